Context: an optimization exercise on an open-source flow, tuned for small area. The choices shown serve that exercise and are no tape-out recipe. At most, simulation tests tie the RTL to the original design; equivalence was not proved. The runs stand in the order in which they began. Some may have run side by side, so a run need not build on the results above it, and the first need not be the original design. Not every run is shown, and edits may drop behaviour that the tests do not exercise. The RTL of runs 1, 7 to 9, 18, 19, 22 and 23 was laid out without a check of its function. Power and IR drop assume default switching activity.

### constraint.sdc
create_clock -name core_clock -period 5.0 [get_ports {clk_i}]
set_input_delay 1.0000 -clock core_clock [delete_from_list [all_inputs] [get_ports {clk_i}]]
set_output_delay 1.0000 -clock core_clock [all_outputs]
set_load 0.01 [all_outputs]
### config.mk
export PLATFORM = sky130hd
export DESIGN_NAME = bus_sniffer
export DESIGN_NICKNAME = bus_sniffer
export VERILOG_FILES = /design/flow/design.v
export SDC_FILE = /design/flow/constraint.sdc
export NUM_CORES = 4
export LEC_CHECK = 0
export CAP_MARGIN = 20
export CORE_MARGIN = 2
export CORE_UTILIZATION = 40
export PLACE_DENSITY = 0.6
export SLEW_MARGIN = 20
### run.sh
#!/bin/bash
# synth_recipe.tcl (not shown) runs the flow's synth.tcl, then flattens the netlist and writes it again
# the make line also repeats each setting of config.mk as NAME=value (left out here)
make -C /OpenROAD-flow-scripts/flow DESIGN_CONFIG=/design/flow/config.mk WORK_HOME=/design/flow/orfs CLKGATE_MAP_FILE= SYNTH_SCRIPT=/design/flow/synth_recipe.tcl finish
### design.v
package sniffer_pkg;
  typedef logic [32-1:0] addr_t;
  typedef logic [32-1:0] data_t;
  typedef logic [4-1:0] be_t;
  typedef logic [32-1:0] ts_t;
  typedef logic [7:0] src_id_t;
  localparam int ReservedW = 128 - 8 - 32 - 32
                             - 32 - 4 - 3;
  typedef struct packed {
    src_id_t              source_id;     
    ts_t                  timestamp;     
    addr_t                address;       
    data_t                data;          
    be_t                  byte_enable;   
    logic                 we;            
    logic                 valid;         
    logic                 gnt;           
    logic [ReservedW-1:0] reserved;      
  } frame_t;
  typedef enum logic {
    IDLE,
    SHIFT
  } ser_state_e;
endpackage
module event_capture (
  input  logic                clk_i,
  input  logic                rst_ni,
  input  logic                instr_req_i,
  input  sniffer_pkg::addr_t  instr_addr_i,
  input  sniffer_pkg::data_t  instr_wdata_i,
  input  sniffer_pkg::be_t    instr_be_i,
  input  logic                instr_we_i,
  input  logic                instr_rvalid_i,
  input  sniffer_pkg::data_t  instr_rdata_i,
  input  logic                instr_gnt_i,
  input  logic                data_req_i,
  input  sniffer_pkg::addr_t  data_addr_i,
  input  sniffer_pkg::data_t  data_wdata_i,
  input  sniffer_pkg::be_t    data_be_i,
  input  logic                data_we_i,
  input  logic                data_rvalid_i,
  input  sniffer_pkg::data_t  data_rdata_i,
  input  logic                data_gnt_i,
  output logic                push_o,
  output sniffer_pkg::frame_t frame_o
);
  sniffer_pkg::ts_t ts_q;
  always_ff @(posedge clk_i or negedge rst_ni) begin
    if (!rst_ni) begin
      ts_q <= '0;
    end else begin
      ts_q <= ts_q + sniffer_pkg::ts_t'(1);   
    end
  end
  function automatic sniffer_pkg::frame_t build_frame(
    input sniffer_pkg::src_id_t id,
    input sniffer_pkg::ts_t     ts,
    input sniffer_pkg::addr_t   addr,
    input sniffer_pkg::data_t   data,
    input sniffer_pkg::be_t     be,
    input logic    we,
    input logic    gnt
  );
    sniffer_pkg::frame_t f;
    f             = '0;
    f.source_id   = id;
    f.timestamp   = ts;
    f.address     = addr;
    f.data        = data;
    f.byte_enable = be;
    f.we          = we;
    f.valid       = 1'b1;
    f.gnt         = gnt;
    f.reserved    = '0;
    build_frame = f;
  endfunction
  always_comb begin
    push_o  = 1'b1;
    frame_o = '0;
    if (instr_req_i) begin
      frame_o = build_frame(8'h01, ts_q, instr_addr_i,
                            instr_wdata_i, instr_be_i, instr_we_i, 1'b1);
    end else if (instr_rvalid_i) begin
      frame_o = build_frame(8'h02, ts_q, '0,
                            instr_rdata_i, '0, 1'b0, instr_gnt_i);
    end else if (data_req_i) begin
      frame_o = build_frame(8'h03, ts_q, data_addr_i,
                            data_wdata_i, data_be_i, data_we_i, 1'b1);
    end else if (data_rvalid_i) begin
      frame_o = build_frame(8'h04, ts_q, '0,
                            data_rdata_i, '0, 1'b0, data_gnt_i);
    end else begin
      push_o = 1'b0;   
    end
  end
endmodule
module frame_fifo #(
  parameter int Depth = 16
) (
  input  logic                clk_i,
  input  logic                rst_ni,
  input  logic                push_i,
  input  sniffer_pkg::frame_t frame_i,
  input  logic                pop_i,
  output sniffer_pkg::frame_t frame_o,
  output logic                empty_o
);
  localparam int PtrW = $clog2(Depth);
  logic [128-1:0] mem_q [Depth];   
  logic [PtrW-1:0] wr_ptr_q;
  logic [PtrW-1:0] rd_ptr_q;
  logic [PtrW:0]   count_q;    
  logic            full;
  logic            push_ok;
  assign full    = (count_q == (PtrW + 1)'(Depth));
  assign push_ok = push_i && !full;
  assign empty_o = (count_q == '0);
  assign frame_o = mem_q[rd_ptr_q];   
  always_ff @(posedge clk_i) begin
    if (push_ok) begin
      mem_q[wr_ptr_q] <= frame_i;
    end
  end
  always_ff @(posedge clk_i or negedge rst_ni) begin
    if (!rst_ni) begin
      wr_ptr_q <= '0;
      rd_ptr_q <= '0;
      count_q  <= '0;
    end else begin
      if (push_ok) begin
        wr_ptr_q <= wr_ptr_q + 1'b1;   
      end
      if (pop_i) begin
        rd_ptr_q <= rd_ptr_q + 1'b1;
      end
      case ({push_ok, pop_i})
        2'b10:   count_q <= count_q + 1'b1;
        2'b01:   count_q <= count_q - 1'b1;
        default: count_q <= count_q;   
      endcase
    end
  end
endmodule
module frame_serializer (
  input  logic                clk_i,
  input  logic                rst_ni,
  input  logic                empty_i,
  input  sniffer_pkg::frame_t frame_i,
  output logic                pop_o,
  output logic                sniffer_tdo_o,
  output logic                sniffer_valid_o
);
  localparam int CntW = $clog2(128);
  sniffer_pkg::ser_state_e                  state_q;
  sniffer_pkg::ser_state_e                  state_d;
  logic [128-1:0] shift_q;
  logic [CntW-1:0]             bit_cnt_q;
  logic                        last_bit;
  logic                        tdo_q;
  logic                        valid_q;
  assign pop_o    = (state_q == sniffer_pkg::IDLE) && !empty_i;   
  assign last_bit = (bit_cnt_q == CntW'(128 - 1));
  always_comb begin
    state_d = state_q;
    case (state_q)
      sniffer_pkg::IDLE: begin
        if (!empty_i) begin
          state_d = sniffer_pkg::SHIFT;
        end
      end
      sniffer_pkg::SHIFT: begin
        if (last_bit) begin
          state_d = sniffer_pkg::IDLE;
        end
      end
      default: state_d = sniffer_pkg::IDLE;
    endcase
  end
  always_ff @(posedge clk_i or negedge rst_ni) begin
    if (!rst_ni) begin
      state_q   <= sniffer_pkg::IDLE;
      bit_cnt_q <= '0;
      tdo_q     <= 1'b0;
      valid_q   <= 1'b0;
    end else begin
      state_q <= state_d;
      if (state_q == sniffer_pkg::SHIFT) begin
        tdo_q     <= shift_q[0];
        valid_q   <= 1'b1;
        bit_cnt_q <= bit_cnt_q + 1'b1;   
      end else begin
        tdo_q     <= 1'b0;   
        valid_q   <= 1'b0;
        bit_cnt_q <= '0;
      end
    end
  end
  always_ff @(posedge clk_i) begin
    if (pop_o) begin
      shift_q <= frame_i;
    end else if (state_q == sniffer_pkg::SHIFT) begin
      shift_q <= {1'b0, shift_q[128-1:1]};
    end
  end
  assign sniffer_tdo_o   = tdo_q;
  assign sniffer_valid_o = valid_q;
endmodule
module bus_sniffer (
  input  logic                clk_i,
  input  logic                rst_ni,
  input  logic                instr_req_i,
  input  sniffer_pkg::addr_t  instr_addr_i,
  input  sniffer_pkg::data_t  instr_wdata_i,
  input  sniffer_pkg::be_t    instr_be_i,
  input  logic                instr_we_i,
  input  logic                instr_rvalid_i,
  input  sniffer_pkg::data_t  instr_rdata_i,
  input  logic                instr_gnt_i,
  input  logic                data_req_i,
  input  sniffer_pkg::addr_t  data_addr_i,
  input  sniffer_pkg::data_t  data_wdata_i,
  input  sniffer_pkg::be_t    data_be_i,
  input  logic                data_we_i,
  input  logic                data_rvalid_i,
  input  sniffer_pkg::data_t  data_rdata_i,
  input  logic                data_gnt_i,
  output logic                sniffer_tdo_o,
  output logic                sniffer_valid_o
);
  logic   push;
  sniffer_pkg::frame_t cap_frame;
  logic   pop;
  logic   empty;
  sniffer_pkg::frame_t head_frame;
  event_capture u_capture (
    .clk_i     (clk_i),
    .rst_ni    (rst_ni),
    .instr_req_i(instr_req_i),
    .instr_addr_i(instr_addr_i),
    .instr_wdata_i(instr_wdata_i),
    .instr_be_i(instr_be_i),
    .instr_we_i(instr_we_i),
    .instr_rvalid_i(instr_rvalid_i),
    .instr_rdata_i(instr_rdata_i),
    .instr_gnt_i(instr_gnt_i),
    .data_req_i(data_req_i),
    .data_addr_i(data_addr_i),
    .data_wdata_i(data_wdata_i),
    .data_be_i (data_be_i),
    .data_we_i (data_we_i),
    .data_rvalid_i(data_rvalid_i),
    .data_rdata_i(data_rdata_i),
    .data_gnt_i(data_gnt_i),
    .push_o    (push),
    .frame_o   (cap_frame)
  );
  frame_fifo #(
    .Depth (16)
  ) u_fifo (
    .clk_i   (clk_i),
    .rst_ni  (rst_ni),
    .push_i  (push),
    .frame_i (cap_frame),
    .pop_i   (pop),
    .frame_o (head_frame),
    .empty_o (empty)
  );
  frame_serializer u_serializer (
    .clk_i           (clk_i),
    .rst_ni          (rst_ni),
    .empty_i         (empty),
    .frame_i         (head_frame),
    .pop_o           (pop),
    .sniffer_tdo_o   (sniffer_tdo_o),
    .sniffer_valid_o (sniffer_valid_o)
  );
endmodule
==> notes.md, run 1 <==
- Worst clock skew: ~0.046 ns
- Critical Path Start: data_req_i
- Worst path slowest cell: buf_4
- Clock latency (worst-skew pair): just over 0.8 ns
- PostCTS Resize Cnt: 0
- Routed Antenna Nets: 0
- Die height: around 430 um
- R2R setup slack: approximately 1.5 ns
- Avg Inst Size Synth: between 20 and 25 um^2
- #FFs+latches synth: 1,874
- CTS tree: built
- Arrival @ worst endpoint: 4.10 ns
- Placer congestion estimate: ~0.76
- Top cell type by total area after synthesis: edfxtp_1
- Top cell type's share of synthesized area: 75.0%
- Pleak: 26.4 nW
- Die area: ~190,000 um^2
- Critical path type: input pin to flip-flop
- First-pass DRT Iterations: 5
- Sw frac: 25.3%
- RSZ-0062 raised after global routing: false
- Most frequent cells in the layout: edfxtp_1 (1,819), mux4_2 (424), clkdlybuf4s50_1 (209)
- Biggest cell delay along the critical path: 0.84 ns
- I/O Pins: 212
- Setup crit start kind: input pin
- Post-synth EDFFs: 1,819
- Total core area: 181,000 um^2
- Area delta synth->final: 15.8%
- Sequential Area: 56,000 um^2
- Via count: 35,200
- Post-CTS Hold Buffers: 0
- Initial detailed-routing violation count: 3,527
- Worst path bufs/invs: 2
- Max Cap Violations: 0
- Critical path capture point type: flip-flop
- Worst hold path type: input pin to asynchronous set/reset pin
- Global-route wire length before repair: ~250,000 um
- Share of cells above drive strength 1: approximately 27%
- Synthesized netlist cell count: approximately 3,400
- Yosys warns: 3
- Post-CTS Setup Bufs: 0
- RR Startpoint: u_fifo.count_q[1]
- CTS root buf: clkbuf_16
- Vias in the first global route: 37,000
- # rows: 156
- Final Hold Fails: 0
- Cell area after synthesis: 72,900 um^2
- Multi-input gate area: 16,000 um^2
- Synth Net Count: about 3,600
- Hold_ws: 0.331 ns
- Ys async rst share: 2.93%
- Synth area leaders: edfxtp_1 (75%), mux4_2 (13%), dfrtp_1 (1.9%)
- CP cell instances: clkdlybuf4s50_1, nor4_4, a21oi_2, nand2_1, nor2_4, buf_4
- Ys flop type: edfxtp_1
- Distinct cell type count of the synthesized netlist: 50
- Top fanout value on the critical path: 43
- Max-slew violation count: 0
- Wirelength per Cell: about 27 um
- Worst Tran Pin Value: 1.13 ns
- Peak supply drop: 0.337 mV
- # clock sinks: 1,874
- Commonest non-fill, non-tap cell in the layout: edfxtp_1
- Min Clock Period, post-route: 3.67 ns
- CTS max path bufs: 3
- Register share of total power: 53.3%
- Die Wd: 431 um
- Final period util: 73.4%
- Post-placement cell count: 5,893
- DP Area: 78,500 um^2
- Total gr overflow: 0
- Post-route DRC: 0
- Int Power: between 20 and 30 mW
- Max_slew headroom: 24.8%
- Final Instance Area: 84,400 um^2
- PwrDens: between 400 and 500 nW/um^2
- Required time of the critical path: 5.43 ns
- Comb pwr share: 12.5%
- Antenna violations before repair: 6
- Routed WL: 169,000 um
- Worst-path clk slew: 0.06 ns
- Final setup violation count: 0
- TritonCTS Buffers: ~190
- Hpwl dp: between 80,000 and 90,000 um
- Filler instances: 14,700
- P_sw: 9.92 mW
- GRT Total Usage: 18.2%
- Largest net degree at the start of global routing: roughly 110
- Fin cells: 6,235
- Sequential share of the synthesized area: 76.9%
- Fmax: between 0.2 and 0.3 GHz
- Vias per cell: 5.65
- Nets: 3,935
- CP top delay family: buffers and inverters
- PnR worst setup slack: 1.33 ns
- Pre-CTS setup slack: 0.504 ns
- H-tree level count: 4
- Status: complete, no violations
- Port Buffer Count: 211
- Clock power frac: approximately 34%
- Starting Density: between 40% and 50%
## Yosys cell counts (5+ instances only)
master    number
a21oi_2       34
o22ai_2       47
nor3_1         7
buf_6         15
buf_2         66
nand2b_1       5
mux4_2       424
a221o_1       32
inv_1          6
a22oi_1       32
edfxtp_1    1819
a211oi_1       5
buf_1         16
nor2b_1       37
nand3_1       14
o22ai_1      164
ha_1          11
and3_1        10
xor2_1        14
nor2_1        59
dfrtp_1       55
nand2_1       96
mux2_2       106
nand4_1       13
buf_4         12
xnor2_1       30
o21ai_0       41
clkbuf_1      99
a21oi_1       75
and2_1        23
## power groups by stage
stage / clock network, mW / logic (mW) / registers (mW)
after CTS: 13.7 / 5.02 / 20.9
after floorplan: 0 / 2.89 / 21.0
final: 13.4 / 4.90 / 20.9
after detailed placement: 0 / 5.01 / 21.2
after global placement: 0 / 4.97 / 21.1
after global routing: 14.2 / 5.25 / 21.1
## cell type report
class / count / share of cell area [%]
sequential: 1874 / 66.4
multi-input combinational: 1304 / 19.0
clock buffer: 225 / 5.76
timing repair buffer: 337 / 4.16
tap: 2370 / 3.51
clock inverter: 116 / 1.16
inverter: 8 / 0.0445
antenna: 1 / 0.00297
## cell families after synthesis
kind of cell,share of synthesized area (%)
buffers and inverters,1.44
flip-flops,76.9
AND/OR/NAND/NOR,1.86
multiplexers,14.8
AO/OA/AOI/OAI,4.37
XOR/XNOR,0.529
adder cells (fa/ha/maj),0.189
## routing by layer
metal	vias up	GRT usage [%]	part of all wire, %
li1	14900	-	-
met2	972	30.1	49
met4	0	3.96	1.7
met3	201	2.88	5.1
met5	-	0	0
met1	19100	25.7	44
## through the flow
stage / util, % / power [mW] / TNS (ns)
2_1_floorplan: - / 23.9 / -197.66
3_3_place_gp: 43.4 / 26.1 / 0
3_5_place_dp: 43.4 / 26.2 / 0
4_1_cts: 46.6 / 39.6 / 0
5_1_grt: 46.6 / 40.6 / 0
6_report: 46.6 / 39.2 / 0
## path summary, 6_finish.rpt
path                       depth (start not counted)                         to
max                                                6        u_fifo.mem_q[6][36]
min                                                2         u_capture.ts_q[14]
max reg2reg                                       10          u_fifo.count_q[4]
min reg2reg                                        1  u_serializer.bit_cnt_q[0]
max in group asynchronous                          2         u_fifo.rd_ptr_q[3]
min in group core_clock                            1  u_serializer.bit_cnt_q[0]
## state kept, by name, indices dropped and copies added (netlist names)
name	count
u_fifo.wr_ptr_q	4
u_fifo.rd_ptr_q	4
u_serializer.state_q	1
u_serializer.valid_q	1
u_serializer.bit_cnt_q	7
u_fifo.count_q	5
u_serializer.tdo_q	1
u_fifo.mem_q	1696
u_serializer.shift_q	123
u_capture.ts_q	32
==> inputs of run 2 (changes only) <==
==> design.v (replaced) <==
package sniffer_pkg;
  typedef logic [32-1:0] addr_t;
  typedef logic [32-1:0] data_t;
  typedef logic [4-1:0] be_t;
  typedef logic [32-1:0] ts_t;
  typedef logic [7:0] src_id_t;
  localparam int ReservedW = 128 - 8 - 32 - 32
                             - 32 - 4 - 3;
  typedef struct packed {
    src_id_t              source_id;     
    ts_t                  timestamp;     
    addr_t                address;       
    data_t                data;          
    be_t                  byte_enable;   
    logic                 we;            
    logic                 valid;         
    logic                 gnt;           
    logic [ReservedW-1:0] reserved;      
  } frame_t;
  typedef struct packed {
    logic                         req;      
    logic                         id1;      
    logic                         we_gnt;   
    be_t                          be;       
    addr_t                        addr;     
    data_t                        data;
    logic [12-1:0]  ts_lo;    
  } entry_t;
  localparam int EntryW = 3 + 4 + 32 + 32
                          + 12;
  typedef enum logic {
    IDLE,
    SHIFT
  } ser_state_e;
endpackage
module event_capture (
  input  logic                clk_i,
  input  logic                rst_ni,
  input  logic                instr_req_i,
  input  sniffer_pkg::addr_t  instr_addr_i,
  input  sniffer_pkg::data_t  instr_wdata_i,
  input  sniffer_pkg::be_t    instr_be_i,
  input  logic                instr_we_i,
  input  logic                instr_rvalid_i,
  input  sniffer_pkg::data_t  instr_rdata_i,
  input  logic                instr_gnt_i,
  input  logic                data_req_i,
  input  sniffer_pkg::addr_t  data_addr_i,
  input  sniffer_pkg::data_t  data_wdata_i,
  input  sniffer_pkg::be_t    data_be_i,
  input  logic                data_we_i,
  input  logic                data_rvalid_i,
  input  sniffer_pkg::data_t  data_rdata_i,
  input  logic                data_gnt_i,
  output logic                push_o,
  output sniffer_pkg::entry_t entry_o,
  output sniffer_pkg::ts_t    ts_o       
);
  sniffer_pkg::ts_t ts_q;
  always_ff @(posedge clk_i or negedge rst_ni) begin
    if (!rst_ni) begin
      ts_q <= '0;
    end else begin
      ts_q <= ts_q + sniffer_pkg::ts_t'(1);   
    end
  end
  assign ts_o = ts_q;
  always_comb begin
    push_o         = instr_req_i | instr_rvalid_i | data_req_i | data_rvalid_i;
    entry_o.req    = instr_req_i | (!instr_rvalid_i & data_req_i);
    entry_o.id1    = !instr_req_i & (instr_rvalid_i | data_req_i);
    entry_o.be     = instr_req_i ? instr_be_i : data_be_i;
    entry_o.addr   = instr_req_i ? instr_addr_i : data_addr_i;
    entry_o.ts_lo  = ts_q[12-1:0];
    if (instr_req_i) begin
      entry_o.we_gnt = instr_we_i;
      entry_o.data   = instr_wdata_i;
    end else if (instr_rvalid_i) begin
      entry_o.we_gnt = instr_gnt_i;
      entry_o.data   = instr_rdata_i;
    end else if (data_req_i) begin
      entry_o.we_gnt = data_we_i;
      entry_o.data   = data_wdata_i;
    end else begin
      entry_o.we_gnt = data_gnt_i;
      entry_o.data   = data_rdata_i;
    end
  end
endmodule
module frame_fifo #(
  parameter int Depth = 16
) (
  input  logic                clk_i,
  input  logic                rst_ni,
  input  logic                push_i,
  input  sniffer_pkg::entry_t entry_i,
  input  logic                pop_i,       
  input  logic                release_i,   
  output sniffer_pkg::entry_t head_o,      
  output logic                empty_o
);
  localparam int Slots = Depth + 1;
  localparam int W     = sniffer_pkg::EntryW;
  localparam int CntW  = $clog2(Depth) + 1;
  logic [CntW-1:0]  count_q;   
  logic             full;
  logic             push_ok;
  logic [Slots-1:0] valid_q;   
  logic [Slots-1:0] load;      
  logic [Slots-1:0] valid_in;  
  logic [Slots-1:0][W-1:0] slot_q;
  logic [Slots-1:0][W-1:0] slot_in;
  assign full    = (count_q == CntW'(Depth));
  assign push_ok = push_i && !full;
  assign empty_o = (count_q == '0);
  always_ff @(posedge clk_i or negedge rst_ni) begin
    if (!rst_ni) begin
      count_q <= '0;
    end else begin
      case ({push_ok, pop_i})
        2'b10:   count_q <= count_q + 1'b1;
        2'b01:   count_q <= count_q - 1'b1;
        default: count_q <= count_q;   
      endcase
    end
  end
  always_comb begin
    load[Slots-1] = !valid_q[Slots-1] || release_i;
    for (int k = Slots - 2; k >= 0; k--) begin
      load[k] = !valid_q[k] || load[k+1];
    end
  end
  assign valid_in = {valid_q[Slots-2:0], push_ok};
  assign slot_in  = {slot_q[Slots-2:0], entry_i};
  always_ff @(posedge clk_i or negedge rst_ni) begin
    if (!rst_ni) begin
      valid_q <= '0;
    end else begin
      for (int k = 0; k < Slots; k++) begin
        if (load[k]) begin
          valid_q[k] <= valid_in[k];
        end
      end
    end
  end
  for (genvar k = 0; k < Slots; k++) begin : g_slot
    always_ff @(posedge clk_i) begin
      if (load[k]) begin
        slot_q[k] <= slot_in[k];
      end
    end
  end
  assign head_o = slot_q[Slots-1];
endmodule
module frame_serializer (
  input  logic                clk_i,
  input  logic                rst_ni,
  input  logic                empty_i,
  input  sniffer_pkg::entry_t entry_i,     
  input  sniffer_pkg::ts_t    ts_i,        
  output logic                pop_o,
  output logic                release_o,   
  output logic                sniffer_tdo_o,
  output logic                sniffer_valid_o
);
  localparam int CntW = $clog2(128);
  localparam int LoW  = 12;
  localparam int HiW  = 32 - LoW;
  logic            busy_q;      
  logic [CntW-1:0] bit_cnt_q;   
  logic            tdo_q;
  logic            valid_q;
  logic            wrapped;
  logic [HiW-1:0]  ts_hi;
  logic [128-1:0] frame;
  logic            mask;
  logic            frame_bit;
  assign pop_o     = !busy_q && !empty_i;   
  assign release_o = busy_q && (bit_cnt_q == CntW'(122));   
  assign wrapped = (ts_i[LoW-1:0] < entry_i.ts_lo);
  assign ts_hi   = ts_i[32-1:LoW] - HiW'(wrapped);
  assign frame = {5'b0, !(entry_i.req || entry_i.id1), entry_i.id1, entry_i.req,
                  ts_hi, entry_i.ts_lo,
                  entry_i.addr,
                  entry_i.data,
                  entry_i.be,
                  entry_i.req && entry_i.we_gnt,
                  1'b1,
                  entry_i.req || entry_i.we_gnt,
                  17'b0};
  assign mask = !entry_i.req &&
                ((bit_cnt_q >= CntW'(20) && bit_cnt_q < CntW'(24)) ||
                 (bit_cnt_q >= CntW'(56) && bit_cnt_q < CntW'(88)));
  assign frame_bit = frame[bit_cnt_q] && !mask;
  always_ff @(posedge clk_i or negedge rst_ni) begin
    if (!rst_ni) begin
      busy_q  <= 1'b0;
      tdo_q   <= 1'b0;
      valid_q <= 1'b0;
    end else begin
      if (pop_o) begin
        busy_q <= 1'b1;
      end else if (bit_cnt_q == CntW'(128 - 1)) begin
        busy_q <= 1'b0;
      end
      tdo_q   <= busy_q && frame_bit;   
      valid_q <= busy_q;
    end
  end
  always_ff @(posedge clk_i) begin
    if (busy_q) begin
      bit_cnt_q <= bit_cnt_q + 1'b1;   
    end else begin
      bit_cnt_q <= '0;
    end
  end
  assign sniffer_tdo_o   = tdo_q;
  assign sniffer_valid_o = valid_q;
endmodule
module bus_sniffer (
  input  logic                clk_i,
  input  logic                rst_ni,
  input  logic                instr_req_i,
  input  sniffer_pkg::addr_t  instr_addr_i,
  input  sniffer_pkg::data_t  instr_wdata_i,
  input  sniffer_pkg::be_t    instr_be_i,
  input  logic                instr_we_i,
  input  logic                instr_rvalid_i,
  input  sniffer_pkg::data_t  instr_rdata_i,
  input  logic                instr_gnt_i,
  input  logic                data_req_i,
  input  sniffer_pkg::addr_t  data_addr_i,
  input  sniffer_pkg::data_t  data_wdata_i,
  input  sniffer_pkg::be_t    data_be_i,
  input  logic                data_we_i,
  input  logic                data_rvalid_i,
  input  sniffer_pkg::data_t  data_rdata_i,
  input  logic                data_gnt_i,
  output logic                sniffer_tdo_o,
  output logic                sniffer_valid_o
);
  logic   push;
  sniffer_pkg::entry_t cap_entry;
  sniffer_pkg::ts_t    ts;
  logic   pop;
  logic   release_head;
  logic   empty;
  sniffer_pkg::entry_t head_entry;
  event_capture u_capture (
    .clk_i     (clk_i),
    .rst_ni    (rst_ni),
    .instr_req_i(instr_req_i),
    .instr_addr_i(instr_addr_i),
    .instr_wdata_i(instr_wdata_i),
    .instr_be_i(instr_be_i),
    .instr_we_i(instr_we_i),
    .instr_rvalid_i(instr_rvalid_i),
    .instr_rdata_i(instr_rdata_i),
    .instr_gnt_i(instr_gnt_i),
    .data_req_i(data_req_i),
    .data_addr_i(data_addr_i),
    .data_wdata_i(data_wdata_i),
    .data_be_i (data_be_i),
    .data_we_i (data_we_i),
    .data_rvalid_i(data_rvalid_i),
    .data_rdata_i(data_rdata_i),
    .data_gnt_i(data_gnt_i),
    .push_o    (push),
    .entry_o   (cap_entry),
    .ts_o      (ts)
  );
  frame_fifo #(
    .Depth (16)
  ) u_fifo (
    .clk_i   (clk_i),
    .rst_ni  (rst_ni),
    .push_i    (push),
    .entry_i   (cap_entry),
    .pop_i     (pop),
    .release_i (release_head),
    .head_o    (head_entry),
    .empty_o   (empty)
  );
  frame_serializer u_serializer (
    .clk_i           (clk_i),
    .rst_ni          (rst_ni),
    .empty_i         (empty),
    .entry_i         (head_entry),
    .ts_i            (ts),
    .pop_o           (pop),
    .release_o       (release_head),
    .sniffer_tdo_o   (sniffer_tdo_o),
    .sniffer_valid_o (sniffer_valid_o)
  );
endmodule
==> notes.md, run 2 <==
- Status: complete, no violations (unchanged)
- Setup crit start kind: flip-flop (was input pin)
- Final Hold Fails: 0 (unchanged)
- Routed Antenna Nets: 0 (unchanged)
- Hpwl dp: 40,800 um (was 85,300 um)
- Min Clock Period, post-route: 4.09 ns (was 3.67 ns)
- Filler instances: 9,634 (was 14,700)
- Initial detailed-routing violation count: 1,134 (was 3,527)
- First-pass DRT Iterations: 5 (unchanged)
- Critical path capture point type: flip-flop (unchanged)
- Top cell type by total area after synthesis: edfxtp_1 (unchanged)
- Avg Inst Size Synth: 23.0 um^2 (was 21.5 um^2)
- Vias per cell: 4.39 (was 5.65)
- Most frequent cells in the layout: edfxtp_1 (1,411), clkdlybuf4s50_1 (207), clkbuf_16 (142) (was edfxtp_1 (1,819), mux4_2 (424), clkdlybuf4s50_1 (209))
- Total gr overflow: 0 (unchanged)
- Final Instance Area: 57,300 um^2 (was 84,400 um^2)
- CTS max path bufs: 3 (unchanged)
- DP Area: 52,500 um^2 (was 78,500 um^2)
- I/O Pins: 212 (unchanged)
- PostCTS Resize Cnt: 0 (unchanged)
- Post-CTS Setup Bufs: 0 (unchanged)
- Final period util: 81.8% (was 73.4%)
- Top cells by instance count after synthesis: edfxtp_1 (1,411), nand2_1 (67), dfrtp_1 (57), nor2_1 (54), o21ai_0 (47) (was edfxtp_1 (1,819), mux4_2 (424), o22ai_1 (164), mux2_2 (106), clkbuf_1 (99))
- Worst hold path type: input pin to asynchronous set/reset pin (unchanged)
- Antenna violations before repair: 1 (was 6)
- Distinct cell type count of the synthesized netlist: 61 (was 50)
- PnR worst setup slack: 0.910 ns (was 1.33 ns)
- Required time of the critical path: 5.59 ns (was 5.43 ns)
- Commonest non-fill, non-tap cell in the layout: edfxtp_1 (unchanged)
- TritonCTS Buffers: 142 (was 189)
- Yosys warns: 3 (unchanged)
- Port Buffer Count: 211 (unchanged)
- Share of cells above drive strength 1: 12.7% (was 26.9%)
- H-tree level count: 4 (unchanged)
- Reg with most FFs: u_fifo.slot_q (was u_fifo.mem_q)
- Routed WL: 63,300 um (was 169,000 um)
- Synth area leaders: edfxtp_1 (88%), dfrtp_1 (3.0%), mux4_2 (1.1%) (was edfxtp_1 (75%), mux4_2 (13%), dfrtp_1 (1.9%))
- Worst Tran Pin Value: 1.04 ns (was 1.13 ns)
- Top fanout value on the critical path: 7 (was 43)
- Cell area after synthesis: 48,300 um^2 (was 72,900 um^2)
- Die area: 124,000 um^2 (was 186,000 um^2)
- Max reg flops: 1,411 (was 1,696)
- Nets: 2,660 (was 3,935)
- Sequential share of the synthesized area: 91.0% (was 76.9%)
- Peak supply drop: 0.340 mV (was 0.337 mV)
- Max-slew violation count: 0 (unchanged)
- Pleak: 18.5 nW (was 26.4 nW)
- Worst clock skew: 0.0358 ns (was 0.0463 ns)
- Vias in the first global route: 18,900 (was 37,000)
- Total core area: 120,000 um^2 (was 181,000 um^2)
- Die Wd: 351 um (was 431 um)
- Final setup violation count: 0 (unchanged)
- Top cell type's share of synthesized area: 87.7% (was 75.0%)
- Placer congestion estimate: 0.809 (was 0.761)
- Via count: 18,200 (was 35,200)
- Die height: 351 um (was 431 um)
- CTS root buf: clkbuf_16 (unchanged)
- Post-synth EDFFs: 1,411 (was 1,819)
- Ys flop type: edfxtp_1 (unchanged)
- Worst-path clk slew: 0.06 ns (about the same)
- Wirelength per Cell: 15.2 um (was 27.1 um)
- Ys async rst share: 3.86% (was 2.93%)
- CTS tree: built (unchanged)
- Setup TNS: 0 ns (unchanged)
- Max_slew headroom: 31.0% (was 24.8%)
- # clock sinks: 1,475 (was 1,874)
- #FFs+latches synth: 1,475 (was 1,874)
- Post-route DRC: 0 (unchanged)
- Synthesized netlist cell count: 2,100 (was 3,394)
- Post-CTS Hold Buffers: 0 (unchanged)
- Synth Net Count: 2,331 (was 3,615)
- PwrDens: 423 nW/um^2 (was 464 nW/um^2)
- Pre-CTS setup slack: 0.935 ns (was 0.504 ns)
- GRT Total Usage: 10.6% (was 18.2%)
- Largest net degree at the start of global routing: 86 (was 108)
- Fmax: 0.244 GHz (was 0.272 GHz)
- # rows: 127 (was 156)
- Global-route wire length before repair: 103,000 um (was 250,000 um)
- RSZ-0062 raised after global routing: false (unchanged)
- Critical path type: flip-flop to flip-flop (was input pin to flip-flop)
- Clock latency (worst-skew pair): 0.75 ns (was 0.82 ns)
- Starting Density: 40.3% (about the same)
- Arrival @ worst endpoint: 4.68 ns (was 4.10 ns)
- Top-count cell post-synth: edfxtp_1 (unchanged)
- Area delta synth->final: 18.6% (was 15.8%)
- Max Cap Violations: 0 (unchanged)
==> run 2: cell count changes after synthesis, moves of 32 or more <==
cell	delta
a21oi_2	-34
a221o_1	-32
a22oi_1	-32
buf_2	-59
clkbuf_1	-62
edfxtp_1	-408
mux2_2	-69
mux2i_1	+34
mux4_2	-401
nor2b_1	-32
o22ai_1	-161
o22ai_2	-47
==> run 2: metal layers <==
| metal | routed length [um] | share of wire, % | global-route usage (%) |
|---|---|---|---|
| met1 | 28700 | 45 | 14.5 |
| met5 | 0 | 0 | 0 |
| met4 | 2210 | 3.5 | 5.03 |
| met3 | 2840 | 4.5 | 2.42 |
| met2 | 29600 | 47 | 16.3 |
==> run 2: layout make-up <==
type | instances | area [um^2] | share of cell area [%]
diodes | 1 | 2.50 | 0.00437
clock buffers | 183 | 3760 | 6.56
clock inverters | 77 | 955 | 1.67
inverters | 34 | 150 | 0.262
multi-input cells | 536 | 4110 | 7.18
flip-flops and latches | 1475 | 43900 | 76.7
well taps | 1612 | 2020 | 3.52
repair buffers | 240 | 2320 | 4.06
==> run 2: final timing paths <==
check                                   startpoint                  to  slack, ns  depth (start not counted)
worst max register to register   u_capture.ts_q[1]  u_serializer.tdo_q       0.91                         16
max in group asynchronous                   rst_ni  u_capture.ts_q[31]       3.80                          2
worst max-delay path             u_capture.ts_q[1]  u_serializer.tdo_q       0.91                         16
worst min register to register  u_fifo.slot_q[437]  u_fifo.slot_q[520]       0.40                          0
min in group core_clock         u_fifo.slot_q[437]  u_fifo.slot_q[520]       0.40                          0
worst min-delay path                        rst_ni   u_capture.ts_q[9]       0.21                          1
==> run 2: power by group <==
part           switching, mW  internal (mW)
Combinational          0.162          0.234
Sequential            0.0256           13.4
Clock                   4.38           6.03
Total                   4.57           19.6
==> run 2: through the flow <==
stage               hold slack (ns)  util [%]  power [mW]  cells
finish                        0.214      47.8        24.2   4158
global route                  0.193      47.8        25.1   4158
CTS                           0.164      47.8        24.5   4157
detailed placement            0.405      43.9        14.1   3897
global placement              0.400      43.9        14.0   3897
floorplan                     0.400         -        13.8   2100
==> run 2: worst max-delay path, stage by stage, from the launching register on <==
cell and delay (ns):
dfrtp_1 0.41, ha_1 0.30, a21o_1 0.15, a21o_1 0.17, a21oi_1 0.18, o21a_1 0.13
o21ai_0 0.10, a31oi_1 0.20, ha_1 0.21, ha_1 0.21, or4b_4 0.53, or2_4 0.28
nor3_4 0.20, nor3_2 0.07, a2111oi_4 0.36, a211oi_2 0.07, o41ai_2 0.37
==> run 2: cells by family after synthesis <==
group / after synthesis / share of synthesized area, %
compound gates: 135 / 1.70
xor+xnor: 46 / 0.834
fa+ha+maj: 21 / 0.560
buf+inv: 89 / 0.741
flops: 1475 / 91.0
mux: 95 / 2.66
simple gates: 239 / 2.53
==> inputs of run 3 (changes only) <==
--- a/config.mk
+++ b/config.mk
@@ -7,6 +7,9 @@
 export LEC_CHECK = 0
 export CAP_MARGIN = 20
 export CORE_MARGIN = 2
-export CORE_UTILIZATION = 40
-export PLACE_DENSITY = 0.6
+export CORE_UTILIZATION = 65
+export CTS_BUF_LIST = sky130_fd_sc_hd__clkbuf_4 sky130_fd_sc_hd__clkbuf_8
+export CTS_CLUSTER_DIAMETER = 60
+export CTS_CLUSTER_SIZE = 20
+export PLACE_DENSITY = 0.75
 export SLEW_MARGIN = 20
==> notes.md, run 3 <==
- Initial detailed-routing violation count: 1,161 (was 1,134)
- Top cells by instance count after synthesis: edfxtp_1 (1,411), nand2_1 (67), dfrtp_1 (57), nor2_1 (54), o21ai_0 (47) (unchanged)
- First-pass DRT Iterations: 5 (unchanged)
- Worst hold path type: input pin to asynchronous set/reset pin (unchanged)
- Ys async rst share: 3.86% (unchanged)
- Hpwl dp: 38,500 um (was 40,800 um)
- Ys flop type: edfxtp_1 (unchanged)
- Die area: 76,500 um^2 (was 124,000 um^2)
- Min Clock Period, post-route: 4.06 ns (was 4.09 ns)
- Routed WL: 58,100 um (was 63,300 um)
- Post-synth EDFFs: 1,411 (unchanged)
- Post-CTS Setup Bufs: 0 (unchanged)
- Reg with most FFs: u_fifo.slot_q (unchanged)
- Setup crit start kind: flip-flop (unchanged)
- Total gr overflow: 0 (unchanged)
- TritonCTS Buffers: 87 (was 142)
- Pre-CTS setup slack: 0.983 ns (was 0.935 ns)
- Wirelength per Cell: 17.3 um (was 15.2 um)
- Most frequent cells in the layout: edfxtp_1 (1,411), clkdlybuf4s50_1 (207), clkbuf_8 (88) (was edfxtp_1 (1,411), clkdlybuf4s50_1 (207), clkbuf_16 (142))
- Top cell type by total area after synthesis: edfxtp_1 (unchanged)
- Filler instances: 3,920 (was 9,634)
- Synth Net Count: 2,331 (unchanged)
- Starting Density: 66.0% (was 40.3%)
- Die height: 277 um (was 351 um)
- Arrival @ worst endpoint: 4.66 ns (was 4.68 ns)
- Post-route DRC: 0 (unchanged)
- Via count: 17,800 (was 18,200)
- CP dominant cell by count: ha_1 (unchanged)
- Clock latency (worst-skew pair): 0.73 ns (was 0.75 ns)
- Final period util: 81.2% (was 81.8%)
- CTS max path bufs: 3 (unchanged)
- Distinct cell type count of the synthesized netlist: 61 (unchanged)
- Placer congestion estimate: 0.845 (was 0.809)
- Nets: 2,602 (was 2,660)
- # rows: 99 (was 127)
- Critical path type: flip-flop to flip-flop (unchanged)
- Max reg flops: 1,411 (unchanged)
- Yosys warns: 3 (unchanged)
- Worst path bufs/invs: 0 (unchanged)
- Synthesized netlist cell count: 2,100 (unchanged)
- Critical path capture point type: flip-flop (unchanged)
- Avg Inst Size Synth: 23.0 um^2 (unchanged)
- Total power draw: 18.9 mW (was 24.2 mW)
- #FFs+latches synth: 1,475 (unchanged)
- Synth area leaders: edfxtp_1 (88%), dfrtp_1 (3.0%), mux4_2 (1.1%) (unchanged)
- Setup TNS: 0 ns (unchanged)
- Sequential share of the synthesized area: 91.0% (unchanged)
- Hold_ws: 0.193 ns (was 0.214 ns)
- Max Cap Violations: 0 (unchanged)
- Routed Antenna Nets: 0 (unchanged)
- Max_slew headroom: 31.5% (was 31.0%)
- Vias per cell: 5.30 (was 4.39)
- CTS tree: built (unchanged)
- Post-CTS Hold Buffers: 0 (unchanged)
- Required time of the critical path: 5.60 ns (was 5.59 ns)
- Final setup violation count: 0 (unchanged)
- Max-slew violation count: 0 (unchanged)
- Worst path slowest cell: or4b_4 (unchanged)
- Area delta synth->final: 10.4% (was 18.6%)
- Fmax: 0.246 GHz (was 0.244 GHz)
- Biggest cell delay along the critical path: 0.54 ns (was 0.53 ns)
- CTS root buf: clkbuf_8 (was clkbuf_16)
- Worst Tran Pin Value: 1.03 ns (was 1.04 ns)
- Global-route wire length before repair: 94,300 um (was 103,000 um)
- Share of cells above drive strength 1: 10.1% (was 12.7%)
- Top-count cell post-synth: edfxtp_1 (unchanged)
- Top cell type's share of synthesized area: 87.7% (unchanged)
- PostCTS Resize Cnt: 0 (unchanged)
- Die Wd: 277 um (was 351 um)
- H-tree level count: 3 (was 4)
- I/O Pins: 212 (unchanged)
- Largest net degree at the start of global routing: 105 (was 86)
- Worst clock skew: 0.0424 ns (was 0.0358 ns)
- PnR worst setup slack: 0.942 ns (was 0.910 ns)
- Final Hold Fails: 0 (unchanged)
- Peak supply drop: 0.202 mV (was 0.340 mV)
- PwrDens: 354 nW/um^2 (was 423 nW/um^2)
- Cell area after synthesis: 48,300 um^2 (unchanged)
- Pleak: 17.0 nW (was 18.5 nW)
- Status: complete, no violations (unchanged)
- # clock sinks: 1,475 (unchanged)
- Vias in the first global route: 18,000 (was 18,900)
- GRT Total Usage: 15.9% (was 10.6%)
- Commonest non-fill, non-tap cell in the layout: edfxtp_1 (unchanged)
- Worst-path clk slew: 0.11 ns (was 0.06 ns)
- Antenna violations before repair: 2 (was 1)
- Top fanout value on the critical path: 7 (unchanged)
- RSZ-0062 raised after global routing: false (unchanged)
- CP top delay family: compound AO/OA/AOI/OAI gates (unchanged)
- CP cell instances: ha_1, a21o_1, a21o_1, a21oi_1, o21a_1, o21ai_0, a31oi_1, ha_1, ha_1, or4b_4, or2_4, nor3_4, nor3_2, a2111oi_4, a211oi_2, o41ai_2 (unchanged)
- Port Buffer Count: 211 (unchanged)
- Total core area: 73,200 um^2 (was 120,000 um^2)
run 3: cell types whose count changed in the layout (fill, tap and decap cells not counted), moves of 5 or more:
cell	before	now
clkbuf_16	142	0
clkbuf_8	5	88
clkbuf_1	36	0
clkinv_1	27	0
clkinv_2	19	0
clkbuf_4	0	18
bufinv_16	12	1
clkinv_16	9	0
buf_4	29	22
inv_2	0	5
inv_6	4	9
run 3: cell families (layout without fill, tap and decap cells):
group,Yosys count,count (layout),synth area share (%)
XOR/XNOR,46,46,0.834
AND/OR/NAND/NOR,239,239,2.53
flip-flops,1475,1475,91.0
other,0,1,0
multiplexers,95,95,2.66
adder cells (fa/ha/maj),21,21,0.560
buffers and inverters,89,394,0.741
AO/OA/AOI/OAI,135,135,1.70
run 3: power by group:
part | internal, mW | switching, mW
Combinational | 0.236 | 0.156
Clock | 1.86 | 3.23
Sequential | 13.3 | 0.0239
run 3: final timing paths:
check | slack (ns) | from | to | depth (start not counted)
max reg2reg | 0.94 | u_capture.ts_q[1] | u_serializer.tdo_q | 16
min in group core_clock | 0.40 | u_fifo.slot_q[287] | u_fifo.slot_q[370] | 0
min | 0.19 | rst_ni | u_capture.ts_q[3] | 1
max in group asynchronous | 3.85 | rst_ni | u_fifo.valid_q[3] | 2
max | 0.94 | u_capture.ts_q[1] | u_serializer.tdo_q | 16
min reg2reg | 0.40 | u_fifo.slot_q[287] | u_fifo.slot_q[370] | 0
run 3: per-stage QoR:
step / area, um^2 / cells / util (%)
final: 53300 / 3365 / 72.8
after global routing: 53300 / 3365 / 72.8
after CTS: 53200 / 3361 / 72.7
after detailed placement: 51700 / 3238 / 70.6
after global placement: 51700 / 3238 / 70.6
after floorplan: 48400 / 2100 / -
run 3: area by class of cell:
class                   count  area [um^2]  area share [%]
diodes                      1         2.50         0.00470
clock buffers             106         1350            2.53
clock inverters            17          185           0.347
inverters                  34          144           0.270
multi-input cells         536         4120            7.73
flip-flops and latches   1475        43900            82.4
well taps                 959         1200            2.25
repair buffers            237         2360            4.43
run 3: metal layers:
metal | global-route usage [%] | share of wire (%)
met3 | 2.55 | 4.7
met4 | 6.36 | 3.1
met1 | 21.6 | 43
met2 | 26.2 | 49
met5 | 0 | 0
==> inputs of run 4 (changes only) <==
==> flow/run.sh (new file) <==
#!/bin/bash
# The standard layout (standard.sh: standard synthesis, floorplan,
# power grid, placement, CTS, routing), with one placement option that the
# flow settings cannot reach: port buffers are the smallest buffer, buf_1,
# instead of the delay cell buffer_ports picks by default (every port still
# gets its own buffer)
# Each tool's output goes to the ORFS logs under orfs/logs/; make's own
# output is kept in flow_make.log here.
set -euo pipefail
cd "$(dirname "$0")/.."
export BUFFER_PORTS_ARGS="-buffer_cell sky130_fd_sc_hd__buf_1"
bash standard.sh finish > flow_make.log 2>&1
==> standard.sh (new file) <==
#!/bin/bash
# synth_recipe.tcl (not shown) runs the flow's synth.tcl, then flattens the netlist and writes it again
# the make line also repeats each setting of config.mk as NAME=value (left out here)
make -C /OpenROAD-flow-scripts/flow DESIGN_CONFIG=/design/flow/config.mk WORK_HOME=/design/flow/orfs CLKGATE_MAP_FILE= SYNTH_SCRIPT=/design/flow/synth_recipe.tcl "${@:-finish}"
removed: run.sh
==> notes.md, run 4 <==
- Clock power frac: 28.3% (was 27.0%)
- Clock latency (worst-skew pair): 0.73 ns (about the same)
- Vias per cell: 5.32 (was 5.30)
- Port Buffer Count: 211 (unchanged)
- Post-CTS Hold Buffers: 0 (unchanged)
- Setup crit start kind: flip-flop (unchanged)
- Max reg flops: 1,411 (unchanged)
- CP dominant cell by count: ha_1 (unchanged)
- Top cell type by total area after synthesis: edfxtp_1 (unchanged)
- Starting Density: 66.0% (unchanged)
- H-tree level count: 3 (unchanged)
- Distinct cell type count of the synthesized netlist: 61 (unchanged)
- Top cells by instance count after synthesis: edfxtp_1 (1,411), nand2_1 (67), dfrtp_1 (57), nor2_1 (54), o21ai_0 (47) (unchanged)
- Status: complete, no violations (unchanged)
- Synthesized netlist cell count: 2,100 (unchanged)
- Post-placement cell count: 3,239 (was 3,238)
- TritonCTS Buffers: 90 (was 87)
- Met3 usage: 2.64% (was 2.55%)
- DP Area: 50,400 um^2 (was 51,700 um^2)
- Met1 usage: 22.6% (was 21.6%)
- Share of cells above drive strength 1: 10.5% (was 10.1%)
- Wirelength per Cell: 17.6 um (was 17.3 um)
- Die Wd: 277 um (unchanged)
- Synth area leaders: edfxtp_1 (88%), dfrtp_1 (3.0%), mux4_2 (1.1%) (unchanged)
- Die height: 277 um (unchanged)
- Initial detailed-routing violation count: 1,131 (was 1,161)
- PostCTS Resize Cnt: 0 (unchanged)
- CP cell instances: ha_1, a21o_1, a21o_1, a21oi_1, o21a_1, o21ai_0, a31oi_1, ha_1, ha_1, or4b_4, or2_4, nor3_4, nor3_2, a2111oi_4, a211oi_2, o41ai_2 (unchanged)
- Sw frac: 18.3% (was 18.1%)
- Critical path capture point type: flip-flop (unchanged)
- Worst path slowest cell: or4b_4 (unchanged)
- CTS max path bufs: 3 (unchanged)
- Ys flop type: edfxtp_1 (unchanged)
- Worst hold path type: input pin to asynchronous set/reset pin (unchanged)
- Peak supply drop: 0.219 mV (was 0.202 mV)
- Global route hottest layer: met2 (unchanged)
- Largest net degree at the start of global routing: 105 (unchanged)
- Routed WL: 59,600 um (was 58,100 um)
- Cell area after synthesis: 48,300 um^2 (unchanged)
- #FFs+latches synth: 1,475 (unchanged)
- Min Clock Period, post-route: 3.97 ns (was 4.06 ns)
- Pleak: 16.5 nW (was 17.0 nW)
- Final period util: 79.4% (was 81.2%)
- Nets: 2,604 (was 2,602)
- Commonest non-fill, non-tap cell in the layout: edfxtp_1 (unchanged)
- Antenna violations before repair: 3 (was 2)
- R2R cell count: 16 (unchanged)
- Yosys warns: 3 (unchanged)
- # clock sinks: 1,475 (unchanged)
- Max-slew violation count: 0 (unchanged)
- Vias in the first global route: 18,100 (was 18,000)
- Biggest cell delay along the critical path: 0.53 ns (was 0.54 ns)
- Most frequent cells in the layout: edfxtp_1 (1,411), buf_1 (207), clkbuf_8 (92) (was edfxtp_1 (1,411), clkdlybuf4s50_1 (207), clkbuf_8 (88))
- Global-route wire length before repair: 96,700 um (was 94,300 um)
- PwrDens: 365 nW/um^2 (was 354 nW/um^2)
- Comb pwr share: 1.5% (was 2.1%)
- RSZ-0062 raised after global routing: false (unchanged)
- Die area: 76,500 um^2 (unchanged)
- CTS root buf: clkbuf_8 (unchanged)
- R2R setup slack: 1.03 ns (was 0.94 ns)
- Post-synth EDFFs: 1,411 (unchanged)
- Final Hold Fails: 0 (unchanged)
- Area delta synth->final: 7.99% (was 10.4%)
- Fin cells: 3,377 (was 3,365)
- Sequential share of the synthesized area: 91.0% (unchanged)
- Post-route DRC: 0 (unchanged)
- Total gr overflow: 0 (unchanged)
- Worst Tran Pin Value: 1.04 ns (was 1.03 ns)
- Hold_ws: 0.412 ns (was 0.193 ns)
- Hpwl dp: 39,500 um (was 38,500 um)
- P_sw: 3.49 mW (was 3.41 mW)
- First-pass DRT Iterations: 5 (unchanged)
- Met2 GRT Util: 26.6% (was 26.2%)
- I/O Pins: 212 (unchanged)
- Avg Inst Size Synth: 23.0 um^2 (unchanged)
- CP top delay family: compound AO/OA/AOI/OAI gates (unchanged)
- Synth Net Count: 2,331 (unchanged)
- # rows: 99 (unchanged)
- Reg with most FFs: u_fifo.slot_q (unchanged)
- Required time of the critical path: 5.60 ns (about the same)
- GRT Total Usage: 16.3% (was 15.9%)
- Fmax: 0.252 GHz (was 0.246 GHz)
- Worst clock skew: 0.0338 ns (was 0.0424 ns)
- Placer congestion estimate: 0.983 (was 0.845)
- Critical path type: flip-flop to flip-flop (unchanged)
- Post-CTS Setup Bufs: 0 (unchanged)
- Top fanout value on the critical path: 7 (unchanged)
- Worst-path clk slew: 0.10 ns (was 0.11 ns)
- Max Cap Violations: 0 (unchanged)
- Max_slew headroom: 30.9% (was 31.5%)
- Final core occ: 71.2% (was 72.8%)
- Crit path depth: 16 (unchanged)
- Routed Antenna Nets: 0 (unchanged)
- Arrival @ worst endpoint: 4.58 ns (was 4.66 ns)
- CTS tree: built (unchanged)
- Top cell type's share of synthesized area: 87.7% (unchanged)
- Final Instance Area: 52,200 um^2 (was 53,300 um^2)
- Int Power: 15.6 mW (was 15.4 mW)
- Top-count cell post-synth: edfxtp_1 (unchanged)
- Final setup violation count: 0 (unchanged)
- Worst path bufs/invs: 0 (unchanged)
- Total core area: 73,200 um^2 (unchanged)
- Via count: 18,000 (was 17,800)
- Ys async rst share: 3.86% (unchanged)
- Register share of total power: 70.2% (was 70.9%)
- Total power draw: 19.0 mW (was 18.9 mW)
run 4: cell counts after synthesis:
No cell type changed its count.
run 4: final timing paths:
kind,startpoint,to
max reg2reg,u_capture.ts_q[1],u_serializer.tdo_q
min,rst_ni,u_serializer.busy_q
max in group asynchronous,rst_ni,u_capture.ts_q[5]
max,u_capture.ts_q[1],u_serializer.tdo_q
min reg2reg,u_fifo.slot_q[438],u_fifo.slot_q[521]
min in group core_clock,u_fifo.slot_q[438],u_fifo.slot_q[521]
run 4: per-layer routing:
layer	wire, um	vias to the layer above
met5	0	-
met4	1740	0
met3	2800	87
met2	29300	417
met1	25700	8762
li1	-	8702
run 4: layout make-up:
class                   instances  area [um^2]
multi-input cells             536         4130
clock buffers                 113         1420
fillers                      4095        21100
well taps                     959         1200
repair buffers                236         1020
inverters                      34          145
flip-flops and latches       1475        43900
diodes                          1         2.50
clock inverters                23          290
run 4: cell families after synthesis:
logic type | synth area share (%)
muxes | 2.66
adders and majority gates | 0.560
buffers and inverters | 0.741
DFF | 91.0
and+or+nand+nor | 2.53
AOI/OAI and AO/OA | 1.70
xor gates and xnor gates | 0.834
run 4: metrics by stage:
stage | worst slack (ns) | TNS (ns)
final | 1.03 | 0
after global routing | 0.742 | 0
after CTS | 1.02 | 0
after detailed placement | 1.05 | 0
after global placement | 1.07 | 0
after floorplan | -3.71 | -1402.10
run 4: power by group through the flow:
stage / sequential [mW] / clock (mW) / combinational [mW]
4_1_cts: 13.4 / 5.61 / 0.292
3_3_place_gp: 13.6 / 0 / 0.273
2_1_floorplan: 13.6 / 0 / 0.170
6_report: 13.4 / 5.39 / 0.290
3_5_place_dp: 13.6 / 0 / 0.289
5_1_grt: 13.4 / 6.00 / 0.325
==> inputs of run 5 (changes only) <==
--- a/flow/run.sh
+++ b/flow/run.sh
@@ -8,5 +8,6 @@
 # output is kept in flow_make.log here.
 set -euo pipefail
 cd "$(dirname "$0")/.."
+export CTS_ARGS="-sink_clustering_enable -repair_clock_nets -dont_use_dummy_load -sink_clustering_size 20 -sink_clustering_max_diameter 60 -buf_list {sky130_fd_sc_hd__clkbuf_4 sky130_fd_sc_hd__clkbuf_8}"
 export BUFFER_PORTS_ARGS="-buffer_cell sky130_fd_sc_hd__buf_1"
 bash standard.sh finish > flow_make.log 2>&1
==> notes.md, run 5 <==
- Top fanout value on the critical path: 7 (unchanged)
- Area delta synth->final: 7.01% (was 7.99%)
- Top-count cell post-synth: edfxtp_1 (unchanged)
- Max reg flops: 1,411 (unchanged)
- Reg with most FFs: u_fifo.slot_q (unchanged)
- GRT Total Usage: 16.0% (was 16.3%)
- Initial detailed-routing violation count: 1,161 (was 1,131)
- Total power draw: 18.3 mW (was 19.0 mW)
- Worst Tran Pin Value: 1.05 ns (was 1.04 ns)
- Arrival @ worst endpoint: 4.54 ns (was 4.58 ns)
- Worst hold path type: flip-flop to flip-flop (was input pin to asynchronous set/reset pin)
- Biggest cell delay along the critical path: 0.53 ns (about the same)
- Status: complete, no violations (unchanged)
- CTS max path bufs: 3 (unchanged)
- Sink of the worst hold path: u_fifo.slot_q[125]
- CTS tree: built (unchanged)
- Top cell type's share of synthesized area: 87.7% (unchanged)
- Routed WL: 58,600 um (was 59,600 um)
- Critical path capture point type: flip-flop (unchanged)
- CP top delay family: compound AO/OA/AOI/OAI gates (unchanged)
- Yosys warns: 3 (unchanged)
- Final core occ: 70.6% (was 71.2%)
- Starting Density: 66.0% (unchanged)
- Worst-path clk slew: 0.11 ns (was 0.10 ns)
- #FFs+latches synth: 1,475 (unchanged)
- Synth Net Count: 2,331 (unchanged)
- Clock power frac: 25.3% (was 28.3%)
- Sequential Area: 43,900 um^2 (unchanged)
- PwrDens: 354 nW/um^2 (was 365 nW/um^2)
- Final setup violation count: 0 (unchanged)
- I/O Pins: 212 (unchanged)
- Nets: 2,604 (unchanged)
- Antenna violations before repair: 6 (was 3)
- Int Power: 15.1 mW (was 15.6 mW)
- Port Buffer Count: 211 (unchanged)
- Max Cap Violations: 0 (unchanged)
- Final Hold Fails: 0 (unchanged)
- Global-route wire length before repair: 95,100 um (was 96,700 um)
- Post-route DRC: 0 (unchanged)
- Synthesized netlist cell count: 2,100 (unchanged)
- Max_slew headroom: 30.3% (was 30.9%)
- R2R setup slack: 0.98 ns (was 1.03 ns)
- Clock latency (worst-skew pair): 0.70 ns (was 0.73 ns)
- Placer congestion estimate: 0.983 (unchanged)
- Largest net degree at the start of global routing: 105 (unchanged)
- R2R Path End: u_serializer.tdo_q (unchanged)
- Routed Antenna Nets: 0 (unchanged)
- Cell area after synthesis: 48,300 um^2 (unchanged)
- Filler instances: 4,161 (was 4,095)
- Commonest non-fill, non-tap cell in the layout: edfxtp_1 (unchanged)
- Required time of the critical path: 5.52 ns (was 5.60 ns)
- Fin cells: 3,331 (was 3,377)
- Sw frac: 17.5% (was 18.3%)
- Min Clock Period, post-route: 4.02 ns (was 3.97 ns)
- CP dominant cell by count: ha_1 (unchanged)
- Top cells by instance count after synthesis: edfxtp_1 (1,411), nand2_1 (67), dfrtp_1 (57), nor2_1 (54), o21ai_0 (47) (unchanged)
- Sequential share of the synthesized area: 91.0% (unchanged)
- # rows: 99 (unchanged)
- Distinct cell type count of the synthesized netlist: 61 (unchanged)
- Vias in the first global route: 17,900 (was 18,100)
- Die area: 76,500 um^2 (unchanged)
- Max-slew violation count: 0 (unchanged)
- Post-placement cell count: 3,239 (unchanged)
- CTS root buf: clkbuf_8 (unchanged)
- Multi-input gate area: 4130 um^2 (unchanged)
- Total core area: 73,200 um^2 (unchanged)
- Die height: 277 um (unchanged)
- Most frequent cells in the layout: edfxtp_1 (1,411), buf_1 (207), clkbuf_8 (90) (was edfxtp_1 (1,411), buf_1 (207), clkbuf_8 (92))
- R2R cell count: 16 (unchanged)
- Worst path slowest cell: or4b_4 (unchanged)
- Pre-CTS setup slack: 1.05 ns (unchanged)
- Wirelength per Cell: 17.6 um (about the same)
- TritonCTS Buffers: 90 (unchanged)
- PnR worst setup slack: 0.978 ns (was 1.03 ns)
- Final period util: 80.4% (was 79.4%)
- Post-CTS Setup Bufs: 0 (unchanged)
- Die Wd: 277 um (unchanged)
- Register share of total power: 73.1% (was 70.2%)
- H-tree level count: 3 (unchanged)
- Post-synth EDFFs: 1,411 (unchanged)
- Fmax: 0.249 GHz (was 0.252 GHz)
- PostCTS Resize Cnt: 0 (unchanged)
- Vias per cell: 5.35 (was 5.32)
- Comb pwr share: 1.6% (was 1.5%)
- Synth area leaders: edfxtp_1 (88%), dfrtp_1 (3.0%), mux4_2 (1.1%) (unchanged)
- Avg Inst Size Synth: 23.0 um^2 (unchanged)
- Setup crit start kind: flip-flop (unchanged)
- Peak supply drop: 0.214 mV (was 0.219 mV)
- Min-Delay Path Depth: 0
- Hpwl dp: 39,500 um (unchanged)
- HP Start: u_fifo.slot_q[42]
- Pleak: 16.3 nW (was 16.5 nW)
- Via count: 17,800 (was 18,000)
- Worst clock skew: 0.0823 ns (was 0.0338 ns)
- RR Startpoint: u_capture.ts_q[1] (unchanged)
- Critical path type: flip-flop to flip-flop (unchanged)
- Worst path bufs/invs: 0 (unchanged)
- Total gr overflow: 0 (unchanged)
- Hold_ws: 0.389 ns (was 0.412 ns)
- # clock sinks: 1,475 (unchanged)
- RSZ-0062 raised after global routing: false (unchanged)
- Post-CTS Hold Buffers: 0 (unchanged)
- Ys async rst share: 3.86% (unchanged)
- Top cell type by total area after synthesis: edfxtp_1 (unchanged)
- P_sw: 3.20 mW (was 3.49 mW)
- Ys flop type: edfxtp_1 (unchanged)
- Share of cells above drive strength 1: 8.86% (was 10.5%)
- First-pass DRT Iterations: 5 (unchanged)
- CP cell instances: ha_1, a21o_1, a21o_1, a21oi_1, o21a_1, o21ai_0, a31oi_1, ha_1, ha_1, or4b_4, or2_4, nor3_4, nor3_2, a2111oi_4, a211oi_2, o41ai_2 (unchanged)
## run 5: cell count changes in the layout (fill, tap and decap cells not counted), sizes merged
| cell | previous run | this run |
|---|---|---|
| clkbuf | 117 | 94 |
| inv | 41 | 31 |
| clkinvlp | 5 | 1 |
| bufinv | 3 | 0 |
| clkinv | 8 | 2 |
## run 5: how the worst max path moves through the flow
stage	start	to	slack [ns]	cells after the start
final	u_capture.ts_q[1]	u_serializer.tdo_q	0.98	16
after CTS	u_capture.ts_q[1]	u_serializer.tdo_q	0.97	16
after global routing	u_capture.ts_q[6]	u_serializer.tdo_q	0.71	14
after global placement	u_capture.ts_q[1]	u_serializer.tdo_q	1.07	16
after floorplan	u_serializer.bit_cnt_q[0]	u_fifo.slot_q[166]	-3.71	10
after detailed placement	u_capture.ts_q[1]	u_serializer.tdo_q	1.05	16
## run 5: cell type report
cell class	instances	share of cell area [%]
flip-flops and latches	1475	85.0
multi-input cells	536	7.99
clock buffers	90	2.40
well taps	959	2.32
repair buffers	236	1.98
inverters	34	0.281
diodes	1	0.00484
## run 5: worst register-to-register path, delay by kind of cell (launching register included)
| kind | cells | cell delay (ns) |
|---|---|---|
| compound gates | 9 | 1.65 |
| simple gates | 4 | 1.07 |
| fa+ha+maj | 3 | 0.73 |
| flops | 1 | 0.43 |
## run 5: power by group through the flow
stage | clock, mW | combinational, mW | sequential, mW
2_1_floorplan | 0 | 0.170 | 13.6
6_report | 4.64 | 0.290 | 13.4
5_1_grt | 5.25 | 0.325 | 13.4
4_1_cts | 4.86 | 0.292 | 13.4
3_3_place_gp | 0 | 0.273 | 13.6
3_5_place_dp | 0 | 0.289 | 13.6
## run 5: cells by family (layout without fill, tap and decap cells)
| group | Yosys count | in the layout | synth area share (%) |
|---|---|---|---|
| flops | 1475 | 1475 | 91.0 |
| simple gates | 239 | 239 | 2.53 |
| other cells | 0 | 1 | 0 |
| xor+xnor | 46 | 46 | 0.834 |
| buf+inv | 89 | 360 | 0.741 |
| fa+ha+maj | 21 | 21 | 0.560 |
| compound gates | 135 | 135 | 1.70 |
| mux | 95 | 95 | 2.66 |
## run 5: routing by layer
metal | share of wire (%) | wire length [um] | track usage (%)
met1 | 44 | 25500 | 22.2
met2 | 49 | 28800 | 26.1
met3 | 4.3 | 2540 | 2.52
met4 | 2.9 | 1720 | 6.04
met5 | 0 | 0 | 0
## run 5: through the flow
step	instance area, um^2	TNS, ns
floorplan	48400	-1402.10
global placement	50400	0
detailed placement	50400	0
CTS	51600	0
global route	51700	0
finish	51700	0
==> inputs of run 6 (changes only) <==
--- a/design.v
+++ b/design.v
@@ -163,24 +163,46 @@
   output logic                sniffer_tdo_o,
   output logic                sniffer_valid_o
 );
-  localparam int CntW = $clog2(128);
-  localparam int LoW  = 12;
-  localparam int HiW  = 32 - LoW;
+  localparam int CntW  = $clog2(128);
+  localparam int LoW   = 12;
+  localparam int HiW   = 32 - LoW;
+  localparam int HiPos = 88 + LoW;   
   logic            busy_q;      
   logic [CntW-1:0] bit_cnt_q;   
   logic            tdo_q;
   logic            valid_q;
   logic            wrapped;
-  logic [HiW-1:0]  ts_hi;
+  logic            lo_wrap;
+  logic            hi_win;
+  logic            borrow_q;    
+  logic            ones_q;      
   logic [128-1:0] frame;
   logic            mask;
   logic            frame_bit;
+  function automatic logic below(input logic [LoW-1:0] a, input logic [LoW-1:0] b);
+    logic lt;
+    lt = 1'b0;
+    for (int i = 0; i < LoW; i++) begin
+      lt = (a[i] ^ b[i]) ? b[i] : lt;
+    end
+    below = lt;
+  endfunction
   assign pop_o     = !busy_q && !empty_i;   
   assign release_o = busy_q && (bit_cnt_q == CntW'(122));   
-  assign wrapped = (ts_i[LoW-1:0] < entry_i.ts_lo);
-  assign ts_hi   = ts_i[32-1:LoW] - HiW'(wrapped);
+  assign wrapped = below(ts_i[LoW-1:0], entry_i.ts_lo);
+  assign lo_wrap = &ts_i[LoW-1:0];   
+  assign hi_win  = (bit_cnt_q >= CntW'(HiPos)) && (bit_cnt_q < CntW'(HiPos + HiW));
+  always_ff @(posedge clk_i) begin
+    if (!hi_win) begin
+      borrow_q <= lo_wrap || wrapped;
+      ones_q   <= 1'b1;
+    end else begin
+      borrow_q <= lo_wrap ? (ones_q && frame_bit) : (borrow_q && !frame_bit);
+      ones_q   <= ones_q && frame_bit;
+    end
+  end
   assign frame = {5'b0, !(entry_i.req || entry_i.id1), entry_i.id1, entry_i.req,
-                  ts_hi, entry_i.ts_lo,
+                  ts_i[32-1:LoW], entry_i.ts_lo,
                   entry_i.addr,
                   entry_i.data,
                   entry_i.be,
@@ -191,7 +213,15 @@
   assign mask = !entry_i.req &&
                 ((bit_cnt_q >= CntW'(20) && bit_cnt_q < CntW'(24)) ||
                  (bit_cnt_q >= CntW'(56) && bit_cnt_q < CntW'(88)));
-  assign frame_bit = frame[bit_cnt_q] && !mask;
+  logic [31:0] sel1;
+  logic [7:0]  sel2;
+  logic [1:0]  sel3;
+  always_comb begin
+    for (int g = 0; g < 32; g++) sel1[g] = frame[4*g + bit_cnt_q[1:0]];
+    for (int g = 0; g < 8; g++)  sel2[g] = sel1[4*g + bit_cnt_q[3:2]];
+    for (int g = 0; g < 2; g++)  sel3[g] = sel2[4*g + bit_cnt_q[5:4]];
+  end
+  assign frame_bit = sel3[bit_cnt_q[6]];
   always_ff @(posedge clk_i or negedge rst_ni) begin
     if (!rst_ni) begin
       busy_q  <= 1'b0;
@@ -203,7 +233,7 @@
       end else if (bit_cnt_q == CntW'(128 - 1)) begin
         busy_q <= 1'b0;
       end
-      tdo_q   <= busy_q && frame_bit;   
+      tdo_q   <= busy_q && ((frame_bit && !mask) ^ (hi_win && borrow_q));   
       valid_q <= busy_q;
     end
   end
--- a/flow/run.sh
+++ b/flow/run.sh
@@ -1,9 +1,11 @@
 #!/bin/bash
 # The standard layout (standard.sh: standard synthesis, floorplan,
-# power grid, placement, CTS, routing), with one placement option that the
-# flow settings cannot reach: port buffers are the smallest buffer, buf_1,
-# instead of the delay cell buffer_ports picks by default (every port still
-# gets its own buffer)
+# power grid, placement, CTS, routing), with options the flow settings
+# cannot reach:
+#  - port buffers are the smallest buffer, buf_1, instead of the delay cell
+#    buffer_ports picks by default (every port still gets its own buffer)
+#  - CTS (same clustering and buffers as config.mk's CTS settings) without
+#    dummy loads; the tree is still an H-tree balanced by CTS
 # Each tool's output goes to the ORFS logs under orfs/logs/; make's own
 # output is kept in flow_make.log here.
 set -euo pipefail
==> notes.md, run 6 <==
- Fmax: 0.249 GHz (about the same)
- Routed Antenna Nets: 0 (unchanged)
- RSZ-0062 raised after global routing: false (unchanged)
- Die height: 276 um (was 277 um)
- RR Startpoint: u_serializer.bit_cnt_q[3] (was u_capture.ts_q[1])
- Sequential Area: 44,000 um^2 (was 43,900 um^2)
- Critical path type: flip-flop to flip-flop (unchanged)
- DP Area: 50,100 um^2 (was 50,400 um^2)
- # clock sinks: 1,477 (was 1,475)
- Ys async rst share: 3.86% (about the same)
- Most frequent cells in the layout: edfxtp_1 (1,411), buf_1 (207), clkbuf_8 (88) (was edfxtp_1 (1,411), buf_1 (207), clkbuf_8 (90))
- Hpwl dp: 38,400 um (was 39,500 um)
- Min-Delay Path Depth: 0 (unchanged)
- Max-slew violation count: 0 (unchanged)
- Die area: 75,900 um^2 (was 76,500 um^2)
- Synth Net Count: 2,274 (was 2,331)
- Wirelength per Cell: 17.2 um (was 17.6 um)
- Total core area: 73,000 um^2 (was 73,200 um^2)
- Multi-input gate area: 3780 um^2 (was 4130 um^2)
- Antenna violations before repair: 2 (was 6)
- Ys flop type: edfxtp_1 (unchanged)
- Total power draw: 18.3 mW (about the same)
- Total gr overflow: 0 (unchanged)
- Final core occ: 70.3% (was 70.6%)
- Filler instances: 4,145 (was 4,161)
- Top fanout value on the critical path: 43 (was 7)
- Port Buffer Count: 211 (unchanged)
- R2R cell count: 9 (was 16)
- Top cells by instance count after synthesis: edfxtp_1 (1,411), nand2_1 (77), nor2_1 (69), dfrtp_1 (57), mux2i_1 (48) (was edfxtp_1 (1,411), nand2_1 (67), dfrtp_1 (57), nor2_1 (54), o21ai_0 (47))
- Post-CTS Hold Buffers: 0 (unchanged)
- Biggest cell delay along the critical path: 0.77 ns (was 0.53 ns)
- R2R Path End: u_fifo.slot_q[68] (was u_serializer.tdo_q)
- Commonest non-fill, non-tap cell in the layout: edfxtp_1 (unchanged)
- Final period util: 80.2% (was 80.4%)
- Vias in the first global route: 17,100 (was 17,900)
- CTS root buf: clkbuf_8 (unchanged)
- Area delta synth->final: 7.10% (was 7.01%)
- Hold_ws: 0.374 ns (was 0.389 ns)
- Reg with most FFs: u_fifo.slot_q (unchanged)
- Routed WL: 56,700 um (was 58,600 um)
- Max reg flops: 1,411 (unchanged)
- Max_slew headroom: 31.2% (was 30.3%)
- Worst hold path type: flip-flop to flip-flop (unchanged)
- Max Cap Violations: 0 (unchanged)
- Die Wd: 276 um (was 277 um)
- Worst-path clk slew: 0.10 ns (was 0.11 ns)
- Global-route wire length before repair: 89,600 um (was 95,100 um)
- Post-synth EDFFs: 1,411 (unchanged)
- GRT Total Usage: 15.5% (was 16.0%)
- Via count: 17,300 (was 17,800)
- Post-CTS Setup Bufs: 0 (unchanged)
- PwrDens: 357 nW/um^2 (was 354 nW/um^2)
- Worst path slowest cell: dfxtp_1 (was or4b_4)
- Distinct cell type count of the synthesized netlist: 56 (was 61)
- Status: complete, no violations (unchanged)
- Worst clock skew: 0.0624 ns (was 0.0823 ns)
- Initial detailed-routing violation count: 1,263 (was 1,161)
- Top-count cell post-synth: edfxtp_1 (unchanged)
- HP Start: u_fifo.slot_q[1000] (was u_fifo.slot_q[42])
- Post-route DRC: 0 (unchanged)
- Largest net degree at the start of global routing: 86 (was 105)
- Starting Density: 65.7% (was 66.0%)
- TritonCTS Buffers: 88 (was 90)
- Pre-CTS setup slack: 1.11 ns (was 1.05 ns)
- Clock latency (worst-skew pair): 0.70 ns (about the same)
- #FFs+latches synth: 1,477 (was 1,475)
- Top cell type's share of synthesized area: 88.4% (was 87.7%)
- Arrival @ worst endpoint: 4.36 ns (was 4.54 ns)
- Peak supply drop: 0.230 mV (was 0.214 mV)
- Pleak: 16.0 nW (was 16.3 nW)
- Synth area leaders: edfxtp_1 (88%), dfrtp_1 (3.0%), mux2i_1 (1.0%) (was edfxtp_1 (88%), dfrtp_1 (3.0%), mux4_2 (1.1%))
- CTS max path bufs: 3 (unchanged)
- Cell area after synthesis: 47,900 um^2 (was 48,300 um^2)
- I/O Pins: 212 (unchanged)
- Final setup violation count: 0 (unchanged)
- Final Hold Fails: 0 (unchanged)
- R2R setup slack: 0.99 ns (was 0.98 ns)
- Avg Inst Size Synth: 23.3 um^2 (was 23.0 um^2)
- Vias per cell: 5.25 (was 5.35)
- Final Instance Area: 51,300 um^2 (was 51,700 um^2)
- Share of cells above drive strength 1: 8.47% (was 8.86%)
- Sequential share of the synthesized area: 91.8% (was 91.0%)
- Sink of the worst hold path: u_fifo.slot_q[1083] (was u_fifo.slot_q[125])
- Synthesized netlist cell count: 2,056 (was 2,100)
- Yosys warns: 3 (unchanged)
- Worst Tran Pin Value: 1.03 ns (was 1.05 ns)
- Placer congestion estimate: 0.942 (was 0.983)
- Critical path capture point type: flip-flop (unchanged)
- Setup crit start kind: flip-flop (unchanged)
- CP cell instances: nand3_1, or2_2, o21ai_4, nor2_1, and2_4, and4_1, and2_1, nand3_4, buf_4 (was ha_1, a21o_1, a21o_1, a21oi_1, o21a_1, o21ai_0, a31oi_1, ha_1, ha_1, or4b_4, or2_4, nor3_4, nor3_2, a2111oi_4, a211oi_2, o41ai_2)
- PnR worst setup slack: 0.990 ns (was 0.978 ns)
- Min Clock Period, post-route: 4.01 ns (was 4.02 ns)
- H-tree level count: 3 (unchanged)
- First-pass DRT Iterations: 6 (was 5)
- Nets: 2,557 (was 2,604)
- Required time of the critical path: 5.35 ns (was 5.52 ns)
- # rows: 99 (unchanged)
- CTS tree: built (unchanged)
- Critical Path Start: u_serializer.bit_cnt_q[3] (was u_capture.ts_q[1])
- Top cell type by total area after synthesis: edfxtp_1 (unchanged)
- PostCTS Resize Cnt: 0 (unchanged)
run 6: cells by family after synthesis:
group                    count (synthesis)  share of synthesized area, %
AO/OA/AOI/OAI                          115                          1.43
XOR/XNOR                                40                         0.731
adder cells (fa/ha/maj)                 12                         0.311
buffers and inverters                   69                         0.621
flip-flops                            1477                          91.8
multiplexers                           105                          2.84
AND/OR/NAND/NOR                        238                          2.28
run 6: per-stage QoR:
stage | std cells | setup TNS, ns
2_1_floorplan | 2056 | -62.46
3_3_place_gp | 3207 | 0
3_5_place_dp | 3207 | 0
4_1_cts | 3295 | 0
5_1_grt | 3297 | 0
6_report | 3301 | 0
run 6: per-layer routing:
layer	global-route usage, %	wire length, um	vias to the layer above
li1	-	-	8483
met1	21.7	24500	8285
met2	24.9	27700	446
met3	2.89	2630	126
met4	5.73	1900	0
met5	0	0	-
run 6: power breakdown:
part | switching [mW] | total (mW) | internal [mW]
Sequential | 0.0305 | 13.4 | 13.4
Combinational | 0.172 | 0.308 | 0.137
Clock | 3.01 | 4.60 | 1.59
Total | 3.21 | 18.3 | 15.1
run 6: worst max-delay path, delay by kind of cell (launching register included):
kind	cells	cell delay, ns
AO/OA/AOI/OAI	1	0.22
AND/OR/NAND/NOR	7	2.08
flip-flops	1	0.77
buffers and inverters	1	0.55
run 6: worst max path at each step:
stage,endpoint,slack (ns)
after floorplan,u_fifo.slot_q[332],-0.33
after global placement,u_fifo.slot_q[52],1.25
after detailed placement,u_fifo.slot_q[54],1.11
after CTS,u_fifo.slot_q[55],1.13
after global routing,u_fifo.slot_q[38],0.81
final,u_fifo.slot_q[68],0.99
run 6: layout make-up:
type                    instances  area share, %
flip-flops and latches       1477           85.7
multi-input cells             510           7.36
clock buffers                  88           2.36
well taps                     959           2.34
repair buffers                233           1.97
inverters                      29          0.244
diodes                          5         0.0244
==> inputs of run 7 (changes only) <==
--- a/design.v
+++ b/design.v
@@ -96,6 +96,7 @@
   input  sniffer_pkg::entry_t entry_i,
   input  logic                pop_i,       
   input  logic                release_i,   
+  input  logic                release_next_i,   
   output sniffer_pkg::entry_t head_o,      
   output logic                empty_o
 );
@@ -108,6 +109,9 @@
   logic [Slots-1:0] valid_q;   
   logic [Slots-1:0] load;      
   logic [Slots-1:0] valid_in;  
+  logic [Slots-1:0] valid_d;
+  logic [Slots-1:0] stuck_d;   
+  logic [Slots-1:0] keep_q;    
   logic [Slots-1:0][W-1:0] slot_q;
   logic [Slots-1:0][W-1:0] slot_in;
   assign full    = (count_q == CntW'(Depth));
@@ -132,22 +136,27 @@
   end
   assign valid_in = {valid_q[Slots-2:0], push_ok};
   assign slot_in  = {slot_q[Slots-2:0], entry_i};
+  always_comb begin
+    for (int k = 0; k < Slots; k++) begin
+      valid_d[k] = load[k] ? valid_in[k] : valid_q[k];
+    end
+    stuck_d[Slots-1] = valid_d[Slots-1] && !release_next_i;
+    for (int k = Slots - 2; k >= 0; k--) begin
+      stuck_d[k] = valid_d[k] && stuck_d[k+1];
+    end
+  end
   always_ff @(posedge clk_i or negedge rst_ni) begin
     if (!rst_ni) begin
       valid_q <= '0;
+      keep_q  <= '0;
     end else begin
-      for (int k = 0; k < Slots; k++) begin
-        if (load[k]) begin
-          valid_q[k] <= valid_in[k];
-        end
-      end
+      valid_q <= valid_d;
+      keep_q  <= stuck_d;
     end
   end
   for (genvar k = 0; k < Slots; k++) begin : g_slot
     always_ff @(posedge clk_i) begin
-      if (load[k]) begin
-        slot_q[k] <= slot_in[k];
-      end
+      slot_q[k] <= ({W{load[k]}} & slot_in[k]) | ({W{keep_q[k]}} & slot_q[k]);
     end
   end
   assign head_o = slot_q[Slots-1];
@@ -160,6 +169,7 @@
   input  sniffer_pkg::ts_t    ts_i,        
   output logic                pop_o,
   output logic                release_o,   
+  output logic                release_next_o,   
   output logic                sniffer_tdo_o,
   output logic                sniffer_valid_o
 );
@@ -189,6 +199,7 @@
   endfunction
   assign pop_o     = !busy_q && !empty_i;   
   assign release_o = busy_q && (bit_cnt_q == CntW'(122));   
+  assign release_next_o = busy_q && (bit_cnt_q == CntW'(121));
   assign wrapped = below(ts_i[LoW-1:0], entry_i.ts_lo);
   assign lo_wrap = &ts_i[LoW-1:0];   
   assign hi_win  = (bit_cnt_q >= CntW'(HiPos)) && (bit_cnt_q < CntW'(HiPos + HiW));
@@ -274,6 +285,7 @@
   sniffer_pkg::ts_t    ts;
   logic   pop;
   logic   release_head;
+  logic   release_head_next;
   logic   empty;
   sniffer_pkg::entry_t head_entry;
   event_capture u_capture (
@@ -308,6 +320,7 @@
     .entry_i   (cap_entry),
     .pop_i     (pop),
     .release_i (release_head),
+    .release_next_i (release_head_next),
     .head_o    (head_entry),
     .empty_o   (empty)
   );
@@ -319,6 +332,7 @@
     .ts_i            (ts),
     .pop_o           (pop),
     .release_o       (release_head),
+    .release_next_o  (release_head_next),
     .sniffer_tdo_o   (sniffer_tdo_o),
     .sniffer_valid_o (sniffer_valid_o)
   );
==> notes.md, run 7 <==
- Status: complete, no violations (unchanged)
- Sequential share of the synthesized area: 62.9% (was 91.8%)
- Die area: 76,300 um^2 (was 75,900 um^2)
- Top cell type by total area after synthesis: dfxtp_1 (was edfxtp_1)
- Ys flop type: dfxtp_1 (was edfxtp_1)
- Top-count cell post-synth: dfxtp_1 (was edfxtp_1)
- CTS max path bufs: 3 (unchanged)
- Vias per cell: 5.94 (was 5.25)
- Placer congestion estimate: 0.947 (was 0.942)
- TritonCTS Buffers: 88 (unchanged)
- Setup TNS: 0 ns (unchanged)
- Fmax: 0.297 GHz (was 0.249 GHz)
- Max reg flops: 1,411 (unchanged)
- CTS tree: built (unchanged)
- Critical path capture point type: flip-flop (unchanged)
- Die Wd: 276 um (about the same)
- Synth Net Count: 4,123 (was 2,274)
- Total core area: 73,200 um^2 (was 73,000 um^2)
- # rows: 99 (unchanged)
- Top fanout value on the critical path: 72 (was 43)
- Largest net degree at the start of global routing: 85 (was 86)
- Share of cells above drive strength 1: 5.54% (was 8.47%)
- #FFs+latches synth: 1,494 (was 1,477)
- Total gr overflow: 0 (unchanged)
- Critical path type: flip-flop to flip-flop (unchanged)
- Final setup violation count: 0 (unchanged)
- Nets: 4,124 (was 2,557)
- Synthesized netlist cell count: 3,903 (was 2,056)
- # clock sinks: 1,494 (was 1,477)
- Worst path bufs/invs: 2 (was 1)
- RR Startpoint: u_serializer.bit_cnt_q[2] (was u_serializer.bit_cnt_q[3])
- Total power draw: 28.7 mW (was 18.3 mW)
- Min Clock Period, post-route: 3.37 ns (was 4.01 ns)
- RSZ-0062 raised after global routing: false (unchanged)
- Synth area leaders: dfxtp_1 (59%), a22o_1 (24%), dfrtp_1 (3.8%) (was edfxtp_1 (88%), dfrtp_1 (3.0%), mux2i_1 (1.0%))
- CP dominant cell by count: buf_4
- Top cells by instance count after synthesis: dfxtp_1 (1,420), a22o_1 (1,334), clkbuf_1 (272), nand2_1 (122), nor2_1 (89) (was edfxtp_1 (1,411), nand2_1 (77), nor2_1 (69), dfrtp_1 (57), mux2i_1 (48))
- Antenna violations before repair: 9 (was 2)
- Worst clock skew: 0.0606 ns (was 0.0624 ns)
- Arrival @ worst endpoint: 3.93 ns (was 4.36 ns)
- Die height: 276 um (about the same)
- PostCTS Resize Cnt: 0 (unchanged)
- CP cell instances: buf_4, nand4b_4, o311ai_4, or4_2, nor2_4, and3_2, buf_4, o21ai_0 (was nand3_1, or2_2, o21ai_4, nor2_1, and2_4, and4_1, and2_1, nand3_4, buf_4)
- Routed Antenna Nets: 0 (unchanged)
- Yosys warns: 3 (unchanged)
- R2R cell count: 8 (was 9)
- Max Cap Violations: 0 (unchanged)
- Top cell type's share of synthesized area: 59.0% (was 88.4%)
- Distinct cell type count of the synthesized netlist: 65 (was 56)
- Final Instance Area: 50,400 um^2 (was 51,300 um^2)
- Post-placement cell count: 4,772 (was 3,207)
- CP top delay family: simple AND/OR/NAND/NOR gates (unchanged)
- Setup crit start kind: flip-flop (unchanged)
- Biggest cell delay along the critical path: 0.84 ns (was 0.77 ns)
- Most frequent cells in the layout: dfxtp_1 (1,419), a22o_1 (1,334), buf_1 (207) (was edfxtp_1 (1,411), buf_1 (207), clkbuf_8 (88))
- Initial detailed-routing violation count: 1,510 (was 1,263)
- Starting Density: 65.8% (was 65.7%)
- Max_slew headroom: 33.1% (was 31.2%)
- Cell area after synthesis: 48,200 um^2 (was 47,900 um^2)
- CTS root buf: clkbuf_8 (unchanged)
- Avg Inst Size Synth: 12.3 um^2 (was 23.3 um^2)
- Worst hold path type: input pin to asynchronous set/reset pin (was flip-flop to flip-flop)
- Worst path slowest cell: or4_2 (was dfxtp_1)
- H-tree level count: 3 (unchanged)
- Clock latency (worst-skew pair): 0.71 ns (was 0.70 ns)
- PwrDens: 569 nW/um^2 (was 357 nW/um^2)
- R2R setup slack: 1.64 ns (was 0.99 ns)
- Via count: 28,900 (was 17,300)
- R2R Path End: u_fifo.slot_q[51] (was u_fifo.slot_q[68])
- Port Buffer Count: 211 (unchanged)
- Worst-path clk slew: 0.11 ns (was 0.10 ns)
- Ys async rst share: 4.95% (was 3.86%)
- Commonest non-fill, non-tap cell in the layout: dfxtp_1 (was edfxtp_1)
- Area delta synth->final: 4.60% (was 7.10%)
- Worst Tran Pin Value: 0.999 ns (was 1.03 ns)
- Final period util: 67.3% (was 80.2%)
- DP Area: 49,200 um^2 (was 50,100 um^2)
- Fin cells: 4,862 (was 3,301)
- Pleak: 20.2 nW (was 16.0 nW)
- Vias in the first global route: 27,200 (was 17,100)
- Final Hold Fails: 0 (unchanged)
- Hpwl dp: 58,900 um (was 38,400 um)
- Global-route wire length before repair: 139,000 um (was 89,600 um)
- Routed WL: 83,700 um (was 56,700 um)
- Post-CTS Hold Buffers: 0 (unchanged)
- Required time of the critical path: 5.57 ns (was 5.35 ns)
- Peak supply drop: 0.299 mV (was 0.230 mV)
- Max-slew violation count: 0 (unchanged)
- Wirelength per Cell: 17.2 um (about the same)
- I/O Pins: 212 (unchanged)
- Post-route DRC: 0 (unchanged)
- Post-synth EDFFs: 0 (was 1,411)
- Post-CTS Setup Bufs: 0 (unchanged)
- Reg with most FFs: u_fifo.slot_q (unchanged)
- First-pass DRT Iterations: 5 (was 6)
- GRT Total Usage: 21.3% (was 15.5%)
[run 7: changes by cell type after synthesis, moves of 36 or more]
cell,before,now
dfxtp_1,9,1420
edfxtp_1,1411,0
a22o_1,0,1334
clkbuf_1,24,272
nand2_1,77,122
mux2i_1,48,88
a21oi_1,41,77
mux2_2,38,2
[run 7: how the worst max path moves through the flow]
stage                               from                end  slack, ns  cells past startpoint
5_1_grt        u_serializer.bit_cnt_q[2]   u_fifo.keep_q[0]       1.33                      8
3_3_place_gp                 instr_req_i  u_fifo.count_q[4]       1.44                     13
2_1_floorplan                 data_req_i  u_fifo.count_q[4]       1.55                     14
3_5_place_dp                 instr_req_i  u_fifo.count_q[4]       1.50                     13
6_report       u_serializer.bit_cnt_q[2]  u_fifo.slot_q[51]       1.64                      8
4_1_cts        u_serializer.bit_cnt_q[2]  u_fifo.slot_q[20]       1.63                      8
[run 7: final cells by class]
| class | count | area, um^2 |
|---|---|---|
| fillers | 5107 | 22800 |
| inverters | 30 | 113 |
| flip-flops and latches | 1494 | 30300 |
| diodes | 1 | 2.50 |
| clock buffers | 88 | 1210 |
| multi-input cells | 2032 | 16400 |
| well taps | 959 | 1200 |
| repair buffers | 258 | 1170 |
[run 7: logic make-up after synthesis]
group	count (synthesis)	share of synthesized area, %
AOI/OAI and AO/OA	1534	26.7
xor gates and xnor gates	39	0.709
adders and majority gates	15	0.379
buffers and inverters	377	3.23
DFF	1494	62.9
muxes	111	2.86
and+or+nand+nor	333	3.24
[run 7: per-stage QoR]
stage	setup slack (ns)	hold slack, ns	util [%]
finish	1.64	0.438	68.8
global route	1.33	0.463	68.8
CTS	1.63	0.437	68.8
detailed placement	1.50	0.449	67.2
global placement	1.44	0.446	67.2
floorplan	1.55	0.423	-
[run 7: worst reg2reg max path: cells and delay by family, from the launching register on]
kind | cells | cell delay, ns
flops | 1 | 0.32
compound gates | 2 | 0.48
buf+inv | 2 | 0.82
simple gates | 4 | 1.64
[run 7: where the power goes]
part / switching, mW / internal (mW) / leakage, nW / total [mW]
Clock: 3.22 / 1.59 / 0.633 / 4.81
Sequential: 2.53 / 16.3 / 12.7 / 18.8
Combinational: 1.42 / 3.64 / 6.88 / 5.06
[run 7: metal layers]
metal / part of all wire, % / track usage (%)
met5: 0.012 / 0
met4: 2.4 / 7.08
met3: 4.8 / 3.13
met2: 43 / 34.0
met1: 49 / 29.9
==> inputs of run 8 (changes only) <==
--- a/flow/run.sh
+++ b/flow/run.sh
@@ -10,6 +10,6 @@
 # output is kept in flow_make.log here.
 set -euo pipefail
 cd "$(dirname "$0")/.."
-export CTS_ARGS="-sink_clustering_enable -repair_clock_nets -dont_use_dummy_load -sink_clustering_size 20 -sink_clustering_max_diameter 60 -buf_list {sky130_fd_sc_hd__clkbuf_4 sky130_fd_sc_hd__clkbuf_8}"
+export CTS_ARGS="-sink_clustering_enable -repair_clock_nets -dont_use_dummy_load -sink_clustering_size 22 -sink_clustering_max_diameter 50 -buf_list {sky130_fd_sc_hd__clkbuf_8}"
 export BUFFER_PORTS_ARGS="-buffer_cell sky130_fd_sc_hd__buf_1"
 bash standard.sh finish > flow_make.log 2>&1
==> notes.md, run 8 <==
- Critical path capture point type: flip-flop (unchanged)
- R2R setup slack: 1.44 ns (was 1.64 ns)
- Final period util: 71.3% (was 67.3%)
- Worst Tran Pin Value: 0.993 ns (was 0.999 ns)
- Post-CTS Setup Bufs: 0 (unchanged)
- Worst path slowest cell: nor4_1 (was or4_2)
- Cell area after synthesis: 48,200 um^2 (unchanged)
- Synthesized netlist cell count: 3,903 (unchanged)
- Pleak: 20.4 nW (was 20.2 nW)
- Die area: 76,300 um^2 (unchanged)
- Main combinational cell family by area after synthesis: compound AO/OA/AOI/OAI gates (unchanged)
- Status: complete, no violations (unchanged)
- Nets: 4,149 (was 4,124)
- Wirelength per Cell: 17.2 um (about the same)
- Fmax: 0.281 GHz (was 0.297 GHz)
- Critical Path Start: u_serializer.bit_cnt_q[2] (unchanged)
- CTS max path bufs: 3 (unchanged)
- Max_slew headroom: 33.2% (was 33.1%)
- Min Clock Period, post-route: 3.56 ns (was 3.37 ns)
- CTS tree: built (unchanged)
- Critical path type: flip-flop to flip-flop (unchanged)
- Compound-Gate Fraction of Synth Area: 26.7% (unchanged)
- Share of cells above drive strength 1: 6.14% (was 5.54%)
- GRT Total Usage: 21.3% (about the same)
- H-tree level count: 3 (unchanged)
- #FFs+latches synth: 1,494 (unchanged)
- Top-count cell post-synth: dfxtp_1 (unchanged)
- Post-CTS Hold Buffers: 0 (unchanged)
- Area delta synth->final: 5.31% (was 4.60%)
- Setup TNS: 0 ns (unchanged)
- Adder-Cell Fraction of Synth Area: 0.379% (unchanged)
- Biggest cell delay along the critical path: 0.84 ns (about the same)
- Routed Antenna Nets: 0 (unchanged)
- Global-route wire length before repair: 140,000 um (was 139,000 um)
- R2R Path End: u_fifo.keep_q[1] (was u_fifo.slot_q[51])
- Max-slew violation count: 0 (unchanged)
- TritonCTS Buffers: 113 (was 88)
- Antenna violations before repair: 9 (unchanged)
- Top cell type by total area after synthesis: dfxtp_1 (unchanged)
- Peak supply drop: 0.359 mV (was 0.299 mV)
- Final setup violation count: 0 (unchanged)
- Post-route DRC: 0 (unchanged)
- R2R cell count: 8 (unchanged)
- Largest net degree at the start of global routing: 85 (unchanged)
- RR Startpoint: u_serializer.bit_cnt_q[2] (unchanged)
- Sequential share of the synthesized area: 62.9% (unchanged)
- # rows: 99 (unchanged)
- Routed WL: 84,100 um (was 83,700 um)
- Arrival @ worst endpoint: 4.12 ns (was 3.93 ns)
- Total gr overflow: 0 (unchanged)
- RSZ-0062 raised after global routing: false (unchanged)
- Commonest non-fill, non-tap cell in the layout: dfxtp_1 (unchanged)
- CP cell instances: buf_4, nand4b_4, o311ai_4, nor3_1, a221oi_1, nor4_1, o21ai_0, a21oi_1 (was buf_4, nand4b_4, o311ai_4, or4_2, nor2_4, and3_2, buf_4, o21ai_0)
- Reg with most FFs: u_fifo.slot_q (unchanged)
- Top cells by instance count after synthesis: dfxtp_1 (1,420), a22o_1 (1,334), clkbuf_1 (272), nand2_1 (122), nor2_1 (89) (unchanged)
- Required time of the critical path: 5.56 ns (was 5.57 ns)
- CTS root buf: clkbuf_8 (unchanged)
- Total core area: 73,200 um^2 (unchanged)
- Worst-path clk slew: 0.10 ns (was 0.11 ns)
- Max Cap Violations: 0 (unchanged)
- Filler instances: 5,093 (was 5,107)
- Top fanout value on the critical path: 27 (was 72)
- Worst setup path endpoint: u_fifo.keep_q[1] (was u_fifo.slot_q[51])
- Max reg flops: 1,411 (unchanged)
- Yosys warns: 3 (unchanged)
- Xor/xnor share of the synthesized area: 0.709% (unchanged)
- Top cell type's share of synthesized area: 59.0% (unchanged)
- Worst hold path type: input pin to asynchronous set/reset pin (unchanged)
- PostCTS Resize Cnt: 0 (unchanged)
- Port Buffer Count: 211 (unchanged)
- Distinct cell type count of the synthesized netlist: 65 (unchanged)
- Avg Inst Size Synth: 12.3 um^2 (unchanged)
- Initial detailed-routing violation count: 1,528 (was 1,510)
- I/O Pins: 212 (unchanged)
- Post-synthesis mux area share: 2.86% (unchanged)
- Clock latency (worst-skew pair): 0.72 ns (was 0.71 ns)
- Hpwl dp: 58,900 um (unchanged)
- Most frequent cells in the layout: dfxtp_1 (1,419), a22o_1 (1,334), buf_1 (207) (unchanged)
- Starting Density: 65.8% (unchanged)
- Hold_ws: 0.428 ns (was 0.438 ns)
- Vias per cell: 5.95 (was 5.94)
- Worst clock skew: 0.0661 ns (was 0.0606 ns)
- Final Hold Fails: 0 (unchanged)
- Die Wd: 276 um (unchanged)
- Placer congestion estimate: 0.947 (unchanged)
- Via count: 29,100 (was 28,900)
- Ys flop type: dfxtp_1 (unchanged)
- Vias in the first global route: 27,400 (was 27,200)
- Synth area leaders: dfxtp_1 (59%), a22o_1 (24%), dfrtp_1 (3.8%) (unchanged)
- First-pass DRT Iterations: 5 (unchanged)
- Post-synth EDFFs: 0 (unchanged)
- Die height: 276 um (unchanged)
- Setup crit start kind: flip-flop (unchanged)
- Simple-Gate Fraction of Synth Area: 3.24% (unchanged)
- PwrDens: 575 nW/um^2 (was 569 nW/um^2)
- Ys async rst share: 4.95% (unchanged)
- # clock sinks: 1,494 (unchanged)
- Synth Net Count: 4,123 (unchanged)
run 8: worst min path at each step:
stage                              from                   to  slack (ns)  depth (start not counted)
detailed placement    u_fifo.slot_q[64]    u_fifo.slot_q[64]        0.45                          2
global placement      u_fifo.slot_q[60]    u_fifo.slot_q[60]        0.45                          2
floorplan           u_serializer.ones_q  u_serializer.ones_q        0.42                          2
CTS                  u_fifo.slot_q[480]   u_fifo.slot_q[563]        0.42                          1
finish                           rst_ni    u_fifo.keep_q[15]        0.43                          1
global route         u_fifo.slot_q[700]   u_fifo.slot_q[783]        0.44                          1
run 8: per-layer routing:
metal	vias to the layer above	GRT usage [%]	part of all wire, %
li1	14800	-	-
met1	13500	29.8	50
met2	611	34.1	43
met3	135	3.08	4.4
met4	2	7.57	2.6
met5	-	0	0.012
run 8: logic make-up after synthesis:
logic type	after synthesis
buffers and inverters	377
AND/OR/NAND/NOR	333
AO/OA/AOI/OAI	1534
flip-flops	1494
multiplexers	111
adder cells (fa/ha/maj)	15
XOR/XNOR	39
run 8: area by class of cell:
class | instances | area (um^2) | share of cell area (%)
Multi-Input combinational cell | 2032 | 16400 | 32.3
Antenna cell | 1 | 2.50 | 0.00493
Clock buffer | 113 | 1560 | 3.07
Sequential cell | 1494 | 30300 | 59.7
Timing Repair Buffer | 258 | 1170 | 2.30
Inverter | 30 | 113 | 0.222
Tap cell | 959 | 1200 | 2.37
run 8: per-stage QoR:
step | area (um^2) | util (%) | setup slack (ns) | instances | total power [mW]
after detailed placement | 49200 | 67.2 | 1.50 | 4772 | 24.2
final | 50700 | 69.3 | 1.44 | 4887 | 29.2
after floorplan | 48200 | - | 1.55 | 3903 | 22.7
after global placement | 49200 | 67.2 | 1.44 | 4772 | 23.8
after CTS | 50700 | 69.3 | 1.60 | 4885 | 29.4
after global routing | 50700 | 69.3 | 1.27 | 4887 | 30.8
run 8: worst max-delay path, delay by kind of cell, from the launching register on:
| kind | cells | cell delay [ns] |
|---|---|---|
| and+or+nand+nor | 3 | 1.57 |
| DFF | 1 | 0.32 |
| buffers and inverters | 1 | 0.31 |
| AOI/OAI and AO/OA | 4 | 1.21 |
run 8: power by group:
group,internal (mW),switching [mW]
logic,3.64,1.42
registers,16.3,2.53
clock network,2.01,3.30
==> inputs of run 9 (changes only) <==
--- a/flow/run.sh
+++ b/flow/run.sh
@@ -10,6 +10,6 @@
 # output is kept in flow_make.log here.
 set -euo pipefail
 cd "$(dirname "$0")/.."
-export CTS_ARGS="-sink_clustering_enable -repair_clock_nets -dont_use_dummy_load -sink_clustering_size 22 -sink_clustering_max_diameter 50 -buf_list {sky130_fd_sc_hd__clkbuf_8}"
+export CTS_ARGS="-sink_clustering_enable -repair_clock_nets -dont_use_dummy_load -sink_clustering_size 32 -sink_clustering_max_diameter 60 -buf_list {sky130_fd_sc_hd__clkbuf_16}"
 export BUFFER_PORTS_ARGS="-buffer_cell sky130_fd_sc_hd__buf_1"
 bash standard.sh finish > flow_make.log 2>&1
==> notes.md, run 9 <==
- Status: complete, no violations (unchanged)
- Distinct cell type count of the synthesized netlist: 65 (unchanged)
- Filler instances: 5,036 (was 5,093)
- H-tree level count: 3 (unchanged)
- Largest net degree at the start of global routing: 85 (unchanged)
- Post-route DRC: 0 (unchanged)
- Avg Inst Size Synth: 12.3 um^2 (unchanged)
- Worst clock skew: 0.0602 ns (was 0.0661 ns)
- Sequential share of the synthesized area: 62.9% (unchanged)
- Total gr overflow: 0 (unchanged)
- Final setup violation count: 0 (unchanged)
- Metal-1 WL: 42,000 um (was 41,700 um)
- Clock latency (worst-skew pair): 0.65 ns (was 0.72 ns)
- Final Hold Fails: 0 (unchanged)
- Global-route wire length before repair: 140,000 um (about the same)
- Post-synth EDFFs: 0 (unchanged)
- Synth Net Count: 4,123 (unchanged)
- Sw frac: 24.5% (was 24.9%)
- Wirelength per Cell: 17.4 um (was 17.2 um)
- Setup TNS: 0 ns (unchanged)
- Pleak: 20.5 nW (was 20.4 nW)
- Critical path capture point type: flip-flop (unchanged)
- Via count: 29,100 (about the same)
- Final Instance Area: 51,000 um^2 (was 50,700 um^2)
- Synth area leaders: dfxtp_1 (59%), a22o_1 (24%), dfrtp_1 (3.8%) (unchanged)
- Yosys warns: 3 (unchanged)
- DR top layer: met4 (was met5)
- I/O Pins: 212 (unchanged)
- # clock sinks: 1,494 (unchanged)
- First-pass DRT Iterations: 5 (unchanged)
- Die area: 76,300 um^2 (unchanged)
- Critical path type: flip-flop to flip-flop (unchanged)
- CTS tree: built (unchanged)
- Most frequent cells in the layout: dfxtp_1 (1,419), a22o_1 (1,334), buf_1 (207) (unchanged)
- Top cells by instance count after synthesis: dfxtp_1 (1,420), a22o_1 (1,334), clkbuf_1 (272), nand2_1 (122), nor2_1 (89) (unchanged)
- Antenna violations before repair: 7 (was 9)
- Routed length on met3: 3060 um (was 3670 um)
- Worst hold path type: flip-flop to flip-flop (was input pin to asynchronous set/reset pin)
- Share of cells above drive strength 1: 5.17% (was 6.14%)
- Wire length on met2: 37,400 um (was 36,500 um)
- Vias in the first global route: 27,200 (was 27,400)
- #FFs+latches synth: 1,494 (unchanged)
- CTS root buf: clkbuf_16 (was clkbuf_8)
- Required time of the critical path: 5.51 ns (was 5.56 ns)
- Initial detailed-routing violation count: 1,695 (was 1,528)
- Top cell type's share of synthesized area: 59.0% (unchanged)
- DP Area: 49,200 um^2 (unchanged)
- Max-slew violation count: 0 (unchanged)
- Max_slew headroom: 33.4% (was 33.2%)
- Top-count cell post-synth: dfxtp_1 (unchanged)
- Worst-path clk slew: 0.11 ns (was 0.10 ns)
- Port Buffer Count: 211 (unchanged)
- P_sw: 7.31 mW (was 7.25 mW)
- Arrival @ worst endpoint: 3.94 ns (was 4.12 ns)
- Reg with most FFs: u_fifo.slot_q (unchanged)
- Final period util: 68.6% (was 71.3%)
- Top cell type by total area after synthesis: dfxtp_1 (unchanged)
- Peak supply drop: 0.336 mV (was 0.359 mV)
- Die Wd: 276 um (unchanged)
- Routed Antenna Nets: 0 (unchanged)
- Ys async rst share: 4.95% (unchanged)
- Post-CTS Setup Bufs: 0 (unchanged)
- Int Power: 22.5 mW (was 21.9 mW)
- Placer congestion estimate: 0.947 (unchanged)
- Cell area after synthesis: 48,200 um^2 (unchanged)
- Min-Delay Path Depth: 1
- # rows: 99 (unchanged)
- Area delta synth->final: 5.87% (was 5.31%)
- Synthesized netlist cell count: 3,903 (unchanged)
- Max Cap Violations: 0 (unchanged)
- Top fanout value on the critical path: 27 (unchanged)
- Comb pwr share: 17.0% (was 17.3%)
- Die height: 276 um (unchanged)
- Diodes inserted: 0 (was 1)
- GRT Total Usage: 21.4% (was 21.3%)
- Routed WL: 84,200 um (was 84,100 um)
- Hpwl dp: 58,900 um (unchanged)
- Setup crit start kind: flip-flop (unchanged)
- PwrDens: 585 nW/um^2 (was 575 nW/um^2)
- Register share of total power: 63.1% (was 64.5%)
- TritonCTS Buffers: 73 (was 113)
- PostCTS Resize Cnt: 0 (unchanged)
- Commonest non-fill, non-tap cell in the layout: dfxtp_1 (unchanged)
- Post-CTS Hold Buffers: 0 (unchanged)
- Vias per cell: 6.00 (was 5.95)
- Nets: 4,109 (was 4,149)
- R2R cell count: 8 (unchanged)
- Fmax: 0.291 GHz (was 0.281 GHz)
- RSZ-0062 raised after global routing: false (unchanged)
- CTS max path bufs: 3 (unchanged)
- Starting Density: 65.8% (unchanged)
- Clock power frac: 19.9% (was 18.2%)
- Ys flop type: dfxtp_1 (unchanged)
- Worst Tran Pin Value: 0.998 ns (was 0.993 ns)
- Max reg flops: 1,411 (unchanged)
- Min Clock Period, post-route: 3.43 ns (was 3.56 ns)
- Total core area: 73,200 um^2 (unchanged)
run 9: cell counts after synthesis:
No cell type changed its count.
run 9: per-layer routing:
| metal | track usage, % | up-vias |
|---|---|---|
| met2 | 34.9 | 556 |
| met4 | 6.39 | 0 |
| met3 | 2.63 | 111 |
| met1 | 30.2 | 13700 |
| li1 | - | 14700 |
| met5 | 0 | - |
run 9: worst paths after layout:
path | start | to | slack (ns)
worst max-delay path | u_serializer.bit_cnt_q[2] | u_fifo.keep_q[1] | 1.57
min in group asynchronous | rst_ni | u_fifo.keep_q[15] | 0.52
worst min register to register | u_fifo.slot_q[680] | u_fifo.slot_q[763] | 0.41
max in group asynchronous | rst_ni | u_fifo.keep_q[3] | 3.71
worst max register to register | u_serializer.bit_cnt_q[2] | u_fifo.keep_q[1] | 1.57
worst min-delay path | u_fifo.slot_q[680] | u_fifo.slot_q[763] | 0.41
run 9: power by group through the flow:
stage          Combinational (mW)  Clock, mW  Sequential (mW)
6_report                     5.07       5.95             18.8
2_1_floorplan                4.54          0             18.2
4_1_cts                      5.11       6.12             18.8
3_5_place_dp                 5.09          0             19.1
3_3_place_gp                 4.83          0             18.9
5_1_grt                      5.60       6.54             19.3
run 9: worst max-delay path, stage by stage, from the launching register on:
cell and delay, ns:
dfxtp_1 0.31, buf_4 0.31, nand4b_4 0.25, o311ai_4 0.19
nor3_1 0.49, a221oi_1 0.20, nor4_1 0.80, o21ai_0 0.54
a21oi_1 0.24
run 9: metrics by stage:
step / power (mW) / hold WS [ns] / cells / utilization [%] / setup WS, ns
2_1_floorplan: 22.7 / 0.423 / 3903 / - / 1.55
3_3_place_gp: 23.8 / 0.446 / 4772 / 67.2 / 1.44
3_5_place_dp: 24.2 / 0.449 / 4772 / 67.2 / 1.50
4_1_cts: 30.1 / 0.418 / 4845 / 69.6 / 1.63
5_1_grt: 31.5 / 0.443 / 4846 / 69.7 / 1.35
6_report: 29.8 / 0.408 / 4846 / 69.7 / 1.57
run 9: cell families after synthesis:
family / share of synthesized area (%)
compound gates: 26.7
simple gates: 3.24
flops: 62.9
buf+inv: 3.23
xor+xnor: 0.709
mux: 2.86
fa+ha+maj: 0.379
run 9: area by class of cell:
class                   count  area [um^2]  share of cell area (%)
multi-input cells        2032        16400                    32.1
repair buffers            258         1170                    2.29
inverters                  30          113                   0.221
well taps                 959         1200                    2.35
clock buffers              73         1830                    3.58
flip-flops and latches   1494        30300                    59.4
==> inputs of run 10 (changes only) <==
--- a/design.v
+++ b/design.v
@@ -57,6 +57,7 @@
   output sniffer_pkg::ts_t    ts_o       
 );
   sniffer_pkg::ts_t ts_q;
+  logic win_ir, win_iv, win_dr, win_dv;
   always_ff @(posedge clk_i or negedge rst_ni) begin
     if (!rst_ni) begin
       ts_q <= '0;
@@ -69,22 +70,19 @@
     push_o         = instr_req_i | instr_rvalid_i | data_req_i | data_rvalid_i;
     entry_o.req    = instr_req_i | (!instr_rvalid_i & data_req_i);
     entry_o.id1    = !instr_req_i & (instr_rvalid_i | data_req_i);
+    win_ir = instr_req_i;
+    win_iv = !instr_req_i && instr_rvalid_i;
+    win_dr = !instr_req_i && !instr_rvalid_i && data_req_i;
+    win_dv = !instr_req_i && !instr_rvalid_i && !data_req_i;   
     entry_o.be     = instr_req_i ? instr_be_i : data_be_i;
     entry_o.addr   = instr_req_i ? instr_addr_i : data_addr_i;
     entry_o.ts_lo  = ts_q[12-1:0];
-    if (instr_req_i) begin
-      entry_o.we_gnt = instr_we_i;
-      entry_o.data   = instr_wdata_i;
-    end else if (instr_rvalid_i) begin
-      entry_o.we_gnt = instr_gnt_i;
-      entry_o.data   = instr_rdata_i;
-    end else if (data_req_i) begin
-      entry_o.we_gnt = data_we_i;
-      entry_o.data   = data_wdata_i;
-    end else begin
-      entry_o.we_gnt = data_gnt_i;
-      entry_o.data   = data_rdata_i;
-    end
+    entry_o.we_gnt = (win_ir & instr_we_i) | (win_iv & instr_gnt_i) |
+                     (win_dr & data_we_i) | (win_dv & data_gnt_i);
+    entry_o.data   = ({32{win_ir}} & instr_wdata_i) |
+                     ({32{win_iv}} & instr_rdata_i) |
+                     ({32{win_dr}} & data_wdata_i) |
+                     ({32{win_dv}} & data_rdata_i);
   end
 endmodule
 module frame_fifo #(
--- a/flow/run.sh
+++ b/flow/run.sh
@@ -10,6 +10,6 @@
 # output is kept in flow_make.log here.
 set -euo pipefail
 cd "$(dirname "$0")/.."
-export CTS_ARGS="-sink_clustering_enable -repair_clock_nets -dont_use_dummy_load -sink_clustering_size 32 -sink_clustering_max_diameter 60 -buf_list {sky130_fd_sc_hd__clkbuf_16}"
+export CTS_ARGS="-sink_clustering_enable -repair_clock_nets -dont_use_dummy_load -sink_clustering_size 20 -sink_clustering_max_diameter 60 -buf_list {sky130_fd_sc_hd__clkbuf_4 sky130_fd_sc_hd__clkbuf_8}"
 export BUFFER_PORTS_ARGS="-buffer_cell sky130_fd_sc_hd__buf_1"
 bash standard.sh finish > flow_make.log 2>&1
==> notes.md, run 10 <==
- R2R setup slack: 1.18 ns (was 1.57 ns)
- RR Startpoint: u_serializer.bit_cnt_q[3] (was u_serializer.bit_cnt_q[2])
- Top cells by instance count after synthesis: dfxtp_1 (1,420), a22o_1 (1,333), clkbuf_1 (298), nand2_1 (120), nor2_1 (99) (was dfxtp_1 (1,420), a22o_1 (1,334), clkbuf_1 (272), nand2_1 (122), nor2_1 (89))
- Setup crit start kind: flip-flop (unchanged)
- R2R Path End: u_fifo.slot_q[385] (was u_fifo.keep_q[1])
- GRT Total Usage: 22.3% (was 21.4%)
- Antenna violations before repair: 1 (was 7)
- Post-synth EDFFs: 0 (unchanged)
- Final Hold Fails: 0 (unchanged)
- Clock latency (worst-skew pair): 0.71 ns (was 0.65 ns)
- Max Cap Violations: 0 (unchanged)
- Die height: 276 um (about the same)
- First-pass DRT Iterations: 5 (unchanged)
- Fmax: 0.262 GHz (was 0.291 GHz)
- Avg Inst Size Synth: 12.3 um^2 (about the same)
- Max-slew violation count: 0 (unchanged)
- Commonest non-fill, non-tap cell in the layout: dfxtp_1 (unchanged)
- Starting Density: 65.7% (was 65.8%)
- Critical path type: flip-flop to flip-flop (unchanged)
- Top cell type's share of synthesized area: 59.3% (was 59.0%)
- Top cell type by total area after synthesis: dfxtp_1 (unchanged)
- Worst hold path type: input pin to asynchronous set/reset pin (was flip-flop to flip-flop)
- Routed Antenna Nets: 0 (unchanged)
- Total gr overflow: 0 (unchanged)
- PwrDens: 572 nW/um^2 (was 585 nW/um^2)
- # rows: 99 (unchanged)
- Min Clock Period, post-route: 3.82 ns (was 3.43 ns)
- Top fanout value on the critical path: 49 (was 27)
- Required time of the critical path: 5.59 ns (was 5.51 ns)
- Die Wd: 276 um (about the same)
- Final Instance Area: 50,300 um^2 (was 51,000 um^2)
- PostCTS Resize Cnt: 0 (unchanged)
- Ys flop type: dfxtp_1 (unchanged)
- Nets: 4,112 (was 4,109)
- Worst clock skew: 0.0613 ns (was 0.0602 ns)
- Arrival @ worst endpoint: 4.41 ns (was 3.94 ns)
- DP Area: 49,100 um^2 (was 49,200 um^2)
- Post-CTS Setup Bufs: 0 (unchanged)
- Critical path capture point type: flip-flop (unchanged)
- Vias in the first global route: 27,600 (was 27,200)
- CTS root buf: clkbuf_8 (was clkbuf_16)
- Worst Tran Pin Value: 0.985 ns (was 0.998 ns)
- Yosys warns: 3 (unchanged)
- Placer congestion estimate: 0.898 (was 0.947)
- #FFs+latches synth: 1,494 (unchanged)
- CTS tree: built (unchanged)
- H-tree level count: 3 (unchanged)
- Port Buffer Count: 211 (unchanged)
- Hpwl dp: 59,700 um (was 58,900 um)
- Final core occ: 68.9% (was 69.7%)
- Synth Net Count: 4,111 (was 4,123)
- Area delta synth->final: 4.84% (was 5.87%)
- CTS max path bufs: 3 (unchanged)
- Status: complete, no violations (unchanged)
- Sequential share of the synthesized area: 63.1% (was 62.9%)
- Wirelength per Cell: 17.8 um (was 17.4 um)
- Share of cells above drive strength 1: 5.35% (was 5.17%)
- Total core area: 73,000 um^2 (was 73,200 um^2)
- Via count: 29,100 (about the same)
- Synth area leaders: dfxtp_1 (59%), a22o_1 (24%), dfrtp_1 (3.9%) (was dfxtp_1 (59%), a22o_1 (24%), dfrtp_1 (3.8%))
- Worst-path clk slew: 0.10 ns (was 0.11 ns)
- Distinct cell type count of the synthesized netlist: 67 (was 65)
- TritonCTS Buffers: 89 (was 73)
- Cell area after synthesis: 48,000 um^2 (was 48,200 um^2)
- Global-route wire length before repair: 143,000 um (was 140,000 um)
- R2R cell count: 7 (was 8)
- Synthesized netlist cell count: 3,891 (was 3,903)
- Max_slew headroom: 34.4% (was 33.4%)
- Max reg flops: 1,411 (unchanged)
- Die area: 76,000 um^2 (was 76,300 um^2)
- RSZ-0062 raised after global routing: false (unchanged)
- Routed WL: 86,300 um (was 84,200 um)
- Peak supply drop: 0.310 mV (was 0.336 mV)
- Reg with most FFs: u_fifo.slot_q (unchanged)
- Most frequent cells in the layout: dfxtp_1 (1,419), a22o_1 (1,333), buf_1 (207) (was dfxtp_1 (1,419), a22o_1 (1,334), buf_1 (207))
- Ys async rst share: 4.95% (unchanged)
- Top-count cell post-synth: dfxtp_1 (unchanged)
- I/O Pins: 212 (unchanged)
- Final period util: 76.4% (was 68.6%)
- Setup TNS: 0 ns (unchanged)
- Post-CTS Hold Buffers: 0 (unchanged)
- Final setup violation count: 0 (unchanged)
- Vias per cell: 5.99 (was 6.00)
- Initial detailed-routing violation count: 2,008 (was 1,695)
- Post-route DRC: 0 (unchanged)
- Largest net degree at the start of global routing: 85 (unchanged)
- # clock sinks: 1,494 (unchanged)
- Pleak: 20.2 nW (was 20.5 nW)
## run 10: changes by cell type in the layout (fill, tap and decap cells not counted), moves of 6 or more
| cell | before | now |
|---|---|---|
| mux2i_1 | 88 | 76 |
| clkbuf_16 | 73 | 0 |
| o21ai_2 | 11 | 0 |
| clkbuf_8 | 0 | 89 |
| nor4_1 | 9 | 3 |
| o211ai_1 | 3 | 10 |
| o21ai_1 | 10 | 20 |
| and2_1 | 15 | 9 |
| nor2_1 | 89 | 99 |
## run 10: critical path, cell delays in order (launching register included)
cell and delay, ns:
dfxtp_1 0.50, nand2b_1 0.36, o311a_1 0.58, nand3_2 0.24, nor4_2 0.66, nand2_2 0.65
buf_4 0.47, a22o_1 0.22
## run 10: metrics by stage
step / hold WS [ns] / std cells / worst slack, ns / total power, mW
2_1_floorplan: 0.423 / 3891 / 1.55 / 22.7
6_report: 0.137 / 4850 / 1.18 / 28.8
3_5_place_dp: 0.448 / 4760 / 1.21 / 24.3
5_1_grt: 0.0870 / 4850 / 0.873 / 30.4
4_1_cts: 0.0742 / 4849 / 1.21 / 29.0
3_3_place_gp: 0.432 / 4760 / 1.33 / 23.8
## run 10: power breakdown
part           switching (mW)  leakage [nW]  total, mW  internal, mW
registers                2.61          12.7       18.9          16.3
logic                    1.41          6.90       5.02          3.61
clock network            3.25         0.640       4.86          1.61
## run 10: cell families after synthesis
group                      after synthesis  share of synthesized area, %
DFF                                   1494                          63.1
muxes                                  104                          2.83
adders and majority gates               13                         0.339
xor gates and xnor gates                39                         0.712
buffers and inverters                  373                          3.05
and+or+nand+nor                        322                          3.06
AOI/OAI and AO/OA                     1546                          26.9
## run 10: layout make-up
cell class | instances | area (um^2)
flip-flops and latches | 1494 | 30300
fillers | 5157 | 22700
multi-input cells | 2024 | 16300
clock buffers | 89 | 1220
well taps | 959 | 1200
repair buffers | 256 | 1160
inverters | 27 | 101
diodes | 1 | 2.50
## run 10: per-layer routing
layer	share of wire, %	track usage [%]	wire [um]	up-vias
met1	50	32.0	43200	13600
met4	2.6	7.64	2270	0
met3	4.0	2.76	3410	135
li1	-	-	-	14700
met2	43	35.2	37400	557
met5	0	0	0	-
## run 10: how the worst max path moves through the flow
stage                              startpoint                  to  slack, ns  depth (start not counted)
floorplan                          data_req_i   u_fifo.count_q[4]       1.55                         14
global placement                  instr_req_i   u_fifo.count_q[4]       1.33                         13
detailed placement  u_serializer.bit_cnt_q[3]  u_fifo.slot_q[385]       1.21                          7
CTS                 u_serializer.bit_cnt_q[3]  u_fifo.slot_q[385]       1.21                          7
global route        u_serializer.bit_cnt_q[3]  u_fifo.slot_q[379]       0.87                          7
finish              u_serializer.bit_cnt_q[3]  u_fifo.slot_q[385]       1.18                          7
==> inputs of run 11 (changes only) <==
--- a/config.mk
+++ b/config.mk
@@ -7,7 +7,7 @@
 export LEC_CHECK = 0
 export CAP_MARGIN = 20
 export CORE_MARGIN = 2
-export CORE_UTILIZATION = 65
+export CORE_UTILIZATION = 55
 export CTS_BUF_LIST = sky130_fd_sc_hd__clkbuf_4 sky130_fd_sc_hd__clkbuf_8
 export CTS_CLUSTER_DIAMETER = 60
 export CTS_CLUSTER_SIZE = 20
==> notes.md, run 11 <==
- Final core occ: 58.6% (was 68.9%)
- Ys flop type: dfxtp_1 (unchanged)
- Clock latency (worst-skew pair): 0.70 ns (was 0.71 ns)
- Max-slew violation count: 0 (unchanged)
- Starting Density: 55.4% (was 65.7%)
- RSZ-0062 raised after global routing: false (unchanged)
- Avg Inst Size Synth: 12.3 um^2 (unchanged)
- Vias in the first global route: 26,600 (was 27,600)
- Total core area: 86,600 um^2 (was 73,000 um^2)
- PostCTS Resize Cnt: 0 (unchanged)
- Required time of the critical path: 5.56 ns (was 5.59 ns)
- Initial detailed-routing violation count: 1,719 (was 2,008)
- Final setup violation count: 0 (unchanged)
- Min Clock Period, post-route: 3.66 ns (was 3.82 ns)
- Setup TNS: 0 ns (unchanged)
- Setup crit start kind: flip-flop (unchanged)
- Worst Tran Pin Value: 1.11 ns (was 0.985 ns)
- Post-CTS Setup Bufs: 0 (unchanged)
- Synth area leaders: dfxtp_1 (59%), a22o_1 (24%), dfrtp_1 (3.9%) (unchanged)
- Status: complete, no violations (unchanged)
- Via count: 28,800 (was 29,100)
- Biggest cell delay along the critical path: 0.65 ns (was 0.66 ns)
- CTS root buf: clkbuf_8 (unchanged)
- Worst clock skew: 0.0667 ns (was 0.0613 ns)
- PwrDens: 565 nW/um^2 (was 572 nW/um^2)
- Fmax: 0.274 GHz (was 0.262 GHz)
- Commonest non-fill, non-tap cell in the layout: dfxtp_1 (unchanged)
- Cell area after synthesis: 48,000 um^2 (unchanged)
- Worst path slowest cell: buf_4 (was nor4_2)
- CTS tree: built (unchanged)
- Worst-path clk slew: 0.11 ns (was 0.10 ns)
- Final Hold Fails: 0 (unchanged)
- Fin cells: 5,069 (was 4,850)
- Max_slew headroom: 25.6% (was 34.4%)
- First-pass DRT Iterations: 5 (unchanged)
- Global-route wire length before repair: 141,000 um (was 143,000 um)
- H-tree level count: 3 (unchanged)
- Pleak: 20.4 nW (was 20.2 nW)
- CP cell instances: nand4_1, o311a_1, nand3_2, buf_4, a31oi_1, o221a_2, a21boi_0, and2_1 (was nand2b_1, o311a_1, nand3_2, nor4_2, nand2_2, buf_4, a22o_1)
- Total gr overflow: 0 (unchanged)
- Critical path type: flip-flop to flip-flop (unchanged)
- Top cell type by total area after synthesis: dfxtp_1 (unchanged)
- Yosys warns: 3 (unchanged)
- Most frequent cells in the layout: dfxtp_1 (1,419), a22o_1 (1,333), buf_1 (207) (unchanged)
- Max reg flops: 1,411 (unchanged)
- Sequential share of the synthesized area: 63.1% (unchanged)
- Top fanout value on the critical path: 85 (was 49)
- Ys async rst share: 4.95% (unchanged)
- Routed Antenna Nets: 0 (unchanged)
- TritonCTS Buffers: 91 (was 89)
- Routed WL: 84,000 um (was 86,300 um)
- Top cells by instance count after synthesis: dfxtp_1 (1,420), a22o_1 (1,333), clkbuf_1 (298), nand2_1 (120), nor2_1 (99) (unchanged)
- Vias per cell: 5.68 (was 5.99)
- Peak supply drop: 0.261 mV (was 0.310 mV)
- Hpwl dp: 55,000 um (was 59,700 um)
- Post-route DRC: 0 (unchanged)
- Post-CTS Hold Buffers: 0 (unchanged)
- Area delta synth->final: 5.82% (was 4.84%)
- CTS max path bufs: 3 (unchanged)
- Post-placement cell count: 4,975 (was 4,760)
- Largest net degree at the start of global routing: 86 (was 85)
- Antenna violations before repair: 2 (was 1)
- Die Wd: 299 um (was 276 um)
- # clock sinks: 1,494 (unchanged)
- Arrival @ worst endpoint: 4.21 ns (was 4.41 ns)
- Final period util: 73.1% (was 76.4%)
- Max Cap Violations: 0 (unchanged)
- Nets: 4,133 (was 4,112)
- Post-synth EDFFs: 0 (unchanged)
- # rows: 108 (was 99)
- I/O Pins: 212 (unchanged)
- Synth Net Count: 4,111 (unchanged)
- Worst hold path type: input pin to asynchronous set/reset pin (unchanged)
- Synthesized netlist cell count: 3,891 (unchanged)
- GRT Total Usage: 18.3% (was 22.3%)
- Share of cells above drive strength 1: 5.86% (was 5.35%)
- Port Buffer Count: 211 (unchanged)
- Distinct cell type count of the synthesized netlist: 67 (unchanged)
- Top-count cell post-synth: dfxtp_1 (unchanged)
- Placer congestion estimate: 0.779 (was 0.898)
- Top cell type's share of synthesized area: 59.3% (unchanged)
- Reg with most FFs: u_fifo.slot_q (unchanged)
- Die area: 89,600 um^2 (was 76,000 um^2)
- Die height: 299 um (was 276 um)
- Critical path capture point type: flip-flop (unchanged)
- Wirelength per Cell: 16.6 um (was 17.8 um)
- #FFs+latches synth: 1,494 (unchanged)
## run 11: cell counts after synthesis
No cell type changed its count.
## run 11: final timing paths
check	startpoint	end	slack, ns	depth (start not counted)
min in group core_clock	u_fifo.slot_q[19]	u_fifo.slot_q[102]	0.42	1
max in group asynchronous	rst_ni	u_fifo.keep_q[3]	3.78	2
hold reg to reg	u_fifo.slot_q[19]	u_fifo.slot_q[102]	0.42	1
setup reg to reg	u_serializer.bit_cnt_q[4]	u_fifo.keep_q[2]	1.34	8
setup / recovery	u_serializer.bit_cnt_q[4]	u_fifo.keep_q[2]	1.34	8
hold / removal	rst_ni	u_fifo.valid_q[7]	0.40	1
## run 11: critical path, delay by kind of cell, from the launching register on
family,cells,cell delay [ns]
buffers and inverters,1,0.65
flip-flops,1,0.62
AO/OA/AOI/OAI,4,1.44
AND/OR/NAND/NOR,3,0.82
## run 11: area by class of cell
type / instances / area, um^2
Sequential cell: 1494 / 30300
Tap cell: 1155 / 1450
Multi-Input combinational cell: 2024 / 16300
Timing Repair Buffer: 275 / 1360
Clock buffer: 91 / 1250
Antenna cell: 3 / 7.51
Fill cell: 6921 / 35900
Inverter: 27 / 101
## run 11: metrics by stage
| stage | total power [mW] | worst slack, ns | hold WS, ns | cell area [um^2] |
|---|---|---|---|---|
| after floorplan | 22.7 | 1.55 | 0.423 | 48000 |
| after global placement | 23.7 | 1.23 | 0.430 | 49500 |
| after detailed placement | 24.1 | 1.30 | 0.444 | 49500 |
| after CTS | 28.9 | 1.32 | 0.369 | 50700 |
| after global routing | 30.4 | 1.08 | 0.416 | 50800 |
| final | 28.7 | 1.34 | 0.403 | 50800 |
## run 11: routing by layer
layer,vias up,GRT usage [%],routed length [um],share of wire (%)
met3,86,2.25,3070,3.7
met5,-,0,0,0
met1,13600,27.4,43300,52
met4,0,4.24,1150,1.4
li1,14700,-,-,-
met2,448,28.5,36400,43
## run 11: kinds of logic after synthesis
kind of cell,Yosys count,share of synthesized area (%)
AND/OR/NAND/NOR,322,3.06
XOR/XNOR,39,0.712
multiplexers,104,2.83
buffers and inverters,373,3.05
adder cells (fa/ha/maj),13,0.339
flip-flops,1494,63.1
AO/OA/AOI/OAI,1546,26.9
## run 11: power by group
group	leakage, nW	internal, mW	switching [mW]	total [mW]
registers	12.7	16.3	2.49	18.8
clock network	0.654	1.64	3.28	4.93
logic	7.02	3.62	1.35	4.98
total	20.4	21.5	7.12	28.7
==> inputs of run 12 (changes only) <==
--- a/config.mk
+++ b/config.mk
@@ -7,9 +7,9 @@
 export LEC_CHECK = 0
 export CAP_MARGIN = 20
 export CORE_MARGIN = 2
-export CORE_UTILIZATION = 55
+export CORE_UTILIZATION = 72
 export CTS_BUF_LIST = sky130_fd_sc_hd__clkbuf_4 sky130_fd_sc_hd__clkbuf_8
 export CTS_CLUSTER_DIAMETER = 60
 export CTS_CLUSTER_SIZE = 20
-export PLACE_DENSITY = 0.75
+export PLACE_DENSITY = 0.8
 export SLEW_MARGIN = 20
==> notes.md, run 12 <==
- Worst-path clk slew: 0.12 ns (was 0.11 ns)
- PostCTS Resize Cnt: 0 (unchanged)
- Ys flop type: dfxtp_1 (unchanged)
- Max_slew headroom: 38.0% (was 25.6%)
- DP Area: 48,900 um^2 (was 49,500 um^2)
- Vias in the first global route: 27,200 (was 26,600)
- Worst hold path type: input pin to asynchronous set/reset pin (unchanged)
- Synth area leaders: dfxtp_1 (59%), a22o_1 (24%), dfrtp_1 (3.9%) (unchanged)
- Status: complete, no violations (unchanged)
- Wirelength per Cell: 18.2 um (was 16.6 um)
- Xor/xnor share of the synthesized area: 0.712% (unchanged)
- Final Instance Area: 50,100 um^2 (was 50,800 um^2)
- # clock sinks: 1,494 (unchanged)
- DR top layer: met4 (unchanged)
- Synthesized netlist cell count: 3,891 (unchanged)
- Min Clock Period, post-route: 3.90 ns (was 3.66 ns)
- Top cells by instance count after synthesis: dfxtp_1 (1,420), a22o_1 (1,333), clkbuf_1 (298), nand2_1 (120), nor2_1 (99) (unchanged)
- Critical Path Start: u_serializer.bit_cnt_q[3] (was u_serializer.bit_cnt_q[4])
- R2R cell count: 7 (was 8)
- Top-count cell post-synth: dfxtp_1 (unchanged)
- Final Hold Fails: 0 (unchanged)
- Commonest non-fill, non-tap cell in the layout: dfxtp_1 (unchanged)
- TritonCTS Buffers: 85 (was 91)
- Post-synth EDFFs: 0 (unchanged)
- Die area: 68,700 um^2 (was 89,600 um^2)
- Setup TNS: 0 ns (unchanged)
- Worst setup path endpoint: u_fifo.slot_q[289] (was u_fifo.keep_q[2])
- Critical path type: flip-flop to flip-flop (unchanged)
- Routed WL: 86,500 um (was 84,000 um)
- Setup crit start kind: flip-flop (unchanged)
- Routed length on met3: 4200 um (was 3070 um)
- Wire length on met2: 38,200 um (was 36,400 um)
- Hpwl dp: 60,700 um (was 55,000 um)
- Adder-Cell Fraction of Synth Area: 0.339% (unchanged)
- Nets: 4,109 (was 4,133)
- Die height: 262 um (was 299 um)
- Vias per cell: 6.13 (was 5.68)
- Global-route wire length before repair: 140,000 um (was 141,000 um)
- Arrival @ worst endpoint: 4.47 ns (was 4.21 ns)
- Most frequent cells in the layout: dfxtp_1 (1,419), a22o_1 (1,333), buf_1 (207) (unchanged)
- Top cell type's share of synthesized area: 59.3% (unchanged)
- Routed Antenna Nets: 0 (unchanged)
- I/O Pins: 212 (unchanged)
- Ys async rst share: 4.95% (unchanged)
- Antenna violations before repair: 1 (was 2)
- PwrDens: 573 nW/um^2 (was 565 nW/um^2)
- Max reg flops: 1,411 (unchanged)
- # rows: 94 (was 108)
- R2R setup slack: 1.10 ns (was 1.34 ns)
- Total core area: 65,900 um^2 (was 86,600 um^2)
- Distinct cell type count of the synthesized netlist: 67 (unchanged)
- H-tree level count: 3 (unchanged)
- Post-synthesis mux area share: 2.83% (unchanged)
- Worst Tran Pin Value: 0.930 ns (was 1.11 ns)
- Required time of the critical path: 5.57 ns (was 5.56 ns)
- Port Buffer Count: 211 (unchanged)
- Clock latency (worst-skew pair): 0.70 ns (about the same)
- Synth Net Count: 4,111 (unchanged)
- CTS root buf: clkbuf_8 (unchanged)
- CTS max path bufs: 3 (unchanged)
- Placer congestion estimate: 0.900 (was 0.779)
- Pleak: 20.2 nW (was 20.4 nW)
- Top cell type by total area after synthesis: dfxtp_1 (unchanged)
- Starting Density: 72.8% (was 55.4%)
- Metal-1 WL: 41,800 um (was 43,300 um)
- Critical path capture point type: flip-flop (unchanged)
- Avg Inst Size Synth: 12.3 um^2 (unchanged)
- Simple-Gate Fraction of Synth Area: 3.06% (unchanged)
- Initial detailed-routing violation count: 1,806 (was 1,719)
- Post-route DRC: 0 (unchanged)
- Via count: 29,100 (was 28,800)
- Hold_ws: 0.252 ns (was 0.403 ns)
- Die Wd: 262 um (was 299 um)
- Post-CTS Hold Buffers: 0 (unchanged)
- #FFs+latches synth: 1,494 (unchanged)
- CTS tree: built (unchanged)
- Sequential share of the synthesized area: 63.1% (unchanged)
- Post-CTS Setup Bufs: 0 (unchanged)
- Fmax: 0.256 GHz (was 0.274 GHz)
- Area delta synth->final: 4.44% (was 5.82%)
- Reg with most FFs: u_fifo.slot_q (unchanged)
- Max Cap Violations: 0 (unchanged)
- Largest net degree at the start of global routing: 85 (was 86)
- Yosys warns: 3 (unchanged)
- Compound-Gate Fraction of Synth Area: 26.9% (unchanged)
- RSZ-0062 raised after global routing: false (unchanged)
- Final setup violation count: 0 (unchanged)
- Share of cells above drive strength 1: 5.30% (was 5.86%)
- RR Startpoint: u_serializer.bit_cnt_q[3] (was u_serializer.bit_cnt_q[4])
- Top fanout value on the critical path: 48 (was 85)
- Max-slew violation count: 0 (unchanged)
- R2R Path End: u_fifo.slot_q[289] (was u_fifo.keep_q[2])
- Total gr overflow: 0 (unchanged)
- Worst clock skew: 0.0596 ns (was 0.0667 ns)
- GRT Total Usage: 24.3% (was 18.3%)
- First-pass DRT Iterations: 5 (unchanged)
- Final period util: 78.1% (was 73.1%)
- Main combinational cell family by area after synthesis: compound AO/OA/AOI/OAI gates (unchanged)
- Peak supply drop: 0.249 mV (was 0.261 mV)
- Cell area after synthesis: 48,000 um^2 (unchanged)
## run 12: layer usage
layer / global-route usage, % / vias up
met5: 0 / -
met4: 7.96 / 0
met3: 4.32 / 140
met2: 38.8 / 621
met1: 33.8 / 13700
li1: - / 14700
## run 12: cells by family (layout without fill, tap and decap cells)
kind of cell / Yosys count / after routing
fa+ha+maj: 13 / 13
buf+inv: 373 / 369
xor+xnor: 39 / 39
flops: 1494 / 1494
compound gates: 1546 / 1546
other cells: 0 / 2
simple gates: 322 / 322
mux: 104 / 104
## run 12: report_power, final
part	switching (mW)	internal [mW]	leakage, nW
logic	1.44	3.62	6.90
registers	2.63	16.3	12.7
clock network	3.22	1.54	0.611
## run 12: critical path: stages (launching register included)
cell and delay [ns]:
dfxtp_1 0.50, nand2b_1 0.35, o311a_1 0.55, nand3_2 0.26, nor4_2 0.67, nand3_2 0.68, buf_4 0.51, a22o_1 0.22
## run 12: per-stage QoR
step	setup slack, ns	total power [mW]	util [%]	instances
after floorplan	1.55	22.7	-	3891
after global placement	1.43	23.8	74.3	4666
after detailed placement	1.16	24.3	74.3	4666
after CTS	1.13	28.9	76.1	4751
after global routing	0.820	30.2	76.1	4752
final	1.10	28.7	76.1	4753
## run 12: how the worst min path moves through the flow
stage | endpoint | slack, ns | cells past startpoint | from
after global placement | u_serializer.ones_q | 0.43 | 2 | u_serializer.ones_q
after detailed placement | u_fifo.slot_q[100] | 0.45 | 1 | u_fifo.slot_q[17]
final | u_fifo.count_q[4] | 0.25 | 1 | rst_ni
after floorplan | u_serializer.ones_q | 0.42 | 2 | u_serializer.ones_q
after CTS | u_fifo.valid_q[6] | 0.20 | 1 | rst_ni
after global routing | u_fifo.valid_q[6] | 0.24 | 1 | rst_ni
## run 12: cell type report
class | instances | area [um^2]
diodes | 2 | 5.00
clock buffers | 85 | 1170
repair buffers | 257 | 1150
well taps | 864 | 1080
inverters | 27 | 101
flip-flops and latches | 1494 | 30300
fillers | 4305 | 15800
multi-input cells | 2024 | 16300
==> inputs of run 13 (changes only) <==
==> config.mk (replaced) <==
export PLATFORM = sky130hd
export DESIGN_NAME = bus_sniffer
export DESIGN_NICKNAME = bus_sniffer
export VERILOG_FILES = /design/flow/design.v
export SDC_FILE = /design/flow/constraint.sdc
export NUM_CORES = 4
export LEC_CHECK = 0
export CAP_MARGIN = 5
export CORE_MARGIN = 2
export CORE_UTILIZATION = 70
export PLACE_DENSITY = 0.8
export SLEW_MARGIN = 5
==> notes.md, run 13 <==
- Worst hold path type: input pin to asynchronous set/reset pin (unchanged)
- Worst Tran Pin Value: 0.967 ns (was 0.930 ns)
- # rows: 95 (was 94)
- Arrival @ worst endpoint: 4.34 ns (was 4.47 ns)
- Worst-path clk slew: 0.11 ns (was 0.12 ns)
- Placer congestion estimate: 0.917 (was 0.900)
- Area delta synth->final: 4.49% (was 4.44%)
- Total core area: 67,500 um^2 (was 65,900 um^2)
- Post-synth EDFFs: 0 (unchanged)
- Post-route DRC: 0 (unchanged)
- Hold_ws: 0.101 ns (was 0.252 ns)
- RR Startpoint: u_serializer.bit_cnt_q[3] (unchanged)
- #FFs+latches synth: 1,494 (unchanged)
- Die area: 70,600 um^2 (was 68,700 um^2)
- Final Hold Fails: 0 (unchanged)
- TritonCTS Buffers: 86 (was 85)
- Reg with most FFs: u_fifo.slot_q (unchanged)
- Ys flop type: dfxtp_1 (unchanged)
- CTS root buf: clkbuf_8 (unchanged)
- Max_slew headroom: 35.5% (was 38.0%)
- Setup crit start kind: flip-flop (unchanged)
- Top cells by instance count after synthesis: dfxtp_1 (1,420), a22o_1 (1,333), clkbuf_1 (298), nand2_1 (120), nor2_1 (99) (unchanged)
- Critical path capture point type: flip-flop (unchanged)
- Max reg flops: 1,411 (unchanged)
- CTS tree: built (unchanged)
- Wirelength per Cell: 18.2 um (about the same)
- Setup TNS: 0 ns (unchanged)
- Peak supply drop: 0.257 mV (was 0.249 mV)
- Post-CTS Setup Bufs: 0 (unchanged)
- Synth Net Count: 4,111 (unchanged)
- Post-CTS Hold Buffers: 0 (unchanged)
- Largest net degree at the start of global routing: 86 (was 85)
- Final setup violation count: 0 (unchanged)
- Status: complete, no violations (unchanged)
- PwrDens: 574 nW/um^2 (was 573 nW/um^2)
- Biggest cell delay along the critical path: 0.73 ns (was 0.68 ns)
- Ys async rst share: 4.95% (unchanged)
- Top fanout value on the critical path: 56 (was 48)
- Max Cap Violations: 0 (unchanged)
- Die height: 266 um (was 262 um)
- Initial detailed-routing violation count: 1,980 (was 1,806)
- Via count: 29,400 (was 29,100)
- Required time of the critical path: 5.59 ns (was 5.57 ns)
- H-tree level count: 3 (unchanged)
- CTS max path bufs: 3 (unchanged)
- Post-placement cell count: 4,674 (was 4,666)
- Top cell type by total area after synthesis: dfxtp_1 (unchanged)
- Routed Antenna Nets: 0 (unchanged)
- Share of cells above drive strength 1: 5.27% (was 5.30%)
- # clock sinks: 1,494 (unchanged)
- Min Clock Period, post-route: 3.75 ns (was 3.90 ns)
- Pleak: 20.2 nW (about the same)
- Fmax: 0.266 GHz (was 0.256 GHz)
- RSZ-0062 raised after global routing: false (unchanged)
- R2R setup slack: 1.25 ns (was 1.10 ns)
- R2R cell count: 8 (was 7)
- PostCTS Resize Cnt: 0 (unchanged)
- CP top delay family: simple AND/OR/NAND/NOR gates (unchanged)
- Vias in the first global route: 27,400 (was 27,200)
- Die Wd: 266 um (was 262 um)
- Starting Density: 71.0% (was 72.8%)
- Synth area leaders: dfxtp_1 (59%), a22o_1 (24%), dfrtp_1 (3.9%) (unchanged)
- Final Instance Area: 50,100 um^2 (about the same)
- Most frequent cells in the layout: dfxtp_1 (1,419), a22o_1 (1,333), buf_1 (207) (unchanged)
- Global-route wire length before repair: 142,000 um (was 140,000 um)
- Max-slew violation count: 0 (unchanged)
- Nets: 4,109 (unchanged)
- GRT Total Usage: 23.7% (was 24.3%)
- Commonest non-fill, non-tap cell in the layout: dfxtp_1 (unchanged)
- Yosys warns: 3 (unchanged)
- Critical path type: flip-flop to flip-flop (unchanged)
- Distinct cell type count of the synthesized netlist: 67 (unchanged)
- Avg Inst Size Synth: 12.3 um^2 (unchanged)
- Total gr overflow: 0 (unchanged)
- Clock latency (worst-skew pair): 0.71 ns (was 0.70 ns)
- Sequential share of the synthesized area: 63.1% (unchanged)
- Cell area after synthesis: 48,000 um^2 (unchanged)
- R2R Path End: u_fifo.slot_q[61] (was u_fifo.slot_q[289])
- Port Buffer Count: 211 (unchanged)
- Final period util: 75.1% (was 78.1%)
- Vias per cell: 6.18 (was 6.13)
- Worst clock skew: 0.0472 ns (was 0.0596 ns)
- Synthesized netlist cell count: 3,891 (unchanged)
- Top-count cell post-synth: dfxtp_1 (unchanged)
- Worst path bufs/invs: 1 (unchanged)
- First-pass DRT Iterations: 5 (unchanged)
- Top cell type's share of synthesized area: 59.3% (unchanged)
- CP cell instances: nand2b_1, o311a_1, nand3_2, or4_4, nor2_4, and3_2, buf_4, o21ai_0 (was nand2b_1, o311a_1, nand3_2, nor4_2, nand3_2, buf_4, a22o_1)
- Hpwl dp: 60,200 um (was 60,700 um)
- Worst path slowest cell: and3_2 (was nand3_2)
- I/O Pins: 212 (unchanged)
- Antenna violations before repair: 2 (was 1)
- DP Area: 48,900 um^2 (about the same)
- Fin cells: 4,761 (was 4,753)
- Routed WL: 86,600 um (was 86,500 um)
- Final core occ: 74.2% (was 76.1%)
-- run 13: cell types whose count changed in the layout (fill, tap and decap cells not counted), sizes merged --
cell,change
buf,-1
clkbuf,+1
diode,-1
-- run 13: worst reg2reg max path, cell delays in order, from the launching register on --
cell,delay (ns)
dfxtp_1,0.51
nand2b_1,0.38
o311a_1,0.55
nand3_2,0.24
or4_4,0.59
nor2_4,0.19
and3_2,0.74
buf_4,0.36
o21ai_0,0.12
-- run 13: layer usage --
| metal | track usage, % | part of all wire, % |
|---|---|---|
| met1 | 33.9 | 49 |
| met2 | 37.5 | 44 |
| met3 | 3.63 | 4.7 |
| met4 | 7.56 | 2.5 |
| met5 | 0 | 0 |
-- run 13: through the flow --
step	total power [mW]	setup WS (ns)
detailed placement	24.3	1.29
global placement	23.8	1.38
finish	28.8	1.25
CTS	28.9	1.31
global route	30.3	1.02
floorplan	22.7	1.55
-- run 13: where the power goes --
| group | switching [mW] | internal [mW] |
|---|---|---|
| clock network | 3.23 | 1.56 |
| logic | 1.44 | 3.62 |
| registers | 2.64 | 16.3 |
-- run 13: layout make-up --
class	count	area [um^2]
clock buffers	86	1180
repair buffers	256	1150
fillers	4465	17400
well taps	873	1090
inverters	27	101
diodes	1	2.50
multi-input cells	2024	16300
flip-flops and latches	1494	30300
-- run 13: worst max path at each step --
| stage | cells after the start | startpoint | endpoint | slack (ns) |
|---|---|---|---|---|
| final | 8 | u_serializer.bit_cnt_q[3] | u_fifo.slot_q[61] | 1.25 |
| after global routing | 8 | u_serializer.bit_cnt_q[3] | u_fifo.slot_q[48] | 1.02 |
| after CTS | 8 | u_serializer.busy_q | u_fifo.slot_q[61] | 1.31 |
| after detailed placement | 8 | u_serializer.bit_cnt_q[3] | u_fifo.slot_q[61] | 1.29 |
| after global placement | 13 | instr_req_i | u_fifo.count_q[4] | 1.38 |
| after floorplan | 14 | data_req_i | u_fifo.count_q[4] | 1.55 |
-- run 13: logic make-up (layout without fill, tap and decap cells) --
| logic type | count (synthesis) | in the layout | share of synthesized area (%) |
|---|---|---|---|
| buf+inv | 373 | 369 | 3.05 |
| simple gates | 322 | 322 | 3.06 |
| flops | 1494 | 1494 | 63.1 |
| other cells | 0 | 1 | 0 |
| mux | 104 | 104 | 2.83 |
| fa+ha+maj | 13 | 13 | 0.339 |
| xor+xnor | 39 | 39 | 0.712 |
| compound gates | 1546 | 1546 | 26.9 |
==> inputs of run 14 (changes only) <==
--- a/config.mk
+++ b/config.mk
@@ -8,5 +8,6 @@
 export CAP_MARGIN = 5
 export CORE_MARGIN = 2
 export CORE_UTILIZATION = 70
+export GPL_TIMING_DRIVEN = 0
 export PLACE_DENSITY = 0.8
 export SLEW_MARGIN = 5
==> notes.md, run 14 <==
- Max-slew violation count: 0 (unchanged)
- R2R Path End: u_fifo.slot_q[281] (was u_fifo.slot_q[61])
- Hold_ws: 0.130 ns (was 0.101 ns)
- Area delta synth->final: 6.52% (was 4.49%)
- Final Hold Fails: 0 (unchanged)
- Total power draw: 28.7 mW (was 28.8 mW)
- Status: complete, no violations (unchanged)
- Vias per cell: 5.80 (was 6.18)
- Max Cap Violations: 0 (unchanged)
- First-pass DRT Iterations: 5 (unchanged)
- Filler instances: 4,597 (was 4,465)
- PnR worst setup slack: 0.921 ns (was 1.25 ns)
- Distinct cell type count of the synthesized netlist: 67 (unchanged)
- Critical path type: flip-flop to flip-flop (unchanged)
- Arrival @ worst endpoint: 4.66 ns (was 4.34 ns)
- Port Buffer Count: 208 (was 211)
- Ys flop type: dfxtp_1 (unchanged)
- RSZ-0062 raised after global routing: false (unchanged)
- Ys async rst share: 4.95% (unchanged)
- Final period util: 81.6% (was 75.1%)
- Setup TNS: 0 ns (unchanged)
- RR Startpoint: u_serializer.bit_cnt_q[0] (was u_serializer.bit_cnt_q[3])
- Cell area after synthesis: 48,000 um^2 (unchanged)
- Top fanout value on the critical path: 10 (was 56)
- Die height: 266 um (unchanged)
- Int Power: 21.5 mW (was 21.4 mW)
- Fmax: 0.245 GHz (was 0.266 GHz)
- CTS root buf: clkbuf_8 (unchanged)
- Top cell type's share of synthesized area: 59.3% (unchanged)
- Starting Density: 71.0% (unchanged)
- Worst clock skew: 0.0528 ns (was 0.0472 ns)
- Vias in the first global route: 27,300 (was 27,400)
- TritonCTS Buffers: 87 (was 86)
- Routed WL: 89,600 um (was 86,600 um)
- Clock latency (worst-skew pair): 0.71 ns (about the same)
- Met1 usage: 33.1% (was 33.9%)
- # rows: 95 (unchanged)
- Max reg flops: 1,411 (unchanged)
- Final setup violation count: 0 (unchanged)
- Top cell type by total area after synthesis: dfxtp_1 (unchanged)
- Post-synth EDFFs: 0 (unchanged)
- R2R cell count: 14 (was 8)
- Reg with most FFs: u_fifo.slot_q (unchanged)
- Pre-CTS setup slack: 0.907 ns (was 1.29 ns)
- P_sw: 7.25 mW (was 7.31 mW)
- H-tree level count: 3 (unchanged)
- Synth area leaders: dfxtp_1 (59%), a22o_1 (24%), dfrtp_1 (3.9%) (unchanged)
- PwrDens: 562 nW/um^2 (was 574 nW/um^2)
- Synth Net Count: 4,111 (unchanged)
- Post-CTS Hold Buffers: 0 (unchanged)
- Required time of the critical path: 5.58 ns (was 5.59 ns)
- Post-placement cell count: 4,974 (was 4,674)
- Placer congestion estimate: 0.882 (was 0.917)
- Global-route wire length before repair: 144,000 um (was 142,000 um)
- Post-CTS Setup Bufs: 0 (unchanged)
- Final core occ: 75.7% (was 74.2%)
- Critical path capture point type: flip-flop (unchanged)
- Share of cells above drive strength 1: 3.70% (was 5.27%)
- I/O Pins: 212 (unchanged)
- Worst-path clk slew: 0.12 ns (was 0.11 ns)
- GRT Total Usage: 24.9% (was 23.7%)
- CTS tree: built (unchanged)
- R2R setup slack: 0.92 ns (was 1.25 ns)
- Hpwl dp: 67,400 um (was 60,200 um)
- Pleak: 20.5 nW (was 20.2 nW)
- Met3 usage: 3.21% (was 3.63%)
- CTS max path bufs: 3 (unchanged)
- Fin cells: 5,065 (was 4,761)
- Total core area: 67,500 um^2 (unchanged)
- Worst Tran Pin Value: 1.08 ns (was 0.967 ns)
- Sw frac: 25.2% (was 25.4%)
- # clock sinks: 1,494 (unchanged)
- Comb pwr share: 17.7% (was 17.6%)
- Commonest non-fill, non-tap cell in the layout: dfxtp_1 (unchanged)
- Synthesized netlist cell count: 3,891 (unchanged)
- Die Wd: 266 um (unchanged)
- Yosys warns: 3 (unchanged)
- Register share of total power: 65.5% (was 65.8%)
- Routed Antenna Nets: 0 (unchanged)
- Via count: 29,400 (about the same)
- Largest net degree at the start of global routing: 36 (was 86)
- Max_slew headroom: 27.6% (was 35.5%)
- PostCTS Resize Cnt: 0 (unchanged)
- Top-count cell post-synth: dfxtp_1 (unchanged)
- Total gr overflow: 0 (unchanged)
- Worst setup path endpoint: u_fifo.slot_q[281] (was u_fifo.slot_q[61])
- DP Area: 49,900 um^2 (was 48,900 um^2)
- Avg Inst Size Synth: 12.3 um^2 (unchanged)
- Die area: 70,600 um^2 (unchanged)
- Post-route DRC: 0 (unchanged)
- Peak supply drop: 0.334 mV (was 0.257 mV)
- Wirelength per Cell: 17.7 um (was 18.2 um)
- Sequential share of the synthesized area: 63.1% (unchanged)
- Global route hottest layer: met2 (unchanged)
- Met2 GRT Util: 41.9% (was 37.5%)
- Antenna violations before repair: 4 (was 2)
- Final Instance Area: 51,100 um^2 (was 50,100 um^2)
- Initial detailed-routing violation count: 1,642 (was 1,980)
- Top cells by instance count after synthesis: dfxtp_1 (1,420), a22o_1 (1,333), clkbuf_1 (298), nand2_1 (120), nor2_1 (99) (unchanged)
- Most frequent cells in the layout: dfxtp_1 (1,420), a22o_1 (1,333), clkbuf_1 (298) (was dfxtp_1 (1,419), a22o_1 (1,333), buf_1 (207))
- Clock power frac: 16.8% (was 16.7%)
- Nets: 4,410 (was 4,109)
- Worst hold path type: input pin to asynchronous set/reset pin (unchanged)
- Critical Path Start: u_serializer.bit_cnt_q[0] (was u_serializer.bit_cnt_q[3])
- Min Clock Period, post-route: 4.08 ns (was 3.75 ns)
- #FFs+latches synth: 1,494 (unchanged)
- Setup crit start kind: flip-flop (unchanged)
==> run 14: cell counts after synthesis <==
No cell type changed its count.
==> run 14: worst max-delay path, stage by stage (launching register included) <==
cell and delay, ns:
dfxtp_1 0.38, buf_2 0.32, buf_6 0.25, buf_2 0.29, inv_1 0.10, ha_1 0.24, inv_1 0.10, o311a_1 0.20
buf_4 0.18, nand3_2 0.19, nor4_2 0.61, nand3_1 0.22, clkbuf_1 0.33, clkbuf_1 0.31, a22o_1 0.23
==> run 14: worst min path at each step <==
stage                                    from              endpoint  slack, ns
after floorplan           u_serializer.ones_q   u_serializer.ones_q       0.42
after detailed placement    u_fifo.slot_q[35]     u_fifo.slot_q[35]       0.45
after global routing                   rst_ni  u_serializer.valid_q       0.09
final                                  rst_ni  u_serializer.valid_q       0.13
after CTS                              rst_ni  u_serializer.valid_q       0.07
after global placement    u_serializer.ones_q   u_serializer.ones_q       0.43
==> run 14: logic make-up after synthesis <==
logic type | Yosys count | synth area share [%]
compound gates | 1546 | 26.9
flops | 1494 | 63.1
buf+inv | 373 | 3.05
simple gates | 322 | 3.06
mux | 104 | 2.83
xor+xnor | 39 | 0.712
fa+ha+maj | 13 | 0.339
==> run 14: cell type report <==
type	instances	area (um^2)	share of cell area, %
antenna	4	10.0	0.0196
buffer	346	1360	2.67
clock buffer	87	1200	2.34
inverter	27	101	0.198
multi-input combinational	2024	16200	31.8
sequential	1494	30300	59.3
tap	873	1090	2.14
timing repair buffer	210	822	1.61
==> run 14: power groups by stage <==
stage          sequential (mW)  combinational, mW  clock [mW]
2_1_floorplan             18.2               4.49           0
3_3_place_gp              18.9               4.90           0
3_5_place_dp              19.1               5.11           0
4_1_cts                   18.8               5.12        4.96
5_1_grt                   19.3               5.61        5.38
6_report                  18.8               5.09        4.84
==> run 14: per-layer routing <==
metal  vias to the layer above  part of all wire (%)
met5                         -                     0
met4                         0                   3.1
met3                       140                   4.0
met2                       552                    46
met1                     13300                    47
li1                      15300                     -
==> inputs of run 15 (changes only) <==
--- a/design.v
+++ b/design.v
@@ -96,10 +96,11 @@
   input  logic                release_i,   
   input  logic                release_next_i,   
   output sniffer_pkg::entry_t head_o,      
+  output logic                head_inv_o,
   output logic                empty_o
 );
   localparam int Slots = Depth + 1;
-  localparam int W     = sniffer_pkg::EntryW;
+  localparam int W     = sniffer_pkg::EntryW + 1;   
   localparam int CntW  = $clog2(Depth) + 1;
   logic [CntW-1:0]  count_q;   
   logic             full;
@@ -109,7 +110,7 @@
   logic [Slots-1:0] valid_in;  
   logic [Slots-1:0] valid_d;
   logic [Slots-1:0] stuck_d;   
-  logic [Slots-1:0] keep_q;    
+  logic [Slots-1:0] load_q;    
   logic [Slots-1:0][W-1:0] slot_q;
   logic [Slots-1:0][W-1:0] slot_in;
   assign full    = (count_q == CntW'(Depth));
@@ -133,7 +134,7 @@
     end
   end
   assign valid_in = {valid_q[Slots-2:0], push_ok};
-  assign slot_in  = {slot_q[Slots-2:0], entry_i};
+  assign slot_in  = {slot_q[Slots-2:0], {1'b0, entry_i}};
   always_comb begin
     for (int k = 0; k < Slots; k++) begin
       valid_d[k] = load[k] ? valid_in[k] : valid_q[k];
@@ -146,24 +147,25 @@
   always_ff @(posedge clk_i or negedge rst_ni) begin
     if (!rst_ni) begin
       valid_q <= '0;
-      keep_q  <= '0;
+      load_q  <= '1;
     end else begin
       valid_q <= valid_d;
-      keep_q  <= stuck_d;
+      load_q  <= ~stuck_d;
     end
   end
   for (genvar k = 0; k < Slots; k++) begin : g_slot
     always_ff @(posedge clk_i) begin
-      slot_q[k] <= ({W{load[k]}} & slot_in[k]) | ({W{keep_q[k]}} & slot_q[k]);
+      slot_q[k] <= ~(({W{!load[k]}} | slot_in[k]) & ({W{load_q[k]}} | slot_q[k]));
     end
   end
-  assign head_o = slot_q[Slots-1];
+  assign {head_inv_o, head_o} = slot_q[Slots-1];
 endmodule
 module frame_serializer (
   input  logic                clk_i,
   input  logic                rst_ni,
   input  logic                empty_i,
   input  sniffer_pkg::entry_t entry_i,     
+  input  logic                inv_i,       
   input  sniffer_pkg::ts_t    ts_i,        
   output logic                pop_o,
   output logic                release_o,   
@@ -186,6 +188,11 @@
   logic            ones_q;      
   logic [128-1:0] frame;
   logic            mask;
+  logic            stored;      
+  logic            req;         
+  logic            id1;
+  logic            we_gnt;
+  logic [LoW-1:0]  ts_lo;
   logic            frame_bit;
   function automatic logic below(input logic [LoW-1:0] a, input logic [LoW-1:0] b);
     logic lt;
@@ -198,7 +205,11 @@
   assign pop_o     = !busy_q && !empty_i;   
   assign release_o = busy_q && (bit_cnt_q == CntW'(122));   
   assign release_next_o = busy_q && (bit_cnt_q == CntW'(121));
-  assign wrapped = below(ts_i[LoW-1:0], entry_i.ts_lo);
+  assign req     = entry_i.req ^ inv_i;
+  assign id1     = entry_i.id1 ^ inv_i;
+  assign we_gnt  = entry_i.we_gnt ^ inv_i;
+  assign ts_lo   = entry_i.ts_lo ^ {LoW{inv_i}};
+  assign wrapped = below(ts_i[LoW-1:0], ts_lo);
   assign lo_wrap = &ts_i[LoW-1:0];   
   assign hi_win  = (bit_cnt_q >= CntW'(HiPos)) && (bit_cnt_q < CntW'(HiPos + HiW));
   always_ff @(posedge clk_i) begin
@@ -210,16 +221,17 @@
       ones_q   <= ones_q && frame_bit;
     end
   end
-  assign frame = {5'b0, !(entry_i.req || entry_i.id1), entry_i.id1, entry_i.req,
+  assign frame = {5'b0, !(req || id1), id1, req,
                   ts_i[32-1:LoW], entry_i.ts_lo,
                   entry_i.addr,
                   entry_i.data,
                   entry_i.be,
-                  entry_i.req && entry_i.we_gnt,
+                  req && we_gnt,
                   1'b1,
-                  entry_i.req || entry_i.we_gnt,
+                  req || we_gnt,
                   17'b0};
-  assign mask = !entry_i.req &&
+  assign stored = (bit_cnt_q >= CntW'(20)) && (bit_cnt_q < CntW'(HiPos));
+  assign mask = !req &&
                 ((bit_cnt_q >= CntW'(20) && bit_cnt_q < CntW'(24)) ||
                  (bit_cnt_q >= CntW'(56) && bit_cnt_q < CntW'(88)));
   logic [31:0] sel1;
@@ -242,7 +254,7 @@
       end else if (bit_cnt_q == CntW'(128 - 1)) begin
         busy_q <= 1'b0;
       end
-      tdo_q   <= busy_q && ((frame_bit && !mask) ^ (hi_win && borrow_q));   
+      tdo_q   <= busy_q && (((frame_bit ^ (stored && inv_i)) && !mask) ^ (hi_win && borrow_q));
       valid_q <= busy_q;
     end
   end
@@ -286,6 +298,7 @@
   logic   release_head_next;
   logic   empty;
   sniffer_pkg::entry_t head_entry;
+  logic   head_inv;
   event_capture u_capture (
     .clk_i     (clk_i),
     .rst_ni    (rst_ni),
@@ -320,6 +333,7 @@
     .release_i (release_head),
     .release_next_i (release_head_next),
     .head_o    (head_entry),
+    .head_inv_o (head_inv),
     .empty_o   (empty)
   );
   frame_serializer u_serializer (
@@ -327,6 +341,7 @@
     .rst_ni          (rst_ni),
     .empty_i         (empty),
     .entry_i         (head_entry),
+    .inv_i           (head_inv),
     .ts_i            (ts),
     .pop_o           (pop),
     .release_o       (release_head),
==> config.mk (replaced) <==
export PLATFORM = sky130hd
export DESIGN_NAME = bus_sniffer
export DESIGN_NICKNAME = bus_sniffer
export VERILOG_FILES = /design/flow/design.v
export SDC_FILE = /design/flow/constraint.sdc
export NUM_CORES = 4
export LEC_CHECK = 0
export CAP_MARGIN = 20
export CORE_MARGIN = 2
export CORE_UTILIZATION = 65
export CTS_BUF_LIST = sky130_fd_sc_hd__clkbuf_4 sky130_fd_sc_hd__clkbuf_8
export CTS_CLUSTER_DIAMETER = 60
export CTS_CLUSTER_SIZE = 20
export PLACE_DENSITY = 0.75
export SLEW_MARGIN = 20
==> notes.md, run 15 <==
- Setup TNS: 0 ns (unchanged)
- Worst-path clk slew: 0.11 ns (was 0.12 ns)
- Top cell type's share of synthesized area: 63.7% (was 59.3%)
- Top cells by instance count after synthesis: dfxtp_1 (1,437), o22ai_1 (1,430), clkbuf_1 (239), nand2_1 (78) (was dfxtp_1 (1,420), a22o_1 (1,333), clkbuf_1 (298), nand2_1 (120), nor2_1 (99))
- Pleak: 17.8 nW (was 20.5 nW)
- Distinct cell type count of the synthesized netlist: 62 (was 67)
- RSZ-0062 raised after global routing: false (unchanged)
- CTS max path bufs: 3 (unchanged)
- R2R cell count: 8 (was 14)
- Clock latency (worst-skew pair): 0.73 ns (was 0.71 ns)
- Share of cells above drive strength 1: 6.57% (was 3.70%)
- PwrDens: 626 nW/um^2 (was 562 nW/um^2)
- Starting Density: 65.7% (was 71.0%)
- Top fanout value on the critical path: 66 (was 10)
- # rows: 96 (was 95)
- Required time of the critical path: 5.57 ns (was 5.58 ns)
- H-tree level count: 3 (unchanged)
- # clock sinks: 1,511 (was 1,494)
- Die height: 268 um (was 266 um)
- Total power draw: 29.7 mW (was 28.7 mW)
- Placer congestion estimate: 0.853 (was 0.882)
- First-pass DRT Iterations: 5 (unchanged)
- Max-slew violation count: 0 (unchanged)
- Post-CTS Setup Bufs: 0 (unchanged)
- Routed WL: 87,200 um (was 89,600 um)
- Worst hold path type: input pin to asynchronous set/reset pin (unchanged)
- Arrival @ worst endpoint: 3.93 ns (was 4.66 ns)
- Reg with most FFs: u_fifo.slot_q (unchanged)
- Post-placement cell count: 4,705 (was 4,974)
- Ys flop type: dfxtp_1 (unchanged)
- Total core area: 68,700 um^2 (was 67,500 um^2)
- Via count: 29,800 (was 29,400)
- Vias per cell: 6.20 (was 5.80)
- Top-count cell post-synth: dfxtp_1 (unchanged)
- Synth Net Count: 4,094 (was 4,111)
- Routed Antenna Nets: 0 (unchanged)
- Fin cells: 4,797 (was 5,065)
- PostCTS Resize Cnt: 0 (unchanged)
- Die Wd: 268 um (was 266 um)
- Top cell type by total area after synthesis: dfxtp_1 (unchanged)
- Post-synth EDFFs: 0 (unchanged)
- Hpwl dp: 58,200 um (was 67,400 um)
- Pre-CTS setup slack: 1.47 ns (was 0.907 ns)
- GRT Total Usage: 23.9% (was 24.9%)
- Nets: 4,085 (was 4,410)
- Vias in the first global route: 26,900 (was 27,300)
- Port Buffer Count: 211 (was 208)
- Initial detailed-routing violation count: 1,943 (was 1,642)
- Cell area after synthesis: 45,100 um^2 (was 48,000 um^2)
- Synthesized netlist cell count: 3,875 (was 3,891)
- Synth area leaders: dfxtp_1 (64%), o22ai_1 (20%), dfrtp_1 (3.2%) (was dfxtp_1 (59%), a22o_1 (24%), dfrtp_1 (3.9%))
- Global-route wire length before repair: 144,000 um (about the same)
- R2R setup slack: 1.64 ns (was 0.92 ns)
- Area delta synth->final: 5.06% (was 6.52%)
- Fmax: 0.297 GHz (was 0.245 GHz)
- Critical path type: flip-flop to flip-flop (unchanged)
- Largest net degree at the start of global routing: 105 (was 36)
- Max_slew headroom: 18.7% (was 27.6%)
- Die area: 71,600 um^2 (was 70,600 um^2)
- PnR worst setup slack: 1.64 ns (was 0.921 ns)
- #FFs+latches synth: 1,511 (was 1,494)
- Ys async rst share: 4.90% (was 4.95%)
- Total gr overflow: 0 (unchanged)
- Peak supply drop: 0.287 mV (was 0.334 mV)
- Avg Inst Size Synth: 11.7 um^2 (was 12.3 um^2)
- CTS tree: built (unchanged)
- Sequential share of the synthesized area: 67.9% (was 63.1%)
- Antenna violations before repair: 1 (was 4)
- Final period util: 67.3% (was 81.6%)
- Post-route DRC: 0 (unchanged)
- I/O Pins: 212 (unchanged)
- RR Startpoint: u_serializer.bit_cnt_q[2] (was u_serializer.bit_cnt_q[0])
- Min Clock Period, post-route: 3.36 ns (was 4.08 ns)
- R2R Path End: u_fifo.slot_q[45] (was u_fifo.slot_q[281])
- Final setup violation count: 0 (unchanged)
- Post-CTS Hold Buffers: 0 (unchanged)
- Final Hold Fails: 0 (unchanged)
- Filler instances: 5,134 (was 4,597)
- Status: complete, no violations (unchanged)
- TritonCTS Buffers: 90 (was 87)
- Wirelength per Cell: 18.2 um (was 17.7 um)
- Critical path capture point type: flip-flop (unchanged)
- Max reg flops: 1,428 (was 1,411)
- Worst Tran Pin Value: 1.21 ns (was 1.08 ns)
- Setup crit start kind: flip-flop (unchanged)
- Most frequent cells in the layout: dfxtp_1 (1,436), o22ai_1 (1,430), buf_1 (207) (was dfxtp_1 (1,420), a22o_1 (1,333), clkbuf_1 (298))
- Worst clock skew: 0.0565 ns (was 0.0528 ns)
- Commonest non-fill, non-tap cell in the layout: dfxtp_1 (unchanged)
- CTS root buf: clkbuf_8 (unchanged)
- Yosys warns: 3 (unchanged)
- Max Cap Violations: 0 (unchanged)
## run 15: worst max-delay path by stage
stage / cells after the start / slack (ns) / startpoint / endpoint
floorplan: 13 / 2.01 / data_req_i / u_fifo.count_q[4]
global placement: 13 / 1.51 / data_req_i / u_fifo.count_q[4]
detailed placement: 13 / 1.47 / data_req_i / u_fifo.count_q[4]
CTS: 8 / 1.69 / u_serializer.bit_cnt_q[2] / u_fifo.slot_q[57]
global route: 8 / 1.51 / u_serializer.bit_cnt_q[2] / u_fifo.slot_q[59]
finish: 8 / 1.64 / u_serializer.bit_cnt_q[2] / u_fifo.slot_q[45]
## run 15: layer usage
layer  global-route usage, %  vias up  routed length [um]
li1                        -    14900                   -
met1                    37.3    14200               44800
met2                    35.6      547               37300
met3                    3.05      123                3380
met4                    5.36        0                1660
met5                       0        -                   0
## run 15: through the flow
step,cell area (um^2),hold WS [ns],util [%]
after CTS,47400,0.299,69.0
after floorplan,45100,0.404,-
after global placement,46200,0.416,67.2
final,47400,0.339,69.0
after global routing,47400,0.340,69.0
after detailed placement,46200,0.421,67.2
## run 15: area by class of cell
| class | count | area, um^2 | area share, % |
|---|---|---|---|
| Clock buffer | 90 | 1240 | 2.61 |
| Antenna cell | 2 | 5.00 | 0.0106 |
| Multi-Input combinational cell | 1985 | 13000 | 27.4 |
| Sequential cell | 1511 | 30600 | 64.6 |
| Inverter | 16 | 60.1 | 0.127 |
| Tap cell | 931 | 1160 | 2.46 |
| Timing Repair Buffer | 262 | 1350 | 2.84 |
## run 15: power breakdown
part,internal [mW],switching [mW]
clock network,1.63,3.32
registers,17.2,3.20
logic,2.79,1.54
## run 15: cells by family (layout without fill, tap and decap cells)
group	count (synthesis)	after routing	synth area share, %
compound gates	1573	1573	21.8
flops	1511	1511	67.9
buf+inv	379	368	3.51
simple gates	250	250	2.64
mux	99	99	2.89
xor+xnor	53	53	1.03
fa+ha+maj	10	10	0.288
other cells	0	2	0
## run 15: worst max-delay path: stages, from the launching register on
cell and delay [ns]:
dfxtp_1 0.32, buf_4 0.22, and4b_1 0.30, a311oi_4 0.45, and4_2 0.39, and3_2 0.41, and3_2 0.59, buf_12 0.33
o22ai_1 0.14
==> inputs of run 16 (changes only) <==
--- a/design.v
+++ b/design.v
@@ -96,11 +96,10 @@
   input  logic                release_i,   
   input  logic                release_next_i,   
   output sniffer_pkg::entry_t head_o,      
-  output logic                head_inv_o,
   output logic                empty_o
 );
   localparam int Slots = Depth + 1;
-  localparam int W     = sniffer_pkg::EntryW + 1;   
+  localparam int W     = sniffer_pkg::EntryW;
   localparam int CntW  = $clog2(Depth) + 1;
   logic [CntW-1:0]  count_q;   
   logic             full;
@@ -134,7 +133,7 @@
     end
   end
   assign valid_in = {valid_q[Slots-2:0], push_ok};
-  assign slot_in  = {slot_q[Slots-2:0], {1'b0, entry_i}};
+  assign slot_in  = {slot_q[Slots-2:0], entry_i};
   always_comb begin
     for (int k = 0; k < Slots; k++) begin
       valid_d[k] = load[k] ? valid_in[k] : valid_q[k];
@@ -155,17 +154,18 @@
   end
   for (genvar k = 0; k < Slots; k++) begin : g_slot
     always_ff @(posedge clk_i) begin
-      slot_q[k] <= ~(({W{!load[k]}} | slot_in[k]) & ({W{load_q[k]}} | slot_q[k]));
+      slot_q[k][W-1:1] <= ~(({(W-1){!load[k]}} | slot_in[k][W-1:1]) &
+                            ({(W-1){load_q[k]}} | slot_q[k][W-1:1]));
+      slot_q[k][0]     <= (!load[k] | slot_in[k][0]) & (load_q[k] | slot_q[k][0]);
     end
   end
-  assign {head_inv_o, head_o} = slot_q[Slots-1];
+  assign head_o = slot_q[Slots-1];
 endmodule
 module frame_serializer (
   input  logic                clk_i,
   input  logic                rst_ni,
   input  logic                empty_i,
   input  sniffer_pkg::entry_t entry_i,     
-  input  logic                inv_i,       
   input  sniffer_pkg::ts_t    ts_i,        
   output logic                pop_o,
   output logic                release_o,   
@@ -188,6 +188,7 @@
   logic            ones_q;      
   logic [128-1:0] frame;
   logic            mask;
+  logic            inv_i;       
   logic            stored;      
   logic            req;         
   logic            id1;
@@ -205,10 +206,11 @@
   assign pop_o     = !busy_q && !empty_i;   
   assign release_o = busy_q && (bit_cnt_q == CntW'(122));   
   assign release_next_o = busy_q && (bit_cnt_q == CntW'(121));
+  assign inv_i   = ts_i[0] ^ entry_i.ts_lo[0];
   assign req     = entry_i.req ^ inv_i;
   assign id1     = entry_i.id1 ^ inv_i;
   assign we_gnt  = entry_i.we_gnt ^ inv_i;
-  assign ts_lo   = entry_i.ts_lo ^ {LoW{inv_i}};
+  assign ts_lo   = {entry_i.ts_lo[LoW-1:1] ^ {(LoW-1){inv_i}}, entry_i.ts_lo[0]};
   assign wrapped = below(ts_i[LoW-1:0], ts_lo);
   assign lo_wrap = &ts_i[LoW-1:0];   
   assign hi_win  = (bit_cnt_q >= CntW'(HiPos)) && (bit_cnt_q < CntW'(HiPos + HiW));
@@ -230,7 +232,8 @@
                   1'b1,
                   req || we_gnt,
                   17'b0};
-  assign stored = (bit_cnt_q >= CntW'(20)) && (bit_cnt_q < CntW'(HiPos));
+  assign stored = (bit_cnt_q >= CntW'(20)) && (bit_cnt_q < CntW'(88)) ||
+                  (bit_cnt_q > CntW'(88)) && (bit_cnt_q < CntW'(HiPos));
   assign mask = !req &&
                 ((bit_cnt_q >= CntW'(20) && bit_cnt_q < CntW'(24)) ||
                  (bit_cnt_q >= CntW'(56) && bit_cnt_q < CntW'(88)));
@@ -298,7 +301,6 @@
   logic   release_head_next;
   logic   empty;
   sniffer_pkg::entry_t head_entry;
-  logic   head_inv;
   event_capture u_capture (
     .clk_i     (clk_i),
     .rst_ni    (rst_ni),
@@ -333,7 +335,6 @@
     .release_i (release_head),
     .release_next_i (release_head_next),
     .head_o    (head_entry),
-    .head_inv_o (head_inv),
     .empty_o   (empty)
   );
   frame_serializer u_serializer (
@@ -341,7 +342,6 @@
     .rst_ni          (rst_ni),
     .empty_i         (empty),
     .entry_i         (head_entry),
-    .inv_i           (head_inv),
     .ts_i            (ts),
     .pop_o           (pop),
     .release_o       (release_head),
==> notes.md, run 16 <==
- Die Wd: 266 um (was 268 um)
- Sw frac: 26.1% (was 27.1%)
- Sequential share of the synthesized area: 67.7% (was 67.9%)
- Worst path slowest cell: dfxtp_1 (was and3_2)
- Worst clock skew: 0.0708 ns (was 0.0565 ns)
- Synth Net Count: 4,051 (was 4,094)
- Fmax: 0.291 GHz (was 0.297 GHz)
- Peak supply drop: 0.323 mV (was 0.287 mV)
- Final Hold Fails: 0 (unchanged)
- CP cell instances: and2b_2, a311oi_4, buf_4, and4_2, and4_2, buf_12, o22ai_1 (was buf_4, and4b_1, a311oi_4, and4_2, and3_2, and3_2, buf_12, o22ai_1)
- Yosys warns: 3 (unchanged)
- P_sw: 7.27 mW (was 8.06 mW)
- Worst-path clk slew: 0.12 ns (was 0.11 ns)
- Largest net degree at the start of global routing: 85 (was 105)
- Max reg flops: 1,411 (was 1,428)
- CTS root buf: clkbuf_8 (unchanged)
- Post-route DRC: 0 (unchanged)
- Die area: 71,000 um^2 (was 71,600 um^2)
- CP top delay family: simple AND/OR/NAND/NOR gates (unchanged)
- Nets: 4,043 (was 4,085)
- Clock power frac: 17.5% (was 16.6%)
- Routed WL: 88,800 um (was 87,200 um)
- #FFs+latches synth: 1,494 (was 1,511)
- Pleak: 17.4 nW (was 17.8 nW)
- Int Power: 20.6 mW (was 21.6 mW)
- Vias per cell: 6.31 (was 6.20)
- TritonCTS Buffers: 88 (was 90)
- Post-synth EDFFs: 0 (unchanged)
- Register share of total power: 70.5% (was 68.8%)
- Setup TNS: 0 ns (unchanged)
- GRT Total Usage: 24.4% (was 23.9%)
- Top fanout value on the critical path: 68 (was 66)
- Top-count cell post-synth: dfxtp_1 (unchanged)
- Final period util: 68.7% (was 67.3%)
- Biggest cell delay along the critical path: 0.79 ns (was 0.59 ns)
- Hold_ws: 0.345 ns (was 0.339 ns)
- Total gr overflow: 0 (unchanged)
- Wirelength per Cell: 18.9 um (was 18.2 um)
- Worst hold path type: input pin to asynchronous set/reset pin (unchanged)
- Total core area: 68,300 um^2 (was 68,700 um^2)
- RSZ-0062 raised after global routing: false (unchanged)
- CTS tree: built (unchanged)
- Reg with most FFs: u_fifo.slot_q (unchanged)
- Cell area after synthesis: 44,800 um^2 (was 45,100 um^2)
- Antenna violations before repair: 3 (was 1)
- Global-route wire length before repair: 145,000 um (was 144,000 um)
- Clock latency (worst-skew pair): 0.73 ns (about the same)
- Max-slew violation count: 0 (unchanged)
- Critical path capture point type: flip-flop (unchanged)
- Ys flop type: dfxtp_1 (unchanged)
- Area delta synth->final: 4.72% (was 5.06%)
- H-tree level count: 3 (unchanged)
- Post-CTS Hold Buffers: 0 (unchanged)
- Starting Density: 65.5% (was 65.7%)
- First-pass DRT Iterations: 5 (unchanged)
- Arrival @ worst endpoint: 3.95 ns (was 3.93 ns)
- R2R setup slack: 1.57 ns (was 1.64 ns)
- Max Cap Violations: 0 (unchanged)
- Top cell type's share of synthesized area: 63.5% (was 63.7%)
- Final setup violation count: 0 (unchanged)
- I/O Pins: 212 (unchanged)
- Share of cells above drive strength 1: 6.41% (was 6.57%)
- Required time of the critical path: 5.52 ns (was 5.57 ns)
- Worst path bufs/invs: 2 (unchanged)
- Max_slew headroom: 18.3% (was 18.7%)
- Synth area leaders: dfxtp_1 (63%), o22ai_1 (20%), dfrtp_1 (3.2%) (was dfxtp_1 (64%), o22ai_1 (20%), dfrtp_1 (3.2%))
- Port Buffer Count: 211 (unchanged)
- Die height: 266 um (was 268 um)
- Vias in the first global route: 27,000 (was 26,900)
- Top cell type by total area after synthesis: dfxtp_1 (unchanged)
- Via count: 29,700 (was 29,800)
- Synthesized netlist cell count: 3,830 (was 3,875)
- Post-CTS Setup Bufs: 0 (unchanged)
- Setup crit start kind: flip-flop (unchanged)
- Most frequent cells in the layout: dfxtp_1 (1,419), o22ai_1 (1,399), buf_1 (208) (was dfxtp_1 (1,436), o22ai_1 (1,430), buf_1 (207))
- Status: complete, no violations (unchanged)
- Hpwl dp: 58,500 um (was 58,200 um)
- Initial detailed-routing violation count: 2,036 (was 1,943)
- # clock sinks: 1,494 (was 1,511)
- PostCTS Resize Cnt: 0 (unchanged)
- CP dominant cell by count: and4_2 (was and3_2)
- Comb pwr share: 12.1% (was 14.6%)
- Top cells by instance count after synthesis: dfxtp_1 (1,420), o22ai_1 (1,399), clkbuf_1 (263), buf_2 (71), nand2_1 (58) (was dfxtp_1 (1,437), o22ai_1 (1,430), clkbuf_1 (239), nand2_1 (78))
- Routed Antenna Nets: 0 (unchanged)
- PwrDens: 595 nW/um^2 (was 626 nW/um^2)
- Placer congestion estimate: 0.848 (was 0.853)
- # rows: 96 (unchanged)
- Commonest non-fill, non-tap cell in the layout: dfxtp_1 (unchanged)
- Min Clock Period, post-route: 3.43 ns (was 3.36 ns)
- CTS max path bufs: 3 (unchanged)
- Ys async rst share: 4.95% (was 4.90%)
- Worst Tran Pin Value: 1.22 ns (was 1.21 ns)
- Distinct cell type count of the synthesized netlist: 73 (was 62)
- Avg Inst Size Synth: 11.7 um^2 (about the same)
- Critical path type: flip-flop to flip-flop (unchanged)
- Total power draw: 27.9 mW (was 29.7 mW)
[run 16: cell types whose count changed in the layout (fill, tap and decap cells not counted), moves of 16 or more]
cell,before,now
dfxtp_1,1436,1419
o22ai_1,1430,1399
a22oi_1,6,56
a21oi_1,42,26
nand2_1,78,58
[run 16: cell families (layout without fill, tap and decap cells)]
| family | count (synthesis) | after routing | synth area share, % |
|---|---|---|---|
| compound gates | 1573 | 1573 | 22.2 |
| flops | 1494 | 1494 | 67.7 |
| buf+inv | 383 | 373 | 3.61 |
| simple gates | 220 | 220 | 2.49 |
| mux | 89 | 89 | 2.54 |
| xor+xnor | 52 | 52 | 1.02 |
| fa+ha+maj | 19 | 19 | 0.503 |
| other cells | 0 | 1 | 0 |
[run 16: worst paths after layout]
| kind | to | cells after the start | start |
|---|---|---|---|
| min in group core_clock | u_fifo.slot_q[156] | 1 | u_fifo.slot_q[73] |
| hold / removal | u_fifo.valid_q[15] | 1 | rst_ni |
| setup reg to reg | u_fifo.slot_q[248] | 7 | u_serializer.bit_cnt_q[2] |
| setup / recovery | u_fifo.slot_q[248] | 7 | u_serializer.bit_cnt_q[2] |
| hold reg to reg | u_fifo.slot_q[156] | 1 | u_fifo.slot_q[73] |
| max in group asynchronous | u_fifo.load_q[8] | 2 | rst_ni |
[run 16: metal layers]
layer  wire [um]  vias up  GRT usage [%]  share of wire (%)
met1       45600    14200           37.7                 51
li1            -    14800              -                  -
met3        3410       98           3.21                3.8
met5           0        -              0                  0
met2       37900      521           35.9                 43
met4        1860        0           6.83                2.1
[run 16: worst register-to-register path, cell delays in order, from the launching register on]
cell and delay [ns]:
dfxtp_1 0.79, and2b_2 0.36, a311oi_4 0.42, buf_4 0.28, and4_2 0.34, and4_2 0.58, buf_12 0.32, o22ai_1 0.19
[run 16: metrics by stage]
step	instance area [um^2]	util, %	worst slack [ns]	instances
3_5_place_dp	45700	66.8	1.40	4614
4_1_cts	46900	68.6	1.58	4702
6_report	46900	68.6	1.57	4703
5_1_grt	46900	68.6	1.35	4703
2_1_floorplan	44800	-	1.94	3830
3_3_place_gp	45700	66.8	1.47	4614
[run 16: area by class of cell]
class                      count  area (um^2)
multi-input combinational   1953        12900
timing repair buffer         259         1260
antenna                        1         2.50
clock buffer                  88         1210
tap                          882         1100
inverter                      26         97.6
fill                        5009        21500
sequential                  1494        30300
[run 16: power groups by stage]
stage / Clock (mW) / Sequential, mW / Combinational (mW)
after floorplan: 0 / 18.7 / 2.97
after global placement: 0 / 19.7 / 3.13
after detailed placement: 0 / 19.9 / 3.38
after CTS: 5.01 / 19.6 / 3.38
after global routing: 5.43 / 20.2 / 3.78
final: 4.88 / 19.7 / 3.36
==> inputs of run 17 (changes only) <==
--- a/config.mk
+++ b/config.mk
@@ -7,9 +7,9 @@
 export LEC_CHECK = 0
 export CAP_MARGIN = 20
 export CORE_MARGIN = 2
-export CORE_UTILIZATION = 65
+export CORE_UTILIZATION = 72
 export CTS_BUF_LIST = sky130_fd_sc_hd__clkbuf_4 sky130_fd_sc_hd__clkbuf_8
 export CTS_CLUSTER_DIAMETER = 60
 export CTS_CLUSTER_SIZE = 20
-export PLACE_DENSITY = 0.75
+export PLACE_DENSITY = 0.8
 export SLEW_MARGIN = 20
==> notes.md, run 17 <==
- Status: complete, no violations (unchanged)
- Worst clock skew: 0.0747 ns (was 0.0708 ns)
- Clock power frac: 17.2% (was 17.5%)
- Commonest non-fill, non-tap cell in the layout: dfxtp_1 (unchanged)
- Pleak: 17.4 nW (about the same)
- DP Area: 45,500 um^2 (was 45,700 um^2)
- Placer congestion estimate: 0.919 (was 0.848)
- Sw frac: 26.2% (was 26.1%)
- CP cell instances: and2b_2, a311oi_4, and4_2, and4_2, buf_4, o22ai_1 (was and2b_2, a311oi_4, buf_4, and4_2, and4_2, buf_12, o22ai_1)
- PwrDens: 598 nW/um^2 (was 595 nW/um^2)
- Global-route wire length before repair: 144,000 um (was 145,000 um)
- Final setup violation count: 0 (unchanged)
- First-pass DRT Iterations: 5 (unchanged)
- Comb pwr share: 12.2% (was 12.1%)
- Worst Tran Pin Value: 1.02 ns (was 1.22 ns)
- RR Startpoint: u_serializer.bit_cnt_q[2] (unchanged)
- Vias per cell: 6.37 (was 6.31)
- Worst path slowest cell: and4_2 (was dfxtp_1)
- Starting Density: 72.7% (was 65.5%)
- Synth area leaders: dfxtp_1 (63%), o22ai_1 (20%), dfrtp_1 (3.2%) (unchanged)
- TritonCTS Buffers: 86 (was 88)
- Ys async rst share: 4.95% (unchanged)
- Die Wd: 253 um (was 266 um)
- Setup crit start kind: flip-flop (unchanged)
- CTS root buf: clkbuf_8 (unchanged)
- Post-CTS Hold Buffers: 0 (unchanged)
- Via count: 29,700 (about the same)
- Top-count cell post-synth: dfxtp_1 (unchanged)
- Clock latency (worst-skew pair): 0.73 ns (about the same)
- Min Clock Period, post-route: 3.92 ns (was 3.43 ns)
- Required time of the critical path: 5.58 ns (was 5.52 ns)
- Routed Antenna Nets: 0 (unchanged)
- Ys flop type: dfxtp_1 (unchanged)
- #FFs+latches synth: 1,494 (unchanged)
- PnR worst setup slack: 1.08 ns (was 1.57 ns)
- Synthesized netlist cell count: 3,830 (unchanged)
- P_sw: 7.32 mW (was 7.27 mW)
- CP dominant cell by count: and4_2 (unchanged)
- Final period util: 78.4% (was 68.7%)
- H-tree level count: 3 (unchanged)
- Register share of total power: 70.6% (was 70.5%)
- CP top delay family: simple AND/OR/NAND/NOR gates (unchanged)
- Largest net degree at the start of global routing: 85 (unchanged)
- Wirelength per Cell: 18.7 um (was 18.9 um)
- Max_slew headroom: 31.7% (was 18.3%)
- Post-route DRC: 0 (unchanged)
- Top cell type's share of synthesized area: 63.5% (unchanged)
- Critical path capture point type: flip-flop (unchanged)
- Antenna violations before repair: 4 (was 3)
- Port Buffer Count: 211 (unchanged)
- Area delta synth->final: 4.32% (was 4.72%)
- Die area: 64,200 um^2 (was 71,000 um^2)
- Setup TNS: 0 ns (unchanged)
- CTS max path bufs: 3 (unchanged)
- GRT Total Usage: 26.8% (was 24.4%)
- I/O Pins: 212 (unchanged)
- Worst-path clk slew: 0.11 ns (was 0.12 ns)
- Cell area after synthesis: 44,800 um^2 (unchanged)
- Initial detailed-routing violation count: 1,917 (was 2,036)
- Top cell type by total area after synthesis: dfxtp_1 (unchanged)
- Post-CTS Setup Bufs: 0 (unchanged)
- Yosys warns: 3 (unchanged)
- Filler instances: 4,008 (was 5,009)
- Max-slew violation count: 0 (unchanged)
- Total gr overflow: 0 (unchanged)
- Pre-CTS setup slack: 1.09 ns (was 1.40 ns)
- Total core area: 61,600 um^2 (was 68,300 um^2)
- Arrival @ worst endpoint: 4.50 ns (was 3.95 ns)
- Sequential share of the synthesized area: 67.7% (unchanged)
- Worst path bufs/invs: 1 (was 2)
- Top fanout value on the critical path: 40 (was 68)
- Critical path type: flip-flop to flip-flop (unchanged)
- Critical Path Start: u_serializer.bit_cnt_q[2] (unchanged)
- Vias in the first global route: 27,900 (was 27,000)
- Nets: 4,039 (was 4,043)
- Final Hold Fails: 0 (unchanged)
- # rows: 91 (was 96)
- Fmax: 0.255 GHz (was 0.291 GHz)
- CTS tree: built (unchanged)
- Worst hold path type: input pin to asynchronous set/reset pin (unchanged)
- Routed WL: 87,000 um (was 88,800 um)
- Top cells by instance count after synthesis: dfxtp_1 (1,420), o22ai_1 (1,399), clkbuf_1 (263), buf_2 (71), nand2_1 (58) (unchanged)
- # clock sinks: 1,494 (unchanged)
- Share of cells above drive strength 1: 6.34% (was 6.41%)
- Distinct cell type count of the synthesized netlist: 73 (unchanged)
- R2R setup slack: 1.08 ns (was 1.57 ns)
- Most frequent cells in the layout: dfxtp_1 (1,419), o22ai_1 (1,399), buf_1 (208) (unchanged)
- Max reg flops: 1,411 (unchanged)
- Final Instance Area: 46,700 um^2 (was 46,900 um^2)
- PostCTS Resize Cnt: 0 (unchanged)
- Int Power: 20.6 mW (about the same)
- Hpwl dp: 61,900 um (was 58,500 um)
- Reg with most FFs: u_fifo.slot_q (unchanged)
- Hold_ws: 0.304 ns (was 0.345 ns)
- Peak supply drop: 0.324 mV (was 0.323 mV)
- Avg Inst Size Synth: 11.7 um^2 (unchanged)
- Synth Net Count: 4,051 (unchanged)
- Max Cap Violations: 0 (unchanged)
- Post-synth EDFFs: 0 (unchanged)
- Final core occ: 75.8% (was 68.6%)
- RSZ-0062 raised after global routing: false (unchanged)
- Biggest cell delay along the critical path: 0.78 ns (was 0.79 ns)
- Die height: 253 um (was 266 um)
==> run 17: cell counts after synthesis <==
No cell type changed its count.
==> run 17: final cells by class <==
type | instances | area [um^2] | share of cell area [%]
antenna | 4 | 10.0 | 0.0214
clock buffer | 86 | 1180 | 2.53
inverter | 26 | 97.6 | 0.209
multi-input combinational | 1953 | 12900 | 27.7
sequential | 1494 | 30300 | 64.9
tap | 837 | 1050 | 2.24
timing repair buffer | 257 | 1160 | 2.48
==> run 17: final timing paths <==
kind                                       end  depth (start not counted)
max                         u_fifo.slot_q[224]                          6
min                        u_serializer.busy_q                          1
max reg2reg                 u_fifo.slot_q[224]                          6
min reg2reg                u_fifo.slot_q[1400]                          1
max in group asynchronous    u_capture.ts_q[9]                          2
min in group core_clock    u_fifo.slot_q[1400]                          1
==> run 17: per-layer routing <==
layer / up-vias / share of wire [%] / global-route usage (%)
met2: 691 / 45 / 42.5
li1: 14800 / - / -
met4: 0 / 2.7 / 8.62
met3: 127 / 4.8 / 3.70
met5: - / 0 / 0
met1: 14000 / 48 / 38.3
==> run 17: power by group through the flow <==
stage                     Combinational, mW  Clock (mW)  Sequential, mW
after CTS                              3.44        4.87            19.7
final                                  3.41        4.79            19.7
after global routing                   3.84        5.30            20.2
after global placement                 3.13           0            19.7
after floorplan                        2.97           0            18.7
after detailed placement               3.43           0            19.9
==> run 17: stage by stage <==
| stage | instances | total power, mW |
|---|---|---|
| finish | 4657 | 27.9 |
| global route | 4657 | 29.4 |
| CTS | 4653 | 28.0 |
| detailed placement | 4567 | 23.4 |
| global placement | 4567 | 22.9 |
| floorplan | 3830 | 21.7 |
==> run 17: logic make-up after synthesis <==
kind of cell    synth area share, %
xor+xnor                       1.02
compound gates                 22.2
simple gates                   2.49
mux                            2.54
fa+ha+maj                     0.503
buf+inv                        3.61
flops                          67.7
==> inputs of run 18 (changes only) <==
--- a/design.v
+++ b/design.v
@@ -52,12 +52,13 @@
   input  logic                data_rvalid_i,
   input  sniffer_pkg::data_t  data_rdata_i,
   input  logic                data_gnt_i,
+  input  logic                load_i,    
   output logic                push_o,
   output sniffer_pkg::entry_t entry_o,
   output sniffer_pkg::ts_t    ts_o       
 );
   sniffer_pkg::ts_t ts_q;
-  logic win_ir, win_iv, win_dr, win_dv;
+  logic win_ir, win_iv, win_dr, win_dv, win_da;
   always_ff @(posedge clk_i or negedge rst_ni) begin
     if (!rst_ni) begin
       ts_q <= '0;
@@ -68,15 +69,18 @@
   assign ts_o = ts_q;
   always_comb begin
     push_o         = instr_req_i | instr_rvalid_i | data_req_i | data_rvalid_i;
-    entry_o.req    = instr_req_i | (!instr_rvalid_i & data_req_i);
-    entry_o.id1    = !instr_req_i & (instr_rvalid_i | data_req_i);
-    win_ir = instr_req_i;
-    win_iv = !instr_req_i && instr_rvalid_i;
-    win_dr = !instr_req_i && !instr_rvalid_i && data_req_i;
-    win_dv = !instr_req_i && !instr_rvalid_i && !data_req_i;   
-    entry_o.be     = instr_req_i ? instr_be_i : data_be_i;
-    entry_o.addr   = instr_req_i ? instr_addr_i : data_addr_i;
-    entry_o.ts_lo  = ts_q[12-1:0];
+    win_ir = load_i && instr_req_i;
+    win_iv = load_i && !instr_req_i && instr_rvalid_i;
+    win_dr = load_i && !instr_req_i && !instr_rvalid_i && data_req_i;
+    win_dv = load_i && !instr_req_i && !instr_rvalid_i && !data_req_i;   
+    win_da = load_i && !instr_req_i;
+    entry_o.req    = load_i && (instr_req_i || (!instr_rvalid_i && data_req_i));
+    entry_o.id1    = load_i && !instr_req_i && (instr_rvalid_i || data_req_i);
+    entry_o.be     = ({4{win_ir}} & instr_be_i) |
+                     ({4{win_da}} & data_be_i);
+    entry_o.addr   = ({32{win_ir}} & instr_addr_i) |
+                     ({32{win_da}} & data_addr_i);
+    entry_o.ts_lo  = {12{load_i}} & ts_q[12-1:0];
     entry_o.we_gnt = (win_ir & instr_we_i) | (win_iv & instr_gnt_i) |
                      (win_dr & data_we_i) | (win_dv & data_gnt_i);
     entry_o.data   = ({32{win_ir}} & instr_wdata_i) |
@@ -95,6 +99,7 @@
   input  logic                pop_i,       
   input  logic                release_i,   
   input  logic                release_next_i,   
+  output logic                load0_o,     
   output sniffer_pkg::entry_t head_o,      
   output logic                empty_o
 );
@@ -134,6 +139,7 @@
   end
   assign valid_in = {valid_q[Slots-2:0], push_ok};
   assign slot_in  = {slot_q[Slots-2:0], entry_i};
+  assign load0_o  = load[0];
   always_comb begin
     for (int k = 0; k < Slots; k++) begin
       valid_d[k] = load[k] ? valid_in[k] : valid_q[k];
@@ -154,9 +160,14 @@
   end
   for (genvar k = 0; k < Slots; k++) begin : g_slot
     always_ff @(posedge clk_i) begin
-      slot_q[k][W-1:1] <= ~(({(W-1){!load[k]}} | slot_in[k][W-1:1]) &
-                            ({(W-1){load_q[k]}} | slot_q[k][W-1:1]));
-      slot_q[k][0]     <= (!load[k] | slot_in[k][0]) & (load_q[k] | slot_q[k][0]);
+      if (k == 0) begin
+        slot_q[k][W-1:1] <= ~(slot_in[k][W-1:1] | ({(W-1){!load_q[k]}} & slot_q[k][W-1:1]));
+        slot_q[k][0]     <= slot_in[k][0] | (!load_q[k] & slot_q[k][0]);
+      end else begin
+        slot_q[k][W-1:1] <= ~(({(W-1){!load[k]}} | slot_in[k][W-1:1]) &
+                              ({(W-1){load_q[k]}} | slot_q[k][W-1:1]));
+        slot_q[k][0]     <= (!load[k] | slot_in[k][0]) & (load_q[k] | slot_q[k][0]);
+      end
     end
   end
   assign head_o = slot_q[Slots-1];
@@ -298,6 +309,7 @@
   sniffer_pkg::ts_t    ts;
   logic   pop;
   logic   release_head;
+  logic   load0;
   logic   release_head_next;
   logic   empty;
   sniffer_pkg::entry_t head_entry;
@@ -320,6 +332,7 @@
     .data_rvalid_i(data_rvalid_i),
     .data_rdata_i(data_rdata_i),
     .data_gnt_i(data_gnt_i),
+    .load_i    (load0),
     .push_o    (push),
     .entry_o   (cap_entry),
     .ts_o      (ts)
@@ -334,6 +347,7 @@
     .pop_i     (pop),
     .release_i (release_head),
     .release_next_i (release_head_next),
+    .load0_o   (load0),
     .head_o    (head_entry),
     .empty_o   (empty)
   );
--- a/config.mk
+++ b/config.mk
@@ -7,9 +7,9 @@
 export LEC_CHECK = 0
 export CAP_MARGIN = 20
 export CORE_MARGIN = 2
-export CORE_UTILIZATION = 72
+export CORE_UTILIZATION = 65
 export CTS_BUF_LIST = sky130_fd_sc_hd__clkbuf_4 sky130_fd_sc_hd__clkbuf_8
 export CTS_CLUSTER_DIAMETER = 60
 export CTS_CLUSTER_SIZE = 20
-export PLACE_DENSITY = 0.8
+export PLACE_DENSITY = 0.75
 export SLEW_MARGIN = 20
==> notes.md, run 18 <==
- Die Wd: 266 um (was 253 um)
- Setup crit start kind: flip-flop (unchanged)
- PostCTS Resize Cnt: 0 (unchanged)
- Final core occ: 69.1% (was 75.8%)
- Setup TNS: 0 ns (unchanged)
- Biggest cell delay along the critical path: 0.73 ns (was 0.78 ns)
- Peak supply drop: 0.318 mV (was 0.324 mV)
- Fin cells: 4,683 (was 4,657)
- Max Cap Violations: 0 (unchanged)
- Filler instances: 4,977 (was 4,008)
- Sequential share of the synthesized area: 68.0% (was 67.7%)
- Final Instance Area: 46,700 um^2 (about the same)
- DP Area: 45,400 um^2 (was 45,500 um^2)
- Initial detailed-routing violation count: 1,878 (was 1,917)
- Multi-input gate area: 12,800 um^2 (was 12,900 um^2)
- Routed Antenna Nets: 0 (unchanged)
- Post-synth EDFFs: 0 (unchanged)
- Sw frac: 26.2% (about the same)
- Worst-path clk slew: 0.11 ns (about the same)
- Post-route DRC: 0 (unchanged)
- Avg Inst Size Synth: 11.7 um^2 (about the same)
- Post-placement cell count: 4,593 (was 4,567)
- Top cell type's share of synthesized area: 63.8% (was 63.5%)
- # rows: 95 (was 91)
- Critical path type: flip-flop to flip-flop (unchanged)
- Share of cells above drive strength 1: 5.67% (was 6.34%)
- Via count: 29,900 (was 29,700)
- H-tree level count: 3 (unchanged)
- Most frequent cells in the layout: dfxtp_1 (1,419), o22ai_1 (1,317), buf_1 (209) (was dfxtp_1 (1,419), o22ai_1 (1,399), buf_1 (208))
- # clock sinks: 1,494 (unchanged)
- R2R setup slack: 1.22 ns (was 1.08 ns)
- Required time of the critical path: 5.57 ns (was 5.58 ns)
- Register share of total power: 70.3% (was 70.6%)
- Distinct cell type count of the synthesized netlist: 72 (was 73)
- Die area: 70,600 um^2 (was 64,200 um^2)
- Ys flop type: dfxtp_1 (unchanged)
- R2R Path End: u_fifo.slot_q[12] (was u_fifo.slot_q[224])
- I/O Pins: 212 (unchanged)
- Synthesized netlist cell count: 3,809 (was 3,830)
- Synth area leaders: dfxtp_1 (64%), o22ai_1 (18%), dfrtp_1 (3.2%) (was dfxtp_1 (63%), o22ai_1 (20%), dfrtp_1 (3.2%))
- Worst hold path type: input pin to asynchronous set/reset pin (unchanged)
- Ys async rst share: 4.95% (unchanged)
- Final setup violation count: 0 (unchanged)
- Clock power frac: 17.3% (was 17.2%)
- Max-slew violation count: 0 (unchanged)
- PwrDens: 601 nW/um^2 (was 598 nW/um^2)
- Critical path capture point type: flip-flop (unchanged)
- Pre-CTS setup slack: 1.23 ns (was 1.09 ns)
- CP cell instances: nand2b_4, o31ai_4, nor4_4, and4_4, and2_4, nor4b_4, buf_4, a222oi_1, and3_1 (was and2b_2, a311oi_4, and4_2, and4_2, buf_4, o22ai_1)
- Max reg flops: 1,411 (unchanged)
- Status: complete, no violations (unchanged)
- Cell area after synthesis: 44,500 um^2 (was 44,800 um^2)
- Hpwl dp: 62,300 um (was 61,900 um)
- PnR worst setup slack: 1.22 ns (was 1.08 ns)
- Yosys warns: 3 (unchanged)
- #FFs+latches synth: 1,494 (unchanged)
- Wirelength per Cell: 19.0 um (was 18.7 um)
- TritonCTS Buffers: 88 (was 86)
- Antenna violations before repair: 1 (was 4)
- Arrival @ worst endpoint: 4.35 ns (was 4.50 ns)
- Synth Net Count: 4,030 (was 4,051)
- Starting Density: 66.0% (was 72.7%)
- GRT Total Usage: 24.8% (was 26.8%)
- Int Power: 20.7 mW (was 20.6 mW)
- Sequential Area: 30,300 um^2 (unchanged)
- Top cells by instance count after synthesis: dfxtp_1 (1,420), o22ai_1 (1,317), clkbuf_1 (299), nand2_1 (100), nor2_1 (70) (was dfxtp_1 (1,420), o22ai_1 (1,399), clkbuf_1 (263), buf_2 (71), nand2_1 (58))
- Final Hold Fails: 0 (unchanged)
- Post-CTS Setup Bufs: 0 (unchanged)
- First-pass DRT Iterations: 9 (was 5)
- Top cell type by total area after synthesis: dfxtp_1 (unchanged)
- Clock latency (worst-skew pair): 0.73 ns (about the same)
- Commonest non-fill, non-tap cell in the layout: dfxtp_1 (unchanged)
- Final period util: 75.6% (was 78.4%)
- CTS root buf: clkbuf_8 (unchanged)
- Total gr overflow: 0 (unchanged)
- Die height: 266 um (was 253 um)
- Port Buffer Count: 211 (unchanged)
- RSZ-0062 raised after global routing: false (unchanged)
- Total core area: 67,500 um^2 (was 61,600 um^2)
- Largest net degree at the start of global routing: 87 (was 85)
- Vias in the first global route: 27,900 (about the same)
- Post-CTS Hold Buffers: 0 (unchanged)
- RR Startpoint: u_serializer.bit_cnt_q[2] (unchanged)
- Pleak: 17.4 nW (about the same)
- CTS tree: built (unchanged)
- Fmax: 0.264 GHz (was 0.255 GHz)
- Placer congestion estimate: 1.09 (was 0.919)
- Worst clock skew: 0.0993 ns (was 0.0747 ns)
- Comb pwr share: 12.4% (was 12.2%)
- Max_slew headroom: 21.7% (was 31.7%)
- P_sw: 7.34 mW (was 7.32 mW)
- Routed WL: 89,200 um (was 87,000 um)
- CTS max path bufs: 3 (unchanged)
- Reg with most FFs: u_fifo.slot_q (unchanged)
- Area delta synth->final: 4.79% (was 4.32%)
- Nets: 4,032 (was 4,039)
- Worst path slowest cell: dfxtp_1 (was and4_2)
- Global-route wire length before repair: 147,000 um (was 144,000 um)
- R2R cell count: 9 (was 6)
- Top fanout value on the critical path: 41 (was 40)
- Top-count cell post-synth: dfxtp_1 (unchanged)
- Vias per cell: 6.38 (was 6.37)
- Min Clock Period, post-route: 3.78 ns (was 3.92 ns)
- Worst Tran Pin Value: 1.17 ns (was 1.02 ns)
## run 18: cell count changes after synthesis, moves of 32 or more
cell,change
a222oi_1,+32
a22oi_1,-37
and3_1,+32
buf_2,-59
clkbuf_1,+36
mux2_2,-36
nand2_1,+42
o22ai_1,-82
## run 18: cells by family (layout without fill, tap and decap cells)
family	count (synthesis)	in the layout	share of synthesized area (%)
adders and majority gates	16	16	0.438
xor gates and xnor gates	51	51	1.00
buffers and inverters	368	368	3.30
and+or+nand+nor	324	324	3.76
other	0	1	0
muxes	73	73	2.23
AOI/OAI and AO/OA	1483	1483	21.2
DFF	1494	1494	68.0
## run 18: final cells by class
class                   count  area share [%]
diodes                      1         0.00536
flip-flops and latches   1494            64.9
well taps                 873            2.34
inverters                  24           0.193
multi-input cells        1947            27.5
clock buffers              88            2.60
repair buffers            256            2.45
## run 18: how the worst max path moves through the flow
stage | from | to | depth (start not counted)
finish | u_serializer.bit_cnt_q[2] | u_fifo.slot_q[12] | 9
global route | u_capture.ts_q[0] | u_serializer.borrow_q | 10
CTS | u_serializer.bit_cnt_q[3] | u_fifo.slot_q[12] | 8
detailed placement | u_serializer.bit_cnt_q[3] | u_fifo.slot_q[41] | 8
global placement | u_serializer.bit_cnt_q[3] | u_fifo.slot_q[14] | 8
floorplan | instr_req_i | u_fifo.count_q[4] | 14
## run 18: power groups by stage
stage	sequential (mW)	combinational, mW	clock, mW
3_3_place_gp	19.7	3.22	0
6_report	19.7	3.49	4.85
5_1_grt	20.2	3.90	5.39
4_1_cts	19.7	3.51	4.99
2_1_floorplan	18.7	3.04	0
3_5_place_dp	20.0	3.50	0
## run 18: layer usage
metal  wire, um  part of all wire [%]  vias up  track usage, %
met1      43200                    48    14300            36.1
met2      39700                    45      699            38.7
met5          0                     0        -               0
met3       3310                   3.7      154            2.99
met4       2920                   3.3        0            8.84
li1           -                     -    14700               -
## run 18: stage by stage
step	total power, mW	hold slack (ns)
after floorplan	21.8	0.408
after global placement	22.9	0.417
after detailed placement	23.5	0.423
after CTS	28.2	0.385
after global routing	29.5	0.305
final	28.1	0.303
## run 18: worst max-delay path: cells and delay by family, from the launching register on
kind                   cells  cell delay (ns)
AOI/OAI and AO/OA          2             0.52
buffers and inverters      1             0.25
DFF                        1             0.73
and+or+nand+nor            6             2.11
==> inputs of run 19 (changes only) <==
--- a/config.mk
+++ b/config.mk
@@ -7,9 +7,9 @@
 export LEC_CHECK = 0
 export CAP_MARGIN = 20
 export CORE_MARGIN = 2
-export CORE_UTILIZATION = 65
+export CORE_UTILIZATION = 72
 export CTS_BUF_LIST = sky130_fd_sc_hd__clkbuf_4 sky130_fd_sc_hd__clkbuf_8
 export CTS_CLUSTER_DIAMETER = 60
 export CTS_CLUSTER_SIZE = 20
-export PLACE_DENSITY = 0.75
+export PLACE_DENSITY = 0.8
 export SLEW_MARGIN = 20
==> notes.md, run 19 <==
- Status: complete, no violations (unchanged)
- DP Area: 45,300 um^2 (was 45,400 um^2)
- Fmax: 0.257 GHz (was 0.264 GHz)
- RR Startpoint: u_serializer.bit_cnt_q[2] (unchanged)
- Final core occ: 75.7% (was 69.1%)
- Post-CTS Hold Buffers: 0 (unchanged)
- Cell area after synthesis: 44,500 um^2 (unchanged)
- Distinct cell type count of the synthesized netlist: 72 (unchanged)
- Area delta synth->final: 4.45% (was 4.79%)
- Post-synth EDFFs: 0 (unchanged)
- Total gr overflow: 0 (unchanged)
- Worst Tran Pin Value: 0.991 ns (was 1.17 ns)
- CTS max path bufs: 3 (unchanged)
- Wirelength per Cell: 19.6 um (was 19.0 um)
- RSZ-0062 raised after global routing: false (unchanged)
- Top cells by instance count after synthesis: dfxtp_1 (1,420), o22ai_1 (1,317), clkbuf_1 (299), nand2_1 (100), nor2_1 (70) (unchanged)
- Global-route wire length before repair: 147,000 um (about the same)
- GRT Total Usage: 27.7% (was 24.8%)
- Die area: 63,900 um^2 (was 70,600 um^2)
- Setup crit start kind: flip-flop (unchanged)
- H-tree level count: 3 (unchanged)
- Setup TNS: 0 ns (unchanged)
- Total core area: 61,500 um^2 (was 67,500 um^2)
- Arrival @ worst endpoint: 4.45 ns (was 4.35 ns)
- Synth Net Count: 4,030 (unchanged)
- Vias in the first global route: 28,200 (was 27,900)
- Yosys warns: 3 (unchanged)
- TritonCTS Buffers: 85 (was 88)
- Max Cap Violations: 0 (unchanged)
- Pre-CTS setup slack: 1.16 ns (was 1.23 ns)
- Critical path type: flip-flop to flip-flop (unchanged)
- Hold_ws: 0.234 ns (was 0.303 ns)
- Vias per cell: 6.53 (was 6.38)
- Post-placement cell count: 4,507 (was 4,593)
- Routed Antenna Nets: 0 (unchanged)
- Post-CTS Setup Bufs: 0 (unchanged)
- Ys async rst share: 4.95% (unchanged)
- Die height: 253 um (was 266 um)
- I/O Pins: 212 (unchanged)
- Required time of the critical path: 5.56 ns (was 5.57 ns)
- Final setup violation count: 0 (unchanged)
- Top fanout value on the critical path: 89 (was 41)
- Antenna violations before repair: 1 (unchanged)
- Final period util: 77.7% (was 75.6%)
- PnR worst setup slack: 1.11 ns (was 1.22 ns)
- PostCTS Resize Cnt: 0 (unchanged)
- Top-count cell post-synth: dfxtp_1 (unchanged)
- Max_slew headroom: 33.9% (was 21.7%)
- # rows: 91 (was 95)
- Port Buffer Count: 211 (unchanged)
- Top cell type by total area after synthesis: dfxtp_1 (unchanged)
- Sequential share of the synthesized area: 68.0% (unchanged)
- Synthesized netlist cell count: 3,809 (unchanged)
- Die Wd: 253 um (was 266 um)
- Most frequent cells in the layout: dfxtp_1 (1,419), o22ai_1 (1,317), buf_1 (209) (unchanged)
- Largest net degree at the start of global routing: 90 (was 87)
- Top cell type's share of synthesized area: 63.8% (unchanged)
- Total power draw: 28.1 mW (about the same)
- Reg with most FFs: u_fifo.slot_q (unchanged)
- Starting Density: 72.4% (was 66.0%)
- Min Clock Period, post-route: 3.89 ns (was 3.78 ns)
- Clock latency (worst-skew pair): 0.71 ns (was 0.73 ns)
- Final Instance Area: 46,500 um^2 (was 46,700 um^2)
- Pleak: 17.4 nW (about the same)
- #FFs+latches synth: 1,494 (unchanged)
- Critical path capture point type: flip-flop (unchanged)
- Max reg flops: 1,411 (unchanged)
- Placer congestion estimate: 1.04 (was 1.09)
- CTS root buf: clkbuf_8 (unchanged)
- Hpwl dp: 62,100 um (was 62,300 um)
- # clock sinks: 1,494 (unchanged)
- Nets: 4,026 (was 4,032)
- Final Hold Fails: 0 (unchanged)
- CTS tree: built (unchanged)
- Post-route DRC: 0 (unchanged)
- Fin cells: 4,594 (was 4,683)
- Routed WL: 89,800 um (was 89,200 um)
- PwrDens: 604 nW/um^2 (was 601 nW/um^2)
- Share of cells above drive strength 1: 5.52% (was 5.67%)
- Ys flop type: dfxtp_1 (unchanged)
- Commonest non-fill, non-tap cell in the layout: dfxtp_1 (unchanged)
- Synth area leaders: dfxtp_1 (64%), o22ai_1 (18%), dfrtp_1 (3.2%) (unchanged)
- Via count: 30,000 (was 29,900)
- Worst-path clk slew: 0.12 ns (was 0.11 ns)
- First-pass DRT Iterations: 7 (was 9)
- Avg Inst Size Synth: 11.7 um^2 (unchanged)
- Worst clock skew: 0.0512 ns (was 0.0993 ns)
- Filler instances: 3,961 (was 4,977)
- Max-slew violation count: 0 (unchanged)
- Initial detailed-routing violation count: 1,934 (was 1,878)
- Critical Path Start: u_serializer.bit_cnt_q[2] (unchanged)
- Worst hold path type: input pin to asynchronous set/reset pin (unchanged)
- Peak supply drop: 0.376 mV (was 0.318 mV)
==> run 19: cell types whose count changed in the layout (fill, tap and decap cells not counted), sizes merged <==
cell,change
buf,-4
clkbuf,-2
==> run 19: power by group <==
group          switching [mW]  internal, mW
clock network            3.25          1.54
logic                    1.09          2.41
registers                3.07          16.7
==> run 19: path summary, 6_finish.rpt <==
| kind | endpoint | slack (ns) | cells after the start |
|---|---|---|---|
| worst max-delay path | u_fifo.slot_q[382] | 1.11 | 7 |
| worst max register to register | u_fifo.slot_q[382] | 1.11 | 7 |
| worst min register to register | u_fifo.slot_q[102] | 0.38 | 1 |
| min in group core_clock | u_fifo.slot_q[102] | 0.38 | 1 |
| worst min-delay path | u_capture.ts_q[16] | 0.23 | 1 |
| max in group asynchronous | u_fifo.count_q[0] | 3.77 | 2 |
==> run 19: final cells by class <==
type	instances	area, um^2	area share, %
flip-flops and latches	1494	30300	65.1
diodes	1	2.50	0.00538
clock buffers	85	1170	2.51
inverters	24	90.1	0.194
well taps	790	988	2.12
multi-input cells	1947	12800	27.6
repair buffers	253	1130	2.43
==> run 19: per-layer routing <==
metal | GRT usage, % | vias up | wire, um
met5 | 0 | - | 0
met4 | 8.52 | 0 | 2240
met3 | 4.16 | 143 | 4870
met2 | 43.8 | 856 | 40600
met1 | 39.6 | 14400 | 42100
li1 | - | 14600 | -
==> run 19: kinds of logic after synthesis <==
family          after synthesis  synth area share (%)
xor+xnor                     51                  1.00
compound gates             1483                  21.2
flops                      1494                  68.0
buf+inv                     368                  3.30
mux                          73                  2.23
simple gates                324                  3.76
fa+ha+maj                    16                 0.438
==> run 19: critical path, cell delays in order (launching register included) <==
cell and delay, ns:
dfxtp_1 0.73, nand2b_4 0.29, o31ai_4 0.16, nor4_4 0.42, buf_4 0.72, and3_2 0.63
buf_4 0.55, o22ai_1 0.18
==> inputs of run 20 (changes only) <==
--- a/design.v
+++ b/design.v
@@ -73,7 +73,7 @@
     win_iv = load_i && !instr_req_i && instr_rvalid_i;
     win_dr = load_i && !instr_req_i && !instr_rvalid_i && data_req_i;
     win_dv = load_i && !instr_req_i && !instr_rvalid_i && !data_req_i;   
-    win_da = load_i && !instr_req_i;
+    win_da = load_i && !instr_req_i && data_req_i;   
     entry_o.req    = load_i && (instr_req_i || (!instr_rvalid_i && data_req_i));
     entry_o.id1    = load_i && !instr_req_i && (instr_rvalid_i || data_req_i);
     entry_o.be     = ({4{win_ir}} & instr_be_i) |
==> notes.md, run 20 <==
- Met3 usage: 3.96% (was 4.16%)
- Filler instances: 3,833 (was 3,961)
- Fin cells: 4,525 (was 4,594)
- Critical path capture point type: flip-flop (unchanged)
- Post-CTS Hold Buffers: 0 (unchanged)
- Yosys warns: 3 (unchanged)
- Vias per cell: 6.73 (was 6.53)
- Largest net degree at the start of global routing: 88 (was 90)
- Setup crit start kind: flip-flop (unchanged)
- Worst clock skew: 0.121 ns (was 0.0512 ns)
- Max_slew headroom: 35.6% (was 33.9%)
- Starting Density: 73.1% (was 72.4%)
- Antenna violations before repair: 1 (unchanged)
- Max-slew violation count: 0 (unchanged)
- Total gr overflow: 0 (unchanged)
- First-pass DRT Iterations: 11 (was 7)
- Peak supply drop: 0.416 mV (was 0.376 mV)
- R2R cell count: 11 (was 7)
- R2R Path End: u_fifo.slot_q[27] (was u_fifo.slot_q[382])
- Pleak: 17.2 nW (was 17.4 nW)
- Synth Net Count: 3,966 (was 4,030)
- # clock sinks: 1,494 (unchanged)
- Int Power: 18.9 mW (was 20.7 mW)
- Synth area leaders: dfxtp_1 (64%), o22ai_1 (19%), dfrtp_1 (3.2%) (was dfxtp_1 (64%), o22ai_1 (18%), dfrtp_1 (3.2%))
- Met2 GRT Util: 45.5% (was 43.8%)
- Placer congestion estimate: 1.02 (was 1.04)
- CP cell instances: and4_4, a311oi_4, buf_4, and3_2, and3_2, nand3_4, nor3b_4, buf_4, buf_4, a222oi_1, and3_1 (was nand2b_4, o31ai_4, nor4_4, buf_4, and3_2, buf_4, o22ai_1)
- Final core occ: 76.4% (was 75.7%)
- Post-CTS Setup Bufs: 0 (unchanged)
- H-tree level count: 3 (unchanged)
- Worst path slowest cell: dfxtp_1 (unchanged)
- R2R setup slack: 1.24 ns (was 1.11 ns)
- Top cell type by total area after synthesis: dfxtp_1 (unchanged)
- Max Cap Violations: 0 (unchanged)
- Fmax: 0.266 GHz (was 0.257 GHz)
- CTS root buf: clkbuf_8 (unchanged)
- Required time of the critical path: 5.58 ns (was 5.56 ns)
- RR Startpoint: u_serializer.bit_cnt_q[4] (was u_serializer.bit_cnt_q[2])
- # rows: 90 (was 91)
- TritonCTS Buffers: 86 (was 85)
- Most frequent cells in the layout: dfxtp_1 (1,419), o22ai_1 (1,314), buf_1 (210) (was dfxtp_1 (1,419), o22ai_1 (1,317), buf_1 (209))
- Top-count cell post-synth: dfxtp_1 (unchanged)
- Setup TNS: 0 ns (unchanged)
- Hpwl dp: 63,600 um (was 62,100 um)
- Routed WL: 93,900 um (was 89,800 um)
- GRT Total Usage: 29.2% (was 27.7%)
- Comb pwr share: 10.8% (was 12.5%)
- Die area: 63,400 um^2 (was 63,900 um^2)
- Wirelength per Cell: 20.7 um (was 19.6 um)
- PwrDens: 548 nW/um^2 (was 604 nW/um^2)
- Nets: 3,965 (was 4,026)
- Routed Antenna Nets: 0 (unchanged)
- Ys async rst share: 4.95% (unchanged)
- Worst hold path type: input pin to asynchronous set/reset pin (unchanged)
- Top cells by instance count after synthesis: dfxtp_1 (1,420), o22ai_1 (1,314), clkbuf_1 (295), nand2_1 (105), a222oi_1 (70) (was dfxtp_1 (1,420), o22ai_1 (1,317), clkbuf_1 (299), nand2_1 (100), nor2_1 (70))
- I/O Pins: 212 (unchanged)
- Register share of total power: 70.1% (was 70.5%)
- Avg Inst Size Synth: 11.8 um^2 (was 11.7 um^2)
- Sequential share of the synthesized area: 68.6% (was 68.0%)
- Worst-path clk slew: 0.11 ns (was 0.12 ns)
- Ys flop type: dfxtp_1 (unchanged)
- CTS max path bufs: 3 (unchanged)
- Status: complete, no violations (unchanged)
- Cell area after synthesis: 44,200 um^2 (was 44,500 um^2)
- Max reg flops: 1,411 (unchanged)
- Via count: 30,500 (was 30,000)
- RSZ-0062 raised after global routing: false (unchanged)
- Area delta synth->final: 4.57% (was 4.45%)
- Die height: 252 um (was 253 um)
- Critical path type: flip-flop to flip-flop (unchanged)
- Top cell type's share of synthesized area: 64.3% (was 63.8%)
- Worst Tran Pin Value: 0.962 ns (was 0.991 ns)
- Post-placement cell count: 4,438 (was 4,507)
- Arrival @ worst endpoint: 4.34 ns (was 4.45 ns)
- P_sw: 6.38 mW (was 7.42 mW)
- Initial detailed-routing violation count: 2,585 (was 1,934)
- Die Wd: 252 um (was 253 um)
- Global route hottest layer: met2 (unchanged)
- Post-synth EDFFs: 0 (unchanged)
- Min Clock Period, post-route: 3.76 ns (was 3.89 ns)
- Biggest cell delay along the critical path: 0.81 ns (was 0.73 ns)
- Vias in the first global route: 28,700 (was 28,200)
- Share of cells above drive strength 1: 5.75% (was 5.52%)
- Commonest non-fill, non-tap cell in the layout: dfxtp_1 (unchanged)
- Sw frac: 25.2% (was 26.4%)
- Final setup violation count: 0 (unchanged)
- CTS tree: built (unchanged)
- Reg with most FFs: u_fifo.slot_q (unchanged)
- CP top delay family: simple AND/OR/NAND/NOR gates (unchanged)
- Total core area: 60,500 um^2 (was 61,500 um^2)
- Distinct cell type count of the synthesized netlist: 63 (was 72)
- Clock power frac: 19.1% (was 17.1%)
- Port Buffer Count: 211 (unchanged)
- Post-route DRC: 0 (unchanged)
- Final period util: 75.1% (was 77.7%)
- Hold_ws: 0.194 ns (was 0.234 ns)
- Top fanout value on the critical path: 22 (was 89)
- Clock latency (worst-skew pair): 0.72 ns (was 0.71 ns)
- Synthesized netlist cell count: 3,745 (was 3,809)
- Total power draw: 25.3 mW (was 28.1 mW)
- Worst path bufs/invs: 3 (was 2)
- Met1 usage: 42.5% (was 39.6%)
- CP dominant cell by count: buf_4 (unchanged)
- #FFs+latches synth: 1,494 (unchanged)
- Final Hold Fails: 0 (unchanged)
- PostCTS Resize Cnt: 0 (unchanged)
- Global-route wire length before repair: 153,000 um (was 147,000 um)
## run 20: cell count changes after synthesis, moves of 5 or more
cell	change
a21oi_1	-36
a222oi_1	+37
and3_1	+5
buf_1	-7
buf_2	+18
mux2i_1	-36
nand2_1	+5
nor2_1	-39
or2_2	+6
## run 20: layout make-up
type | instances | area (um^2) | area share [%]
antenna | 1 | 2.50 | 0.00541
clock buffer | 86 | 1180 | 2.56
inverter | 25 | 93.8 | 0.203
multi-input combinational | 1879 | 12500 | 27.0
sequential | 1494 | 30300 | 65.6
tap | 782 | 978 | 2.12
timing repair buffer | 258 | 1170 | 2.54
## run 20: cell families after synthesis
family | share of synthesized area (%)
AOI/OAI and AO/OA | 21.9
xor gates and xnor gates | 1.03
adders and majority gates | 0.487
buffers and inverters | 3.34
DFF | 68.6
muxes | 1.33
and+or+nand+nor | 3.35
## run 20: power by group through the flow
stage | clock network, mW | logic [mW] | registers [mW]
2_1_floorplan | 0 | 2.35 | 17.1
3_3_place_gp | 0 | 2.50 | 17.8
3_5_place_dp | 0 | 2.73 | 18.0
4_1_cts | 4.91 | 2.74 | 17.7
5_1_grt | 5.34 | 3.04 | 18.1
6_report | 4.83 | 2.73 | 17.8
## run 20: per-stage QoR
step / instance area (um^2) / setup WS, ns
2_1_floorplan: 44200 / 1.84
3_3_place_gp: 45000 / 1.40
3_5_place_dp: 45000 / 1.36
4_1_cts: 46200 / 1.30
5_1_grt: 46200 / 0.996
6_report: 46200 / 1.24
## run 20: how the worst max path moves through the flow
stage | startpoint | endpoint | slack (ns) | cells past startpoint
2_1_floorplan | u_serializer.bit_cnt_q[0] | u_fifo.slot_q[12] | 1.84 | 15
3_3_place_gp | u_serializer.bit_cnt_q[4] | u_fifo.slot_q[25] | 1.40 | 11
3_5_place_dp | u_serializer.bit_cnt_q[4] | u_fifo.slot_q[21] | 1.36 | 10
4_1_cts | u_serializer.bit_cnt_q[2] | u_fifo.load_q[8] | 1.30 | 9
5_1_grt | u_serializer.bit_cnt_q[2] | u_fifo.load_q[8] | 1.0 | 9
6_report | u_serializer.bit_cnt_q[4] | u_fifo.slot_q[27] | 1.24 | 11
## run 20: per-layer routing
metal	vias to the layer above	wire [um]
li1	14500	-
met2	974	42200
met4	0	2490
met3	123	5440
met1	14800	43700
met5	-	0
==> inputs of run 21 (changes only) <==
--- a/design.v
+++ b/design.v
@@ -99,13 +99,18 @@
   input  logic                pop_i,       
   input  logic                release_i,   
   input  logic                release_next_i,   
+  input  logic                shift_i,     
+  input  logic                shift_next_i,     
   output logic                load0_o,     
   output sniffer_pkg::entry_t head_o,      
+  output logic                head_bit_o,  
   output logic                empty_o
 );
   localparam int Slots = Depth + 1;
   localparam int W     = sniffer_pkg::EntryW;
   localparam int CntW  = $clog2(Depth) + 1;
+  localparam int LoW   = 12;
+  localparam int SerW  = 4 + 32 + 32 + LoW - 1;
   logic [CntW-1:0]  count_q;   
   logic             full;
   logic             push_ok;
@@ -117,6 +122,9 @@
   logic [Slots-1:0] load_q;    
   logic [Slots-1:0][W-1:0] slot_q;
   logic [Slots-1:0][W-1:0] slot_in;
+  logic             hold_q;    
+  sniffer_pkg::entry_t top_q, top_in;
+  logic [SerW-1:0]  ser_q, ser_in, ser_next;   
   assign full    = (count_q == CntW'(Depth));
   assign push_ok = push_i && !full;
   assign empty_o = (count_q == '0);
@@ -153,12 +161,14 @@
     if (!rst_ni) begin
       valid_q <= '0;
       load_q  <= '1;
+      hold_q  <= 1'b0;
     end else begin
       valid_q <= valid_d;
       load_q  <= ~stuck_d;
+      hold_q  <= stuck_d[Slots-1] && !shift_next_i;
     end
   end
-  for (genvar k = 0; k < Slots; k++) begin : g_slot
+  for (genvar k = 0; k < Slots - 1; k++) begin : g_slot
     always_ff @(posedge clk_i) begin
       if (k == 0) begin
         slot_q[k][W-1:1] <= ~(slot_in[k][W-1:1] | ({(W-1){!load_q[k]}} & slot_q[k][W-1:1]));
@@ -170,17 +180,35 @@
       end
     end
   end
-  assign head_o = slot_q[Slots-1];
+  assign top_in   = slot_in[Slots-1];
+  assign ser_in   = {top_in.ts_lo[LoW-1:1], top_in.addr, top_in.data, top_in.be};
+  assign ser_q    = {top_q.ts_lo[LoW-1:1], top_q.addr, top_q.data, top_q.be};
+  assign ser_next = {1'b0, ser_q[SerW-1:1]};
+  always_ff @(posedge clk_i) begin
+    {top_q.req, top_q.id1, top_q.we_gnt} <=
+      ~(({3{!load[Slots-1]}} | {top_in.req, top_in.id1, top_in.we_gnt}) &
+        ({3{load_q[Slots-1]}} | {top_q.req, top_q.id1, top_q.we_gnt}));
+    top_q.ts_lo[0] <= (!load[Slots-1] | top_in.ts_lo[0]) & (load_q[Slots-1] | top_q.ts_lo[0]);
+    {top_q.ts_lo[LoW-1:1], top_q.addr, top_q.data, top_q.be} <=
+      ~(({SerW{load[Slots-1]}} & ser_in) | ({SerW{shift_i}} & ser_next) |
+        ({SerW{hold_q}} & ser_q));
+  end
+  assign slot_q[Slots-1] = top_q;
+  assign head_o     = top_q;
+  assign head_bit_o = ser_q[0];
 endmodule
 module frame_serializer (
   input  logic                clk_i,
   input  logic                rst_ni,
   input  logic                empty_i,
   input  sniffer_pkg::entry_t entry_i,     
+  input  logic                entry_bit_i,   
   input  sniffer_pkg::ts_t    ts_i,        
   output logic                pop_o,
   output logic                release_o,   
   output logic                release_next_o,   
+  output logic                shift_o,     
+  output logic                shift_next_o,     
   output logic                sniffer_tdo_o,
   output logic                sniffer_valid_o
 );
@@ -197,6 +225,7 @@
   logic            hi_win;
   logic            borrow_q;    
   logic            ones_q;      
+  logic            wrapped_q;   
   logic [128-1:0] frame;
   logic            mask;
   logic            inv_i;       
@@ -217,6 +246,10 @@
   assign pop_o     = !busy_q && !empty_i;   
   assign release_o = busy_q && (bit_cnt_q == CntW'(122));   
   assign release_next_o = busy_q && (bit_cnt_q == CntW'(121));
+  assign shift_o      = busy_q && ((bit_cnt_q >= CntW'(20) && bit_cnt_q < CntW'(88)) ||
+                                   (bit_cnt_q >= CntW'(89) && bit_cnt_q < CntW'(HiPos)));
+  assign shift_next_o = busy_q && ((bit_cnt_q >= CntW'(19) && bit_cnt_q < CntW'(87)) ||
+                                   (bit_cnt_q >= CntW'(88) && bit_cnt_q < CntW'(HiPos - 1)));
   assign inv_i   = ts_i[0] ^ entry_i.ts_lo[0];
   assign req     = entry_i.req ^ inv_i;
   assign id1     = entry_i.id1 ^ inv_i;
@@ -226,8 +259,11 @@
   assign lo_wrap = &ts_i[LoW-1:0];   
   assign hi_win  = (bit_cnt_q >= CntW'(HiPos)) && (bit_cnt_q < CntW'(HiPos + HiW));
   always_ff @(posedge clk_i) begin
+    wrapped_q <= ((bit_cnt_q == CntW'(19)) ? wrapped : wrapped_q) || lo_wrap;
+  end
+  always_ff @(posedge clk_i) begin
     if (!hi_win) begin
-      borrow_q <= lo_wrap || wrapped;
+      borrow_q <= lo_wrap || wrapped_q;
       ones_q   <= 1'b1;
     end else begin
       borrow_q <= lo_wrap ? (ones_q && frame_bit) : (borrow_q && !frame_bit);
@@ -235,10 +271,8 @@
     end
   end
   assign frame = {5'b0, !(req || id1), id1, req,
-                  ts_i[32-1:LoW], entry_i.ts_lo,
-                  entry_i.addr,
-                  entry_i.data,
-                  entry_i.be,
+                  ts_i[32-1:LoW], {LoW-1{entry_bit_i}}, entry_i.ts_lo[0],
+                  {32 + 32 + 4{entry_bit_i}},
                   req && we_gnt,
                   1'b1,
                   req || we_gnt,
@@ -311,6 +345,9 @@
   logic   release_head;
   logic   load0;
   logic   release_head_next;
+  logic   shift_head;
+  logic   shift_head_next;
+  logic   head_bit;
   logic   empty;
   sniffer_pkg::entry_t head_entry;
   event_capture u_capture (
@@ -347,8 +384,11 @@
     .pop_i     (pop),
     .release_i (release_head),
     .release_next_i (release_head_next),
+    .shift_i   (shift_head),
+    .shift_next_i (shift_head_next),
     .load0_o   (load0),
     .head_o    (head_entry),
+    .head_bit_o (head_bit),
     .empty_o   (empty)
   );
   frame_serializer u_serializer (
@@ -356,10 +396,13 @@
     .rst_ni          (rst_ni),
     .empty_i         (empty),
     .entry_i         (head_entry),
+    .entry_bit_i     (head_bit),
     .ts_i            (ts),
     .pop_o           (pop),
     .release_o       (release_head),
     .release_next_o  (release_head_next),
+    .shift_o         (shift_head),
+    .shift_next_o    (shift_head_next),
     .sniffer_tdo_o   (sniffer_tdo_o),
     .sniffer_valid_o (sniffer_valid_o)
   );
==> notes.md, run 21 <==
- TritonCTS Buffers: 86 (unchanged)
- Vias per cell: 6.67 (was 6.73)
- Ys flop type: dfxtp_1 (unchanged)
- Sequential share of the synthesized area: 69.0% (was 68.6%)
- Port Buffer Count: 211 (unchanged)
- Cell area after synthesis: 44,000 um^2 (was 44,200 um^2)
- GRT Total Usage: 27.2% (was 29.2%)
- Pleak: 17.5 nW (was 17.2 nW)
- Worst path slowest cell: dfxtp_1 (unchanged)
- Post-CTS Hold Buffers: 0 (unchanged)
- Nets: 3,915 (was 3,965)
- Total power draw: 28.1 mW (was 25.3 mW)
- First-pass DRT Iterations: 10 (was 11)
- CTS tree: built (unchanged)
- Top cells by instance count after synthesis: dfxtp_1 (1,421), o22ai_1 (1,236), clkbuf_1 (309), a222oi_1 (150), nand2_1 (104) (was dfxtp_1 (1,420), o22ai_1 (1,314), clkbuf_1 (295), nand2_1 (105), a222oi_1 (70))
- Starting Density: 72.9% (was 73.1%)
- Biggest cell delay along the critical path: 0.66 ns (was 0.81 ns)
- Required time of the critical path: 5.54 ns (was 5.58 ns)
- Largest net degree at the start of global routing: 88 (unchanged)
- Post-route DRC: 0 (unchanged)
- Antenna violations before repair: 1 (unchanged)
- # rows: 90 (unchanged)
- Xor/xnor share of the synthesized area: 1.01% (was 1.03%)
- Final period util: 80.5% (was 75.1%)
- Peak supply drop: 0.349 mV (was 0.416 mV)
- Top cell type by total area after synthesis: dfxtp_1 (unchanged)
- Main combinational cell family by area after synthesis: compound AO/OA/AOI/OAI gates (unchanged)
- Vias in the first global route: 28,000 (was 28,700)
- Final setup violation count: 0 (unchanged)
- Total core area: 60,400 um^2 (was 60,500 um^2)
- Top cell type's share of synthesized area: 64.6% (was 64.3%)
- Filler instances: 3,893 (was 3,833)
- RSZ-0062 raised after global routing: false (unchanged)
- # clock sinks: 1,496 (was 1,494)
- Worst Tran Pin Value: 1.00 ns (was 0.962 ns)
- Share of cells above drive strength 1: 5.17% (was 5.75%)
- Hpwl dp: 59,000 um (was 63,600 um)
- Worst clock skew: 0.0756 ns (was 0.121 ns)
- Max_slew headroom: 33.3% (was 35.6%)
- Final Instance Area: 46,000 um^2 (was 46,200 um^2)
- Ys async rst share: 5.01% (was 4.95%)
- Final core occ: 76.2% (was 76.4%)
- Die Wd: 251 um (was 252 um)
- Top-count cell post-synth: dfxtp_1 (unchanged)
- Global-route wire length before repair: 145,000 um (was 153,000 um)
- Arrival @ worst endpoint: 4.57 ns (was 4.34 ns)
- DP Area: 44,800 um^2 (was 45,000 um^2)
- Top fanout value on the critical path: 86 (was 22)
- Worst path bufs/invs: 4 (was 3)
- Simple-Gate Fraction of Synth Area: 3.29% (was 3.35%)
- CP top delay family: buffers and inverters (was simple AND/OR/NAND/NOR gates)
- Adder-Cell Fraction of Synth Area: 0.466% (was 0.487%)
- Via count: 29,800 (was 30,500)
- Fin cells: 4,475 (was 4,525)
- Synth area leaders: dfxtp_1 (65%), o22ai_1 (18%), a222oi_1 (3.4%) (was dfxtp_1 (64%), o22ai_1 (19%), dfrtp_1 (3.2%))
- Status: complete, no violations (unchanged)
- Distinct cell type count of the synthesized netlist: 65 (was 63)
- Synth Net Count: 3,929 (was 3,966)
- Die height: 251 um (was 252 um)
- Critical path type: flip-flop to flip-flop (unchanged)
- Avg Inst Size Synth: 11.9 um^2 (was 11.8 um^2)
- Worst-path clk slew: 0.11 ns (about the same)
- Yosys warns: 4 (was 3)
- #FFs+latches synth: 1,496 (was 1,494)
- CP dominant cell by count: and3_2 (was buf_4)
- CP cell instances: inv_1, ha_1, inv_1, o31ai_4, nor3_4, buf_4, and3_2, and3_2, and3_2, buf_4, o22ai_1 (was and4_4, a311oi_4, buf_4, and3_2, and3_2, nand3_4, nor3b_4, buf_4, buf_4, a222oi_1, and3_1)
- Reg with most FFs: u_fifo.slot_q (unchanged)
- Post-placement cell count: 4,388 (was 4,438)
- CTS max path bufs: 3 (unchanged)
- Clock latency (worst-skew pair): 0.71 ns (was 0.72 ns)
- Total gr overflow: 0 (unchanged)
- Routed Antenna Nets: 0 (unchanged)
- Area delta synth->final: 4.44% (was 4.57%)
- Wirelength per Cell: 19.5 um (was 20.7 um)
- Critical path capture point type: flip-flop (unchanged)
- Commonest non-fill, non-tap cell in the layout: dfxtp_1 (unchanged)
- Min Clock Period, post-route: 4.02 ns (was 3.76 ns)
- Max reg flops: 1,328 (was 1,411)
- Worst hold path type: input pin to asynchronous set/reset pin (unchanged)
- Setup crit start kind: flip-flop (unchanged)
- I/O Pins: 212 (unchanged)
- Post-CTS Setup Bufs: 0 (unchanged)
- Most frequent cells in the layout: dfxtp_1 (1,421), o22ai_1 (1,236), buf_1 (210) (was dfxtp_1 (1,419), o22ai_1 (1,314), buf_1 (210))
- Die area: 63,100 um^2 (was 63,400 um^2)
- Final Hold Fails: 0 (unchanged)
- Setup TNS: 0 ns (unchanged)
- Max Cap Violations: 0 (unchanged)
- PwrDens: 612 nW/um^2 (was 548 nW/um^2)
- PostCTS Resize Cnt: 0 (unchanged)
- H-tree level count: 3 (unchanged)
- Compound-Gate Fraction of Synth Area: 22.7% (was 21.9%)
- Post-synthesis mux area share: 0.370% (was 1.33%)
- Routed WL: 87,200 um (was 93,900 um)
- Fmax: 0.249 GHz (was 0.266 GHz)
- Synthesized netlist cell count: 3,708 (was 3,745)
- CTS root buf: clkbuf_8 (unchanged)
- Max-slew violation count: 0 (unchanged)
- Post-synth EDFFs: 0 (unchanged)
- Initial detailed-routing violation count: 2,525 (was 2,585)
- Placer congestion estimate: 0.981 (was 1.02)
run 21: path summary, 6_finish.rpt:
check	cells past startpoint	slack, ns	start	end
max	11	0.98	u_serializer.bit_cnt_q[0]	u_fifo.slot_q[302]
min	1	0.40	rst_ni	u_fifo.count_q[3]
max reg2reg	11	0.98	u_serializer.bit_cnt_q[0]	u_fifo.slot_q[302]
min reg2reg	1	0.43	u_fifo.top_q[69]	u_fifo.top_q[68]
max in group asynchronous	1	3.77	rst_ni	u_fifo.hold_q
min in group core_clock	1	0.43	u_fifo.top_q[69]	u_fifo.top_q[68]
run 21: stage by stage:
step | hold WS [ns] | setup slack (ns)
2_1_floorplan | 0.406 | 2.04
5_1_grt | 0.432 | 0.515
4_1_cts | 0.415 | 0.905
3_5_place_dp | 0.423 | 0.911
3_3_place_gp | 0.417 | 1.09
6_report | 0.402 | 0.976
run 21: where the power goes:
part           switching [mW]  leakage, nW  total [mW]  internal (mW)
Clock                    3.25        0.618        4.81           1.56
Sequential               3.06         12.9        19.8           16.7
Combinational            1.08         4.01        3.53           2.45
run 21: cell type report:
cell class	instances	area [um^2]	area share, %
sequential	1496	30300	66.0
multi-input combinational	1842	12300	26.8
clock buffer	86	1180	2.58
timing repair buffer	249	1080	2.35
tap	782	978	2.13
inverter	19	71.3	0.155
antenna	1	2.50	0.00544
run 21: logic make-up after synthesis:
family | count (synthesis)
buffers and inverters | 370
muxes | 10
adders and majority gates | 17
and+or+nand+nor | 277
DFF | 1496
AOI/OAI and AO/OA | 1487
xor gates and xnor gates | 51
run 21: layer usage:
layer,GRT usage [%],share of wire (%),wire length (um),vias to the layer above
met5,0,0,0,-
met1,40.5,49,42300,14400
li1,-,-,-,14500
met2,42.1,44,38500,846
met3,4.02,5.1,4470,146
met4,7.04,2.2,1900,0
==> inputs of run 22 (changes only) <==
--- a/design.v
+++ b/design.v
@@ -159,15 +159,17 @@
   end
   always_ff @(posedge clk_i or negedge rst_ni) begin
     if (!rst_ni) begin
-      valid_q <= '0;
-      load_q  <= '1;
-      hold_q  <= 1'b0;
+      valid_q   <= '0;
+      load_q[0] <= 1'b1;
     end else begin
-      valid_q <= valid_d;
-      load_q  <= ~stuck_d;
-      hold_q  <= stuck_d[Slots-1] && !shift_next_i;
+      valid_q   <= valid_d;
+      load_q[0] <= !stuck_d[0];
     end
   end
+  always_ff @(posedge clk_i) begin
+    load_q[Slots-1:1] <= ~stuck_d[Slots-1:1];
+    hold_q            <= stuck_d[Slots-1] && !shift_next_i;
+  end
   for (genvar k = 0; k < Slots - 1; k++) begin : g_slot
     always_ff @(posedge clk_i) begin
       if (k == 0) begin
==> notes.md, run 22 <==
- GRT Total Usage: 27.4% (was 27.2%)
- R2R Path End: u_fifo.slot_q[139] (was u_fifo.slot_q[302])
- Top fanout value on the critical path: 51 (was 86)
- Nets: 3,946 (was 3,915)
- I/O Pins: 212 (unchanged)
- PwrDens: 666 nW/um^2 (was 612 nW/um^2)
- # rows: 90 (unchanged)
- Synth area leaders: dfxtp_1 (65%), o22ai_1 (18%), a222oi_1 (3.3%) (was dfxtp_1 (65%), o22ai_1 (18%), a222oi_1 (3.4%))
- CTS root buf: clkbuf_8 (unchanged)
- Max-slew violation count: 0 (unchanged)
- Ys flop type: dfxtp_1 (unchanged)
- Fin cells: 4,506 (was 4,475)
- Post-CTS Hold Buffers: 0 (unchanged)
- Worst clock skew: 0.0736 ns (was 0.0756 ns)
- CTS tree: built (unchanged)
- Initial detailed-routing violation count: 2,892 (was 2,525)
- Worst hold path type: flip-flop to flip-flop (was input pin to asynchronous set/reset pin)
- Max Cap Violations: 0 (unchanged)
- Max reg flops: 1,328 (unchanged)
- HP Start: u_fifo.slot_q[90]
- Wirelength per Cell: 19.6 um (was 19.5 um)
- Distinct cell type count of the synthesized netlist: 77 (was 65)
- Critical path type: flip-flop to flip-flop (unchanged)
- H-tree level count: 3 (unchanged)
- Clock latency (worst-skew pair): 0.71 ns (about the same)
- #FFs+latches synth: 1,496 (unchanged)
- First-pass DRT Iterations: 10 (unchanged)
- Final Instance Area: 46,100 um^2 (was 46,000 um^2)
- Total gr overflow: 0 (unchanged)
- Port Buffer Count: 211 (unchanged)
- PostCTS Resize Cnt: 0 (unchanged)
- Top cell type by total area after synthesis: dfxtp_1 (unchanged)
- Max_slew headroom: 36.0% (was 33.3%)
- Die height: 251 um (about the same)
- Placer congestion estimate: 0.980 (was 0.981)
- Synth Net Count: 3,959 (was 3,929)
- Final setup violation count: 0 (unchanged)
- Final Hold Fails: 0 (unchanged)
- R2R cell count: 7 (was 11)
- Fmax: 0.265 GHz (was 0.249 GHz)
- DP Area: 44,900 um^2 (was 44,800 um^2)
- Register share of total power: 67.7% (was 70.4%)
- Arrival @ worst endpoint: 4.33 ns (was 4.57 ns)
- Post-route DRC: 0 (unchanged)
- Critical path capture point type: flip-flop (unchanged)
- Via count: 30,000 (was 29,800)
- RSZ-0062 raised after global routing: false (unchanged)
- Hpwl dp: 61,300 um (was 59,000 um)
- Setup crit start kind: flip-flop (unchanged)
- Share of cells above drive strength 1: 5.26% (was 5.17%)
- TritonCTS Buffers: 86 (unchanged)
- Sequential share of the synthesized area: 68.6% (was 69.0%)
- # clock sinks: 1,496 (unchanged)
- Status: complete, no violations (unchanged)
- P_sw: 8.67 mW (was 7.38 mW)
- RR Startpoint: u_serializer.bit_cnt_q[0] (unchanged)
- Clock power frac: 15.5% (was 17.1%)
- Multi-input gate area: 12,500 um^2 (was 12,300 um^2)
- Vias in the first global route: 28,100 (was 28,000)
- R2R setup slack: 1.23 ns (was 0.98 ns)
- Reg with most FFs: u_fifo.slot_q (unchanged)
- Filler instances: 3,857 (was 3,893)
- CP cell instances: inv_1, ha_1, a31o_2, nor4_4, and2_2, buf_4, o22ai_1 (was inv_1, ha_1, inv_1, o31ai_4, nor3_4, buf_4, and3_2, and3_2, and3_2, buf_4, o22ai_1)
- Final period util: 75.4% (was 80.5%)
- Worst Tran Pin Value: 0.959 ns (was 1.00 ns)
- Min Clock Period, post-route: 3.77 ns (was 4.02 ns)
- Post-CTS Setup Bufs: 0 (unchanged)
- Most frequent cells in the layout: dfxtp_1 (1,422), o22ai_1 (1,238), buf_1 (210) (was dfxtp_1 (1,421), o22ai_1 (1,236), buf_1 (210))
- Setup TNS: 0 ns (unchanged)
- Post-synth EDFFs: 0 (unchanged)
- Die Wd: 251 um (about the same)
- Sequential Area: 30,300 um^2 (about the same)
- Peak supply drop: 0.384 mV (was 0.349 mV)
- CTS max path bufs: 3 (unchanged)
- Ys async rst share: 3.88% (was 5.01%)
- Sink of the worst hold path: u_fifo.slot_q[173]
- Total power draw: 30.7 mW (was 28.1 mW)
- Routed Antenna Nets: 0 (unchanged)
- Starting Density: 72.9% (about the same)
- Pleak: 17.3 nW (was 17.5 nW)
- Worst path slowest cell: dfxtp_1 (unchanged)
- Required time of the critical path: 5.56 ns (was 5.54 ns)
- Hold_ws: 0.391 ns (was 0.402 ns)
- Cell area after synthesis: 44,100 um^2 (was 44,000 um^2)
- Global-route wire length before repair: 147,000 um (was 145,000 um)
- Avg Inst Size Synth: 11.8 um^2 (was 11.9 um^2)
- Top-count cell post-synth: dfxtp_1 (unchanged)
- Routed WL: 88,300 um (was 87,200 um)
- Total core area: 60,500 um^2 (was 60,400 um^2)
- Yosys warns: 4 (unchanged)
- Area delta synth->final: 4.68% (was 4.44%)
- Commonest non-fill, non-tap cell in the layout: dfxtp_1 (unchanged)
- Sw frac: 28.2% (was 26.3%)
- Worst-path clk slew: 0.11 ns (about the same)
- Largest net degree at the start of global routing: 86 (was 88)
- Die area: 63,200 um^2 (was 63,100 um^2)
- Vias per cell: 6.65 (was 6.67)
- Synthesized netlist cell count: 3,738 (was 3,708)
- Min-Delay Path Depth: 1
- Top cell type's share of synthesized area: 65.3% (was 64.6%)
- Int Power: 22.1 mW (was 20.7 mW)
- Top cells by instance count after synthesis: dfxtp_1 (1,438), o22ai_1 (1,238), clkbuf_1 (314), a222oi_1 (147), nand2_1 (103) (was dfxtp_1 (1,421), o22ai_1 (1,236), clkbuf_1 (309), a222oi_1 (150), nand2_1 (104))
- Biggest cell delay along the critical path: 0.76 ns (was 0.66 ns)
- Comb pwr share: 16.7% (was 12.6%)
- Antenna violations before repair: 1 (unchanged)
- Post-placement cell count: 4,419 (was 4,388)
[run 22: changes by cell type after synthesis, moves of 8 or more]
| cell | change |
|---|---|
| dfstp_2 | -16 |
| dfxtp_1 | +17 |
| nand3_1 | +11 |
| nor3_1 | +8 |
| nor4_1 | +8 |
| xnor2_1 | +10 |
[run 22: cell type report]
class,instances,area share [%]
multi-input cells,1869,27.1
well taps,782,2.12
clock buffers,86,2.57
inverters,20,0.163
flip-flops and latches,1496,65.6
diodes,1,0.00542
repair buffers,252,2.43
[run 22: metal layers]
metal / vias to the layer above / GRT usage [%] / wire (um)
met3: 115 / 4.46 / 4770
met5: - / 0 / 0
met2: 865 / 41.5 / 39000
met4: 0 / 6.94 / 1870
li1: 14600 / - / -
met1: 14300 / 41.4 / 42700
[run 22: per-stage QoR]
stage	setup slack [ns]	utilization [%]
4_1_cts	1.12	76.3
3_5_place_dp	1.18	74.3
3_3_place_gp	1.34	74.3
5_1_grt	0.983	76.3
6_report	1.23	76.3
2_1_floorplan	2.10	-
[run 22: critical path: cells and delay by family (launching register included)]
family,cells,cell delay [ns]
buf+inv,2,0.75
flops,1,0.76
fa+ha+maj,1,0.36
compound gates,2,0.51
simple gates,2,1.19
[run 22: cell families (layout without fill, tap and decap cells)]
family	count (synthesis)	count (layout)	synth area share, %
flip-flops	1496	1496	68.6
XOR/XNOR	55	55	1.09
adder cells (fa/ha/maj)	17	17	0.466
buffers and inverters	373	358	3.27
multiplexers	8	8	0.301
other	0	1	0
AO/OA/AOI/OAI	1489	1489	22.6
AND/OR/NAND/NOR	300	300	3.61
[run 22: how the worst max path moves through the flow]
stage	to	depth (start not counted)	start	slack (ns)
after floorplan	u_fifo.count_q[4]	13	instr_req_i	2.10
after detailed placement	u_fifo.slot_q[19]	8	u_serializer.bit_cnt_q[0]	1.18
after global routing	u_fifo.slot_q[153]	7	u_serializer.bit_cnt_q[0]	0.98
final	u_fifo.slot_q[139]	7	u_serializer.bit_cnt_q[0]	1.23
after CTS	u_fifo.slot_q[38]	8	u_serializer.bit_cnt_q[0]	1.12
after global placement	u_fifo.slot_q[35]	8	u_serializer.bit_cnt_q[0]	1.34
[run 22: power groups by stage]
stage | Combinational [mW] | Clock [mW] | Sequential [mW]
floorplan | 4.50 | 0 | 19.5
global placement | 4.75 | 0 | 20.7
detailed placement | 5.15 | 0 | 21.0
CTS | 5.16 | 4.87 | 20.7
global route | 5.76 | 5.28 | 21.4
finish | 5.15 | 4.77 | 20.8
==> inputs of run 23 (changes only) <==
--- a/flow/run.sh
+++ b/flow/run.sh
@@ -10,6 +10,6 @@
 # output is kept in flow_make.log here.
 set -euo pipefail
 cd "$(dirname "$0")/.."
-export CTS_ARGS="-sink_clustering_enable -repair_clock_nets -dont_use_dummy_load -sink_clustering_size 20 -sink_clustering_max_diameter 60 -buf_list {sky130_fd_sc_hd__clkbuf_4 sky130_fd_sc_hd__clkbuf_8}"
+export CTS_ARGS="-sink_clustering_enable -repair_clock_nets -dont_use_dummy_load -sink_clustering_size 11 -sink_clustering_max_diameter 40 -buf_list {sky130_fd_sc_hd__clkbuf_4}"
 export BUFFER_PORTS_ARGS="-buffer_cell sky130_fd_sc_hd__buf_1"
 bash standard.sh finish > flow_make.log 2>&1
==> notes.md, run 23 <==
- R2R setup slack: 1.17 ns (was 1.23 ns)
- Routed WL: 89,600 um (was 88,300 um)
- Initial detailed-routing violation count: 2,748 (was 2,892)
- Critical path type: flip-flop to flip-flop (unchanged)
- #FFs+latches synth: 1,496 (unchanged)
- Required time of the critical path: 5.79 ns (was 5.56 ns)
- Arrival @ worst endpoint: 4.62 ns (was 4.33 ns)
- Top cells by instance count after synthesis: dfxtp_1 (1,438), o22ai_1 (1,238), clkbuf_1 (314), a222oi_1 (147), nand2_1 (103) (unchanged)
- TritonCTS Buffers: 162 (was 86)
- Port Buffer Count: 211 (unchanged)
- Final setup violation count: 0 (unchanged)
- DP Area: 44,900 um^2 (unchanged)
- Post-CTS Hold Buffers: 0 (unchanged)
- Wirelength per Cell: 19.5 um (was 19.6 um)
- Max_slew headroom: 24.4% (was 36.0%)
- Yosys warns: 4 (unchanged)
- Final core occ: 76.4% (was 76.3%)
- Starting Density: 72.9% (unchanged)
- # rows: 90 (unchanged)
- Pre-CTS setup slack: 1.18 ns (unchanged)
- Top-count cell post-synth: dfxtp_1 (unchanged)
- Metal-1 WL: 43,500 um (was 42,700 um)
- Total gr overflow: 0 (unchanged)
- Wire length on met2: 39,400 um (was 39,000 um)
- Critical Path Start: u_serializer.bit_cnt_q[0] (unchanged)
- Final Hold Fails: 0 (unchanged)
- Share of cells above drive strength 1: 7.13% (was 5.26%)
- R2R Path End: u_fifo.slot_q[125] (was u_fifo.slot_q[139])
- PostCTS Resize Cnt: 0 (unchanged)
- Post-route DRC: 0 (unchanged)
- Via count: 30,400 (was 30,000)
- Hpwl dp: 61,300 um (unchanged)
- R2R cell count: 7 (unchanged)
- Post-CTS Setup Bufs: 0 (unchanged)
- Vias per cell: 6.63 (was 6.65)
- Top cell type by total area after synthesis: dfxtp_1 (unchanged)
- Clock latency (worst-skew pair): 1.02 ns (was 0.71 ns)
- Routed length on met3: 4700 um (was 4770 um)
- RR Startpoint: u_serializer.bit_cnt_q[0] (unchanged)
- First-pass DRT Iterations: 14 (was 10)
- Synthesized netlist cell count: 3,738 (unchanged)
- PnR worst setup slack: 1.17 ns (was 1.23 ns)
- Cell area after synthesis: 44,100 um^2 (unchanged)
- Max reg flops: 1,328 (unchanged)
- # clock sinks: 1,496 (unchanged)
- Top cell type's share of synthesized area: 65.3% (unchanged)
- Pleak: 17.4 nW (was 17.3 nW)
- Setup TNS: 0 ns (unchanged)
- Total core area: 60,500 um^2 (unchanged)
- Post-synth EDFFs: 0 (unchanged)
- Global-route wire length before repair: 149,000 um (was 147,000 um)
- Max-slew violation count: 0 (unchanged)
- Largest net degree at the start of global routing: 86 (unchanged)
- Final period util: 76.5% (was 75.4%)
- Total power draw: 30.8 mW (was 30.7 mW)
- Worst clock skew: 0.0897 ns (was 0.0736 ns)
- GRT Total Usage: 28.0% (was 27.4%)
- Die area: 63,200 um^2 (unchanged)
- DR top layer: met4 (unchanged)
- Peak supply drop: 0.343 mV (was 0.384 mV)
- Max Cap Violations: 0 (unchanged)
- Synth area leaders: dfxtp_1 (65%), o22ai_1 (18%), a222oi_1 (3.3%) (unchanged)
- Nets: 4,022 (was 3,946)
- Vias in the first global route: 28,800 (was 28,100)
- Worst hold path type: input pin to asynchronous set/reset pin (was flip-flop to flip-flop)
- Avg Inst Size Synth: 11.8 um^2 (unchanged)
- Reg with most FFs: u_fifo.slot_q (unchanged)
- Setup crit start kind: flip-flop (unchanged)
- Area delta synth->final: 4.77% (was 4.68%)
- Fmax: 0.261 GHz (was 0.265 GHz)
- Commonest non-fill, non-tap cell in the layout: dfxtp_1 (unchanged)
- Filler instances: 3,868 (was 3,857)
- Ys async rst share: 3.88% (unchanged)
- CTS root buf: clkbuf_4 (was clkbuf_8)
- Distinct cell type count of the synthesized netlist: 77 (unchanged)
- Critical path capture point type: flip-flop (unchanged)
- Status: complete, no violations (unchanged)
- Synth Net Count: 3,959 (unchanged)
- Sequential share of the synthesized area: 68.6% (unchanged)
- Worst-path clk slew: 0.11 ns (about the same)
- Routed Antenna Nets: 0 (unchanged)
- Min Clock Period, post-route: 3.83 ns (was 3.77 ns)
- Die height: 251 um (unchanged)
- Final Instance Area: 46,200 um^2 (was 46,100 um^2)
- Worst Tran Pin Value: 1.13 ns (was 0.959 ns)
- Top fanout value on the critical path: 51 (unchanged)
- H-tree level count: 4 (was 3)
- CTS tree: built (unchanged)
- CTS max path bufs: 3 (unchanged)
- RSZ-0062 raised after global routing: false (unchanged)
- I/O Pins: 212 (unchanged)
- Antenna violations before repair: 2 (was 1)
- Ys flop type: dfxtp_1 (unchanged)
- PwrDens: 668 nW/um^2 (was 666 nW/um^2)
- Most frequent cells in the layout: dfxtp_1 (1,422), o22ai_1 (1,238), buf_1 (210) (unchanged)
- Placer congestion estimate: 0.980 (unchanged)
- Die Wd: 251 um (unchanged)
==> run 23: cell types whose count changed in the layout (fill, tap and decap cells not counted) <==
cell,previous run,this run
clkbuf_8,86,0
diode_2,1,7
nor3_2,2,1
clkbuf_4,0,162
nor3_1,10,11
==> run 23: worst max path at each step <==
stage,end,slack [ns]
finish,u_fifo.slot_q[125],1.17
global route,u_fifo.slot_q[125],0.93
CTS,u_fifo.slot_q[34],1.11
detailed placement,u_fifo.slot_q[19],1.18
global placement,u_fifo.slot_q[35],1.34
floorplan,u_fifo.count_q[4],2.10
==> run 23: area by class of cell <==
type / count / area, um^2 / share of cell area, %
repair buffers: 252 / 1120 / 2.43
multi-input cells: 1869 / 12500 / 27.1
diodes: 7 / 17.5 / 0.0379
well taps: 782 / 978 / 2.12
flip-flops and latches: 1496 / 30300 / 65.5
clock buffers: 162 / 1220 / 2.63
inverters: 20 / 75.1 / 0.163
==> run 23: routing by layer <==
metal  vias up  global-route usage, %
met5         -                      0
met4         0                   9.47
met3       146                   4.97
met2       913                   41.7
met1     14500                   41.5
li1      14900                      -
==> run 23: per-stage QoR <==
| step | cells | hold slack, ns |
|---|---|---|
| after floorplan | 3738 | 0.411 |
| after global placement | 4418 | 0.418 |
| after detailed placement | 4419 | 0.426 |
| after CTS | 4581 | 0.0479 |
| after global routing | 4588 | 0.0826 |
| final | 4588 | 0.111 |
==> run 23: kinds of logic (layout without fill, tap and decap cells) <==
group                      Yosys count  count (layout)  synth area share [%]
AOI/OAI and AO/OA                 1489            1489                  22.6
xor gates and xnor gates            55              55                  1.09
adders and majority gates           17              17                 0.466
buffers and inverters              373             434                  3.27
DFF                               1496            1496                  68.6
muxes                                8               8                 0.301
other                                0               7                     0
and+or+nand+nor                    300             300                  3.61
==> run 23: critical path: stages, from the launching register on <==
cell     delay (ns)
dfxtp_1        0.75
inv_1          0.22
ha_1           0.36
a31o_2         0.34
nor4_4         0.53
and2_2         0.68
buf_4          0.53
o22ai_1        0.15
==> run 23: power by group <==
part	internal [mW]	switching, mW	leakage [nW]	total (mW)
Sequential	17.3	3.54	12.8	20.8
Combinational	3.22	1.94	3.79	5.15
Clock	1.49	3.35	0.745	4.85
==> inputs of run 24 (changes only) <==
--- a/design.v
+++ b/design.v
@@ -159,17 +159,15 @@
   end
   always_ff @(posedge clk_i or negedge rst_ni) begin
     if (!rst_ni) begin
-      valid_q   <= '0;
-      load_q[0] <= 1'b1;
+      valid_q <= '0;
+      load_q  <= '1;
+      hold_q  <= 1'b0;
     end else begin
-      valid_q   <= valid_d;
-      load_q[0] <= !stuck_d[0];
+      valid_q <= valid_d;
+      load_q  <= ~stuck_d;
+      hold_q  <= stuck_d[Slots-1] && !shift_next_i;
     end
   end
-  always_ff @(posedge clk_i) begin
-    load_q[Slots-1:1] <= ~stuck_d[Slots-1:1];
-    hold_q            <= stuck_d[Slots-1] && !shift_next_i;
-  end
   for (genvar k = 0; k < Slots - 1; k++) begin : g_slot
     always_ff @(posedge clk_i) begin
       if (k == 0) begin
--- a/flow/run.sh
+++ b/flow/run.sh
@@ -10,6 +10,6 @@
 # output is kept in flow_make.log here.
 set -euo pipefail
 cd "$(dirname "$0")/.."
-export CTS_ARGS="-sink_clustering_enable -repair_clock_nets -dont_use_dummy_load -sink_clustering_size 11 -sink_clustering_max_diameter 40 -buf_list {sky130_fd_sc_hd__clkbuf_4}"
+export CTS_ARGS="-sink_clustering_enable -repair_clock_nets -dont_use_dummy_load -sink_clustering_size 20 -sink_clustering_max_diameter 60 -buf_list {sky130_fd_sc_hd__clkbuf_4 sky130_fd_sc_hd__clkbuf_8}"
 export BUFFER_PORTS_ARGS="-buffer_cell sky130_fd_sc_hd__buf_1"
 bash standard.sh finish > flow_make.log 2>&1
--- a/config.mk
+++ b/config.mk
@@ -7,9 +7,9 @@
 export LEC_CHECK = 0
 export CAP_MARGIN = 20
 export CORE_MARGIN = 2
-export CORE_UTILIZATION = 72
+export CORE_UTILIZATION = 68
 export CTS_BUF_LIST = sky130_fd_sc_hd__clkbuf_4 sky130_fd_sc_hd__clkbuf_8
 export CTS_CLUSTER_DIAMETER = 60
 export CTS_CLUSTER_SIZE = 20
-export PLACE_DENSITY = 0.8
+export PLACE_DENSITY = 0.82
 export SLEW_MARGIN = 20
==> notes.md, run 24 <==
- Status: complete, no violations (unchanged)
- Sequential share of the synthesized area: 69.0% (was 68.6%)
- Post-route DRC: 0 (unchanged)
- Min Clock Period, post-route: 3.67 ns (was 3.83 ns)
- Post-CTS Setup Bufs: 0 (unchanged)
- CTS root buf: clkbuf_8 (was clkbuf_4)
- Worst clock skew: 0.0537 ns (was 0.0897 ns)
- Via count: 30,100 (was 30,400)
- R2R Path End: u_fifo.load_q[0] (was u_fifo.slot_q[125])
- Die area: 66,800 um^2 (was 63,200 um^2)
- Hpwl dp: 57,700 um (was 61,300 um)
- Ys flop type: dfxtp_1 (unchanged)
- Starting Density: 68.5% (was 72.9%)
- Top-count cell post-synth: dfxtp_1 (unchanged)
- Yosys warns: 4 (unchanged)
- GRT Total Usage: 25.8% (was 28.0%)
- Int Power: 20.7 mW (was 22.0 mW)
- Setup TNS: 0 ns (unchanged)
- # clock sinks: 1,496 (unchanged)
- Setup crit start kind: flip-flop (unchanged)
- Most frequent cells in the layout: dfxtp_1 (1,421), o22ai_1 (1,236), buf_1 (210) (was dfxtp_1 (1,422), o22ai_1 (1,238), buf_1 (210))
- Critical path type: flip-flop to flip-flop (unchanged)
- RSZ-0062 raised after global routing: false (unchanged)
- Post-placement cell count: 4,466 (was 4,419)
- Top cells by instance count after synthesis: dfxtp_1 (1,421), o22ai_1 (1,236), clkbuf_1 (309), a222oi_1 (150), nand2_1 (104) (was dfxtp_1 (1,438), o22ai_1 (1,238), clkbuf_1 (314), a222oi_1 (147), nand2_1 (103))
- Met3 usage: 3.45% (was 4.97%)
- Synthesized netlist cell count: 3,708 (was 3,738)
- Multi-input gate area: 12,300 um^2 (was 12,500 um^2)
- Worst-path clk slew: 0.11 ns (about the same)
- Final period util: 73.4% (was 76.5%)
- Routed Antenna Nets: 0 (unchanged)
- Worst setup path endpoint: u_fifo.load_q[0] (was u_fifo.slot_q[125])
- Filler instances: 4,370 (was 3,868)
- Area delta synth->final: 4.81% (was 4.77%)
- Top fanout value on the critical path: 13 (was 51)
- Placer congestion estimate: 0.852 (was 0.980)
- Ys async rst share: 5.01% (was 3.88%)
- Largest net degree at the start of global routing: 86 (unchanged)
- Fin cells: 4,553 (was 4,588)
- PostCTS Resize Cnt: 0 (unchanged)
- R2R setup slack: 1.33 ns (was 1.17 ns)
- Die Wd: 258 um (was 251 um)
- Critical Path Start: u_serializer.bit_cnt_q[0] (unchanged)
- Comb pwr share: 12.5% (was 16.7%)
- Die height: 258 um (was 251 um)
- Nets: 3,919 (was 4,022)
- PwrDens: 607 nW/um^2 (was 668 nW/um^2)
- Total core area: 64,200 um^2 (was 60,500 um^2)
- Vias per cell: 6.61 (was 6.63)
- Max_slew headroom: 31.4% (was 24.4%)
- Distinct cell type count of the synthesized netlist: 65 (was 77)
- I/O Pins: 212 (unchanged)
- Peak supply drop: 0.380 mV (was 0.343 mV)
- Worst Tran Pin Value: 1.03 ns (was 1.13 ns)
- Max Cap Violations: 0 (unchanged)
- Register share of total power: 70.4% (was 67.6%)
- Vias in the first global route: 27,700 (was 28,800)
- Pleak: 17.5 nW (was 17.4 nW)
- H-tree level count: 3 (was 4)
- Synth area leaders: dfxtp_1 (65%), o22ai_1 (18%), a222oi_1 (3.4%) (was dfxtp_1 (65%), o22ai_1 (18%), a222oi_1 (3.3%))
- Critical path capture point type: flip-flop (unchanged)
- # rows: 93 (was 90)
- Commonest non-fill, non-tap cell in the layout: dfxtp_1 (unchanged)
- R2R cell count: 8 (was 7)
- Met2 GRT Util: 38.7% (was 41.7%)
- Reg with most FFs: u_fifo.slot_q (unchanged)
- Top cell type by total area after synthesis: dfxtp_1 (unchanged)
- RR Startpoint: u_serializer.bit_cnt_q[0] (unchanged)
- Max reg flops: 1,328 (unchanged)
- Arrival @ worst endpoint: 4.24 ns (was 4.62 ns)
- Sw frac: 26.0% (was 28.6%)
- Worst hold path type: input pin to asynchronous set/reset pin (unchanged)
- Hold_ws: 0.325 ns (was 0.111 ns)
- Clock latency (worst-skew pair): 0.72 ns (was 1.02 ns)
- Wirelength per Cell: 19.4 um (was 19.5 um)
- Total gr overflow: 0 (unchanged)
- CTS max path bufs: 3 (unchanged)
- Antenna violations before repair: 2 (unchanged)
- Routed WL: 88,200 um (was 89,600 um)
- Global route hottest layer: met1 (was met2)
- Clock power frac: 17.1% (was 15.7%)
- Initial detailed-routing violation count: 2,479 (was 2,748)
- Avg Inst Size Synth: 11.9 um^2 (was 11.8 um^2)
- Final Hold Fails: 0 (unchanged)
- Post-synth EDFFs: 0 (unchanged)
- Post-CTS Hold Buffers: 0 (unchanged)
- Required time of the critical path: 5.57 ns (was 5.79 ns)
- P_sw: 7.29 mW (was 8.83 mW)
- Met1 usage: 39.0% (was 41.5%)
- Global-route wire length before repair: 146,000 um (was 149,000 um)
- #FFs+latches synth: 1,496 (unchanged)
- Port Buffer Count: 211 (unchanged)
- TritonCTS Buffers: 85 (was 162)
- Cell area after synthesis: 44,000 um^2 (was 44,100 um^2)
- Max-slew violation count: 0 (unchanged)
- Final setup violation count: 0 (unchanged)
- First-pass DRT Iterations: 12 (was 14)
- Synth Net Count: 3,929 (was 3,959)
- Sequential Area: 30,400 um^2 (was 30,300 um^2)
- Share of cells above drive strength 1: 5.28% (was 7.13%)
- CTS tree: built (unchanged)
- Top cell type's share of synthesized area: 64.6% (was 65.3%)
- Fmax: 0.273 GHz (was 0.261 GHz)
run 24: cell count changes in the layout (fill, tap and decap cells not counted), moves of 10 or more:
cell / delta
clkbuf_4: -161
clkbuf_8: +85
dfxtp_2: -16
dfstp_2: +14
nand3_1: -11
xnor2_1: -10
run 24: critical path, cell delays in order, from the launching register on:
cell	delay, ns
dfxtp_1	0.65
inv_1	0.18
ha_1	0.26
inv_1	0.09
o31ai_4	0.16
a221oi_1	0.63
o21ai_0	0.48
nor3b_1	0.90
nand4_1	0.20
run 24: power groups by stage:
| stage | Sequential [mW] | Clock [mW] | Combinational, mW |
|---|---|---|---|
| 5_1_grt | 20.2 | 5.31 | 3.91 |
| 3_3_place_gp | 19.7 | 0 | 3.22 |
| 6_report | 19.7 | 4.79 | 3.49 |
| 2_1_floorplan | 18.7 | 0 | 3.07 |
| 4_1_cts | 19.6 | 4.88 | 3.51 |
| 3_5_place_dp | 19.9 | 0 | 3.50 |
run 24: routing by layer:
metal  vias up  wire (um)
met2       823      39100
met3       127       4570
met5         -          0
li1      14500          -
met4         0       2040
met1     14600      42500
run 24: final cells by class:
cell class	count	area share [%]
clock buffer	85	2.54
sequential	1496	65.8
tap	855	2.32
timing repair buffer	254	2.51
antenna	2	0.0109
inverter	19	0.155
multi-input combinational	1842	26.7
run 24: logic make-up after synthesis:
logic type,Yosys count,synth area share (%)
AND/OR/NAND/NOR,277,3.29
flip-flops,1496,69.0
AO/OA/AOI/OAI,1487,22.7
XOR/XNOR,51,1.01
multiplexers,10,0.370
adder cells (fa/ha/maj),17,0.466
buffers and inverters,370,3.24
run 24: how the worst min path moves through the flow:
stage                        startpoint              endpoint  cells past startpoint
floorplan           u_serializer.busy_q  u_serializer.valid_q                      0
global placement      u_fifo.slot_q[10]     u_fifo.slot_q[93]                      1
detailed placement    u_fifo.slot_q[82]     u_fifo.slot_q[82]                      1
CTS                              rst_ni     u_fifo.count_q[1]                      1
global route                     rst_ni     u_fifo.count_q[4]                      1
finish                           rst_ni     u_fifo.count_q[1]                      1
run 24: stage by stage:
step | setup slack [ns] | util [%] | power [mW] | cell area, um^2
3_5_place_dp | 1.29 | 70.0 | 23.4 | 44900
2_1_floorplan | 2.04 | - | 21.8 | 44000
3_3_place_gp | 1.46 | 70.0 | 22.9 | 44900
5_1_grt | 0.840 | 71.8 | 29.4 | 46100
4_1_cts | 1.30 | 71.8 | 28.0 | 46100
6_report | 1.33 | 71.8 | 28.0 | 46100
==> inputs of run 25 (changes only) <==
--- a/config.mk
+++ b/config.mk
@@ -7,7 +7,7 @@
 export LEC_CHECK = 0
 export CAP_MARGIN = 20
 export CORE_MARGIN = 2
-export CORE_UTILIZATION = 68
+export CORE_UTILIZATION = 76
 export CTS_BUF_LIST = sky130_fd_sc_hd__clkbuf_4 sky130_fd_sc_hd__clkbuf_8
 export CTS_CLUSTER_DIAMETER = 60
 export CTS_CLUSTER_SIZE = 20
==> notes.md, run 25 <==
- Starting Density: 76.6% (was 68.5%)
- Ys async rst share: 5.01% (unchanged)
- Largest net degree at the start of global routing: 88 (was 86)
- H-tree level count: 3 (unchanged)
- Post-CTS Setup Bufs: 0 (unchanged)
- Max Cap Violations: 0 (unchanged)
- Fmax: 0.249 GHz (was 0.273 GHz)
- Max reg flops: 1,328 (unchanged)
- Initial detailed-routing violation count: 2,562 (was 2,479)
- Routed Antenna Nets: 0 (unchanged)
- Multi-input gate area: 12,300 um^2 (about the same)
- Filler instances: 3,569 (was 4,370)
- Synth Net Count: 3,929 (unchanged)
- Setup TNS: 0 ns (unchanged)
- Reg with most FFs: u_fifo.slot_q (unchanged)
- Synthesized netlist cell count: 3,708 (unchanged)
- Ys flop type: dfxtp_1 (unchanged)
- Post-CTS Hold Buffers: 0 (unchanged)
- #FFs+latches synth: 1,496 (unchanged)
- Die area: 59,800 um^2 (was 66,800 um^2)
- Critical path capture point type: flip-flop (unchanged)
- Routed WL: 87,700 um (was 88,200 um)
- Worst clock skew: 0.0611 ns (was 0.0537 ns)
- Setup crit start kind: flip-flop (unchanged)
- Pleak: 17.5 nW (about the same)
- # rows: 88 (was 93)
- Hpwl dp: 59,900 um (was 57,700 um)
- Peak supply drop: 0.435 mV (was 0.380 mV)
- Post-route DRC: 0 (unchanged)
- Commonest non-fill, non-tap cell in the layout: dfxtp_1 (unchanged)
- Final setup violation count: 0 (unchanged)
- Biggest cell delay along the critical path: 0.75 ns (was 0.90 ns)
- Worst path slowest cell: buf_4 (was nor3b_1)
- Via count: 29,800 (was 30,100)
- Critical path type: flip-flop to flip-flop (unchanged)
- Clock latency (worst-skew pair): 0.72 ns (about the same)
- Required time of the critical path: 5.64 ns (was 5.57 ns)
- Wirelength per Cell: 19.7 um (was 19.4 um)
- CTS root buf: clkbuf_8 (unchanged)
- Port Buffer Count: 211 (unchanged)
- Worst Tran Pin Value: 1.01 ns (was 1.03 ns)
- PostCTS Resize Cnt: 0 (unchanged)
- Post-synth EDFFs: 0 (unchanged)
- Arrival @ worst endpoint: 4.66 ns (was 4.24 ns)
- Cell area after synthesis: 44,000 um^2 (unchanged)
- Synth area leaders: dfxtp_1 (65%), o22ai_1 (18%), a222oi_1 (3.4%) (unchanged)
- Distinct cell type count of the synthesized netlist: 65 (unchanged)
- First-pass DRT Iterations: 14 (was 12)
- Total core area: 57,500 um^2 (was 64,200 um^2)
- RSZ-0062 raised after global routing: false (unchanged)
- GRT Total Usage: 28.7% (was 25.8%)
- Final Hold Fails: 0 (unchanged)
- PnR worst setup slack: 0.983 ns (was 1.33 ns)
- Top cells by instance count after synthesis: dfxtp_1 (1,421), o22ai_1 (1,236), clkbuf_1 (309), a222oi_1 (150), nand2_1 (104) (unchanged)
- Most frequent cells in the layout: dfxtp_1 (1,421), o22ai_1 (1,236), buf_1 (210) (unchanged)
- Pre-CTS setup slack: 0.991 ns (was 1.29 ns)
- CTS tree: built (unchanged)
- Worst-path clk slew: 0.11 ns (about the same)
- # clock sinks: 1,496 (unchanged)
- Total gr overflow: 0 (unchanged)
- I/O Pins: 212 (unchanged)
- Placer congestion estimate: 0.921 (was 0.852)
- CTS max path bufs: 3 (unchanged)
- Die height: 245 um (was 258 um)
- Status: complete, no violations (unchanged)
- Top-count cell post-synth: dfxtp_1 (unchanged)
- Total power draw: 28.2 mW (was 28.0 mW)
- Worst hold path type: input pin to asynchronous set/reset pin (unchanged)
- Global-route wire length before repair: 145,000 um (was 146,000 um)
- Nets: 3,914 (was 3,919)
- Share of cells above drive strength 1: 5.15% (was 5.28%)
- Top cell type by total area after synthesis: dfxtp_1 (unchanged)
- Yosys warns: 4 (unchanged)
- Die Wd: 245 um (was 258 um)
- Min Clock Period, post-route: 4.02 ns (was 3.67 ns)
- Avg Inst Size Synth: 11.9 um^2 (unchanged)
- Vias per cell: 6.68 (was 6.61)
- Top fanout value on the critical path: 84 (was 13)
- R2R cell count: 10 (was 8)
- CP cell instances: ha_1, inv_1, o31ai_4, buf_4, nor2_4, maj3_1, and3_1, o21ai_0, nor3b_1, nand4_1 (was inv_1, ha_1, inv_1, o31ai_4, a221oi_1, o21ai_0, nor3b_1, nand4_1)
- Sequential Area: 30,300 um^2 (was 30,400 um^2)
- TritonCTS Buffers: 85 (unchanged)
- Final period util: 80.3% (was 73.4%)
- Vias in the first global route: 27,800 (was 27,700)
- Antenna violations before repair: 0 (was 2)
- Top cell type's share of synthesized area: 64.6% (unchanged)
- PwrDens: 614 nW/um^2 (was 607 nW/um^2)
- Sequential share of the synthesized area: 69.0% (unchanged)
- Max-slew violation count: 0 (unchanged)
- Max_slew headroom: 32.8% (was 31.4%)
- Area delta synth->final: 4.36% (was 4.81%)
## run 25: kinds of logic after synthesis
logic type | share of synthesized area [%]
buf+inv | 3.24
xor+xnor | 1.01
compound gates | 22.7
mux | 0.370
simple gates | 3.29
fa+ha+maj | 0.466
flops | 69.0
## run 25: cell type report
class                           instances  area share (%)
Antenna cell                            1         0.00545
Sequential cell                      1496            66.1
Inverter                               19           0.155
Tap cell                              765            2.08
Timing Repair Buffer                  249            2.35
Multi-Input combinational cell       1842            26.8
Clock buffer                           85            2.55
## run 25: path summary, 6_finish.rpt
kind / slack [ns] / from / end
min reg2reg: 0.41 / u_fifo.slot_q[303] / u_fifo.slot_q[386]
max reg2reg: 0.98 / u_serializer.bit_cnt_q[1] / u_fifo.load_q[0]
min: 0.41 / rst_ni / u_fifo.count_q[2]
min in group core_clock: 0.41 / u_fifo.slot_q[303] / u_fifo.slot_q[386]
max in group asynchronous: 3.82 / rst_ni / u_fifo.hold_q
max: 0.98 / u_serializer.bit_cnt_q[1] / u_fifo.load_q[0]
## run 25: per-layer routing
layer,vias to the layer above,global-route usage (%),wire (um)
li1,14500,-,-
met1,14400,42.2,42100
met2,811,44.7,39400
met3,129,4.62,4290
met4,0,7.28,1880
met5,-,0,0
## run 25: report_power, final
| group | switching, mW | internal [mW] | leakage [nW] |
|---|---|---|---|
| clock network | 3.26 | 1.54 | 0.611 |
| registers | 3.12 | 16.7 | 12.9 |
| logic | 1.09 | 2.45 | 4.01 |
## run 25: through the flow
| step | instance area [um^2] | hold slack [ns] | util (%) | cells |
|---|---|---|---|---|
| detailed placement | 44800 | 0.424 | 77.9 | 4371 |
| finish | 45900 | 0.406 | 79.9 | 4457 |
| floorplan | 44000 | 0.406 | - | 3708 |
| global route | 45900 | 0.417 | 79.9 | 4456 |
| CTS | 45900 | 0.402 | 79.9 | 4456 |
| global placement | 44800 | 0.417 | 77.9 | 4371 |
## run 25: worst max-delay path, delay by kind of cell (launching register included)
family	cells	cell delay [ns]
AOI/OAI and AO/OA	2	0.92
DFF	1	0.68
adders and majority gates	2	0.68
and+or+nand+nor	4	0.85
buffers and inverters	2	0.82
==> inputs of run 26 (changes only) <==
--- a/design.v
+++ b/design.v
@@ -120,6 +120,7 @@
   logic [Slots-1:0] valid_d;
   logic [Slots-1:0] stuck_d;   
   logic [Slots-1:0] load_q;    
+  logic [Slots-1:0] take_new;
   logic [Slots-1:0][W-1:0] slot_q;
   logic [Slots-1:0][W-1:0] slot_in;
   logic             hold_q;    
@@ -168,6 +169,7 @@
       hold_q  <= stuck_d[Slots-1] && !shift_next_i;
     end
   end
+  assign take_new = load & valid_in;
   for (genvar k = 0; k < Slots - 1; k++) begin : g_slot
     always_ff @(posedge clk_i) begin
       if (k == 0) begin
@@ -175,8 +177,8 @@
         slot_q[k][0]     <= slot_in[k][0] | (!load_q[k] & slot_q[k][0]);
       end else begin
         slot_q[k][W-1:1] <= ~(({(W-1){!load[k]}} | slot_in[k][W-1:1]) &
-                              ({(W-1){load_q[k]}} | slot_q[k][W-1:1]));
-        slot_q[k][0]     <= (!load[k] | slot_in[k][0]) & (load_q[k] | slot_q[k][0]);
+                              ({(W-1){take_new[k]}} | slot_q[k][W-1:1]));
+        slot_q[k][0]     <= (!load[k] | slot_in[k][0]) & (take_new[k] | slot_q[k][0]);
       end
     end
   end
--- a/config.mk
+++ b/config.mk
@@ -7,9 +7,9 @@
 export LEC_CHECK = 0
 export CAP_MARGIN = 20
 export CORE_MARGIN = 2
-export CORE_UTILIZATION = 76
+export CORE_UTILIZATION = 72
 export CTS_BUF_LIST = sky130_fd_sc_hd__clkbuf_4 sky130_fd_sc_hd__clkbuf_8
 export CTS_CLUSTER_DIAMETER = 60
 export CTS_CLUSTER_SIZE = 20
-export PLACE_DENSITY = 0.82
+export PLACE_DENSITY = 0.8
 export SLEW_MARGIN = 20
==> notes.md, run 26 <==
- Final Hold Fails: 0 (unchanged)
- Filler instances: 3,891 (was 3,569)
- CTS root buf: clkbuf_8 (unchanged)
- Final period util: 77.7% (was 80.3%)
- Largest net degree at the start of global routing: 87 (was 88)
- Post-route DRC: 0 (unchanged)
- # rows: 90 (was 88)
- Critical path type: flip-flop to flip-flop (unchanged)
- Most frequent cells in the layout: dfxtp_1 (1,421), o22ai_1 (1,238), buf_1 (210) (was dfxtp_1 (1,421), o22ai_1 (1,236), buf_1 (210))
- Hold_ws: 0.425 ns (was 0.406 ns)
- Die height: 251 um (was 245 um)
- Share of cells above drive strength 1: 5.46% (was 5.15%)
- Hpwl dp: 61,400 um (was 59,900 um)
- PwrDens: 674 nW/um^2 (was 614 nW/um^2)
- Int Power: 21.6 mW (was 20.7 mW)
- PostCTS Resize Cnt: 0 (unchanged)
- Port Buffer Count: 211 (unchanged)
- Worst clock skew: 0.0782 ns (was 0.0611 ns)
- Via count: 30,700 (was 29,800)
- Synth area leaders: dfxtp_1 (65%), o22ai_1 (18%), a222oi_1 (3.4%) (unchanged)
- Global-route wire length before repair: 152,000 um (was 145,000 um)
- Post-synth EDFFs: 0 (unchanged)
- # clock sinks: 1,481 (was 1,496)
- GRT Total Usage: 29.0% (was 28.7%)
- Clock latency (worst-skew pair): 0.72 ns (about the same)
- Min Clock Period, post-route: 3.89 ns (was 4.02 ns)
- Total gr overflow: 0 (unchanged)
- Worst-path clk slew: 0.11 ns (about the same)
- Die area: 62,900 um^2 (was 59,800 um^2)
- Required time of the critical path: 5.54 ns (was 5.64 ns)
- H-tree level count: 3 (unchanged)
- Fmax: 0.257 GHz (was 0.249 GHz)
- RSZ-0062 raised after global routing: false (unchanged)
- Max-slew violation count: 0 (unchanged)
- Area delta synth->final: 4.51% (was 4.36%)
- Critical path capture point type: flip-flop (unchanged)
- Top cells by instance count after synthesis: dfxtp_1 (1,421), o22ai_1 (1,238), clkbuf_1 (217), a222oi_1 (148), nand2_1 (94) (was dfxtp_1 (1,421), o22ai_1 (1,236), clkbuf_1 (309), a222oi_1 (150), nand2_1 (104))
- Met3 usage: 3.94% (was 4.62%)
- Ys async rst share: 4.05% (was 5.01%)
- Sequential share of the synthesized area: 68.3% (was 69.0%)
- Post-CTS Hold Buffers: 0 (unchanged)
- Clock power frac: 15.5% (was 17.0%)
- Routed Antenna Nets: 0 (unchanged)
- I/O Pins: 212 (unchanged)
- Sw frac: 30.0% (was 26.5%)
- Total core area: 60,200 um^2 (was 57,500 um^2)
- Distinct cell type count of the synthesized netlist: 68 (was 65)
- Top-count cell post-synth: dfxtp_1 (unchanged)
- Initial detailed-routing violation count: 3,531 (was 2,562)
- Reg with most FFs: u_fifo.slot_q (unchanged)
- Top fanout value on the critical path: 86 (was 84)
- CTS tree: built (unchanged)
- Commonest non-fill, non-tap cell in the layout: dfxtp_1 (unchanged)
- Met2 GRT Util: 43.3% (was 44.7%)
- Die Wd: 251 um (was 245 um)
- Routed WL: 93,300 um (was 87,700 um)
- #FFs+latches synth: 1,481 (was 1,496)
- Ys flop type: dfxtp_1 (unchanged)
- Met1 usage: 44.9% (was 42.2%)
- Global route hottest layer: met1 (was met2)
- Top cell type by total area after synthesis: dfxtp_1 (unchanged)
- Setup crit start kind: flip-flop (unchanged)
- Setup TNS: 0 ns (unchanged)
- Cell area after synthesis: 43,900 um^2 (was 44,000 um^2)
- CP cell instances: inv_1, ha_1, inv_1, o311ai_4, nor3_4, buf_4, and3_2, buf_4, o22ai_1 (was ha_1, inv_1, o31ai_4, buf_4, nor2_4, maj3_1, and3_1, o21ai_0, nor3b_1, nand4_1)
- CTS max path bufs: 3 (unchanged)
- Biggest cell delay along the critical path: 0.74 ns (was 0.75 ns)
- Yosys warns: 4 (unchanged)
- Peak supply drop: 0.396 mV (was 0.435 mV)
- Top cell type's share of synthesized area: 64.8% (was 64.6%)
- Final setup violation count: 0 (unchanged)
- Pleak: 17.1 nW (was 17.5 nW)
- Worst path slowest cell: dfxtp_1 (was buf_4)
- Vias in the first global route: 28,100 (was 27,800)
- Antenna violations before repair: 0 (unchanged)
- Synth Net Count: 3,935 (was 3,929)
- Vias per cell: 6.85 (was 6.68)
- Synthesized netlist cell count: 3,714 (was 3,708)
- Placer congestion estimate: 0.913 (was 0.921)
- Starting Density: 72.8% (was 76.6%)
- Max reg flops: 1,328 (unchanged)
- Wirelength per Cell: 20.8 um (was 19.7 um)
- TritonCTS Buffers: 85 (unchanged)
- P_sw: 9.29 mW (was 7.47 mW)
- Avg Inst Size Synth: 11.8 um^2 (was 11.9 um^2)
- Max_slew headroom: 35.5% (was 32.8%)
- Worst hold path type: flip-flop to flip-flop (was input pin to asynchronous set/reset pin)
- Status: complete, no violations (unchanged)
- Post-CTS Setup Bufs: 0 (unchanged)
- Nets: 3,923 (was 3,914)
- Register share of total power: 70.1% (was 70.4%)
- Worst Tran Pin Value: 0.966 ns (was 1.01 ns)
- Comb pwr share: 14.5% (was 12.6%)
- Max Cap Violations: 0 (unchanged)
- First-pass DRT Iterations: 10 (was 14)
- Arrival @ worst endpoint: 4.42 ns (was 4.66 ns)
[run 26: cell count changes after synthesis, moves of 4 or more]
| cell | before | now |
|---|---|---|
| dfstp_2 | 17 | 2 |
| clkbuf_1 | 309 | 217 |
| nor3_1 | 4 | 13 |
| nand2_1 | 104 | 94 |
| nand4_1 | 4 | 9 |
| nor4_1 | 0 | 4 |
| xnor2_1 | 26 | 33 |
| nand2b_1 | 7 | 3 |
| nor2b_1 | 6 | 18 |
| buf_1 | 27 | 40 |
| buf_2 | 12 | 75 |
| xor2_1 | 25 | 20 |
| buf_4 | 0 | 23 |
[run 26: kinds of logic (layout without fill, tap and decap cells)]
| logic type | count (synthesis) | after routing | synth area share, % |
|---|---|---|---|
| compound gates | 1491 | 1491 | 22.8 |
| xor+xnor | 53 | 53 | 1.06 |
| fa+ha+maj | 15 | 15 | 0.422 |
| buf+inv | 377 | 363 | 3.64 |
| flops | 1481 | 1481 | 68.3 |
| mux | 10 | 10 | 0.319 |
| other cells | 0 | 1 | 0 |
| simple gates | 287 | 287 | 3.51 |
[run 26: metal layers]
metal  up-vias  part of all wire, %  routed length, um
li1      14500                    -                  -
met1     15000                   48              44500
met2      1124                   43              40600
met3       125                  7.0               6580
met4         0                  1.8               1690
met5         -                    0                  0
[run 26: path summary, 6_finish.rpt]
check,end,slack [ns],depth (start not counted),start
max,u_fifo.slot_q[291],1.11,9,u_serializer.bit_cnt_q[0]
min,u_fifo.slot_q[128],0.42,1,u_fifo.slot_q[45]
max reg2reg,u_fifo.slot_q[291],1.11,9,u_serializer.bit_cnt_q[0]
min reg2reg,u_fifo.slot_q[128],0.42,1,u_fifo.slot_q[45]
max in group asynchronous,u_fifo.hold_q,3.97,2,rst_ni
min in group asynchronous,u_fifo.count_q[2],0.47,2,rst_ni
[run 26: area by class of cell]
type | count | area (um^2) | share of cell area, %
repair buffers | 256 | 1140 | 2.49
inverters | 22 | 82.6 | 0.180
clock buffers | 85 | 1170 | 2.55
flip-flops and latches | 1481 | 30000 | 65.3
well taps | 782 | 978 | 2.13
diodes | 1 | 2.50 | 0.00546
multi-input cells | 1856 | 12500 | 27.3
[run 26: metrics by stage]
step / total power, mW / setup WS, ns / cells / utilization [%] / cell area, um^2
2_1_floorplan: 23.8 / 2.10 / 3714 / - / 43900
3_3_place_gp: 25.5 / 1.29 / 4396 / 74.1 / 44700
3_5_place_dp: 26.2 / 1.09 / 4396 / 74.1 / 44700
4_1_cts: 30.8 / 1.12 / 4481 / 76.1 / 45800
5_1_grt: 32.6 / 0.702 / 4482 / 76.1 / 45900
6_report: 30.9 / 1.11 / 4483 / 76.1 / 45900
[run 26: worst max-delay path, delay by kind of cell (launching register included)]
kind	cells	cell delay, ns
fa+ha+maj	1	0.25
compound gates	2	0.37
flops	1	0.74
buf+inv	4	1.40
simple gates	2	1.00
[run 26: power groups by stage]
stage,Clock [mW],Combinational [mW],Sequential (mW)
global placement,0,4.03,21.5
global route,5.26,5.11,22.2
CTS,4.85,4.48,21.5
detailed placement,0,4.47,21.7
floorplan,0,3.76,20.0
finish,4.78,4.48,21.6
==> inputs of run 27 (changes only) <==
--- a/config.mk
+++ b/config.mk
@@ -7,7 +7,7 @@
 export LEC_CHECK = 0
 export CAP_MARGIN = 20
 export CORE_MARGIN = 2
-export CORE_UTILIZATION = 72
+export CORE_UTILIZATION = 70
 export CTS_BUF_LIST = sky130_fd_sc_hd__clkbuf_4 sky130_fd_sc_hd__clkbuf_8
 export CTS_CLUSTER_DIAMETER = 60
 export CTS_CLUSTER_SIZE = 20
==> notes.md, run 27 <==
- Setup crit start kind: flip-flop (unchanged)
- CTS max path bufs: 3 (unchanged)
- Die height: 254 um (was 251 um)
- First-pass DRT Iterations: 14 (was 10)
- Required time of the critical path: 5.55 ns (was 5.54 ns)
- Status: complete, no violations (unchanged)
- Synthesized netlist cell count: 3,714 (unchanged)
- Top fanout value on the critical path: 19 (was 86)
- Setup TNS: 0 ns (unchanged)
- Max reg flops: 1,328 (unchanged)
- Post-synth EDFFs: 0 (unchanged)
- Max-slew violation count: 0 (unchanged)
- Sw frac: 30.0% (about the same)
- Post-CTS Hold Buffers: 0 (unchanged)
- Peak supply drop: 0.361 mV (was 0.396 mV)
- Final core occ: 74.3% (was 76.1%)
- Distinct cell type count of the synthesized netlist: 68 (unchanged)
- Routed WL: 92,500 um (was 93,300 um)
- Routed Antenna Nets: 0 (unchanged)
- Reg with most FFs: u_fifo.slot_q (unchanged)
- Die Wd: 254 um (was 251 um)
- I/O Pins: 212 (unchanged)
- Final setup violation count: 0 (unchanged)
- Min Clock Period, post-route: 3.99 ns (was 3.89 ns)
- PwrDens: 672 nW/um^2 (was 674 nW/um^2)
- Clock power frac: 15.5% (about the same)
- P_sw: 9.25 mW (was 9.29 mW)
- Most frequent cells in the layout: dfxtp_1 (1,421), o22ai_1 (1,238), buf_1 (210) (unchanged)
- # clock sinks: 1,481 (unchanged)
- R2R cell count: 9 (unchanged)
- Comb pwr share: 14.6% (was 14.5%)
- PostCTS Resize Cnt: 0 (unchanged)
- Pre-CTS setup slack: 1.01 ns (was 1.09 ns)
- Sequential share of the synthesized area: 68.3% (unchanged)
- CTS tree: built (unchanged)
- Top cell type by total area after synthesis: dfxtp_1 (unchanged)
- Starting Density: 71.0% (was 72.8%)
- Die area: 64,700 um^2 (was 62,900 um^2)
- Worst-path clk slew: 0.11 ns (about the same)
- #FFs+latches synth: 1,481 (unchanged)
- Commonest non-fill, non-tap cell in the layout: dfxtp_1 (unchanged)
- Critical path type: flip-flop to flip-flop (unchanged)
- Yosys warns: 4 (unchanged)
- Synth Net Count: 3,935 (unchanged)
- Min-Delay Path Depth: 1 (unchanged)
- Critical path capture point type: flip-flop (unchanged)
- Arrival @ worst endpoint: 4.54 ns (was 4.42 ns)
- Top-count cell post-synth: dfxtp_1 (unchanged)
- Register share of total power: 69.9% (was 70.1%)
- Final Hold Fails: 0 (unchanged)
- Post-route DRC: 0 (unchanged)
- Vias in the first global route: 27,500 (was 28,100)
- Wirelength per Cell: 20.4 um (was 20.8 um)
- RSZ-0062 raised after global routing: false (unchanged)
- Total power draw: 30.9 mW (about the same)
- Placer congestion estimate: 0.927 (was 0.913)
- # rows: 91 (was 90)
- Worst hold path type: flip-flop to flip-flop (unchanged)
- Total core area: 61,800 um^2 (was 60,200 um^2)
- TritonCTS Buffers: 86 (was 85)
- Largest net degree at the start of global routing: 88 (was 87)
- Area delta synth->final: 4.73% (was 4.51%)
- H-tree level count: 3 (unchanged)
- Total gr overflow: 0 (unchanged)
- Nets: 3,922 (was 3,923)
- Via count: 30,700 (about the same)
- Hpwl dp: 60,100 um (was 61,400 um)
- Global-route wire length before repair: 149,000 um (was 152,000 um)
- Antenna violations before repair: 2 (was 0)
- Vias per cell: 6.77 (was 6.85)
- Fmax: 0.250 GHz (was 0.257 GHz)
- Worst clock skew: 0.0852 ns (was 0.0782 ns)
- GRT Total Usage: 27.8% (was 29.0%)
- Initial detailed-routing violation count: 3,514 (was 3,531)
- Ys async rst share: 4.05% (unchanged)
- Pleak: 17.1 nW (about the same)
- Post-CTS Setup Bufs: 0 (unchanged)
- Ys flop type: dfxtp_1 (unchanged)
- Int Power: 21.6 mW (about the same)
- CTS root buf: clkbuf_8 (unchanged)
- Clock latency (worst-skew pair): 0.74 ns (was 0.72 ns)
- Max Cap Violations: 0 (unchanged)
- Avg Inst Size Synth: 11.8 um^2 (unchanged)
- Top cell type's share of synthesized area: 64.8% (unchanged)
- Max_slew headroom: 33.0% (was 35.5%)
- Final period util: 79.9% (was 77.7%)
- Top cells by instance count after synthesis: dfxtp_1 (1,421), o22ai_1 (1,238), clkbuf_1 (217), a222oi_1 (148), nand2_1 (94) (unchanged)
- Synth area leaders: dfxtp_1 (65%), o22ai_1 (18%), a222oi_1 (3.4%) (unchanged)
- PnR worst setup slack: 1.01 ns (was 1.11 ns)
- Worst Tran Pin Value: 1.00 ns (was 0.966 ns)
- Share of cells above drive strength 1: 5.46% (about the same)
- Port Buffer Count: 211 (unchanged)
- Cell area after synthesis: 43,900 um^2 (unchanged)
==> run 27: cell types whose count changed in the layout (fill, tap and decap cells not counted) <==
cell | before | now
and2_2 | 7 | 6
and2_4 | 0 | 1
and3b_1 | 2 | 1
and3b_2 | 0 | 1
buf_12 | 1 | 3
buf_4 | 44 | 40
clkbuf_8 | 85 | 86
==> run 27: power groups by stage <==
stage	logic, mW	registers, mW	clock network, mW
5_1_grt	5.12	22.1	5.28
3_3_place_gp	4.07	21.4	0
4_1_cts	4.50	21.4	4.88
2_1_floorplan	3.76	20.0	0
6_report	4.51	21.6	4.79
3_5_place_dp	4.49	21.6	0
==> run 27: cell families after synthesis <==
| family | Yosys count | share of synthesized area [%] |
|---|---|---|
| AOI/OAI and AO/OA | 1491 | 22.8 |
| xor gates and xnor gates | 53 | 1.06 |
| adders and majority gates | 15 | 0.422 |
| buffers and inverters | 377 | 3.64 |
| DFF | 1481 | 68.3 |
| muxes | 10 | 0.319 |
| and+or+nand+nor | 287 | 3.51 |
==> run 27: worst paths after layout <==
| path | end | slack [ns] | startpoint |
|---|---|---|---|
| worst min-delay path | u_fifo.slot_q[1326] | 0.40 | u_fifo.slot_q[1243] |
| min in group asynchronous | u_fifo.valid_q[13] | 0.46 | rst_ni |
| worst min register to register | u_fifo.slot_q[1326] | 0.40 | u_fifo.slot_q[1243] |
| max in group asynchronous | u_fifo.hold_q | 3.95 | rst_ni |
| worst max register to register | u_fifo.slot_q[20] | 1.01 | u_serializer.bit_cnt_q[1] |
| worst max-delay path | u_fifo.slot_q[20] | 1.01 | u_serializer.bit_cnt_q[1] |
==> run 27: stage by stage <==
step	cell area (um^2)	std cells	hold slack (ns)
finish	46000	4537	0.403
global route	46000	4537	0.416
CTS	45900	4535	0.402
detailed placement	44700	4449	0.428
global placement	44700	4449	0.417
floorplan	43900	3714	0.411
==> run 27: worst max-delay path, cell delays in order, from the launching register on <==
cell and delay, ns:
dfxtp_1 0.78, ha_1 0.29, inv_1 0.11, o311ai_4 0.65, nor3_2 0.20, nand4_2 0.43, nor4bb_4 0.76, buf_4 0.36
nand2_1 0.09, and3_1 0.19
==> run 27: metal layers <==
metal / up-vias / track usage, % / routed length [um]
li1: 14500 / - / -
met1: 15000 / 43.6 / 45100
met2: 1118 / 41.1 / 39900
met3: 138 / 3.57 / 5800
met4: 0 / 6.37 / 1690
met5: - / 0 / 0
==> run 27: layout make-up <==
type | instances | area, um^2
Antenna cell | 1 | 2.50
Sequential cell | 1481 | 30000
Multi-Input combinational cell | 1856 | 12500
Timing Repair Buffer | 254 | 1150
Clock buffer | 86 | 1180
Tap cell | 837 | 1050
Inverter | 22 | 82.6
Fill cell | 4130 | 15900

port drivers added, routing unchanged:
No port has a modelled driver above. Below, the same layouts with a new extraction and two added sets of constraints. Step 1: set_driving_cell puts a clkbuf_16 on clk_i and a buf_2 on each other input, an assumption about the parent block. Step 2 moves the port delays by t, midway between the first and last clock arrival at a register: inputs arrive t later, outputs are due t later. That takes back most of the time a late clock gives input paths. Three values: ideal ports, drivers, drivers and shift; two values: the first two.
| run | t, ns | slack for setup (ns) | worst hold slack (ns) |
|---|---|---|---|
| run 1 | 0.887 | 1.330 / 1.393 / 0.506 | 0.331 / 0.270 / 0.463 |
| run 2 | 0.774 | 0.910 / 0.910 / 0.910 | 0.214 / 0.185 / 0.401 |
| run 3 | 0.762 | 0.942 / 0.942 / 0.942 | 0.193 / 0.157 / 0.404 |
| run 4 | 0.770 | 1.028 / 1.028 / 1.028 | 0.412 / 0.384 / 0.412 |
| run 5 | 0.712 | 0.978 / 0.978 / 0.978 | 0.389 / 0.389 / 0.389 |
| run 6 | 0.726 | 0.990 / 0.990 / 0.990 | 0.374 / 0.374 / 0.374 |
| run 7 | 0.738 | 1.635 / 1.635 / 1.474 | 0.438 / 0.410 / 0.443 |
| run 8 | 0.750 | 1.437 / 1.437 / 1.437 | 0.428 / 0.400 / 0.428 |
| run 9 | 0.671 | 1.568 / 1.568 / 1.507 | 0.408 / 0.408 / 0.408 |
| run 10 | 0.750 | 1.181 / 1.181 / 1.181 | 0.137 / 0.099 / 0.441 |
| run 11 | 0.740 | 1.344 / 1.344 / 1.344 | 0.403 / 0.363 / 0.418 |
| run 12 | 0.738 | 1.096 / 1.096 / 1.096 | 0.252 / 0.220 / 0.454 |
| run 13 | 0.742 | 1.246 / 1.246 / 1.246 | 0.101 / 0.065 / 0.449 |
| run 14 | 0.744 | 0.921 / 0.921 / 0.913 | 0.130 / 0.092 / 0.425 |
| run 15 | 0.744 | 1.636 / 1.636 / 1.504 | 0.339 / 0.305 / 0.397 |
| run 16 | 0.748 | 1.566 / 1.566 / 1.402 | 0.345 / 0.310 / 0.387 |
| run 17 | 0.756 | 1.079 / 1.079 / 1.079 | 0.304 / 0.264 / 0.371 |
| run 18 | 0.744 | 1.218 / 1.218 / 1.218 | 0.303 / 0.280 / 0.383 |
| run 19 | 0.748 | 1.113 / 1.113 / 1.113 | 0.234 / 0.196 / 0.383 |
| run 20 | 0.721 | 1.244 / 1.244 / 1.244 | 0.194 / 0.167 / 0.382 |
| run 21 | 0.738 | 0.976 / 0.976 / 0.976 | 0.402 / 0.361 / 0.429 |
| run 22 | 0.740 | 1.229 / 1.229 / 1.229 | 0.391 / 0.391 / 0.391 |
| run 23 | 1.052 | 1.173 / 1.173 / 1.173 | 0.111 / 0.076 / 0.384 |
| run 24 | 0.752 | 1.332 / 1.332 / 1.332 | 0.325 / 0.286 / 0.410 |
| run 25 | 0.748 | 0.983 / 0.983 / 0.983 | 0.406 / 0.372 / 0.415 |
| run 26 | 0.738 | 1.113 / 1.113 / 1.113 | 0.425 / 0.413 / 0.425 |
| run 27 | 0.757 | 1.006 / 1.006 / 1.006 | 0.403 / 0.403 / 0.403 |
After both steps setup and hold are still met in every run listed. For run 1, which loses most, drivers alone change the setup slack by +0.063 ns; drivers and shift together by -0.824 ns.
